Context: an optimization exercise on an open-source flow, tuned for a short achievable clock period. The choices shown serve that exercise and are no tape-out recipe. At most, simulation tests tie the RTL to the original design; equivalence was not proved. Order is by start time. A run may have started before the one above it ended, and the first run may already hold edits. Some runs may be left out. An edit can pass the tests and still lose a function that they never use. Function not checked in runs 4, 7, 9 to 11, 13, 17 to 19, 24, 26 and 34: the RTL went through the layout flow alone. Power figures rest on the tool's default switching activity, not on a simulated workload.

[design.v]
package bp_pkg;
   typedef enum logic [1:0] {
      STRONG_NT = 2'b00,
      WEAK_NT   = 2'b01,
      WEAK_T    = 2'b10,
      STRONG_T  = 2'b11
   } counter_t;
   localparam logic [31:0] STAT_MAX = 32'hFFFF_FFFF;
   function automatic counter_t sat_next(counter_t c, logic taken);
      counter_t n;
      n = c;
      case (c)
         bp_pkg::STRONG_NT: n = taken ? bp_pkg::WEAK_NT  : bp_pkg::STRONG_NT;
         bp_pkg::WEAK_NT:   n = taken ? bp_pkg::WEAK_T   : bp_pkg::STRONG_NT;
         bp_pkg::WEAK_T:    n = taken ? bp_pkg::STRONG_T : bp_pkg::WEAK_NT;
         bp_pkg::STRONG_T:  n = taken ? bp_pkg::STRONG_T : bp_pkg::WEAK_T;
         default:   n = bp_pkg::STRONG_NT;
      endcase
      sat_next = n;
   endfunction
endpackage
module bp_counter_table
#(
   parameter  int ENTRIES = 16,
   localparam int IDX_W   = $clog2(ENTRIES)
) (
   input  logic             CLK,
   input  logic             nRST,
   input  logic [IDX_W-1:0] rd_idx,
   output bp_pkg::counter_t rd_ctr,
   input  logic             wr_en,
   input  logic [IDX_W-1:0] wr_idx,
   input  logic             wr_taken,
   input  logic             wr_alloc
);
   bp_pkg::counter_t ctr [ENTRIES];
   assign rd_ctr = ctr[rd_idx];
   always_ff @(posedge CLK or negedge nRST) begin
      if (!nRST) begin
         for (int i = 0; i < ENTRIES; i++) ctr[i] <= bp_pkg::STRONG_NT;
      end else if (wr_en) begin
         if (wr_alloc) ctr[wr_idx] <= wr_taken ? bp_pkg::WEAK_T : bp_pkg::WEAK_NT;
         else          ctr[wr_idx] <= bp_pkg::sat_next(ctr[wr_idx], wr_taken);
      end
   end
endmodule
module br_predictor_btb
#(
   parameter  int ENTRIES = 16,
   parameter  int HIST_W  = 4,
   localparam int IDX_W   = $clog2(ENTRIES)
) (
   input  logic              CLK,
   input  logic              nRST,
   input  logic [31:0]       lookup_pc,
   output logic              hit,
   output logic              predict,
   output logic [31:0]       pred_target,
   output logic [HIST_W-1:0] pred_hist,
   input  logic              pc_en,
   input  logic              upd_valid,
   input  logic [31:0]       upd_pc,
   input  logic              upd_taken,
   input  logic [31:0]       upd_target,
   input  logic              upd_pred,
   input  logic [HIST_W-1:0] upd_hist,
   output logic [31:0]       br_count,
   output logic [31:0]       mispred_count
);
   localparam int TAG_W = 32 - IDX_W - 2;
   logic             valid   [ENTRIES];
   logic [TAG_W-1:0] tags    [ENTRIES];
   logic [31:0]      targets [ENTRIES];
   logic [IDX_W-1:0] l_idx, u_idx, ctr_rd_idx, ctr_wr_idx;
   logic [TAG_W-1:0] l_tag, u_tag;
   logic             upd, upd_hit, ctr_alloc;
   bp_pkg::counter_t         ctr_rd;
   assign l_idx = lookup_pc[IDX_W+1:2];
   assign l_tag = lookup_pc[31:IDX_W+2];
   assign u_idx = upd_pc[IDX_W+1:2];
   assign u_tag = upd_pc[31:IDX_W+2];
   assign upd     = upd_valid & pc_en;
   assign upd_hit = valid[u_idx] && (tags[u_idx] == u_tag);
   assign hit         = valid[l_idx] && (tags[l_idx] == l_tag);
   assign predict     = hit && ((ctr_rd == bp_pkg::WEAK_T) || (ctr_rd == bp_pkg::STRONG_T));
   assign pred_target = hit ? targets[l_idx] : 32'h0;
   logic unused_bits;
   assign ctr_rd_idx  = l_idx;
   assign ctr_wr_idx  = u_idx;
   assign ctr_alloc   = ~upd_hit;
   assign pred_hist   = '0;
   assign unused_bits = ^{lookup_pc[1:0], upd_pc[1:0], upd_hist};
   bp_counter_table #(.ENTRIES(ENTRIES)) u_ctr (
      .CLK      (CLK),
      .nRST     (nRST),
      .rd_idx   (ctr_rd_idx),
      .rd_ctr   (ctr_rd),
      .wr_en    (upd),
      .wr_idx   (ctr_wr_idx),
      .wr_taken (upd_taken),
      .wr_alloc (ctr_alloc)
   );
   always_ff @(posedge CLK or negedge nRST) begin
      if (!nRST) begin
         for (int i = 0; i < ENTRIES; i++) begin
            valid[i]   <= 1'b0;
            tags[i]    <= '0;
            targets[i] <= '0;
         end
      end else if (upd) begin
         if (upd_hit) begin
            if (upd_taken) targets[u_idx] <= upd_target;
         end else begin
            valid[u_idx]   <= 1'b1;
            tags[u_idx]    <= u_tag;
            targets[u_idx] <= upd_target;
         end
      end
   end
   always_ff @(posedge CLK or negedge nRST) begin
      if (!nRST) begin
         br_count      <= '0;
         mispred_count <= '0;
      end else if (upd) begin
         if (br_count != bp_pkg::STAT_MAX) br_count <= br_count + 32'd1;
         if ((upd_pred != upd_taken) && (mispred_count != bp_pkg::STAT_MAX))
            mispred_count <= mispred_count + 32'd1;
      end
   end
endmodule
[run.sh]
#!/bin/bash
# synth_recipe.tcl (not shown) runs the flow's synth.tcl, then flattens the netlist and writes it again
# the make line also repeats each setting of config.mk as NAME=value (left out here)
make -C /OpenROAD-flow-scripts/flow DESIGN_CONFIG=/design/flow/config.mk WORK_HOME=/design/flow/orfs CLKGATE_MAP_FILE= SYNTH_SCRIPT=/design/flow/synth_recipe.tcl finish
[config.mk]
export PLATFORM = sky130hd
export DESIGN_NAME = br_predictor_btb
export DESIGN_NICKNAME = br_predictor_btb
export VERILOG_FILES = /design/flow/design.v
export SDC_FILE = /design/flow/constraint.sdc
export NUM_CORES = 4
export LEC_CHECK = 0
export CAP_MARGIN = 20
export CORE_MARGIN = 2
export CORE_UTILIZATION = 40
export SETUP_SLACK_MARGIN = 2.0
export SLEW_MARGIN = 20
[constraint.sdc]
create_clock -name core_clock -period 7.0 [get_ports {CLK}]
set_input_delay 1.4000 -clock core_clock [delete_from_list [all_inputs] [get_ports {CLK}]]
set_output_delay 1.4000 -clock core_clock [all_outputs]
set_load 0.01 [all_outputs]
==> results of run 1 <==
==> through the flow <==
| stage | util, % | std cells | setup slack [ps] | setup TNS [ps] | area (sq um) |
|---|---|---|---|---|---|
| 6_report | 49.4 | 6247 | 613 | 0 | 62900 |
| 5_1_grt | 49.4 | 6243 | 585 | 0 | 62800 |
| 4_1_cts | 49.1 | 6226 | 619 | 0 | 62400 |
| 3_5_place_dp | 45.2 | 5974 | -748 | -21330 | 57500 |
| 3_3_place_gp | 45.2 | 5974 | -735 | -19650 | 57500 |
| 2_1_floorplan | - | 4139 | 1700 | 0 | 51600 |
==> cell type report <==
| cell class | instances | area share (%) |
|---|---|---|
| tap | 1662 | 3.31 |
| antenna | 5 | 0.0199 |
| inverter | 29 | 0.179 |
| clock buffer | 164 | 5.23 |
| sequential | 1040 | 41.4 |
| timing repair buffer | 620 | 10.9 |
| multi-input combinational | 2688 | 38.1 |
| clock inverter | 39 | 0.826 |
==> registers in the layout, indices dropped and copies added (netlist names) <==
| signal | flops |
|---|---|
| targets | 512 |
| tags | 416 |
| br_count | 32 |
| mispred_count | 32 |
| u_ctr.ctr | 32 |
| valid | 16 |
==> report_power, final <==
part / internal (mW) / switching, mW
clock network: 3.55 / 2.61
logic: 1.48 / 1.41
registers: 7.15 / 0.886
total: 12.2 / 4.90
==> path summary, 6_finish.rpt <==
| path | start | to |
|---|---|---|
| min reg2reg | br_count[25] | br_count[25] |
| min in group asynchronous | nRST | tags[10][4] |
| max in group asynchronous | nRST | mispred_count[7] |
| min | br_count[25] | br_count[25] |
| max reg2reg | tags[14][3] | targets[12][4] |
| max | lookup_pc[3] | pred_target[11] |
==> metal layers <==
layer	global-route usage (%)	wire length [um]	up-vias
met5	0	43	-
met3	7.54	21000	629
met1	42.9	85600	20851
met4	15.1	11200	6
li1	-	-	16400
met2	44.2	86000	2427
==> critical path, stage by stage <==
cell,delay [ps]
buf_12,140
buf_4,170
nor4b_4,390
buf_6,180
a22oi_1,100
o211ai_1,140
nor2_1,70
o31ai_1,80
buf_4,170
o221ai_4,100
a2111oi_4,580
buf_4,220
nand3_2,70
or3_4,450
buf_12,210
buf_12,150
buf_6,110
nor2_4,100
buf_6,110
==> synthesized netlist by cell type, drive strengths merged, types with 19 or more instances <==
library cell / number / area, sq um
a21oi: 112 / 561
a31oi: 21 / 131
nand2b: 38 / 238
a22oi: 215 / 1610
dfrtp: 1040 / 26000
nand3: 123 / 621
inv: 27 / 101
nor2b: 28 / 175
a32oi: 39 / 342
xnor2: 54 / 473
mux2: 994 / 11200
o21ai: 70 / 508
nand4: 19 / 119
nand2: 107 / 442
buf: 183 / 1150
nor3: 26 / 130
clkbuf: 199 / 747
a221oi: 114 / 998
a22o: 106 / 928
o22ai: 63 / 394
nor2: 127 / 477
mux2i: 73 / 731
and3: 27 / 169
xor2: 43 / 377
==> cell families after synthesis <==
family                     Yosys count  synth area share, %
buffers and inverters              411                 3.93
adders and majority gates            2               0.0489
and+or+nand+nor                    608                 6.40
other                                1              0.00734
xor gates and xnor gates            97                 1.66
DFF                               1040                 50.9
muxes                             1069                 23.4
AOI/OAI and AO/OA                  908                 13.6
==> what timing repair did <==
item / in CTS / in global routing
setup buffers: 43 / 15
pin swaps: 27 / 23
gates resized for setup: 250 / 75
cloned: 6 / 1
setup endpoints to repair: 994 / 844
endpoints found under the hold margin: 0 / 0
==> reports/qor.yml, run 1 <==
setup_path:
  startpoint_type: "input port"
  worst-setup-path-type: "input port to output port"
  r2r_slack_ps: 2860
  worstPathArrival_ps: 4990
  endpoint_kind: "output port"
  path_max_fanout: 13
  reg2regPathDepth: 12
  required_ps: 5600
clock_network:
  htree_levels: 3
  clk_pin_slew_ps: 60
  root_buffer: "clkbuf_16"
  clkLatencyLatePin_ps: 730
  cts_buffer_depth: 3
  hold_buffers: 0
  cts_inserted_buffers: 111
  cts_sinks: 1040
  cts_tree: "built"
die:
  coreArea_sq_um: 127000
  num_io_pins: 208
  dieArea_sq_um: 131000
  initial_core_util_pct: 40.2
  std_cell_rows: 131
  die_w_um: 362
  die_height_um: 362
final_layout:
  drive_gt1_share_pct: 36.2
  final_common_cell: "dfrtp_1"
  fillers: 11292
  layout_common_cells: "dfrtp_1 (1040), mux2_2 (839), buf_4 (288)"
  multi_input_area_sq_um: 24000
  final_nets: 4598
  areaGrowthSynthToFinish_pct: 22.9
  regArea_sq_um: 26000
drt:
  dr.pass1.iters: 7
  via_count: 40313
  drt_iter0_drc: 5388
  ant_nets: 0
  wire_per_inst_um: 32.6
  route.detailed.drc: 0
  drt-vias-per-instance: 6.45
  wl_um: 204000
timing:
  slew_headroom_pct: 11.3
  period_share_pct: 91.2
  whs_ps: 491
  setup_violations: 0
  hold_viol_final: 0
  worst_slew_pin_slew_ps: 1310
  rsz0062_at_grt: "true"
  slew_viol_final: 0
  fin_crit_ps: 6390
  finClkSkew_ps: 35.2
  fmax_mhz: 157
logic_synthesis:
  synth_area_sq_um: 51100
  yosysSeqAreaShare_pct: 50.9
  synth_cell_types: 89
  syn_area_per_cell_sq_um: 12.4
  synth_ff_type: "dfrtp_1"
  netlist_instances: 4136
  ys_warn_count: 6
  synth-async-reset-ratio_pct: 100
  ys_ff_latch: 1040
  synth_edf_count: 0
power_and_ir_drop:
  total_power_mw: 17.1
  ir_worst_vdd_uv: 212
  power-per-cell-area_nw_per_um2: 272
  p_leak_nw: 27.8
place:
  gp_congestion: 1.03
  dp_hpwl_um: 134000
  io_buffers: 195
global_routing:
  grt_pass1_vias: 39597
  grt-ovfl-total: 0
  grt_pass1_wl_um: 292000
  antenna_found_initial: 8
  grt_max_degree: 168
  grtUsageTotal_pct: 30.7
hold_path:
  hold_path_class: "flip-flop to flip-flop"
  worstHoldPathCells: 1
outcome:
  status: "timing/DRC/antenna clean"
run:
  drv_cap: 0
==> run 2, diff against run 1 <==
==> design.v (replaced) <==
package bp_pkg;
   typedef enum logic [1:0] {
      STRONG_NT = 2'b00,
      WEAK_NT   = 2'b01,
      WEAK_T    = 2'b10,
      STRONG_T  = 2'b11
   } counter_t;
   localparam logic [31:0] STAT_MAX = 32'hFFFF_FFFF;
   function automatic counter_t sat_next(counter_t c, logic taken);
      counter_t n;
      n = c;
      case (c)
         bp_pkg::STRONG_NT: n = taken ? bp_pkg::WEAK_NT  : bp_pkg::STRONG_NT;
         bp_pkg::WEAK_NT:   n = taken ? bp_pkg::WEAK_T   : bp_pkg::STRONG_NT;
         bp_pkg::WEAK_T:    n = taken ? bp_pkg::STRONG_T : bp_pkg::WEAK_NT;
         bp_pkg::STRONG_T:  n = taken ? bp_pkg::STRONG_T : bp_pkg::WEAK_T;
         default:   n = bp_pkg::STRONG_NT;
      endcase
      sat_next = n;
   endfunction
endpackage
module bp_counter_table
#(
   parameter  int ENTRIES = 16
) (
   input  logic               CLK,
   output logic [2*ENTRIES-1:0] ctr,
   input  logic [ENTRIES-1:0] wr_en,
   input  logic               wr_taken,
   input  logic [ENTRIES-1:0] wr_alloc
);
   bp_pkg::counter_t c [ENTRIES];
   always_ff @(posedge CLK) begin
      for (int i = 0; i < ENTRIES; i++) begin
         if (wr_en[i]) begin
            if (wr_alloc[i]) c[i] <= wr_taken ? bp_pkg::WEAK_T : bp_pkg::WEAK_NT;
            else             c[i] <= bp_pkg::sat_next(c[i], wr_taken);
         end
      end
   end
   always_comb begin
      for (int i = 0; i < ENTRIES; i++) ctr[2*i +: 2] = c[i];
   end
endmodule
module br_predictor_btb
#(
   parameter  int ENTRIES = 16,
   parameter  int HIST_W  = 4,
   localparam int IDX_W   = $clog2(ENTRIES)
) (
   input  logic              CLK,
   input  logic              nRST,
   input  logic [31:0]       lookup_pc,
   output logic              hit,
   output logic              predict,
   output logic [31:0]       pred_target,
   output logic [HIST_W-1:0] pred_hist,
   input  logic              pc_en,
   input  logic              upd_valid,
   input  logic [31:0]       upd_pc,
   input  logic              upd_taken,
   input  logic [31:0]       upd_target,
   input  logic              upd_pred,
   input  logic [HIST_W-1:0] upd_hist,
   output logic [31:0]       br_count,
   output logic [31:0]       mispred_count
);
   localparam int TAG_W = 32 - IDX_W - 2;
   logic [ENTRIES-1:0] valid;
   logic [TAG_W-1:0]   tags    [ENTRIES];
   logic [31:0]        targets [ENTRIES];
   logic [2*ENTRIES-1:0] ctr;
   logic [IDX_W-1:0]   l_idx, u_idx;
   logic [TAG_W-1:0]   l_tag, u_tag;
   logic               upd;
   assign l_idx = lookup_pc[IDX_W+1:2];
   assign l_tag = lookup_pc[31:IDX_W+2];
   assign u_idx = upd_pc[IDX_W+1:2];
   assign u_tag = upd_pc[31:IDX_W+2];
   assign upd = upd_valid & pc_en;
   logic [ENTRIES-1:0] l_sel;
   logic [ENTRIES-1:0] l_taken;
   logic [31:0]        l_tgt;
   always_comb begin
      for (int i = 0; i < ENTRIES; i++)
         l_sel[i] = (l_idx == IDX_W'(i)) && valid[i] && (tags[i] == l_tag);
   end
   always_comb begin
      l_tgt = '0;
      for (int i = 0; i < ENTRIES; i++) begin
         l_taken[i] = l_sel[i] & ctr[2*i+1];
         l_tgt      = l_tgt | ({32{l_sel[i]}} & targets[i]);
      end
   end
   assign hit         = |l_sel;
   assign predict     = |l_taken;
   assign pred_target = l_tgt;
   assign pred_hist   = '0;
   logic [ENTRIES-1:0] u_sel, u_hit, u_alloc, u_tgt_we;
   always_comb begin
      for (int i = 0; i < ENTRIES; i++) begin
         u_sel[i]    = upd && (u_idx == IDX_W'(i));
         u_hit[i]    = valid[i] && (tags[i] == u_tag);
         u_alloc[i]  = u_sel[i] & ~u_hit[i];
         u_tgt_we[i] = u_sel[i] & (~u_hit[i] | upd_taken);
      end
   end
   bp_counter_table #(.ENTRIES(ENTRIES)) u_ctr (
      .CLK      (CLK),
      .ctr      (ctr),
      .wr_en    (u_sel),
      .wr_taken (upd_taken),
      .wr_alloc (~u_hit)
   );
   always_ff @(posedge CLK or negedge nRST) begin
      if (!nRST)           valid <= '0;
      else                 valid <= valid | u_alloc;
   end
   always_ff @(posedge CLK) begin
      for (int i = 0; i < ENTRIES; i++) begin
         if (u_alloc[i])  tags[i]    <= u_tag;
         if (u_tgt_we[i]) targets[i] <= upd_target;
      end
   end
   logic unused_bits;
   assign unused_bits = ^{lookup_pc[1:0], upd_pc[1:0], upd_hist};
   always_ff @(posedge CLK or negedge nRST) begin
      if (!nRST) begin
         br_count      <= '0;
         mispred_count <= '0;
      end else if (upd) begin
         if (br_count != bp_pkg::STAT_MAX) br_count <= br_count + 32'd1;
         if ((upd_pred != upd_taken) && (mispred_count != bp_pkg::STAT_MAX))
            mispred_count <= mispred_count + 32'd1;
      end
   end
endmodule
--- a/config.mk
+++ b/config.mk
@@ -10,3 +10,3 @@
 export CORE_UTILIZATION = 40
-export SETUP_SLACK_MARGIN = 2.0
+export SETUP_SLACK_MARGIN = 5.0
 export SLEW_MARGIN = 20
==> run 2 against run 1 <==
Compared with the run above:
- worst setup slack better by 1300 ps
- final cell count is 2.4% lower
- critical path depth is 6 lower
- sequential cell count stayed put
- clock power is 4.4% lower
- combinational power is 45% lower
- first-iteration DRC count is 14% higher
- area after synthesis is 6.9% lower
- fmax is 24% higher
- die area is 6.8% lower
- critical endpoint is now pred_target[23]
- largest power group unchanged
==> reports/qor.yml, run 2 <==
final_layout:
  largest_reg_flops: 512
  areaGrowthSynthToFinish_pct: 45.1
  top_regs: "targets: 512 flops, tags: 416 flops"
  drive_gt1_share_pct: 36.7
  layout_common_cells: "edfxtp_1 (960), xnor2_1 (554), nand3_1 (485)"
  stdcell_area_sq_um: 69100
  regMostFlops: "targets"
  final_common_cell: "edfxtp_1"
  final_nets: 4565
timing:
  setup_violations: 0
  finClkSkew_ps: 77.7
  slew_headroom_pct: 56.1
  hold_viol_final: 0
  rsz0062_at_grt: "true"
  tns_ps: 0
  fin_crit_ps: 5130
  fmax_mhz: 195
  worst_slew_pin_slew_ps: 659
  period_share_pct: 73.3
  slew_viol_final: 0
die:
  std_cell_rows: 126
  coreArea_sq_um: 118000
  initial_core_util_pct: 40.3
  die_w_um: 349
  num_io_pins: 208
  die_height_um: 349
  dieArea_sq_um: 122000
logic_synthesis:
  ys_warn_count: 5
  yosys.cell_count.top_type: "edfxtp_1"
  netlist_instances: 3524
  yosysSeqAreaShare_pct: 64.8
  synth_cell_types: 48
  synth_ff_type: "edfxtp_1"
  synth_top_area_share_pct: 60.6
  synth_edf_count: 960
  synth_area_leaders: "edfxtp_1 (61%), xnor2_1 (13%), nand3_1 (5.9%)"
  synth_top_cell_by_area: "edfxtp_1"
  synth_area_sq_um: 47600
  synth-async-reset-ratio_pct: 7.69
  synthTopCellsByCount: "edfxtp_1 (960), xnor2_1 (706), nand3_1 (562), nand4_1 (341), xor2_1 (188)"
  syn_area_per_cell_sq_um: 13.5
  ys_ff_latch: 1040
setup_path:
  crit_path_top_delay_cell: "or4_4"
  required_ps: 5600
  critPathMaxStageDelay_ps: 580
  path_depth: 13
  critPathTopFamily: "simple AND/OR/NAND/NOR gates"
  worst-setup-path-type: "input port to output port"
  crit_end: "pred_target[23]"
  reg2regPathDepth: 8
  startpoint_type: "input port"
  r2r_end: "targets[7][7]"
  r2r_slack_ps: 4570
  cp_num_buf_inv: 7
  crit_chain: "buf_6 > buf_16 > buf_12 > buf_4 > xnor2_1 > nand4_1 > nor4_4 > buf_4 > clkbuf_16 > nand3_1 > nand4_1 > or4_4 > buf_6"
  r2r_start: "tags[7][0]"
  worstPathArrival_ps: 3730
  endpoint_kind: "output port"
  critPathLaunch: "lookup_pc[16]"
  path_max_fanout: 17
global_routing:
  grt_max_degree: 48
  antenna_found_initial: 10
  grt_pass1_wl_um: 282000
  grt-ovfl-total: 0
  grt_pass1_vias: 36104
  grtUsageTotal_pct: 33.4
power_and_ir_drop:
  seq_power_share_pct: 48.3
  power-per-cell-area_nw_per_um2: 210
  share_comb_of_total_power_pct: 10.9
  netSwitchingPower_mw: 3.58
  p_int_mw: 10.9
  switching_share_pct: 24.8
  p_leak_nw: 24.4
  ir_worst_vdd_uv: 189
  clock_power_share_pct: 40.7
clock_network:
  cts_buffer_depth: 3
  cts_tree: "built"
  htree_levels: 3
  clkLatencyLatePin_ps: 790
  clk_pin_slew_ps: 60
  cts_inserted_buffers: 113
  root_buffer: "clkbuf_16"
  cts_sinks: 1040
run:
  drv_cap: 0
drt:
  dr.pass1.iters: 9
  wl_um: 213000
  drt-vias-per-instance: 6.28
  via_count: 38271
  ant_nets: 0
  route.detailed.drc: 0
  drt_iter0_drc: 6132
  wire_per_inst_um: 35.0
hold_path:
  hold_path_class: "flip-flop to flip-flop"
place:
  dp_hpwl_um: 89100
  place_area_sq_um: 52900
  gp_congestion: 0.830
  io_buffers: 195
outcome:
  status: "timing/DRC/antenna clean"
## run 2: cell count changes after synthesis, moves of 79 or more
cell | previous run | this run
a221oi_1 | 114 | 0
nand4_1 | 19 | 341
a21oi_1 | 112 | 33
mux2_1 | 154 | 1
nand3_1 | 122 | 562
mux2_2 | 840 | 0
edfxtp_1 | 0 | 960
xor2_1 | 43 | 188
a22o_1 | 106 | 1
clkbuf_1 | 199 | 48
dfrtp_1 | 1040 | 80
xnor2_1 | 54 | 706
a22oi_1 | 215 | 0
## run 2: kinds of logic after synthesis
group | after synthesis | share of synthesized area, %
compound gates | 102 | 1.39
other cells | 1 | 0.00788
fa+ha+maj | 2 | 0.0526
flops | 1040 | 64.8
simple gates | 1241 | 14.7
mux | 1 | 0.0237
buf+inv | 243 | 2.61
xor+xnor | 894 | 16.4
## run 2: worst min path at each step
stage	start	to	slack, ps	cells after the start
3_3_place_gp	br_count[16]	br_count[16]	480	1
2_1_floorplan	valid[8]	valid[8]	460	1
3_5_place_dp	mispred_count[28]	mispred_count[28]	490	1
4_1_cts	br_count[27]	br_count[27]	500	1
5_1_grt	valid[3]	valid[3]	530	1
6_report	valid[3]	valid[3]	530	1
## run 2: power by group through the flow
stage | Clock [mW] | Combinational (mW) | Sequential [mW]
CTS | 5.87 | 1.45 | 6.99
global placement | 0 | 0.974 | 7.13
detailed placement | 0 | 0.981 | 7.13
finish | 5.89 | 1.58 | 6.99
floorplan | 0 | 0.605 | 7.12
global route | 6.15 | 1.62 | 7.00
## run 2: area by class of cell
cell class / count / area [sq um]
timing repair inverter: 1 / 7.51
tap: 1536 / 1920
multi-input combinational: 2322 / 19800
clock inverter: 63 / 571
sequential: 1040 / 30800
timing repair buffer: 954 / 12800
antenna: 5 / 12.5
clock buffer: 148 / 3000
fill: 8800 / 49000
inverter: 25 / 97.6
## run 2: per-layer routing
| layer | global-route usage (%) | wire length (um) | vias to the layer above |
|---|---|---|---|
| met2 | 49.6 | 91500 | 3110 |
| li1 | - | - | 15206 |
| met3 | 11.7 | 31100 | 868 |
| met4 | 18.3 | 15700 | 16 |
| met5 | 0.880 | 272 | - |
| met1 | 42.5 | 74400 | 19071 |
## run 2: worst reg2reg max path: stages, from the launching register on
cell and delay (ps):
edfxtp_1 480, xor2_1 220, nor4_2 300, nand3_1 160, nor4_4 360, buf_12 180, a21boi_4 110, buf_8 210
buf_12 150
## run 2: what timing repair did
action,4_1_cts,5_1_grt
gates resized for setup,1322,301
pin swaps,281,201
setup buffers,459,129
hold buffers,0,0
gates cloned,138,11
setup endpoints to repair,1177,1173
## run 2: through the flow
stage	setup WS (ps)	hold slack [ps]	util, %	cells	power [mW]
after floorplan	2740	456	-	3527	7.73
after global placement	744	475	44.8	5141	8.10
after detailed placement	814	486	44.8	5141	8.11
after CTS	2030	502	56.2	5949	14.3
after global routing	1890	527	58.5	6090	14.8
final	1870	526	58.5	6094	14.5
==> run 3, diff against run 2 <==
--- a/config.mk
+++ b/config.mk
@@ -9,3 +9,3 @@
 export CORE_MARGIN = 2
-export CORE_UTILIZATION = 40
+export CORE_UTILIZATION = 65
 export SETUP_SLACK_MARGIN = 5.0
==> run 3 against run 2 <==
Compared with the run above:
- the flow now stops in 5_1_grt
- area after synthesis unchanged
- synthesized cell count unchanged
==> reports/qor.yml, run 3 <==
logic_synthesis:
  synth_ff_type: "edfxtp_1"
  synth_area_leaders: "edfxtp_1 (61%), xnor2_1 (13%), nand3_1 (5.9%)"
  synth_edf_count: 960
  syn_area_per_cell_sq_um: 13.5
  synth-async-reset-ratio_pct: 7.69
  yosys.cell_count.top_type: "edfxtp_1"
  ys_warn_count: 5
  synth_top_area_share_pct: 60.6
  netlist_instances: 3524
  yosysSeqAreaShare_pct: 64.8
  ys_ff_latch: 1040
  synth_top_cell_by_area: "edfxtp_1"
  synthTopCellsByCount: "edfxtp_1 (960), xnor2_1 (706), nand3_1 (562), nand4_1 (341), xor2_1 (188)"
  synth_area_sq_um: 47600
  synth_cell_types: 48
die:
  initial_core_util_pct: 65.5
  std_cell_rows: 99
  die_height_um: 275
  die_w_um: 275
  num_io_pins: 208
outcome:
  error: "[ERROR GRT-0232] Routing congestion too high. Check the congestion heatmap in the GUI."
  status: "aborted with a tool error"
  haltStage: "5_1_grt"
global_routing:
  grtUsageTotal_pct: 85.7
  grt-ovfl-total: 693
  grt_max_degree: 47
clock_network:
  cts_inserted_buffers: 106
  htree_levels: 3
  cts_buffer_depth: 3
  root_buffer: "clkbuf_16"
  cts_sinks: 1040
  hold_buffers: 0
place:
  io_buffers: 195
  gp_congestion: 0.869
  place_area_sq_um: 52100
  dp_hpwl_um: 87600
-- run 3: cell counts after synthesis --
Identical to the previous run, type by type.
-- run 3: worst min-delay path by stage --
stage	slack, ps	cells past startpoint	end	start
floorplan	460	1	valid[8]	valid[8]
global placement	470	1	br_count[16]	br_count[16]
detailed placement	480	1	mispred_count[8]	mispred_count[8]
CTS	500	1	valid[8]	valid[8]
-- run 3: cells by family after synthesis --
logic type / after synthesis / share of synthesized area [%]
and+or+nand+nor: 1241 / 14.7
other: 1 / 0.00788
DFF: 1040 / 64.8
adders and majority gates: 2 / 0.0526
muxes: 1 / 0.0237
AOI/OAI and AO/OA: 102 / 1.39
buffers and inverters: 243 / 2.61
xor gates and xnor gates: 894 / 16.4
-- run 3: metal layers --
metal / GRT overflow / global-route usage [%]
met1: 41 / 83.4
met2: 342 / 97.6
met3: 39 / 77.5
met4: 266 / 87.2
met5: 5 / 50.0
-- run 3: what timing repair did --
item | in CTS
cloned | 157
endpoints found under the setup margin | 1187
setup buffers | 526
resized for setup | 1445
pin swaps | 261
-- run 3: power by group through the flow --
| stage | Clock [mW] | Combinational, mW | Sequential [mW] |
|---|---|---|---|
| floorplan | 0 | 0.605 | 7.12 |
| global placement | 0 | 0.938 | 7.13 |
| detailed placement | 0 | 0.957 | 7.13 |
| CTS | 5.91 | 1.47 | 6.99 |
-- run 3: per-stage QoR --
step | utilization (%) | std cells | worst slack, ps
4_1_cts | 92.4 | 5443 | 1980
3_3_place_gp | 71.7 | 4561 | 826
3_5_place_dp | 71.7 | 4562 | 793
2_1_floorplan | - | 3527 | 2740
==> run 4, diff against run 3 <==
--- a/design.v
+++ b/design.v
@@ -81,4 +81,4 @@
    logic [ENTRIES-1:0] l_sel;
-   logic [ENTRIES-1:0] l_taken;
    logic [31:0]        l_tgt;
+   logic               l_ctr_t;
    always_comb begin
@@ -87,12 +87,7 @@
    end
-   always_comb begin
-      l_tgt = '0;
-      for (int i = 0; i < ENTRIES; i++) begin
-         l_taken[i] = l_sel[i] & ctr[2*i+1];
-         l_tgt      = l_tgt | ({32{l_sel[i]}} & targets[i]);
-      end
-   end
+   assign l_tgt   = targets[l_idx];
+   assign l_ctr_t = ctr[2*l_idx+1];
    assign hit         = |l_sel;
-   assign predict     = |l_taken;
-   assign pred_target = l_tgt;
+   assign predict     = hit & l_ctr_t;
+   assign pred_target = {32{hit}} & l_tgt;
    assign pred_hist   = '0;
--- a/config.mk
+++ b/config.mk
@@ -9,3 +9,3 @@
 export CORE_MARGIN = 2
-export CORE_UTILIZATION = 65
+export CORE_UTILIZATION = 40
 export SETUP_SLACK_MARGIN = 5.0
==> run 4 against run 3 <==
Compared with the run above:
- now clean on timing, DRC and antenna
- area after synthesis is 2.2% lower
- synthesized cell count is 9.6% lower
==> reports/qor.yml, run 4 <==
final_layout:
  final_common_cell: "edfxtp_1"
  regMostFlops: "targets"
  drive_gt1_share_pct: 39.8
  fillers: 8746
  final_cells: 5747
  top_regs: "targets: 512 flops, tags: 416 flops"
  layout_common_cells: "edfxtp_1 (960), xnor2_1 (507), buf_4 (320)"
  areaGrowthSynthToFinish_pct: 45.3
  largest_reg_flops: 512
  final_nets: 4232
power_and_ir_drop:
  switching_share_pct: 24.6
  seq_power_share_pct: 46.9
  clock_power_share_pct: 41.0
  p_leak_nw: 23.9
  share_comb_of_total_power_pct: 12.1
  power-per-cell-area_nw_per_um2: 221
  netSwitchingPower_mw: 3.67
  ir_worst_vdd_uv: 231
  p_int_mw: 11.3
run:
  drv_cap: 0
setup_path:
  path_common_cell: "buf_12"
  startpoint_type: "input port"
  worstPathArrival_ps: 3680
  critPathTopFamily: "buffers and inverters"
  cp_num_buf_inv: 7
  reg2regPathDepth: 8
  r2r_end: "targets[10][21]"
  r2r_start: "tags[10][1]"
  r2r_slack_ps: 4610
  endpoint_kind: "output port"
  critPathMaxStageDelay_ps: 370
  crit_chain: "buf_8 > buf_12 > buf_12 > xnor2_2 > nand4_1 > nor4_4 > a22oi_2 > and4_4 > buf_12 > buf_16 > buf_12 > a21oi_4 > buf_2"
  path_max_fanout: 7
  crit_path_top_delay_cell: "nor4_4"
  required_ps: 5600
  worst-setup-path-type: "input port to output port"
timing:
  hold_viol_final: 0
  setup_violations: 0
  finClkSkew_ps: 64.5
  worst_slack_ps: 1920
  rsz0062_at_grt: "true"
  period_share_pct: 72.6
  slew_headroom_pct: 52.2
  fmax_mhz: 197
  fin_crit_ps: 5080
  worst_slew_pin_slew_ps: 717
  slew_viol_final: 0
  tns_ps: 0
die:
  num_io_pins: 208
  die_height_um: 345
  die_w_um: 345
  dieArea_sq_um: 119000
  coreArea_sq_um: 116000
  initial_core_util_pct: 40.2
  std_cell_rows: 125
logic_synthesis:
  synth_cell_types: 55
  synth_edf_count: 960
  synth_ff_type: "edfxtp_1"
  ys_warn_count: 5
  synthTopCellsByCount: "edfxtp_1 (960), xnor2_1 (684), nand4_1 (234), xor2_1 (211), a22oi_1 (168)"
  netlist_instances: 3187
  synth_area_leaders: "edfxtp_1 (62%), xnor2_1 (13%), dfrtp_1 (4.3%)"
  syn_area_per_cell_sq_um: 14.6
  synth_top_area_share_pct: 61.9
  yosys.cell_count.top_type: "edfxtp_1"
  synth_area_sq_um: 46500
  synth-async-reset-ratio_pct: 7.69
  yosysSeqAreaShare_pct: 66.2
  ys_ff_latch: 1040
  synth_top_cell_by_area: "edfxtp_1"
clock_network:
  cts_sinks: 1040
  cts_buffer_depth: 3
  root_buffer: "clkbuf_16"
  cts_inserted_buffers: 111
  htree_levels: 3
  cts_tree: "built"
  clk_pin_slew_ps: 60
  clkLatencyLatePin_ps: 750
global_routing:
  grt_max_degree: 59
  antenna_found_initial: 13
  grtUsageTotal_pct: 31.1
  grt_pass1_wl_um: 261000
  grt_pass1_vias: 33068
  grt-ovfl-total: 0
drt:
  drt_iter0_drc: 5147
  ant_nets: 0
  route.detailed.drc: 0
  wl_um: 194000
  via_count: 35144
  wire_per_inst_um: 33.7
  dr.pass1.iters: 6
  drt-vias-per-instance: 6.12
hold_path:
  worstHoldPathCells: 1
  hold_path_class: "flip-flop to flip-flop"
  min_to: "valid[12]"
  hold_start: "valid[12]"
place:
  dp_hpwl_um: 84900
  io_buffers: 195
  gp_congestion: 0.855
  dp_cells: 4819
  preCtsSetupSlack_ps: 433
outcome:
  status: "timing/DRC/antenna clean"
-- run 4: cell type report --
| cell class | count | area (sq um) | area share (%) |
|---|---|---|---|
| Antenna cell | 9 | 22.5 | 0.0333 |
| Clock buffer | 144 | 3010 | 4.46 |
| Tap cell | 1524 | 1910 | 2.82 |
| Multi-Input combinational cell | 2006 | 19200 | 28.4 |
| Sequential cell | 1040 | 30800 | 45.6 |
| Inverter | 28 | 105 | 0.155 |
| Clock inverter | 59 | 744 | 1.10 |
| Timing Repair Buffer | 937 | 11800 | 17.4 |
-- run 4: through the flow --
step | utilization [%] | hold slack [ps] | total power, mW | cell area [sq um]
2_1_floorplan | - | 455 | 7.84 | 49400
3_3_place_gp | 44.8 | 478 | 8.28 | 51800
3_5_place_dp | 44.8 | 482 | 8.28 | 51800
4_1_cts | 56.1 | 513 | 14.8 | 65000
5_1_grt | 58.4 | 533 | 15.3 | 67600
6_report | 58.4 | 521 | 14.9 | 67600
-- run 4: worst max-delay path by stage --
stage	from	end	slack, ps	depth (start not counted)
2_1_floorplan	lookup_pc[31]	pred_target[10]	2710	10
3_3_place_gp	lookup_pc[12]	pred_target[10]	480	9
3_5_place_dp	lookup_pc[12]	pred_target[25]	430	9
4_1_cts	lookup_pc[22]	pred_target[26]	1990	13
5_1_grt	lookup_pc[3]	pred_target[29]	1840	10
6_report	lookup_pc[18]	pred_target[23]	1920	13
-- run 4: kinds of logic after synthesis --
family                   after synthesis  share of synthesized area (%)
AND/OR/NAND/NOR                      601                           7.69
AO/OA/AOI/OAI                        415                           6.55
XOR/XNOR                             895                           16.8
adder cells (fa/ha/maj)                2                         0.0538
flip-flops                          1040                           66.2
multiplexers                           7                          0.290
buffers and inverters                226                           2.32
other                                  1                        0.00806
-- run 4: power groups by stage --
| stage | sequential, mW | combinational, mW | clock, mW |
|---|---|---|---|
| 2_1_floorplan | 7.13 | 0.719 | 0 |
| 3_3_place_gp | 7.14 | 1.14 | 0 |
| 3_5_place_dp | 7.14 | 1.15 | 0 |
| 4_1_cts | 7.00 | 1.64 | 6.13 |
| 5_1_grt | 7.01 | 1.86 | 6.39 |
| 6_report | 7.00 | 1.81 | 6.12 |
-- run 4: worst reg2reg max path, stage by stage, from the launching register on --
cell	delay, ps
edfxtp_1	450
xnor2_2	200
nand4_1	160
nor4_4	380
nand4_1	170
buf_6	190
buf_6	130
o21a_4	270
buf_12	180
-- run 4: per-layer routing --
metal	track usage [%]	wire length, um
met5	0	17
met1	40.9	71600
met4	16.4	12500
met2	48.4	87300
met3	6.62	22300
-- run 4: what timing repair did --
item                                    4_1_cts  5_1_grt
hold buffers                                  0        0
setup buffers                               470      122
endpoints found under the hold margin         0        0
endpoints found under the setup margin     1189     1157
cloned                                      118        6
resized for setup                          1341      289
pin swaps                                   202      159
==> run 5, diff against run 4 <==
--- a/design.v
+++ b/design.v
@@ -81,4 +81,4 @@
    logic [ENTRIES-1:0] l_sel;
+   logic [ENTRIES-1:0] l_taken;
    logic [31:0]        l_tgt;
-   logic               l_ctr_t;
    always_comb begin
@@ -87,7 +87,12 @@
    end
-   assign l_tgt   = targets[l_idx];
-   assign l_ctr_t = ctr[2*l_idx+1];
+   always_comb begin
+      l_tgt = '0;
+      for (int i = 0; i < ENTRIES; i++) begin
+         l_taken[i] = l_sel[i] & ctr[2*i+1];
+         l_tgt      = l_tgt | ({32{l_sel[i]}} & targets[i]);
+      end
+   end
    assign hit         = |l_sel;
-   assign predict     = hit & l_ctr_t;
-   assign pred_target = {32{hit}} & l_tgt;
+   assign predict     = |l_taken;
+   assign pred_target = l_tgt;
    assign pred_hist   = '0;
==> flow/run.sh (new file) <==
#!/bin/bash
set -euo pipefail
cd "$(dirname "$0")/.."
DU="$(cat flow/platform_dont_use.txt flow/dont_use.txt | tr '\n' ' ')"
bash standard.sh "DONT_USE_CELLS=$DU" finish > standard.log 2>&1
==> flow/dont_use.txt (new file) <==
sky130_fd_sc_hd__or3_1
sky130_fd_sc_hd__or3_2
sky130_fd_sc_hd__or3_4
sky130_fd_sc_hd__or4_1
sky130_fd_sc_hd__or4_2
sky130_fd_sc_hd__or4_4
sky130_fd_sc_hd__or3b_1
sky130_fd_sc_hd__or3b_2
sky130_fd_sc_hd__or3b_4
sky130_fd_sc_hd__or4b_1
sky130_fd_sc_hd__or4b_2
sky130_fd_sc_hd__or4b_4
sky130_fd_sc_hd__or4bb_1
sky130_fd_sc_hd__or4bb_2
sky130_fd_sc_hd__or4bb_4
==> flow/platform_dont_use.txt (new file) <==
sky130_fd_sc_hd__probe_p_8
sky130_fd_sc_hd__probec_p_8
sky130_fd_sc_hd__lpflow_bleeder_1
sky130_fd_sc_hd__lpflow_clkbufkapwr_1
sky130_fd_sc_hd__lpflow_clkbufkapwr_16
sky130_fd_sc_hd__lpflow_clkbufkapwr_2
sky130_fd_sc_hd__lpflow_clkbufkapwr_4
sky130_fd_sc_hd__lpflow_clkbufkapwr_8
sky130_fd_sc_hd__lpflow_clkinvkapwr_1
sky130_fd_sc_hd__lpflow_clkinvkapwr_16
sky130_fd_sc_hd__lpflow_clkinvkapwr_2
sky130_fd_sc_hd__lpflow_clkinvkapwr_4
sky130_fd_sc_hd__lpflow_clkinvkapwr_8
sky130_fd_sc_hd__lpflow_decapkapwr_12
sky130_fd_sc_hd__lpflow_decapkapwr_3
sky130_fd_sc_hd__lpflow_decapkapwr_4
sky130_fd_sc_hd__lpflow_decapkapwr_6
sky130_fd_sc_hd__lpflow_decapkapwr_8
sky130_fd_sc_hd__lpflow_inputiso0n_1
sky130_fd_sc_hd__lpflow_inputiso0p_1
sky130_fd_sc_hd__lpflow_inputiso1n_1
sky130_fd_sc_hd__lpflow_inputiso1p_1
sky130_fd_sc_hd__lpflow_inputisolatch_1
sky130_fd_sc_hd__lpflow_isobufsrc_1
sky130_fd_sc_hd__lpflow_isobufsrc_16
sky130_fd_sc_hd__lpflow_isobufsrc_2
sky130_fd_sc_hd__lpflow_isobufsrc_4
sky130_fd_sc_hd__lpflow_isobufsrc_8
sky130_fd_sc_hd__lpflow_isobufsrckapwr_16
sky130_fd_sc_hd__lpflow_lsbuf_lh_hl_isowell_tap_1
sky130_fd_sc_hd__lpflow_lsbuf_lh_hl_isowell_tap_2
sky130_fd_sc_hd__lpflow_lsbuf_lh_hl_isowell_tap_4
sky130_fd_sc_hd__lpflow_lsbuf_lh_isowell_4
sky130_fd_sc_hd__lpflow_lsbuf_lh_isowell_tap_1
sky130_fd_sc_hd__lpflow_lsbuf_lh_isowell_tap_2
sky130_fd_sc_hd__lpflow_lsbuf_lh_isowell_tap_4
sky130_fd_sc_hd__fill_1
sky130_fd_sc_hd__fill_2
sky130_fd_sc_hd__fill_4
sky130_fd_sc_hd__fill_8
==> standard.sh (new file) <==
#!/bin/bash
# synth_recipe.tcl (not shown) runs the flow's synth.tcl, then flattens the netlist and writes it again
# the make line also repeats each setting of config.mk as NAME=value (left out here)
make -C /OpenROAD-flow-scripts/flow DESIGN_CONFIG=/design/flow/config.mk WORK_HOME=/design/flow/orfs CLKGATE_MAP_FILE= SYNTH_SCRIPT=/design/flow/synth_recipe.tcl "${@:-finish}"
--- a/config.mk
+++ b/config.mk
@@ -10,3 +10,3 @@
 export CORE_UTILIZATION = 40
-export SETUP_SLACK_MARGIN = 5.0
+export SETUP_SLACK_MARGIN = 2.0
 export SLEW_MARGIN = 20
removed: run.sh
==> run 5 against run 4 <==
Compared with the run above:
- still clean on timing, DRC and antenna
- die area rose by 5.7%
- clock-buffer cell count rose by 16
- global-route usage fell by 3.0 points
- sequential cell count did not move
- combinational power fell by 36%
- sequential share of layout area rose by 1.8 points
- area after synthesis rose by 5.7%
- critical path type unchanged
- critical endpoint is now pred_target[0]
==> reports/qor.yml, run 5 <==
logic_synthesis:
  yosysSeqAreaShare_pct: 62.6
  syn_area_per_cell_sq_um: 13.1
  ys_ff_latch: 1040
  synth_area_leaders: "edfxtp_1 (59%), xor2_1 (10%), xnor2_1 (5.5%)"
  synth_edf_count: 960
  synth_top_cell_by_area: "edfxtp_1"
  synth_top_area_share_pct: 58.6
  synth_ff_type: "edfxtp_1"
  synth_area_sq_um: 49200
  yosys.cell_count.top_type: "edfxtp_1"
  synth_cell_types: 52
  netlist_instances: 3752
  synth-async-reset-ratio_pct: 7.69
  synthTopCellsByCount: "edfxtp_1 (960), xor2_1 (585), nor3_1 (419), inv_1 (414), xnor2_1 (309)"
  ys_warn_count: 5
die:
  std_cell_rows: 128
  dieArea_sq_um: 126000
  die_height_um: 355
  coreArea_sq_um: 122000
  die_w_um: 355
  num_io_pins: 208
  initial_core_util_pct: 40.4
setup_path:
  required_ps: 5600
  endpoint_kind: "output port"
  critPathMaxStageDelay_ps: 590
  path_max_fanout: 5
  r2r_end: "targets[2][16]"
  r2r_slack_ps: 4020
  crit_chain: "buf_4 > buf_12 > buf_12 > buf_12 > xor2_1 > nor4_2 > nand4_4 > buf_12 > buf_16 > buf_6 > nor3_1 > a2111oi_1 > nand4_1 > buf_2"
  crit_end: "pred_target[0]"
  worstPathArrival_ps: 3900
  critPathLaunch: "lookup_pc[30]"
  r2r_start: "tags[2][21]"
  reg2regPathDepth: 6
  crit_path_top_delay_cell: "a2111oi_1"
  worst-setup-path-type: "input port to output port"
  startpoint_type: "input port"
  path_common_cell: "buf_12"
hold_path:
  worstHoldPathCells: 1
  hold_path_class: "flip-flop to flip-flop"
power_and_ir_drop:
  ir_worst_vdd_uv: 213
  total_power_mw: 14.1
  power-per-cell-area_nw_per_um2: 216
  p_leak_nw: 23.8
drt:
  via_count: 34998
  wire_per_inst_um: 30.2
  drt-vias-per-instance: 5.75
  wl_um: 184000
  dr.pass1.iters: 6
  ant_nets: 0
  drt_iter0_drc: 4251
  route.detailed.drc: 0
global_routing:
  grt_pass1_wl_um: 251000
  grtUsageTotal_pct: 28.1
  grt_pass1_vias: 33670
  grt_max_degree: 48
  antenna_found_initial: 14
  grt-ovfl-total: 0
final_layout:
  stdcell_area_sq_um: 65100
  regMostFlops: "targets"
  largest_reg_flops: 512
  fin_util_pct: 53.4
  final_nets: 4468
  layout_common_cells: "edfxtp_1 (960), xor2_1 (562), inv_1 (414)"
  drive_gt1_share_pct: 26.6
  areaGrowthSynthToFinish_pct: 32.2
  top_regs: "targets: 512 flops, tags: 416 flops"
  final_common_cell: "edfxtp_1"
timing:
  fmax_mhz: 189
  rsz0062_at_grt: "true"
  period_share_pct: 75.7
  fin_crit_ps: 5300
  setup_violations: 0
  tns_ps: 0
  whs_ps: 489
  finClkSkew_ps: 52.5
  hold_viol_final: 0
  slew_headroom_pct: 17.9
  worst_slew_pin_slew_ps: 1220
  slew_viol_final: 0
place:
  gp_congestion: 0.839
  dp_hpwl_um: 92600
  place_area_sq_um: 53300
  io_buffers: 195
clock_network:
  cts_sinks: 1040
  clkLatencyLatePin_ps: 740
  htree_levels: 3
  cts_inserted_buffers: 112
  root_buffer: "clkbuf_16"
  cts_buffer_depth: 3
  cts_tree: "built"
  clk_pin_slew_ps: 50
outcome:
  status: "timing/DRC/antenna clean"
run:
  drv_cap: 0
run 5: cell types whose count changed after synthesis, moves of 67 or more:
cell	previous run	this run
a2111oi_0	0	79
a22oi_1	168	0
inv_1	28	414
nand4_1	234	140
nor3_1	61	419
nor4_1	75	142
xnor2_1	684	309
xor2_1	211	585
run 5: metrics by stage:
stage          cells  worst slack [ps]
2_1_floorplan   3755              2010
3_3_place_gp    5520               440
3_5_place_dp    5521               407
4_1_cts         6020              1760
5_1_grt         6081              1710
6_report        6086              1700
run 5: worst max-delay path, delay by kind of cell:
kind / cells / cell delay [ps]
compound gates: 1 / 590
xor+xnor: 1 / 180
buf+inv: 8 / 1150
simple gates: 4 / 560
run 5: timing repair:
| item | 4_1_cts | 5_1_grt |
|---|---|---|
| setup buffers | 243 | 56 |
| pin swaps | 131 | 97 |
| hold buffers | 0 | 0 |
| gates resized for setup | 778 | 285 |
| endpoints found under the setup margin | 34 | 34 |
| gates cloned | 46 | 5 |
run 5: cell families after synthesis:
kind of cell	Yosys count	synth area share, %
AOI/OAI and AO/OA	234	3.85
DFF	1040	62.6
adders and majority gates	2	0.0508
muxes	2	0.0458
and+or+nand+nor	961	11.2
buffers and inverters	618	6.30
xor gates and xnor gates	894	15.9
other	1	0.00762
run 5: how the worst min path moves through the flow:
stage	start	to
after floorplan	valid[6]	valid[6]
after CTS	br_count[27]	br_count[27]
after detailed placement	br_count[27]	br_count[27]
after global routing	br_count[27]	br_count[27]
after global placement	br_count[16]	br_count[16]
final	br_count[27]	br_count[27]
run 5: final cells by class:
cell class	count	area, sq um
fill	9836	56800
sequential	1040	30800
multi-input combinational	2097	18400
timing repair buffer	695	8610
clock buffer	160	3110
tap	1625	2030
inverter	414	1550
clock inverter	50	510
antenna	5	12.5
run 5: power breakdown:
part	internal [mW]	switching, mW	total, mW
Clock	3.35	2.56	5.91
Sequential	6.91	0.101	7.01
Combinational	0.478	0.683	1.16
Total	10.7	3.35	14.1
run 5: layer usage:
metal	track usage [%]	vias to the layer above	wire length, um
li1	-	14704	-
met1	36.4	17747	68900
met2	44.5	2046	84900
met3	6.06	495	19000
met4	14.2	6	10700
met5	0	-	35
==> run 6, diff against run 5 <==
==> run.sh (new file) <==
#!/bin/bash
# synth_recipe.tcl (not shown) runs the flow's synth.tcl, then flattens the netlist and writes it again
# the make line also repeats each setting of config.mk as NAME=value (left out here)
make -C /OpenROAD-flow-scripts/flow DESIGN_CONFIG=/design/flow/config.mk WORK_HOME=/design/flow/orfs CLKGATE_MAP_FILE= SYNTH_SCRIPT=/design/flow/synth_recipe.tcl finish
--- a/config.mk
+++ b/config.mk
@@ -9,3 +9,3 @@
 export CORE_MARGIN = 2
-export CORE_UTILIZATION = 40
+export CORE_UTILIZATION = 55
 export SETUP_SLACK_MARGIN = 2.0
removed: flow/run.sh
removed: flow/dont_use.txt
removed: flow/platform_dont_use.txt
removed: standard.sh
==> run 6 against run 5 <==
Compared with the run above:
- sequential cell count unchanged
- register-to-register slack improved by 20 ps
- largest cell class unchanged
- critical endpoint is now pred_target[24]
- wire length decreased by 1.8%
==> reports/qor.yml, run 6 <==
logic_synthesis:
  synth-async-reset-ratio_pct: 7.69
  synthTopCellsByCount: "edfxtp_1 (960), xnor2_1 (706), nand3_1 (562), nand4_1 (341), xor2_1 (188)"
  ys_ff_latch: 1040
  synth_edf_count: 960
  synth_top_cell_by_area: "edfxtp_1"
  synth_ff_type: "edfxtp_1"
  yosysSeqAreaShare_pct: 64.8
  syn_area_per_cell_sq_um: 13.5
  synth_area_sq_um: 47600
  synth_top_area_share_pct: 60.6
  synth_cell_types: 48
  synth_area_leaders: "edfxtp_1 (61%), xnor2_1 (13%), nand3_1 (5.9%)"
  netlist_instances: 3524
  ys_warn_count: 5
  yosys.cell_count.top_type: "edfxtp_1"
place:
  io_buffers: 195
  preCtsSetupSlack_ps: 692
  dp_cells: 4774
  place_area_sq_um: 51400
  gp_congestion: 0.889
  dp_hpwl_um: 90300
setup_path:
  critPathMaxStageDelay_ps: 590
  startpoint_type: "input port"
  critPathTopFamily: "simple AND/OR/NAND/NOR gates"
  worst-setup-path-type: "input port to output port"
  path_max_fanout: 34
  cp_num_buf_inv: 4
  required_ps: 5600
  r2r_slack_ps: 4040
  worstPathArrival_ps: 3650
  endpoint_kind: "output port"
  r2r_start: "tags[14][21]"
  reg2regPathDepth: 5
  r2r_end: "targets[14][7]"
  path_common_cell: "nand3_1"
  crit_chain: "clkdlybuf4s15_2 > nor2b_1 > buf_4 > nand3_1 > nor4_4 > buf_12 > nand3_1 > nand4_1 > or4_4 > buf_6"
  crit_path_top_delay_cell: "or4_4"
drt:
  drt_iter0_drc: 5801
  dr.pass1.iters: 7
  via_count: 34334
  route.detailed.drc: 0
  wire_per_inst_um: 34.7
  drt-vias-per-instance: 6.60
  ant_nets: 0
  wl_um: 180000
hold_path:
  hold_path_class: "flip-flop to flip-flop"
  worstHoldPathCells: 1
  min_to: "br_count[20]"
  hold_start: "br_count[20]"
final_layout:
  final_nets: 4075
  fin_util_pct: 69.3
  stdcell_area_sq_um: 59200
  drive_gt1_share_pct: 18.5
  layout_common_cells: "edfxtp_1 (960), xnor2_1 (696), nand3_1 (520)"
  final_common_cell: "edfxtp_1"
  regMostFlops: "targets"
  multi_input_area_sq_um: 16300
  top_regs: "targets: 512 flops, tags: 416 flops"
  largest_reg_flops: 512
  areaGrowthSynthToFinish_pct: 24.3
  regArea_sq_um: 30800
  final_cells: 5202
  fillers: 5985
timing:
  period_share_pct: 72.1
  hold_viol_final: 0
  tns_ps: 0
  finClkSkew_ps: 34.7
  rsz0062_at_grt: "true"
  setup_violations: 0
  fmax_mhz: 198
  whs_ps: 498
  worst_slew_pin_slew_ps: 1200
  slew_headroom_pct: 20.3
  slew_viol_final: 0
  worst_slack_ps: 1950
  fin_crit_ps: 5050
die:
  dieArea_sq_um: 88900
  initial_core_util_pct: 55.7
  die_height_um: 298
  num_io_pins: 208
  die_w_um: 298
  coreArea_sq_um: 85400
  std_cell_rows: 107
power_and_ir_drop:
  power-per-cell-area_nw_per_um2: 233
  total_power_mw: 13.8
  ir_worst_vdd_uv: 191
  p_leak_nw: 19.7
clock_network:
  cts_tree: "built"
  cts_inserted_buffers: 108
  clk_pin_slew_ps: 60
  cts_sinks: 1040
  root_buffer: "clkbuf_16"
  clkLatencyLatePin_ps: 700
  cts_buffer_depth: 3
  htree_levels: 3
global_routing:
  grt_pass1_vias: 32968
  top_usage_layer: "met2"
  use_met1_pct: 52.9
  grt-ovfl-total: 0
  grt_pass1_wl_um: 243000
  met2_usage_pct: 58.9
  grt_max_degree: 49
  grtUsageTotal_pct: 38.7
  grtUsageMet3_pct: 11.4
  antenna_found_initial: 12
outcome:
  status: "timing/DRC/antenna clean"
run:
  drv_cap: 0
==> run 6: cell types whose count changed after synthesis, moves of 34 or more <==
cell | before | now
nand3_1 | 32 | 562
xnor2_1 | 309 | 706
xor2_1 | 585 | 188
nor3_1 | 419 | 27
inv_1 | 414 | 25
nand4_1 | 140 | 341
nor4_1 | 142 | 48
a2111oi_0 | 79 | 0
buf_6 | 63 | 3
a2111oi_1 | 53 | 0
buf_2 | 88 | 126
clkbuf_1 | 12 | 48
or4_1 | 0 | 34
==> run 6: worst max path at each step <==
stage               slack (ps)          start  cells past startpoint         endpoint
floorplan                 2020     upd_pc[14]                      6    targets[7][0]
global placement           710  lookup_pc[11]                     10          predict
detailed placement         690  lookup_pc[13]                     10          predict
CTS                       1980  lookup_pc[23]                     13          predict
global route              1920  lookup_pc[17]                     13   pred_target[0]
finish                    1950   lookup_pc[5]                     10  pred_target[24]
==> run 6: repair_timing <==
item | CTS | global route
gates resized for setup | 435 | 113
setup buffers | 144 | 22
gates cloned | 38 | 22
pin swaps | 92 | 92
endpoints found under the setup margin | 34 | 34
hold buffers | 0 | 0
==> run 6: final cells by class <==
class	count	share of cell area (%)
Clock inverter	54	0.774
Multi-Input combinational cell	2244	27.6
Timing Repair Buffer	548	12.0
Antenna cell	3	0.0127
Clock buffer	144	5.00
Inverter	25	0.159
Sequential cell	1040	52.1
Tap cell	1144	2.42
==> run 6: cell families (layout without fill, tap and decap cells) <==
kind of cell,count (synthesis),after routing,synth area share [%]
AOI/OAI and AO/OA,102,102,1.39
muxes,1,1,0.0237
adders and majority gates,2,2,0.0526
xor gates and xnor gates,894,894,16.4
DFF,1040,1040,64.8
and+or+nand+nor,1241,1241,14.7
buffers and inverters,243,771,2.61
other,1,7,0.00788
==> run 6: power breakdown <==
part	internal (mW)	total, mW	switching (mW)
sequential	6.91	7.00	0.0954
clock	3.21	5.66	2.45
combinational	0.460	1.09	0.631
==> run 6: worst reg2reg max path: stages (launching register included) <==
cell and delay [ps]:
edfxtp_1 430, xnor2_1 190, nand4_1 140, nor4_1 390, nand4_1 530, o21a_2 750
==> run 6: layer usage <==
layer,vias to the layer above,wire length [um]
met5,-,92
met4,14,8480
met3,497,25000
met2,2554,79800
met1,17212,66800
li1,14057,-
==> run 7, diff against run 6 <==
--- a/design.v
+++ b/design.v
@@ -21,24 +21,25 @@
 endpackage
-module bp_counter_table
-#(
-   parameter  int ENTRIES = 16
-) (
-   input  logic               CLK,
-   output logic [2*ENTRIES-1:0] ctr,
-   input  logic [ENTRIES-1:0] wr_en,
-   input  logic               wr_taken,
-   input  logic [ENTRIES-1:0] wr_alloc
-);
-   bp_pkg::counter_t c [ENTRIES];
-   always_ff @(posedge CLK) begin
-      for (int i = 0; i < ENTRIES; i++) begin
-         if (wr_en[i]) begin
-            if (wr_alloc[i]) c[i] <= wr_taken ? bp_pkg::WEAK_T : bp_pkg::WEAK_NT;
-            else             c[i] <= bp_pkg::sat_next(c[i], wr_taken);
-         end
-      end
-   end
-   always_comb begin
-      for (int i = 0; i < ENTRIES; i++) ctr[2*i +: 2] = c[i];
-   end
+module bp_xnor2 (input logic a, b, output logic y);
+   assign y = ~(a ^ b);
+endmodule
+module bp_nand4 (input logic a, b, c, d, output logic y);
+   assign y = ~(a & b & c & d);
+endmodule
+module bp_nand3 (input logic a, b, c, output logic y);
+   assign y = ~(a & b & c);
+endmodule
+module bp_nor4 (input logic a, b, c, d, output logic y);
+   assign y = ~(a | b | c | d);
+endmodule
+module bp_nor3 (input logic a, b, c, output logic y);
+   assign y = ~(a | b | c);
+endmodule
+module bp_a22oi (input logic a1, a2, b1, b2, output logic y);
+   assign y = ~((a1 & a2) | (b1 & b2));
+endmodule
+module bp_or2 (input logic a, b, output logic y);
+   assign y = a | b;
+endmodule
+module bp_o21a (input logic a1, a2, b, output logic y);
+   assign y = (a1 | a2) & b;
 endmodule
@@ -67,3 +68,4 @@
 );
-   localparam int TAG_W = 32 - IDX_W - 2;
+   localparam int TAG_W = 32 - IDX_W - 2;    
+   localparam int NGRP  = (TAG_W + 1 + 3) / 4;   
    logic [ENTRIES-1:0] valid;
@@ -71,3 +73,3 @@
    logic [31:0]        targets [ENTRIES];
-   logic [2*ENTRIES-1:0] ctr;
+   logic [1:0]         ctr     [ENTRIES];
    logic [IDX_W-1:0]   l_idx, u_idx;
@@ -80,20 +82,42 @@
    assign upd = upd_valid & pc_en;
-   logic [ENTRIES-1:0] l_sel;
-   logic [ENTRIES-1:0] l_taken;
-   logic [31:0]        l_tgt;
+   logic [ENTRIES-1:0] l_en;       
+   logic [ENTRIES-1:0] l_a, l_b;   
+   logic [ENTRIES/2-1:0] l_pair_n;  
+   logic               h0, h1;
    always_comb begin
       for (int i = 0; i < ENTRIES; i++)
-         l_sel[i] = (l_idx == IDX_W'(i)) && valid[i] && (tags[i] == l_tag);
+         l_en[i] = valid[i] && (l_idx == IDX_W'(i));
    end
-   always_comb begin
-      l_tgt = '0;
-      for (int i = 0; i < ENTRIES; i++) begin
-         l_taken[i] = l_sel[i] & ctr[2*i+1];
-         l_tgt      = l_tgt | ({32{l_sel[i]}} & targets[i]);
+   for (genvar i = 0; i < ENTRIES; i++) begin : g_lk
+      logic [4*NGRP-1:0] e;       
+      logic [NGRP-1:0]   n;
+      for (genvar k = 0; k < TAG_W; k++) begin : g_x
+         bp_xnor2 u_x (.a(l_tag[k]), .b(tags[i][k]), .y(e[k]));
       end
+      assign e[TAG_W] = l_en[i];
+      for (genvar g = 0; g < NGRP; g++) begin : g_n
+         if (4*g + 3 <= TAG_W)
+            bp_nand4 u_n (.a(e[4*g]), .b(e[4*g+1]), .c(e[4*g+2]), .d(e[4*g+3]), .y(n[g]));
+         else
+            bp_nand3 u_n (.a(e[4*g]), .b(e[4*g+1]), .c(e[4*g+2]), .y(n[g]));
+      end
+      bp_nor4 u_a (.a(n[0]), .b(n[1]), .c(n[2]), .d(n[3]), .y(l_a[i]));
+      bp_nor3 u_b (.a(n[4]), .b(n[5]), .c(n[6]), .y(l_b[i]));
    end
-   assign hit         = |l_sel;
-   assign predict     = |l_taken;
-   assign pred_target = l_tgt;
-   assign pred_hist   = '0;
+   for (genvar p = 0; p < ENTRIES/2; p++) begin : g_pr
+      bp_a22oi u_p (.a1(l_a[2*p]), .a2(l_b[2*p]), .b1(l_a[2*p+1]), .b2(l_b[2*p+1]),
+                    .y(l_pair_n[p]));
+   end
+   bp_nand4 u_h0 (.a(l_pair_n[0]), .b(l_pair_n[1]), .c(l_pair_n[2]), .d(l_pair_n[3]), .y(h0));
+   bp_nand4 u_h1 (.a(l_pair_n[4]), .b(l_pair_n[5]), .c(l_pair_n[6]), .d(l_pair_n[7]), .y(h1));
+   logic [31:0] l_tgt;
+   logic [1:0]  l_ctr;
+   assign l_tgt = targets[l_idx];
+   assign l_ctr = ctr[l_idx];
+   bp_or2  u_hitg  (.a(h0), .b(h1), .y(hit));
+   bp_o21a u_pred (.a1(h0), .a2(h1), .b(l_ctr[1]), .y(predict));
+   for (genvar b = 0; b < 32; b++) begin : g_tg
+      bp_o21a u_t (.a1(h0), .a2(h1), .b(l_tgt[b]), .y(pred_target[b]));
+   end
+   assign pred_hist = '0;
    logic [ENTRIES-1:0] u_sel, u_hit, u_alloc, u_tgt_we;
@@ -107,12 +131,5 @@
    end
-   bp_counter_table #(.ENTRIES(ENTRIES)) u_ctr (
-      .CLK      (CLK),
-      .ctr      (ctr),
-      .wr_en    (u_sel),
-      .wr_taken (upd_taken),
-      .wr_alloc (~u_hit)
-   );
    always_ff @(posedge CLK or negedge nRST) begin
-      if (!nRST)           valid <= '0;
-      else                 valid <= valid | u_alloc;
+      if (!nRST) valid <= '0;
+      else       valid <= valid | u_alloc;
    end
@@ -122,2 +139,6 @@
          if (u_tgt_we[i]) targets[i] <= upd_target;
+         if (u_sel[i]) begin
+            if (!u_hit[i]) ctr[i] <= upd_taken ? bp_pkg::WEAK_T : bp_pkg::WEAK_NT;
+            else           ctr[i] <= bp_pkg::sat_next(bp_pkg::counter_t'(ctr[i]), upd_taken);
+         end
       end
--- a/config.mk
+++ b/config.mk
@@ -9,4 +9,5 @@
 export CORE_MARGIN = 2
-export CORE_UTILIZATION = 55
+export CORE_UTILIZATION = 40
 export SETUP_SLACK_MARGIN = 2.0
 export SLEW_MARGIN = 20
+export SYNTH_HIERARCHICAL = 1
==> run 7 against run 6 <==
Compared with the run above:
- clock power is 3% higher
- wire length decreased by 8.9%
- combinational power grew 17%
- final cell count increased by 2.0%
- worst setup slack lost 33 ps
- global-route usage fell by 12 points
- sequential power barely moved
- clock skew increased by 9.9 ps
==> reports/qor.yml, run 7 <==
drt:
  dr.pass1.iters: 6
  wl_um: 164000
  ant_nets: 0
  drt-vias-per-instance: 5.95
  wire_per_inst_um: 31.0
  route.detailed.drc: 0
  drt_iter0_drc: 4580
  via_count: 31541
clock_network:
  hold_buffers: 0
  cts_inserted_buffers: 107
  cts_tree: "built"
  cts_sinks: 1040
  clkLatencyLatePin_ps: 730
  clk_pin_slew_ps: 60
  root_buffer: "clkbuf_16"
  cts_buffer_depth: 3
  htree_levels: 3
logic_synthesis:
  synth_area_leaders: "edfxtp_1 (61%), xnor2_1 (15%), dfrtp_1 (4.2%)"
  synthSimpleGateAreaFrac_pct: 8.74
  synth.mux.area_fraction_pct: 0.323
  synthTopCellsByCount: "edfxtp_1 (960), xnor2_1 (815), nand4_1 (238), a22oi_1 (124), clkbuf_1 (100)"
  synth_edf_count: 960
  synth_fa_ha_area_share_pct: 0.0530
  yosysSeqAreaShare_pct: 65.3
  yosys.cell_count.top_type: "edfxtp_1"
  synth-xor-area-share_pct: 16.5
  synth_top_cell_by_area: "edfxtp_1"
  syn_area_per_cell_sq_um: 14.5
  ys_ff_latch: 1040
  synth_cell_types: 71
  synth_comb_area_leader: "XOR/XNOR gates"
  synth-async-reset-ratio_pct: 7.69
  netlist_instances: 3267
  ys_warn_count: 13
  synth_top_area_share_pct: 61.1
  synth_ff_type: "edfxtp_1"
  synth_compound_area_share_pct: 7.61
  synth_area_sq_um: 47200
outcome:
  status: "timing/DRC/antenna clean"
die:
  std_cell_rows: 126
  dieArea_sq_um: 121000
  coreArea_sq_um: 118000
  num_io_pins: 208
  die_w_um: 348
  initial_core_util_pct: 40.1
  die_height_um: 348
global_routing:
  grt_pass1_vias: 30364
  use_met1_pct: 38.6
  grt_max_degree: 57
  antenna_found_initial: 8
  grtUsageMet3_pct: 4.72
  grt-ovfl-total: 0
  met2_usage_pct: 40.4
  grtUsageTotal_pct: 26.6
  grt_pass1_wl_um: 228000
  top_usage_layer: "met2"
final_layout:
  final_common_cell: "edfxtp_1"
  regArea_sq_um: 30800
  drive_gt1_share_pct: 15.9
  layout_common_cells: "edfxtp_1 (960), xnor2_1 (813), nand4_1 (238)"
  multi_input_area_sq_um: 16100
  fillers: 10175
  final_nets: 3780
  largest_reg_flops: 512
  regMostFlops: "targets"
  fin_util_pct: 48.6
  top_regs: "targets: 512 flops, tags: 416 flops"
  areaGrowthSynthToFinish_pct: 21.2
timing:
  slew_viol_final: 0
  rsz0062_at_grt: "true"
  hold_viol_final: 0
  slew_headroom_pct: 25.2
  fin_crit_ps: 5080
  period_share_pct: 72.6
  finClkSkew_ps: 44.6
  worst_slew_pin_slew_ps: 1120
  setup_violations: 0
  tns_ps: 0
  fmax_mhz: 197
power_and_ir_drop:
  p_leak_nw: 18.5
  power-per-cell-area_nw_per_um2: 247
  ir_worst_vdd_uv: 213
place:
  dp_hpwl_um: 96800
  io_buffers: 195
  gp_congestion: 0.862
setup_path:
  worst-setup-path-type: "input port to output port"
  path_max_fanout: 8
  required_ps: 5600
  worstPathArrival_ps: 3680
  startpoint_type: "input port"
  endpoint_kind: "output port"
run:
  drv_cap: 0
hold_path:
  hold_path_class: "flip-flop to flip-flop"
-- run 7: cell types whose count changed in the layout (fill, tap and decap cells not counted), moves of 27 or more --
cell,before,now
buf_2,43,70
xnor2_1,696,813
xor2_1,188,76
a22oi_1,0,124
nand3_2,41,3
buf_12,99,34
nor2_1,64,96
nand3_1,520,88
nor4_1,48,17
nand4_1,341,238
buf_6,63,35
or4_4,28,0
-- run 7: repair_timing --
action / CTS / global route
pin swaps: 35 / 35
cloned: 21 / 5
resized for setup: 382 / 58
setup buffers: 48 / 11
endpoints found under the setup margin: 34 / 34
-- run 7: Yosys stat by module (local to each module, per instance), a selection --
module / flops+latches / cell area, sq um / copies in the design / cells
bp_a22oi: 0 / 12.5 / 8 / 1
br_predictor_btb: 1040 / 42200 / 1 / 2663
bp_xnor2: 0 / 8.76 / 416 / 1
bp_or2: 0 / 6.26 / 1 / 1
bp_nand3: 0 / 5.00 / 16 / 1
bp_nand4: 0 / 6.26 / 98 / 1
bp_nor3: 0 / 10.0 / 16 / 1
bp_o21a: 0 / 7.51 / 33 / 1
-- run 7: layout make-up --
| class | instances | area share (%) |
|---|---|---|
| inverter | 25 | 0.164 |
| timing repair buffer | 434 | 8.14 |
| sequential | 1040 | 53.9 |
| tap | 1536 | 3.36 |
| multi-input combinational | 2064 | 28.2 |
| clock buffer | 124 | 4.83 |
| clock inverter | 78 | 1.39 |
| antenna | 4 | 0.0175 |
-- run 7: power breakdown --
group | internal [mW] | switching [mW] | total (mW)
Sequential | 6.91 | 0.106 | 7.01
Clock | 3.29 | 2.56 | 5.85
Combinational | 0.519 | 0.762 | 1.28
-- run 7: layer usage --
metal,share of wire [%],wire (um)
met2,44,72900
met5,0.023,38
met4,3.1,5050
met1,43,70100
met3,9.8,16200
-- run 7: worst paths after layout --
| path | cells past startpoint | from | endpoint | slack, ps |
|---|---|---|---|---|
| max reg2reg | 6 | tags[2][4] | targets[2][24] | 3890 |
| max | 13 | lookup_pc[8] | pred_target[3] | 1920 |
| min in group asynchronous | 1 | nRST | mispred_count[12] | 580 |
| min | 1 | valid[2] | valid[2] | 490 |
| min reg2reg | 1 | valid[2] | valid[2] | 490 |
| max in group asynchronous | 2 | nRST | valid[9] | 5040 |
-- run 7: stage by stage --
step                      setup WS (ps)  std cells  hold WS, ps  cell area, sq um  total power, mW
after floorplan                    1900       3270          441             47400             7.68
after global placement              598       5008          465             51700             8.27
after detailed placement            577       5014          469             51800             8.28
after CTS                          1950       5285          483             56900             14.2
after global routing               1850       5304          498             57200             14.5
final                              1920       5305          488             57200             14.1
-- run 7: kinds of logic after synthesis --
group	after synthesis
compound gates	442
xor+xnor	891
fa+ha+maj	2
buf+inv	166
flops	1040
mux	13
other cells	1
simple gates	712
-- run 7: worst max-delay path, stage by stage --
cell	delay, ps
buf_2	250
buf_6	250
xnor2_1	160
nand4_1	170
nor4_4	360
a22oi_2	120
nand4_1	150
buf_12	160
buf_12	120
buf_8	120
buf_16	130
o21a_1	120
buf_2	120
==> run 8, diff against run 7 <==
==> design.v: back to that of run 2 <==
--- a/config.mk
+++ b/config.mk
@@ -10,4 +10,4 @@
 export CORE_UTILIZATION = 40
-export SETUP_SLACK_MARGIN = 2.0
+export SETUP_SLACK_MARGIN = 3.5
 export SLEW_MARGIN = 20
-export SYNTH_HIERARCHICAL = 1
+export TNS_END_PERCENT = 10
==> run 8 against run 7 <==
Compared with the run above:
- fmax rose by 0.86%
- first-iteration DRC count rose by 9.2%
- via count rose by 9.5%
- sequential cell count did not move
- sequential power barely moved
- clock power rose by 3.6%
- critical endpoint is now pred_target[31]
- largest power group unchanged
==> reports/qor.yml, run 8 <==
logic_synthesis:
  yosys.cell_count.top_type: "edfxtp_1"
  ys_ff_latch: 1040
  syn_area_per_cell_sq_um: 13.5
  synth_edf_count: 960
  synth_area_sq_um: 47600
  netlist_instances: 3524
  synth_top_area_share_pct: 60.6
  synth_area_leaders: "edfxtp_1 (61%), xnor2_1 (13%), nand3_1 (5.9%)"
  ys_warn_count: 5
  synth_ff_type: "edfxtp_1"
  synthTopCellsByCount: "edfxtp_1 (960), xnor2_1 (706), nand3_1 (562), nand4_1 (341), xor2_1 (188)"
  yosysSeqAreaShare_pct: 64.8
  synth_top_cell_by_area: "edfxtp_1"
  synth_cell_types: 48
  synth-async-reset-ratio_pct: 7.69
setup_path:
  crit_path_top_delay_cell: "or4_4"
  r2r_slack_ps: 4160
  r2r_start: "tags[13][0]"
  reg2regPathDepth: 6
  r2r_end: "targets[13][12]"
  endpoint_kind: "output port"
  critPathMaxStageDelay_ps: 590
  worst-setup-path-type: "input port to output port"
  cp_num_buf_inv: 7
  startpoint_type: "input port"
  worstPathArrival_ps: 3640
  required_ps: 5600
  path_max_fanout: 8
  critPathTopFamily: "buffers and inverters"
  crit_chain: "buf_6 > buf_12 > buf_12 > buf_6 > xnor2_1 > nand4_1 > nor4_4 > buf_12 > buf_16 > nand3_2 > nand4_1 > or4_4 > buf_6"
final_layout:
  fin_util_pct: 52.5
  final_nets: 4133
  top_regs: "targets: 512 flops, tags: 416 flops"
  fillers: 9620
  areaGrowthSynthToFinish_pct: 30.3
  layout_common_cells: "edfxtp_1 (960), xnor2_1 (672), nand3_1 (436)"
  final_cells: 5668
  drive_gt1_share_pct: 22.6
  largest_reg_flops: 512
  regMostFlops: "targets"
  final_common_cell: "edfxtp_1"
outcome:
  status: "timing/DRC/antenna clean"
die:
  die_height_um: 349
  num_io_pins: 208
  initial_core_util_pct: 40.3
  die_w_um: 349
  coreArea_sq_um: 118000
  std_cell_rows: 126
  dieArea_sq_um: 122000
drt:
  route.detailed.drc: 0
  ant_nets: 0
  wire_per_inst_um: 32.8
  wl_um: 186000
  via_count: 34531
  dr.pass1.iters: 6
  drt_iter0_drc: 5003
  drt-vias-per-instance: 6.09
place:
  dp_hpwl_um: 93300
  io_buffers: 195
  dp_cells: 5189
  gp_congestion: 0.846
timing:
  finClkSkew_ps: 95.4
  fmax_mhz: 199
  setup_violations: 0
  worst_slew_pin_slew_ps: 1240
  hold_viol_final: 0
  rsz0062_at_grt: "true"
  slew_viol_final: 0
  tns_ps: 0
  fin_crit_ps: 5040
  slew_headroom_pct: 17.6
  period_share_pct: 72.0
power_and_ir_drop:
  ir_worst_vdd_uv: 205
  power-per-cell-area_nw_per_um2: 228
  p_leak_nw: 20.5
  total_power_mw: 14.2
global_routing:
  grt_pass1_vias: 33239
  grt-ovfl-total: 0
  grt_pass1_wl_um: 253000
  grt_max_degree: 50
  grtUsageTotal_pct: 29.4
  antenna_found_initial: 15
clock_network:
  clk_pin_slew_ps: 60
  root_buffer: "clkbuf_16"
  cts_buffer_depth: 3
  cts_sinks: 1040
  clkLatencyLatePin_ps: 750
  htree_levels: 3
  cts_tree: "built"
  cts_inserted_buffers: 113
hold_path:
  hold_start: "br_count[16]"
  min_to: "br_count[16]"
  worstHoldPathCells: 1
  hold_path_class: "flip-flop to flip-flop"
run:
  drv_cap: 0
run 8: worst max-delay path by stage:
stage / from / endpoint / slack (ps) / cells past startpoint
after floorplan: lookup_pc[25] / pred_target[10] / 2740 / 9
after global placement: lookup_pc[28] / predict / 440 / 10
after detailed placement: lookup_pc[28] / predict / 450 / 10
after CTS: lookup_pc[31] / pred_target[8] / 2030 / 14
after global routing: lookup_pc[15] / pred_target[24] / 1940 / 14
final: lookup_pc[22] / pred_target[31] / 1960 / 13
run 8: what timing repair did:
item / in CTS / in global routing
gates cloned: 59 / 14
pin swaps: 168 / 136
endpoints found under the hold margin: 0 / 0
setup buffers: 156 / 28
hold buffers: 0 / 0
resized for setup: 601 / 133
endpoints found under the setup margin: 761 / 747
run 8: per-layer routing:
metal | vias to the layer above | wire (um) | track usage [%] | part of all wire [%]
met1 | 17494 | 69700 | 38.1 | 38
met2 | 2260 | 84400 | 46.5 | 45
met5 | - | 109 | 0 | 0.059
met3 | 546 | 21100 | 6.82 | 11
li1 | 14215 | - | - | -
met4 | 16 | 10400 | 14.4 | 5.6
run 8: worst reg2reg max path: stages (launching register included):
cell	delay [ps]
edfxtp_1	450
xnor2_1	260
nand4_1	160
nor4_1	320
nand4_1	500
o21a_2	640
buf_12	280
run 8: metrics by stage:
| step | setup WS (ps) | hold slack (ps) | area, sq um |
|---|---|---|---|
| finish | 1960 | 491 | 62000 |
| global route | 1940 | 515 | 62000 |
| CTS | 2030 | 498 | 60800 |
| detailed placement | 450 | 480 | 52400 |
| global placement | 442 | 480 | 52400 |
| floorplan | 2740 | 455 | 48800 |
run 8: logic make-up after synthesis:
kind of cell / count (synthesis) / synth area share, %
AOI/OAI and AO/OA: 102 / 1.39
buffers and inverters: 243 / 2.61
xor gates and xnor gates: 894 / 16.4
other: 1 / 0.00788
DFF: 1040 / 64.8
muxes: 1 / 0.0237
and+or+nand+nor: 1241 / 14.7
adders and majority gates: 2 / 0.0526
run 8: cell type report:
cell class	count	area [sq um]	area share, %
clock buffers	140	2970	4.79
repair buffers	601	8400	13.5
diodes	12	30.0	0.0484
well taps	1536	1920	3.10
clock inverters	70	763	1.23
inverters	25	93.8	0.151
multi-input cells	2244	17000	27.4
flip-flops and latches	1040	30800	49.7
run 8: report_power, final:
part	leakage [nW]	internal [mW]	switching [mW]
combinational	8.98	0.467	0.641
sequential	9.70	6.91	0.0953
clock	1.82	3.46	2.60
total	20.5	10.8	3.34
==> run 9, diff against run 8 <==
==> design.v: back to that of run 7 <==
--- a/config.mk
+++ b/config.mk
@@ -12,2 +12,3 @@
 export SLEW_MARGIN = 20
+export SYNTH_HIERARCHICAL = 1
 export TNS_END_PERCENT = 10
==> run 9 against run 8 <==
Compared with the run above:
- still clean
- critical endpoint is now pred_target[12]
- synthesized cell count shrank 7.3%
- worst setup slack worse by 56 ps
- wire length fell by 12%
- die area down 0.82%
==> reports/qor.yml, run 9 <==
final_layout:
  areaGrowthSynthToFinish_pct: 22.9
  final_nets: 3805
  fillers: 9993
  drive_gt1_share_pct: 17.6
  final_common_cell: "edfxtp_1"
  layout_common_cells: "edfxtp_1 (960), xnor2_1 (790), nand4_1 (238)"
  multi_input_area_sq_um: 16400
  final_cells: 5333
  regArea_sq_um: 30800
  largest_reg_flops: 512
  regMostFlops: "targets"
  top_regs: "targets: 512 flops, tags: 416 flops"
global_routing:
  grtUsageTotal_pct: 26.5
  antenna_found_initial: 9
  grt-ovfl-total: 0
  grt_max_degree: 51
  grt_pass1_wl_um: 228000
  grt_pass1_vias: 30510
outcome:
  status: "timing/DRC/antenna clean"
setup_path:
  worstPathArrival_ps: 3690
  critPathLaunch: "lookup_pc[15]"
  path_max_fanout: 8
  endpoint_kind: "output port"
  r2r_start: "tags[10][11]"
  worst-setup-path-type: "input port to output port"
  required_ps: 5600
  startpoint_type: "input port"
logic_synthesis:
  synth_ff_type: "edfxtp_1"
  yosys.cell_count.top_type: "edfxtp_1"
  synth_area_leaders: "edfxtp_1 (61%), xnor2_1 (15%), dfrtp_1 (4.2%)"
  syn_area_per_cell_sq_um: 14.5
  ys_warn_count: 13
  netlist_instances: 3267
  yosysSeqAreaShare_pct: 65.3
  synth_top_cell_by_area: "edfxtp_1"
  synth-async-reset-ratio_pct: 7.69
  synth_area_sq_um: 47200
  synth_edf_count: 960
  ys_ff_latch: 1040
  synth_cell_types: 71
  synth_top_area_share_pct: 61.1
  synthTopCellsByCount: "edfxtp_1 (960), xnor2_1 (815), nand4_1 (238), a22oi_1 (124), clkbuf_1 (100)"
timing:
  finClkSkew_ps: 62.3
  hold_viol_final: 0
  slew_viol_final: 0
  rsz0062_at_grt: "true"
  worst_slew_pin_slew_ps: 1150
  worst_slack_ps: 1910
  period_share_pct: 72.8
  fmax_mhz: 196
  fin_crit_ps: 5090
  slew_headroom_pct: 23.5
  tns_ps: 0
  setup_violations: 0
place:
  io_buffers: 195
  dp_cells: 4991
  preCtsSetupSlack_ps: 755
  gp_congestion: 0.858
  dp_hpwl_um: 93200
die:
  dieArea_sq_um: 121000
  initial_core_util_pct: 40.1
  num_io_pins: 208
  std_cell_rows: 126
  coreArea_sq_um: 118000
  die_height_um: 348
  die_w_um: 348
power_and_ir_drop:
  p_leak_nw: 18.9
  total_power_mw: 14.3
  power-per-cell-area_nw_per_um2: 246
  ir_worst_vdd_uv: 189
clock_network:
  cts_sinks: 1040
  htree_levels: 3
  clk_pin_slew_ps: 60
  hold_buffers: 0
  cts_inserted_buffers: 112
  clkLatencyLatePin_ps: 750
  root_buffer: "clkbuf_16"
  cts_buffer_depth: 3
  cts_tree: "built"
drt:
  drt-vias-per-instance: 5.90
  wl_um: 164000
  route.detailed.drc: 0
  drt_iter0_drc: 4143
  ant_nets: 0
  wire_per_inst_um: 30.7
  via_count: 31481
  dr.pass1.iters: 5
run:
  drv_cap: 0
hold_path:
  hold_start: "valid[14]"
  hold_path_class: "flip-flop to flip-flop"
-- run 9: layout make-up --
cell class,instances,share of cell area (%)
multi-input combinational,2065,28.3
clock inverter,72,1.27
antenna,3,0.0129
tap,1536,3.31
inverter,25,0.168
clock buffer,139,5.09
timing repair buffer,453,8.70
sequential,1040,53.1
-- run 9: power breakdown --
part           switching, mW  internal [mW]
clock                   2.57           3.38
sequential             0.107           6.91
combinational          0.764          0.547
-- run 9: per-stage QoR --
stage | utilization (%) | area, sq um | hold slack, ps
finish | 49.3 | 58000 | 484
global route | 49.3 | 58000 | 507
CTS | 49.0 | 57600 | 483
detailed placement | 43.9 | 51600 | 470
global placement | 43.9 | 51600 | 469
floorplan | - | 47400 | 441
-- run 9: cells by family after synthesis --
logic type                 after synthesis  synth area share [%]
muxes                                   13                 0.323
xor gates and xnor gates               891                  16.5
adders and majority gates                2                0.0530
other                                    1               0.00794
buffers and inverters                  166                  1.44
DFF                                   1040                  65.3
and+or+nand+nor                        712                  8.74
AOI/OAI and AO/OA                      442                  7.61
-- run 9: per-module statistics from Yosys (local to each module, per instance), excerpt --
| module | cell area [sq um] | flip-flops and latches | times used |
|---|---|---|---|
| br_predictor_btb | 42200 | 1040 | 1 |
| bp_a22oi | 12.5 | 0 | 8 |
| bp_xnor2 | 8.76 | 0 | 416 |
| bp_o21a | 7.51 | 0 | 33 |
| bp_nand4 | 6.26 | 0 | 98 |
| bp_nand3 | 5.00 | 0 | 16 |
-- run 9: layer usage --
layer / GRT usage, % / wire length, um / vias to the layer above
li1: - / - / 13401
met5: 0 / 44 / -
met3: 4.53 / 15200 / 256
met1: 37.4 / 68300 / 16157
met4: 8.63 / 5250 / 6
met2: 41.7 / 75000 / 1661
-- run 9: timing repair --
action	in CTS	in global routing
setup endpoints to repair	822	862
setup buffers	83	19
gates cloned	20	6
pin swaps	21	31
resized for setup	284	164
-- run 9: final timing paths --
kind                       depth (start not counted)  slack [ps]                to
setup / recovery                                  14        1910   pred_target[12]
hold / removal                                     1         480         valid[14]
setup reg to reg                                   5        4210    targets[10][7]
hold reg to reg                                    1         480         valid[14]
max in group asynchronous                          2        5090         valid[10]
min in group asynchronous                          1         730  mispred_count[5]
-- run 9: worst max-delay path, cell delays in order --
cell and delay (ps):
buf_2 200, buf_12 220, buf_12 120, xnor2_1 110
nand4_1 160, nor4_4 320, a22oi_2 190, nand4_1 140
buf_6 180, buf_6 120, buf_12 100, buf_16 130
o21a_1 130, clkbuf_2 140
==> run 10, diff against run 9 <==
--- a/design.v
+++ b/design.v
@@ -84,4 +84,2 @@
    logic [ENTRIES-1:0] l_a, l_b;   
-   logic [ENTRIES/2-1:0] l_pair_n;  
-   logic               h0, h1;
    always_comb begin
@@ -106,8 +104,13 @@
    end
-   for (genvar p = 0; p < ENTRIES/2; p++) begin : g_pr
-      bp_a22oi u_p (.a1(l_a[2*p]), .a2(l_b[2*p]), .b1(l_a[2*p+1]), .b2(l_b[2*p+1]),
-                    .y(l_pair_n[p]));
+   localparam int NCOPY = 4;
+   logic [NCOPY-1:0] h0, h1;
+   for (genvar c = 0; c < NCOPY; c++) begin : g_cp
+      logic [ENTRIES/2-1:0] pair_n;   
+      for (genvar p = 0; p < ENTRIES/2; p++) begin : g_pr
+         bp_a22oi u_p (.a1(l_a[2*p]), .a2(l_b[2*p]), .b1(l_a[2*p+1]), .b2(l_b[2*p+1]),
+                       .y(pair_n[p]));
+      end
+      bp_nand4 u_h0 (.a(pair_n[0]), .b(pair_n[1]), .c(pair_n[2]), .d(pair_n[3]), .y(h0[c]));
+      bp_nand4 u_h1 (.a(pair_n[4]), .b(pair_n[5]), .c(pair_n[6]), .d(pair_n[7]), .y(h1[c]));
    end
-   bp_nand4 u_h0 (.a(l_pair_n[0]), .b(l_pair_n[1]), .c(l_pair_n[2]), .d(l_pair_n[3]), .y(h0));
-   bp_nand4 u_h1 (.a(l_pair_n[4]), .b(l_pair_n[5]), .c(l_pair_n[6]), .d(l_pair_n[7]), .y(h1));
    logic [31:0] l_tgt;
@@ -116,6 +119,6 @@
    assign l_ctr = ctr[l_idx];
-   bp_or2  u_hitg  (.a(h0), .b(h1), .y(hit));
-   bp_o21a u_pred (.a1(h0), .a2(h1), .b(l_ctr[1]), .y(predict));
+   bp_or2  u_hitg (.a(h0[0]), .b(h1[0]), .y(hit));
+   bp_o21a u_pred (.a1(h0[NCOPY-1]), .a2(h1[NCOPY-1]), .b(l_ctr[1]), .y(predict));
    for (genvar b = 0; b < 32; b++) begin : g_tg
-      bp_o21a u_t (.a1(h0), .a2(h1), .b(l_tgt[b]), .y(pred_target[b]));
+      bp_o21a u_t (.a1(h0[b/(32/NCOPY)]), .a2(h1[b/(32/NCOPY)]), .b(l_tgt[b]), .y(pred_target[b]));
    end
==> run 10 against run 9 <==
Compared with the run above:
- largest cell class unchanged
- clock skew decreased by 14 ps
- clock power decreased by 2%
- total power down 0.39%
- register-to-register slack improved by 20 ps
- sequential power about the same
- hold slack gained 6.6 ps
- wire length is 3.1% higher
- via count up 2.8%
- global-route usage up 0.73 points
- sequential share of layout area fell by 1.1 points
- highest routed layer unchanged
==> reports/qor.yml, run 10 <==
run:
  drv_cap: 0
global_routing:
  grt_pass1_vias: 31076
  grt_max_degree: 49
  grt-ovfl-total: 0
  antenna_found_initial: 7
  grt_pass1_wl_um: 234000
  grtUsageTotal_pct: 27.2
timing:
  slew_headroom_pct: 26.6
  slew_viol_final: 0
  finClkSkew_ps: 48.4
  setup_violations: 0
  period_share_pct: 71.8
  tns_ps: 0
  fmax_mhz: 199
  worst_slew_pin_slew_ps: 1100
  rsz0062_at_grt: "true"
  hold_viol_final: 0
  fin_crit_ps: 5030
drt:
  ant_nets: 0
  wl_met2_um: 74800
  route.detailed.drc: 0
  wire_per_inst_um: 31.2
  wl_met1_um: 70900
  via_count: 32363
  drt_iter0_drc: 4289
  wl_um: 169000
  routed.top_layer: "met5"
  met3_length_um: 17300
  dr.pass1.iters: 6
  drt-vias-per-instance: 5.98
clock_network:
  cts_tree: "built"
  cts_buffer_depth: 3
  htree_levels: 3
  cts_inserted_buffers: 108
  clkLatencyLatePin_ps: 730
  root_buffer: "clkbuf_16"
  clk_pin_slew_ps: 60
  cts_sinks: 1040
die:
  die_w_um: 349
  num_io_pins: 208
  coreArea_sq_um: 118000
  std_cell_rows: 126
  dieArea_sq_um: 122000
  die_height_um: 349
  initial_core_util_pct: 40.3
final_layout:
  final_common_cell: "edfxtp_1"
  areaGrowthSynthToFinish_pct: 24.5
  stdcell_area_sq_um: 59200
  regMostFlops: "targets"
  final_nets: 3886
  top_regs: "targets: 512 flops, tags: 416 flops"
  largest_reg_flops: 512
  layout_common_cells: "edfxtp_1 (960), xnor2_1 (786), nand4_1 (244)"
  drive_gt1_share_pct: 19.8
logic_synthesis:
  synth_edf_count: 960
  synth_area_leaders: "edfxtp_1 (61%), xnor2_1 (15%), dfrtp_1 (4.2%)"
  synth-async-reset-ratio_pct: 7.69
  synth_top_area_share_pct: 60.6
  ys_warn_count: 13
  synthTopCellsByCount: "edfxtp_1 (960), xnor2_1 (815), nand4_1 (244), a22oi_1 (124), clkbuf_1 (100)"
  ys_ff_latch: 1040
  yosysSeqAreaShare_pct: 64.8
  synth_area_sq_um: 47600
  syn_area_per_cell_sq_um: 14.4
  synth_top_cell_by_area: "edfxtp_1"
  synth_ff_type: "edfxtp_1"
  netlist_instances: 3297
  synth_cell_types: 71
  yosys.cell_count.top_type: "edfxtp_1"
outcome:
  status: "timing/DRC/antenna clean"
hold_path:
  hold_path_class: "flip-flop to flip-flop"
setup_path:
  critPathLaunch: "lookup_pc[17]"
  worstPathArrival_ps: 3630
  startpoint_type: "input port"
  crit_end: "pred_target[12]"
  reg2regPathDepth: 6
  r2r_end: "targets[12][14]"
  endpoint_kind: "output port"
  r2r_start: "tags[12][10]"
  r2r_slack_ps: 4230
  path_max_fanout: 4
  required_ps: 5600
  worst-setup-path-type: "input port to output port"
power_and_ir_drop:
  power-per-cell-area_nw_per_um2: 240
  p_leak_nw: 19.4
  ir_worst_vdd_uv: 195
place:
  gp_congestion: 0.864
  place_area_sq_um: 52100
  dp_hpwl_um: 95300
  io_buffers: 195
-- run 10: area by class of cell --
class / instances / area, sq um
Antenna cell: 1 / 2.50
Multi-Input combinational cell: 2096 / 16900
Inverter: 25 / 95.1
Clock inverter: 75 / 774
Clock buffer: 129 / 2840
Tap cell: 1536 / 1920
Sequential cell: 1040 / 30800
Fill cell: 10003 / 58700
Timing Repair Buffer: 507 / 5830
-- run 10: worst min path at each step --
stage,from,end,slack [ps],depth (start not counted)
2_1_floorplan,valid[10],valid[10],440,1
3_3_place_gp,valid[6],valid[6],470,1
3_5_place_dp,valid[1],valid[1],470,1
4_1_cts,valid[6],valid[6],490,1
5_1_grt,valid[2],valid[2],510,1
6_report,valid[6],valid[6],490,1
-- run 10: logic make-up after synthesis --
kind of cell,share of synthesized area (%)
xor gates and xnor gates,16.4
adders and majority gates,0.0526
DFF,64.8
muxes,0.321
AOI/OAI and AO/OA,8.19
and+or+nand+nor,8.76
other,0.00789
buffers and inverters,1.43
-- run 10: through the flow --
step / util [%] / cells / setup WS, ps / total power, mW / hold slack, ps
3_5_place_dp: 44.2 / 5022 / 712 / 8.26 / 473
4_1_cts: 49.8 / 5395 / 2010 / 14.2 / 489
6_report: 50.2 / 5409 / 1970 / 14.2 / 491
3_3_place_gp: 44.2 / 5020 / 720 / 8.25 / 466
2_1_floorplan: - / 3300 / 2360 / 7.68 / 441
5_1_grt: 50.2 / 5408 / 1920 / 14.6 / 505
-- run 10: repair_timing --
item,4_1_cts,5_1_grt
setup endpoints to repair,781,870
gates resized for setup,512,72
pin swaps,99,52
cloned,27,1
hold buffers,0,0
setup buffers,142,12
-- run 10: Yosys stat by module (local to each module, per instance) --
module | flip-flops and latches | area, sq um | times used
bp_nor3 | 0 | 10.0 | 16
bp_o21a | 0 | 7.51 | 33
bp_xnor2 | 0 | 8.76 | 416
bp_nand3 | 0 | 5.00 | 16
bp_a22oi | 0 | 12.5 | 32
bp_nor4 | 0 | 12.5 | 16
bp_or2 | 0 | 6.26 | 1
br_predictor_btb | 1040 | 42200 | 1
bp_nand4 | 0 | 6.26 | 104
-- run 10: routing by layer --
layer | up-vias | global-route usage, %
met3 | 260 | 5.23
met2 | 1791 | 41.5
met5 | - | 0
met4 | 8 | 9.34
li1 | 13658 | -
met1 | 16646 | 38.9
-- run 10: power by group --
| group | internal (mW) | total (mW) | leakage (nW) | switching [mW] |
|---|---|---|---|---|
| Sequential | 6.91 | 7.01 | 9.71 | 0.105 |
| Combinational | 0.567 | 1.35 | 7.96 | 0.779 |
| Clock | 3.32 | 5.87 | 1.76 | 2.55 |
| Total | 10.8 | 14.2 | 19.4 | 3.43 |
-- run 10: critical path: stages --
cell and delay, ps:
buf_6 100, buf_12 130, buf_12 130, buf_12 130, buf_4 130, xnor2_1 110, nand4_1 110, nor4_2 50
buf_4 160, a22oi_2 180, nand4_1 210, buf_6 210, buf_12 140, buf_6 110, o21a_1 180, buf_2 130
==> run 11, diff against run 10 <==
==> flow/run.sh (new file) <==
#!/bin/bash
# The standard layout, with the lookup's pins grouped on one stretch of the
# top edge (flow/io.tcl, read by ORFS's floorplan step through IO_CONSTRAINTS).
set -euo pipefail
cd "$(dirname "$0")/.."
bash standard.sh "IO_CONSTRAINTS=$PWD/flow/io.tcl" finish > standard.log 2>&1
==> flow/io.tcl (new file) <==
# Put the lookup's inputs and outputs together on one stretch of the top edge,
# so the combinational lookup path (lookup_pc -> hit/predict/pred_target) is short.
set_io_pin_constraint -region top:80-270 -pin_names {lookup_pc[2] lookup_pc[3] lookup_pc[4] lookup_pc[5] lookup_pc[6] lookup_pc[7] lookup_pc[8] lookup_pc[9] lookup_pc[10] lookup_pc[11] lookup_pc[12] lookup_pc[13] lookup_pc[14] lookup_pc[15] lookup_pc[16] lookup_pc[17] lookup_pc[18] lookup_pc[19] lookup_pc[20] lookup_pc[21] lookup_pc[22] lookup_pc[23] lookup_pc[24] lookup_pc[25] lookup_pc[26] lookup_pc[27] lookup_pc[28] lookup_pc[29] lookup_pc[30] lookup_pc[31] pred_target[0] pred_target[1] pred_target[2] pred_target[3] pred_target[4] pred_target[5] pred_target[6] pred_target[7] pred_target[8] pred_target[9] pred_target[10] pred_target[11] pred_target[12] pred_target[13] pred_target[14] pred_target[15] pred_target[16] pred_target[17] pred_target[18] pred_target[19] pred_target[20] pred_target[21] pred_target[22] pred_target[23] pred_target[24] pred_target[25] pred_target[26] pred_target[27] pred_target[28] pred_target[29] pred_target[30] pred_target[31] hit predict}
==> standard.sh (new file) <==
#!/bin/bash
# synth_recipe.tcl (not shown) runs the flow's synth.tcl, then flattens the netlist and writes it again
# the make line also repeats each setting of config.mk as NAME=value (left out here)
make -C /OpenROAD-flow-scripts/flow DESIGN_CONFIG=/design/flow/config.mk WORK_HOME=/design/flow/orfs CLKGATE_MAP_FILE= SYNTH_SCRIPT=/design/flow/synth_recipe.tcl "${@:-finish}"
removed: run.sh
==> run 11 against run 10 <==
Compared with the run above:
- critical path type unchanged
- total power is 0.52% higher
- still clean
- critical path depth is the same
- global-route usage rose by 0.36 points
- largest power group unchanged
- critical endpoint is now pred_target[10]
- largest cell class unchanged
- worst setup slack worse by 33 ps
==> reports/qor.yml, run 11 <==
outcome:
  status: "timing/DRC/antenna clean"
power_and_ir_drop:
  total_power_mw: 14.3
  p_leak_nw: 19.0
  ir_worst_vdd_uv: 245
  power-per-cell-area_nw_per_um2: 246
logic_synthesis:
  ys_warn_count: 13
  synth_ff_type: "edfxtp_1"
  yosysSeqAreaShare_pct: 64.8
  netlist_instances: 3297
  synth_area_sq_um: 47600
  synthTopCellsByCount: "edfxtp_1 (960), xnor2_1 (815), nand4_1 (244), a22oi_1 (124), clkbuf_1 (100)"
  synth_edf_count: 960
  syn_area_per_cell_sq_um: 14.4
  synth_area_leaders: "edfxtp_1 (61%), xnor2_1 (15%), dfrtp_1 (4.2%)"
  ys_ff_latch: 1040
  synth-async-reset-ratio_pct: 7.69
  yosys.cell_count.top_type: "edfxtp_1"
  synth_cell_types: 71
  synth_top_cell_by_area: "edfxtp_1"
  synth_top_area_share_pct: 60.6
global_routing:
  grt_max_degree: 55
  grtUsageTotal_pct: 27.6
  grt_pass1_vias: 31127
  grt-ovfl-total: 0
  grt_pass1_wl_um: 238000
  antenna_found_initial: 8
setup_path:
  worstPathArrival_ps: 3660
  r2r_slack_ps: 4180
  worst-setup-path-type: "input port to output port"
  startpoint_type: "input port"
  r2r_start: "tags[8][19]"
  crit_end: "pred_target[10]"
  r2r_end: "targets[8][7]"
  endpoint_kind: "output port"
  critPathLaunch: "lookup_pc[2]"
  path_max_fanout: 11
  reg2regPathDepth: 5
  required_ps: 5600
hold_path:
  hold_start: "br_count[14]"
  hold_path_class: "flip-flop to flip-flop"
timing:
  period_share_pct: 72.3
  tns_ps: 0
  fmax_mhz: 198
  whs_ps: 494
  finClkSkew_ps: 68.6
  setup_violations: 0
  slew_headroom_pct: 26.5
  worst_slew_pin_slew_ps: 1100
  fin_crit_ps: 5060
  worst_slack_ps: 1940
  rsz0062_at_grt: "true"
  slew_viol_final: 0
  hold_viol_final: 0
final_layout:
  fin_util_pct: 49.3
  areaGrowthSynthToFinish_pct: 22.3
  top_regs: "targets: 512 flops, tags: 416 flops"
  stdcell_area_sq_um: 58200
  final_cells: 5384
  fillers: 10104
  largest_reg_flops: 512
  final_common_cell: "edfxtp_1"
  drive_gt1_share_pct: 18.4
  regMostFlops: "targets"
  final_nets: 3857
  layout_common_cells: "edfxtp_1 (960), xnor2_1 (810), nand4_1 (244)"
drt:
  drt_iter0_drc: 4366
  ant_nets: 0
  drt-vias-per-instance: 5.96
  dr.pass1.iters: 6
  wl_um: 170000
  via_count: 32114
  route.detailed.drc: 0
  wire_per_inst_um: 31.6
die:
  die_height_um: 349
  initial_core_util_pct: 40.3
  dieArea_sq_um: 122000
  coreArea_sq_um: 118000
  std_cell_rows: 126
  die_w_um: 349
  num_io_pins: 208
clock_network:
  htree_levels: 3
  cts_tree: "built"
  cts_sinks: 1040
  clk_pin_slew_ps: 60
  cts_inserted_buffers: 112
  clkLatencyLatePin_ps: 740
  hold_buffers: 0
  root_buffer: "clkbuf_16"
  cts_buffer_depth: 3
place:
  preCtsSetupSlack_ps: 945
  dp_cells: 5031
  io_buffers: 195
  gp_congestion: 0.862
  dp_hpwl_um: 103000
  place_area_sq_um: 51900
run:
  drv_cap: 0
==> run 11: how the worst min path moves through the flow <==
stage / cells after the start / to / slack (ps)
after floorplan: 1 / valid[10] / 440
after global placement: 1 / valid[6] / 470
after detailed placement: 1 / valid[6] / 470
after CTS: 1 / valid[6] / 490
after global routing: 1 / valid[9] / 520
final: 1 / br_count[14] / 490
==> run 11: area by class of cell <==
type / count / area [sq um] / share of cell area (%)
Antenna cell: 3 / 7.51 / 0.0129
Clock buffer: 154 / 3090 / 5.32
Clock inverter: 56 / 649 / 1.12
Inverter: 25 / 93.8 / 0.161
Multi-Input combinational cell: 2097 / 16900 / 29.0
Sequential cell: 1040 / 30800 / 53.0
Tap cell: 1536 / 1920 / 3.30
Timing Repair Buffer: 473 / 4730 / 8.14
==> run 11: worst max-delay path: stages <==
cell and delay (ps):
buf_16 130, buf_4 170, nor4b_4 250, buf_6 210, and2_4 170, nand3_4 80
nor3_4 240, buf_6 130, a22oi_2 50, nand4_1 120, buf_6 160, buf_6 120
buf_6 90, buf_6 80, o21a_1 120, buf_2 130
==> run 11: modules after synthesis (local to each module, per instance) <==
module | cell area, sq um | cells
bp_o21a | 7.51 | 1
bp_or2 | 6.26 | 1
bp_nand4 | 6.26 | 1
bp_a22oi | 12.5 | 1
bp_nor4 | 12.5 | 1
bp_xnor2 | 8.76 | 1
bp_nand3 | 5.00 | 1
br_predictor_btb | 42200 | 2663
bp_nor3 | 10.0 | 1
==> run 11: logic make-up after synthesis <==
logic type | Yosys count | share of synthesized area [%]
AO/OA/AOI/OAI | 466 | 8.19
XOR/XNOR | 891 | 16.4
adder cells (fa/ha/maj) | 2 | 0.0526
buffers and inverters | 166 | 1.43
flip-flops | 1040 | 64.8
multiplexers | 13 | 0.321
other | 1 | 0.00789
AND/OR/NAND/NOR | 718 | 8.76
==> run 11: where the power goes <==
part / switching [mW] / internal, mW
combinational: 0.769 / 0.502
clock: 2.57 / 3.44
sequential: 0.106 / 6.91
==> run 11: metal layers <==
metal,routed length [um],vias up,global-route usage (%)
li1,-,13578,-
met1,68600,16446,37.8
met2,77200,1722,42.8
met3,15700,360,4.81
met4,8750,8,12.8
met5,54,-,0
==> run 11: timing repair <==
item / 4_1_cts / 5_1_grt
setup buffers: 95 / 31
pin swaps: 64 / 46
gates cloned: 13 / 1
setup endpoints to repair: 739 / 764
resized for setup: 337 / 97
==> run 12, diff against run 11 <==
==> design.v: back to that of run 2 <==
==> run.sh (new file) <==
#!/bin/bash
# synth_recipe.tcl (not shown) runs the flow's synth.tcl, then flattens the netlist and writes it again
# the make line also repeats each setting of config.mk as NAME=value (left out here)
make -C /OpenROAD-flow-scripts/flow DESIGN_CONFIG=/design/flow/config.mk WORK_HOME=/design/flow/orfs CLKGATE_MAP_FILE= SYNTH_SCRIPT=/design/flow/synth_recipe.tcl finish
--- a/config.mk
+++ b/config.mk
@@ -10,5 +10,3 @@
 export CORE_UTILIZATION = 40
-export SETUP_SLACK_MARGIN = 3.5
+export SETUP_SLACK_MARGIN = 2.0
 export SLEW_MARGIN = 20
-export SYNTH_HIERARCHICAL = 1
-export TNS_END_PERCENT = 10
removed: flow/run.sh
removed: flow/io.tcl
removed: standard.sh
==> run 12 against run 11 <==
Compared with the run above:
- core utilization increased by 0.62 points
- fmax grew 0.99%
- sequential share of layout area down 0.73 points
==> reports/qor.yml, run 12 <==
outcome:
  status: "timing/DRC/antenna clean"
logic_synthesis:
  synth_ff_type: "edfxtp_1"
  ys_warn_count: 5
  synth_cell_types: 48
  syn_area_per_cell_sq_um: 13.5
  synth_comb_area_leader: "XOR/XNOR gates"
  synth-xor-area-share_pct: 16.4
  netlist_instances: 3524
  synthSimpleGateAreaFrac_pct: 14.7
  synth_top_cell_by_area: "edfxtp_1"
  synthTopCellsByCount: "edfxtp_1 (960), xnor2_1 (706), nand3_1 (562), nand4_1 (341), xor2_1 (188)"
  synth-async-reset-ratio_pct: 7.69
  synth_area_leaders: "edfxtp_1 (61%), xnor2_1 (13%), nand3_1 (5.9%)"
  synth_compound_area_share_pct: 1.39
  synth_fa_ha_area_share_pct: 0.0526
  synth_edf_count: 960
  ys_ff_latch: 1040
  synth_top_area_share_pct: 60.6
  yosysSeqAreaShare_pct: 64.8
  yosys.cell_count.top_type: "edfxtp_1"
  synth_area_sq_um: 47600
  synth.mux.area_fraction_pct: 0.0237
timing:
  worst_slew_pin_slew_ps: 1200
  whs_ps: 493
  slew_viol_final: 0
  slew_headroom_pct: 19.2
  rsz0062_at_grt: "true"
  fmax_mhz: 200
  setup_violations: 0
  period_share_pct: 71.6
  tns_ps: 0
  fin_crit_ps: 5010
  finClkSkew_ps: 58.7
  hold_viol_final: 0
drt:
  wl_um: 172000
  dr.pass1.iters: 5
  via_count: 33164
  route.detailed.drc: 0
  drt_iter0_drc: 4340
  ant_nets: 0
  drt-vias-per-instance: 5.96
  wire_per_inst_um: 31.0
power_and_ir_drop:
  ir_worst_vdd_uv: 203
  p_leak_nw: 19.4
  power-per-cell-area_nw_per_um2: 237
  total_power_mw: 14.0
hold_path:
  hold_path_class: "flip-flop to flip-flop"
  worstHoldPathCells: 1
  hold_start: "mispred_count[4]"
final_layout:
  stdcell_area_sq_um: 59000
  largest_reg_flops: 512
  layout_common_cells: "edfxtp_1 (960), xnor2_1 (698), nand3_1 (541)"
  fillers: 9975
  areaGrowthSynthToFinish_pct: 23.9
  regArea_sq_um: 30800
  final_cells: 5564
  multi_input_area_sq_um: 16200
  drive_gt1_share_pct: 17.3
  final_common_cell: "edfxtp_1"
  regMostFlops: "targets"
  top_regs: "targets: 512 flops, tags: 416 flops"
  final_nets: 4031
global_routing:
  antenna_found_initial: 9
  grtUsageMet3_pct: 6.45
  met2_usage_pct: 43.6
  grtUsageTotal_pct: 27.5
  use_met1_pct: 36.1
  grt_pass1_vias: 32088
  grt_pass1_wl_um: 238000
  grt-ovfl-total: 0
  top_usage_layer: "met2"
  grt_max_degree: 49
die:
  die_height_um: 349
  dieArea_sq_um: 122000
  std_cell_rows: 126
  coreArea_sq_um: 118000
  num_io_pins: 208
  initial_core_util_pct: 40.3
  die_w_um: 349
clock_network:
  cts_sinks: 1040
  cts_tree: "built"
  htree_levels: 3
  root_buffer: "clkbuf_16"
  clkLatencyLatePin_ps: 750
  cts_inserted_buffers: 112
  hold_buffers: 0
  cts_buffer_depth: 3
  clk_pin_slew_ps: 60
run:
  drv_cap: 0
setup_path:
  endpoint_kind: "output port"
  worst-setup-path-type: "input port to output port"
  crit_path_top_delay_cell: "or4_4"
  worstPathArrival_ps: 3610
  critPathTopFamily: "buffers and inverters"
  required_ps: 5600
  reg2regPathDepth: 7
  path_depth: 11
  crit_chain: "buf_6 > buf_8 > xnor2_1 > nand4_1 > nor4_4 > buf_12 > bufbuf_16 > nand3_1 > nand4_1 > or4_4 > buf_6"
  r2r_start: "tags[7][1]"
  critPathLaunch: "lookup_pc[9]"
  path_max_fanout: 17
  cp_num_buf_inv: 5
  critPathMaxStageDelay_ps: 570
  startpoint_type: "input port"
place:
  dp_hpwl_um: 89400
  dp_cells: 5170
  place_area_sq_um: 51900
  io_buffers: 195
  gp_congestion: 0.842
run 12: cell types whose count changed after synthesis, sizes merged, moves of 33 or more:
cell and delta:
clkbuf -52, a22oi -156, nor4 +47, nor3 -35
nand3 +470, xor2 +112, xnor2 -109, or4 +33
nand4 +96, buf +129
run 12: path summary, 6_finish.rpt:
check	to	slack [ps]
worst min-delay path	mispred_count[4]	490
worst max-delay path	pred_target[28]	1990
worst min register to register	mispred_count[4]	490
worst max register to register	valid[7]	4030
max in group asynchronous	valid[6]	5090
min in group asynchronous	mispred_count[1]	600
run 12: per-layer routing:
metal	routed length, um	up-vias
li1	-	13961
met1	66400	16905
met2	80100	1920
met3	18500	370
met4	7250	8
met5	52	-
run 12: stage by stage:
| step | setup slack, ps | util (%) |
|---|---|---|
| final | 1990 | 50.0 |
| after global routing | 1970 | 50.0 |
| after CTS | 2000 | 49.4 |
| after detailed placement | 797 | 44.0 |
| after global placement | 422 | 44.0 |
| after floorplan | 2020 | - |
run 12: logic make-up (layout without fill, tap and decap cells):
| kind of cell | count (synthesis) | count (layout) |
|---|---|---|
| multiplexers | 1 | 1 |
| other | 1 | 9 |
| flip-flops | 1040 | 1040 |
| AND/OR/NAND/NOR | 1241 | 1241 |
| adder cells (fa/ha/maj) | 2 | 2 |
| buffers and inverters | 243 | 739 |
| XOR/XNOR | 894 | 894 |
| AO/OA/AOI/OAI | 102 | 102 |
run 12: where the power goes:
part	leakage [nW]	switching [mW]	internal, mW
sequential	9.70	0.0953	6.91
clock	1.79	2.56	3.35
combinational	7.92	0.629	0.441
run 12: cell type report:
| class | instances | area share (%) |
|---|---|---|
| Tap cell | 1536 | 3.26 |
| Multi-Input combinational cell | 2244 | 27.4 |
| Clock buffer | 154 | 5.23 |
| Sequential cell | 1040 | 52.3 |
| Antenna cell | 5 | 0.0212 |
| Timing Repair Buffer | 500 | 10.6 |
| Inverter | 25 | 0.159 |
| Clock inverter | 60 | 1.00 |
run 12: repair_timing:
item / in CTS / in global routing
cloned: 32 / 15
setup buffers: 116 / 12
setup endpoints to repair: 34 / 34
gates resized for setup: 407 / 67
pin swaps: 66 / 58
==> run 13, diff against run 12 <==
==> design.v: back to that of run 10 <==
==> flow/run.sh (new file) <==
#!/bin/bash
# The standard layout, with the lookup's pins grouped on one stretch of the
# top edge (flow/io.tcl, read by ORFS's floorplan step through IO_CONSTRAINTS).
set -euo pipefail
cd "$(dirname "$0")/.."
bash standard.sh "IO_CONSTRAINTS=$PWD/flow/io.tcl" finish > standard.log 2>&1
==> flow/io.tcl (new file) <==
# Put the lookup's inputs and outputs together on one stretch of the top edge,
# so the combinational lookup path (lookup_pc -> hit/predict/pred_target) is short.
set_io_pin_constraint -region top:60-230 -pin_names {lookup_pc[2] lookup_pc[3] lookup_pc[4] lookup_pc[5] lookup_pc[6] lookup_pc[7] lookup_pc[8] lookup_pc[9] lookup_pc[10] lookup_pc[11] lookup_pc[12] lookup_pc[13] lookup_pc[14] lookup_pc[15] lookup_pc[16] lookup_pc[17] lookup_pc[18] lookup_pc[19] lookup_pc[20] lookup_pc[21] lookup_pc[22] lookup_pc[23] lookup_pc[24] lookup_pc[25] lookup_pc[26] lookup_pc[27] lookup_pc[28] lookup_pc[29] lookup_pc[30] lookup_pc[31] pred_target[0] pred_target[1] pred_target[2] pred_target[3] pred_target[4] pred_target[5] pred_target[6] pred_target[7] pred_target[8] pred_target[9] pred_target[10] pred_target[11] pred_target[12] pred_target[13] pred_target[14] pred_target[15] pred_target[16] pred_target[17] pred_target[18] pred_target[19] pred_target[20] pred_target[21] pred_target[22] pred_target[23] pred_target[24] pred_target[25] pred_target[26] pred_target[27] pred_target[28] pred_target[29] pred_target[30] pred_target[31] hit predict}
==> standard.sh (new file) <==
#!/bin/bash
# synth_recipe.tcl (not shown) runs the flow's synth.tcl, then flattens the netlist and writes it again
# the make line also repeats each setting of config.mk as NAME=value (left out here)
make -C /OpenROAD-flow-scripts/flow DESIGN_CONFIG=/design/flow/config.mk WORK_HOME=/design/flow/orfs CLKGATE_MAP_FILE= SYNTH_SCRIPT=/design/flow/synth_recipe.tcl "${@:-finish}"
--- a/config.mk
+++ b/config.mk
@@ -9,4 +9,6 @@
 export CORE_MARGIN = 2
-export CORE_UTILIZATION = 40
-export SETUP_SLACK_MARGIN = 2.0
+export CORE_UTILIZATION = 55
+export SETUP_SLACK_MARGIN = 3.5
 export SLEW_MARGIN = 20
+export SYNTH_HIERARCHICAL = 1
+export TNS_END_PERCENT = 10
removed: run.sh
==> run 13 against run 12 <==
Compared with the run above:
- largest power group unchanged
- largest cell class unchanged
- via count down 0.96%
- wire length down 3.1%
- die area down 27%
==> reports/qor.yml, run 13 <==
setup_path:
  cp_num_buf_inv: 9
  crit_path_top_delay_cell: "nor4bb_4"
  worst-setup-path-type: "input port to output port"
  startpoint_type: "input port"
  endpoint_kind: "output port"
  required_ps: 5600
  critPathTopFamily: "buffers and inverters"
  crit_chain: "buf_16 > buf_12 > nor4bb_4 > buf_6 > and2_4 > nand3_4 > nor3_4 > buf_4 > a22oi_2 > nand4_1 > buf_12 > buf_12 > buf_8 > buf_6 > o21a_1 > buf_2"
  worstPathArrival_ps: 3710
  critPathMaxStageDelay_ps: 360
  path_max_fanout: 5
  path_common_cell: "buf_12"
drt:
  drt-vias-per-instance: 6.62
  dr.pass1.iters: 6
  drt_iter0_drc: 4932
  wire_per_inst_um: 33.6
  route.detailed.drc: 0
  wl_um: 167000
  ant_nets: 0
  via_count: 32846
timing:
  slew_headroom_pct: 33.7
  slew_viol_final: 0
  rsz0062_at_grt: "true"
  fmax_mhz: 196
  setup_violations: 0
  hold_viol_final: 0
  period_share_pct: 72.9
  worst_slack_ps: 1890
  fin_crit_ps: 5110
  tns_ps: 0
  finClkSkew_ps: 33.6
  worst_slew_pin_slew_ps: 994
  whs_ps: 491
logic_synthesis:
  netlist_instances: 3297
  ys_warn_count: 13
  synth_edf_count: 960
  ys_ff_latch: 1040
  synth_ff_type: "edfxtp_1"
  synth_cell_types: 71
  synth_top_cell_by_area: "edfxtp_1"
  yosys.cell_count.top_type: "edfxtp_1"
  syn_area_per_cell_sq_um: 14.4
  synth-async-reset-ratio_pct: 7.69
  synth_top_area_share_pct: 60.6
  synthTopCellsByCount: "edfxtp_1 (960), xnor2_1 (815), nand4_1 (244), a22oi_1 (124), clkbuf_1 (100)"
  synth_area_sq_um: 47600
  synth_area_leaders: "edfxtp_1 (61%), xnor2_1 (15%), dfrtp_1 (4.2%)"
  yosysSeqAreaShare_pct: 64.8
place:
  io_buffers: 195
  dp_hpwl_um: 99500
  dp_cells: 4616
  preCtsSetupSlack_ps: 842
  gp_congestion: 0.917
  place_area_sq_um: 51300
power_and_ir_drop:
  ir_worst_vdd_uv: 204
  share_comb_of_total_power_pct: 8.6
  total_power_mw: 14.6
  p_leak_nw: 18.8
  seq_power_share_pct: 48.1
  netSwitchingPower_mw: 3.41
  p_int_mw: 11.2
  power-per-cell-area_nw_per_um2: 254
  switching_share_pct: 23.3
  clock_power_share_pct: 43.4
global_routing:
  grtUsageTotal_pct: 37.1
  grt_pass1_wl_um: 233000
  antenna_found_initial: 14
  grt_max_degree: 51
  grt_pass1_vias: 31916
  grt-ovfl-total: 0
run:
  drv_cap: 0
final_layout:
  top_regs: "targets: 512 flops, tags: 416 flops"
  final_cells: 4965
  stdcell_area_sq_um: 57500
  drive_gt1_share_pct: 17.6
  largest_reg_flops: 512
  areaGrowthSynthToFinish_pct: 20.9
  regMostFlops: "targets"
  fin_util_pct: 67.3
  final_nets: 3816
  layout_common_cells: "edfxtp_1 (960), xnor2_1 (813), nand4_1 (244)"
  final_common_cell: "edfxtp_1"
clock_network:
  clkLatencyLatePin_ps: 700
  htree_levels: 3
  cts_sinks: 1040
  cts_tree: "built"
  cts_inserted_buffers: 110
  clk_pin_slew_ps: 70
  cts_buffer_depth: 3
  root_buffer: "clkbuf_16"
die:
  num_io_pins: 208
  die_w_um: 298
  die_height_um: 298
  coreArea_sq_um: 85400
  std_cell_rows: 107
  dieArea_sq_um: 88800
  initial_core_util_pct: 55.7
outcome:
  status: "timing/DRC/antenna clean"
hold_path:
  hold_path_class: "flip-flop to flip-flop"
-- run 13: worst paths after layout --
path                              start                 to  slack, ps  cells after the start
min reg2reg                    valid[6]           valid[6]        490                      1
max                        lookup_pc[5]     pred_target[0]       1890                     16
min in group asynchronous          nRST  mispred_count[14]        630                      1
max reg2reg                 tags[2][14]     targets[2][31]       4170                      6
max in group asynchronous          nRST          valid[12]       5100                      2
min                            valid[6]           valid[6]        490                      1
-- run 13: metal layers --
layer  track usage (%)  up-vias  part of all wire, %  routed length (um)
li1                  -    13529                    -                   -
met1              50.6    16642                   38               63300
met2              56.1     2284                   45               75200
met3              8.54      387                   12               19700
met4              18.9        4                  5.2                8770
met5                 0        -                0.014                  23
-- run 13: cell families (layout without fill, tap and decap cells) --
family / after synthesis / in the layout / synth area share [%]
other: 1 / 19 / 0.00789
XOR/XNOR: 891 / 891 / 16.4
flip-flops: 1040 / 1040 / 64.8
AO/OA/AOI/OAI: 466 / 470 / 8.19
AND/OR/NAND/NOR: 718 / 718 / 8.76
buffers and inverters: 166 / 668 / 1.43
adder cells (fa/ha/maj): 2 / 2 / 0.0526
multiplexers: 13 / 13 / 0.321
-- run 13: final cells by class --
cell class / instances / area [sq um]
Clock inverter: 74 / 978
Fill cell: 6085 / 27900
Inverter: 25 / 93.8
Multi-Input combinational cell: 2098 / 16700
Sequential cell: 1040 / 30800
Antenna cell: 15 / 37.5
Tap cell: 1144 / 1430
Timing Repair Buffer: 433 / 4400
Clock buffer: 136 / 2960
-- run 13: power groups by stage --
stage          registers [mW]  logic [mW]  clock network (mW)
2_1_floorplan            7.12       0.555                   0
3_3_place_gp             7.13        1.10                   0
3_5_place_dp             7.14        1.12                   0
4_1_cts                  7.01        1.22                6.35
5_1_grt                  7.02        1.30                6.60
6_report                 7.02        1.25                6.33
-- run 13: what timing repair did --
action	CTS	global route
hold buffers	0	0
gates resized for setup	311	104
setup buffers	87	21
setup endpoints to repair	958	760
pin swaps	66	37
cloned	14	2
-- run 13: modules after synthesis (local to each module, per instance) --
module	cells inside	copies in the design
bp_nand4	1	104
bp_nand3	1	16
bp_a22oi	1	32
br_predictor_btb	2663	1
bp_nor3	1	16
bp_nor4	1	16
bp_or2	1	1
bp_o21a	1	33
bp_xnor2	1	416
==> run 14, diff against run 13 <==
--- a/design.v
+++ b/design.v
@@ -45,2 +45,11 @@
 endmodule
+module bp_dec2 (input logic [1:0] a, output logic [3:0] y);
+   assign y[0] = ~a[1] & ~a[0];
+   assign y[1] = ~a[1] &  a[0];
+   assign y[2] =  a[1] & ~a[0];
+   assign y[3] =  a[1] &  a[0];
+endmodule
+module bp_and2 (input logic a, b, output logic y);
+   assign y = a & b;
+endmodule
 module br_predictor_btb
@@ -69,3 +78,3 @@
    localparam int TAG_W = 32 - IDX_W - 2;    
-   localparam int NGRP  = (TAG_W + 1 + 3) / 4;   
+   localparam int NGRP  = (TAG_W + 2 + 3) / 4;   
    logic [ENTRIES-1:0] valid;
@@ -82,8 +91,7 @@
    assign upd = upd_valid & pc_en;
-   logic [ENTRIES-1:0] l_en;       
+   logic [3:0]         l_dlo, l_dhi;
+   logic [ENTRIES-1:0] l_vd;
    logic [ENTRIES-1:0] l_a, l_b;   
-   always_comb begin
-      for (int i = 0; i < ENTRIES; i++)
-         l_en[i] = valid[i] && (l_idx == IDX_W'(i));
-   end
+   bp_dec2 u_dlo (.a(l_idx[1:0]), .y(l_dlo));
+   bp_dec2 u_dhi (.a(l_idx[3:2]), .y(l_dhi));
    for (genvar i = 0; i < ENTRIES; i++) begin : g_lk
@@ -94,8 +102,7 @@
       end
-      assign e[TAG_W] = l_en[i];
+      bp_and2 u_vd (.a(valid[i]), .b(l_dlo[i%4]), .y(l_vd[i]));
+      assign e[TAG_W]   = l_vd[i];
+      assign e[TAG_W+1] = l_dhi[i/4];
       for (genvar g = 0; g < NGRP; g++) begin : g_n
-         if (4*g + 3 <= TAG_W)
-            bp_nand4 u_n (.a(e[4*g]), .b(e[4*g+1]), .c(e[4*g+2]), .d(e[4*g+3]), .y(n[g]));
-         else
-            bp_nand3 u_n (.a(e[4*g]), .b(e[4*g+1]), .c(e[4*g+2]), .y(n[g]));
+         bp_nand4 u_n (.a(e[4*g]), .b(e[4*g+1]), .c(e[4*g+2]), .d(e[4*g+3]), .y(n[g]));
       end
==> flow/io.tcl (replaced) <==
# Put the lookup's inputs and outputs together on one stretch of the top edge,
# so the combinational lookup path (lookup_pc -> hit/predict/pred_target) is short.
set_io_pin_constraint -region top:115-235 -pin_names {lookup_pc[2] lookup_pc[3] lookup_pc[4] lookup_pc[5] lookup_pc[6] lookup_pc[7] lookup_pc[8] lookup_pc[9] lookup_pc[10] lookup_pc[11] lookup_pc[12] lookup_pc[13] lookup_pc[14] lookup_pc[15] lookup_pc[16] lookup_pc[17] lookup_pc[18] lookup_pc[19] lookup_pc[20] lookup_pc[21] lookup_pc[22] lookup_pc[23] lookup_pc[24] lookup_pc[25] lookup_pc[26] lookup_pc[27] lookup_pc[28] lookup_pc[29] lookup_pc[30] lookup_pc[31] pred_target[0] pred_target[1] pred_target[2] pred_target[3] pred_target[4] pred_target[5] pred_target[6] pred_target[7] pred_target[8] pred_target[9] pred_target[10] pred_target[11] pred_target[12] pred_target[13] pred_target[14] pred_target[15] pred_target[16] pred_target[17] pred_target[18] pred_target[19] pred_target[20] pred_target[21] pred_target[22] pred_target[23] pred_target[24] pred_target[25] pred_target[26] pred_target[27] pred_target[28] pred_target[29] pred_target[30] pred_target[31] hit predict}
--- a/config.mk
+++ b/config.mk
@@ -9,3 +9,3 @@
 export CORE_MARGIN = 2
-export CORE_UTILIZATION = 55
+export CORE_UTILIZATION = 40
 export SETUP_SLACK_MARGIN = 3.5
==> run 14 against run 13 <==
Compared with the run above:
- first-iteration DRC count shrank 15%
- final area grew 2.1%
- worst setup slack gained 140 ps
- clock-buffer cell count grew 2
- total power shrank 2.4%
- register-to-register slack is essentially flat
- still clean on timing, DRC and antenna
- synthesized cell count is the same
- combinational power grew 7%
- sequential power is essentially flat
- sequential cell count is the same
- critical endpoint is now pred_target[11]
- largest power group unchanged
- area after synthesis grew 0.53%
- sequential share of layout area shrank 1.1 points
==> reports/qor.yml, run 14 <==
setup_path:
  critPathTopFamily: "buffers and inverters"
  path_common_cell: "buf_6"
  critPathMaxStageDelay_ps: 290
  required_ps: 5600
  r2r_slack_ps: 4180
  worst-setup-path-type: "input port to output port"
  worstPathArrival_ps: 3570
  endpoint_kind: "output port"
  path_max_fanout: 6
  crit_path_top_delay_cell: "nor4_4"
  crit_chain: "buf_2 > buf_6 > xnor2_1 > nand4_1 > nor4_4 > buf_4 > buf_4 > a22oi_2 > nand4_1 > buf_6 > buf_6 > buf_6 > buf_6 > o21a_1 > buf_2"
  startpoint_type: "input port"
  cp_num_buf_inv: 9
clock_network:
  clk_pin_slew_ps: 60
  cts_buffer_depth: 3
  htree_levels: 3
  hold_buffers: 0
  root_buffer: "clkbuf_16"
  cts_inserted_buffers: 110
  cts_sinks: 1040
  clkLatencyLatePin_ps: 720
  cts_tree: "built"
final_layout:
  largest_reg_flops: 512
  final_common_cell: "edfxtp_1"
  areaGrowthSynthToFinish_pct: 22.8
  stdcell_area_sq_um: 58700
  multi_input_area_sq_um: 17100
  fillers: 10113
  fin_util_pct: 49.7
  regMostFlops: "targets"
  regArea_sq_um: 30800
  drive_gt1_share_pct: 19.0
  final_nets: 3852
  top_regs: "targets: 512 flops, tags: 416 flops"
  layout_common_cells: "edfxtp_1 (960), xnor2_1 (770), nand4_1 (262)"
timing:
  slew_headroom_pct: 37.7
  rsz0062_at_grt: "true"
  tns_ps: 0
  worst_slack_ps: 2030
  fin_crit_ps: 4970
  finClkSkew_ps: 45.0
  hold_viol_final: 0
  worst_slew_pin_slew_ps: 924
  setup_violations: 0
  slew_viol_final: 0
  period_share_pct: 71.0
  fmax_mhz: 201
place:
  gp_congestion: 0.917
  dp_hpwl_um: 105000
  io_buffers: 195
  preCtsSetupSlack_ps: 839
  place_area_sq_um: 52400
global_routing:
  grt_pass1_vias: 31374
  antenna_found_initial: 7
  grtUsageTotal_pct: 27.6
  grt_pass1_wl_um: 238000
  grt-ovfl-total: 0
  grt_max_degree: 43
logic_synthesis:
  ys_warn_count: 13
  synth_edf_count: 960
  synth_ff_type: "edfxtp_1"
  yosys.cell_count.top_type: "edfxtp_1"
  synth_area_sq_um: 47800
  synth_top_cell_by_area: "edfxtp_1"
  syn_area_per_cell_sq_um: 14.5
  synth-async-reset-ratio_pct: 7.69
  synth_area_leaders: "edfxtp_1 (60%), xnor2_1 (15%), dfrtp_1 (4.2%)"
  synthTopCellsByCount: "edfxtp_1 (960), xnor2_1 (805), nand4_1 (262), a22oi_1 (123), nor2_1 (88)"
  netlist_instances: 3297
  ys_ff_latch: 1040
  synth_top_area_share_pct: 60.3
  synth_cell_types: 80
  yosysSeqAreaShare_pct: 64.5
power_and_ir_drop:
  power-per-cell-area_nw_per_um2: 243
  p_leak_nw: 19.4
  ir_worst_vdd_uv: 198
  total_power_mw: 14.3
die:
  die_w_um: 350
  std_cell_rows: 126
  die_height_um: 350
  initial_core_util_pct: 40.4
  coreArea_sq_um: 118000
  dieArea_sq_um: 122000
  num_io_pins: 208
hold_path:
  hold_path_class: "flip-flop to flip-flop"
drt:
  wl_um: 171000
  via_count: 32347
  dr.pass1.iters: 6
  route.detailed.drc: 0
  ant_nets: 0
  wire_per_inst_um: 31.8
  drt_iter0_drc: 4174
  drt-vias-per-instance: 6.02
run:
  drv_cap: 0
outcome:
  status: "timing/DRC/antenna clean"
## run 14: cell types whose count changed after synthesis, sizes merged, moves of 10 or more
cell / previous run / this run
nand3: 92 / 71
a32oi: 12 / 1
nor2: 98 / 88
clkbuf: 100 / 38
xnor2: 815 / 805
xor2: 76 / 86
nand4: 245 / 263
a21oi: 14 / 29
nor3: 64 / 49
buf: 41 / 97
## run 14: per-stage QoR
step | hold WS (ps) | std cells
5_1_grt | 502 | 5375
6_report | 482 | 5375
3_3_place_gp | 466 | 5039
2_1_floorplan | 441 | 3300
4_1_cts | 481 | 5339
3_5_place_dp | 471 | 5039
## run 14: cell families (layout without fill, tap and decap cells)
group,count (synthesis),after routing,share of synthesized area (%)
flops,1040,1040,64.5
xor+xnor,891,891,16.3
simple gates,705,706,8.86
compound gates,475,476,8.15
buf+inv,162,696,1.63
mux,21,21,0.484
fa+ha+maj,2,2,0.0523
other cells,1,7,0.00784
## run 14: cell type report
| cell class | instances | area share [%] |
|---|---|---|
| Inverter | 27 | 0.179 |
| Clock buffer | 138 | 4.95 |
| Multi-Input combinational cell | 2100 | 29.2 |
| Timing Repair Buffer | 465 | 8.70 |
| Antenna cell | 3 | 0.0128 |
| Tap cell | 1536 | 3.27 |
| Sequential cell | 1040 | 52.5 |
| Clock inverter | 66 | 1.21 |
## run 14: repair_timing
| item | 4_1_cts | 5_1_grt |
|---|---|---|
| pin swaps | 56 | 39 |
| resized for setup | 336 | 125 |
| endpoints found under the setup margin | 736 | 691 |
| endpoints found under the hold margin | 0 | 0 |
| cloned | 10 | 2 |
| setup buffers | 86 | 31 |
## run 14: routing by layer
layer  global-route usage [%]  vias up  part of all wire (%)
li1                         -    13582                     -
met1                     38.0    16637                    40
met2                     42.5     1790                    45
met3                     4.25      332                   9.1
met4                     13.8        6                   5.2
met5                        0        -                 0.021
## run 14: Yosys stat by module (local to each module, per instance)
module / cells inside / copies in the design / flip-flops and latches
bp_nor3: 1 / 16 / 0
bp_xnor2: 1 / 416 / 0
bp_nand4: 1 / 120 / 0
bp_dec2: 4 / 2 / 0
bp_or2: 1 / 1 / 0
br_predictor_btb: 2639 / 1 / 1040
bp_nor4: 1 / 16 / 0
bp_and2: 1 / 16 / 0
bp_o21a: 1 / 33 / 0
bp_a22oi: 1 / 32 / 0
## run 14: where the power goes
part           switching, mW  internal (mW)
logic                  0.790          0.551
registers             0.0993           6.91
clock network           2.54           3.36
total                   3.43           10.8
## run 14: worst paths after layout
kind	start	endpoint	cells after the start
max	lookup_pc[6]	pred_target[11]	15
min	valid[11]	valid[11]	1
max reg2reg	tags[5][6]	targets[5][7]	6
min reg2reg	valid[11]	valid[11]	1
max in group asynchronous	nRST	valid[11]	2
min in group asynchronous	nRST	mispred_count[28]	1
==> run 15, diff against run 14 <==
==> flow/io.tcl (replaced) <==
# Put the data pins on the top edge: the lookup's inputs and outputs together
# in the middle, the update's PC and controls to the left, its target to the
# right, so the tag and target storage gathers near the lookup pins.
set_io_pin_constraint -region top:115-235 -pin_names {lookup_pc[2] lookup_pc[3] lookup_pc[4] lookup_pc[5] lookup_pc[6] lookup_pc[7] lookup_pc[8] lookup_pc[9] lookup_pc[10] lookup_pc[11] lookup_pc[12] lookup_pc[13] lookup_pc[14] lookup_pc[15] lookup_pc[16] lookup_pc[17] lookup_pc[18] lookup_pc[19] lookup_pc[20] lookup_pc[21] lookup_pc[22] lookup_pc[23] lookup_pc[24] lookup_pc[25] lookup_pc[26] lookup_pc[27] lookup_pc[28] lookup_pc[29] lookup_pc[30] lookup_pc[31] pred_target[0] pred_target[1] pred_target[2] pred_target[3] pred_target[4] pred_target[5] pred_target[6] pred_target[7] pred_target[8] pred_target[9] pred_target[10] pred_target[11] pred_target[12] pred_target[13] pred_target[14] pred_target[15] pred_target[16] pred_target[17] pred_target[18] pred_target[19] pred_target[20] pred_target[21] pred_target[22] pred_target[23] pred_target[24] pred_target[25] pred_target[26] pred_target[27] pred_target[28] pred_target[29] pred_target[30] pred_target[31] hit predict}
set_io_pin_constraint -region top:20-110 -pin_names {upd_pc[2] upd_pc[3] upd_pc[4] upd_pc[5] upd_pc[6] upd_pc[7] upd_pc[8] upd_pc[9] upd_pc[10] upd_pc[11] upd_pc[12] upd_pc[13] upd_pc[14] upd_pc[15] upd_pc[16] upd_pc[17] upd_pc[18] upd_pc[19] upd_pc[20] upd_pc[21] upd_pc[22] upd_pc[23] upd_pc[24] upd_pc[25] upd_pc[26] upd_pc[27] upd_pc[28] upd_pc[29] upd_pc[30] upd_pc[31] upd_valid pc_en upd_taken upd_pred}
set_io_pin_constraint -region top:240-330 -pin_names {upd_target[0] upd_target[1] upd_target[2] upd_target[3] upd_target[4] upd_target[5] upd_target[6] upd_target[7] upd_target[8] upd_target[9] upd_target[10] upd_target[11] upd_target[12] upd_target[13] upd_target[14] upd_target[15] upd_target[16] upd_target[17] upd_target[18] upd_target[19] upd_target[20] upd_target[21] upd_target[22] upd_target[23] upd_target[24] upd_target[25] upd_target[26] upd_target[27] upd_target[28] upd_target[29] upd_target[30] upd_target[31]}
==> run 15 against run 14 <==
Compared with the run above:
- clock skew down 2.3 ps
- area after synthesis is the same
- core utilization is 0.36 points higher
- hold slack hardly changed
- largest cell class unchanged
- critical endpoint unchanged
==> reports/qor.yml, run 15 <==
outcome:
  status: "timing/DRC/antenna clean"
power_and_ir_drop:
  p_leak_nw: 19.4
  seq_power_share_pct: 48.5
  share_comb_of_total_power_pct: 9.6
  ir_worst_vdd_uv: 242
  clock_power_share_pct: 41.9
  netSwitchingPower_mw: 3.48
  switching_share_pct: 24.1
  power-per-cell-area_nw_per_um2: 244
  p_int_mw: 11.0
drt:
  ant_nets: 0
  drt-vias-per-instance: 5.97
  drt_iter0_drc: 4107
  route.detailed.drc: 0
  dr.pass1.iters: 7
  wl_um: 172000
  wire_per_inst_um: 31.8
  via_count: 32274
final_layout:
  stdcell_area_sq_um: 59100
  areaGrowthSynthToFinish_pct: 23.7
  regMostFlops: "targets"
  final_nets: 3880
  top_regs: "targets: 512 flops, tags: 416 flops"
  drive_gt1_share_pct: 20.2
  layout_common_cells: "edfxtp_1 (960), xnor2_1 (770), nand4_1 (262)"
  final_common_cell: "edfxtp_1"
  largest_reg_flops: 512
  final_cells: 5406
setup_path:
  r2r_slack_ps: 4090
  reg2regPathDepth: 6
  worstPathArrival_ps: 3500
  startpoint_type: "input port"
  path_max_fanout: 6
  r2r_start: "tags[15][22]"
  critPathLaunch: "lookup_pc[9]"
  required_ps: 5600
  worst-setup-path-type: "input port to output port"
  crit_end: "pred_target[11]"
  r2r_end: "targets[15][28]"
  endpoint_kind: "output port"
logic_synthesis:
  ys_warn_count: 13
  synth_cell_types: 80
  synth-xor-area-share_pct: 16.3
  synth_area_sq_um: 47800
  synth_fa_ha_area_share_pct: 0.0523
  synth-async-reset-ratio_pct: 7.69
  synth_comb_area_leader: "XOR/XNOR gates"
  synthSimpleGateAreaFrac_pct: 8.86
  synth_top_area_share_pct: 60.3
  yosysSeqAreaShare_pct: 64.5
  synth_edf_count: 960
  synth_ff_type: "edfxtp_1"
  synthTopCellsByCount: "edfxtp_1 (960), xnor2_1 (805), nand4_1 (262), a22oi_1 (123), nor2_1 (88)"
  yosys.cell_count.top_type: "edfxtp_1"
  synth_compound_area_share_pct: 8.15
  synth_area_leaders: "edfxtp_1 (60%), xnor2_1 (15%), dfrtp_1 (4.2%)"
  netlist_instances: 3297
  syn_area_per_cell_sq_um: 14.5
  synth.mux.area_fraction_pct: 0.484
  synth_top_cell_by_area: "edfxtp_1"
  ys_ff_latch: 1040
place:
  place_area_sq_um: 52500
  gp_congestion: 0.890
  dp_hpwl_um: 108000
  io_buffers: 195
  dp_cells: 5057
  preCtsSetupSlack_ps: 734
global_routing:
  grtUsageTotal_pct: 27.6
  grt_pass1_vias: 31413
  antenna_found_initial: 13
  grt_max_degree: 48
  grt-ovfl-total: 0
  grt_pass1_wl_um: 238000
timing:
  fmax_mhz: 204
  fin_crit_ps: 4900
  slew_viol_final: 0
  worst_slew_pin_slew_ps: 1100
  rsz0062_at_grt: "true"
  period_share_pct: 70.0
  hold_viol_final: 0
  slew_headroom_pct: 26.5
  finClkSkew_ps: 42.7
  worst_slack_ps: 2100
  tns_ps: 0
  setup_violations: 0
clock_network:
  hold_buffers: 0
  cts_tree: "built"
  cts_sinks: 1040
  htree_levels: 3
  cts_inserted_buffers: 109
  cts_buffer_depth: 3
  clkLatencyLatePin_ps: 750
  clk_pin_slew_ps: 60
  root_buffer: "clkbuf_16"
die:
  std_cell_rows: 126
  die_height_um: 350
  coreArea_sq_um: 118000
  die_w_um: 350
  initial_core_util_pct: 40.4
  num_io_pins: 208
  dieArea_sq_um: 122000
hold_path:
  hold_path_class: "flip-flop to flip-flop"
run:
  drv_cap: 0
==> run 15: cell counts after synthesis <==
No cell type changed its count.
==> run 15: cells by family (layout without fill, tap and decap cells) <==
| family | count (synthesis) | count (layout) |
|---|---|---|
| DFF | 1040 | 1040 |
| xor gates and xnor gates | 891 | 891 |
| and+or+nand+nor | 705 | 706 |
| AOI/OAI and AO/OA | 475 | 477 |
| buffers and inverters | 162 | 720 |
| muxes | 21 | 21 |
| adders and majority gates | 2 | 2 |
| other | 1 | 13 |
==> run 15: per-layer routing <==
metal | wire length (um) | up-vias | global-route usage [%] | share of wire (%)
met2 | 82800 | 1715 | 45.8 | 48
met4 | 9040 | 0 | 13.5 | 5.3
met5 | 0 | - | 0 | 0
met1 | 65600 | 16524 | 35.2 | 38
met3 | 14500 | 364 | 4.59 | 8.4
li1 | - | 13671 | - | -
==> run 15: per-stage QoR <==
stage | power (mW) | utilization (%) | hold WS (ps)
2_1_floorplan | 7.71 | - | 441
3_3_place_gp | 8.34 | 44.4 | 462
3_5_place_dp | 8.35 | 44.4 | 465
4_1_cts | 14.4 | 49.4 | 479
5_1_grt | 14.8 | 50.0 | 507
6_report | 14.4 | 50.0 | 482
==> run 15: Yosys stat by module, one instance, submodules excluded <==
module / area (sq um) / flops+latches / cells inside
br_predictor_btb: 42200 / 1040 / 2639
bp_dec2: 26.3 / 0 / 4
bp_a22oi: 12.5 / 0 / 1
bp_nor4: 12.5 / 0 / 1
bp_nor3: 10.0 / 0 / 1
bp_xnor2: 8.76 / 0 / 1
bp_o21a: 7.51 / 0 / 1
bp_and2: 6.26 / 0 / 1
bp_nand4: 6.26 / 0 / 1
bp_or2: 6.26 / 0 / 1
==> run 15: power by group through the flow <==
stage	Combinational (mW)	Sequential, mW	Clock (mW)
after floorplan	0.587	7.12	0
after global placement	1.21	7.13	0
after detailed placement	1.22	7.13	0
after CTS	1.33	7.01	6.09
after global routing	1.44	7.02	6.33
final	1.38	7.01	6.05
==> run 15: repair_timing <==
item / CTS / global route
pin swaps: 75 / 31
setup buffers: 97 / 32
cloned: 8 / 3
endpoints found under the setup margin: 725 / 812
resized for setup: 442 / 79
==> run 15: how the worst min path moves through the flow <==
stage	from	depth (start not counted)	endpoint	slack, ps
after floorplan	valid[0]	1	valid[0]	440
after global placement	valid[0]	1	valid[0]	460
after detailed placement	valid[0]	1	valid[0]	470
after CTS	valid[13]	1	valid[13]	480
after global routing	valid[12]	1	valid[12]	510
final	valid[5]	1	valid[5]	480
==> run 15: area by class of cell <==
class                      instances  area [sq um]
clock buffer                     130          2870
multi-input combinational       2101         17200
tap                             1536          1920
antenna                            9          22.5
sequential                      1040         30800
inverter                          27           101
fill                           10091         59100
clock inverter                    70           836
timing repair buffer             493          5340
==> run 15: critical path: stages <==
cell and delay (ps):
buf_16 140, buf_12 150, buf_12 120, buf_4 120
xnor2_1 110, nand4_1 140, nor4_4 50, buf_4 160
a22oi_2 200, nand4_1 130, buf_6 180, buf_6 140
buf_6 110, o21a_1 170, buf_2 130
==> run 16, diff against run 15 <==
==> flow/run.sh (replaced) <==
#!/bin/bash
# The standard layout, with the lookup's pins grouped on one stretch of the
# top edge (flow/io.tcl, read by ORFS's floorplan step through IO_CONSTRAINTS)
# and timing-driven global placement weighting its critical nets harder.
set -euo pipefail
cd "$(dirname "$0")/.."
bash standard.sh "IO_CONSTRAINTS=$PWD/flow/io.tcl" \
  "GLOBAL_PLACEMENT_ARGS=-timing_driven_net_weight_max 8 -timing_driven_nets_percentage 15" \
  finish > standard.log 2>&1
==> flow/io.tcl (replaced) <==
# Put the lookup's inputs and outputs together on one stretch of the top edge,
# so the combinational lookup path (lookup_pc -> hit/predict/pred_target) is short.
set_io_pin_constraint -region top:115-235 -pin_names {lookup_pc[2] lookup_pc[3] lookup_pc[4] lookup_pc[5] lookup_pc[6] lookup_pc[7] lookup_pc[8] lookup_pc[9] lookup_pc[10] lookup_pc[11] lookup_pc[12] lookup_pc[13] lookup_pc[14] lookup_pc[15] lookup_pc[16] lookup_pc[17] lookup_pc[18] lookup_pc[19] lookup_pc[20] lookup_pc[21] lookup_pc[22] lookup_pc[23] lookup_pc[24] lookup_pc[25] lookup_pc[26] lookup_pc[27] lookup_pc[28] lookup_pc[29] lookup_pc[30] lookup_pc[31] pred_target[0] pred_target[1] pred_target[2] pred_target[3] pred_target[4] pred_target[5] pred_target[6] pred_target[7] pred_target[8] pred_target[9] pred_target[10] pred_target[11] pred_target[12] pred_target[13] pred_target[14] pred_target[15] pred_target[16] pred_target[17] pred_target[18] pred_target[19] pred_target[20] pred_target[21] pred_target[22] pred_target[23] pred_target[24] pred_target[25] pred_target[26] pred_target[27] pred_target[28] pred_target[29] pred_target[30] pred_target[31] hit predict}
==> run 16 against run 15 <==
Compared with the run above:
- final area decreased by 0.88%
- sequential share of layout area increased by 0.46 points
- clock power is 3% lower
- die area did not move
- sequential cell count unchanged
- worst setup slack improved by 16 ps
- critical path type unchanged
- sequential power about the same
- largest power group unchanged
==> reports/qor.yml, run 16 <==
outcome:
  status: "timing/DRC/antenna clean"
setup_path:
  r2r_start: "tags[15][6]"
  critPathMaxStageDelay_ps: 370
  startpoint_type: "input port"
  endpoint_kind: "output port"
  required_ps: 5600
  cp_num_buf_inv: 7
  path_common_cell: "buf_6"
  crit_chain: "buf_6 > buf_16 > xnor2_2 > nand4_1 > nor4_4 > buf_12 > buf_6 > a22oi_2 > nand4_1 > buf_6 > buf_12 > o21a_1 > buf_6"
  path_max_fanout: 8
  crit_path_top_delay_cell: "nor4_4"
  critPathTopFamily: "buffers and inverters"
  worst-setup-path-type: "input port to output port"
  critPathLaunch: "lookup_pc[12]"
  worstPathArrival_ps: 3480
final_layout:
  regMostFlops: "targets"
  fillers: 10062
  top_regs: "targets: 512 flops, tags: 416 flops"
  multi_input_area_sq_um: 17200
  regArea_sq_um: 30800
  final_common_cell: "edfxtp_1"
  largest_reg_flops: 512
  layout_common_cells: "edfxtp_1 (960), xnor2_1 (768), nand4_1 (262)"
  drive_gt1_share_pct: 19.7
  final_nets: 3858
  areaGrowthSynthToFinish_pct: 22.6
timing:
  setup_violations: 0
  worst_slew_pin_slew_ps: 879
  fmax_mhz: 205
  period_share_pct: 69.8
  slew_viol_final: 0
  rsz0062_at_grt: "true"
  finClkSkew_ps: 39.1
  fin_crit_ps: 4880
  slew_headroom_pct: 40.9
  hold_viol_final: 0
  whs_ps: 490
  tns_ps: 0
drt:
  route.detailed.drc: 0
  wire_per_inst_um: 31.7
  wl_um: 170000
  drt-vias-per-instance: 5.98
  drt_iter0_drc: 4171
  ant_nets: 0
  via_count: 32180
  dr.pass1.iters: 8
die:
  die_w_um: 350
  die_height_um: 350
  std_cell_rows: 126
  coreArea_sq_um: 118000
  num_io_pins: 208
  initial_core_util_pct: 40.4
  dieArea_sq_um: 122000
clock_network:
  cts_sinks: 1040
  htree_levels: 3
  hold_buffers: 0
  cts_inserted_buffers: 106
  clkLatencyLatePin_ps: 730
  cts_tree: "built"
  cts_buffer_depth: 3
  clk_pin_slew_ps: 60
  root_buffer: "clkbuf_16"
logic_synthesis:
  ys_ff_latch: 1040
  syn_area_per_cell_sq_um: 14.5
  synth-async-reset-ratio_pct: 7.69
  synth_area_sq_um: 47800
  synth_top_cell_by_area: "edfxtp_1"
  synth_top_area_share_pct: 60.3
  yosys.cell_count.top_type: "edfxtp_1"
  synth_area_leaders: "edfxtp_1 (60%), xnor2_1 (15%), dfrtp_1 (4.2%)"
  synthTopCellsByCount: "edfxtp_1 (960), xnor2_1 (805), nand4_1 (262), a22oi_1 (123), nor2_1 (88)"
  yosysSeqAreaShare_pct: 64.5
  synth_cell_types: 80
  netlist_instances: 3297
  synth_ff_type: "edfxtp_1"
  synth_edf_count: 960
  ys_warn_count: 13
power_and_ir_drop:
  share_comb_of_total_power_pct: 9.3
  seq_power_share_pct: 49.4
  power-per-cell-area_nw_per_um2: 242
  ir_worst_vdd_uv: 188
  netSwitchingPower_mw: 3.38
  p_int_mw: 10.8
  clock_power_share_pct: 41.3
  p_leak_nw: 19.2
  switching_share_pct: 23.8
run:
  drv_cap: 0
place:
  gp_congestion: 0.883
  io_buffers: 195
  dp_hpwl_um: 106000
global_routing:
  grt_max_degree: 45
  grt_pass1_vias: 31548
  grt_pass1_wl_um: 239000
  antenna_found_initial: 10
  grtUsageTotal_pct: 27.6
  grt-ovfl-total: 0
hold_path:
  hold_start: "valid[3]"
  hold_path_class: "flip-flop to flip-flop"
## run 16: cell count changes in the layout (fill, tap and decap cells not counted), moves of 6 or more
cell	previous run	this run
buf_12	74	46
buf_6	46	57
clkbuf_1	16	25
clkinv_1	23	15
buf_16	9	16
o22a_1	11	18
clkbuf_4	10	4
o22a_2	6	0
## run 16: kinds of logic (layout without fill, tap and decap cells)
kind of cell / after synthesis / count (layout) / synth area share [%]
DFF: 1040 / 1040 / 64.5
xor gates and xnor gates: 891 / 891 / 16.3
and+or+nand+nor: 705 / 705 / 8.86
AOI/OAI and AO/OA: 475 / 477 / 8.15
buffers and inverters: 162 / 702 / 1.63
muxes: 21 / 21 / 0.484
adders and majority gates: 2 / 2 / 0.0523
other: 1 / 9 / 0.00784
## run 16: area by class of cell
class	instances	area share, %
flip-flops and latches	1040	52.6
multi-input cells	2100	29.3
repair buffers	475	8.49
clock buffers	142	4.98
well taps	1536	3.28
clock inverters	58	1.11
inverters	27	0.179
diodes	5	0.0213
## run 16: what timing repair did
action                                  4_1_cts  5_1_grt
cloned                                        9        0
endpoints found under the hold margin         0        0
pin swaps                                    58       52
setup buffers                                92       37
endpoints found under the setup margin      806      706
resized for setup                           425       83
## run 16: metal layers
layer | vias to the layer above | track usage [%] | routed length, um | part of all wire, %
li1 | 13598 | - | - | -
met1 | 16531 | 37.3 | 68400 | 40
met2 | 1744 | 43.3 | 78500 | 46
met3 | 301 | 4.14 | 14500 | 8.5
met4 | 6 | 14.1 | 8960 | 5.3
met5 | - | 0 | 41 | 0.024
## run 16: Yosys stat by module (local to each module, per instance)
module / cells / cell area (sq um) / flip-flops and latches / copies in the design
bp_or2: 1 / 6.26 / 0 / 1
bp_a22oi: 1 / 12.5 / 0 / 32
bp_and2: 1 / 6.26 / 0 / 16
bp_nand4: 1 / 6.26 / 0 / 120
bp_o21a: 1 / 7.51 / 0 / 33
bp_nor3: 1 / 10.0 / 0 / 16
br_predictor_btb: 2639 / 42200 / 1040 / 1
bp_nor4: 1 / 12.5 / 0 / 16
bp_dec2: 4 / 26.3 / 0 / 2
bp_xnor2: 1 / 8.76 / 0 / 416
## run 16: worst paths after layout
check / endpoint / slack [ps] / cells past startpoint
setup / recovery: pred_target[28] / 2120 / 13
hold / removal: valid[3] / 490 / 1
setup reg to reg: targets[15][16] / 4240 / 6
hold reg to reg: valid[3] / 490 / 1
max in group asynchronous: valid[11] / 5120 / 2
min in group asynchronous: mispred_count[29] / 690 / 1
## run 16: power by group through the flow
stage	clock, mW	combinational [mW]	sequential (mW)
after floorplan	0	0.587	7.12
after global placement	0	1.17	7.13
after detailed placement	0	1.17	7.14
after CTS	5.92	1.27	7.01
after global routing	6.15	1.37	7.02
final	5.85	1.31	7.01
## run 16: metrics by stage
stage	instances	util, %	total power, mW	instance area (sq um)	setup WS, ps
final	5383	49.6	14.2	58600	2120
after global routing	5383	49.6	14.5	58600	2100
after CTS	5341	48.9	14.2	57900	2130
after detailed placement	5040	44.3	8.31	52400	814
after global placement	5040	44.3	8.30	52400	800
after floorplan	3300	-	7.71	48400	2920
==> run 17, diff against run 16 <==
--- a/design.v
+++ b/design.v
@@ -54,2 +54,5 @@
 endmodule
+module bp_xor2 (input logic a, b, output logic y);
+   assign y = a ^ b;
+endmodule
 module br_predictor_btb
@@ -81,2 +84,3 @@
    logic [TAG_W-1:0]   tags    [ENTRIES];
+   logic [TAG_W-1:0]   tags_ln [ENTRIES];   
    logic [31:0]        targets [ENTRIES];
@@ -100,3 +104,3 @@
       for (genvar k = 0; k < TAG_W; k++) begin : g_x
-         bp_xnor2 u_x (.a(l_tag[k]), .b(tags[i][k]), .y(e[k]));
+         bp_xor2 u_x (.a(l_tag[k]), .b(tags_ln[i][k]), .y(e[k]));
       end
@@ -148,2 +152,3 @@
          if (u_alloc[i])  tags[i]    <= u_tag;
+         if (u_alloc[i])  tags_ln[i] <= ~u_tag;
          if (u_tgt_we[i]) targets[i] <= upd_target;
==> flow/run.sh (replaced) <==
#!/bin/bash
# The standard layout, with the lookup's pins grouped on one stretch of the
# top edge (flow/io.tcl, read by ORFS's floorplan step through IO_CONSTRAINTS).
set -euo pipefail
cd "$(dirname "$0")/.."
bash standard.sh "IO_CONSTRAINTS=$PWD/flow/io.tcl" finish > standard.log 2>&1
==> flow/io.tcl (replaced) <==
# Put the data pins on the top edge: the lookup's inputs and outputs together
# in the middle, the update's PC and controls to the left, its target to the
# right, so the tag and target storage gathers near the lookup pins.
set_io_pin_constraint -region top:115-235 -pin_names {lookup_pc[2] lookup_pc[3] lookup_pc[4] lookup_pc[5] lookup_pc[6] lookup_pc[7] lookup_pc[8] lookup_pc[9] lookup_pc[10] lookup_pc[11] lookup_pc[12] lookup_pc[13] lookup_pc[14] lookup_pc[15] lookup_pc[16] lookup_pc[17] lookup_pc[18] lookup_pc[19] lookup_pc[20] lookup_pc[21] lookup_pc[22] lookup_pc[23] lookup_pc[24] lookup_pc[25] lookup_pc[26] lookup_pc[27] lookup_pc[28] lookup_pc[29] lookup_pc[30] lookup_pc[31] pred_target[0] pred_target[1] pred_target[2] pred_target[3] pred_target[4] pred_target[5] pred_target[6] pred_target[7] pred_target[8] pred_target[9] pred_target[10] pred_target[11] pred_target[12] pred_target[13] pred_target[14] pred_target[15] pred_target[16] pred_target[17] pred_target[18] pred_target[19] pred_target[20] pred_target[21] pred_target[22] pred_target[23] pred_target[24] pred_target[25] pred_target[26] pred_target[27] pred_target[28] pred_target[29] pred_target[30] pred_target[31] hit predict}
set_io_pin_constraint -region top:20-110 -pin_names {upd_pc[2] upd_pc[3] upd_pc[4] upd_pc[5] upd_pc[6] upd_pc[7] upd_pc[8] upd_pc[9] upd_pc[10] upd_pc[11] upd_pc[12] upd_pc[13] upd_pc[14] upd_pc[15] upd_pc[16] upd_pc[17] upd_pc[18] upd_pc[19] upd_pc[20] upd_pc[21] upd_pc[22] upd_pc[23] upd_pc[24] upd_pc[25] upd_pc[26] upd_pc[27] upd_pc[28] upd_pc[29] upd_pc[30] upd_pc[31] upd_valid pc_en upd_taken upd_pred}
set_io_pin_constraint -region top:240-330 -pin_names {upd_target[0] upd_target[1] upd_target[2] upd_target[3] upd_target[4] upd_target[5] upd_target[6] upd_target[7] upd_target[8] upd_target[9] upd_target[10] upd_target[11] upd_target[12] upd_target[13] upd_target[14] upd_target[15] upd_target[16] upd_target[17] upd_target[18] upd_target[19] upd_target[20] upd_target[21] upd_target[22] upd_target[23] upd_target[24] upd_target[25] upd_target[26] upd_target[27] upd_target[28] upd_target[29] upd_target[30] upd_target[31]}
==> run 17 against run 16 <==
Compared with the run above:
- still clean
- global-route usage shrank 4.3 points
- via count grew 11%
- total power grew 33%
- core utilization shrank 0.48 points
- sequential power grew about 40%
- combinational power grew 3%
- sequential share of layout area grew 6.4 points
- area after synthesis grew 26%
- critical path type unchanged
- largest power group unchanged
==> reports/qor.yml, run 17 <==
outcome:
  status: "timing/DRC/antenna clean"
logic_synthesis:
  synth_area_leaders: "edfxtp_1 (69%), xor2_1 (7.3%), xnor2_1 (5.7%)"
  synth_area_sq_um: 60200
  synth_top_cell_by_area: "edfxtp_1"
  yosysSeqAreaShare_pct: 71.9
  ys_warn_count: 15
  synth-async-reset-ratio_pct: 5.49
  netlist_instances: 3731
  syn_area_per_cell_sq_um: 16.1
  synth_cell_types: 76
  synth_top_area_share_pct: 68.6
  synth_edf_count: 1376
  yosys.cell_count.top_type: "edfxtp_1"
  synthTopCellsByCount: "edfxtp_1 (1376), xor2_1 (500), xnor2_1 (393), nand4_1 (265), a22oi_1 (127)"
  synth_ff_type: "edfxtp_1"
  ys_ff_latch: 1456
place:
  place_area_sq_um: 65700
  dp_hpwl_um: 109000
  gp_congestion: 0.880
  io_buffers: 195
power_and_ir_drop:
  p_leak_nw: 24.7
  power-per-cell-area_nw_per_um2: 256
  total_power_mw: 18.8
  ir_worst_vdd_uv: 272
clock_network:
  clk_pin_slew_ps: 60
  cts_buffer_depth: 3
  htree_levels: 4
  clkLatencyLatePin_ps: 800
  root_buffer: "clkbuf_16"
  hold_buffers: 0
  cts_tree: "built"
  cts_inserted_buffers: 149
  cts_sinks: 1456
die:
  die_w_um: 392
  coreArea_sq_um: 150000
  num_io_pins: 208
  die_height_um: 392
  initial_core_util_pct: 40.3
  std_cell_rows: 142
  dieArea_sq_um: 154000
global_routing:
  grt_pass1_vias: 34347
  grtUsageTotal_pct: 23.3
  grt_pass1_wl_um: 254000
  grt-ovfl-total: 0
  grt_max_degree: 57
  antenna_found_initial: 37
final_layout:
  stdcell_area_sq_um: 73500
  final_nets: 4356
  top_regs: "targets: 512 flops, tags: 416 flops, tags_ln: 416 flops"
  layout_common_cells: "edfxtp_1 (1376), xor2_1 (499), xnor2_1 (393)"
  multi_input_area_sq_um: 17000
  largest_reg_flops: 512
  fin_util_pct: 49.1
  final_common_cell: "edfxtp_1"
  regArea_sq_um: 43300
  drive_gt1_share_pct: 18.7
  areaGrowthSynthToFinish_pct: 21.9
  regMostFlops: "targets"
  fillers: 12623
drt:
  via_count: 35607
  dr.pass1.iters: 6
  wl_um: 182000
  drt-vias-per-instance: 5.56
  wire_per_inst_um: 28.4
  ant_nets: 0
  drt_iter0_drc: 3966
  route.detailed.drc: 0
timing:
  slew_viol_final: 0
  setup_violations: 0
  fmax_mhz: 206
  rsz0062_at_grt: "true"
  slew_headroom_pct: 19.7
  finClkSkew_ps: 36.0
  fin_crit_ps: 4860
  hold_viol_final: 0
  worst_slew_pin_slew_ps: 1190
  tns_ps: 0
  period_share_pct: 69.5
setup_path:
  critPathMaxStageDelay_ps: 350
  path_max_fanout: 9
  crit_chain: "buf_12 > buf_12 > buf_4 > xor2_1 > nand4_1 > nor4_4 > buf_6 > a22oi_2 > nand4_1 > buf_12 > o21a_1 > clkdlybuf4s15_2"
  worst-setup-path-type: "input port to output port"
  worstPathArrival_ps: 3460
  endpoint_kind: "output port"
  path_common_cell: "buf_12"
  crit_path_top_delay_cell: "nor4_4"
  required_ps: 5600
  startpoint_type: "input port"
  critPathTopFamily: "buffers and inverters"
  cp_num_buf_inv: 6
hold_path:
  hold_path_class: "flip-flop to flip-flop"
run:
  drv_cap: 0
## run 17: changes by cell type after synthesis, sizes merged, moves of 9 or more
cell and delta:
xor2 +415, a22o -10, inv +26, buf -55, a21oi -14, a32oi +9, xnor2 -412, clkbuf +59
edfxtp +416
## run 17: cells by family after synthesis
| logic type | count (synthesis) | share of synthesized area, % |
|---|---|---|
| muxes | 23 | 0.424 |
| xor gates and xnor gates | 894 | 13.0 |
| other | 1 | 0.00623 |
| adders and majority gates | 2 | 0.0415 |
| DFF | 1456 | 71.9 |
| and+or+nand+nor | 705 | 6.96 |
| buffers and inverters | 191 | 1.30 |
| AOI/OAI and AO/OA | 459 | 6.33 |
## run 17: worst paths after layout
check / startpoint / endpoint / slack, ps / cells after the start
max in group asynchronous: nRST / valid[6] / 5280 / 2
worst max-delay path: lookup_pc[9] / pred_target[0] / 2140 / 12
worst min register to register: br_count[14] / br_count[14] / 480 / 1
worst min-delay path: br_count[14] / br_count[14] / 480 / 1
worst max register to register: tags[9][18] / tags[9][10] / 3930 / 6
min in group asynchronous: nRST / mispred_count[2] / 510 / 1
## run 17: per-module statistics from Yosys, one instance, submodules excluded
module / flip-flops and latches / cells inside
br_predictor_btb: 1456 / 3073
bp_dec2: 0 / 4
bp_a22oi: 0 / 1
bp_nor4: 0 / 1
bp_nor3: 0 / 1
bp_xor2: 0 / 1
bp_o21a: 0 / 1
bp_and2: 0 / 1
bp_nand4: 0 / 1
bp_or2: 0 / 1
## run 17: layout make-up
type                    count  share of cell area [%]
inverters                  52                   0.266
clock inverters            68                   0.826
well taps                2016                    3.43
multi-input cells        2091                    23.2
repair buffers            498                    7.66
flip-flops and latches   1456                    59.0
clock buffers             203                    5.55
diodes                     24                  0.0818
## run 17: routing by layer
layer	share of wire, %	global-route usage (%)	vias to the layer above
li1	-	-	15484
met1	41	31.1	18408
met2	48	37.5	1400
met3	6.8	4.33	305
met4	4.0	9.66	10
met5	0.043	0	-
## run 17: stage by stage
step / instances / hold slack [ps] / setup WS, ps
4_1_cts: 6370 / 467 / 2170
3_3_place_gp: 5964 / 476 / 790
3_5_place_dp: 5964 / 473 / 784
6_report: 6408 / 482 / 2140
5_1_grt: 6404 / 496 / 2070
2_1_floorplan: 3734 / 441 / 2880
## run 17: repair_timing
item / in CTS / in global routing
cloned: 27 / 2
setup endpoints to repair: 1385 / 1266
setup buffers: 108 / 12
gates resized for setup: 553 / 39
pin swaps: 89 / 34
## run 17: report_power, final
part	internal, mW	switching (mW)
combinational	0.544	0.807
sequential	9.68	0.124
clock	4.30	3.38
==> run 18, diff against run 17 <==
==> flow/run.sh (replaced) <==
#!/bin/bash
# The standard layout, with the lookup's pins grouped on one stretch of the
# top edge (flow/io.tcl, read by ORFS's floorplan step through IO_CONSTRAINTS)
# and timing-driven global placement weighting its critical nets harder.
set -euo pipefail
cd "$(dirname "$0")/.."
bash standard.sh "IO_CONSTRAINTS=$PWD/flow/io.tcl" \
  "GLOBAL_PLACEMENT_ARGS=-timing_driven_net_weight_max 8 -timing_driven_nets_percentage 15" \
  finish > standard.log 2>&1
==> run 18 against run 17 <==
Compared with the run above:
- sequential cell count is the same
- critical path type unchanged
- clock skew grew 5.6 ps
- total power grew 0.91%
- global-route usage grew 0.62 points
- area after synthesis is the same
- sequential share of layout area shrank 0.92 points
- clock-buffer cell count shrank 15
- clock power grew 1%
- core utilization grew 0.78 points
- largest cell class unchanged
==> reports/qor.yml, run 18 <==
setup_path:
  path_max_fanout: 6
  endpoint_kind: "output port"
  path_common_cell: "buf_12"
  r2r_end: "tags_ln[9][23]"
  required_ps: 5600
  critPathMaxStageDelay_ps: 320
  crit_path_top_delay_cell: "nor4_4"
  worstPathArrival_ps: 3510
  crit_chain: "buf_12 > buf_12 > buf_12 > xor2_1 > nand4_1 > nor4_4 > buf_4 > a22oi_2 > nand4_1 > buf_12 > buf_8 > o21a_1 > buf_2"
  reg2regPathDepth: 6
  r2r_slack_ps: 3730
  worst-setup-path-type: "input port to output port"
  startpoint_type: "input port"
  r2r_start: "tags[9][0]"
  critPathLaunch: "lookup_pc[16]"
power_and_ir_drop:
  p_int_mw: 14.6
  netSwitchingPower_mw: 4.43
  switching_share_pct: 23.3
  power-per-cell-area_nw_per_um2: 255
  p_leak_nw: 25.2
  clock_power_share_pct: 40.9
  share_comb_of_total_power_pct: 7.5
  seq_power_share_pct: 51.6
  ir_worst_vdd_uv: 207
die:
  coreArea_sq_um: 150000
  std_cell_rows: 142
  dieArea_sq_um: 154000
  initial_core_util_pct: 40.3
  die_w_um: 392
  die_height_um: 392
  num_io_pins: 208
drt:
  dr.pass1.iters: 7
  ant_nets: 0
  via_count: 36035
  route.detailed.drc: 0
  wl_um: 186000
  wire_per_inst_um: 28.8
  drt_iter0_drc: 3828
  drt-vias-per-instance: 5.57
outcome:
  status: "timing/DRC/antenna clean"
hold_path:
  hold_path_class: "input port to asynchronous set/reset pin"
final_layout:
  areaGrowthSynthToFinish_pct: 23.9
  fillers: 12520
  final_nets: 4424
  regMostFlops: "targets"
  top_regs: "targets: 512 flops, tags: 416 flops, tags_ln: 416 flops"
  layout_common_cells: "edfxtp_1 (1376), xor2_1 (491), xnor2_1 (393)"
  fin_util_pct: 49.9
  drive_gt1_share_pct: 20.2
  largest_reg_flops: 512
  final_common_cell: "edfxtp_1"
timing:
  slew_viol_final: 0
  tns_ps: 0
  worst_slew_pin_slew_ps: 1120
  rsz0062_at_grt: "true"
  setup_violations: 0
  hold_viol_final: 0
  slew_headroom_pct: 24.3
  period_share_pct: 70.2
  fin_crit_ps: 4910
  fmax_mhz: 204
  finClkSkew_ps: 41.6
clock_network:
  root_buffer: "clkbuf_16"
  cts_inserted_buffers: 149
  clk_pin_slew_ps: 70
  cts_sinks: 1456
  htree_levels: 4
  cts_buffer_depth: 3
  cts_tree: "built"
  clkLatencyLatePin_ps: 820
logic_synthesis:
  synth_area_sq_um: 60200
  synth_cell_types: 76
  yosys.cell_count.top_type: "edfxtp_1"
  syn_area_per_cell_sq_um: 16.1
  synthSimpleGateAreaFrac_pct: 6.96
  synth_ff_type: "edfxtp_1"
  synth_edf_count: 1376
  ys_warn_count: 15
  synth_area_leaders: "edfxtp_1 (69%), xor2_1 (7.3%), xnor2_1 (5.7%)"
  synth_compound_area_share_pct: 6.33
  synth-xor-area-share_pct: 13.0
  synth_fa_ha_area_share_pct: 0.0415
  netlist_instances: 3731
  synth_comb_area_leader: "XOR/XNOR gates"
  synth_top_area_share_pct: 68.6
  synth.mux.area_fraction_pct: 0.424
  ys_ff_latch: 1456
  synth-async-reset-ratio_pct: 5.49
  yosysSeqAreaShare_pct: 71.9
  synthTopCellsByCount: "edfxtp_1 (1376), xor2_1 (500), xnor2_1 (393), nand4_1 (265), a22oi_1 (127)"
  synth_top_cell_by_area: "edfxtp_1"
place:
  gp_congestion: 0.873
  dp_hpwl_um: 110000
  io_buffers: 195
global_routing:
  antenna_found_initial: 30
  grt_max_degree: 56
  grt-ovfl-total: 0
  grt_pass1_vias: 34779
  grtUsageTotal_pct: 23.9
  grt_pass1_wl_um: 260000
run:
  drv_cap: 0
-- run 18: cell types whose count changed in the layout (fill, tap and decap cells not counted), moves of 13 or more --
cell	previous run	this run
buf_4	204	235
buf_16	15	34
buf_12	61	76
clkinv_1	28	41
-- run 18: how the worst max path moves through the flow --
stage | end | slack (ps) | cells past startpoint
4_1_cts | pred_target[9] | 2150 | 12
3_3_place_gp | pred_target[24] | 870 | 10
6_report | pred_target[5] | 2090 | 13
2_1_floorplan | pred_target[0] | 2880 | 8
3_5_place_dp | pred_target[5] | 860 | 9
5_1_grt | pred_target[5] | 2060 | 13
-- run 18: area by class of cell --
type	instances	area (sq um)	area share [%]
Sequential cell	1456	43300	58.1
Inverter	52	195	0.262
Clock buffer	188	3920	5.25
Antenna cell	18	45.0	0.0604
Clock inverter	80	817	1.10
Multi-Input combinational cell	2094	17200	23.1
Timing Repair Buffer	563	6560	8.79
Tap cell	2016	2520	3.38
-- run 18: critical path, delay by kind of cell --
kind / cells / cell delay, ps
buffers and inverters: 7 / 980
and+or+nand+nor: 3 / 750
xor gates and xnor gates: 1 / 110
AOI/OAI and AO/OA: 2 / 240
-- run 18: metal layers --
layer	vias up	track usage (%)	part of all wire [%]
met4	4	10.3	4.2
li1	15648	-	-
met3	324	3.46	6.9
met1	18625	32.1	41
met2	1434	38.9	48
met5	-	0	0.013
-- run 18: power groups by stage --
stage	Combinational (mW)	Clock [mW]	Sequential [mW]
6_report	1.43	7.78	9.81
5_1_grt	1.50	8.20	9.82
4_1_cts	1.40	7.88	9.80
3_5_place_dp	1.20	0	9.99
3_3_place_gp	1.19	0	9.98
2_1_floorplan	0.578	0	9.96
-- run 18: timing repair --
action / 4_1_cts / 5_1_grt
resized for setup: 594 / 79
pin swaps: 139 / 67
endpoints found under the setup margin: 1379 / 1187
cloned: 44 / 2
setup buffers: 142 / 38
hold buffers: 0 / 0
-- run 18: cell families after synthesis --
logic type,count (synthesis)
AOI/OAI and AO/OA,459
xor gates and xnor gates,894
adders and majority gates,2
buffers and inverters,191
DFF,1456
muxes,23
other,1
and+or+nand+nor,705
-- run 18: through the flow --
stage	setup slack, ps	total power, mW	area [sq um]	hold WS (ps)	instances
after floorplan	2880	10.5	61000	441	3734
after global placement	865	11.2	65700	479	5955
after detailed placement	856	11.2	65700	483	5955
after CTS	2150	19.1	74000	455	6409
after global routing	2060	19.5	74600	504	6466
final	2090	19.0	74600	486	6467
-- run 18: Yosys stat by module, one instance, submodules excluded --
module	cells inside	cell area (sq um)
bp_nor4	1	12.5
bp_dec2	4	26.3
bp_nor3	1	10.0
bp_or2	1	6.26
bp_xor2	1	8.76
bp_and2	1	6.26
br_predictor_btb	3073	54700
bp_o21a	1	7.51
bp_nand4	1	6.26
bp_a22oi	1	12.5
==> run 19, diff against run 18 <==
--- a/design.v
+++ b/design.v
@@ -45,14 +45,2 @@
 endmodule
-module bp_dec2 (input logic [1:0] a, output logic [3:0] y);
-   assign y[0] = ~a[1] & ~a[0];
-   assign y[1] = ~a[1] &  a[0];
-   assign y[2] =  a[1] & ~a[0];
-   assign y[3] =  a[1] &  a[0];
-endmodule
-module bp_and2 (input logic a, b, output logic y);
-   assign y = a & b;
-endmodule
-module bp_xor2 (input logic a, b, output logic y);
-   assign y = a ^ b;
-endmodule
 module br_predictor_btb
@@ -81,6 +69,6 @@
    localparam int TAG_W = 32 - IDX_W - 2;    
-   localparam int NGRP  = (TAG_W + 2 + 3) / 4;   
+   localparam int NLIT  = TAG_W + 1 + IDX_W;        
+   localparam int NGRP  = (NLIT + 3) / 4;            
    logic [ENTRIES-1:0] valid;
    logic [TAG_W-1:0]   tags    [ENTRIES];
-   logic [TAG_W-1:0]   tags_ln [ENTRIES];   
    logic [31:0]        targets [ENTRIES];
@@ -95,7 +83,5 @@
    assign upd = upd_valid & pc_en;
-   logic [3:0]         l_dlo, l_dhi;
-   logic [ENTRIES-1:0] l_vd;
+   logic [IDX_W-1:0]   l_idx_n;
    logic [ENTRIES-1:0] l_a, l_b;   
-   bp_dec2 u_dlo (.a(l_idx[1:0]), .y(l_dlo));
-   bp_dec2 u_dhi (.a(l_idx[3:2]), .y(l_dhi));
+   assign l_idx_n = ~l_idx;
    for (genvar i = 0; i < ENTRIES; i++) begin : g_lk
@@ -104,12 +90,16 @@
       for (genvar k = 0; k < TAG_W; k++) begin : g_x
-         bp_xor2 u_x (.a(l_tag[k]), .b(tags_ln[i][k]), .y(e[k]));
+         bp_xnor2 u_x (.a(l_tag[k]), .b(tags[i][k]), .y(e[k]));
       end
-      bp_and2 u_vd (.a(valid[i]), .b(l_dlo[i%4]), .y(l_vd[i]));
-      assign e[TAG_W]   = l_vd[i];
-      assign e[TAG_W+1] = l_dhi[i/4];
+      assign e[TAG_W] = valid[i];
+      for (genvar j = 0; j < IDX_W; j++) begin : g_ix
+         assign e[TAG_W+1+j] = ((i >> j) & 1) ? l_idx[j] : l_idx_n[j];
+      end
       for (genvar g = 0; g < NGRP; g++) begin : g_n
-         bp_nand4 u_n (.a(e[4*g]), .b(e[4*g+1]), .c(e[4*g+2]), .d(e[4*g+3]), .y(n[g]));
+         if (4*g + 3 < NLIT)
+            bp_nand4 u_n (.a(e[4*g]), .b(e[4*g+1]), .c(e[4*g+2]), .d(e[4*g+3]), .y(n[g]));
+         else
+            bp_nand3 u_n (.a(e[4*g]), .b(e[4*g+1]), .c(e[4*g+2]), .y(n[g]));
       end
       bp_nor4 u_a (.a(n[0]), .b(n[1]), .c(n[2]), .d(n[3]), .y(l_a[i]));
-      bp_nor3 u_b (.a(n[4]), .b(n[5]), .c(n[6]), .y(l_b[i]));
+      bp_nor4 u_b (.a(n[4]), .b(n[5]), .c(n[6]), .d(n[7]), .y(l_b[i]));
    end
@@ -152,3 +142,2 @@
          if (u_alloc[i])  tags[i]    <= u_tag;
-         if (u_alloc[i])  tags_ln[i] <= ~u_tag;
          if (u_tgt_we[i]) targets[i] <= upd_target;
==> run 19 against run 18 <==
Compared with the run above:
- total power is 23% lower
- fmax shrank 0.66%
- hold slack improved by 14 ps
- sequential power down 28%
- still clean
- critical endpoint is now pred_target[16]
- highest routed layer unchanged
- largest power group unchanged
- clock-buffer cell count is 24 lower
- non-clock buffer count up 59
- die area is 19% lower
- synthesized cell count is 9.8% lower
==> reports/qor.yml, run 19 <==
logic_synthesis:
  synth_area_leaders: "edfxtp_1 (59%), xnor2_1 (15%), dfrtp_1 (4.1%)"
  yosys.cell_count.top_type: "edfxtp_1"
  synth-async-reset-ratio_pct: 7.69
  synthTopCellsByCount: "edfxtp_1 (960), xnor2_1 (810), nand4_1 (255), nor2_1 (100), xor2_1 (84)"
  synth_area_sq_um: 48500
  ys_warn_count: 13
  synth_top_cell_by_area: "edfxtp_1"
  synth_top_area_share_pct: 59.5
  syn_area_per_cell_sq_um: 14.4
  ys_ff_latch: 1040
  synth_edf_count: 960
  netlist_instances: 3365
  synth_cell_types: 79
  yosysSeqAreaShare_pct: 63.6
  synth_ff_type: "edfxtp_1"
timing:
  fmax_mhz: 202
  hold_viol_final: 0
  worst_slack_ps: 2060
  slew_headroom_pct: 22.1
  period_share_pct: 70.6
  tns_ps: 0
  fin_crit_ps: 4940
  setup_violations: 0
  rsz0062_at_grt: "true"
  finClkSkew_ps: 31.5
  slew_viol_final: 0
  worst_slew_pin_slew_ps: 1170
clock_network:
  root_buffer: "clkbuf_16"
  htree_levels: 3
  cts_inserted_buffers: 109
  clk_pin_slew_ps: 60
  cts_tree: "built"
  hold_buffers: 0
  cts_sinks: 1040
  clkLatencyLatePin_ps: 720
  cts_buffer_depth: 3
power_and_ir_drop:
  ir_worst_vdd_uv: 214
  p_leak_nw: 20.3
  power-per-cell-area_nw_per_um2: 237
  total_power_mw: 14.6
final_layout:
  regMostFlops: "targets"
  drive_gt1_share_pct: 23.6
  top_regs: "targets: 512 flops, tags: 416 flops"
  stdcell_area_sq_um: 61600
  layout_common_cells: "edfxtp_1 (960), xnor2_1 (772), buf_4 (307)"
  largest_reg_flops: 512
  areaGrowthSynthToFinish_pct: 27.2
  final_nets: 4070
  final_common_cell: "edfxtp_1"
drt:
  wire_per_inst_um: 34.1
  dr.pass1.iters: 8
  route.detailed.drc: 0
  wl_um: 193000
  via_count: 34672
  ant_nets: 0
  drt-vias-per-instance: 6.11
  drt_iter0_drc: 4752
die:
  initial_core_util_pct: 40.3
  num_io_pins: 208
  std_cell_rows: 127
  die_height_um: 352
  coreArea_sq_um: 120000
  die_w_um: 352
  dieArea_sq_um: 124000
setup_path:
  required_ps: 5600
  endpoint_kind: "output port"
  startpoint_type: "input port"
  worst-setup-path-type: "input port to output port"
  path_max_fanout: 8
  worstPathArrival_ps: 3540
global_routing:
  grt_pass1_vias: 33070
  antenna_found_initial: 20
  grt-ovfl-total: 0
  grtUsageTotal_pct: 30.2
  grt_max_degree: 52
  grt_pass1_wl_um: 264000
outcome:
  status: "timing/DRC/antenna clean"
place:
  gp_congestion: 0.884
  io_buffers: 195
  place_area_sq_um: 53400
  preCtsSetupSlack_ps: 748
  dp_hpwl_um: 115000
hold_path:
  hold_path_class: "flip-flop to flip-flop"
run:
  drv_cap: 0
[run 19: changes by cell type after synthesis, moves of 29 or more]
cell	before	now
clkbuf_1	97	34
nor4_2	16	45
inv_1	51	21
xor2_1	500	84
buf_2	27	81
a22oi_1	127	77
xnor2_1	393	810
edfxtp_1	1376	960
[run 19: power breakdown]
part	total [mW]	switching, mW	internal, mW
registers	7.03	0.115	6.91
clock network	5.97	2.53	3.44
logic	1.62	0.958	0.658
[run 19: kinds of logic after synthesis]
| kind of cell | count (synthesis) | synth area share (%) |
|---|---|---|
| multiplexers | 39 | 0.901 |
| other | 1 | 0.00774 |
| flip-flops | 1040 | 63.6 |
| AO/OA/AOI/OAI | 511 | 8.77 |
| AND/OR/NAND/NOR | 711 | 8.78 |
| buffers and inverters | 167 | 1.71 |
| adder cells (fa/ha/maj) | 2 | 0.0516 |
| XOR/XNOR | 894 | 16.2 |
[run 19: worst max-delay path, cell delays in order]
cell and delay (ps):
buf_8 110, buf_12 130, buf_12 140, buf_12 140, xnor2_4 120, nand4_1 100, nor4_2 50, buf_4 170
buf_6 130, buf_6 110, a22oi_2 180, nand4_1 200, buf_12 200, o21a_1 190, buf_6 130
[run 19: worst paths after layout]
path	start	to	slack, ps	cells past startpoint
worst max-delay path	lookup_pc[16]	pred_target[16]	2060	15
worst min-delay path	mispred_count[15]	mispred_count[15]	500	1
worst max register to register	tags[7][21]	targets[7][18]	4040	6
worst min register to register	mispred_count[15]	mispred_count[15]	500	1
max in group asynchronous	nRST	valid[6]	5160	2
min in group asynchronous	nRST	br_count[25]	730	1
[run 19: final cells by class]
class                      instances  area, sq um
clock buffer                     164         3170
inverter                          23          135
fill                           10070        58500
tap                             1612         2020
clock inverter                    39          522
timing repair buffer             622         6920
sequential                      1040        30800
antenna                           10         25.0
multi-input combinational       2166        18000
[run 19: per-module statistics from Yosys (local to each module, per instance)]
module	cell area [sq um]	cells inside	flip-flops and latches
br_predictor_btb	42900	2715	1040
bp_nor4	12.5	1	0
bp_nand3	5.00	1	0
bp_xnor2	8.76	1	0
bp_a22oi	12.5	1	0
bp_nand4	6.26	1	0
bp_o21a	7.51	1	0
bp_or2	6.26	1	0
[run 19: timing repair]
action / CTS / global route
endpoints found under the setup margin: 899 / 890
gates cloned: 36 / 4
pin swaps: 92 / 69
resized for setup: 572 / 131
setup buffers: 167 / 43
[run 19: metal layers]
| layer | track usage, % | part of all wire (%) | vias up |
|---|---|---|---|
| met4 | 18.4 | 7.9 | 12 |
| met5 | 0.231 | 0.054 | - |
| met3 | 5.80 | 10 | 631 |
| li1 | - | - | 14266 |
| met2 | 47.8 | 45 | 2301 |
| met1 | 38.3 | 37 | 17462 |
[run 19: metrics by stage]
step	utilization (%)	hold WS, ps	std cells
floorplan	-	449	3368
global route	51.3	523	5674
CTS	50.5	497	5619
finish	51.3	501	5676
detailed placement	44.5	484	5213
global placement	44.4	483	5212
==> run 20, diff against run 19 <==
--- a/design.v
+++ b/design.v
@@ -45,2 +45,11 @@
 endmodule
+module bp_dec2 (input logic [1:0] a, output logic [3:0] y);
+   assign y[0] = ~a[1] & ~a[0];
+   assign y[1] = ~a[1] &  a[0];
+   assign y[2] =  a[1] & ~a[0];
+   assign y[3] =  a[1] &  a[0];
+endmodule
+module bp_and2 (input logic a, b, output logic y);
+   assign y = a & b;
+endmodule
 module br_predictor_btb
@@ -69,4 +78,3 @@
    localparam int TAG_W = 32 - IDX_W - 2;    
-   localparam int NLIT  = TAG_W + 1 + IDX_W;        
-   localparam int NGRP  = (NLIT + 3) / 4;            
+   localparam int NGRP  = (TAG_W + 2 + 3) / 4;   
    logic [ENTRIES-1:0] valid;
@@ -83,5 +91,7 @@
    assign upd = upd_valid & pc_en;
-   logic [IDX_W-1:0]   l_idx_n;
+   logic [3:0]         l_dlo, l_dhi;
+   logic [ENTRIES-1:0] l_vd;
    logic [ENTRIES-1:0] l_a, l_b;   
-   assign l_idx_n = ~l_idx;
+   bp_dec2 u_dlo (.a(l_idx[1:0]), .y(l_dlo));
+   bp_dec2 u_dhi (.a(l_idx[3:2]), .y(l_dhi));
    for (genvar i = 0; i < ENTRIES; i++) begin : g_lk
@@ -92,14 +102,10 @@
       end
-      assign e[TAG_W] = valid[i];
-      for (genvar j = 0; j < IDX_W; j++) begin : g_ix
-         assign e[TAG_W+1+j] = ((i >> j) & 1) ? l_idx[j] : l_idx_n[j];
-      end
+      bp_and2 u_vd (.a(valid[i]), .b(l_dlo[i%4]), .y(l_vd[i]));
+      assign e[TAG_W]   = l_vd[i];
+      assign e[TAG_W+1] = l_dhi[i/4];
       for (genvar g = 0; g < NGRP; g++) begin : g_n
-         if (4*g + 3 < NLIT)
-            bp_nand4 u_n (.a(e[4*g]), .b(e[4*g+1]), .c(e[4*g+2]), .d(e[4*g+3]), .y(n[g]));
-         else
-            bp_nand3 u_n (.a(e[4*g]), .b(e[4*g+1]), .c(e[4*g+2]), .y(n[g]));
+         bp_nand4 u_n (.a(e[4*g]), .b(e[4*g+1]), .c(e[4*g+2]), .d(e[4*g+3]), .y(n[g]));
       end
       bp_nor4 u_a (.a(n[0]), .b(n[1]), .c(n[2]), .d(n[3]), .y(l_a[i]));
-      bp_nor4 u_b (.a(n[4]), .b(n[5]), .c(n[6]), .d(n[7]), .y(l_b[i]));
+      bp_nor3 u_b (.a(n[4]), .b(n[5]), .c(n[6]), .y(l_b[i]));
    end
--- a/flow/run.sh
+++ b/flow/run.sh
@@ -7,3 +7,3 @@
 bash standard.sh "IO_CONSTRAINTS=$PWD/flow/io.tcl" \
-  "GLOBAL_PLACEMENT_ARGS=-timing_driven_net_weight_max 8 -timing_driven_nets_percentage 15" \
+  "GLOBAL_PLACEMENT_ARGS=-timing_driven_net_weight_max 20 -timing_driven_nets_percentage 25" \
   finish > standard.log 2>&1
==> run 20 against run 19 <==
Compared with the run above:
- sequential share of layout area grew 2.3 points
- combinational power shrank 15%
- via count shrank 6.7%
- critical path depth is 2 lower
- global-route usage is 2.6 points lower
- worst setup slack better by 140 ps
- die area down 1.3%
- final cell count fell by 4.5%
- sequential power barely moved
- critical path type unchanged
==> reports/qor.yml, run 20 <==
timing:
  whs_ps: 498
  worst_slew_pin_slew_ps: 1090
  slew_viol_final: 0
  slew_headroom_pct: 26.6
  hold_viol_final: 0
  worst_slack_ps: 2200
  fin_crit_ps: 4800
  fmax_mhz: 208
  period_share_pct: 68.6
  setup_violations: 0
  finClkSkew_ps: 74.4
  tns_ps: 0
  rsz0062_at_grt: "true"
global_routing:
  antenna_found_initial: 3
  grt_pass1_vias: 31436
  grt-ovfl-total: 0
  grtUsageTotal_pct: 27.6
  grt_pass1_wl_um: 240000
  grt_max_degree: 63
power_and_ir_drop:
  p_leak_nw: 19.4
  total_power_mw: 14.0
  power-per-cell-area_nw_per_um2: 238
  ir_worst_vdd_uv: 212
die:
  coreArea_sq_um: 118000
  dieArea_sq_um: 122000
  initial_core_util_pct: 40.4
  die_w_um: 350
  std_cell_rows: 126
  die_height_um: 350
  num_io_pins: 208
clock_network:
  htree_levels: 3
  root_buffer: "clkbuf_16"
  cts_inserted_buffers: 108
  cts_tree: "built"
  hold_buffers: 0
  clkLatencyLatePin_ps: 740
  cts_sinks: 1040
  clk_pin_slew_ps: 60
  cts_buffer_depth: 3
drt:
  ant_nets: 0
  dr.pass1.iters: 7
  route.detailed.drc: 0
  via_count: 32341
  wire_per_inst_um: 31.7
  wl_um: 172000
  drt_iter0_drc: 4455
  drt-vias-per-instance: 5.97
setup_path:
  worst-setup-path-type: "input port to output port"
  r2r_slack_ps: 3920
  crit_path_top_delay_cell: "nor4_4"
  endpoint_kind: "output port"
  worstPathArrival_ps: 3400
  crit_chain: "buf_16 > buf_12 > xnor2_2 > nand4_1 > nor4_4 > buf_4 > a22oi_2 > nand4_1 > buf_12 > buf_12 > buf_16 > o21a_1 > buf_2"
  required_ps: 5600
  critPathMaxStageDelay_ps: 420
  path_common_cell: "buf_12"
  path_max_fanout: 5
  startpoint_type: "input port"
final_layout:
  drive_gt1_share_pct: 20.4
  top_regs: "targets: 512 flops, tags: 416 flops"
  final_nets: 3895
  largest_reg_flops: 512
  areaGrowthSynthToFinish_pct: 23.4
  final_common_cell: "edfxtp_1"
  regMostFlops: "targets"
  layout_common_cells: "edfxtp_1 (960), xnor2_1 (769), nand4_1 (262)"
logic_synthesis:
  ys_ff_latch: 1040
  synth_cell_types: 80
  synth_edf_count: 960
  netlist_instances: 3297
  syn_area_per_cell_sq_um: 14.5
  synth_ff_type: "edfxtp_1"
  synthTopCellsByCount: "edfxtp_1 (960), xnor2_1 (805), nand4_1 (262), a22oi_1 (123), nor2_1 (88)"
  yosysSeqAreaShare_pct: 64.5
  synth-async-reset-ratio_pct: 7.69
  yosys.cell_count.top_type: "edfxtp_1"
  synth_top_area_share_pct: 60.3
  ys_warn_count: 13
  synth_area_leaders: "edfxtp_1 (60%), xnor2_1 (15%), dfrtp_1 (4.2%)"
  synth_top_cell_by_area: "edfxtp_1"
  synth_area_sq_um: 47800
place:
  gp_congestion: 0.878
  dp_hpwl_um: 108000
  preCtsSetupSlack_ps: 558
  io_buffers: 195
hold_path:
  hold_path_class: "flip-flop to flip-flop"
run:
  drv_cap: 0
outcome:
  status: "timing/DRC/antenna clean"
run 20: cell count changes after synthesis, moves of 8 or more:
cell      change
a22oi_1      +46
nor4_2       -21
a32oi_1      -20
a221oi_1     -19
and2_1       +18
nor3_2       +15
a22o_1       -14
a222oi_1     +13
nor2_1       -12
mux2_2       -10
o22ai_1       -8
run 20: kinds of logic after synthesis:
logic type / share of synthesized area, %
adders and majority gates: 0.0523
other: 0.00784
and+or+nand+nor: 8.86
muxes: 0.484
AOI/OAI and AO/OA: 8.15
xor gates and xnor gates: 16.3
DFF: 64.5
buffers and inverters: 1.63
run 20: worst paths after layout:
| check | from | end | depth (start not counted) |
|---|---|---|---|
| setup reg to reg | tags[11][25] | targets[11][3] | 6 |
| hold / removal | mispred_count[25] | mispred_count[25] | 1 |
| hold reg to reg | mispred_count[25] | mispred_count[25] | 1 |
| min in group asynchronous | nRST | mispred_count[28] | 1 |
| setup / recovery | lookup_pc[12] | pred_target[7] | 13 |
| max in group asynchronous | nRST | br_count[17] | 2 |
run 20: layout make-up:
| cell class | count | area (sq um) |
|---|---|---|
| fillers | 10056 | 59300 |
| diodes | 3 | 7.51 |
| multi-input cells | 2101 | 17300 |
| well taps | 1536 | 1920 |
| clock buffers | 135 | 2840 |
| flip-flops and latches | 1040 | 30800 |
| repair inverters | 1 | 5.00 |
| clock inverters | 70 | 573 |
| inverters | 27 | 109 |
| repair buffers | 508 | 5360 |
run 20: what timing repair did:
action / 4_1_cts / 5_1_grt
pin swaps: 72 / 45
gates cloned: 15 / 7
setup buffers: 109 / 50
resized for setup: 413 / 79
setup endpoints to repair: 810 / 868
run 20: power breakdown:
group / switching, mW / internal, mW
clock: 2.55 / 3.07
sequential: 0.114 / 6.91
combinational: 0.813 / 0.567
total: 3.48 / 10.5
run 20: worst max-delay path, delay by kind of cell:
family / cells / cell delay (ps)
AND/OR/NAND/NOR: 3 / 710
AO/OA/AOI/OAI: 2 / 170
buffers and inverters: 7 / 970
XOR/XNOR: 1 / 110
run 20: stage by stage:
step	std cells	area (sq um)	util, %
floorplan	3300	48400	-
global placement	5032	52300	44.2
detailed placement	5032	52300	44.2
CTS	5361	58100	49.1
global route	5419	59000	49.9
finish	5421	59000	49.9
run 20: metal layers:
metal  vias up  GRT usage (%)  share of wire, %  wire length, um
met5         -              0             0.016               27
met4         4           10.2               4.2             7270
met3       337           5.12               9.5            16300
met2      1894           45.4                47            81400
met1     16425           36.4                39            66900
li1      13681              -                 -                -
run 20: Yosys stat by module, one instance, submodules excluded:
module	area (sq um)	flops+latches	cells
bp_a22oi	12.5	0	1
bp_and2	6.26	0	1
bp_dec2	26.3	0	4
bp_nand4	6.26	0	1
bp_nor3	10.0	0	1
bp_nor4	12.5	0	1
bp_o21a	7.51	0	1
bp_or2	6.26	0	1
bp_xnor2	8.76	0	1
br_predictor_btb	42200	1040	2639
==> run 21, diff against run 20 <==
--- a/flow/run.sh
+++ b/flow/run.sh
@@ -7,3 +7,3 @@
 bash standard.sh "IO_CONSTRAINTS=$PWD/flow/io.tcl" \
-  "GLOBAL_PLACEMENT_ARGS=-timing_driven_net_weight_max 20 -timing_driven_nets_percentage 25" \
+  "GLOBAL_PLACEMENT_ARGS=-timing_driven_net_weight_max 8 -timing_driven_nets_percentage 15" \
   finish > standard.log 2>&1
==> run 21 against run 20 <==
Compared with the run above:
- still clean on timing, DRC and antenna
- wire length grew 1.9%
- die area is the same
- final area increased by 1.9%
- sequential share of layout area decreased by 0.95 points
- clock-buffer cell count down 1
- clock power is 0.9% higher
- combinational power rose by 7%
- largest power group unchanged
==> reports/qor.yml, run 21 <==
drt:
  route.detailed.drc: 0
  via_count: 32609
  drt_iter0_drc: 4127
  ant_nets: 0
  wl_um: 175000
  drt-vias-per-instance: 5.95
  dr.pass1.iters: 6
  wire_per_inst_um: 32.0
final_layout:
  stdcell_area_sq_um: 60100
  areaGrowthSynthToFinish_pct: 25.6
  fin_util_pct: 50.8
  final_nets: 3950
  fillers: 9933
  top_regs: "targets: 512 flops, tags: 416 flops"
  regMostFlops: "targets"
  final_cells: 5479
  drive_gt1_share_pct: 21.9
  multi_input_area_sq_um: 17400
  largest_reg_flops: 512
  layout_common_cells: "edfxtp_1 (960), xnor2_1 (762), nand4_1 (262)"
  final_common_cell: "edfxtp_1"
  regArea_sq_um: 30800
setup_path:
  critPathLaunch: "lookup_pc[4]"
  path_max_fanout: 8
  r2r_start: "tags[15][22]"
  worst-setup-path-type: "input port to output port"
  endpoint_kind: "output port"
  worstPathArrival_ps: 3410
  r2r_slack_ps: 4120
  startpoint_type: "input port"
  reg2regPathDepth: 6
  r2r_end: "targets[15][6]"
  required_ps: 5600
  crit_end: "pred_target[26]"
power_and_ir_drop:
  ir_worst_vdd_uv: 249
  p_leak_nw: 19.9
  power-per-cell-area_nw_per_um2: 236
timing:
  tns_ps: 0
  finClkSkew_ps: 76.5
  rsz0062_at_grt: "true"
  setup_violations: 0
  slew_headroom_pct: 39.3
  worst_slack_ps: 2190
  worst_slew_pin_slew_ps: 907
  period_share_pct: 68.7
  slew_viol_final: 0
  fmax_mhz: 208
  hold_viol_final: 0
  fin_crit_ps: 4810
logic_synthesis:
  synth_area_leaders: "edfxtp_1 (60%), xnor2_1 (15%), dfrtp_1 (4.2%)"
  synth_ff_type: "edfxtp_1"
  netlist_instances: 3297
  synth_top_cell_by_area: "edfxtp_1"
  yosysSeqAreaShare_pct: 64.5
  ys_ff_latch: 1040
  ys_warn_count: 13
  synth-async-reset-ratio_pct: 7.69
  syn_area_per_cell_sq_um: 14.5
  synth_top_area_share_pct: 60.3
  yosys.cell_count.top_type: "edfxtp_1"
  synth_cell_types: 80
  synth_area_sq_um: 47800
  synthTopCellsByCount: "edfxtp_1 (960), xnor2_1 (805), nand4_1 (262), a22oi_1 (123), nor2_1 (88)"
  synth_edf_count: 960
clock_network:
  cts_tree: "built"
  clk_pin_slew_ps: 60
  cts_inserted_buffers: 108
  htree_levels: 3
  hold_buffers: 0
  cts_buffer_depth: 3
  clkLatencyLatePin_ps: 740
  cts_sinks: 1040
  root_buffer: "clkbuf_16"
die:
  std_cell_rows: 126
  die_height_um: 350
  dieArea_sq_um: 122000
  num_io_pins: 208
  initial_core_util_pct: 40.4
  die_w_um: 350
  coreArea_sq_um: 118000
place:
  gp_congestion: 0.875
  preCtsSetupSlack_ps: 701
  place_area_sq_um: 52600
  dp_hpwl_um: 108000
  io_buffers: 195
  dp_cells: 5051
global_routing:
  grt-ovfl-total: 0
  grt_pass1_vias: 31712
  grt_max_degree: 48
  antenna_found_initial: 8
  grt_pass1_wl_um: 243000
  grtUsageTotal_pct: 28.2
run:
  drv_cap: 0
outcome:
  status: "timing/DRC/antenna clean"
hold_path:
  hold_path_class: "flip-flop to flip-flop"
run 21: Yosys stat by module, one instance, submodules excluded:
module,flops+latches,cells inside
br_predictor_btb,1040,2639
bp_a22oi,0,1
bp_and2,0,1
bp_or2,0,1
bp_o21a,0,1
bp_nor3,0,1
bp_dec2,0,4
bp_xnor2,0,1
bp_nor4,0,1
bp_nand4,0,1
run 21: kinds of logic after synthesis:
| group | Yosys count | share of synthesized area [%] |
|---|---|---|
| DFF | 1040 | 64.5 |
| xor gates and xnor gates | 891 | 16.3 |
| and+or+nand+nor | 705 | 8.86 |
| AOI/OAI and AO/OA | 475 | 8.15 |
| buffers and inverters | 162 | 1.63 |
| muxes | 21 | 0.484 |
| adders and majority gates | 2 | 0.0523 |
| other | 1 | 0.00784 |
run 21: what timing repair did:
action / CTS / global route
resized for setup: 457 / 94
pin swaps: 90 / 65
setup endpoints to repair: 674 / 654
cloned: 18 / 4
setup buffers: 133 / 62
run 21: layer usage:
metal / up-vias / share of wire (%) / GRT usage [%]
met4: 4 / 5.7 / 13.8
met3: 386 / 9.2 / 5.40
met2: 1876 / 47 / 45.7
met1: 16552 / 38 / 36.4
met5: - / 0.015 / 0
li1: 13791 / - / -
run 21: final cells by class:
cell class,count,share of cell area [%]
multi-input cells,2102,28.9
diodes,9,0.0375
clock inverters,68,0.981
inverters,27,0.181
repair buffers,563,10.6
flip-flops and latches,1040,51.3
well taps,1536,3.20
clock buffers,134,4.78
run 21: report_power, final:
part | internal, mW | total (mW) | switching (mW)
logic | 0.620 | 1.47 | 0.848
clock network | 3.14 | 5.67 | 2.53
registers | 6.91 | 7.01 | 0.0992
run 21: worst min path at each step:
stage	slack [ps]	from	to	depth (start not counted)
3_5_place_dp	470	valid[13]	valid[13]	1
3_3_place_gp	460	valid[0]	valid[0]	1
2_1_floorplan	440	valid[0]	valid[0]	1
5_1_grt	490	valid[13]	valid[13]	1
6_report	480	valid[13]	valid[13]	1
4_1_cts	480	valid[13]	valid[13]	1
run 21: metrics by stage:
step	total power [mW]	hold slack [ps]
finish	14.1	482
global route	14.5	489
CTS	14.1	481
detailed placement	8.36	469
global placement	8.35	463
floorplan	7.71	441
run 21: critical path, stage by stage:
cell and delay, ps:
buf_16 130, buf_16 150, nor2b_4 250, buf_4 170
nand4_1 140, nor3_4 210, buf_4 160, a22oi_2 80
nand4_1 140, buf_12 150, buf_12 140, o21a_1 130
buf_2 140
==> run 22, diff against run 21 <==
==> flow/io.tcl (replaced) <==
# Put the data pins on the top edge: the lookup's inputs and outputs together
# in the middle, the update's PC and controls to the left, its target to the
# right, so the tag and target storage gathers near the lookup pins.
set_io_pin_constraint -region top:140-210 -pin_names {lookup_pc[2] lookup_pc[3] lookup_pc[4] lookup_pc[5] lookup_pc[6] lookup_pc[7] lookup_pc[8] lookup_pc[9] lookup_pc[10] lookup_pc[11] lookup_pc[12] lookup_pc[13] lookup_pc[14] lookup_pc[15] lookup_pc[16] lookup_pc[17] lookup_pc[18] lookup_pc[19] lookup_pc[20] lookup_pc[21] lookup_pc[22] lookup_pc[23] lookup_pc[24] lookup_pc[25] lookup_pc[26] lookup_pc[27] lookup_pc[28] lookup_pc[29] lookup_pc[30] lookup_pc[31] pred_target[0] pred_target[1] pred_target[2] pred_target[3] pred_target[4] pred_target[5] pred_target[6] pred_target[7] pred_target[8] pred_target[9] pred_target[10] pred_target[11] pred_target[12] pred_target[13] pred_target[14] pred_target[15] pred_target[16] pred_target[17] pred_target[18] pred_target[19] pred_target[20] pred_target[21] pred_target[22] pred_target[23] pred_target[24] pred_target[25] pred_target[26] pred_target[27] pred_target[28] pred_target[29] pred_target[30] pred_target[31] hit predict}
set_io_pin_constraint -region top:60-135 -pin_names {upd_pc[2] upd_pc[3] upd_pc[4] upd_pc[5] upd_pc[6] upd_pc[7] upd_pc[8] upd_pc[9] upd_pc[10] upd_pc[11] upd_pc[12] upd_pc[13] upd_pc[14] upd_pc[15] upd_pc[16] upd_pc[17] upd_pc[18] upd_pc[19] upd_pc[20] upd_pc[21] upd_pc[22] upd_pc[23] upd_pc[24] upd_pc[25] upd_pc[26] upd_pc[27] upd_pc[28] upd_pc[29] upd_pc[30] upd_pc[31] upd_valid pc_en upd_taken upd_pred}
set_io_pin_constraint -region top:215-290 -pin_names {upd_target[0] upd_target[1] upd_target[2] upd_target[3] upd_target[4] upd_target[5] upd_target[6] upd_target[7] upd_target[8] upd_target[9] upd_target[10] upd_target[11] upd_target[12] upd_target[13] upd_target[14] upd_target[15] upd_target[16] upd_target[17] upd_target[18] upd_target[19] upd_target[20] upd_target[21] upd_target[22] upd_target[23] upd_target[24] upd_target[25] upd_target[26] upd_target[27] upd_target[28] upd_target[29] upd_target[30] upd_target[31]}
--- a/config.mk
+++ b/config.mk
@@ -9,3 +9,3 @@
 export CORE_MARGIN = 2
-export CORE_UTILIZATION = 40
+export CORE_UTILIZATION = 50
 export SETUP_SLACK_MARGIN = 3.5
==> run 22 against run 21 <==
Compared with the run above:
- global-route usage is 7.4 points higher
- still clean
- highest routed layer unchanged
- via count is 0.25% higher
- clock power is 2% higher
==> reports/qor.yml, run 22 <==
final_layout:
  fillers: 7134
  top_regs: "targets: 512 flops, tags: 416 flops"
  areaGrowthSynthToFinish_pct: 24.0
  regMostFlops: "targets"
  layout_common_cells: "edfxtp_1 (960), xnor2_1 (768), nand4_1 (262)"
  largest_reg_flops: 512
  fin_util_pct: 62.5
  drive_gt1_share_pct: 20.9
  final_common_cell: "edfxtp_1"
  stdcell_area_sq_um: 59300
  final_nets: 3893
global_routing:
  grtUsageTotal_pct: 35.6
  grt_pass1_wl_um: 245000
  antenna_found_initial: 20
  grt_pass1_vias: 32017
  grt-ovfl-total: 0
  grt_max_degree: 60
setup_path:
  r2r_start: "tags[15][22]"
  endpoint_kind: "output port"
  path_max_fanout: 8
  crit_end: "pred_target[4]"
  critPathLaunch: "lookup_pc[28]"
  r2r_end: "targets[15][23]"
  reg2regPathDepth: 6
  required_ps: 5600
  worst-setup-path-type: "input port to output port"
  r2r_slack_ps: 4220
  startpoint_type: "input port"
  worstPathArrival_ps: 3410
drt:
  via_count: 32692
  route.detailed.drc: 0
  drt_iter0_drc: 4581
  drt-vias-per-instance: 6.33
  wire_per_inst_um: 34.2
  dr.pass1.iters: 7
  ant_nets: 0
  wl_um: 177000
timing:
  worst_slew_pin_slew_ps: 1010
  hold_viol_final: 0
  setup_violations: 0
  fmax_mhz: 208
  tns_ps: 0
  fin_crit_ps: 4810
  period_share_pct: 68.8
  rsz0062_at_grt: "true"
  slew_headroom_pct: 32.6
  slew_viol_final: 0
  finClkSkew_ps: 36.2
die:
  dieArea_sq_um: 98100
  std_cell_rows: 113
  num_io_pins: 208
  die_w_um: 313
  coreArea_sq_um: 94900
  die_height_um: 313
  initial_core_util_pct: 50.4
clock_network:
  htree_levels: 3
  cts_buffer_depth: 3
  clkLatencyLatePin_ps: 730
  cts_inserted_buffers: 108
  hold_buffers: 0
  root_buffer: "clkbuf_16"
  cts_sinks: 1040
  cts_tree: "built"
  clk_pin_slew_ps: 60
logic_synthesis:
  synth_area_sq_um: 47800
  synth_top_cell_by_area: "edfxtp_1"
  yosys.cell_count.top_type: "edfxtp_1"
  ys_ff_latch: 1040
  synth_edf_count: 960
  yosysSeqAreaShare_pct: 64.5
  synth_ff_type: "edfxtp_1"
  synthTopCellsByCount: "edfxtp_1 (960), xnor2_1 (805), nand4_1 (262), a22oi_1 (123), nor2_1 (88)"
  synth_top_area_share_pct: 60.3
  netlist_instances: 3297
  ys_warn_count: 13
  synth-async-reset-ratio_pct: 7.69
  syn_area_per_cell_sq_um: 14.5
  synth_area_leaders: "edfxtp_1 (60%), xnor2_1 (15%), dfrtp_1 (4.2%)"
  synth_cell_types: 80
power_and_ir_drop:
  power-per-cell-area_nw_per_um2: 240
  total_power_mw: 14.2
  ir_worst_vdd_uv: 211
  p_leak_nw: 19.6
place:
  place_area_sq_um: 52100
  dp_hpwl_um: 106000
  io_buffers: 195
  gp_congestion: 0.914
outcome:
  status: "timing/DRC/antenna clean"
hold_path:
  hold_path_class: "flip-flop to flip-flop"
run:
  drv_cap: 0
==> run 22: cell families after synthesis <==
family,Yosys count,share of synthesized area [%]
DFF,1040,64.5
xor gates and xnor gates,891,16.3
and+or+nand+nor,705,8.86
AOI/OAI and AO/OA,475,8.15
buffers and inverters,162,1.63
muxes,21,0.484
adders and majority gates,2,0.0523
other,1,0.00784
==> run 22: worst min path at each step <==
stage	endpoint	from	slack, ps	depth (start not counted)
after global routing	valid[13]	valid[13]	500	1
final	valid[0]	valid[0]	480	1
after floorplan	valid[0]	valid[0]	440	1
after CTS	valid[15]	valid[15]	480	1
after detailed placement	valid[15]	valid[15]	460	1
after global placement	valid[15]	valid[15]	460	1
==> run 22: Yosys stat by module, one instance, submodules excluded <==
| module | cells inside | area, sq um | times used | flops+latches |
|---|---|---|---|---|
| bp_nor4 | 1 | 12.5 | 16 | 0 |
| bp_nor3 | 1 | 10.0 | 16 | 0 |
| bp_and2 | 1 | 6.26 | 16 | 0 |
| bp_xnor2 | 1 | 8.76 | 416 | 0 |
| bp_or2 | 1 | 6.26 | 1 | 0 |
| bp_a22oi | 1 | 12.5 | 32 | 0 |
| bp_dec2 | 4 | 26.3 | 2 | 0 |
| bp_nand4 | 1 | 6.26 | 120 | 0 |
| bp_o21a | 1 | 7.51 | 33 | 0 |
| br_predictor_btb | 2639 | 42200 | 1 | 1040 |
==> run 22: through the flow <==
step           worst slack [ps]  cells  hold WS (ps)
2_1_floorplan              2920   3300           441
3_3_place_gp                638   4760           463
3_5_place_dp                727   4760           463
4_1_cts                    2170   5116           481
5_1_grt                    2150   5153           504
6_report                   2190   5161           483
==> run 22: power breakdown <==
group	total, mW	switching [mW]	internal [mW]
clock	5.79	2.53	3.26
sequential	7.01	0.0987	6.91
combinational	1.44	0.845	0.593
total	14.2	3.47	10.8
==> run 22: what timing repair did <==
item / CTS / global route
resized for setup: 521 / 68
setup endpoints to repair: 852 / 842
setup buffers: 128 / 25
gates cloned: 25 / 2
pin swaps: 91 / 39
endpoints found under the hold margin: 0 / 0
==> run 22: routing by layer <==
layer | track usage, % | routed length, um | share of wire (%) | vias to the layer above
met3 | 6.87 | 14300 | 8.1 | 466
met5 | 0 | 11 | 0.0062 | -
li1 | - | - | - | 13680
met2 | 58.8 | 85700 | 49 | 1807
met1 | 43.2 | 64200 | 36 | 16737
met4 | 22.4 | 12400 | 7.0 | 2
==> run 22: final cells by class <==
| class | count | area, sq um | area share, % |
|---|---|---|---|
| multi-input combinational | 2100 | 17300 | 29.2 |
| inverter | 27 | 101 | 0.171 |
| clock buffer | 139 | 2890 | 4.88 |
| clock inverter | 64 | 632 | 1.07 |
| timing repair buffer | 508 | 5870 | 9.91 |
| sequential | 1040 | 30800 | 52.0 |
| antenna | 18 | 45.0 | 0.0760 |
| tap | 1265 | 1580 | 2.67 |
==> run 22: worst max-delay path: stages <==
cell and delay [ps]:
buf_6 130, buf_12 190, xnor2_2 130, nand4_1 220, nor3_4 360, buf_4 170
a22oi_2 50, nand4_1 90, buf_6 130, buf_6 90, buf_12 130, o21a_1 150
buf_6 110
==> run 23, diff against run 22 <==
--- a/config.mk
+++ b/config.mk
@@ -9,3 +9,3 @@
 export CORE_MARGIN = 2
-export CORE_UTILIZATION = 50
+export CORE_UTILIZATION = 40
 export SETUP_SLACK_MARGIN = 3.5
==> run 23 against run 22 <==
Compared with the run above:
- combinational power barely moved
- still clean
- critical path depth fell by 2
- sequential share of layout area fell by 0.60 points
- final cell count rose by 5.7%
- register-to-register slack got worse by 70 ps
- critical path type unchanged
- hold slack improved by 6.0 ps
==> reports/qor.yml, run 23 <==
outcome:
  status: "timing/DRC/antenna clean"
timing:
  rsz0062_at_grt: "true"
  slew_headroom_pct: 29.9
  setup_violations: 0
  worst_slew_pin_slew_ps: 1050
  fmax_mhz: 208
  tns_ps: 0
  worst_slack_ps: 2190
  hold_viol_final: 0
  finClkSkew_ps: 30.5
  whs_ps: 489
  fin_crit_ps: 4810
  period_share_pct: 68.7
  slew_viol_final: 0
logic_synthesis:
  synth.mux.area_fraction_pct: 0.484
  synth_fa_ha_area_share_pct: 0.0523
  synth-async-reset-ratio_pct: 7.69
  ys_warn_count: 13
  ys_ff_latch: 1040
  synth_top_area_share_pct: 60.3
  yosysSeqAreaShare_pct: 64.5
  synth_compound_area_share_pct: 8.15
  netlist_instances: 3297
  synth_cell_types: 80
  synth_ff_type: "edfxtp_1"
  synth_comb_area_leader: "XOR/XNOR gates"
  synth_area_leaders: "edfxtp_1 (60%), xnor2_1 (15%), dfrtp_1 (4.2%)"
  synth-xor-area-share_pct: 16.3
  syn_area_per_cell_sq_um: 14.5
  synth_top_cell_by_area: "edfxtp_1"
  synthSimpleGateAreaFrac_pct: 8.86
  synth_edf_count: 960
  synth_area_sq_um: 47800
  yosys.cell_count.top_type: "edfxtp_1"
  synthTopCellsByCount: "edfxtp_1 (960), xnor2_1 (805), nand4_1 (262), a22oi_1 (123), nor2_1 (88)"
clock_network:
  cts_buffer_depth: 3
  cts_sinks: 1040
  cts_tree: "built"
  clkLatencyLatePin_ps: 720
  htree_levels: 3
  hold_buffers: 0
  clk_pin_slew_ps: 60
  cts_inserted_buffers: 109
  root_buffer: "clkbuf_16"
hold_path:
  worstHoldPathCells: 1
  hold_path_class: "flip-flop to flip-flop"
setup_path:
  reg2regPathDepth: 6
  endpoint_kind: "output port"
  worst-setup-path-type: "input port to output port"
  path_max_fanout: 7
  worstPathArrival_ps: 3410
  startpoint_type: "input port"
  required_ps: 5600
place:
  gp_congestion: 0.864
  io_buffers: 195
  preCtsSetupSlack_ps: 716
  dp_cells: 5046
  dp_hpwl_um: 106000
final_layout:
  regMostFlops: "targets"
  final_common_cell: "edfxtp_1"
  largest_reg_flops: 512
  fillers: 10030
  fin_util_pct: 50.7
  areaGrowthSynthToFinish_pct: 25.4
  final_nets: 3921
  layout_common_cells: "edfxtp_1 (960), xnor2_1 (761), nand4_1 (262)"
  drive_gt1_share_pct: 22.4
  final_cells: 5453
  top_regs: "targets: 512 flops, tags: 416 flops"
drt:
  via_count: 32287
  route.detailed.drc: 0
  dr.pass1.iters: 9
  drt-vias-per-instance: 5.92
  drt_iter0_drc: 3743
  wl_um: 171000
  wire_per_inst_um: 31.4
  ant_nets: 0
global_routing:
  grt-ovfl-total: 0
  grt_max_degree: 65
  grt_pass1_wl_um: 238000
  antenna_found_initial: 12
  grt_pass1_vias: 31652
  grtUsageTotal_pct: 27.6
die:
  dieArea_sq_um: 122000
  die_height_um: 350
  std_cell_rows: 126
  num_io_pins: 208
  die_w_um: 350
  coreArea_sq_um: 118000
  initial_core_util_pct: 40.4
power_and_ir_drop:
  power-per-cell-area_nw_per_um2: 237
  switching_share_pct: 24.4
  ir_worst_vdd_uv: 215
  seq_power_share_pct: 49.4
  p_int_mw: 10.7
  share_comb_of_total_power_pct: 10.1
  netSwitchingPower_mw: 3.46
  p_leak_nw: 19.8
  clock_power_share_pct: 40.5
run:
  drv_cap: 0
==> run 23: final timing paths <==
path | from | endpoint | slack [ps]
min | valid[6] | valid[6] | 490
min reg2reg | valid[6] | valid[6] | 490
max | lookup_pc[5] | pred_target[6] | 2190
max in group asynchronous | nRST | valid[15] | 5140
max reg2reg | tags[15][6] | targets[15][29] | 4150
min in group asynchronous | nRST | mispred_count[29] | 530
==> run 23: critical path: stages <==
cell and delay, ps:
buf_16 130, buf_8 130, and4b_4 510, buf_12 160
bufbuf_16 260, buf_4 110, a22oi_2 40, o2111ai_1 130
o22a_2 260, o21a_1 130, buf_2 120
==> run 23: per-stage QoR <==
step	power [mW]	cell area [sq um]
3_3_place_gp	8.34	52400
5_1_grt	14.5	60000
6_report	14.2	60000
2_1_floorplan	7.71	48400
3_5_place_dp	8.34	52400
4_1_cts	14.2	59300
==> run 23: layout make-up <==
type	instances	area (sq um)	area share, %
Antenna cell	11	27.5	0.0459
Clock buffer	146	2940	4.90
Clock inverter	58	571	0.952
Inverter	27	105	0.175
Multi-Input combinational cell	2101	17600	29.4
Sequential cell	1040	30800	51.4
Tap cell	1536	1920	3.21
Timing Repair Buffer	534	5910	9.86
==> run 23: timing repair <==
item | 4_1_cts | 5_1_grt
endpoints found under the hold margin | 0 | 0
endpoints found under the setup margin | 791 | 740
setup buffers | 136 | 32
gates resized for setup | 516 | 91
cloned | 23 | 1
pin swaps | 118 | 73
==> run 23: logic make-up after synthesis <==
logic type,after synthesis
xor+xnor,891
compound gates,475
mux,21
flops,1040
other cells,1
simple gates,705
fa+ha+maj,2
buf+inv,162
==> run 23: Yosys stat by module, one instance, submodules excluded <==
module            flip-flops and latches  times used
bp_nand4                               0         120
bp_or2                                 0           1
bp_and2                                0          16
bp_nor4                                0          16
bp_dec2                                0           2
bp_xnor2                               0         416
bp_a22oi                               0          32
bp_nor3                                0          16
bp_o21a                                0          33
br_predictor_btb                    1040           1
==> run 23: power groups by stage <==
stage | Sequential, mW | Clock [mW] | Combinational, mW
after global placement | 7.13 | 0 | 1.21
after global routing | 7.02 | 6.03 | 1.49
after floorplan | 7.12 | 0 | 0.587
after detailed placement | 7.13 | 0 | 1.21
after CTS | 7.01 | 5.79 | 1.39
final | 7.01 | 5.75 | 1.43
==> run 23: per-layer routing <==
metal	GRT usage, %	vias to the layer above	routed length [um]
met5	0	-	13
met4	15.8	2	11000
met3	5.00	444	13600
met2	45.6	1655	82100
met1	34.0	16458	64500
li1	-	13728	-
==> run 24, diff against run 23 <==
--- a/design.v
+++ b/design.v
@@ -53,2 +53,5 @@
    assign y = a & b;
+endmodule
+module bp_nand2 (input logic a, b, output logic y);
+   assign y = ~(a & b);
 endmodule
@@ -122,6 +125,34 @@
    end
+   localparam int MBITS = 9;
+   logic [32:0] l_rd;    
    logic [31:0] l_tgt;
    logic [1:0]  l_ctr;
-   assign l_tgt = targets[l_idx];
-   assign l_ctr = ctr[l_idx];
+   for (genvar c = 0; c < (33 + MBITS - 1) / MBITS; c++) begin : g_md
+      logic [3:0] lo, hi;
+      bp_dec2 u_mlo (.a(l_idx[1:0]), .y(lo));
+      bp_dec2 u_mhi (.a(l_idx[3:2]), .y(hi));
+   end
+   for (genvar b = 0; b < 33; b++) begin : g_mx
+      logic [3:0]         m_dlo, m_dhi;
+      logic [ENTRIES-1:0] d;
+      logic [3:0]         gv;
+      logic [1:0]         y;
+      assign m_dlo = g_md[b / MBITS].lo;
+      assign m_dhi = g_md[b / MBITS].hi;
+      for (genvar i = 0; i < ENTRIES; i++) begin : g_d
+         assign d[i] = (b == 32) ? ctr[i][1] : targets[i][b];
+      end
+      for (genvar q = 0; q < 4; q++) begin : g_q
+         logic [1:0] x;
+         bp_a22oi u_x0 (.a1(m_dlo[0]), .a2(d[4*q]),   .b1(m_dlo[1]), .b2(d[4*q+1]), .y(x[0]));
+         bp_a22oi u_x1 (.a1(m_dlo[2]), .a2(d[4*q+2]), .b1(m_dlo[3]), .b2(d[4*q+3]), .y(x[1]));
+         bp_nand2 u_g  (.a(x[0]), .b(x[1]), .y(gv[q]));
+      end
+      bp_a22oi u_y0 (.a1(m_dhi[0]), .a2(gv[0]), .b1(m_dhi[1]), .b2(gv[1]), .y(y[0]));
+      bp_a22oi u_y1 (.a1(m_dhi[2]), .a2(gv[2]), .b1(m_dhi[3]), .b2(gv[3]), .y(y[1]));
+      bp_nand2 u_m  (.a(y[0]), .b(y[1]), .y(l_rd[b]));
+   end
+   assign l_tgt    = l_rd[31:0];
+   assign l_ctr[1] = l_rd[32];
+   assign l_ctr[0] = 1'b0;    
    bp_or2  u_hitg (.a(h0[0]), .b(h1[0]), .y(hit));
==> run 24 against run 23 <==
Compared with the run above:
- still clean
- clock skew increased by 15 ps
- core utilization shrank 1.2 points
- clock power is 2% higher
- die area grew 2.6%
- critical path type unchanged
- critical endpoint is now pred_target[17]
==> reports/qor.yml, run 24 <==
outcome:
  status: "timing/DRC/antenna clean"
power_and_ir_drop:
  power-per-cell-area_nw_per_um2: 238
  total_power_mw: 14.4
  p_leak_nw: 19.9
  ir_worst_vdd_uv: 221
final_layout:
  layout_common_cells: "edfxtp_1 (960), xnor2_1 (703), a22oi_2 (362)"
  largest_reg_flops: 512
  final_cells: 5547
  top_regs: "targets: 512 flops, tags: 416 flops"
  regArea_sq_um: 30800
  final_common_cell: "edfxtp_1"
  fillers: 10534
  stdcell_area_sq_um: 60300
  final_nets: 3930
  drive_gt1_share_pct: 27.1
  areaGrowthSynthToFinish_pct: 22.8
  regMostFlops: "targets"
  multi_input_area_sq_um: 18800
place:
  dp_hpwl_um: 105000
  io_buffers: 195
  preCtsSetupSlack_ps: 777
  dp_cells: 5200
  gp_congestion: 0.860
  place_area_sq_um: 54100
logic_synthesis:
  ys_warn_count: 13
  synth_top_cell_by_area: "edfxtp_1"
  synth_area_leaders: "edfxtp_1 (59%), xnor2_1 (13%), a22oi_2 (9.2%)"
  synth_edf_count: 960
  netlist_instances: 3310
  synth-async-reset-ratio_pct: 7.69
  syn_area_per_cell_sq_um: 14.8
  synth_cell_types: 55
  synthTopCellsByCount: "edfxtp_1 (960), xnor2_1 (748), a22oi_2 (362), nand4_1 (237), nand2_1 (210)"
  synth_area_sq_um: 49100
  yosys.cell_count.top_type: "edfxtp_1"
  yosysSeqAreaShare_pct: 62.8
  synth_ff_type: "edfxtp_1"
  synth_top_area_share_pct: 58.7
  ys_ff_latch: 1040
die:
  initial_core_util_pct: 40.3
  dieArea_sq_um: 126000
  die_w_um: 354
  num_io_pins: 208
  coreArea_sq_um: 122000
  std_cell_rows: 128
  die_height_um: 354
setup_path:
  worst-setup-path-type: "input port to output port"
  startpoint_type: "input port"
  worstPathArrival_ps: 3470
  r2r_slack_ps: 3960
  path_max_fanout: 6
  endpoint_kind: "output port"
  required_ps: 5600
clock_network:
  root_buffer: "clkbuf_16"
  clkLatencyLatePin_ps: 730
  htree_levels: 3
  cts_tree: "built"
  clk_pin_slew_ps: 60
  cts_sinks: 1040
  cts_buffer_depth: 3
  hold_buffers: 0
  cts_inserted_buffers: 111
drt:
  route.detailed.drc: 0
  drt-vias-per-instance: 5.74
  via_count: 31852
  ant_nets: 0
  drt_iter0_drc: 3342
  wire_per_inst_um: 30.4
  wl_um: 169000
  dr.pass1.iters: 5
timing:
  slew_viol_final: 0
  tns_ps: 0
  slew_headroom_pct: 19.9
  fin_crit_ps: 4870
  setup_violations: 0
  worst_slack_ps: 2130
  hold_viol_final: 0
  worst_slew_pin_slew_ps: 1200
  rsz0062_at_grt: "true"
  finClkSkew_ps: 45.5
  period_share_pct: 69.6
  fmax_mhz: 205
global_routing:
  grt_max_degree: 64
  grt_pass1_wl_um: 237000
  grt-ovfl-total: 0
  antenna_found_initial: 11
  grt_pass1_vias: 31691
  grtUsageTotal_pct: 26.5
hold_path:
  hold_path_class: "flip-flop to flip-flop"
run:
  drv_cap: 0
-- run 24: kinds of logic (layout without fill, tap and decap cells) --
logic type / Yosys count / in the layout / share of synthesized area (%)
AND/OR/NAND/NOR: 770 / 773 / 8.66
flip-flops: 1040 / 1040 / 62.8
multiplexers: 2 / 2 / 0.0535
AO/OA/AOI/OAI: 501 / 506 / 11.5
other: 1 / 8 / 0.00764
XOR/XNOR: 893 / 893 / 15.9
adder cells (fa/ha/maj): 2 / 2 / 0.0510
buffers and inverters: 101 / 698 / 0.953
-- run 24: cell type report --
cell class	instances	share of cell area (%)
multi-input cells	2180	31.2
repair buffers	462	8.11
diodes	4	0.0166
inverters	27	0.168
clock buffers	160	5.15
clock inverters	49	0.818
flip-flops and latches	1040	51.1
well taps	1625	3.37
-- run 24: critical path, cell delays in order --
cell and delay (ps):
buf_16 130, buf_16 170, buf_4 150, xnor2_2 130
nand4_1 170, nor4_4 260, buf_6 180, a22oi_2 60
nand4_1 170, buf_6 170, buf_6 120, buf_6 90
o21a_1 90, buf_2 130
-- run 24: Yosys stat by module, one instance, submodules excluded, a selection --
module,cell area [sq um],cells,times used
bp_a22oi,12.5,1,362
bp_nor4,12.5,1,16
br_predictor_btb,38600,2125,1
bp_nand2,3.75,1,165
bp_or2,6.26,1,1
bp_dec2,26.3,4,10
-- run 24: path summary, 6_finish.rpt --
check                      cells past startpoint           from               to
max                                           14  lookup_pc[14]  pred_target[17]
min                                            1       valid[7]         valid[7]
max reg2reg                                    6     tags[4][1]    targets[4][0]
min reg2reg                                    1       valid[7]         valid[7]
max in group asynchronous                      2           nRST        valid[14]
min in group asynchronous                      1           nRST         valid[0]
-- run 24: metal layers --
metal	share of wire [%]	GRT usage (%)	wire, um	vias up
met4	6.0	13.6	10200	2
met2	48	44.0	80900	1386
met1	39	33.6	66100	16349
met5	0.0077	0	13	-
met3	6.9	4.02	11600	398
li1	-	-	-	13717
-- run 24: what timing repair did --
action | CTS | global route
gates cloned | 9 | 3
gates resized for setup | 409 | 76
pin swaps | 67 | 35
endpoints found under the setup margin | 896 | 760
setup buffers | 98 | 24
-- run 24: power breakdown --
part / internal, mW / total [mW] / switching (mW)
logic: 0.604 / 1.51 / 0.907
registers: 6.92 / 7.03 / 0.111
clock network: 3.31 / 5.84 / 2.53
total: 10.8 / 14.4 / 3.54
-- run 24: stage by stage --
step / hold WS (ps) / util, %
2_1_floorplan: 441 / -
4_1_cts: 483 / 49.1
5_1_grt: 513 / 49.5
6_report: 479 / 49.5
3_5_place_dp: 470 / 44.4
3_3_place_gp: 465 / 44.4
==> run 25, diff against run 24 <==
--- a/design.v
+++ b/design.v
@@ -125,3 +125,3 @@
    end
-   localparam int MBITS = 9;
+   logic [3:0]  m_dlo, m_dhi;
    logic [32:0] l_rd;    
@@ -129,9 +129,5 @@
    logic [1:0]  l_ctr;
-   for (genvar c = 0; c < (33 + MBITS - 1) / MBITS; c++) begin : g_md
-      logic [3:0] lo, hi;
-      bp_dec2 u_mlo (.a(l_idx[1:0]), .y(lo));
-      bp_dec2 u_mhi (.a(l_idx[3:2]), .y(hi));
-   end
+   bp_dec2 u_mlo (.a(l_idx[1:0]), .y(m_dlo));
+   bp_dec2 u_mhi (.a(l_idx[3:2]), .y(m_dhi));
    for (genvar b = 0; b < 33; b++) begin : g_mx
-      logic [3:0]         m_dlo, m_dhi;
       logic [ENTRIES-1:0] d;
@@ -139,4 +135,2 @@
       logic [1:0]         y;
-      assign m_dlo = g_md[b / MBITS].lo;
-      assign m_dhi = g_md[b / MBITS].hi;
       for (genvar i = 0; i < ENTRIES; i++) begin : g_d
==> flow/io.tcl (replaced) <==
# Put the data pins on the top edge: the lookup's inputs and outputs together
# in the middle, the update's PC and controls to the left, its target to the
# right, so the tag and target storage gathers near the lookup pins.
set_io_pin_constraint -region top:182-273 -pin_names {lookup_pc[2] lookup_pc[3] lookup_pc[4] lookup_pc[5] lookup_pc[6] lookup_pc[7] lookup_pc[8] lookup_pc[9] lookup_pc[10] lookup_pc[11] lookup_pc[12] lookup_pc[13] lookup_pc[14] lookup_pc[15] lookup_pc[16] lookup_pc[17] lookup_pc[18] lookup_pc[19] lookup_pc[20] lookup_pc[21] lookup_pc[22] lookup_pc[23] lookup_pc[24] lookup_pc[25] lookup_pc[26] lookup_pc[27] lookup_pc[28] lookup_pc[29] lookup_pc[30] lookup_pc[31] pred_target[0] pred_target[1] pred_target[2] pred_target[3] pred_target[4] pred_target[5] pred_target[6] pred_target[7] pred_target[8] pred_target[9] pred_target[10] pred_target[11] pred_target[12] pred_target[13] pred_target[14] pred_target[15] pred_target[16] pred_target[17] pred_target[18] pred_target[19] pred_target[20] pred_target[21] pred_target[22] pred_target[23] pred_target[24] pred_target[25] pred_target[26] pred_target[27] pred_target[28] pred_target[29] pred_target[30] pred_target[31] hit predict}
set_io_pin_constraint -region top:78-176 -pin_names {upd_pc[2] upd_pc[3] upd_pc[4] upd_pc[5] upd_pc[6] upd_pc[7] upd_pc[8] upd_pc[9] upd_pc[10] upd_pc[11] upd_pc[12] upd_pc[13] upd_pc[14] upd_pc[15] upd_pc[16] upd_pc[17] upd_pc[18] upd_pc[19] upd_pc[20] upd_pc[21] upd_pc[22] upd_pc[23] upd_pc[24] upd_pc[25] upd_pc[26] upd_pc[27] upd_pc[28] upd_pc[29] upd_pc[30] upd_pc[31] upd_valid pc_en upd_taken upd_pred}
set_io_pin_constraint -region top:280-377 -pin_names {upd_target[0] upd_target[1] upd_target[2] upd_target[3] upd_target[4] upd_target[5] upd_target[6] upd_target[7] upd_target[8] upd_target[9] upd_target[10] upd_target[11] upd_target[12] upd_target[13] upd_target[14] upd_target[15] upd_target[16] upd_target[17] upd_target[18] upd_target[19] upd_target[20] upd_target[21] upd_target[22] upd_target[23] upd_target[24] upd_target[25] upd_target[26] upd_target[27] upd_target[28] upd_target[29] upd_target[30] upd_target[31]}
--- a/config.mk
+++ b/config.mk
@@ -8,2 +8,3 @@
 export CAP_MARGIN = 20
+export CORE_ASPECT_RATIO = 0.6
 export CORE_MARGIN = 2
==> run 25 against run 24 <==
Compared with the run above:
- still clean
- sequential cell count stayed put
- core utilization is 0.11 points lower
- combinational power hardly changed
- global-route usage is 0.17 points higher
- fmax is 1.5% higher
- first-iteration DRC count is 42% higher
- via count is 2.0% higher
- register-to-register slack worse by 260 ps
- critical path depth is 4 lower
- sequential share of layout area is 0.25 points higher
- area after synthesis is 0.32% lower
- largest power group unchanged
- highest routed layer unchanged
==> reports/qor.yml, run 25 <==
logic_synthesis:
  synth_cell_types: 55
  synthTopCellsByCount: "edfxtp_1 (960), xnor2_1 (748), a22oi_2 (362), nand4_1 (237), nand2_1 (210)"
  netlist_instances: 3286
  synth_area_leaders: "edfxtp_1 (59%), xnor2_1 (13%), a22oi_2 (9.3%)"
  synth_top_area_share_pct: 58.9
  ys_ff_latch: 1040
  synth_ff_type: "edfxtp_1"
  synth_comb_area_leader: "XOR/XNOR gates"
  syn_area_per_cell_sq_um: 14.9
  synth_compound_area_share_pct: 11.6
  synthSimpleGateAreaFrac_pct: 8.36
  ys_warn_count: 13
  yosysSeqAreaShare_pct: 63.0
  synth_edf_count: 960
  synth.mux.area_fraction_pct: 0.0537
  synth-xor-area-share_pct: 16.0
  synth-async-reset-ratio_pct: 7.69
  synth_top_cell_by_area: "edfxtp_1"
  yosys.cell_count.top_type: "edfxtp_1"
  synth_fa_ha_area_share_pct: 0.0511
  synth_area_sq_um: 48900
drt:
  wire_per_inst_um: 31.6
  wl_met1_um: 77800
  wl_met2_um: 69200
  ant_nets: 0
  dr.pass1.iters: 5
  drt_iter0_drc: 4747
  routed.top_layer: "met5"
  wl_um: 174000
  met3_length_um: 21000
  via_count: 32483
  route.detailed.drc: 0
  drt-vias-per-instance: 5.90
timing:
  rsz0062_at_grt: "true"
  fmax_mhz: 208
  fin_crit_ps: 4800
  finClkSkew_ps: 27.8
  worst_slew_pin_slew_ps: 1210
  hold_viol_final: 0
  slew_headroom_pct: 18.6
  period_share_pct: 68.6
  tns_ps: 0
  slew_viol_final: 0
  setup_violations: 0
clock_network:
  clk_pin_slew_ps: 60
  cts_tree: "built"
  cts_inserted_buffers: 96
  cts_buffer_depth: 3
  root_buffer: "clkbuf_16"
  cts_sinks: 1040
  htree_levels: 3
  clkLatencyLatePin_ps: 740
setup_path:
  worst-setup-path-type: "input port to output port"
  required_ps: 5600
  r2r_start: "tags[12][22]"
  startpoint_type: "input port"
  r2r_slack_ps: 3700
  worstPathArrival_ps: 3400
  endpoint_kind: "output port"
  path_max_fanout: 16
  critPathLaunch: "lookup_pc[27]"
  reg2regPathDepth: 6
power_and_ir_drop:
  p_int_mw: 10.4
  seq_power_share_pct: 50.5
  share_comb_of_total_power_pct: 10.9
  power-per-cell-area_nw_per_um2: 232
  ir_worst_vdd_uv: 180
  netSwitchingPower_mw: 3.49
  switching_share_pct: 25.0
  clock_power_share_pct: 38.6
  p_leak_nw: 19.7
place:
  gp_congestion: 0.914
  dp_hpwl_um: 109000
  io_buffers: 195
  dp_cells: 5169
global_routing:
  antenna_found_initial: 20
  grt_max_degree: 57
  grt_pass1_wl_um: 236000
  grtUsageTotal_pct: 26.6
  grt-ovfl-total: 0
  grt_pass1_vias: 30030
hold_path:
  worstHoldPathCells: 1
  hold_start: "valid[8]"
  hold_path_class: "flip-flop to flip-flop"
final_layout:
  fin_util_pct: 49.4
  drive_gt1_share_pct: 26.2
  top_regs: "targets: 512 flops, tags: 416 flops"
  final_cells: 5507
  final_nets: 3910
  layout_common_cells: "edfxtp_1 (960), xnor2_1 (719), a22oi_2 (362)"
  fillers: 10322
  areaGrowthSynthToFinish_pct: 22.6
  final_common_cell: "edfxtp_1"
  regMostFlops: "targets"
  largest_reg_flops: 512
die:
  dieArea_sq_um: 125000
  die_height_um: 275
  initial_core_util_pct: 40.3
  std_cell_rows: 99
  num_io_pins: 208
  die_w_um: 456
  coreArea_sq_um: 121000
outcome:
  status: "timing/DRC/antenna clean"
run:
  drv_cap: 0
==> run 25: worst paths after layout <==
path,to
max in group asynchronous,valid[1]
min reg2reg,valid[8]
min in group asynchronous,mispred_count[31]
max,pred_target[27]
min,valid[8]
max reg2reg,targets[12][14]
==> run 25: logic make-up after synthesis <==
family | count (synthesis)
flip-flops | 1040
XOR/XNOR | 893
AND/OR/NAND/NOR | 746
AO/OA/AOI/OAI | 501
buffers and inverters | 101
adder cells (fa/ha/maj) | 2
multiplexers | 2
other | 1
==> run 25: power by group through the flow <==
stage / sequential (mW) / clock, mW / combinational [mW]
after floorplan: 7.14 / 0 / 0.684
after global placement: 7.16 / 0 / 1.32
after detailed placement: 7.16 / 0 / 1.33
after CTS: 7.03 / 5.43 / 1.44
after global routing: 7.04 / 5.65 / 1.58
final: 7.03 / 5.38 / 1.52
==> run 25: area by class of cell <==
class / instances / area (sq um) / area share (%)
sequential: 1040 / 30800 / 51.4
multi-input combinational: 2154 / 18500 / 30.8
timing repair buffer: 483 / 5420 / 9.03
clock buffer: 133 / 2680 / 4.46
tap: 1616 / 2020 / 3.37
clock inverter: 42 / 444 / 0.740
inverter: 27 / 101 / 0.169
antenna: 12 / 30.0 / 0.0500
==> run 25: what timing repair did <==
action	4_1_cts	5_1_grt
endpoints found under the setup margin	878	795
gates cloned	12	7
pin swaps	64	74
gates resized for setup	348	141
setup buffers	71	61
hold buffers	0	0
==> run 25: modules after synthesis (local to each module, per instance), a selection <==
module / area, sq um / times used
br_predictor_btb: 38600 / 1
bp_dec2: 26.3 / 4
bp_a22oi: 12.5 / 362
bp_nor4: 12.5 / 16
bp_nor3: 10.0 / 16
bp_xnor2: 8.76 / 416
bp_o21a: 7.51 / 33
bp_and2: 6.26 / 16
bp_or2: 6.26 / 1
bp_nand2: 3.75 / 165
==> run 25: stage by stage <==
stage	worst slack, ps	hold slack, ps	power, mW	cell area [sq um]
floorplan	903	441	7.83	49200
global placement	885	470	8.49	53900
detailed placement	798	474	8.49	53900
CTS	2180	487	13.9	58900
global route	2140	514	14.3	60000
finish	2200	495	13.9	60000
==> run 25: routing by layer <==
layer	track usage (%)	up-vias
met4	8.31	8
met1	41.0	16568
met3	7.31	319
met2	35.9	1925
met5	0	-
li1	-	13663
==> run 25: worst max-delay path, stage by stage <==
cell and delay, ps:
buf_6 320, xnor2_1 180, nand4_1 230, nor3_4 460, a22oi_2 90, nand4_1 160
buf_6 160, clkbuf_16 150, o21a_1 130, buf_6 110
==> run 26, diff against run 25 <==
--- a/design.v
+++ b/design.v
@@ -114,3 +114,3 @@
    end
-   localparam int NCOPY = 4;
+   localparam int NCOPY = 2;
    logic [NCOPY-1:0] h0, h1;
==> flow/io.tcl (replaced) <==
# Put the data pins on the top edge: the lookup's inputs and outputs together
# in the middle, the update's PC and controls to the left, its target to the
# right, so the tag and target storage gathers near the lookup pins.
set_io_pin_constraint -region top:140-210 -pin_names {lookup_pc[2] lookup_pc[3] lookup_pc[4] lookup_pc[5] lookup_pc[6] lookup_pc[7] lookup_pc[8] lookup_pc[9] lookup_pc[10] lookup_pc[11] lookup_pc[12] lookup_pc[13] lookup_pc[14] lookup_pc[15] lookup_pc[16] lookup_pc[17] lookup_pc[18] lookup_pc[19] lookup_pc[20] lookup_pc[21] lookup_pc[22] lookup_pc[23] lookup_pc[24] lookup_pc[25] lookup_pc[26] lookup_pc[27] lookup_pc[28] lookup_pc[29] lookup_pc[30] lookup_pc[31] pred_target[0] pred_target[1] pred_target[2] pred_target[3] pred_target[4] pred_target[5] pred_target[6] pred_target[7] pred_target[8] pred_target[9] pred_target[10] pred_target[11] pred_target[12] pred_target[13] pred_target[14] pred_target[15] pred_target[16] pred_target[17] pred_target[18] pred_target[19] pred_target[20] pred_target[21] pred_target[22] pred_target[23] pred_target[24] pred_target[25] pred_target[26] pred_target[27] pred_target[28] pred_target[29] pred_target[30] pred_target[31] hit predict}
set_io_pin_constraint -region top:60-135 -pin_names {upd_pc[2] upd_pc[3] upd_pc[4] upd_pc[5] upd_pc[6] upd_pc[7] upd_pc[8] upd_pc[9] upd_pc[10] upd_pc[11] upd_pc[12] upd_pc[13] upd_pc[14] upd_pc[15] upd_pc[16] upd_pc[17] upd_pc[18] upd_pc[19] upd_pc[20] upd_pc[21] upd_pc[22] upd_pc[23] upd_pc[24] upd_pc[25] upd_pc[26] upd_pc[27] upd_pc[28] upd_pc[29] upd_pc[30] upd_pc[31] upd_valid pc_en upd_taken upd_pred}
set_io_pin_constraint -region top:215-290 -pin_names {upd_target[0] upd_target[1] upd_target[2] upd_target[3] upd_target[4] upd_target[5] upd_target[6] upd_target[7] upd_target[8] upd_target[9] upd_target[10] upd_target[11] upd_target[12] upd_target[13] upd_target[14] upd_target[15] upd_target[16] upd_target[17] upd_target[18] upd_target[19] upd_target[20] upd_target[21] upd_target[22] upd_target[23] upd_target[24] upd_target[25] upd_target[26] upd_target[27] upd_target[28] upd_target[29] upd_target[30] upd_target[31]}
--- a/config.mk
+++ b/config.mk
@@ -8,3 +8,2 @@
 export CAP_MARGIN = 20
-export CORE_ASPECT_RATIO = 0.6
 export CORE_MARGIN = 2
==> run 26 against run 25 <==
Compared with the run above:
- die area down 0.53%
- register-to-register slack better by 330 ps
- global-route usage down 1.0 points
- wire length down 5.6%
- via count down 4.8%
- area after synthesis down 0.46%
- non-clock buffer count down 82
- sequential power about the same
- critical path type unchanged
- critical endpoint is now pred_target[5]
- highest routed layer is now met4
==> reports/qor.yml, run 26 <==
die:
  num_io_pins: 208
  dieArea_sq_um: 125000
  die_height_um: 353
  std_cell_rows: 128
  die_w_um: 353
  initial_core_util_pct: 40.2
  coreArea_sq_um: 121000
global_routing:
  antenna_found_initial: 16
  grt_pass1_vias: 30660
  grt_pass1_wl_um: 229000
  grtUsageTotal_pct: 25.6
  grt-ovfl-total: 0
  grt_max_degree: 67
logic_synthesis:
  synth_edf_count: 960
  synth.mux.area_fraction_pct: 0.0540
  synth_cell_types: 55
  synth_top_cell_by_area: "edfxtp_1"
  ys_ff_latch: 1040
  yosysSeqAreaShare_pct: 63.3
  synth_comb_area_leader: "XOR/XNOR gates"
  synth_ff_type: "edfxtp_1"
  synth_compound_area_share_pct: 11.2
  yosys.cell_count.top_type: "edfxtp_1"
  ys_warn_count: 13
  netlist_instances: 3266
  synth_area_sq_um: 48700
  synth-xor-area-share_pct: 16.1
  synthTopCellsByCount: "edfxtp_1 (960), xnor2_1 (748), a22oi_2 (346), nand4_1 (233), nand2_1 (210)"
  synthSimpleGateAreaFrac_pct: 8.35
  synth_area_leaders: "edfxtp_1 (59%), xnor2_1 (13%), a22oi_2 (8.9%)"
  synth_top_area_share_pct: 59.2
  synth-async-reset-ratio_pct: 7.69
  syn_area_per_cell_sq_um: 14.9
  synth_fa_ha_area_share_pct: 0.0514
setup_path:
  path_max_fanout: 15
  startpoint_type: "input port"
  r2r_start: "tags[8][0]"
  r2r_end: "targets[8][27]"
  r2r_slack_ps: 4030
  required_ps: 5600
  worstPathArrival_ps: 3460
  endpoint_kind: "output port"
  reg2regPathDepth: 6
  worst-setup-path-type: "input port to output port"
power_and_ir_drop:
  ir_worst_vdd_uv: 230
  power-per-cell-area_nw_per_um2: 245
  p_leak_nw: 19.0
timing:
  hold_viol_final: 0
  fmax_mhz: 206
  setup_violations: 0
  slew_viol_final: 0
  whs_ps: 496
  worst_slew_pin_slew_ps: 988
  finClkSkew_ps: 45.8
  tns_ps: 0
  rsz0062_at_grt: "true"
  slew_headroom_pct: 34.1
  period_share_pct: 69.4
  fin_crit_ps: 4860
  worst_slack_ps: 2140
final_layout:
  regMostFlops: "targets"
  stdcell_area_sq_um: 58800
  areaGrowthSynthToFinish_pct: 20.6
  drive_gt1_share_pct: 23.9
  layout_common_cells: "edfxtp_1 (960), xnor2_1 (745), a22oi_2 (346)"
  final_nets: 3824
  top_regs: "targets: 512 flops, tags: 416 flops"
  largest_reg_flops: 512
  fin_util_pct: 48.5
  final_common_cell: "edfxtp_1"
place:
  preCtsSetupSlack_ps: 881
  gp_congestion: 0.874
  dp_hpwl_um: 99600
  io_buffers: 195
  place_area_sq_um: 53400
hold_path:
  hold_path_class: "flip-flop to flip-flop"
  worstHoldPathCells: 1
  min_to: "mispred_count[5]"
  hold_start: "mispred_count[5]"
clock_network:
  htree_levels: 3
  clkLatencyLatePin_ps: 740
  cts_sinks: 1040
  cts_inserted_buffers: 110
  cts_buffer_depth: 3
  clk_pin_slew_ps: 60
  cts_tree: "built"
  root_buffer: "clkbuf_16"
drt:
  via_count: 30940
  route.detailed.drc: 0
  drt_iter0_drc: 3327
  dr.pass1.iters: 9
  drt-vias-per-instance: 5.68
  ant_nets: 0
  wl_um: 164000
  wire_per_inst_um: 30.2
outcome:
  status: "timing/DRC/antenna clean"
run:
  drv_cap: 0
## run 26: cell count changes in the layout (fill, tap and decap cells not counted), sizes merged, moves of 2 or more
cell and change:
a22oi -16, buf -78, bufbuf -2, bufinv +4, clkbuf +3, clkinv +25, clkinvlp +2, diode -5
nand4 -4
## run 26: metrics by stage
stage	total power, mW	instances
after CTS	14.4	5404
final	14.4	5446
after global routing	14.7	5445
after detailed placement	8.49	5154
after global placement	8.48	5154
after floorplan	7.82	3269
## run 26: how the worst max path moves through the flow
stage / startpoint / endpoint / depth (start not counted)
2_1_floorplan: lookup_pc[3] / pred_target[0] / 6
4_1_cts: lookup_pc[3] / pred_target[26] / 10
3_5_place_dp: lookup_pc[2] / hit / 9
5_1_grt: lookup_pc[13] / pred_target[26] / 12
6_report: lookup_pc[28] / pred_target[5] / 12
3_3_place_gp: lookup_pc[2] / hit / 10
## run 26: metal layers
layer	vias to the layer above	global-route usage, %	routed length [um]
met1	16013	32.5	65900
li1	13436	-	-
met5	-	0	0
met3	354	3.58	9540
met4	0	12.0	8700
met2	1137	43.4	80100
## run 26: critical path, cell delays in order
cell and delay (ps):
buf_6 300, buf_4 200, xnor2_1 120, nand4_1 180, nor3_4 320, a22oi_2 130, nand4_1 120, buf_6 120
buf_4 110, buf_12 130, o21a_1 150, buf_2 130
## run 26: kinds of logic after synthesis
group / after synthesis
AO/OA/AOI/OAI: 485
XOR/XNOR: 893
adder cells (fa/ha/maj): 2
buffers and inverters: 101
flip-flops: 1040
multiplexers: 2
other: 1
AND/OR/NAND/NOR: 742
## run 26: final cells by class
cell class                      count  area, sq um
Tap cell                         1625         2030
Clock inverter                     72          694
Sequential cell                  1040        30800
Clock buffer                      138         2940
Timing Repair Buffer              401         4140
Fill cell                       10474        62500
Multi-Input combinational cell   2136        18000
Antenna cell                        7         17.5
Inverter                           27          101
## run 26: where the power goes
part | internal (mW) | switching [mW] | total [mW]
Clock | 3.35 | 2.55 | 5.90
Sequential | 6.91 | 0.111 | 7.03
Combinational | 0.563 | 0.875 | 1.44
## run 26: timing repair
item,in CTS,in global routing
setup buffers,31,28
cloned,9,7
pin swaps,11,50
endpoints found under the setup margin,966,646
hold buffers,0,0
gates resized for setup,177,187
## run 26: modules after synthesis, one instance, submodules excluded
module	cells inside	flip-flops and latches	copies in the design	cell area [sq um]
bp_a22oi	1	0	346	12.5
bp_nor3	1	0	16	10.0
bp_or2	1	0	1	6.26
bp_dec2	4	0	4	26.3
bp_nand2	1	0	165	3.75
bp_o21a	1	0	33	7.51
bp_xnor2	1	0	416	8.76
br_predictor_btb	2125	1040	1	38600
bp_and2	1	0	16	6.26
bp_nor4	1	0	16	12.5
bp_nand4	1	0	116	6.26
==> run 27, diff against run 26 <==
--- a/design.v
+++ b/design.v
@@ -114,3 +114,3 @@
    end
-   localparam int NCOPY = 2;
+   localparam int NCOPY = 4;
    logic [NCOPY-1:0] h0, h1;
==> run 27 against run 26 <==
Compared with the run above:
- synthesized cell count is 0.61% higher
- sequential power hardly changed
- core utilization is 0.59 points higher
- wire length is 0.93% higher
- total power is 0.57% higher
- combinational power is 3% higher
- area after synthesis is 0.46% higher
- first-iteration DRC count is 2.3% lower
- final area is 1.5% higher
- final cell count is 0.94% higher
- clock-buffer cell count is 8 higher
- highest routed layer is now met5
==> reports/qor.yml, run 27 <==
outcome:
  status: "timing/DRC/antenna clean"
setup_path:
  startpoint_type: "input port"
  required_ps: 5600
  worst-setup-path-type: "input port to output port"
  worstPathArrival_ps: 3360
  endpoint_kind: "output port"
  path_max_fanout: 12
logic_synthesis:
  synth_top_area_share_pct: 58.9
  ys_ff_latch: 1040
  yosys.cell_count.top_type: "edfxtp_1"
  synth_top_cell_by_area: "edfxtp_1"
  synth-async-reset-ratio_pct: 7.69
  netlist_instances: 3286
  synth_ff_type: "edfxtp_1"
  syn_area_per_cell_sq_um: 14.9
  synthTopCellsByCount: "edfxtp_1 (960), xnor2_1 (748), a22oi_2 (362), nand4_1 (237), nand2_1 (210)"
  ys_warn_count: 13
  synth_area_sq_um: 48900
  synth_cell_types: 55
  synth_area_leaders: "edfxtp_1 (59%), xnor2_1 (13%), a22oi_2 (9.3%)"
  synth_edf_count: 960
  yosysSeqAreaShare_pct: 63.0
timing:
  slew_viol_final: 0
  setup_violations: 0
  finClkSkew_ps: 58.1
  period_share_pct: 68.0
  fin_crit_ps: 4760
  slew_headroom_pct: 20.0
  worst_slew_pin_slew_ps: 1200
  fmax_mhz: 210
  hold_viol_final: 0
  rsz0062_at_grt: "true"
  tns_ps: 0
  worst_slack_ps: 2240
drt:
  wl_um: 166000
  drt-vias-per-instance: 5.74
  drt_iter0_drc: 3250
  via_count: 31572
  route.detailed.drc: 0
  wire_per_inst_um: 30.2
  dr.pass1.iters: 5
  ant_nets: 0
power_and_ir_drop:
  power-per-cell-area_nw_per_um2: 242
  p_leak_nw: 19.5
  ir_worst_vdd_uv: 215
  total_power_mw: 14.4
final_layout:
  final_cells: 5497
  drive_gt1_share_pct: 25.5
  largest_reg_flops: 512
  layout_common_cells: "edfxtp_1 (960), xnor2_1 (725), a22oi_2 (362)"
  final_nets: 3877
  areaGrowthSynthToFinish_pct: 21.9
  top_regs: "targets: 512 flops, tags: 416 flops"
  final_common_cell: "edfxtp_1"
  regMostFlops: "targets"
die:
  dieArea_sq_um: 125000
  num_io_pins: 208
  coreArea_sq_um: 122000
  initial_core_util_pct: 40.3
  std_cell_rows: 128
  die_w_um: 354
  die_height_um: 354
place:
  dp_hpwl_um: 104000
  dp_cells: 5190
  io_buffers: 195
  preCtsSetupSlack_ps: 935
  gp_congestion: 0.877
global_routing:
  grt_max_degree: 54
  grt_pass1_vias: 31623
  grt-ovfl-total: 0
  antenna_found_initial: 17
  grt_pass1_wl_um: 234000
  grtUsageTotal_pct: 26.2
clock_network:
  cts_inserted_buffers: 109
  clk_pin_slew_ps: 70
  cts_buffer_depth: 3
  clkLatencyLatePin_ps: 740
  cts_tree: "built"
  htree_levels: 3
  cts_sinks: 1040
  root_buffer: "clkbuf_16"
hold_path:
  hold_path_class: "flip-flop to flip-flop"
run:
  drv_cap: 0
-- run 27: cell count changes in the layout (fill, tap and decap cells not counted), sizes merged, moves of 2 or more --
cell           delta
clkinv           -22
clkdlybuf4s50     +2
clkbuf            +8
inv               +3
nand4             +4
diode             +5
a22oi            +16
clkdlybuf4s15    +10
bufinv            +3
buf              +27
dlymetal6s2s      -2
bufbuf            -3
-- run 27: area by class of cell --
| class | count | area (sq um) |
|---|---|---|
| inverters | 27 | 101 |
| repair buffers | 435 | 4580 |
| clock buffers | 146 | 2960 |
| flip-flops and latches | 1040 | 30800 |
| well taps | 1625 | 2030 |
| fillers | 10429 | 61900 |
| diodes | 12 | 30.0 |
| multi-input cells | 2156 | 18400 |
| clock inverters | 56 | 667 |
-- run 27: critical path: stages --
cell and delay, ps:
buf_8 230, buf_4 280, xnor2_1 140, nand4_1 170, nor3_4 320, a22oi_2 130, nand4_1 90, buf_6 120
buf_12 110, buf_16 100, o21a_1 120, buf_2 120
-- run 27: path summary, 6_finish.rpt --
kind                       depth (start not counted)             end          start  slack [ps]
min in group asynchronous                          1       valid[13]           nRST         630
setup reg to reg                                   6   targets[5][1]    tags[5][23]        4040
max in group asynchronous                          2    br_count[24]           nRST        5160
hold / removal                                     1       valid[13]      valid[13]         480
setup / recovery                                  12  pred_target[1]  lookup_pc[27]        2240
hold reg to reg                                    1       valid[13]      valid[13]         480
-- run 27: layer usage --
layer | global-route usage, % | vias up | wire (um)
met5 | 0 | - | 8
met4 | 13.1 | 2 | 10100
met3 | 4.73 | 398 | 11600
met2 | 42.7 | 1314 | 77900
met1 | 33.6 | 16251 | 66200
li1 | - | 13607 | -
-- run 27: stage by stage --
step / area, sq um / hold slack (ps) / util, %
finish: 59600 / 485 / 49.1
CTS: 59400 / 485 / 48.9
global route: 59600 / 501 / 49.0
floorplan: 49200 / 441 / -
detailed placement: 53900 / 466 / 44.4
global placement: 53900 / 465 / 44.4
-- run 27: where the power goes --
part	leakage [nW]	total, mW	switching [mW]	internal (mW)
clock	1.77	5.94	2.50	3.45
combinational	8.01	1.48	0.891	0.586
sequential	9.69	7.02	0.110	6.92
total	19.5	14.4	3.50	10.9
-- run 27: cell families (layout without fill, tap and decap cells) --
kind of cell    Yosys count  count (layout)  synth area share (%)
mux                       2               2                0.0537
fa+ha+maj                 2               2                0.0511
xor+xnor                893             893                  16.0
compound gates          501             507                  11.6
buf+inv                 101             664                 0.956
flops                  1040            1040                  63.0
other cells               1              16               0.00766
simple gates            746             748                  8.36
-- run 27: timing repair --
item | in CTS | in global routing
gates cloned | 10 | 1
setup endpoints to repair | 955 | 734
setup buffers | 76 | 6
pin swaps | 71 | 12
resized for setup | 404 | 32
hold buffers | 0 | 0
-- run 27: modules after synthesis, one instance, submodules excluded --
| module | area (sq um) | cells |
|---|---|---|
| bp_dec2 | 26.3 | 4 |
| bp_xnor2 | 8.76 | 1 |
| br_predictor_btb | 38600 | 2125 |
| bp_a22oi | 12.5 | 1 |
| bp_o21a | 7.51 | 1 |
| bp_nor4 | 12.5 | 1 |
| bp_nor3 | 10.0 | 1 |
| bp_and2 | 6.26 | 1 |
| bp_nand2 | 3.75 | 1 |
| bp_or2 | 6.26 | 1 |
| bp_nand4 | 6.26 | 1 |
==> run 28, diff against run 27 <==
--- a/config.mk
+++ b/config.mk
@@ -10,2 +10,3 @@
 export CORE_UTILIZATION = 40
+export GPL_ROUTABILITY_DRIVEN = 0
 export SETUP_SLACK_MARGIN = 3.5
==> run 28 against run 27 <==
Compared with the run above:
- still clean
- area after synthesis unchanged
- die area unchanged
- clock-buffer cell count unchanged
- global-route usage unchanged
- critical path depth unchanged
- largest power group unchanged
==> reports/qor.yml, run 28 <==
die:
  dieArea_sq_um: 125000
  coreArea_sq_um: 122000
  die_height_um: 354
  die_w_um: 354
  num_io_pins: 208
  initial_core_util_pct: 40.3
  std_cell_rows: 128
setup_path:
  worstPathArrival_ps: 3360
  endpoint_kind: "output port"
  startpoint_type: "input port"
  required_ps: 5600
  worst-setup-path-type: "input port to output port"
  path_max_fanout: 12
final_layout:
  layout_common_cells: "edfxtp_1 (960), xnor2_1 (725), a22oi_2 (362)"
  drive_gt1_share_pct: 25.5
  largest_reg_flops: 512
  areaGrowthSynthToFinish_pct: 21.9
  final_nets: 3877
  regMostFlops: "targets"
  final_common_cell: "edfxtp_1"
  top_regs: "targets: 512 flops, tags: 416 flops"
  fillers: 10429
timing:
  setup_violations: 0
  finClkSkew_ps: 58.1
  fmax_mhz: 210
  rsz0062_at_grt: "true"
  whs_ps: 485
  tns_ps: 0
  fin_crit_ps: 4760
  slew_viol_final: 0
  worst_slew_pin_slew_ps: 1200
  slew_headroom_pct: 20.0
  hold_viol_final: 0
  period_share_pct: 68.0
clock_network:
  htree_levels: 3
  cts_buffer_depth: 3
  cts_inserted_buffers: 109
  root_buffer: "clkbuf_16"
  clkLatencyLatePin_ps: 740
  hold_buffers: 0
  clk_pin_slew_ps: 70
  cts_sinks: 1040
  cts_tree: "built"
global_routing:
  grt_pass1_vias: 31623
  grtUsageTotal_pct: 26.2
  grt_max_degree: 54
  grt-ovfl-total: 0
  antenna_found_initial: 17
  grt_pass1_wl_um: 234000
hold_path:
  hold_path_class: "flip-flop to flip-flop"
logic_synthesis:
  ys_ff_latch: 1040
  synth_fa_ha_area_share_pct: 0.0511
  synthSimpleGateAreaFrac_pct: 8.36
  synthTopCellsByCount: "edfxtp_1 (960), xnor2_1 (748), a22oi_2 (362), nand4_1 (237), nand2_1 (210)"
  synth-xor-area-share_pct: 16.0
  ys_warn_count: 13
  synth_edf_count: 960
  synth.mux.area_fraction_pct: 0.0537
  synth_top_cell_by_area: "edfxtp_1"
  netlist_instances: 3286
  synth_area_leaders: "edfxtp_1 (59%), xnor2_1 (13%), a22oi_2 (9.3%)"
  synth_cell_types: 55
  synth_comb_area_leader: "XOR/XNOR gates"
  synth-async-reset-ratio_pct: 7.69
  yosysSeqAreaShare_pct: 63.0
  synth_compound_area_share_pct: 11.6
  synth_area_sq_um: 48900
  yosys.cell_count.top_type: "edfxtp_1"
  synth_ff_type: "edfxtp_1"
  synth_top_area_share_pct: 58.9
  syn_area_per_cell_sq_um: 14.9
power_and_ir_drop:
  power-per-cell-area_nw_per_um2: 242
  p_leak_nw: 19.5
  ir_worst_vdd_uv: 215
  total_power_mw: 14.4
drt:
  wl_um: 166000
  dr.pass1.iters: 5
  drt_iter0_drc: 3250
  via_count: 31572
  drt-vias-per-instance: 5.74
  ant_nets: 0
  wire_per_inst_um: 30.2
  route.detailed.drc: 0
place:
  dp_hpwl_um: 104000
  io_buffers: 195
outcome:
  status: "timing/DRC/antenna clean"
run:
  drv_cap: 0
==> run 28: per-stage QoR <==
step	setup WS (ps)	cells	instance area, sq um	utilization (%)
floorplan	903	3289	49200	-
global placement	983	5190	53900	44.4
detailed placement	935	5190	53900	44.4
CTS	2260	5478	59400	48.9
global route	2170	5492	59600	49.0
finish	2240	5497	59600	49.1
==> run 28: per-module statistics from Yosys (local to each module, per instance), excerpt <==
| module | cells | flip-flops and latches |
|---|---|---|
| bp_or2 | 1 | 0 |
| bp_nand2 | 1 | 0 |
| br_predictor_btb | 2125 | 1040 |
| bp_a22oi | 1 | 0 |
| bp_nor3 | 1 | 0 |
| bp_dec2 | 4 | 0 |
| bp_xnor2 | 1 | 0 |
| bp_nand4 | 1 | 0 |
==> run 28: power by group <==
| group | internal, mW | leakage [nW] | switching, mW | total (mW) |
|---|---|---|---|---|
| sequential | 6.92 | 9.69 | 0.110 | 7.02 |
| clock | 3.45 | 1.77 | 2.50 | 5.94 |
| combinational | 0.586 | 8.01 | 0.891 | 1.48 |
==> run 28: path summary, 6_finish.rpt <==
path | startpoint | end | slack, ps | depth (start not counted)
worst max-delay path | lookup_pc[27] | pred_target[1] | 2240 | 12
worst min-delay path | valid[13] | valid[13] | 480 | 1
worst max register to register | tags[5][23] | targets[5][1] | 4040 | 6
worst min register to register | valid[13] | valid[13] | 480 | 1
max in group asynchronous | nRST | br_count[24] | 5160 | 2
min in group asynchronous | nRST | valid[13] | 630 | 1
==> run 28: repair_timing <==
item                                    in CTS  in global routing
cloned                                      10                  1
resized for setup                          404                 32
setup buffers                               76                  6
pin swaps                                   71                 12
endpoints found under the setup margin     955                734
==> run 28: layout make-up <==
type	count	area [sq um]	area share, %
antenna	12	30.0	0.0504
clock buffer	146	2960	4.96
clock inverter	56	667	1.12
inverter	27	101	0.170
multi-input combinational	2156	18400	30.9
sequential	1040	30800	51.7
tap	1625	2030	3.41
timing repair buffer	435	4580	7.68
==> run 28: worst max-delay path: stages <==
cell and delay [ps]:
buf_8 230, buf_4 280, xnor2_1 140, nand4_1 170
nor3_4 320, a22oi_2 130, nand4_1 90, buf_6 120
buf_12 110, buf_16 100, o21a_1 120, buf_2 120
==> run 28: cell families (layout without fill, tap and decap cells) <==
group,after synthesis,in the layout
fa+ha+maj,2,2
xor+xnor,893,893
other cells,1,16
simple gates,746,748
flops,1040,1040
compound gates,501,507
buf+inv,101,664
mux,2,2
==> run 28: per-layer routing <==
layer	GRT usage (%)	share of wire, %	up-vias
li1	-	-	13607
met1	33.6	40	16251
met2	42.7	47	1314
met3	4.73	7.0	398
met4	13.1	6.1	2
met5	0	0.0048	-
==> run 29, diff against run 28 <==
--- a/config.mk
+++ b/config.mk
@@ -10,6 +10,5 @@
 export CORE_UTILIZATION = 40
-export GPL_ROUTABILITY_DRIVEN = 0
-export SETUP_SLACK_MARGIN = 3.5
+export SETUP_SLACK_MARGIN = 5.0
 export SLEW_MARGIN = 20
 export SYNTH_HIERARCHICAL = 1
-export TNS_END_PERCENT = 10
+export TNS_END_PERCENT = 0
==> run 29 against run 28 <==
Compared with the run above:
- wire length shrank 2.9%
- critical path type unchanged
- final cell count shrank 0.47%
- core utilization shrank 0.71 points
- hold slack gained 11 ps
- still clean
- non-clock buffer count shrank 27
- first-iteration DRC count grew 1.2%
- global-route usage shrank 0.98 points
- synthesized cell count is the same
- die area is the same
==> reports/qor.yml, run 29 <==
final_layout:
  final_nets: 3845
  drive_gt1_share_pct: 22.8
  regMostFlops: "targets"
  largest_reg_flops: 512
  layout_common_cells: "edfxtp_1 (960), xnor2_1 (747), a22oi_2 (362)"
  top_regs: "targets: 512 flops, tags: 416 flops"
  areaGrowthSynthToFinish_pct: 20.1
  final_common_cell: "edfxtp_1"
logic_synthesis:
  synth_cell_types: 55
  synth_area_leaders: "edfxtp_1 (59%), xnor2_1 (13%), a22oi_2 (9.3%)"
  synth_edf_count: 960
  syn_area_per_cell_sq_um: 14.9
  netlist_instances: 3286
  synth_top_cell_by_area: "edfxtp_1"
  yosys.cell_count.top_type: "edfxtp_1"
  ys_ff_latch: 1040
  yosysSeqAreaShare_pct: 63.0
  synth_area_sq_um: 48900
  ys_warn_count: 13
  synthTopCellsByCount: "edfxtp_1 (960), xnor2_1 (748), a22oi_2 (362), nand4_1 (237), nand2_1 (210)"
  synth_top_area_share_pct: 58.9
  synth_ff_type: "edfxtp_1"
  synth-async-reset-ratio_pct: 7.69
hold_path:
  hold_start: "br_count[19]"
  hold_path_class: "flip-flop to flip-flop"
setup_path:
  reg2regPathDepth: 6
  crit_chain: "buf_12 > buf_6 > xnor2_1 > nand4_1 > nor4_4 > buf_6 > buf_4 > a22oi_2 > nand4_1 > buf_6 > buf_6 > buf_6 > o21a_1 > buf_2"
  r2r_slack_ps: 3860
  crit_end: "pred_target[10]"
  r2r_end: "targets[14][18]"
  critPathMaxStageDelay_ps: 290
  critPathTopFamily: "buffers and inverters"
  r2r_start: "tags[14][18]"
  worst-setup-path-type: "input port to output port"
  crit_path_top_delay_cell: "nor4_4"
  path_depth: 14
  path_max_fanout: 13
  startpoint_type: "input port"
  critPathLaunch: "lookup_pc[13]"
  required_ps: 5600
  endpoint_kind: "output port"
  path_common_cell: "buf_6"
  worstPathArrival_ps: 3570
  cp_num_buf_inv: 8
timing:
  fin_crit_ps: 4970
  whs_ps: 496
  fmax_mhz: 201
  setup_violations: 0
  period_share_pct: 70.9
  slew_headroom_pct: 22.4
  slew_viol_final: 0
  tns_ps: 0
  finClkSkew_ps: 57.2
  rsz0062_at_grt: "true"
  worst_slew_pin_slew_ps: 1150
  hold_viol_final: 0
die:
  coreArea_sq_um: 122000
  initial_core_util_pct: 40.3
  die_w_um: 354
  std_cell_rows: 128
  dieArea_sq_um: 125000
  die_height_um: 354
  num_io_pins: 208
drt:
  drt-vias-per-instance: 5.71
  wire_per_inst_um: 29.4
  via_count: 31253
  wl_um: 161000
  ant_nets: 0
  drt_iter0_drc: 3290
  dr.pass1.iters: 5
  route.detailed.drc: 0
place:
  gp_congestion: 0.892
  io_buffers: 195
  dp_hpwl_um: 103000
power_and_ir_drop:
  p_int_mw: 10.8
  ir_worst_vdd_uv: 211
  total_power_mw: 14.3
  power-per-cell-area_nw_per_um2: 244
  switching_share_pct: 24.5
  clock_power_share_pct: 41.1
  seq_power_share_pct: 49.1
  p_leak_nw: 19.6
  share_comb_of_total_power_pct: 9.8
  netSwitchingPower_mw: 3.52
global_routing:
  grt-ovfl-total: 0
  grtUsageTotal_pct: 25.2
  grt_pass1_wl_um: 227000
  grt_max_degree: 82
  grt_pass1_vias: 30564
  antenna_found_initial: 19
clock_network:
  root_buffer: "clkbuf_16"
  htree_levels: 3
  hold_buffers: 0
  clk_pin_slew_ps: 60
  cts_buffer_depth: 3
  clkLatencyLatePin_ps: 740
  cts_tree: "built"
  cts_inserted_buffers: 111
  cts_sinks: 1040
run:
  drv_cap: 0
outcome:
  status: "timing/DRC/antenna clean"
==> run 29: cell counts after synthesis <==
Identical to the previous run, type by type.
==> run 29: how the worst min path moves through the flow <==
stage                               to  slack [ps]  depth (start not counted)
after floorplan               valid[0]         440                          1
after global placement        valid[4]         480                          1
after detailed placement      valid[4]         480                          1
after CTS                     valid[4]         500                          1
after global routing      br_count[23]         510                          1
final                     br_count[19]         500                          1
==> run 29: routing by layer <==
layer	up-vias	wire length, um	GRT usage [%]	share of wire, %
li1	13515	-	-	-
met1	16259	64800	32.9	40
met2	1164	79100	42.6	49
met3	315	9720	3.44	6.0
met4	0	7360	10.0	4.6
met5	-	0	0	0
==> run 29: timing repair <==
action,CTS,global route
pin swaps,18,34
setup buffers,25,31
setup endpoints to repair,1170,1172
cloned,4,3
gates resized for setup,104,134
==> run 29: area by class of cell <==
cell class	count	area (sq um)
Multi-Input combinational cell	2149	17900
Inverter	27	101
Clock inverter	82	763
Tap cell	1625	2030
Fill cell	10504	62800
Antenna cell	11	27.5
Clock buffer	129	2890
Timing Repair Buffer	408	4190
Sequential cell	1040	30800
==> run 29: cell families after synthesis <==
logic type	after synthesis	share of synthesized area, %
DFF	1040	63.0
AOI/OAI and AO/OA	501	11.6
adders and majority gates	2	0.0511
other	1	0.00766
xor gates and xnor gates	893	16.0
and+or+nand+nor	746	8.36
muxes	2	0.0537
buffers and inverters	101	0.956
==> run 29: through the flow <==
step,instances,util (%),instance area (sq um),setup WS (ps)
5_1_grt,5468,48.3,58800,1990
6_report,5471,48.3,58800,2030
2_1_floorplan,3289,-,49000,903
3_3_place_gp,5186,44.2,53700,578
4_1_cts,5426,47.8,58100,1580
3_5_place_dp,5186,44.2,53700,558
==> run 29: power groups by stage <==
stage | registers (mW) | logic [mW] | clock network, mW
2_1_floorplan | 7.14 | 0.677 | 0
3_3_place_gp | 7.16 | 1.33 | 0
3_5_place_dp | 7.16 | 1.33 | 0
4_1_cts | 7.04 | 1.37 | 5.97
5_1_grt | 7.05 | 1.47 | 6.22
6_report | 7.04 | 1.41 | 5.90
==> run 29: modules after synthesis (local to each module, per instance) <==
module | flops+latches | cell area, sq um | times used | cells inside
bp_a22oi | 0 | 12.5 | 362 | 1
bp_and2 | 0 | 6.26 | 16 | 1
bp_dec2 | 0 | 26.3 | 4 | 4
bp_nand2 | 0 | 3.75 | 165 | 1
bp_nand4 | 0 | 6.26 | 120 | 1
bp_nor3 | 0 | 10.0 | 16 | 1
bp_nor4 | 0 | 12.5 | 16 | 1
bp_o21a | 0 | 7.51 | 33 | 1
bp_or2 | 0 | 6.26 | 1 | 1
bp_xnor2 | 0 | 8.76 | 416 | 1
br_predictor_btb | 1040 | 38600 | 1 | 2125
==> run 30, diff against run 29 <==
==> flow/io.tcl (replaced) <==
# Put the data pins on the top edge: the lookup's inputs and outputs together
# in the middle, the update's PC and controls to the left, its target to the
# right, so the tag and target storage gathers near the lookup pins. The
# pred_target pins that share one copy of the hit signal (8 bits each) are kept
# next to each other.
set_io_pin_constraint -region top:140-210 -pin_names {lookup_pc[2] lookup_pc[3] lookup_pc[4] lookup_pc[5] lookup_pc[6] lookup_pc[7] lookup_pc[8] lookup_pc[9] lookup_pc[10] lookup_pc[11] lookup_pc[12] lookup_pc[13] lookup_pc[14] lookup_pc[15] lookup_pc[16] lookup_pc[17] lookup_pc[18] lookup_pc[19] lookup_pc[20] lookup_pc[21] lookup_pc[22] lookup_pc[23] lookup_pc[24] lookup_pc[25] lookup_pc[26] lookup_pc[27] lookup_pc[28] lookup_pc[29] lookup_pc[30] lookup_pc[31] hit predict}
set_io_pin_constraint -region top:60-135 -pin_names {upd_pc[2] upd_pc[3] upd_pc[4] upd_pc[5] upd_pc[6] upd_pc[7] upd_pc[8] upd_pc[9] upd_pc[10] upd_pc[11] upd_pc[12] upd_pc[13] upd_pc[14] upd_pc[15] upd_pc[16] upd_pc[17] upd_pc[18] upd_pc[19] upd_pc[20] upd_pc[21] upd_pc[22] upd_pc[23] upd_pc[24] upd_pc[25] upd_pc[26] upd_pc[27] upd_pc[28] upd_pc[29] upd_pc[30] upd_pc[31] upd_valid pc_en upd_taken upd_pred}
set_io_pin_constraint -region top:215-290 -pin_names {upd_target[0] upd_target[1] upd_target[2] upd_target[3] upd_target[4] upd_target[5] upd_target[6] upd_target[7] upd_target[8] upd_target[9] upd_target[10] upd_target[11] upd_target[12] upd_target[13] upd_target[14] upd_target[15] upd_target[16] upd_target[17] upd_target[18] upd_target[19] upd_target[20] upd_target[21] upd_target[22] upd_target[23] upd_target[24] upd_target[25] upd_target[26] upd_target[27] upd_target[28] upd_target[29] upd_target[30] upd_target[31]}
set_io_pin_constraint -region top:140-210 -group -order -pin_names {pred_target[0] pred_target[1] pred_target[2] pred_target[3] pred_target[4] pred_target[5] pred_target[6] pred_target[7]}
set_io_pin_constraint -region top:140-210 -group -order -pin_names {pred_target[8] pred_target[9] pred_target[10] pred_target[11] pred_target[12] pred_target[13] pred_target[14] pred_target[15]}
set_io_pin_constraint -region top:140-210 -group -order -pin_names {pred_target[16] pred_target[17] pred_target[18] pred_target[19] pred_target[20] pred_target[21] pred_target[22] pred_target[23]}
set_io_pin_constraint -region top:140-210 -group -order -pin_names {pred_target[24] pred_target[25] pred_target[26] pred_target[27] pred_target[28] pred_target[29] pred_target[30] pred_target[31]}
--- a/config.mk
+++ b/config.mk
@@ -10,5 +10,5 @@
 export CORE_UTILIZATION = 40
-export SETUP_SLACK_MARGIN = 5.0
+export SETUP_SLACK_MARGIN = 3.5
 export SLEW_MARGIN = 20
 export SYNTH_HIERARCHICAL = 1
-export TNS_END_PERCENT = 0
+export TNS_END_PERCENT = 10
==> run 30 against run 29 <==
Compared with the run above:
- die area unchanged
- final area increased by 3.3%
- clock-buffer cell count increased by 7
- non-clock buffer count increased by 74
- synthesized cell count unchanged
- sequential cell count unchanged
- sequential power about the same
- fmax increased by 3.9%
- clock skew decreased by 3.0 ps
- core utilization increased by 1.6 points
- combinational power increased by 9%
- wire length increased by 4.5%
- critical endpoint is now pred_target[28]
- largest cell class unchanged
- highest routed layer is now met5
==> reports/qor.yml, run 30 <==
outcome:
  status: "timing/DRC/antenna clean"
clock_network:
  clkLatencyLatePin_ps: 730
  cts_buffer_depth: 3
  root_buffer: "clkbuf_16"
  clk_pin_slew_ps: 70
  cts_sinks: 1040
  cts_inserted_buffers: 109
  htree_levels: 3
  cts_tree: "built"
final_layout:
  drive_gt1_share_pct: 27.2
  fillers: 10264
  layout_common_cells: "edfxtp_1 (960), xnor2_1 (696), a22oi_2 (362)"
  stdcell_area_sq_um: 60700
  areaGrowthSynthToFinish_pct: 24.1
  top_regs: "targets: 512 flops, tags: 416 flops"
  final_common_cell: "edfxtp_1"
  final_cells: 5545
  largest_reg_flops: 512
  regMostFlops: "targets"
  final_nets: 3922
logic_synthesis:
  synthTopCellsByCount: "edfxtp_1 (960), xnor2_1 (748), a22oi_2 (362), nand4_1 (237), nand2_1 (210)"
  synth_area_leaders: "edfxtp_1 (59%), xnor2_1 (13%), a22oi_2 (9.3%)"
  synth_top_cell_by_area: "edfxtp_1"
  yosys.cell_count.top_type: "edfxtp_1"
  synth_edf_count: 960
  synth-async-reset-ratio_pct: 7.69
  synth_top_area_share_pct: 58.9
  yosysSeqAreaShare_pct: 63.0
  netlist_instances: 3286
  ys_warn_count: 13
  ys_ff_latch: 1040
  synth_ff_type: "edfxtp_1"
  synth_cell_types: 55
  synth_area_sq_um: 48900
  syn_area_per_cell_sq_um: 14.9
timing:
  whs_ps: 491
  setup_violations: 0
  fin_crit_ps: 4780
  rsz0062_at_grt: "true"
  worst_slew_pin_slew_ps: 1080
  tns_ps: 0
  finClkSkew_ps: 54.2
  slew_headroom_pct: 28.1
  hold_viol_final: 0
  fmax_mhz: 209
  slew_viol_final: 0
  period_share_pct: 68.3
drt:
  wl_um: 168000
  drt_iter0_drc: 3265
  wire_per_inst_um: 30.3
  drt-vias-per-instance: 5.71
  dr.pass1.iters: 5
  route.detailed.drc: 0
  via_count: 31684
  ant_nets: 0
place:
  io_buffers: 195
  dp_cells: 5172
  dp_hpwl_um: 101000
  gp_congestion: 0.870
  place_area_sq_um: 53800
setup_path:
  startpoint_type: "input port"
  worst-setup-path-type: "input port to output port"
  crit_path_top_delay_cell: "clkdlybuf4s15_2"
  critPathMaxStageDelay_ps: 250
  cp_num_buf_inv: 6
  endpoint_kind: "output port"
  crit_chain: "buf_16 > buf_12 > xnor2_2 > nand4_1 > nor4_4 > buf_6 > buf_4 > a22oi_2 > nand4_1 > buf_12 > o21a_1 > clkdlybuf4s15_2"
  critPathTopFamily: "buffers and inverters"
  required_ps: 5600
  worstPathArrival_ps: 3380
  path_max_fanout: 9
power_and_ir_drop:
  power-per-cell-area_nw_per_um2: 237
  p_leak_nw: 20.1
  ir_worst_vdd_uv: 224
die:
  initial_core_util_pct: 40.3
  std_cell_rows: 128
  die_height_um: 354
  coreArea_sq_um: 122000
  num_io_pins: 208
  die_w_um: 354
  dieArea_sq_um: 125000
hold_path:
  hold_path_class: "flip-flop to flip-flop"
global_routing:
  grtUsageTotal_pct: 26.0
  grt-ovfl-total: 0
  grt_pass1_wl_um: 232000
  antenna_found_initial: 16
  grt_pass1_vias: 30823
  grt_max_degree: 57
run:
  drv_cap: 0
==> run 30: timing repair <==
item                                    in CTS  in global routing
hold buffers                                 0                  0
cloned                                      21                  6
pin swaps                                   80                 67
endpoints found under the setup margin     950                861
endpoints found under the hold margin        0                  0
setup buffers                               93                 36
gates resized for setup                    440                101
==> run 30: where the power goes <==
part | total [mW] | leakage (nW) | internal (mW) | switching (mW)
sequential | 7.03 | 9.69 | 6.91 | 0.116
clock | 5.82 | 1.74 | 3.30 | 2.53
combinational | 1.53 | 8.69 | 0.625 | 0.900
total | 14.4 | 20.1 | 10.8 | 3.54
==> run 30: cell families (layout without fill, tap and decap cells) <==
logic type               after synthesis  count (layout)  synth area share (%)
AO/OA/AOI/OAI                        501             506                  11.6
XOR/XNOR                             893             893                  16.0
adder cells (fa/ha/maj)                2               2                0.0511
buffers and inverters                101             715                 0.956
flip-flops                          1040            1040                  63.0
multiplexers                           2               2                0.0537
other                                  1              15               0.00766
AND/OR/NAND/NOR                      746             747                  8.36
==> run 30: layer usage <==
layer / GRT usage [%] / share of wire, % / wire (um) / vias to the layer above
met2: 42.3 / 47 / 78800 / 1368
met4: 15.2 / 7.1 / 12000 / 8
met3: 5.03 / 7.0 / 11800 / 431
met1: 32.4 / 39 / 65500 / 16186
li1: - / - / - / 13691
met5: 0 / 0.030 / 50 / -
==> run 30: modules after synthesis, one instance, submodules excluded, excerpt <==
module	times used	cell area [sq um]	flops+latches	cells inside
bp_a22oi	362	12.5	0	1
bp_and2	16	6.26	0	1
bp_dec2	4	26.3	0	4
bp_nor4	16	12.5	0	1
bp_o21a	33	7.51	0	1
bp_or2	1	6.26	0	1
br_predictor_btb	1	38600	1040	2125
==> run 30: per-stage QoR <==
stage / setup slack [ps] / util, % / power, mW
after detailed placement: 893 / 44.3 / 8.49
after global placement: 911 / 44.3 / 8.49
after floorplan: 903 / - / 7.83
after global routing: 2200 / 49.9 / 14.7
after CTS: 2270 / 49.2 / 14.4
final: 2220 / 49.9 / 14.4
==> run 30: path summary, 6_finish.rpt <==
path,slack (ps),to,depth (start not counted),start
max reg2reg,4030,tags[13][13],6,tags[13][15]
max in group asynchronous,5180,br_count[24],2,nRST
min in group asynchronous,720,valid[4],1,nRST
min reg2reg,490,valid[4],1,valid[4]
max,2220,pred_target[28],12,lookup_pc[14]
min,490,valid[4],1,valid[4]
==> run 30: layout make-up <==
class / instances / area (sq um) / area share, %
inverter: 27 / 101 / 0.167
multi-input combinational: 2154 / 18700 / 30.8
antenna: 11 / 27.5 / 0.0453
timing repair buffer: 482 / 5490 / 9.05
clock inverter: 70 / 684 / 1.13
tap: 1625 / 2030 / 3.35
sequential: 1040 / 30800 / 50.8
clock buffer: 136 / 2850 / 4.69
==> run 30: worst register-to-register path, delay by kind of cell (launching register included) <==
family | cells | cell delay, ps
flops | 1 | 430
simple gates | 4 | 1840
xor+xnor | 1 | 220
buf+inv | 1 | 250
==> run 31, diff against run 30 <==
==> flow/run.sh (replaced) <==
#!/bin/bash
# The standard layout with three changes:
#  - the data pins are placed on the top edge as flow/io.tcl says (read by
#    ORFS's floorplan step through IO_CONSTRAINTS);
#  - timing-driven global placement weights its critical nets harder;
#  - the delay cells (flow/dont_use.txt) are added to sky130hd's own don't-use
#    list (flow/platform_dont_use.txt), so repair sizes buffers on the lookup
#    path to real buffers instead of slow delay cells.
set -euo pipefail
cd "$(dirname "$0")/.."
DU="$(cat flow/platform_dont_use.txt flow/dont_use.txt | tr '\n' ' ')"
bash standard.sh "IO_CONSTRAINTS=$PWD/flow/io.tcl" \
  "GLOBAL_PLACEMENT_ARGS=-timing_driven_net_weight_max 8 -timing_driven_nets_percentage 15" \
  "DONT_USE_CELLS=$DU" \
  finish > standard.log 2>&1
==> flow/dont_use.txt (new file) <==
sky130_fd_sc_hd__clkdlybuf4s15_1
sky130_fd_sc_hd__clkdlybuf4s15_2
sky130_fd_sc_hd__clkdlybuf4s18_1
sky130_fd_sc_hd__clkdlybuf4s18_2
sky130_fd_sc_hd__clkdlybuf4s25_1
sky130_fd_sc_hd__clkdlybuf4s25_2
sky130_fd_sc_hd__clkdlybuf4s50_1
sky130_fd_sc_hd__clkdlybuf4s50_2
sky130_fd_sc_hd__dlygate4sd1_1
sky130_fd_sc_hd__dlygate4sd2_1
sky130_fd_sc_hd__dlygate4sd3_1
sky130_fd_sc_hd__dlymetal6s2s_1
sky130_fd_sc_hd__dlymetal6s4s_1
sky130_fd_sc_hd__dlymetal6s6s_1
==> flow/platform_dont_use.txt (new file) <==
sky130_fd_sc_hd__probe_p_8
sky130_fd_sc_hd__probec_p_8
sky130_fd_sc_hd__lpflow_bleeder_1
sky130_fd_sc_hd__lpflow_clkbufkapwr_1
sky130_fd_sc_hd__lpflow_clkbufkapwr_16
sky130_fd_sc_hd__lpflow_clkbufkapwr_2
sky130_fd_sc_hd__lpflow_clkbufkapwr_4
sky130_fd_sc_hd__lpflow_clkbufkapwr_8
sky130_fd_sc_hd__lpflow_clkinvkapwr_1
sky130_fd_sc_hd__lpflow_clkinvkapwr_16
sky130_fd_sc_hd__lpflow_clkinvkapwr_2
sky130_fd_sc_hd__lpflow_clkinvkapwr_4
sky130_fd_sc_hd__lpflow_clkinvkapwr_8
sky130_fd_sc_hd__lpflow_decapkapwr_12
sky130_fd_sc_hd__lpflow_decapkapwr_3
sky130_fd_sc_hd__lpflow_decapkapwr_4
sky130_fd_sc_hd__lpflow_decapkapwr_6
sky130_fd_sc_hd__lpflow_decapkapwr_8
sky130_fd_sc_hd__lpflow_inputiso0n_1
sky130_fd_sc_hd__lpflow_inputiso0p_1
sky130_fd_sc_hd__lpflow_inputiso1n_1
sky130_fd_sc_hd__lpflow_inputiso1p_1
sky130_fd_sc_hd__lpflow_inputisolatch_1
sky130_fd_sc_hd__lpflow_isobufsrc_1
sky130_fd_sc_hd__lpflow_isobufsrc_16
sky130_fd_sc_hd__lpflow_isobufsrc_2
sky130_fd_sc_hd__lpflow_isobufsrc_4
sky130_fd_sc_hd__lpflow_isobufsrc_8
sky130_fd_sc_hd__lpflow_isobufsrckapwr_16
sky130_fd_sc_hd__lpflow_lsbuf_lh_hl_isowell_tap_1
sky130_fd_sc_hd__lpflow_lsbuf_lh_hl_isowell_tap_2
sky130_fd_sc_hd__lpflow_lsbuf_lh_hl_isowell_tap_4
sky130_fd_sc_hd__lpflow_lsbuf_lh_isowell_4
sky130_fd_sc_hd__lpflow_lsbuf_lh_isowell_tap_1
sky130_fd_sc_hd__lpflow_lsbuf_lh_isowell_tap_2
sky130_fd_sc_hd__lpflow_lsbuf_lh_isowell_tap_4
sky130_fd_sc_hd__fill_1
sky130_fd_sc_hd__fill_2
sky130_fd_sc_hd__fill_4
sky130_fd_sc_hd__fill_8
==> run 31 against run 30 <==
Compared with the run above:
- still clean on timing, DRC and antenna
- sequential share of layout area grew 1.7 points
- clock power fell by 3%
- synthesized cell count unchanged
- final cell count shrank 0.52%
- total power shrank 2.0%
- final area fell by 3.1%
- critical path depth down 2
- area after synthesis hardly changed
- via count is 1.4% higher
- die area about the same
- hold slack hardly changed
- global-route usage grew 0.36 points
- critical endpoint is now pred_target[31]
==> reports/qor.yml, run 31 <==
outcome:
  status: "timing/DRC/antenna clean"
timing:
  worst_slack_ps: 2340
  hold_viol_final: 0
  slew_viol_final: 0
  whs_ps: 491
  worst_slew_pin_slew_ps: 1340
  finClkSkew_ps: 50.0
  rsz0062_at_grt: "true"
  slew_headroom_pct: 10.7
  setup_violations: 0
  tns_ps: 0
  fmax_mhz: 214
  period_share_pct: 66.6
  fin_crit_ps: 4660
die:
  initial_core_util_pct: 40.3
  coreArea_sq_um: 122000
  dieArea_sq_um: 125000
  num_io_pins: 208
  die_height_um: 354
  die_w_um: 354
  std_cell_rows: 128
drt:
  wl_um: 170000
  via_count: 32138
  dr.pass1.iters: 6
  wire_per_inst_um: 30.7
  route.detailed.drc: 0
  drt_iter0_drc: 3738
  ant_nets: 0
  drt-vias-per-instance: 5.83
power_and_ir_drop:
  clock_power_share_pct: 40.1
  share_comb_of_total_power_pct: 10.0
  p_leak_nw: 19.1
  p_int_mw: 10.6
  switching_share_pct: 24.7
  power-per-cell-area_nw_per_um2: 240
  netSwitchingPower_mw: 3.49
  total_power_mw: 14.1
  ir_worst_vdd_uv: 194
  seq_power_share_pct: 49.8
place:
  dp_cells: 5207
  gp_congestion: 0.873
  preCtsSetupSlack_ps: 1200
  io_buffers: 195
  dp_hpwl_um: 104000
final_layout:
  layout_common_cells: "edfxtp_1 (960), xnor2_1 (715), a22oi_2 (362)"
  drive_gt1_share_pct: 24.6
  regArea_sq_um: 30800
  fillers: 10457
  top_regs: "targets: 512 flops, tags: 416 flops"
  largest_reg_flops: 512
  multi_input_area_sq_um: 18600
  final_nets: 3896
  final_cells: 5516
  areaGrowthSynthToFinish_pct: 20.2
  regMostFlops: "targets"
  final_common_cell: "edfxtp_1"
setup_path:
  startpoint_type: "input port"
  path_max_fanout: 9
  endpoint_kind: "output port"
  worstPathArrival_ps: 3260
  worst-setup-path-type: "input port to output port"
  required_ps: 5600
logic_synthesis:
  ys_ff_latch: 1040
  syn_area_per_cell_sq_um: 14.9
  synth_edf_count: 960
  yosysSeqAreaShare_pct: 63.0
  synth_top_area_share_pct: 58.9
  yosys.cell_count.top_type: "edfxtp_1"
  netlist_instances: 3286
  synth_cell_types: 54
  synth_top_cell_by_area: "edfxtp_1"
  synthTopCellsByCount: "edfxtp_1 (960), xnor2_1 (748), a22oi_2 (362), nand4_1 (237), nand2_1 (210)"
  synth_ff_type: "edfxtp_1"
  synth_area_leaders: "edfxtp_1 (59%), xnor2_1 (13%), a22oi_2 (9.3%)"
  synth_area_sq_um: 48900
  synth-async-reset-ratio_pct: 7.69
  ys_warn_count: 13
run:
  drv_cap: 0
clock_network:
  htree_levels: 3
  clkLatencyLatePin_ps: 740
  cts_inserted_buffers: 108
  cts_sinks: 1040
  cts_buffer_depth: 3
  clk_pin_slew_ps: 60
  root_buffer: "clkbuf_16"
  cts_tree: "built"
  hold_buffers: 0
global_routing:
  grtUsageTotal_pct: 26.4
  grt_pass1_vias: 31202
  antenna_found_initial: 21
  grt_max_degree: 56
  grt-ovfl-total: 0
  grt_pass1_wl_um: 235000
hold_path:
  hold_path_class: "flip-flop to flip-flop"
run 31: Yosys stat by module, one instance, submodules excluded, excerpt:
| module | copies in the design | cells | flops+latches | area [sq um] |
|---|---|---|---|---|
| bp_xnor2 | 416 | 1 | 0 | 8.76 |
| br_predictor_btb | 1 | 2125 | 1040 | 38600 |
| bp_o21a | 33 | 1 | 0 | 7.51 |
| bp_nor3 | 16 | 1 | 0 | 10.0 |
| bp_nand4 | 120 | 1 | 0 | 6.26 |
| bp_dec2 | 4 | 4 | 0 | 26.3 |
| bp_nor4 | 16 | 1 | 0 | 12.5 |
| bp_or2 | 1 | 1 | 0 | 6.26 |
| bp_nand2 | 165 | 1 | 0 | 3.75 |
run 31: path summary, 6_finish.rpt:
check,end,cells past startpoint,slack [ps],startpoint
worst min-delay path,valid[12],1,490,valid[12]
min in group asynchronous,mispred_count[15],1,830,nRST
max in group asynchronous,valid[5],2,4720,nRST
worst max-delay path,pred_target[31],10,2340,lookup_pc[26]
worst min register to register,valid[12],1,490,valid[12]
worst max register to register,targets[13][6],6,3680,tags[13][23]
run 31: power by group through the flow:
stage	registers (mW)	logic [mW]	clock network (mW)
after floorplan	7.14	0.684	0
after global placement	7.15	1.26	0
after detailed placement	7.15	1.26	0
after CTS	7.02	1.39	5.71
after global routing	7.04	1.47	5.95
final	7.03	1.42	5.66
run 31: cells by family (layout without fill, tap and decap cells):
group	count (synthesis)	count (layout)	share of synthesized area, %
AO/OA/AOI/OAI	501	508	11.6
buffers and inverters	101	677	0.959
adder cells (fa/ha/maj)	2	2	0.0511
XOR/XNOR	893	893	16.0
AND/OR/NAND/NOR	746	750	8.36
flip-flops	1040	1040	63.0
multiplexers	2	2	0.0537
other	1	19	0.00766
run 31: layer usage:
metal,wire length [um],vias up,GRT usage [%]
li1,-,13656,-
met1,65600,16417,33.6
met2,79700,1605,42.4
met3,13100,456,4.59
met4,11100,4,15.4
met5,28,-,0
run 31: cell type report:
cell class | instances | area share (%)
antenna | 15 | 0.0638
clock buffer | 148 | 5.10
clock inverter | 50 | 0.749
inverter | 27 | 0.172
multi-input combinational | 2159 | 31.7
sequential | 1040 | 52.4
tap | 1625 | 3.46
timing repair buffer | 452 | 6.33
run 31: through the flow:
step                instance area, sq um  utilization (%)
finish                             58800             48.4
global route                       58800             48.4
CTS                                58400             48.0
detailed placement                 52600             43.3
global placement                   52600             43.3
floorplan                          49200                -
run 31: timing repair:
item / 4_1_cts / 5_1_grt
pin swaps: 71 / 24
setup buffers: 69 / 6
cloned: 18 / 3
endpoints found under the setup margin: 948 / 551
resized for setup: 354 / 56
run 31: critical path, stage by stage:
cell and delay [ps]:
clkbuf_8 220, buf_2 270, xnor2_1 160, nand4_1 210, nor3_4 350, a22oi_2 90
nand4_1 120, buf_6 160, o21a_1 130, buf_1 150
==> run 32, diff against run 31 <==
==> flow/io.tcl (replaced) <==
# Put the data pins on the top edge: the lookup's inputs and outputs together
# in the middle, the update's PC and controls to the left, its target to the
# right, so the tag and target storage gathers near the lookup pins.
set_io_pin_constraint -region top:140-210 -pin_names {lookup_pc[2] lookup_pc[3] lookup_pc[4] lookup_pc[5] lookup_pc[6] lookup_pc[7] lookup_pc[8] lookup_pc[9] lookup_pc[10] lookup_pc[11] lookup_pc[12] lookup_pc[13] lookup_pc[14] lookup_pc[15] lookup_pc[16] lookup_pc[17] lookup_pc[18] lookup_pc[19] lookup_pc[20] lookup_pc[21] lookup_pc[22] lookup_pc[23] lookup_pc[24] lookup_pc[25] lookup_pc[26] lookup_pc[27] lookup_pc[28] lookup_pc[29] lookup_pc[30] lookup_pc[31] pred_target[0] pred_target[1] pred_target[2] pred_target[3] pred_target[4] pred_target[5] pred_target[6] pred_target[7] pred_target[8] pred_target[9] pred_target[10] pred_target[11] pred_target[12] pred_target[13] pred_target[14] pred_target[15] pred_target[16] pred_target[17] pred_target[18] pred_target[19] pred_target[20] pred_target[21] pred_target[22] pred_target[23] pred_target[24] pred_target[25] pred_target[26] pred_target[27] pred_target[28] pred_target[29] pred_target[30] pred_target[31] hit predict}
set_io_pin_constraint -region top:60-135 -pin_names {upd_pc[2] upd_pc[3] upd_pc[4] upd_pc[5] upd_pc[6] upd_pc[7] upd_pc[8] upd_pc[9] upd_pc[10] upd_pc[11] upd_pc[12] upd_pc[13] upd_pc[14] upd_pc[15] upd_pc[16] upd_pc[17] upd_pc[18] upd_pc[19] upd_pc[20] upd_pc[21] upd_pc[22] upd_pc[23] upd_pc[24] upd_pc[25] upd_pc[26] upd_pc[27] upd_pc[28] upd_pc[29] upd_pc[30] upd_pc[31] upd_valid pc_en upd_taken upd_pred}
set_io_pin_constraint -region top:215-290 -pin_names {upd_target[0] upd_target[1] upd_target[2] upd_target[3] upd_target[4] upd_target[5] upd_target[6] upd_target[7] upd_target[8] upd_target[9] upd_target[10] upd_target[11] upd_target[12] upd_target[13] upd_target[14] upd_target[15] upd_target[16] upd_target[17] upd_target[18] upd_target[19] upd_target[20] upd_target[21] upd_target[22] upd_target[23] upd_target[24] upd_target[25] upd_target[26] upd_target[27] upd_target[28] upd_target[29] upd_target[30] upd_target[31]}
==> run 32 against run 31 <==
Compared with the run above:
- combinational power about the same
- fmax increased by 0.43%
- synthesized cell count unchanged
- final area decreased by 0.21%
- highest routed layer is now met4
- critical path depth increased by 1
==> reports/qor.yml, run 32 <==
die:
  die_height_um: 354
  initial_core_util_pct: 40.3
  std_cell_rows: 128
  dieArea_sq_um: 125000
  die_w_um: 354
  coreArea_sq_um: 122000
  num_io_pins: 208
run:
  drv_cap: 0
clock_network:
  clk_pin_slew_ps: 60
  cts_buffer_depth: 3
  cts_sinks: 1040
  clkLatencyLatePin_ps: 720
  hold_buffers: 0
  cts_tree: "built"
  htree_levels: 3
  cts_inserted_buffers: 109
  root_buffer: "clkbuf_16"
global_routing:
  grt_pass1_wl_um: 228000
  antenna_found_initial: 21
  grtUsageTotal_pct: 25.3
  grt_max_degree: 60
  grt-ovfl-total: 0
  grt_pass1_vias: 31023
timing:
  finClkSkew_ps: 39.8
  worst_slack_ps: 2360
  slew_viol_final: 0
  whs_ps: 484
  setup_violations: 0
  fin_crit_ps: 4640
  worst_slew_pin_slew_ps: 1110
  slew_headroom_pct: 25.8
  fmax_mhz: 215
  rsz0062_at_grt: "true"
  hold_viol_final: 0
  tns_ps: 0
  period_share_pct: 66.3
logic_synthesis:
  synthTopCellsByCount: "edfxtp_1 (960), xnor2_1 (748), a22oi_2 (362), nand4_1 (237), nand2_1 (210)"
  synth_area_leaders: "edfxtp_1 (59%), xnor2_1 (13%), a22oi_2 (9.3%)"
  synth_top_cell_by_area: "edfxtp_1"
  synth-async-reset-ratio_pct: 7.69
  yosys.cell_count.top_type: "edfxtp_1"
  ys_ff_latch: 1040
  synth_edf_count: 960
  synth_top_area_share_pct: 58.9
  ys_warn_count: 13
  synth_area_sq_um: 48900
  synth_ff_type: "edfxtp_1"
  synth_cell_types: 54
  syn_area_per_cell_sq_um: 14.9
  yosysSeqAreaShare_pct: 63.0
  netlist_instances: 3286
setup_path:
  reg2regPathDepth: 6
  r2r_slack_ps: 3790
  r2r_start: "tags[0][1]"
  r2r_end: "targets[0][17]"
  worst-setup-path-type: "input port to output port"
  crit_end: "pred_target[30]"
  path_max_fanout: 9
  critPathLaunch: "lookup_pc[7]"
  startpoint_type: "input port"
  endpoint_kind: "output port"
  worstPathArrival_ps: 3240
  required_ps: 5600
drt:
  wire_per_inst_um: 29.6
  wl_um: 163000
  route.detailed.drc: 0
  ant_nets: 0
  dr.pass1.iters: 6
  drt_iter0_drc: 3661
  via_count: 31555
  drt-vias-per-instance: 5.73
place:
  preCtsSetupSlack_ps: 1110
  io_buffers: 195
  dp_hpwl_um: 102000
  gp_congestion: 0.872
power_and_ir_drop:
  p_leak_nw: 19.1
  netSwitchingPower_mw: 3.50
  seq_power_share_pct: 48.7
  share_comb_of_total_power_pct: 9.7
  power-per-cell-area_nw_per_um2: 246
  switching_share_pct: 24.3
  total_power_mw: 14.4
  clock_power_share_pct: 41.6
  p_int_mw: 10.9
  ir_worst_vdd_uv: 231
final_layout:
  regMostFlops: "targets"
  fin_util_pct: 48.3
  layout_common_cells: "edfxtp_1 (960), xnor2_1 (720), a22oi_2 (362)"
  fillers: 10575
  drive_gt1_share_pct: 24.7
  final_nets: 3893
  largest_reg_flops: 512
  final_common_cell: "edfxtp_1"
  top_regs: "targets: 512 flops, tags: 416 flops"
  areaGrowthSynthToFinish_pct: 19.9
hold_path:
  hold_path_class: "flip-flop to flip-flop"
outcome:
  status: "timing/DRC/antenna clean"
==> run 32: cell counts after synthesis <==
No cell type changed its count.
==> run 32: metrics by stage <==
stage	instances	instance area [sq um]
floorplan	3289	49200
global placement	5175	52500
detailed placement	5176	52500
CTS	5442	57900
global route	5508	58700
finish	5510	58700
==> run 32: per-layer routing <==
metal	track usage, %	up-vias	part of all wire (%)
li1	-	13632	-
met1	33.0	16087	39
met2	40.5	1450	46
met3	4.86	386	8.3
met4	12.5	0	6.0
met5	0	-	0
==> run 32: power groups by stage <==
stage                     clock network, mW  logic (mW)  registers (mW)
after detailed placement                  0        1.26            7.15
after floorplan                           0       0.684            7.14
after global routing                   6.29        1.46            7.04
final                                  5.99        1.39            7.02
after global placement                    0        1.25            7.15
after CTS                              6.07        1.34            7.02
==> run 32: worst min path at each step <==
stage,from,endpoint,slack [ps],cells after the start
after global routing,valid[4],valid[4],500,1
after floorplan,valid[0],valid[0],440,1
final,valid[4],valid[4],480,1
after CTS,valid[4],valid[4],480,1
after global placement,valid[15],valid[15],460,1
after detailed placement,valid[4],valid[4],470,1
==> run 32: repair_timing <==
action / CTS / global route
pin swaps: 49 / 27
resized for setup: 251 / 115
cloned: 7 / 4
setup buffers: 55 / 56
setup endpoints to repair: 939 / 706
==> run 32: area by class of cell <==
class                   count  area (sq um)  area share (%)
diodes                      7          17.5          0.0299
clock buffers             135          2890            4.92
clock inverters            69           778            1.33
inverters                  27           101           0.173
multi-input cells        2154         18500            31.5
flip-flops and latches   1040         30800            52.5
well taps                1625          2030            3.47
repair buffers            453          3530            6.01
==> run 32: worst max-delay path: stages <==
cell and delay [ps]:
clkbuf_16 170, buf_12 160, xnor2_2 140, nand4_1 230, nor4_4 340, buf_6 170, a22oi_2 60, nand4_1 120
buf_6 160, o21a_1 120, buf_1 150
==> run 32: Yosys stat by module, one instance, submodules excluded, excerpt <==
module | area (sq um) | times used | cells
bp_or2 | 6.26 | 1 | 1
br_predictor_btb | 38600 | 1 | 2125
bp_nand4 | 6.26 | 120 | 1
bp_xnor2 | 8.76 | 416 | 1
bp_nor4 | 12.5 | 16 | 1
bp_nor3 | 10.0 | 16 | 1
bp_o21a | 7.51 | 33 | 1
bp_and2 | 6.26 | 16 | 1
bp_dec2 | 26.3 | 4 | 4
==> run 32: cell families after synthesis <==
group / after synthesis / synth area share, %
AO/OA/AOI/OAI: 501 / 11.6
AND/OR/NAND/NOR: 746 / 8.36
multiplexers: 2 / 0.0537
adder cells (fa/ha/maj): 2 / 0.0511
XOR/XNOR: 893 / 16.0
flip-flops: 1040 / 63.0
buffers and inverters: 101 / 0.959
other: 1 / 0.00766
==> run 33, diff against run 32 <==
--- a/flow/run.sh
+++ b/flow/run.sh
@@ -5,3 +5,4 @@
 #  - timing-driven global placement weights its critical nets harder;
-#  - the delay cells (flow/dont_use.txt) are added to sky130hd's own don't-use
+#  - the delay cells and the weakest sizes of the lookup gates (flow/dont_use.txt)
+#    are added to sky130hd's own don't-use
 #    list (flow/platform_dont_use.txt), so repair sizes buffers on the lookup
--- a/flow/dont_use.txt
+++ b/flow/dont_use.txt
@@ -14 +14,10 @@
 sky130_fd_sc_hd__dlymetal6s6s_1
+sky130_fd_sc_hd__nand4_1
+sky130_fd_sc_hd__nor4_1
+sky130_fd_sc_hd__nor4_2
+sky130_fd_sc_hd__nor3_1
+sky130_fd_sc_hd__nor3_2
+sky130_fd_sc_hd__a22oi_1
+sky130_fd_sc_hd__o21a_1
+sky130_fd_sc_hd__buf_1
+sky130_fd_sc_hd__xnor2_1
==> run 33 against run 32 <==
Compared with the run above:
- the flow now stops in 1_2_yosys
==> reports/qor.yml, run 33 <==
logic_synthesis:
  ys_warn_count: 7
outcome:
  status: "aborted with a tool error"
  error: "ERROR: TCL interpreter returned an error: ABC_DRIVER_CELL names sky130_fd_sc_hd__buf_1, which is on DONT_USE_CELLS. ABC reads the library without the cells on that lis..."
  haltStage: "1_2_yosys"
==> run 34, diff against run 33 <==
--- a/design.v
+++ b/design.v
@@ -115,9 +115,9 @@
    localparam int NCOPY = 4;
-   logic [NCOPY-1:0] h0, h1;
+   logic [ENTRIES/2-1:0] pair_n;   
+   logic [NCOPY-1:0]     h0, h1;
+   for (genvar p = 0; p < ENTRIES/2; p++) begin : g_pr
+      bp_a22oi u_p (.a1(l_a[2*p]), .a2(l_b[2*p]), .b1(l_a[2*p+1]), .b2(l_b[2*p+1]),
+                    .y(pair_n[p]));
+   end
    for (genvar c = 0; c < NCOPY; c++) begin : g_cp
-      logic [ENTRIES/2-1:0] pair_n;   
-      for (genvar p = 0; p < ENTRIES/2; p++) begin : g_pr
-         bp_a22oi u_p (.a1(l_a[2*p]), .a2(l_b[2*p]), .b1(l_a[2*p+1]), .b2(l_b[2*p+1]),
-                       .y(pair_n[p]));
-      end
       bp_nand4 u_h0 (.a(pair_n[0]), .b(pair_n[1]), .c(pair_n[2]), .d(pair_n[3]), .y(h0[c]));
--- a/flow/run.sh
+++ b/flow/run.sh
@@ -5,4 +5,3 @@
 #  - timing-driven global placement weights its critical nets harder;
-#  - the delay cells and the weakest sizes of the lookup gates (flow/dont_use.txt)
-#    are added to sky130hd's own don't-use
+#  - the delay cells (flow/dont_use.txt) are added to sky130hd's own don't-use
 #    list (flow/platform_dont_use.txt), so repair sizes buffers on the lookup
--- a/flow/dont_use.txt
+++ b/flow/dont_use.txt
@@ -14,10 +14 @@
 sky130_fd_sc_hd__dlymetal6s6s_1
-sky130_fd_sc_hd__nand4_1
-sky130_fd_sc_hd__nor4_1
-sky130_fd_sc_hd__nor4_2
-sky130_fd_sc_hd__nor3_1
-sky130_fd_sc_hd__nor3_2
-sky130_fd_sc_hd__a22oi_1
-sky130_fd_sc_hd__o21a_1
-sky130_fd_sc_hd__buf_1
-sky130_fd_sc_hd__xnor2_1
==> run 34 against run 33 <==
Compared with the run above:
- the run now finishes clean
==> reports/qor.yml, run 34 <==
outcome:
  status: "timing/DRC/antenna clean"
die:
  coreArea_sq_um: 120000
  initial_core_util_pct: 40.4
  die_height_um: 353
  dieArea_sq_um: 124000
  num_io_pins: 208
  die_w_um: 353
  std_cell_rows: 127
logic_synthesis:
  synth_cell_types: 54
  ys_warn_count: 13
  yosys.cell_count.top_type: "edfxtp_1"
  synthTopCellsByCount: "edfxtp_1 (960), xnor2_1 (748), a22oi_2 (338), nand4_1 (237), nand2_1 (210)"
  synth_ff_type: "edfxtp_1"
  yosysSeqAreaShare_pct: 63.4
  synth_top_area_share_pct: 59.3
  ys_ff_latch: 1040
  synth_edf_count: 960
  synth_top_cell_by_area: "edfxtp_1"
  synth_area_sq_um: 48600
  synth-async-reset-ratio_pct: 7.69
  netlist_instances: 3262
  synth_area_leaders: "edfxtp_1 (59%), xnor2_1 (13%), a22oi_2 (8.7%)"
  syn_area_per_cell_sq_um: 14.9
final_layout:
  final_nets: 3854
  regMostFlops: "targets"
  top_regs: "targets: 512 flops, tags: 416 flops"
  largest_reg_flops: 512
  drive_gt1_share_pct: 23.7
  stdcell_area_sq_um: 58100
  layout_common_cells: "edfxtp_1 (960), xnor2_1 (730), a22oi_2 (338)"
  final_cells: 5457
  final_common_cell: "edfxtp_1"
  areaGrowthSynthToFinish_pct: 19.5
setup_path:
  worstPathArrival_ps: 3380
  r2r_slack_ps: 3700
  required_ps: 5600
  endpoint_kind: "output port"
  worst-setup-path-type: "input port to output port"
  startpoint_type: "input port"
  reg2regPathDepth: 6
  path_max_fanout: 11
hold_path:
  worstHoldPathCells: 1
  hold_path_class: "flip-flop to flip-flop"
drt:
  drt_iter0_drc: 3533
  dr.pass1.iters: 5
  wire_per_inst_um: 30.3
  wl_met2_um: 76000
  routed.top_layer: "met4"
  wl_met1_um: 65900
  ant_nets: 0
  route.detailed.drc: 0
  met3_length_um: 12600
  via_count: 31431
  drt-vias-per-instance: 5.76
  wl_um: 165000
timing:
  hold_viol_final: 0
  finClkSkew_ps: 37.1
  period_share_pct: 68.2
  fmax_mhz: 209
  worst_slew_pin_slew_ps: 1190
  setup_violations: 0
  slew_headroom_pct: 20.9
  fin_crit_ps: 4780
  tns_ps: 0
  slew_viol_final: 0
  rsz0062_at_grt: "true"
clock_network:
  cts_sinks: 1040
  hold_buffers: 0
  cts_buffer_depth: 3
  cts_inserted_buffers: 108
  root_buffer: "clkbuf_16"
  cts_tree: "built"
  htree_levels: 3
  clkLatencyLatePin_ps: 720
  clk_pin_slew_ps: 60
global_routing:
  grtUsageTotal_pct: 25.9
  grt_pass1_vias: 30987
  antenna_found_initial: 18
  grt_pass1_wl_um: 230000
  grt-ovfl-total: 0
  grt_max_degree: 47
power_and_ir_drop:
  ir_worst_vdd_uv: 206
  p_leak_nw: 18.7
  power-per-cell-area_nw_per_um2: 250
run:
  drv_cap: 0
place:
  io_buffers: 195
  dp_cells: 5158
  gp_congestion: 0.893
  dp_hpwl_um: 102000
  place_area_sq_um: 52100
[run 34: power breakdown]
group	switching, mW	total, mW	leakage [nW]	internal (mW)
combinational	0.898	1.41	7.17	0.509
sequential	0.106	7.02	9.69	6.91
clock	2.51	6.11	1.83	3.59
[run 34: cell families after synthesis]
logic type	Yosys count	synth area share (%)
AND/OR/NAND/NOR	746	8.42
AO/OA/AOI/OAI	477	11.0
multiplexers	2	0.0540
other	1	0.00771
flip-flops	1040	63.4
XOR/XNOR	893	16.1
adder cells (fa/ha/maj)	2	0.0515
buffers and inverters	101	0.965
[run 34: repair_timing]
action,in CTS,in global routing
setup buffers,66,14
endpoints found under the setup margin,921,730
gates resized for setup,282,110
pin swaps,30,26
cloned,6,4
[run 34: modules after synthesis, one instance, submodules excluded, a selection]
module | cells | area [sq um] | copies in the design
bp_nor4 | 1 | 12.5 | 16
bp_dec2 | 4 | 26.3 | 4
bp_nand4 | 1 | 6.26 | 120
bp_nor3 | 1 | 10.0 | 16
bp_and2 | 1 | 6.26 | 16
bp_nand2 | 1 | 3.75 | 165
[run 34: path summary, 6_finish.rpt]
kind,start,endpoint
min in group asynchronous,nRST,valid[2]
max in group asynchronous,nRST,valid[11]
setup / recovery,lookup_pc[21],pred_target[15]
hold / removal,br_count[31],br_count[31]
hold reg to reg,br_count[31],br_count[31]
setup reg to reg,tags[9][24],targets[9][5]
[run 34: worst max-delay path, stage by stage]
cell and delay [ps]:
clkbuf_16 190, buf_12 190, xnor2_1 140, nand4_1 240, nor4_4 380, a22oi_2 170
nand4_1 170, buf_6 150, o21a_1 150, buf_2 150
[run 34: final cells by class]
| type | count | area, sq um |
|---|---|---|
| Inverter | 27 | 101 |
| Clock buffer | 137 | 2930 |
| Fill cell | 10392 | 62200 |
| Multi-Input combinational cell | 2132 | 18000 |
| Clock inverter | 63 | 803 |
| Timing Repair Buffer | 437 | 3420 |
| Tap cell | 1612 | 2020 |
| Sequential cell | 1040 | 30800 |
| Antenna cell | 9 | 22.5 |
[run 34: metrics by stage]
step,utilization [%],hold WS [ps],total power [mW],worst slack [ps]
after global routing,48.3,515,14.9,2160
final,48.3,490,14.5,2220
after detailed placement,43.3,477,8.42,1340
after CTS,47.8,489,14.6,2340
after global placement,43.3,471,8.41,1400
after floorplan,-,441,7.82,903
[run 34: per-layer routing]
| layer | global-route usage, % | up-vias |
|---|---|---|
| li1 | - | 13477 |
| met1 | 33.6 | 16030 |
| met2 | 41.2 | 1515 |
| met3 | 4.26 | 409 |
| met4 | 14.4 | 0 |
| met5 | 0 | - |
==> run 35, diff against run 34 <==
--- a/design.v
+++ b/design.v
@@ -115,9 +115,9 @@
    localparam int NCOPY = 4;
-   logic [ENTRIES/2-1:0] pair_n;   
-   logic [NCOPY-1:0]     h0, h1;
-   for (genvar p = 0; p < ENTRIES/2; p++) begin : g_pr
-      bp_a22oi u_p (.a1(l_a[2*p]), .a2(l_b[2*p]), .b1(l_a[2*p+1]), .b2(l_b[2*p+1]),
-                    .y(pair_n[p]));
-   end
+   logic [NCOPY-1:0] h0, h1;
    for (genvar c = 0; c < NCOPY; c++) begin : g_cp
+      logic [ENTRIES/2-1:0] pair_n;   
+      for (genvar p = 0; p < ENTRIES/2; p++) begin : g_pr
+         bp_a22oi u_p (.a1(l_a[2*p]), .a2(l_b[2*p]), .b1(l_a[2*p+1]), .b2(l_b[2*p+1]),
+                       .y(pair_n[p]));
+      end
       bp_nand4 u_h0 (.a(pair_n[0]), .b(pair_n[1]), .c(pair_n[2]), .d(pair_n[3]), .y(h0[c]));
--- a/flow/run.sh
+++ b/flow/run.sh
@@ -5,3 +5,4 @@
 #  - timing-driven global placement weights its critical nets harder;
-#  - the delay cells (flow/dont_use.txt) are added to sky130hd's own don't-use
+#  - the delay cells and the weakest sizes of the lookup gates (flow/dont_use.txt)
+#    are added to sky130hd's own don't-use
 #    list (flow/platform_dont_use.txt), so repair sizes buffers on the lookup
--- a/flow/dont_use.txt
+++ b/flow/dont_use.txt
@@ -14 +14,9 @@
 sky130_fd_sc_hd__dlymetal6s6s_1
+sky130_fd_sc_hd__nand4_1
+sky130_fd_sc_hd__nor4_1
+sky130_fd_sc_hd__nor4_2
+sky130_fd_sc_hd__nor3_1
+sky130_fd_sc_hd__nor3_2
+sky130_fd_sc_hd__a22oi_1
+sky130_fd_sc_hd__o21a_1
+sky130_fd_sc_hd__xnor2_1
==> run 35 against run 34 <==
Compared with the run above:
- still clean on timing, DRC and antenna
- register-to-register slack got worse by 220 ps
- sequential cell count is the same
- combinational power grew 14%
- sequential power barely moved
- clock-buffer cell count is 15 higher
- worst setup slack gained 150 ps
- hold slack lost 11 ps
- final cell count up 6.5%
- fmax is 3.3% higher
- clock power decreased by 2%
- critical path depth rose by 1
- synthesized cell count is 2.2% higher
- largest cell class unchanged
==> reports/qor.yml, run 35 <==
outcome:
  status: "timing/DRC/antenna clean"
final_layout:
  drive_gt1_share_pct: 39.9
  final_nets: 4047
  fin_util_pct: 48.9
  layout_common_cells: "edfxtp_1 (960), xor2_1 (475), xnor2_2 (404)"
  final_common_cell: "edfxtp_1"
  largest_reg_flops: 512
  top_regs: "targets: 512 flops, tags: 416 flops"
  regMostFlops: "targets"
  areaGrowthSynthToFinish_pct: 21.3
run:
  drv_cap: 0
clock_network:
  cts_tree: "built"
  clk_pin_slew_ps: 60
  cts_sinks: 1040
  cts_buffer_depth: 3
  hold_buffers: 0
  clkLatencyLatePin_ps: 770
  cts_inserted_buffers: 115
  root_buffer: "clkbuf_16"
  htree_levels: 3
timing:
  slew_viol_final: 0
  period_share_pct: 66.1
  tns_ps: 0
  hold_viol_final: 0
  worst_slew_pin_slew_ps: 1150
  fin_crit_ps: 4620
  fmax_mhz: 216
  finClkSkew_ps: 59.2
  rsz0062_at_grt: "true"
  worst_slack_ps: 2380
  slew_headroom_pct: 23.4
  whs_ps: 480
  setup_violations: 0
drt:
  drt_iter0_drc: 3380
  dr.pass1.iters: 5
  via_count: 32377
  route.detailed.drc: 0
  wl_um: 171000
  ant_nets: 0
  wire_per_inst_um: 29.4
  drt-vias-per-instance: 5.57
power_and_ir_drop:
  clock_power_share_pct: 40.9
  ir_worst_vdd_uv: 205
  switching_share_pct: 25.0
  share_comb_of_total_power_pct: 11.0
  p_int_mw: 11.0
  netSwitchingPower_mw: 3.66
  p_leak_nw: 24.1
  seq_power_share_pct: 48.0
  power-per-cell-area_nw_per_um2: 224
  total_power_mw: 14.6
setup_path:
  path_max_fanout: 13
  required_ps: 5600
  endpoint_kind: "output port"
  startpoint_type: "input port"
  cp_num_buf_inv: 5
  worst-setup-path-type: "input port to output port"
  path_common_cell: "buf_6"
  critPathTopFamily: "buffers and inverters"
  critPathMaxStageDelay_ps: 270
  crit_path_top_delay_cell: "or2_1"
  worstPathArrival_ps: 3220
  crit_chain: "clkbuf_16 > buf_6 > xnor2_2 > nand4_2 > nor4_4 > buf_6 > a22oi_2 > buf_4 > nand4_4 > or2_1 > clkbuf_2"
logic_synthesis:
  synth-async-reset-ratio_pct: 7.69
  synth_top_area_share_pct: 53.6
  synth_area_leaders: "edfxtp_1 (54%), xnor2_2 (13%), a22oi_2 (8.4%)"
  ys_warn_count: 13
  synthTopCellsByCount: "edfxtp_1 (960), xor2_1 (475), xnor2_2 (416), a22oi_2 (362), nand2_1 (229)"
  yosys.cell_count.top_type: "edfxtp_1"
  synth_area_sq_um: 53800
  ys_ff_latch: 1040
  yosysSeqAreaShare_pct: 57.4
  synth_edf_count: 960
  netlist_instances: 3335
  synth_top_cell_by_area: "edfxtp_1"
  synth_cell_types: 57
  syn_area_per_cell_sq_um: 16.1
  synth_ff_type: "edfxtp_1"
global_routing:
  grt_pass1_vias: 31866
  grt-ovfl-total: 0
  antenna_found_initial: 21
  grt_pass1_wl_um: 238000
  grtUsageTotal_pct: 24.4
  grt_max_degree: 63
place:
  preCtsSetupSlack_ps: 1400
  gp_congestion: 0.880
  io_buffers: 195
  dp_hpwl_um: 112000
die:
  die_w_um: 371
  dieArea_sq_um: 137000
  die_height_um: 371
  num_io_pins: 208
  initial_core_util_pct: 40.3
  std_cell_rows: 134
  coreArea_sq_um: 133000
hold_path:
  hold_path_class: "flip-flop to flip-flop"
## run 35: changes by cell type after synthesis, sizes merged, moves of 35 or more
cell,delta
xnor2,-332
xor2,+330
inv,+35
or4,+84
nor3,-42
nand4,-118
nor4,-39
## run 35: per-stage QoR
step                instances  cell area, sq um
global route             5807             65200
global placement         5419             57700
floorplan                3338             53800
finish                   5811             65200
CTS                      5740             64100
detailed placement       5420             57700
## run 35: modules after synthesis, one instance, submodules excluded, excerpt
module / times used / cells / area, sq um / flip-flops and latches
bp_dec2: 4 / 4 / 26.3 / 0
bp_nand4: 120 / 1 / 12.5 / 0
bp_nor3: 16 / 1 / 16.3 / 0
bp_nand2: 165 / 1 / 3.75 / 0
bp_o21a: 33 / 1 / 8.76 / 0
bp_xnor2: 416 / 1 / 16.3 / 0
bp_a22oi: 362 / 1 / 12.5 / 0
bp_nor4: 16 / 1 / 21.3 / 0
bp_or2: 1 / 1 / 6.26 / 0
bp_and2: 16 / 1 / 6.26 / 0
## run 35: routing by layer
layer  up-vias  routed length [um]  global-route usage, %
met2      1285               82400                   39.9
met3       352               11300                   4.06
met1     16750               68500                   31.8
met4         0                8670                   11.6
li1      13990                   -                      -
met5         -                   0                      0
## run 35: cell type report
cell class,instances,area (sq um)
antenna,11,27.5
clock buffer,152,3090
clock inverter,58,624
fill,11399,68200
inverter,62,233
multi-input combinational,2164,23000
sequential,1040,30800
tap,1768,2210
timing repair buffer,556,5190
## run 35: power by group through the flow
stage	registers, mW	logic [mW]	clock network (mW)
floorplan	7.14	0.789	0
global placement	7.15	1.40	0
detailed placement	7.15	1.41	0
CTS	7.02	1.56	6.06
global route	7.04	1.68	6.31
finish	7.03	1.61	5.99
## run 35: logic make-up after synthesis
family | Yosys count | share of synthesized area [%]
flip-flops | 1040 | 57.4
XOR/XNOR | 891 | 20.3
AND/OR/NAND/NOR | 744 | 10.1
AO/OA/AOI/OAI | 518 | 10.7
buffers and inverters | 137 | 1.44
adder cells (fa/ha/maj) | 2 | 0.0465
multiplexers | 2 | 0.0419
other | 1 | 0.00698
## run 35: worst paths after layout
kind	cells after the start	end	slack [ps]	startpoint
setup reg to reg	6	targets[1][29]	3480	tags[1][15]
min in group asynchronous	1	mispred_count[25]	810	nRST
hold / removal	1	br_count[19]	480	br_count[19]
max in group asynchronous	2	valid[14]	4820	nRST
setup / recovery	11	hit	2380	lookup_pc[21]
hold reg to reg	1	br_count[19]	480	br_count[19]
## run 35: repair_timing
action | CTS | global route
setup buffers | 100 | 53
endpoints found under the setup margin | 1003 | 761
gates cloned | 10 | 5
pin swaps | 62 | 49
endpoints found under the hold margin | 0 | 0
resized for setup | 354 | 157
## run 35: worst reg2reg max path, stage by stage, from the launching register on
cell,delay (ps)
edfxtp_1,440
xor2_1,170
or4_1,550
or4_4,640
nor2_1,600
a21oi_4,430
buf_2,420
==> run 36, diff against run 35 <==
--- a/flow/dont_use.txt
+++ b/flow/dont_use.txt
@@ -22 +22,3 @@
 sky130_fd_sc_hd__xnor2_1
+sky130_fd_sc_hd__or2_0
+sky130_fd_sc_hd__or2_1
==> run 36 against run 35 <==
Compared with the run above:
- critical path depth grew 1
- largest cell class unchanged
- final area shrank 0.44%
- clock skew grew 21 ps
- worst setup slack lost 84 ps
- first-iteration DRC count shrank 3.8%
- sequential share of layout area grew 0.21 points
- still clean on timing, DRC and antenna
- final cell count shrank 0.17%
==> reports/qor.yml, run 36 <==
global_routing:
  grt_pass1_wl_um: 239000
  grt_max_degree: 50
  grt-ovfl-total: 0
  antenna_found_initial: 19
  grt_pass1_vias: 32046
  grtUsageTotal_pct: 24.5
final_layout:
  stdcell_area_sq_um: 64900
  areaGrowthSynthToFinish_pct: 20.8
  final_nets: 4035
  largest_reg_flops: 512
  final_common_cell: "edfxtp_1"
  layout_common_cells: "edfxtp_1 (960), xor2_1 (475), xnor2_2 (408)"
  drive_gt1_share_pct: 39.4
  top_regs: "targets: 512 flops, tags: 416 flops"
  regMostFlops: "targets"
clock_network:
  htree_levels: 3
  root_buffer: "clkbuf_16"
  cts_inserted_buffers: 113
  clkLatencyLatePin_ps: 790
  clk_pin_slew_ps: 60
  cts_sinks: 1040
  cts_buffer_depth: 3
  cts_tree: "built"
  hold_buffers: 0
hold_path:
  hold_path_class: "flip-flop to flip-flop"
logic_synthesis:
  synth_edf_count: 960
  synth_area_leaders: "edfxtp_1 (54%), xnor2_2 (13%), a22oi_2 (8.4%)"
  synth_cell_types: 57
  netlist_instances: 3335
  yosys.cell_count.top_type: "edfxtp_1"
  synth_top_area_share_pct: 53.6
  synth_ff_type: "edfxtp_1"
  yosysSeqAreaShare_pct: 57.4
  synth_area_sq_um: 53800
  ys_ff_latch: 1040
  ys_warn_count: 13
  synth-async-reset-ratio_pct: 7.69
  synth_top_cell_by_area: "edfxtp_1"
  synthTopCellsByCount: "edfxtp_1 (960), xor2_1 (475), xnor2_2 (416), a22oi_2 (362), nand2_1 (229)"
  syn_area_per_cell_sq_um: 16.1
timing:
  hold_viol_final: 0
  worst_slew_pin_slew_ps: 1170
  setup_violations: 0
  tns_ps: 0
  fin_crit_ps: 4710
  fmax_mhz: 212
  finClkSkew_ps: 79.9
  rsz0062_at_grt: "true"
  slew_viol_final: 0
  period_share_pct: 67.3
  slew_headroom_pct: 21.8
die:
  initial_core_util_pct: 40.3
  die_w_um: 371
  std_cell_rows: 134
  coreArea_sq_um: 133000
  num_io_pins: 208
  die_height_um: 371
  dieArea_sq_um: 137000
drt:
  via_count: 32136
  route.detailed.drc: 0
  wire_per_inst_um: 29.4
  drt-vias-per-instance: 5.54
  drt_iter0_drc: 3251
  wl_um: 171000
  ant_nets: 0
  dr.pass1.iters: 6
setup_path:
  endpoint_kind: "output port"
  worstPathArrival_ps: 3310
  critPathMaxStageDelay_ps: 260
  crit_chain: "buf_16 > buf_12 > and2b_4 > and2_4 > nand4_4 > nor3_4 > buf_6 > a22oi_2 > buf_6 > nand4_4 > o21a_2 > buf_6"
  path_max_fanout: 7
  startpoint_type: "input port"
  path_common_cell: "buf_6"
  crit_path_top_delay_cell: "o21a_2"
  worst-setup-path-type: "input port to output port"
  required_ps: 5600
place:
  place_area_sq_um: 57700
  io_buffers: 195
  dp_hpwl_um: 110000
  gp_congestion: 0.863
power_and_ir_drop:
  p_leak_nw: 23.9
  ir_worst_vdd_uv: 195
  power-per-cell-area_nw_per_um2: 225
outcome:
  status: "timing/DRC/antenna clean"
run:
  drv_cap: 0
## run 36: cell types whose count changed after synthesis
cell	change
or2_1	-1
or2_4	+1
## run 36: critical path: cells and delay by family
| kind | cells | cell delay, ps |
|---|---|---|
| and+or+nand+nor | 5 | 720 |
| buffers and inverters | 5 | 700 |
| AOI/OAI and AO/OA | 2 | 460 |
## run 36: worst paths after layout
check	from	end	slack (ps)	cells after the start
worst max-delay path	lookup_pc[2]	pred_target[30]	2290	12
worst min register to register	mispred_count[5]	mispred_count[5]	490	1
max in group asynchronous	nRST	mispred_count[16]	4820	2
worst max register to register	tags[11][7]	targets[11][18]	3280	6
worst min-delay path	mispred_count[5]	mispred_count[5]	490	1
min in group asynchronous	nRST	br_count[23]	770	1
## run 36: modules after synthesis (local to each module, per instance), a selection
module / cell area (sq um) / flip-flops and latches / copies in the design / cells inside
bp_nand4: 12.5 / 0 / 120 / 1
bp_nor4: 21.3 / 0 / 16 / 1
br_predictor_btb: 39200 / 1040 / 1 / 2174
bp_nand2: 3.75 / 0 / 165 / 1
bp_xnor2: 16.3 / 0 / 416 / 1
bp_and2: 6.26 / 0 / 16 / 1
bp_o21a: 8.76 / 0 / 33 / 1
bp_a22oi: 12.5 / 0 / 362 / 1
bp_or2: 8.76 / 0 / 1 / 1
## run 36: cell type report
cell class                      count  area (sq um)
Clock inverter                     66           739
Fill cell                       11338         68500
Clock buffer                      144          2980
Antenna cell                       11          27.5
Tap cell                         1768          2210
Inverter                           62           233
Sequential cell                  1040         30800
Timing Repair Buffer              542          4840
Multi-Input combinational cell   2168         23100
## run 36: through the flow
| step | hold WS (ps) | instances | utilization [%] | total power [mW] | worst slack (ps) |
|---|---|---|---|---|---|
| after detailed placement | 474 | 5410 | 43.2 | 8.56 | 1390 |
| after CTS | 485 | 5720 | 48.0 | 14.6 | 2360 |
| after global placement | 471 | 5409 | 43.2 | 8.55 | 1350 |
| final | 485 | 5801 | 48.6 | 14.6 | 2290 |
| after floorplan | 449 | 3338 | - | 7.93 | 913 |
| after global routing | 508 | 5796 | 48.6 | 15.0 | 2270 |
## run 36: cell families after synthesis
logic type / after synthesis / share of synthesized area (%)
AOI/OAI and AO/OA: 518 / 10.7
xor gates and xnor gates: 891 / 20.3
adders and majority gates: 2 / 0.0465
buffers and inverters: 137 / 1.44
DFF: 1040 / 57.4
muxes: 2 / 0.0419
other: 1 / 0.00698
and+or+nand+nor: 744 / 10.1
## run 36: layer usage
metal | global-route usage (%) | routed length [um]
met4 | 11.6 | 9690
met1 | 31.5 | 68800
met3 | 4.14 | 10100
met5 | 0 | 0
met2 | 40.4 | 82200
## run 36: what timing repair did
| action | CTS | global route |
|---|---|---|
| gates resized for setup | 363 | 80 |
| cloned | 11 | 5 |
| setup endpoints to repair | 1014 | 902 |
| pin swaps | 89 | 36 |
| setup buffers | 89 | 65 |
## run 36: report_power, final
part	switching [mW]	internal, mW
Clock	2.61	3.40
Sequential	0.114	6.91
Combinational	0.946	0.621

==> separate check: timing with driven ports <==
No port has a modelled driver above. Below, the same layouts with a new extraction and two added sets of constraints. Step 1 (the two cells are an assumption about what drives the block):
set clk [get_ports {CLK}]
set_driving_cell -lib_cell sky130_fd_sc_hd__clkbuf_16 $clk
set_driving_cell -lib_cell sky130_fd_sc_hd__buf_2 [delete_from_list [all_inputs] $clk]
Step 2 moves the port delays by t, midway between the first and last clock arrival at a register: inputs arrive t later, outputs are due t later. That takes back most of the time a late clock gives input paths. a / b / c = no drivers / after step 1 / after step 2; a / b = the first two.
run | t, ns | setup slack, ns | worst setup path after step 2 | cell pins on the clock port's net
run 1 | 0.790 | 0.613 / 0.422 / 0.422 | input to output | 1
run 2 | 0.823 | 1.867 / 1.834 / 1.834 | input to output | 1
run 4 | 0.786 | 1.918 / 1.837 / 1.837 | input to output | 1
run 5 | 0.779 | 1.699 / 1.659 / 1.659 | input to output | 1
run 6 | 0.756 | 1.952 / 1.911 / 1.911 | input to output | 1
run 7 | 0.780 | 1.920 / 1.681 / 1.681 | input to output | 1
run 8 | 0.775 | 1.963 / 1.927 / 1.927 | input to output | 1
run 9 | 0.799 | 1.907 / 1.735 / 1.735 | input to output | 1
run 10 | 0.775 | 1.971 / 1.865 / 1.865 | input to output | 1
run 11 | 0.777 | 1.938 / 1.692 / 1.692 | input to output | 1
run 12 | 0.789 | 1.988 / 1.854 / 1.854 | input to output | 1
run 13 | 0.752 | 1.894 / 1.662 / 1.662 | input to output | 1
run 14 | 0.774 | 2.030 / 1.841 / 1.841 | input to output | 1
run 15 | 0.805 | 2.099 / 1.914 / 1.914 | input to output | 1
run 16 | 0.780 | 2.115 / 1.931 / 1.931 | input to output | 1
run 17 | 0.853 | 2.138 / 1.852 / 1.852 | input to output | 1
run 18 | 0.873 | 2.089 / 1.853 / 1.853 | input to output | 1
run 19 | 0.772 | 2.056 / 1.840 / 1.840 | input to output | 1
run 20 | 0.777 | 2.197 / 1.948 / 1.948 | input to output | 1
run 21 | 0.778 | 2.193 / 1.988 / 1.988 | input to output | 1
run 22 | 0.781 | 2.186 / 1.871 / 1.871 | input to output | 1
run 23 | 0.781 | 2.191 / 1.918 / 1.918 | input to output | 1
run 24 | 0.781 | 2.126 / 2.061 / 2.061 | input to output | 1
run 25 | 0.799 | 2.200 / 2.032 / 2.032 | input to output | 1
run 26 | 0.795 | 2.141 / 2.060 / 2.060 | input to output | 1
run 27 | 0.782 | 2.237 / 2.152 / 2.007 | input to register | 1
run 28 | 0.782 | 2.237 / 2.152 / 2.007 | input to register | 1
run 29 | 0.785 | 2.034 / 1.963 / 1.577 | input to register | 1
run 30 | 0.778 | 2.221 / 1.931 / 1.931 | input to output | 1
run 31 | 0.794 | 2.338 / 2.131 / 2.041 | input to register | 1
run 32 | 0.773 | 2.357 / 2.117 / 1.968 | input to register | 1
run 34 | 0.778 | 2.224 / 2.166 / 2.129 | input to register | 1
run 35 | 0.826 | 2.376 / 2.276 / 1.945 | input to register | 1
run 36 | 0.828 | 2.292 / 2.226 / 1.701 | input to register | 1
After both steps setup and hold are still met in every run listed. For run 36, which loses most, drivers alone change the setup slack by -0.066 ns; drivers and shift together by -0.591 ns.
